What follows belongs to an exercise in optimizing a design on an open flow for small area and a short achievable clock period; a production flow would make more cautious choices.
RTL that was checked went through simulation tests only; none was proved equivalent to the original.
Order is by start time. A run may have started before the one above it ended, and the first run may already hold edits.
Not every run is shown, and edits may drop behaviour that the tests do not exercise.
No functional check of the RTL was part of runs 2 to 6, 19, 26, 32 and 39.
Power figures rest on the tool's default switching activity, not on a simulated workload.

===== flow/config.mk =====
export PLATFORM = sky130hd
export DESIGN_NAME = fpu_top
export DESIGN_NICKNAME = fpu_top
export VERILOG_FILES = /design/flow/design.v
export SDC_FILE = /design/flow/constraint.sdc
export NUM_CORES = 4
export LEC_CHECK = 0
export CAP_MARGIN = 20
export CORE_MARGIN = 2
export CORE_UTILIZATION = 40
export SLEW_MARGIN = 20

===== flow/constraint.sdc =====
create_clock -name core_clock -period 8.0 [get_ports {clk}]
set_input_delay 1.6000 -clock core_clock [delete_from_list [all_inputs] [get_ports {clk}]]
set_output_delay 1.6000 -clock core_clock [all_outputs]
set_load 0.01 [all_outputs]

===== flow/design.v =====
`default_nettype none
package fpu_pkg;
	typedef logic [31:0] fp32_t;	 
	typedef logic [31:0] int32_t;	 
	typedef logic [7:0]  exp_t;	 
	typedef logic [22:0] frac_t;	 
	typedef logic [23:0] sig_t;	 
	localparam exp_t EXP_MAX  = 8'd255;
	localparam exp_t EXP_BIAS = 8'd127;
	localparam int LATENCY = 3;
	typedef struct packed {
		logic [5:0] op1;	 
		logic [4:0] fmt;	 
		logic [5:0] op2;	 
	} instr_t;
	typedef struct packed {
		logic invalid_op;
		logic nan;
		logic ovf;
	} fpu_exc_t;
	typedef enum logic [2:0] {
		OP_IDLE,
		OP_ABS,
		OP_NEG,
		OP_FLOOR,
		OP_FTOI,
		OP_ITOF,
		OP_INVALID
	} op_t;
	localparam logic [5:0] OP1_COP1    = 6'b010001;
	localparam logic [4:0] FMT_S       = 5'b10000;
	localparam logic [4:0] FMT_W_FTOI  = 5'b00000;
	localparam logic [4:0] FMT_ITOF    = 5'b00100;
	localparam logic [5:0] FUNCT_ABS   = 6'b000101;
	localparam logic [5:0] FUNCT_NEG   = 6'b000111;
	localparam logic [5:0] FUNCT_FLOOR = 6'b001111;
	localparam logic [5:0] FUNCT_CVT   = 6'b000000;
endpackage
`default_nettype wire
`default_nettype none
module fpu_ftoi (
	input  wire      clk,
	input  wire      rstn,
	input       fpu_pkg::fp32_t x,
	output fpu_pkg::int32_t   y,
	output fpu_pkg::fpu_exc_t flags
);
	localparam fpu_pkg::exp_t EXP_HALF    = fpu_pkg::EXP_BIAS - 8'd1;	 
	localparam fpu_pkg::exp_t EXP_INT_TOP = fpu_pkg::EXP_BIAS + 8'd31;	 
	fpu_pkg::exp_t        e;
	fpu_pkg::sig_t        sig;
	logic        is_nan;
	logic [55:0] aligned;
	logic [32:0] rounded;
	fpu_pkg::int32_t      y_d;
	fpu_pkg::fpu_exc_t    flags_d;
	assign e      = x[30:23];
	assign sig    = {1'b1, x[22:0]};	 
	assign is_nan = (e == fpu_pkg::EXP_MAX) && (x[22:0] != '0);
	always_comb begin
		if (e == EXP_HALF) begin
			aligned = {32'd0, sig};
		end else begin
			aligned = {31'd0, sig, 1'b0} << (e - fpu_pkg::EXP_BIAS);
		end
	end
	assign rounded = {1'b0, aligned[55:24]} + {32'd0, aligned[23]};
	always_comb begin
		y_d     = '0;
		flags_d = '0;
		if (is_nan) begin
			flags_d.nan = 1'b1;
		end else if (e > EXP_INT_TOP) begin
			flags_d.ovf = 1'b1;	 
		end else if (e >= EXP_HALF) begin
			if (x[31] && rounded == {2'b01, 31'd0}) begin
				y_d = {1'b1, 31'd0};	 
			end else if (rounded[32:31] != 2'b00) begin
				flags_d.ovf = 1'b1;
			end else if (x[31]) begin
				y_d = ~rounded[31:0] + 32'd1;
			end else begin
				y_d = rounded[31:0];
			end
		end
	end
	always_ff @(posedge clk) begin
		if (!rstn) begin
			y     <= '0;
			flags <= '0;
		end else begin
			y     <= y_d;
			flags <= flags_d;
		end
	end
endmodule
`default_nettype wire
`default_nettype none
module fpu_itof (
	input  wire         clk,
	input  wire         rstn,
	input       fpu_pkg::int32_t x,
	output fpu_pkg::fp32_t       y
);
	fpu_pkg::int32_t      mag;
	logic [4:0]  lead;
	logic [31:0] norm;
	fpu_pkg::sig_t        sig;
	logic        guard;
	logic        sticky;
	logic        round_up;
	logic [24:0] sum;
	fpu_pkg::exp_t        e;
	fpu_pkg::frac_t       frac;
	fpu_pkg::fp32_t       y_d;
	assign mag = x[31] ? ~x + 32'd1 : x;
	always_comb begin
		lead = '0;
		for (int i = 0; i < 32; i++) begin
			if (mag[i]) begin
				lead = 5'(i);
			end
		end
	end
	assign norm = mag << (5'd31 - lead);
	assign sig      = norm[31:8];
	assign guard    = norm[7];
	assign sticky   = |norm[6:0];
	assign round_up = guard & (sig[0] | sticky);
	assign sum = {1'b0, sig} + {24'd0, round_up};	 
	assign frac = sum[22:0];
	assign e    = fpu_pkg::EXP_BIAS + {3'd0, lead} + {7'd0, sum[24]};
	assign y_d = (x == '0) ? '0 : {x[31], e, frac};	 
	always_ff @(posedge clk) begin
		if (!rstn) begin
			y <= '0;
		end else begin
			y <= y_d;
		end
	end
endmodule
`default_nettype wire
`default_nettype none
module fpu_floor (
	input  wire        clk,
	input  wire        rstn,
	input       fpu_pkg::fp32_t x,
	output fpu_pkg::fp32_t      y
);
	localparam fpu_pkg::exp_t EXP_INT = fpu_pkg::EXP_BIAS + 8'd23;
	fpu_pkg::exp_t        e;
	fpu_pkg::frac_t       frac;
	logic        is_nan;
	logic [4:0]  shamt;
	logic [45:0] aligned;
	logic        has_frac;
	logic [23:0] int_part;
	logic [46:0] restored;
	fpu_pkg::exp_t        e_out;
	fpu_pkg::fp32_t       y_d;
	assign e      = x[30:23];
	assign frac   = x[22:0];
	assign is_nan = (e == fpu_pkg::EXP_MAX) && (frac != '0);
	assign shamt = 5'(e - fpu_pkg::EXP_BIAS);	 
	assign aligned  = {23'd1, frac} << shamt;
	assign has_frac = |aligned[22:0];
	assign int_part = {1'b0, aligned[45:23]} + {23'd0, x[31] & has_frac};
	assign restored = {int_part, 23'd0} >> shamt;
	assign e_out    = e + {7'd0, restored[24]};
	always_comb begin
		if (is_nan) begin
			y_d = {x[31], fpu_pkg::EXP_MAX, 1'b1, frac[21:0]};	 
		end else if (e >= EXP_INT) begin
			y_d = x;	 
		end else if (e < fpu_pkg::EXP_BIAS) begin
			if (x[31] && x[30:0] != '0) begin
				y_d = {1'b1, fpu_pkg::EXP_BIAS, 23'd0};	 
			end else begin
				y_d = {x[31], 31'd0};
			end
		end else begin
			y_d = {x[31], e_out, restored[22:0]};
		end
	end
	always_ff @(posedge clk) begin
		if (!rstn) begin
			y <= '0;
		end else begin
			y <= y_d;
		end
	end
endmodule
`default_nettype wire
`default_nettype none
module fpu_result_select #(
	parameter int OUT_STAGES = 2
) (
	input  wire           clk,
	input  wire           rstn,
	input       fpu_pkg::instr_t   instr,
	input       fpu_pkg::fp32_t    x1,
	input       fpu_pkg::int32_t   ftoi_y,
	input       fpu_pkg::fpu_exc_t ftoi_flags,
	input       fpu_pkg::fp32_t    itof_y,
	input       fpu_pkg::fp32_t    floor_y,
	output fpu_pkg::fp32_t         y,
	output fpu_pkg::fpu_exc_t      exc
);
	typedef struct packed {
		fpu_pkg::fp32_t    y;
		fpu_pkg::fpu_exc_t exc;
	} result_t;
	fpu_pkg::op_t     op_d;
	fpu_pkg::op_t     op_q;
	fpu_pkg::fp32_t   sign_d;
	fpu_pkg::fp32_t   sign_q;
	result_t sel;
	logic [OUT_STAGES-1:0][34:0] out_q;	 
	function automatic fpu_pkg::op_t decode(fpu_pkg::instr_t i);
		fpu_pkg::op_t op;
		op = fpu_pkg::OP_INVALID;
		if (i.op1 == fpu_pkg::OP1_COP1) begin
			if (i.fmt == fpu_pkg::FMT_S) begin
				case (i.op2)
					fpu_pkg::FUNCT_ABS:   op = fpu_pkg::OP_ABS;
					fpu_pkg::FUNCT_NEG:   op = fpu_pkg::OP_NEG;
					fpu_pkg::FUNCT_FLOOR: op = fpu_pkg::OP_FLOOR;
					default:     op = fpu_pkg::OP_INVALID;
				endcase
			end else if (i.fmt == fpu_pkg::FMT_W_FTOI && i.op2 == fpu_pkg::FUNCT_CVT) begin
				op = fpu_pkg::OP_FTOI;
			end else if (i.fmt == fpu_pkg::FMT_ITOF && i.op2 == fpu_pkg::FUNCT_CVT) begin
				op = fpu_pkg::OP_ITOF;
			end
		end
		decode = op;
	endfunction
	assign op_d = decode(instr);
	assign sign_d = (op_d == fpu_pkg::OP_NEG) ? {~x1[31], x1[30:0]} : {1'b0, x1[30:0]};
	always_ff @(posedge clk) begin
		if (!rstn) begin
			op_q   <= fpu_pkg::OP_IDLE;
			sign_q <= '0;
		end else begin
			op_q   <= op_d;
			sign_q <= sign_d;
		end
	end
	always_comb begin
		sel = '0;	 
		case (op_q)
			fpu_pkg::OP_ABS, fpu_pkg::OP_NEG: sel.y = sign_q;
			fpu_pkg::OP_FLOOR:       sel.y = floor_y;
			fpu_pkg::OP_FTOI: begin
				sel.y   = ftoi_y;
				sel.exc = ftoi_flags;	 
			end
			fpu_pkg::OP_ITOF:        sel.y = itof_y;
			fpu_pkg::OP_INVALID:     sel.exc.invalid_op = 1'b1;
			default:        sel = '0;
		endcase
	end
	always_ff @(posedge clk) begin
		if (!rstn) begin
			for (int i = 0; i < OUT_STAGES; i++) begin
				out_q[i] <= '0;
			end
		end else begin
			out_q[0] <= sel;
			for (int i = 1; i < OUT_STAGES; i++) begin
				out_q[i] <= out_q[i-1];
			end
		end
	end
	result_t last;
	assign last = out_q[OUT_STAGES-1];
	assign y    = last.y;
	assign exc  = last.exc;
endmodule
`default_nettype wire
`default_nettype none
module fpu_top (
	input  wire         clk,
	input  wire         rstn,
	input       fpu_pkg::instr_t instr,
	input       fpu_pkg::fp32_t  x1,	 
	input       fpu_pkg::int32_t x2,	 
	output fpu_pkg::fp32_t       y,
	output fpu_pkg::fpu_exc_t    exc
);
	fpu_pkg::int32_t   ftoi_y;
	fpu_pkg::fpu_exc_t ftoi_flags;
	fpu_pkg::fp32_t    itof_y;
	fpu_pkg::fp32_t    floor_y;
	fpu_ftoi u_ftoi (
		.clk   (clk),
		.rstn  (rstn),
		.x     (x1),
		.y     (ftoi_y),
		.flags (ftoi_flags)
	);
	fpu_itof u_itof (
		.clk  (clk),
		.rstn (rstn),
		.x    (x2),
		.y    (itof_y)
	);
	fpu_floor u_floor (
		.clk  (clk),
		.rstn (rstn),
		.x    (x1),
		.y    (floor_y)
	);
	fpu_result_select #(
		.OUT_STAGES (fpu_pkg::LATENCY - 1)
	) u_select (
		.clk        (clk),
		.rstn       (rstn),
		.instr      (instr),
		.x1         (x1),
		.ftoi_y     (ftoi_y),
		.ftoi_flags (ftoi_flags),
		.itof_y     (itof_y),
		.floor_y    (floor_y),
		.y          (y),
		.exc        (exc)
	);
endmodule
`default_nettype wire

===== flow/run.sh =====
#!/bin/bash
# synth_recipe.tcl (not shown) runs the flow's synth.tcl, then flattens the netlist and writes it again
# the make line also repeats each setting of config.mk as NAME=value (left out here)
make -C /OpenROAD-flow-scripts/flow DESIGN_CONFIG=/design/flow/config.mk WORK_HOME=/design/flow/orfs CLKGATE_MAP_FILE= SYNTH_SCRIPT=/design/flow/synth_recipe.tcl finish

==> results.tsv, run 1 <==
metric	value	unit
Post-Route WL	77300	um
Avg Inst Size Synth	7.74	um2
Nets	2591	
met3 usage	3.75	%
GRT overflow	0	
flop-to-flop setup slack	6.04	ns
final hold violations	0	
Hold Path Origin	u_select.out_q[32]	
status	no timing/DRC/antenna violations	
Placement Setup Slack	0.193	ns
max-cap viol count	0	
grt met2 use	47.4	%
sequential area share after synthesis	22.3	%
Final Skew	0.0137	ns
CTS Root Buffer Type	clkbuf_16	
R2R Path Start	u_select.op_q[0]	
vias in the first global route	18300	
# clock sinks	203	
register bit total from synthesis	203	
fill cell count	4494	
initial antenna violation count	0	
pwr dens	168	nW/um2
Critical Path Start Type	input port	
Final Non-Filler Cells	3105	
Top FF cell, synth	dfxtp_1	
Max Slew Vio Count	0	
Mapped Area	18200	um2
Max FO, Critical Path	30	
Detail Route Antenna Nets	0	
global-route wire length before repair	116000	um
CP max stage delay	0.59	ns
Via density	6.42	
DRC Markers	0	
relative slew slack	31.8	%
grt peak-use layer	met1	
post-synthesis cell count	2349	
Tcrit/Tclk final	93.9	%
largest net degree at the start of global routing	90	
Yosys cell types	126	
design area	21500	um2
Initial Utilization	40.3	%
RSZ-0062 raised after global routing	false	
Syn. warnings	4	
clock transition at the registers of the reported paths	0.06	ns
Post-synth EDFFs	0	
Final HPWL DP	61300	um
crit path buf inv count	3	
asr flop ratio synth	0	%
post-route minimum period	7.52	ns
r2r endpoint	u_select.out_q[32]	
Setup TNS Final	0	ns
DRT Pass-1 Iters	8	
Worst Path Required	8.37	ns
WL per Instance	24.9	um
Clock Path Buffers	3	
commonest non-fill, non-tap cell in the layout	nor2_1	
GPL Wtd Cong	1.01	
number of post-CTS setup repair buffers	0	
Peak Freq	0.133	GHz
Syn Nets	2445	
H-Tree Depth	1	
core area	45100	um2
Hold-fix buffers, CTS	0	
LEAKAGE	7.93	nW
P&R area growth vs syn	18.0	%
share of cells above drive strength 1	17.2	%
slowest CP cell	or4_1	
Worst EP arrival	7.88	ns
Die W	217	um
Hold Crit Class	flip-flop to flip-flop	
num ports	118	
all-layer global routing usage	31.8	%
R2R cell count	6	
Die Footprint	47200	um2
CP delay by family, top	compound AO/OA/AOI/OAI gates	
WHS Endpoint	u_select.out_q[67]	
GR Layer Usage met1	47.7	%
CTS Buf Count	20	
VDD IR max	0.000118	V
hold path depth	1	
Hold WS	0.420	ns
CTS tree	built	
cts repair resizes	0	
most frequent cells in the layout	nor2_1, buf_4, nand2_1	
final setup margin	0.484	ns
placed cell areas	20800	um2
via count	19900	
Rows	78	
die span in y	217	um
final setup vio count	0	
I/O Buffers	117	
Crit Path Category	input port to flip-flop	
starting DRC count in detailed routing	2599	
Least-Margin Pin Slew	1.02	ns
Setup crit end kind	flip-flop	
placed insts	3073	
Critical Path Most Common Cell	ha_1	
clock latency (worst-skew pair)	0.48	ns
## power breakdown
group	switching (mW)	internal, mW	leakage, nW
Clock	0.364	0.563	0.318
Combinational	0.991	0.599	5.95
Sequential	0.0197	1.06	1.66
Total	1.38	2.23	7.93
## cells in the mapped netlist, types with 13 or more instances
cell | count | share of area (%)
inv_1 | 23 | 0.47
a31oi_1 | 34 | 1.2
o22ai_1 | 14 | 0.48
mux4_2 | 25 | 3.1
a21oi_1 | 110 | 3.0
a21o_1 | 13 | 0.54
nand2_1 | 210 | 4.3
or4_1 | 16 | 0.66
and3_1 | 29 | 1.0
xnor2_1 | 74 | 3.6
or2_2 | 13 | 0.45
buf_1 | 18 | 0.37
o31ai_1 | 24 | 0.99
buf_4 | 42 | 1.7
nor3_1 | 84 | 2.3
dfxtp_1 | 203 | 22
xor2_1 | 43 | 2.1
clkbuf_1 | 123 | 2.5
ha_1 | 13 | 0.89
nor2_1 | 264 | 5.4
a211oi_1 | 25 | 1.0
a222oi_1 | 32 | 1.8
buf_2 | 20 | 0.55
o21ai_0 | 114 | 3.1
or3_1 | 19 | 0.65
o21a_1 | 22 | 0.91
nor4_1 | 45 | 1.5
nand3_1 | 91 | 2.5
and2_1 | 87 | 3.0
mux2i_1 | 77 | 4.2
o211ai_1 | 31 | 1.3
mux2_2 | 49 | 3.0
nand4_1 | 30 | 1.0
## area by class of cell
type	count	area [um2]	share of cell area, %
clock inverter	5	77.6	0.362
clock buffer	25	571	2.66
timing repair buffer	341	2880	13.4
inverter	26	103	0.478
sequential	203	4060	18.9
tap	600	751	3.50
antenna	2	5.00	0.0233
multi-input combinational	1903	13000	60.6
## flip-flops by register name, indices dropped and copies added (netlist names)
signal           cells
u_floor.y           32
u_ftoi.flags         2
u_ftoi.y            32
u_itof.y            32
u_select.op_q        3
u_select.out_q      70
u_select.sign_q     32
## worst register-to-register path: stages (launching register included)
cell and delay, ns:
dfxtp_1 0.32, buf_4 0.40, xnor2_1 0.20, nor2_2 0.04, buf_4 0.24, a222oi_1 0.51, nor2_1 0.10
## routing by layer
metal,routed length (um),vias to the layer above
met5,0,-
met4,2340,0
met3,6690,148
met2,32800,1109
met1,35500,9604
li1,-,9075
## metrics by stage
step | power, mW | utilization (%)
after floorplan | 2.04 | -
after global placement | 2.64 | 46.1
after detailed placement | 2.63 | 46.1
after CTS | 3.56 | 47.6
after global routing | 3.75 | 47.6
final | 3.60 | 47.6
## worst max path at each step
stage,slack (ns),depth (start not counted),start,to
after CTS,0.66,26,x1[24],u_floor.y[27]
after global placement,0.23,26,x1[25],u_floor.y[27]
after floorplan,0.09,32,x1[23],u_floor.y[27]
after detailed placement,0.19,26,x1[24],u_floor.y[27]
final,0.48,26,x1[24],u_floor.y[27]
after global routing,0.12,25,x1[24],u_floor.y[29]
## logic make-up after synthesis
kind of cell,synth area share [%]
fa+ha+maj,0.894
simple gates,28.1
compound gates,25.6
mux,10.7
buf+inv,6.56
xor+xnor,5.81
flops,22.3
==> run 2, diff against run 1 <==
==> flow/design.v (replaced) <==
`default_nettype none
package fpu_pkg;
	typedef logic [31:0] fp32_t;	 
	typedef logic [31:0] int32_t;	 
	typedef logic [7:0]  exp_t;	 
	typedef logic [22:0] frac_t;	 
	typedef logic [23:0] sig_t;	 
	localparam exp_t EXP_MAX  = 8'd255;
	localparam exp_t EXP_BIAS = 8'd127;
	localparam int LATENCY = 3;
	typedef struct packed {
		logic [5:0] op1;	 
		logic [4:0] fmt;	 
		logic [5:0] op2;	 
	} instr_t;
	typedef struct packed {
		logic invalid_op;
		logic nan;
		logic ovf;
	} fpu_exc_t;
	typedef enum logic [2:0] {
		OP_IDLE,
		OP_ABS,
		OP_NEG,
		OP_FLOOR,
		OP_FTOI,
		OP_ITOF,
		OP_INVALID
	} op_t;
	localparam logic [5:0] OP1_COP1    = 6'b010001;
	localparam logic [4:0] FMT_S       = 5'b10000;
	localparam logic [4:0] FMT_W_FTOI  = 5'b00000;
	localparam logic [4:0] FMT_ITOF    = 5'b00100;
	localparam logic [5:0] FUNCT_ABS   = 6'b000101;
	localparam logic [5:0] FUNCT_NEG   = 6'b000111;
	localparam logic [5:0] FUNCT_FLOOR = 6'b001111;
	localparam logic [5:0] FUNCT_CVT   = 6'b000000;
endpackage
`default_nettype wire
`default_nettype none
module fpu_top (
	input  wire         clk,
	input  wire         rstn,
	input       fpu_pkg::instr_t instr,
	input       fpu_pkg::fp32_t  x1,	 
	input       fpu_pkg::int32_t x2,	 
	output fpu_pkg::fp32_t       y,
	output fpu_pkg::fpu_exc_t    exc
);
	localparam logic [2:0] O_IDLE = 3'd0;
	localparam logic [2:0] O_SGN  = 3'd1;	 
	localparam logic [2:0] O_FLR  = 3'd2;
	localparam logic [2:0] O_FTOI = 3'd3;
	localparam logic [2:0] O_ITOF = 3'd4;
	localparam logic [2:0] O_INV  = 3'd5;
	localparam logic [2:0] K_IDLE = 3'd0;	 
	localparam logic [2:0] K_FT   = 3'd1;	 
	localparam logic [2:0] K_IT   = 3'd2;	 
	localparam logic [2:0] K_NAN  = 3'd3;
	localparam logic [2:0] K_OVF  = 3'd4;
	localparam logic [2:0] K_INV  = 3'd5;
	logic d_abs, d_neg, d_flr, d_ftoi, d_itof, cop1;
	assign cop1   = instr.op1 == fpu_pkg::OP1_COP1;
	assign d_abs  = cop1 && instr.fmt == fpu_pkg::FMT_S && instr.op2 == fpu_pkg::FUNCT_ABS;
	assign d_neg  = cop1 && instr.fmt == fpu_pkg::FMT_S && instr.op2 == fpu_pkg::FUNCT_NEG;
	assign d_flr  = cop1 && instr.fmt == fpu_pkg::FMT_S && instr.op2 == fpu_pkg::FUNCT_FLOOR;
	assign d_ftoi = cop1 && instr.fmt == fpu_pkg::FMT_W_FTOI && instr.op2 == fpu_pkg::FUNCT_CVT;
	assign d_itof = cop1 && instr.fmt == fpu_pkg::FMT_ITOF && instr.op2 == fpu_pkg::FUNCT_CVT;
	logic [2:0] op_d;
	always_comb begin
		if (!rstn)                op_d = O_IDLE;
		else if (d_abs || d_neg)  op_d = O_SGN;
		else if (d_flr)           op_d = O_FLR;
		else if (d_ftoi)          op_d = O_FTOI;
		else if (d_itof)          op_d = O_ITOF;
		else                      op_d = O_INV;
	end
	logic        s2;
	logic [30:0] v2;
	logic [31:0] d_d;
	assign s2 = x2[31];
	assign v2 = x2[30:0] ^ {31{s2}};
	always_comb begin
		for (int i = 0; i < 23; i++) d_d[i] = instr.fmt[2] ? v2[22-i] : x1[i];
		for (int i = 23; i < 31; i++) d_d[i] = instr.fmt[2] ? v2[53-i] : x1[i];
		if (instr.fmt[2])  d_d[31] = s2;
		else if (d_neg)    d_d[31] = ~x1[31];
		else if (d_abs)    d_d[31] = 1'b0;
		else               d_d[31] = x1[31];
	end
	logic [2:0]  op_q;
	logic [31:0] d_q;
	always_ff @(posedge clk) begin
		op_q <= op_d;
		d_q  <= d_d;
	end
	logic        s;
	logic [7:0]  e;
	logic [22:0] fr;
	logic        is_it, is_ft, is_fl;
	assign s     = d_q[31];
	assign e     = d_q[30:23];
	assign fr    = d_q[22:0];
	assign is_it = op_q == O_ITOF;
	assign is_ft = op_q == O_FTOI;
	assign is_fl = op_q == O_FLR;
	logic [30:0] vq;
	always_comb begin
		for (int i = 0; i < 23; i++) vq[22-i] = d_q[i];
		for (int i = 23; i < 31; i++) vq[53-i] = d_q[i];
	end
	logic [4:0] lz;
	logic       allz;
	always_comb begin
		lz = 5'd31;
		for (int i = 0; i < 31; i++) begin
			if (vq[i]) lz = 5'(30 - i);
		end
	end
	assign allz = ~|vq;
	logic f_nan, f_ovf, f_half, f_norm;
	assign f_nan  = (e == 8'hff) && (fr != '0);
	assign f_ovf  = !f_nan && ((e > 8'd158) || (e == 8'd158 && !(s && fr == '0)));
	assign f_half = e == 8'd126;
	assign f_norm = (e >= 8'd127) && !f_nan && !f_ovf;
	logic [32:0] sin, sa, sb, sc;
	logic [4:0]  amt;
	logic        fill;
	assign sin  = {is_it ? s : 1'b1, d_q[22:0], is_it ? d_q[30:23] : 8'd0, 1'b0};
	assign fill = is_it & s;
	assign amt  = is_it ? lz : 5'(5'd30 - e[4:0]);
	assign sa   = amt[4] ? {{16{fill}}, sin[32:16]} : sin;
	assign sb   = amt[3] ? {{8{fill}}, sa[32:8]} : sa;
	assign sc   = amt[2] ? {{4{fill}}, sb[32:4]} : sb;
	logic [22:0] mask;
	logic        hf, fl_c, fl_mid;
	logic [31:0] fl_a;
	assign mask   = 23'h7fffff >> 5'(e[4:0] + 5'd1);
	assign hf     = |(fr & mask);
	assign fl_mid = (e >= 8'd127) && (e < 8'd150);
	assign fl_c   = fl_mid & s & hf;
	always_comb begin
		if (e == 8'hff && fr != '0)  fl_a = d_q | 32'h0040_0000;
		else if (!fl_mid && e >= 8'd150) fl_a = d_q;
		else if (!fl_mid) fl_a = (s && d_q[30:0] != '0) ? 32'hbf80_0000 : {s, 31'd0};
		else if (s & hf)  fl_a = d_q | {9'd0, mask};
		else              fl_a = d_q & ~{9'd0, mask};
	end
	logic        use_sh;
	logic [32:0] data_d;
	logic [1:0]  amt_d;
	logic [2:0]  lzhi_d;
	logic        s_d;
	logic [2:0]  kind_d;
	assign use_sh = is_it | (is_ft & f_norm);
	always_comb begin
		if (use_sh)     data_d = sc;
		else if (is_fl) data_d = {fl_a, fl_c};
		else if (is_ft) data_d = 33'd1;	 
		else            data_d = {d_q, 1'b0};
	end
	assign amt_d  = use_sh ? amt[1:0] : 2'd0;
	assign lzhi_d = lz[4:2];
	assign s_d    = (is_it | is_ft) & s;
	always_comb begin
		kind_d = K_IDLE;
		if (rstn) begin
			case (op_q)
				O_SGN, O_FLR: kind_d = K_FT;
				O_FTOI: begin
					if (f_nan)                kind_d = K_NAN;
					else if (f_ovf)           kind_d = K_OVF;
					else if (f_norm || f_half) kind_d = K_FT;
					else                      kind_d = K_IDLE;
				end
				O_ITOF: kind_d = (allz && !s) ? K_IDLE : K_IT;
				O_INV:  kind_d = K_INV;
				default: kind_d = K_IDLE;
			endcase
		end
	end
	logic [32:0] data_q;
	logic [1:0]  amt_q;
	logic [2:0]  lzhi_q;
	logic        s_q;
	logic [2:0]  kind_q;
	always_ff @(posedge clk) begin
		data_q <= data_d;
		amt_q  <= amt_d;
		lzhi_q <= lzhi_d;
		s_q    <= s_d;
		kind_q <= kind_d;
	end
	logic        fill3;
	logic [32:0] sd, se;
	assign fill3 = (kind_q == K_IT) & s_q;
	assign sd    = amt_q[1] ? {{2{fill3}}, data_q[32:2]} : data_q;
	assign se    = amt_q[0] ? {fill3, sd[32:1]} : sd;
	logic sel_f, sel_i;
	assign sel_f = rstn && kind_q == K_FT;
	assign sel_i = rstn && kind_q == K_IT;
	logic [31:0] af;
	logic        cf;
	assign af = se[32:1] ^ {32{s_q}};
	assign cf = se[0] ^ s_q;
	logic [31:0] nrm;
	logic [7:0]  ep;
	logic [31:0] ai;
	logic        ci;
	always_comb begin
		for (int n = 0; n < 32; n++) nrm[n] = se[32-n];
	end
	assign ep = 8'd157 - {3'd0, lzhi_q, amt_q};
	assign ai = {s_q, ep, nrm[30:8]};
	assign ci = s_q ? (nrm[7] | (&nrm[6:0] & nrm[8])) : (nrm[7] & (nrm[8] | (|nrm[6:0])));
	logic [31:0] a;
	logic        c;
	logic [31:0] y_d;
	assign a = ({32{sel_f}} & af) | ({32{sel_i}} & ai);
	assign c = (sel_f & cf) | (sel_i & ci);
	logic [31:0] pre;	 
	always_comb begin
		pre[0] = 1'b1;
		for (int i = 1; i < 32; i++) pre[i] = pre[i-1] & a[i-1];
	end
	assign y_d = a ^ ({32{c}} & pre);
	fpu_pkg::fpu_exc_t exc_d;
	assign exc_d.invalid_op = rstn && kind_q == K_INV;
	assign exc_d.nan        = rstn && kind_q == K_NAN;
	assign exc_d.ovf        = rstn && kind_q == K_OVF;
	always_ff @(posedge clk) begin
		y   <= y_d;
		exc <= exc_d;
	end
endmodule
`default_nettype wire
==> run 2 against run 1 <==
  * Sequential share of layout area rose by 3.5 points
  * Critical path type unchanged
  * Via count fell by 58%
  * Synthesized area decreased by 54%
  * Die area decreased by 53%
==> results.tsv, run 2 <==
metric	value	unit	change
Die Footprint	22200	um2	-53%
Rows	53		-32%
register bit total from synthesis	112		-45%
commonest non-fill, non-tap cell in the layout	clkdlybuf4s50_1		
most frequent cells in the layout	clkdlybuf4s50_1, dfxtp_1, a21oi_1		
I/O Buffers	117		unchanged
Post-synth EDFFs	0		unchanged
Initial Utilization	40.4	%	+0.081 points
Hold-fix buffers, CTS	0		unchanged
RSZ-0062 raised after global routing	false		
pwr dens	180	nW/um2	+7.2%
grt met2 use	39.9	%	-7.5 points
multi-input logic area	5670	um2	-56%
GR Layer Usage met1	32.5	%	-15 points
Syn Nets	1157		-53%
VDD IR max	0.0000965	V	-18%
Hold Crit Class	flip-flop to flip-flop		
Avg Inst Size Synth	7.88	um2	+1.8%
CTS Root Buffer Type	clkbuf_16		
Final Skew	0.0102	ns	-0.00351 ns
grt peak-use layer	met2		
post-route minimum period	5.29	ns	-2.22 ns
die span in y	149	um	-31%
flop-to-flop setup slack	3.43	ns	-2.61 ns
final setup vio count	0		unchanged
vias in the first global route	7968		-57%
clock transition at the registers of the reported paths	0.08	ns	+0.02 ns
r2r endpoint	data_q[6]		
cts repair resizes	0		unchanged
via count	8412		-58%
Core Util, Final	48.0	%	+0.44 points
P&R area growth vs syn	18.9	%	
Clock Path Buffers	2		-1
num ports	118		unchanged
R2R cell count	11		+5
CTS Buf Count	9		-55%
Via density	6.01		-6.4%
GRT overflow	0		unchanged
post-synthesis cell count	1068		-55%
cells taking the most area after synthesis	dfxtp_1, xnor2_1, a21oi_1, o21ai_0, mux4_2		
Post-Route WL	27500	um	-64%
Worst EP arrival	5.59	ns	-2.29 ns
met3 usage	4.65	%	+0.90 points
top cell type by total area after synthesis	dfxtp_1		
DRC Markers	0		unchanged
all-layer global routing usage	24.9	%	-6.9 points
critical path endpoint	y[30]		
number of post-CTS setup repair buffers	0		unchanged
Crit Path Category	input port to flip-flop		
Detail Route Antenna Nets	0		unchanged
Max Slew Vio Count	0		unchanged
Peak Freq	0.189	GHz	+42%
Reg area	2240	um2	-45%
CTS tree	built		
# clock sinks	112		-45%
final hold violations	0		unchanged
Worst Path Required	8.30	ns	-0.07 ns
sequential area share after synthesis	26.6	%	+4.3 points
Mapped Area	8420	um2	-54%
Tcrit/Tclk final	66.1	%	-28 points
H-Tree Depth	3		+2
Synth top area share	26.6	%	+4.3 points
WL per Instance	19.7	um	-21%
Critical Path Start Type	input port		
Least-Margin Pin Slew	1.16	ns	+0.138 ns
max reg flops	33		-53%
Max FO, Critical Path	27		-10%
Nets	1209		-53%
Setup crit end kind	flip-flop		
asr flop ratio synth	0	%	unchanged
R2R Path Start	d_q[24]		
core area	20800	um2	-54%
status	no timing/DRC/antenna violations		
Antenna Cells	0		-2
hold path depth	2		+1
GPL Wtd Cong	0.970		-4.1%
Syn. warnings	1		-3
origin of the worst setup path	rstn		
fill cell count	2084		-54%
biggest regs	data_q (33), d_q (32), y (32)		
Die W	149	um	-31%
clock latency (worst-skew pair)	0.37	ns	-0.11 ns
Setup TNS Final	0	ns	unchanged
Final HPWL DP	19900	um	-68%
global-route wire length before repair	43300	um	-63%
largest net degree at the start of global routing	68		-24%
LEAKAGE	3.60	nW	-55%
synth cell count leaders	dfxtp_1, a21oi_1, nand2_1		
initial antenna violation count	0		unchanged
DRT Pass-1 Iters	7		-1
max-cap viol count	0		unchanged
Top FF cell, synth	dfxtp_1		
starting DRC count in detailed routing	779		-70%
relative slew slack	23.0	%	-8.8 points
share of cells above drive strength 1	7.82	%	-9.4 points
Largest Register	data_q		
Yosys cell types	76		-40%
most frequent cell after synthesis	dfxtp_1		
run 2: cell count changes after synthesis, sizes merged, moves of 33 or more:
cell / delta
nor4: -44
nor3: -70
dfxtp: -91
mux2i: -46
o21ai: -36
clkbuf: -60
mux2: -33
nand2: -113
buf: -62
nand3: -57
and2: -84
nor2: -178
run 2: area by class of cell:
type | instances | area share [%]
Multi-Input combinational cell | 835 | 56.7
Clock inverter | 7 | 1.14
Sequential cell | 112 | 22.4
Clock buffer | 9 | 2.25
Timing Repair Buffer | 136 | 13.0
Tap cell | 275 | 3.44
Inverter | 26 | 0.976
run 2: how the worst min path moves through the flow:
| stage | from | to | slack [ns] |
|---|---|---|---|
| 5_1_grt | kind_q[2] | exc[0] | 0.57 |
| 6_report | op_q[2] | kind_q[2] | 0.52 |
| 3_3_place_gp | kind_q[0] | exc[0] | 0.50 |
| 3_5_place_dp | op_q[2] | kind_q[2] | 0.50 |
| 2_1_floorplan | kind_q[0] | exc[0] | 0.46 |
| 4_1_cts | op_q[2] | kind_q[2] | 0.52 |
run 2: through the flow:
stage          instances  power (mW)  area (um2)  hold slack (ns)  setup slack, ns
3_5_place_dp        1384        1.28        9660            0.499             2.30
4_1_cts             1400        1.80       10000            0.522             2.68
2_1_floorplan       1068        1.08        8420            0.461             3.59
6_report            1400        1.80       10000            0.525             2.71
5_1_grt             1400        1.89       10000            0.573             2.39
3_3_place_gp        1384        1.28        9660            0.504             2.34
run 2: worst max-delay path: stages:
cell and delay [ns]:
clkdlybuf4s50_1 0.67, nor2b_1 0.28, nand3b_2 0.44, o21ai_0 0.55
nand4_1 0.27, or4_1 0.56, or4_1 0.56, or4_1 0.51
a21oi_1 0.15
run 2: cell families (layout without fill, tap and decap cells):
group	Yosys count	after routing	share of synthesized area (%)
buffers and inverters	121	178	6.26
multiplexers	75	75	13.2
AO/OA/AOI/OAI	333	333	24.2
XOR/XNOR	93	93	9.68
adder cells (fa/ha/maj)	6	6	0.892
flip-flops	112	112	26.6
AND/OR/NAND/NOR	328	328	19.1
run 2: power by group:
part	switching [mW]	internal, mW	total (mW)	leakage, nW
clock network	0.232	0.282	0.514	0.165
registers	0.0898	0.611	0.701	0.932
logic	0.318	0.267	0.585	2.51
run 2: per-layer routing:
| layer | vias up | share of wire (%) |
|---|---|---|
| met1 | 3846 | 43 |
| met4 | 0 | 4.5 |
| li1 | 4020 | - |
| met5 | - | 0 |
| met3 | 101 | 7.8 |
| met2 | 445 | 45 |
==> run 3, diff against run 2 <==
--- a/flow/design.v
+++ b/flow/design.v
@@ -199,4 +199,4 @@
 	logic sel_f, sel_i;
-	assign sel_f = rstn && kind_q == K_FT;
-	assign sel_i = rstn && kind_q == K_IT;
+	assign sel_f = kind_q == K_FT;
+	assign sel_i = kind_q == K_IT;
 	logic [31:0] af;
@@ -225,3 +225,3 @@
 	end
-	assign y_d = a ^ ({32{c}} & pre);
+	assign y_d = {32{rstn}} & (a ^ ({32{c}} & pre));	 
 	fpu_pkg::fpu_exc_t exc_d;
--- a/flow/config.mk
+++ b/flow/config.mk
@@ -10,2 +10,3 @@
 export CORE_UTILIZATION = 40
+export SETUP_SLACK_MARGIN = 4
 export SLEW_MARGIN = 20
==> run 3 against run 2 <==
  * Still clean
  * Total power down 4.3%
  * Sequential share of layout area grew 0.52 points
  * Non-clock buffer count down 3
  * Critical path depth grew 2
  * Sequential power rose by 1%
  * Synthesized cell count down 3.5%
  * Combinational power decreased by 3.8%
  * Global-route usage about the same
  * Clock power shrank 12%
  * Count of clock-buffer cells in the layout is 2 higher
  * Critical path type is now flip-flop to flip-flop
  * Critical endpoint is now data_q[16]
  * Largest power group unchanged
==> results.tsv, run 3 <==
metric	value	unit	change
post-route minimum period	3.87	ns	-1.42 ns
clock latency (worst-skew pair)	0.36	ns	about the same
flop-to-flop setup slack	4.13	ns	+0.70 ns
top cell type by total area after synthesis	dfxtp_1		
DRT Pass-1 Iters	6		-1
WHS Endpoint	data_q[3]		
Yosys cell types	77		+1.3%
Critical Path Start Type	flip-flop		
largest net degree at the start of global routing	68		unchanged
max-cap viol count	0		unchanged
Largest Register	data_q		
asr flop ratio synth	0	%	unchanged
I/O Buffers	117		unchanged
final setup vio count	0		unchanged
Tcrit/Tclk final	48.4	%	-18 points
Mapped Area	8220	um2	-2.3%
Final Non-Filler Cells	1361		-2.8%
R2R cell count	11		unchanged
most frequent cells in the layout	a21oi_1, clkdlybuf4s50_1, dfxtp_1		
synth cell count leaders	a21oi_1, dfxtp_1, nor2_1		
via count	8296		-1.4%
Post-synth EDFFs	0		unchanged
Least-Margin Pin Slew	1.03	ns	-0.121 ns
placed insts	1345		-2.8%
GPL Wtd Cong	1.04		+7.5%
Setup TNS Final	0	ns	unchanged
Syn. warnings	1		unchanged
Crit Path Category	flip-flop to flip-flop		
Top FF cell, synth	dfxtp_1		
Initial Utilization	40.6	%	+0.23 points
sequential area share after synthesis	27.3	%	+0.62 points
Max Slew Vio Count	0		unchanged
Synth top area share	27.3	%	+0.62 points
post-synthesis cell count	1031		-3.5%
r2r endpoint	data_q[16]		
Hold Crit Class	flip-flop to flip-flop		
VDD IR max	0.000102	V	+5.5%
core area	20200	um2	-2.8%
# clock sinks	112		unchanged
H-Tree Depth	3		unchanged
hold path depth	2		unchanged
all-layer global routing usage	24.9	%	-0.038 points
num ports	118		unchanged
Nets	1175		-2.8%
Syn Nets	1120		-3.2%
starting DRC count in detailed routing	828		+6.3%
Final HPWL DP	20300	um	+1.9%
initial antenna violation count	0		unchanged
global-route wire length before repair	42700	um	-1.4%
biggest regs	data_q (33), d_q (32), y (32)		
LEAKAGE	3.48	nW	-3.5%
DRC Markers	0		unchanged
commonest non-fill, non-tap cell in the layout	a21oi_1		
Peak Freq	0.258	GHz	+37%
Via density	6.10		+1.4%
P&R area growth vs syn	19.0	%	
relative slew slack	31.0	%	+8.0 points
GRT overflow	0		unchanged
number of post-CTS setup repair buffers	0		unchanged
Worst Path Required	8.24	ns	-0.06 ns
pwr dens	176	nW/um2	-2.2%
Antenna Cells	0		unchanged
max reg flops	33		unchanged
Post-Route WL	27200	um	-1.1%
clock transition at the registers of the reported paths	0.08	ns	about the same
die span in y	147	um	-1.1%
Detail Route Antenna Nets	0		unchanged
R2R Path Start	d_q[24]		
Setup crit end kind	flip-flop		
CTS Buf Count	9		unchanged
status	no timing/DRC/antenna violations		
Die W	147	um	-1.1%
RSZ-0062 raised after global routing	true		
cells taking the most area after synthesis	dfxtp_1, mux4_2, a21oi_1, xnor2_1, nor2_1		
Rows	52		-1.9%
most frequent cell after synthesis	a21oi_1		
register bit total from synthesis	112		unchanged
Hold-fix buffers, CTS	0		unchanged
Clock Path Buffers	2		unchanged
Die Footprint	21700	um2	-2.2%
share of cells above drive strength 1	9.17	%	+1.3 points
final hold violations	0		unchanged
CTS tree	built		
Worst EP arrival	4.11	ns	-1.48 ns
Max FO, Critical Path	13		-52%
Avg Inst Size Synth	7.98	um2	+1.2%
CTS Root Buffer Type	clkbuf_16		
vias in the first global route	7619		-4.4%
Core Util, Final	48.4	%	+0.33 points
Final Skew	0.0117	ns	+0.00151 ns
WL per Instance	20.0	um	+1.8%
Hold Path Origin	d_q[2]		
run 3: cell count changes after synthesis, sizes merged, moves of 14 or more:
cell	delta
xnor2	-14
nand3	-18
o21ai	-15
a21oi	+21
nor2	+19
a211oi	+14
a31oi	-14
run 3: logic make-up after synthesis:
family                     Yosys count  share of synthesized area, %
AOI/OAI and AO/OA                  338                          25.5
muxes                               71                          13.5
xor gates and xnor gates            74                          7.88
buffers and inverters              106                          5.80
DFF                                112                          27.3
adders and majority gates            7                          1.03
and+or+nand+nor                    323                          19.0
run 3: area by class of cell:
cell class / count / area (um2)
multi-input combinational: 813 / 5560
clock buffer: 11 / 253
tap: 270 / 338
sequential: 112 / 2250
clock inverter: 5 / 47.5
timing repair buffer: 133 / 1280
fill: 2012 / 10400
inverter: 17 / 63.8
run 3: layer usage:
| metal | up-vias | wire [um] | track usage (%) |
|---|---|---|---|
| met5 | - | 0 | 0 |
| met4 | 0 | 1300 | 11.3 |
| met3 | 101 | 2260 | 5.19 |
| met2 | 448 | 12500 | 40.9 |
| met1 | 3854 | 11100 | 31.5 |
| li1 | 3893 | - | - |
run 3: worst max-delay path by stage:
stage	startpoint	cells past startpoint	to
after floorplan	amt_q[0]	12	y[25]
after global placement	amt_q[0]	9	y[25]
after detailed placement	amt_q[0]	9	y[25]
after CTS	amt_q[0]	9	y[25]
after global routing	kind_q[0]	9	y[25]
final	d_q[24]	11	data_q[16]
run 3: power breakdown:
group / switching (mW) / internal [mW]
Sequential: 0.0993 / 0.610
Clock: 0.216 / 0.234
Combinational: 0.305 / 0.259
run 3: repair_timing:
action,in CTS,in global routing
endpoints found under the setup margin,0,22
gates resized for setup,0,4
endpoints found under the hold margin,0,0
run 3: critical path, stage by stage (launching register included):
cell and delay, ns:
dfxtp_1 0.63, ha_1 0.31, inv_1 0.08, ha_1 0.47
a221o_1 0.42, a21oi_1 0.15, o2111ai_1 0.13, o41ai_1 0.39
o2111ai_1 0.19, and3_1 0.40, and2_1 0.29, a211o_1 0.32
run 3: metrics by stage:
step | total power, mW | hold slack, ns | setup slack, ns | cell area [um2]
CTS | 1.72 | 0.604 | 4.04 | 9770
global route | 1.81 | 0.637 | 3.97 | 9790
global placement | 1.27 | 0.592 | 4.12 | 9470
detailed placement | 1.27 | 0.596 | 4.07 | 9470
finish | 1.72 | 0.611 | 4.13 | 9790
floorplan | 1.07 | 0.480 | 4.88 | 8220
==> run 4, diff against run 3 <==
--- a/flow/config.mk
+++ b/flow/config.mk
@@ -10,3 +10,3 @@
 export CORE_UTILIZATION = 40
-export SETUP_SLACK_MARGIN = 4
+export SETUP_SLACK_MARGIN = 5
 export SLEW_MARGIN = 20
==> run 4 against run 3 <==
  * Count of clock-buffer cells in the layout fell by 1
  * Non-clock buffer count rose by 69
  * Synthesized cell count did not move
  * Design area rose by 15%
  * Maximum frequency rose by 16%
  * Hold slack got worse by 0.043 ns
  * Synthesized area did not move
  * Utilization rose by 7.4 points
  * Register-to-register slack improved by 0.54 ns
  * Via count rose by 6.4%
  * Die area did not move
  * Clock power rose by 17%
  * Largest cell class unchanged
==> results.tsv, run 4 <==
metric	value	unit	change
Reg area	2280	um2	+1.4%
most frequent cell after synthesis	a21oi_1		
Crit Path Category	flip-flop to flip-flop		
Top FF cell, synth	dfxtp_1		
Worst EP arrival	3.63	ns	-0.48 ns
starting DRC count in detailed routing	949		+15%
Setup crit end kind	flip-flop		
VDD IR max	0.000104	V	+2.3%
most frequent cells in the layout	clkdlybuf4s50_1, a21oi_1, nor2_1		
Die Footprint	21700	um2	unchanged
Avg Inst Size Synth	7.98	um2	unchanged
Syn Nets	1120		unchanged
Least-Margin Pin Slew	0.894	ns	-0.140 ns
synth cell count leaders	a21oi_1, dfxtp_1, nor2_1		
RSZ-0062 raised after global routing	true		
clock latency (worst-skew pair)	0.37	ns	about the same
Peak Freq	0.300	GHz	+16%
# clock sinks	112		unchanged
Final HPWL DP	20700	um	+2.3%
final setup vio count	0		unchanged
Tcrit/Tclk final	41.7	%	-6.7 points
Post-synth EDFFs	0		unchanged
Core Util, Final	55.8	%	+7.4 points
cells taking the most area after synthesis	dfxtp_1, mux4_2, a21oi_1, xnor2_1, nor2_1		
sequential area share after synthesis	27.3	%	unchanged
Largest Register	data_q		
via count	8825		+6.4%
WL per Instance	21.7	um	+8.2%
Detail Route Antenna Nets	0		unchanged
H-Tree Depth	3		unchanged
all-layer global routing usage	28.2	%	+3.3 points
post-synthesis cell count	1031		unchanged
CTS Root Buffer Type	clkbuf_16		
max reg flops	33		unchanged
multi-input logic area	6080	um2	+9.5%
Syn. warnings	1		unchanged
global-route wire length before repair	47700	um	+12%
Clock Path Buffers	2		unchanged
Hold Crit Class	flip-flop to flip-flop		
Post-Route WL	31000	um	+14%
status	no timing/DRC/antenna violations		
DRT Pass-1 Iters	6		unchanged
R2R cell count	11		unchanged
Setup TNS Final	0	ns	unchanged
Via density	6.16		+1.0%
pwr dens	170	nW/um2	-3.4%
Top Metal Used	met4		
relative slew slack	40.2	%	+9.2 points
commonest non-fill, non-tap cell in the layout	clkdlybuf4s50_1		
Final Non-Filler Cells	1433		+5.3%
placed cell areas	9490	um2	+0.20%
max-cap viol count	0		unchanged
largest net degree at the start of global routing	68		unchanged
top cell type by total area after synthesis	dfxtp_1		
Yosys cell types	77		unchanged
Critical Path Start Type	flip-flop		
GRT overflow	0		unchanged
DR WL met3	2700	um	+19%
Initial Utilization	40.6	%	unchanged
Rows	52		unchanged
Worst Path Required	8.29	ns	+0.05 ns
Max Slew Vio Count	0		unchanged
register bit total from synthesis	112		unchanged
GPL Wtd Cong	0.997		-4.4%
hold path depth	1		-1
num ports	118		unchanged
post-route minimum period	3.33	ns	-0.536 ns
Max FO, Critical Path	8		-5
CTS tree	built		
asr flop ratio synth	0	%	unchanged
Post-Route M1 WL	12300	um	+10%
vias in the first global route	8234		+8.1%
Final Skew	0.0165	ns	+0.00485 ns
biggest regs	data_q (33), d_q (32), y (32)		
Mapped Area	8220	um2	unchanged
met2 WL	14400	um	+14%
core area	20200	um2	unchanged
I/O Buffers	117		unchanged
Synth top area share	27.3	%	unchanged
LEAKAGE	4.10	nW	+18%
placed insts	1346		+0.074%
fill cell count	1845		-8.3%
Die W	147	um	unchanged
clock transition at the registers of the reported paths	0.07	ns	about the same
design area	11300	um2	+15%
die span in y	147	um	unchanged
Nets	1246		+6.0%
initial antenna violation count	2		+2
Hold-fix buffers, CTS	0		unchanged
DRC Markers	0		unchanged
final hold violations	0		unchanged
CTS Buf Count	9		unchanged
share of cells above drive strength 1	22.6	%	+13 points
P&R area growth vs syn	37.2	%	
[run 4: changes by cell type in the layout (fill, tap and decap cells not counted), sizes merged, moves of 2 or more]
cell | before | now
clkinv | 3 | 0
bufbuf | 0 | 3
clkdlybuf4s50 | 115 | 113
buf | 18 | 83
bufinv | 0 | 2
clkinvlp | 0 | 2
[run 4: worst paths after layout]
path                 from          to  slack (ns)
hold reg to reg   d_q[24]    amt_q[1]        0.57
setup / recovery  d_q[19]  data_q[21]        4.67
hold / removal    d_q[24]    amt_q[1]        0.57
setup reg to reg  d_q[19]  data_q[21]        4.67
[run 4: cells by family (layout without fill, tap and decap cells)]
group | after synthesis | count (layout) | share of synthesized area, %
AO/OA/AOI/OAI | 338 | 338 | 25.5
XOR/XNOR | 74 | 74 | 7.88
adder cells (fa/ha/maj) | 7 | 7 | 1.03
buffers and inverters | 106 | 236 | 5.80
flip-flops | 112 | 112 | 27.3
multiplexers | 71 | 71 | 13.5
other | 0 | 1 | 0
AND/OR/NAND/NOR | 323 | 324 | 19.0
[run 4: power by group]
group | leakage [nW] | internal [mW] | switching, mW | total (mW)
sequential | 0.935 | 0.611 | 0.102 | 0.712
clock | 0.169 | 0.292 | 0.235 | 0.527
combinational | 3.00 | 0.318 | 0.361 | 0.679
[run 4: metrics by stage]
stage / hold slack, ns / power [mW] / worst slack [ns]
2_1_floorplan: 0.480 / 1.07 / 4.96
3_3_place_gp: 0.596 / 1.27 / 4.01
3_5_place_dp: 0.597 / 1.27 / 4.08
4_1_cts: 0.558 / 1.87 / 4.72
5_1_grt: 0.583 / 1.99 / 4.62
6_report: 0.568 / 1.92 / 4.67
[run 4: repair_timing]
action	in CTS	in global routing
setup endpoints to repair	74	57
gates resized for setup	108	55
cloned	10	1
pin swaps	28	29
setup buffers	46	13
[run 4: final cells by class]
type                            count  area share [%]
Timing Repair Buffer              202            19.2
Inverter                           17           0.599
Sequential cell                   112            20.2
Tap cell                          270            2.99
Antenna cell                        1          0.0222
Timing Repair inverter              1          0.0665
Clock inverter                      6           0.932
Clock buffer                       10            2.12
Multi-Input combinational cell    814            53.9
[run 4: worst max-delay path, cell delays in order (launching register included)]
cell,delay [ns]
dfxtp_4,0.35
or4_4,0.54
or4_4,0.50
or4_4,0.42
a211o_1,0.36
a211oi_4,0.23
buf_6,0.17
or2_4,0.19
buf_12,0.16
o221ai_4,0.10
o21a_1,0.13
a21oi_1,0.12
[run 4: routing by layer]
| layer | vias to the layer above | global-route usage [%] |
|---|---|---|
| li1 | 4064 | - |
| met1 | 4129 | 34.7 |
| met2 | 499 | 46.2 |
| met3 | 133 | 6.57 |
| met4 | 0 | 14.5 |
| met5 | - | 0 |
==> run 5, diff against run 4 <==
--- a/flow/design.v
+++ b/flow/design.v
@@ -61,2 +61,13 @@
 	localparam logic [2:0] K_INV  = 3'd5;
+	function automatic logic [4:0] ftoi_amt(input logic [4:0] k);	 
+		ftoi_amt = '0;
+		for (int j = 0; j < 32; j++) if (k == 5'(j)) ftoi_amt = 5'((30 - j) & 31);
+	endfunction
+	function automatic logic [7:0] itof_exp(input logic [4:0] k);	 
+		itof_exp = '0;
+		for (int j = 0; j < 32; j++) if (k == 5'(j)) itof_exp = 8'(157 - j);
+	endfunction
+	function automatic logic [22:0] floor_mask(input logic [7:0] ee);
+		for (int i = 0; i < 23; i++) floor_mask[i] = !ee[7] || (i < 22 && ee[4:0] <= 5'(21 - i));
+	endfunction
 	logic d_abs, d_neg, d_flr, d_ftoi, d_itof, cop1;
@@ -81,3 +92,3 @@
 	assign s2 = x2[31];
-	assign v2 = x2[30:0] ^ {31{s2}};
+	assign v2 = x2[30:0];
 	always_comb begin
@@ -106,6 +117,8 @@
 	assign is_fl = op_q == O_FLR;
+	logic [30:0] dx;
 	logic [30:0] vq;
-	always_comb begin
-		for (int i = 0; i < 23; i++) vq[22-i] = d_q[i];
-		for (int i = 23; i < 31; i++) vq[53-i] = d_q[i];
+	assign dx = d_q[30:0] ^ {31{s}};
+	always_comb begin
+		for (int i = 0; i < 23; i++) vq[22-i] = dx[i];
+		for (int i = 23; i < 31; i++) vq[53-i] = dx[i];
 	end
@@ -128,5 +141,5 @@
 	logic        fill;
-	assign sin  = {is_it ? s : 1'b1, d_q[22:0], is_it ? d_q[30:23] : 8'd0, 1'b0};
-	assign fill = is_it & s;
-	assign amt  = is_it ? lz : 5'(5'd30 - e[4:0]);
+	assign sin  = {is_it ? s : ~s, dx[22:0], is_it ? dx[30:23] : {8{s}}, s};
+	assign fill = s;
+	assign amt  = is_it ? lz : ftoi_amt(e[4:0]);
 	assign sa   = amt[4] ? {{16{fill}}, sin[32:16]} : sin;
@@ -137,3 +150,3 @@
 	logic [31:0] fl_a;
-	assign mask   = 23'h7fffff >> 5'(e[4:0] + 5'd1);
+	assign mask   = floor_mask(e);
 	assign hf     = |(fr & mask);
@@ -158,3 +171,3 @@
 		else if (is_fl) data_d = {fl_a, fl_c};
-		else if (is_ft) data_d = 33'd1;	 
+		else if (is_ft) data_d = {{32{s}}, ~s};	 
 		else            data_d = {d_q, 1'b0};
@@ -195,3 +208,3 @@
 	logic [32:0] sd, se;
-	assign fill3 = (kind_q == K_IT) & s_q;
+	assign fill3 = s_q;
 	assign sd    = amt_q[1] ? {{2{fill3}}, data_q[32:2]} : data_q;
@@ -203,4 +216,4 @@
 	logic        cf;
-	assign af = se[32:1] ^ {32{s_q}};
-	assign cf = se[0] ^ s_q;
+	assign af = se[32:1];
+	assign cf = se[0];
 	logic [31:0] nrm;
@@ -212,3 +225,3 @@
 	end
-	assign ep = 8'd157 - {3'd0, lzhi_q, amt_q};
+	assign ep = itof_exp({lzhi_q, amt_q});
 	assign ai = {s_q, ep, nrm[30:8]};
--- a/flow/config.mk
+++ b/flow/config.mk
@@ -7,2 +7,3 @@
 export LEC_CHECK = 0
+export ABC_AREA = 1
 export CAP_MARGIN = 20
==> run 5 against run 4 <==
  * Maximum frequency increased by 12%
  * Clock power shrank 14%
  * Via count increased by 18%
  * Critical path depth grew 6
  * Combinational power grew 17%
  * Sequential cell count did not move
  * Still clean on timing, DRC and antenna
  * Clock skew fell by 0.0066 ns
  * Highest routed layer unchanged
==> results.tsv, run 5 <==
metric	value	unit	change
Via density	5.50		-11%
sequential area share after synthesis	26.2	%	-1.1 points
Top FF cell, synth	dfxtp_1		
Hold Crit Class	flip-flop to flip-flop		
Avg Inst Size Synth	5.92	um2	-26%
Synth top area share	26.2	%	-1.1 points
Setup TNS Final	0	ns	unchanged
Hold Path Origin	kind_q[0]		
CTS Buf Count	9		unchanged
# clock sinks	112		unchanged
RSZ-0062 raised after global routing	true		
final hold violations	0		unchanged
num ports	118		unchanged
Post-synth EDFFs	0		unchanged
r2r endpoint	data_q[9]		
hold path depth	1		unchanged
design area	12100	um2	+6.9%
Worst Path Required	8.32	ns	+0.03 ns
max-cap viol count	0		unchanged
vias in the first global route	9382		+14%
Setup crit end kind	flip-flop		
largest net degree at the start of global routing	35		-49%
placed cell areas	9820	um2	+3.5%
Syn Nets	1529		+37%
Clock Path Buffers	2		unchanged
CTS tree	built		
all-layer global routing usage	28.6	%	+0.38 points
max reg flops	33		unchanged
register bit total from synthesis	112		unchanged
asr flop ratio synth	0	%	unchanged
Nets	1692		+36%
Max Slew Vio Count	0		unchanged
Yosys cell types	52		-32%
initial antenna violation count	0		-2
Final Skew	0.00995	ns	-0.00656 ns
Placement Setup Slack	3.99	ns	-0.0892 ns
multi-input logic area	5950	um2	-2.1%
clock transition at the registers of the reported paths	0.08	ns	about the same
most frequent cells in the layout	nand2_1, inv_1, o21ai_0		
post-route minimum period	2.98	ns	-0.353 ns
status	no timing/DRC/antenna violations		
global-route wire length before repair	50000	um	+4.8%
post-synthesis cell count	1445		+40%
P&R area growth vs syn	40.9	%	
Reg area	2280	um2	+0.16%
placed insts	1776		+32%
flop-to-flop setup slack	5.02	ns	+0.35 ns
Peak Freq	0.335	GHz	+12%
via count	10400		+18%
Die W	150	um	+2.0%
WL per Instance	17.8	um	-18%
most frequent cell after synthesis	nand2_1		
Critical Path Start Type	flip-flop		
die span in y	150	um	+2.0%
I/O Buffers	117		unchanged
VDD IR max	0.0000898	V	-14%
biggest regs	data_q (33), d_q (32), y (32)		
GRT overflow	0		unchanged
DRC Markers	0		unchanged
DRT Pass-1 Iters	5		-1
cells taking the most area after synthesis	dfxtp_1, nand2_1, o21ai_0, inv_1, nor2_1		
share of cells above drive strength 1	18.5	%	-4.1 points
Final HPWL DP	23600	um	+14%
CTS Root Buffer Type	clkbuf_16		
Post-Route WL	33600	um	+8.2%
Antenna Cells	0		-1
synth cell count leaders	nand2_1, inv_1, o21ai_0		
commonest non-fill, non-tap cell in the layout	nand2_1		
Mapped Area	8560	um2	+4.1%
fill cell count	2093		+13%
LEAKAGE	5.29	nW	+29%
Largest Register	data_q		
Worst EP arrival	3.30	ns	-0.33 ns
R2R cell count	17		+6
H-Tree Depth	3		unchanged
final setup margin	5.02	ns	+0.353 ns
Syn. warnings	1		unchanged
final setup vio count	0		unchanged
Final Non-Filler Cells	1888		+32%
relative slew slack	55.7	%	+16 points
starting DRC count in detailed routing	760		-20%
Least-Margin Pin Slew	0.663	ns	-0.230 ns
Rows	53		+1.9%
WHS Endpoint	exc[0]		
GPL Wtd Cong	1.00		+0.45%
top cell type by total area after synthesis	dfxtp_1		
pwr dens	159	nW/um2	-6.8%
clock latency (worst-skew pair)	0.36	ns	about the same
Die Footprint	22600	um2	+3.9%
core area	21000	um2	+3.9%
Hold-fix buffers, CTS	0		unchanged
Max FO, Critical Path	14		+6
Initial Utilization	40.7	%	+0.068 points
Tcrit/Tclk final	37.3	%	-4.4 points
Crit Path Category	flip-flop to flip-flop		
Detail Route Antenna Nets	0		unchanged
R2R Path Start	d_q[31]		
==> run 5: cell types whose count changed in the layout (fill, tap and decap cells not counted), moves of 19 or more <==
cell,previous run,this run
nand2_1,82,409
inv_1,16,165
o21ai_0,60,120
xnor2_1,58,7
a21oi_1,107,63
mux4_2,31,0
nand3_1,15,46
mux2i_1,31,4
buf_4,54,80
o22ai_1,9,35
o21ai_1,11,31
a32o_1,2,21
==> run 5: worst max-delay path by stage <==
stage              from    endpoint  slack (ns)
2_1_floorplan  instr[8]     d_q[31]        5.29
3_3_place_gp    d_q[31]  data_q[22]        3.97
3_5_place_dp   amt_q[0]       y[30]        3.99
4_1_cts         d_q[31]  data_q[29]        4.97
5_1_grt        amt_q[1]       y[30]        4.87
6_report        d_q[31]   data_q[9]        5.02
==> run 5: cells by family (layout without fill, tap and decap cells) <==
kind of cell / Yosys count / count (layout) / share of synthesized area (%)
DFF: 112 / 112 / 26.2
muxes: 5 / 5 / 0.585
AOI/OAI and AO/OA: 346 / 346 / 23.8
xor gates and xnor gates: 28 / 28 / 2.87
buffers and inverters: 267 / 435 / 12.8
adders and majority gates: 1 / 1 / 0.146
and+or+nand+nor: 686 / 686 / 33.6
==> run 5: layout make-up <==
type / instances / area share, %
Inverter: 191 / 6.60
Multi-Input combinational cell: 1066 / 49.4
Sequential cell: 112 / 18.9
Clock buffer: 11 / 2.10
Timing Repair Buffer: 225 / 19.7
Tap cell: 275 / 2.85
Timing Repair inverter: 3 / 0.197
Clock inverter: 5 / 0.322
==> run 5: report_power, final <==
part           leakage (nW)  switching [mW]  internal (mW)
combinational          4.21           0.466          0.331
clock                 0.148           0.222          0.232
sequential            0.936          0.0557          0.606
==> run 5: repair_timing <==
action,in CTS,in global routing
endpoints found under the setup margin,66,48
endpoints found under the hold margin,0,0
gates resized for setup,107,157
setup buffers,26,56
pin swaps,17,40
cloned,7,7
==> run 5: stage by stage <==
stage	power, mW	hold slack [ns]	utilization [%]
5_1_grt	2.02	0.515	57.4
3_3_place_gp	1.26	0.495	46.7
2_1_floorplan	1.06	0.465	-
6_report	1.91	0.493	57.4
3_5_place_dp	1.26	0.492	46.7
4_1_cts	1.79	0.507	51.6
==> run 5: metal layers <==
metal,up-vias,wire (um),GRT usage [%]
met3,120,2110,2.73
met2,487,16500,50.2
met5,-,0,0
met4,0,1880,14.9
met1,4681,13100,34.5
li1,5105,-,-
==> run 5: worst max-delay path, stage by stage, from the launching register on <==
cell,delay (ns)
dfxtp_4,0.41
buf_12,0.16
buf_12,0.14
xnor2_2,0.21
inv_2,0.07
nor2_2,0.13
nand2_2,0.10
nor2_4,0.14
buf_4,0.13
nand2_1,0.05
nand2_2,0.10
a22oi_2,0.12
buf_4,0.19
clkbuf_16,0.17
o21ai_0,0.37
nand2_1,0.11
a32o_1,0.27
inv_1,0.04
==> run 6, diff against run 5 <==
--- a/flow/config.mk
+++ b/flow/config.mk
@@ -7,3 +7,2 @@
 export LEC_CHECK = 0
-export ABC_AREA = 1
 export CAP_MARGIN = 20
==> run 6 against run 5 <==
  * Largest cell class unchanged
  * Still clean
  * Hold slack is essentially flat
  * Largest power group is now registers
  * Final cell count shrank 21%
  * Register-to-register slack got worse by 0.11 ns
==> results.tsv, run 6 <==
metric	value	unit	change
status	no timing/DRC/antenna violations		
clock latency (worst-skew pair)	0.37	ns	about the same
DRC Markers	0		unchanged
R2R Path Start	d_q[18]		
post-route minimum period	3.09	ns	+0.107 ns
Tcrit/Tclk final	38.6	%	+1.3 points
register bit total from synthesis	112		unchanged
clock transition at the registers of the reported paths	0.08	ns	about the same
Critical Path Most Common Cell	or4_4		
share of cells above drive strength 1	24.0	%	+5.4 points
CP max stage delay	0.54	ns	+0.13 ns
combinational power share	37.0	%	-4.7 points
largest net degree at the start of global routing	44		+26%
Nets	1289		-24%
flop-to-flop setup slack	4.91	ns	-0.11 ns
Final Skew	0.0132	ns	+0.00322 ns
biggest regs	data_q (33), d_q (32), y (32)		
vias in the first global route	8387		-11%
Worst EP arrival	3.32	ns	+0.02 ns
max-cap viol count	0		unchanged
Avg Inst Size Synth	7.96	um2	+34%
num ports	118		unchanged
Post-synth EDFFs	0		unchanged
power share of the clock group	25.2	%	+1.5 points
Mapped Area	8660	um2	+1.2%
Die Footprint	22900	um2	+1.2%
GPL Wtd Cong	0.947		-5.4%
Crit Path Category	flip-flop to flip-flop		
RSZ-0062 raised after global routing	true		
starting DRC count in detailed routing	949		+25%
global-route wire length before repair	46800	um	-6.4%
crit path buf inv count	0		-7
Setup TNS Final	0	ns	unchanged
CTS Buf Count	9		unchanged
most frequent cell after synthesis	nand2_1		
top cell type by total area after synthesis	dfxtp_1		
I/O Buffers	117		unchanged
Sw Share	36.4	%	-2.5 points
Via density	6.17		+12%
via count	9165		-12%
# clock sinks	112		unchanged
Syn. warnings	1		unchanged
Synth top area share	25.9	%	-0.32 points
all-layer global routing usage	26.3	%	-2.3 points
critical-path cell list	or4_4, or4_4, or4_4, or4_1, a21o_1, a31oi_4, a32oi_1		
Antenna Cells	0		unchanged
VDD IR max	0.000115	V	+28%
Top FF cell, synth	dfxtp_1		
Critical Path Start Type	flip-flop		
Rows	53		unchanged
post-synthesis cell count	1088		-25%
Worst Path Required	8.23	ns	-0.09 ns
R2R cell count	7		-10
cells taking the most area after synthesis	dfxtp_1, mux2_2, mux4_2, nand2_1, mux2i_1		
WL per Instance	21.4	um	+20%
commonest non-fill, non-tap cell in the layout	nand2_1		
final hold violations	0		unchanged
Largest Register	data_q		
total internal power	1.15	mW	-1.4%
Syn Nets	1172		-23%
CTS tree	built		
placed insts	1392		-22%
hold path depth	1		unchanged
Final Non-Filler Cells	1485		-21%
Yosys cell types	80		+54%
DRT Pass-1 Iters	5		unchanged
placed cell areas	9910	um2	+0.93%
Least-Margin Pin Slew	0.856	ns	+0.192 ns
LEAKAGE	4.30	nW	-19%
GRT overflow	0		unchanged
initial antenna violation count	0		unchanged
Peak Freq	0.324	GHz	-3.5%
P&R area growth vs syn	35.2	%	
CTS Root Buffer Type	clkbuf_16		
Die W	151	um	+0.61%
Psw	0.658	mW	-11%
core area	21200	um2	+0.63%
slowest CP cell	or4_4		
Max FO, Critical Path	7		-7
Initial Utilization	41.0	%	+0.25 points
pwr dens	154	nW/um2	-2.6%
H-Tree Depth	3		unchanged
relative slew slack	42.7	%	-13 points
r2r endpoint	data_q[25]		
max reg flops	33		unchanged
Post-Route WL	31800	um	-5.2%
Hold WS	0.493	ns	+0.000225 ns
Detail Route Antenna Nets	0		unchanged
synth cell count leaders	nand2_1, dfxtp_1, a21oi_1, nor2_1, clkbuf_1		
most frequent cells in the layout	nand2_1, clkdlybuf4s50_1, dfxtp_1		
design area	11700	um2	-2.9%
sequential area share after synthesis	25.9	%	-0.32 points
Hold Path Origin	kind_q[1]		
WHS Endpoint	exc[0]		
CP delay by family, top	simple AND/OR/NAND/NOR gates		
Max Slew Vio Count	0		unchanged
asr flop ratio synth	0	%	unchanged
Clock Path Buffers	2		unchanged
Final HPWL DP	19900	um	-15%
sequential share of power	37.9	%	+3.3 points
Setup crit end kind	flip-flop		
final setup vio count	0		unchanged
die span in y	151	um	+0.61%
Hold Crit Class	flip-flop to flip-flop		
run 6: cell count changes after synthesis, moves of 21 or more:
| cell | before | now |
|---|---|---|
| and2_1 | 1 | 22 |
| clkbuf_1 | 38 | 64 |
| inv_1 | 177 | 13 |
| mux2_2 | 0 | 44 |
| mux2i_1 | 5 | 43 |
| mux4_2 | 0 | 22 |
| nand2_1 | 431 | 125 |
| nor2_1 | 125 | 73 |
| o21ai_0 | 163 | 62 |
| o22ai_1 | 46 | 12 |
run 6: cells by family (layout without fill, tap and decap cells):
group	after synthesis	in the layout	synth area share [%]
compound gates	314	317	24.0
xor+xnor	51	51	5.16
fa+ha+maj	2	2	0.260
buf+inv	118	237	5.92
flops	112	112	25.9
mux	113	113	16.9
simple gates	378	378	21.9
run 6: layout make-up:
type / instances / area [um2]
Sequential cell: 112 / 2300
Timing Repair Buffer: 207 / 2280
Fill cell: 1979 / 9440
Multi-Input combinational cell: 861 / 6440
Tap cell: 275 / 344
Inverter: 14 / 52.6
Clock inverter: 7 / 71.3
Clock buffer: 9 / 225
run 6: power by group through the flow:
| stage | combinational [mW] | clock [mW] | sequential (mW) |
|---|---|---|---|
| global route | 0.713 | 0.485 | 0.692 |
| CTS | 0.591 | 0.463 | 0.683 |
| detailed placement | 0.529 | 0 | 0.701 |
| floorplan | 0.404 | 0 | 0.648 |
| global placement | 0.528 | 0 | 0.700 |
| finish | 0.669 | 0.456 | 0.685 |
run 6: timing repair:
| item | 4_1_cts | 5_1_grt |
|---|---|---|
| endpoints found under the setup margin | 69 | 58 |
| gates resized for setup | 86 | 88 |
| gates cloned | 9 | 10 |
| pin swaps | 29 | 50 |
| setup buffers | 31 | 27 |
| hold buffers | 0 | 0 |
run 6: routing by layer:
layer  vias up  routed length, um  track usage [%]
met1      4406              13200             33.7
met5         -                  0                0
met3        68               2190             3.67
met2       445              15400             45.2
met4         0               1060             9.25
li1       4246                  -                -
run 6: metrics by stage:
step	total power [mW]	setup WS (ns)	util, %
floorplan	1.05	4.95	-
global placement	1.23	3.87	46.8
detailed placement	1.23	3.93	46.9
CTS	1.74	4.78	51.8
global route	1.89	4.82	55.4
finish	1.81	4.91	55.4
run 6: worst max path at each step:
| stage | start | endpoint | slack (ns) | cells past startpoint |
|---|---|---|---|---|
| 2_1_floorplan | amt_q[0] | y[31] | 4.95 | 13 |
| 3_3_place_gp | d_q[31] | data_q[24] | 3.87 | 11 |
| 3_5_place_dp | d_q[31] | data_q[23] | 3.93 | 11 |
| 4_1_cts | d_q[1] | data_q[21] | 4.78 | 11 |
| 5_1_grt | amt_q[0] | y[30] | 4.82 | 11 |
| 6_report | d_q[18] | data_q[25] | 4.91 | 7 |
==> run 7, diff against run 6 <==
--- a/flow/design.v
+++ b/flow/design.v
@@ -90,3 +90,6 @@
 	logic [30:0] v2;
+	logic [30:0] pick;
+	logic [30:0] cpl;
 	logic [31:0] d_d;
+	logic        fz_d;
 	assign s2 = x2[31];
@@ -94,4 +97,7 @@
 	always_comb begin
-		for (int i = 0; i < 23; i++) d_d[i] = instr.fmt[2] ? v2[22-i] : x1[i];
-		for (int i = 23; i < 31; i++) d_d[i] = instr.fmt[2] ? v2[53-i] : x1[i];
+		for (int i = 0; i < 23; i++) pick[i] = instr.fmt[2] ? v2[22-i] : x1[i];
+		for (int i = 23; i < 31; i++) pick[i] = instr.fmt[2] ? v2[53-i] : x1[i];
+		cpl[22:0]  = {23{instr.fmt[2] ? s2 : (!instr.fmt[4] && x1[31])}};
+		cpl[30:23] = {8{instr.fmt[2] && s2}};
+		d_d[30:0]  = pick ^ cpl;
 		if (instr.fmt[2])  d_d[31] = s2;
@@ -101,4 +107,6 @@
 	end
+	assign fz_d = x1[22:0] == '0;
 	logic [2:0]  op_q;
 	logic [31:0] d_q;
+	logic        fz_q;	 
 	always_ff @(posedge clk) begin
@@ -106,2 +114,3 @@
 		d_q  <= d_d;
+		fz_q <= fz_d;
 	end
@@ -117,8 +126,6 @@
 	assign is_fl = op_q == O_FLR;
-	logic [30:0] dx;
 	logic [30:0] vq;
-	assign dx = d_q[30:0] ^ {31{s}};
-	always_comb begin
-		for (int i = 0; i < 23; i++) vq[22-i] = dx[i];
-		for (int i = 23; i < 31; i++) vq[53-i] = dx[i];
+	always_comb begin
+		for (int i = 0; i < 23; i++) vq[22-i] = d_q[i];
+		for (int i = 23; i < 31; i++) vq[53-i] = d_q[i];
 	end
@@ -134,4 +141,4 @@
 	logic f_nan, f_ovf, f_half, f_norm;
-	assign f_nan  = (e == 8'hff) && (fr != '0);
-	assign f_ovf  = !f_nan && ((e > 8'd158) || (e == 8'd158 && !(s && fr == '0)));
+	assign f_nan  = (e == 8'hff) && !fz_q;
+	assign f_ovf  = !f_nan && ((e > 8'd158) || (e == 8'd158 && !(s && fz_q)));
 	assign f_half = e == 8'd126;
@@ -141,3 +148,3 @@
 	logic        fill;
-	assign sin  = {is_it ? s : ~s, dx[22:0], is_it ? dx[30:23] : {8{s}}, s};
+	assign sin  = {is_it ? s : ~s, d_q[22:0], is_it ? d_q[30:23] : {8{s}}, s};
 	assign fill = s;
@@ -155,5 +162,5 @@
 	always_comb begin
-		if (e == 8'hff && fr != '0)  fl_a = d_q | 32'h0040_0000;
+		if (e == 8'hff && !fz_q)  fl_a = d_q | 32'h0040_0000;
 		else if (!fl_mid && e >= 8'd150) fl_a = d_q;
-		else if (!fl_mid) fl_a = (s && d_q[30:0] != '0) ? 32'hbf80_0000 : {s, 31'd0};
+		else if (!fl_mid) fl_a = (s && (e != '0 || !fz_q)) ? 32'hbf80_0000 : {s, 31'd0};
 		else if (s & hf)  fl_a = d_q | {9'd0, mask};
--- a/flow/config.mk
+++ b/flow/config.mk
@@ -10,3 +10,3 @@
 export CORE_UTILIZATION = 40
-export SETUP_SLACK_MARGIN = 5
+export SETUP_SLACK_MARGIN = 4.5
 export SLEW_MARGIN = 20
==> run 7 against run 6 <==
  * Sequential share of layout area grew 1.9 points
  * Via count shrank 1.8%
  * Setup slack lost 0.23 ns
  * Highest routed layer unchanged
==> results.tsv, run 7 <==
metric	value	unit	change
Worst Path Required	8.27	ns	+0.04 ns
global-route wire length before repair	46800	um	-0.10%
slowest CP cell	dfxtp_1		
GRT overflow	0		unchanged
multi-input logic area	5830	um2	-9.5%
GPL Wtd Cong	1.01		+7.0%
CTS Root Buffer Type	clkbuf_16		
Syn. warnings	1		unchanged
Max Slew Vio Count	0		unchanged
P&R area growth vs syn	22.2	%	
Crit Path Category	flip-flop to flip-flop		
placed insts	1392		unchanged
relative slew slack	28.1	%	-15 points
critical-path cell list	and2_1, o21ai_0, a222oi_1, nand4_1, o31ai_1, nor3_1, buf_4, a2111oi_1, a211oi_1		
CP max stage delay	0.73	ns	+0.19 ns
fill cell count	2025		+2.3%
Hold Path Origin	kind_q[0]		
Final HPWL DP	21700	um	+8.9%
Detail Route Antenna Nets	0		unchanged
cells taking the most area after synthesis	dfxtp_1, mux2i_1, a21oi_1, nand2_1, o21ai_0		
WL per Instance	21.3	um	-0.82%
LEAKAGE	3.83	nW	-11%
commonest non-fill, non-tap cell in the layout	clkdlybuf4s50_1		
Critical Path Start Type	flip-flop		
core area	21000	um2	-0.63%
most frequent cells in the layout	clkdlybuf4s50_1, dfxtp_1, nand2_1		
H-Tree Depth	4		+1
die span in y	151	um	-0.41%
Synth top area share	26.3	%	+0.45 points
share of cells above drive strength 1	11.1	%	-13 points
vias in the first global route	8279		-1.3%
Final Skew	0.0104	ns	-0.00279 ns
status	no timing/DRC/antenna violations		
RSZ-0062 raised after global routing	true		
max-cap viol count	0		unchanged
clock transition at the registers of the reported paths	0.06	ns	-0.02 ns
num ports	118		unchanged
biggest regs	data_q (33), d_q (32), y (32)		
Largest Register	data_q		
max reg flops	33		unchanged
Max FO, Critical Path	20		+13
power share of the clock group	36.3	%	+11 points
post-synthesis cell count	1081		-0.64%
CTS Buf Count	17		+8
CP delay by family, top	compound AO/OA/AOI/OAI gates		
post-route minimum period	3.32	ns	+0.232 ns
CP Depth	9		+2
flop-to-flop setup slack	4.68	ns	-0.23 ns
largest net degree at the start of global routing	50		+14%
final hold violations	0		unchanged
critical path endpoint	data_q[7]		
Psw	0.772	mW	+17%
Final Non-Filler Cells	1429		-3.8%
Peak Freq	0.301	GHz	-7.0%
Via density	6.30		+2.1%
Setup TNS Final	0	ns	unchanged
DRT Pass-1 Iters	7		+2
Setup crit end kind	flip-flop		
combinational power share	29.1	%	-7.9 points
starting DRC count in detailed routing	1036		+9.2%
pwr dens	208	nW/um2	+35%
initial antenna violation count	2		+2
Avg Inst Size Synth	7.95	um2	-0.20%
I/O Buffers	117		unchanged
top cell type by total area after synthesis	dfxtp_1		
Sw Share	35.3	%	-1.1 points
DRC Markers	0		unchanged
most frequent cell after synthesis	dfxtp_1		
Initial Utilization	40.9	%	-0.087 points
Post-Route WL	30400	um	-4.6%
Syn Nets	1165		-0.60%
crit path buf inv count	1		+1
Reg area	2270	um2	-1.5%
r2r endpoint	data_q[7]		
CTS tree	built		
register bit total from synthesis	113		+0.89%
Die W	151	um	-0.41%
origin of the worst setup path	d_q[23]		
Yosys cell types	86		+7.5%
Clock Path Buffers	2		unchanged
sequential area share after synthesis	26.3	%	+0.45 points
all-layer global routing usage	26.9	%	+0.63 points
total internal power	1.42	mW	+23%
clock latency (worst-skew pair)	0.43	ns	+0.06 ns
R2R cell count	9		+2
# clock sinks	113		+0.89%
final setup vio count	0		unchanged
Rows	53		unchanged
Hold-fix buffers, CTS	0		unchanged
Tcrit/Tclk final	41.5	%	+2.9 points
Hold Crit Class	flip-flop to flip-flop		
synth cell count leaders	dfxtp_1, nand2_1, nor2_1		
Post-synth EDFFs	0		unchanged
via count	9003		-1.8%
R2R Path Start	d_q[23]		
VDD IR max	0.000124	V	+7.8%
Nets	1224		-5.0%
Top FF cell, synth	dfxtp_1		
asr flop ratio synth	0	%	unchanged
Least-Margin Pin Slew	1.07	ns	+0.219 ns
sequential share of power	34.6	%	-3.3 points
Mapped Area	8590	um2	-0.84%
Die Footprint	22700	um2	-0.82%
Worst EP arrival	3.59	ns	+0.27 ns
-- run 7: worst min path at each step --
stage,cells past startpoint,slack [ns],to
6_report,1,0.54,exc[0]
2_1_floorplan,1,0.46,exc[0]
3_5_place_dp,1,0.53,exc[0]
4_1_cts,1,0.54,exc[0]
5_1_grt,2,0.59,kind_q[2]
3_3_place_gp,1,0.53,exc[0]
-- run 7: timing repair --
item	in CTS	in global routing
setup buffers	0	4
gates resized for setup	5	11
setup endpoints to repair	23	23
-- run 7: power groups by stage --
stage	logic, mW	clock network (mW)	registers [mW]
floorplan	0.472	0	0.678
global route	0.683	0.831	0.763
detailed placement	0.613	0	0.761
global placement	0.614	0	0.760
finish	0.637	0.793	0.757
CTS	0.618	0.804	0.749
-- run 7: stage by stage --
stage	hold slack (ns)	utilization (%)	power (mW)	cell area, um2	setup WS, ns
after detailed placement	0.528	46.6	1.37	9800	4.31
after global routing	0.594	49.9	2.28	10500	4.43
after floorplan	0.463	-	1.15	8590	5.03
after CTS	0.541	49.6	2.17	10400	4.51
after global placement	0.526	46.6	1.37	9800	4.30
final	0.542	49.9	2.19	10500	4.68
-- run 7: layout make-up --
class	instances	area share, %
well taps	275	3.28
multi-input cells	846	55.5
repair buffers	143	13.0
clock buffers	19	4.22
diodes	1	0.0238
inverters	19	0.715
clock inverters	13	1.66
flip-flops and latches	113	21.6
-- run 7: cells by family after synthesis --
| kind of cell | count (synthesis) | synth area share (%) |
|---|---|---|
| and+or+nand+nor | 360 | 21.6 |
| AOI/OAI and AO/OA | 345 | 26.2 |
| buffers and inverters | 122 | 6.54 |
| DFF | 113 | 26.3 |
| muxes | 93 | 14.5 |
| xor gates and xnor gates | 47 | 4.79 |
| adders and majority gates | 1 | 0.146 |
-- run 7: per-layer routing --
metal	wire [um]	up-vias	global-route usage [%]
met3	2900	133	7.30
met5	0	-	0
met2	13600	537	42.2
met1	12400	4190	34.0
met4	1550	0	13.8
li1	-	4143	-
==> run 8, diff against run 7 <==
--- a/flow/config.mk
+++ b/flow/config.mk
@@ -10,3 +10,4 @@
 export CORE_UTILIZATION = 40
-export SETUP_SLACK_MARGIN = 4.5
+export SETUP_SLACK_MARGIN = 5
 export SLEW_MARGIN = 20
+export TNS_END_PERCENT = 0
==> run 8 against run 7 <==
  * Critical endpoint unchanged
  * Via count up 1.2%
  * Largest cell class unchanged
  * Clock skew about the same
  * First-iteration DRC count up 11%
  * Setup slack better by 0.33 ns
  * Sequential power up 0.5%
  * Still clean on timing, DRC and antenna
==> results.tsv, run 8 <==
metric	value	unit	change
Synth top area share	26.3	%	unchanged
simple-gate share of the synthesized area	21.6	%	unchanged
CP max stage delay	0.82	ns	+0.09 ns
max reg flops	33		unchanged
VDD IR max	0.000120	V	-2.6%
starting DRC count in detailed routing	1149		+11%
Crit Path Category	flip-flop to flip-flop		
post-route minimum period	2.99	ns	-0.332 ns
DRC Markers	0		unchanged
Critical Path Start Type	flip-flop		
post-synthesis cell count	1081		unchanged
Syn Nets	1165		unchanged
most frequent cells in the layout	clkdlybuf4s50_1, dfxtp_1, nand2_1		
Tcrit/Tclk final	37.4	%	-4.1 points
Worst Path Required	8.29	ns	+0.02 ns
via count	9107		+1.2%
Max FO, Critical Path	20		unchanged
Nets	1237		+1.1%
CTS Root Buffer Type	clkbuf_16		
GPL Wtd Cong	1.01		unchanged
clock latency (worst-skew pair)	0.43	ns	about the same
xor/xnor share of the synthesized area	4.79	%	unchanged
pwr dens	205	nW/um2	-1.8%
Avg Inst Size Synth	7.95	um2	unchanged
max-cap viol count	0		unchanged
Top FF cell, synth	dfxtp_1		
Final Skew	0.0107	ns	+0.000343 ns
Detail Route Antenna Nets	0		unchanged
LEAKAGE	3.96	nW	+3.4%
Die W	151	um	unchanged
top cell type by total area after synthesis	dfxtp_1		
clock transition at the registers of the reported paths	0.06	ns	about the same
largest net degree at the start of global routing	50		unchanged
H-Tree Depth	4		unchanged
register bit total from synthesis	113		unchanged
I/O Buffers	117		unchanged
post-synthesis compound-gate area fraction	26.2	%	unchanged
biggest regs	data_q (33), d_q (32), y (32)		
status	no timing/DRC/antenna violations		
Peak Freq	0.334	GHz	+11%
largest family of logic cells by synthesized area	compound AO/OA/AOI/OAI gates		
Largest Register	data_q		
global-route wire length before repair	47500	um	+1.5%
final setup margin	5.01	ns	+0.332 ns
final setup vio count	0		unchanged
relative slew slack	29.5	%	+1.4 points
Hold Crit Class	flip-flop to flip-flop		
Setup TNS Final	0	ns	unchanged
commonest non-fill, non-tap cell in the layout	clkdlybuf4s50_1		
Die Footprint	22700	um2	unchanged
P&R area growth vs syn	25.9	%	
synth cell count leaders	dfxtp_1, nand2_1, nor2_1		
WL per Instance	21.6	um	+1.6%
# clock sinks	113		unchanged
DRT Pass-1 Iters	6		-1
die span in y	151	um	unchanged
Hold-fix buffers, CTS	0		unchanged
Placement Setup Slack	4.31	ns	unchanged
Max Slew Vio Count	0		unchanged
slowest CP cell	nor2_1		
all-layer global routing usage	27.4	%	+0.42 points
Post-Route WL	31100	um	+2.6%
post-synthesis mux area share	14.5	%	unchanged
final hold violations	0		unchanged
critical-path cell list	and2_1, o21a_1, o31a_1, nor2_1, nand2_1, a2111oi_2, a211oi_1		
Post-synth EDFFs	0		unchanged
most frequent cell after synthesis	dfxtp_1		
Adder-Cell Fraction of Synth Area	0.146	%	unchanged
GRT overflow	0		unchanged
Rows	53		unchanged
Syn. warnings	1		unchanged
Final HPWL DP	21700	um	unchanged
share of cells above drive strength 1	14.1	%	+3.0 points
CTS Buf Count	17		unchanged
CTS tree	built		
num ports	118		unchanged
Mapped Area	8590	um2	unchanged
Yosys cell types	86		unchanged
asr flop ratio synth	0	%	unchanged
Initial Utilization	40.9	%	unchanged
initial antenna violation count	2		unchanged
core area	21000	um2	unchanged
Least-Margin Pin Slew	1.05	ns	-0.0203 ns
Clock Path Buffers	2		unchanged
Worst EP arrival	3.28	ns	-0.31 ns
Via density	6.32		+0.24%
vias in the first global route	8388		+1.3%
cells taking the most area after synthesis	dfxtp_1, mux2i_1, a21oi_1, nand2_1, o21ai_0		
RSZ-0062 raised after global routing	true		
sequential area share after synthesis	26.3	%	unchanged
Setup crit end kind	flip-flop		
Power, Total	2.21	mW	+1.1%
-- run 8: per-stage QoR --
stage                     instance area (um2)  hold WS [ns]  util [%]  std cells
after CTS                               10600         0.541      50.2       1431
after detailed placement                 9800         0.528      46.6       1392
after global placement                   9800         0.526      46.6       1392
final                                   10800         0.542      51.4       1442
after global routing                    10800         0.605      51.4       1441
after floorplan                          8590         0.463         -       1081
-- run 8: logic make-up (layout without fill, tap and decap cells) --
kind of cell / after synthesis / after routing
AO/OA/AOI/OAI: 345 / 345
XOR/XNOR: 47 / 47
adder cells (fa/ha/maj): 1 / 1
buffers and inverters: 122 / 204
flip-flops: 113 / 113
multiplexers: 93 / 93
other: 0 / 1
AND/OR/NAND/NOR: 360 / 363
-- run 8: layer usage --
| metal | part of all wire [%] | track usage (%) | routed length (um) | up-vias |
|---|---|---|---|---|
| li1 | - | - | - | 4180 |
| met1 | 41 | 34.5 | 12700 | 4260 |
| met2 | 45 | 43.2 | 13900 | 538 |
| met3 | 9.6 | 6.97 | 2980 | 129 |
| met4 | 5.2 | 14.1 | 1620 | 0 |
| met5 | 0 | 0 | 0 | - |
-- run 8: power breakdown --
| group | internal, mW | switching [mW] | total (mW) |
|---|---|---|---|
| logic | 0.291 | 0.366 | 0.657 |
| registers | 0.631 | 0.131 | 0.761 |
| clock network | 0.502 | 0.291 | 0.794 |
-- run 8: path summary, 6_finish.rpt --
kind	startpoint	slack (ns)	end	cells past startpoint
worst min register to register	kind_q[0]	0.54	exc[0]	1
worst min-delay path	kind_q[0]	0.54	exc[0]	1
worst max-delay path	d_q[24]	5.01	data_q[7]	7
worst max register to register	d_q[24]	5.01	data_q[7]	7
-- run 8: area by class of cell --
| class | count | area [um2] |
|---|---|---|
| clock inverter | 13 | 174 |
| sequential | 113 | 2270 |
| timing repair buffer | 153 | 1480 |
| tap | 275 | 344 |
| fill | 1982 | 10200 |
| antenna | 1 | 2.50 |
| clock buffer | 19 | 443 |
| multi-input combinational | 849 | 6020 |
| inverter | 19 | 75.1 |
-- run 8: critical path, delay by kind of cell, from the launching register on --
family	cells	cell delay [ns]
and+or+nand+nor	3	1.22
AOI/OAI and AO/OA	4	1.20
DFF	1	0.43
-- run 8: repair_timing --
item	CTS	global route
setup buffers	6	8
pin swaps	2	5
cloned	1	2
gates resized for setup	28	42
setup endpoints to repair	61	61
==> run 9, diff against run 8 <==
==> flow/flow/run.sh (new file) <==
#!/bin/bash
# Standard synthesis, then the combinational logic re-mapped by ABC with
# iterated choice-based mapping (flip-flops untouched), then the standard
# layout from floorplan on.
set -euo pipefail
WORK=$(pwd)
R=$WORK/orfs/results/$FLOW_PLATFORM/fpu_top/base
LOGS=$WORK/orfs/logs/$FLOW_PLATFORM/fpu_top/base
bash standard.sh synth > $WORK/flow_synth.log 2>&1
cp $R/1_2_yosys.v $R/1_2_yosys.std.v
YOSYS=$FLOW_HOME/../tools/install/yosys/bin/yosys
[ -x "$YOSYS" ] || YOSYS=$(command -v yosys)
export REABC_LIB=$FLOW_HOME/platforms/$FLOW_PLATFORM/lib/sky130_fd_sc_hd__tt_025C_1v80.lib
export REABC_IN=$R/1_2_yosys.std.v
export REABC_OUT=$R/1_2_yosys.v
export REABC_SCRIPT=$WORK/flow/abc.scr
export REABC_CONSTR=$WORK/orfs/objects/$FLOW_PLATFORM/fpu_top/base/abc.constr
export REABC_DONT_USE="$(grep -m1 -- '^abc -script' $LOGS/1_2_yosys.log | grep -o -- '-dont_use [^ ]*' | awk '{print $2}' | tr '\n' ' ')"
export REABC_FLOPS="$(grep -o 'sky130_fd_sc_hd__[a-z]*df[a-z0-9_]*' $R/1_2_yosys.std.v | sort -u | tr '\n' ' ')"
$YOSYS -c $WORK/flow/reabc.tcl > $WORK/flow_reabc.log 2>&1
rm -f $R/1_synth.odb $R/1_synth.sdc
bash standard.sh finish > $WORK/flow_finish.log 2>&1
==> flow/flow/abc.scr (new file) <==
strash
dc2
dch
map
strash
dc2
dch
map
strash
dch
map
topo
buffer -c
upsize -c
dnsize -c
==> flow/flow/reabc.tcl (new file) <==
# Re-map the combinational logic of the standard synthesis netlist with a
# different ABC script. Every flip-flop instance (name and cell type) is kept.
set lib     $::env(REABC_LIB)
set in      $::env(REABC_IN)
set out     $::env(REABC_OUT)
set script  $::env(REABC_SCRIPT)
set dontuse $::env(REABC_DONT_USE)

yosys read_liberty -ignore_miss_func $lib
yosys read_verilog $in
yosys hierarchy -top $::env(FLOW_TOP)
foreach ff [split $::env(REABC_FLOPS)] {
  yosys setattr -mod -set keep_hierarchy 1 $ff
}
yosys flatten
yosys rename -hide w:*.*
yosys opt_clean
set args [list -script $script -liberty $lib -constr $::env(REABC_CONSTR)]
foreach c [split $dontuse] { if {$c ne ""} { lappend args -dont_use $c } }
yosys abc {*}$args
yosys opt_clean -purge
yosys rename -enumerate
foreach ff [split $::env(REABC_FLOPS)] {
  yosys blackbox $ff
}
yosys tee -o $out.stat stat -liberty $lib
yosys write_verilog -noattr -nohex -nodec $out
==> flow/standard.sh (new file) <==
#!/bin/bash
# synth_recipe.tcl (not shown) runs the flow's synth.tcl, then flattens the netlist and writes it again
# the make line also repeats each setting of config.mk as NAME=value (left out here)
make -C /OpenROAD-flow-scripts/flow DESIGN_CONFIG=/design/flow/config.mk WORK_HOME=/design/flow/orfs CLKGATE_MAP_FILE= SYNTH_SCRIPT=/design/flow/synth_recipe.tcl "${@:-finish}"
--- a/flow/config.mk
+++ b/flow/config.mk
@@ -10,4 +10,3 @@
 export CORE_UTILIZATION = 40
-export SETUP_SLACK_MARGIN = 5
+export SETUP_SLACK_MARGIN = 4.5
 export SLEW_MARGIN = 20
-export TNS_END_PERCENT = 0
removed: flow/run.sh
==> run 9 against run 8 <==
  * Sequential power decreased by 5.9%
  * Via count up 6.2%
  * Clock power decreased by 6.2%
  * Synthesized cell count rose by 14%
  * Combinational power barely moved
  * Synthesized area down 6.4%
  * Sequential share of layout area increased by 1.1 points
  * Register-to-register slack got worse by 0.72 ns
  * Utilization increased by 0.88 points
  * Hold slack lost 0.024 ns
  * Largest cell class unchanged
==> results.tsv, run 9 <==
metric	value	unit	change
status	no timing/DRC/antenna violations		
CTS Root Buffer Type	clkbuf_16		
Hold WS	0.519	ns	-0.0236 ns
Hold-fix buffers, CTS	0		unchanged
total internal power	1.31	mW	-8.3%
R2R Path Start	op_q[0]		
global-route wire length before repair	52800	um	+11%
H-Tree Depth	4		unchanged
Worst Path Required	8.24	ns	-0.05 ns
critical path endpoint	data_q[9]		
post-route minimum period	3.71	ns	+0.724 ns
# clock sinks	113		unchanged
combinational power share	31.1	%	+1.4 points
DRT Pass-1 Iters	6		unchanged
Max FO, Critical Path	10		-50%
max-cap viol count	0		unchanged
Via density	5.93		-6.1%
core area	19600	um2	-6.8%
LEAKAGE	4.16	nW	+4.9%
Syn Nets	1315		+13%
largest net degree at the start of global routing	53		+6.0%
Power, Total	2.12	mW	-4.1%
max reg flops	33		unchanged
CTS tree	built		
via count	9675		+6.2%
Mapped Area	8040	um2	-6.4%
Rows	51		-3.8%
Crit Path Category	flip-flop to flip-flop		
critical-path cell list	inv_1, nand3_1, clkinvlp_4, buf_4, a21oi_4, inv_2, nand2_2, inv_1, a22oi_1, a21oi_1		
biggest regs	data_q (33), d_q (32), y (32)		
Final Skew	0.0147	ns	+0.00397 ns
GPL Wtd Cong	1.04		+2.9%
GRT overflow	0		unchanged
vias in the first global route	9074		+8.2%
final setup vio count	0		unchanged
CP max stage delay	0.49	ns	-0.33 ns
pwr dens	207	nW/um2	+1.1%
Initial Utilization	41.1	%	+0.18 points
Worst EP arrival	3.96	ns	+0.68 ns
origin of the worst setup path	op_q[0]		
Die Footprint	21300	um2	-6.2%
r2r endpoint	data_q[9]		
Hold Crit Class	flip-flop to flip-flop		
Critical Path Most Common Cell	inv_1		
clock transition at the registers of the reported paths	0.06	ns	about the same
post-synthesis cell count	1232		+14%
Tcrit/Tclk final	46.4	%	+9.1 points
DRC Markers	0		unchanged
I/O Buffers	117		unchanged
power share of the clock group	35.1	%	-0.8 points
die span in y	146	um	-3.2%
P&R area growth vs syn	27.5	%	
Sw Share	38.4	%	+2.8 points
Post-Route WL	35200	um	+13%
Clock Path Buffers	2		unchanged
all-layer global routing usage	32.6	%	+5.2 points
relative slew slack	47.9	%	+18 points
Psw	0.815	mW	+3.4%
placed insts	1575		+13%
Setup crit end kind	flip-flop		
starting DRC count in detailed routing	930		-19%
Core Util, Final	52.3	%	+0.88 points
commonest non-fill, non-tap cell in the layout	nand2_1		
share of cells above drive strength 1	10.5	%	-3.5 points
Nets	1435		+16%
Final HPWL DP	27600	um	+27%
Critical Path Start Type	flip-flop		
Final Non-Filler Cells	1631		+13%
Setup TNS Final	0	ns	unchanged
Die W	146	um	-3.2%
WL per Instance	21.6	um	-0.21%
final hold violations	0		unchanged
slowest CP cell	dfxtp_1		
flop-to-flop setup slack	4.29	ns	-0.72 ns
num ports	118		unchanged
Syn. warnings	1		unchanged
Peak Freq	0.269	GHz	-20%
RSZ-0062 raised after global routing	true		
VDD IR max	0.000149	V	+24%
sequential share of power	33.7	%	-0.7 points
most frequent cells in the layout	nand2_1, o21ai_0, clkdlybuf4s50_1		
Largest Register	data_q		
Least-Margin Pin Slew	0.781	ns	-0.273 ns
Max Slew Vio Count	0		unchanged
R2R cell count	10		+3
clock latency (worst-skew pair)	0.43	ns	about the same
CTS Buf Count	17		unchanged
initial antenna violation count	2		unchanged
Avg Inst Size Synth	6.53	um2	-18%
Detail Route Antenna Nets	0		unchanged
-- run 9: changes by cell type in the layout (fill, tap and decap cells not counted), sizes merged, moves of 10 or more --
cell   previous run  this run
nor3             43        29
inv              21       121
nand2           103       261
mux4             22         0
nand3            22        44
mux2i            58         1
nor2             95       122
nand4             3        21
xnor2            43        31
a21oi            90       102
or3              11         1
mux2             13         0
o21ai            83       148
o22ai            10        34
-- run 9: layout make-up --
type                    instances  area (um2)
fillers                      2036        9340
multi-input cells             942        5120
inverters                     128         503
clock buffers                  19         453
flip-flops and latches        113        2270
repair buffers                150        1450
well taps                     265         332
clock inverters                13         124
diodes                          1        2.50
-- run 9: routing by layer --
| layer | wire length [um] | global-route usage [%] |
|---|---|---|
| met5 | 0 | 0 |
| met4 | 2390 | 20.0 |
| met1 | 13200 | 37.6 |
| met3 | 2910 | 6.30 |
| met2 | 16700 | 55.7 |
-- run 9: worst min-delay path by stage --
stage               startpoint    endpoint  slack (ns)  cells past startpoint
floorplan               d_q[9]  data_q[10]        0.49                      2
global placement     kind_q[0]      exc[0]        0.52                      1
detailed placement   kind_q[0]      exc[0]        0.52                      1
CTS                  kind_q[0]      exc[0]        0.52                      1
global route         kind_q[0]      exc[0]        0.55                      1
finish               kind_q[0]      exc[0]        0.52                      1
-- run 9: worst max-delay path, delay by kind of cell, from the launching register on --
kind,cells,cell delay [ns]
flip-flops,1,0.49
AO/OA/AOI/OAI,3,1.10
AND/OR/NAND/NOR,2,0.65
buffers and inverters,5,1.29
-- run 9: power by group through the flow --
stage,clock network [mW],registers (mW),logic (mW)
floorplan,0,0.681,0.395
global placement,0,0.724,0.626
detailed placement,0,0.722,0.615
CTS,0.753,0.710,0.622
global route,0.781,0.717,0.710
finish,0.745,0.716,0.660
-- run 9: timing repair --
item	CTS	global route
resized for setup	8	20
gates cloned	0	0
pin swaps	0	3
setup buffers	3	20
setup endpoints to repair	18	36
-- run 9: metrics by stage --
| step | worst slack, ns | cell area (um2) |
|---|---|---|
| final | 4.29 | 10300 |
| after global routing | 4.30 | 10200 |
| after CTS | 4.51 | 10000 |
| after detailed placement | 4.03 | 9370 |
| after global placement | 3.91 | 9370 |
| after floorplan | 5.02 | 8040 |
==> run 10, diff against run 9 <==
==> flow/run.sh (new file) <==
#!/bin/bash
# synth_recipe.tcl (not shown) runs the flow's synth.tcl, then flattens the netlist and writes it again
# the make line also repeats each setting of config.mk as NAME=value (left out here)
make -C /OpenROAD-flow-scripts/flow DESIGN_CONFIG=/design/flow/config.mk WORK_HOME=/design/flow/orfs CLKGATE_MAP_FILE= SYNTH_SCRIPT=/design/flow/synth_recipe.tcl finish
--- a/flow/config.mk
+++ b/flow/config.mk
@@ -10,3 +10,3 @@
 export CORE_UTILIZATION = 40
-export SETUP_SLACK_MARGIN = 4.5
+export SETUP_SLACK_MARGIN = 5
 export SLEW_MARGIN = 20
removed: flow/flow/run.sh
removed: flow/flow/abc.scr
removed: flow/flow/reabc.tcl
removed: flow/standard.sh
==> run 10 against run 9 <==
  * Sequential cell count unchanged
  * Sequential power increased by 6.4%
  * Final cell count fell by 11%
  * Critical path depth shrank 2
  * Clock power is 6.8% higher
  * Synthesized area up 6.8%
  * Die area up 6.6%
  * Critical endpoint is now data_q[3]
==> results.tsv, run 10 <==
metric	value	unit	change
status	no timing/DRC/antenna violations		
register bit total from synthesis	113		
CTS Buf Count	17		unchanged
Setup crit end kind	flip-flop		
CTS Root Buffer Type	clkbuf_16		
H-Tree Depth	4		unchanged
Crit Path Category	flip-flop to flip-flop		
top cell type by total area after synthesis	dfxtp_1		
critical-path cell list	or3_1, or3_1, nor2_4, a21oi_1, buf_4, mux2i_2, o21ai_0, a211oi_2		
Final Skew	0.00959	ns	-0.00510 ns
Die Footprint	22700	um2	+6.6%
largest net degree at the start of global routing	50		-5.7%
combinational power share	30.2	%	-0.9 points
vias in the first global route	8400		-7.4%
CP delay by family, top	simple AND/OR/NAND/NOR gates		
Setup TNS Final	0	ns	unchanged
all-layer global routing usage	27.4	%	-5.2 points
Avg Inst Size Synth	7.95	um2	+22%
Tcrit/Tclk final	36.9	%	-9.6 points
Worst Path Required	8.31	ns	+0.07 ns
CTS tree	built		
slowest CP cell	or3_1		
num ports	118		unchanged
GPL Wtd Cong	1.01		-2.8%
Largest Register	data_q		
Final Non-Filler Cells	1446		-11%
clock latency (worst-skew pair)	0.43	ns	about the same
final setup vio count	0		unchanged
synth cell count leaders	dfxtp_1, nand2_1, nor2_1		
Critical Path Most Common Cell	or3_1		
most frequent cells in the layout	clkdlybuf4s50_1, dfxtp_1, nand2_1		
sequential area share after synthesis	26.3	%	
Hold-fix buffers, CTS	0		unchanged
fill cell count	1990		-2.3%
via count	9224		-4.7%
Sw Share	35.7	%	-2.7 points
Initial Utilization	40.9	%	-0.18 points
DRC Markers	0		unchanged
global-route wire length before repair	47500	um	-10%
DRT Pass-1 Iters	8		+2
post-synthesis cell count	1081		-12%
placed insts	1392		-12%
relative slew slack	32.5	%	-15 points
Hold Crit Class	flip-flop to flip-flop		
die span in y	151	um	+3.3%
LEAKAGE	4.01	nW	-3.7%
I/O Buffers	117		unchanged
P&R area growth vs syn	27.3	%	about the same
max reg flops	33		unchanged
Yosys cell types	86		
RSZ-0062 raised after global routing	true		
Peak Freq	0.339	GHz	+26%
CP max stage delay	0.54	ns	+0.05 ns
Post-synth EDFFs	0		
Detail Route Antenna Nets	0		unchanged
Clock Path Buffers	2		unchanged
asr flop ratio synth	0	%	
cells taking the most area after synthesis	dfxtp_1, mux2i_1, a21oi_1, nand2_1, o21ai_0		
final hold violations	0		unchanged
Critical Path Start Type	flip-flop		
Max Slew Vio Count	0		unchanged
share of cells above drive strength 1	15.5	%	+5.0 points
Max FO, Critical Path	24		+14
clock transition at the registers of the reported paths	0.06	ns	about the same
Syn. warnings	1		unchanged
core area	21000	um2	+7.3%
biggest regs	data_q (33), d_q (32), y (32)		
pwr dens	204	nW/um2	-1.5%
Psw	0.796	mW	-2.2%
Top FF cell, synth	dfxtp_1		
Least-Margin Pin Slew	1.01	ns	+0.228 ns
Syn Nets	1165		-11%
sequential share of power	34.2	%	+0.5 points
VDD IR max	0.000123	V	-18%
Via density	6.38		+7.5%
Nets	1242		-13%
total internal power	1.43	mW	+9.7%
starting DRC count in detailed routing	1146		+23%
commonest non-fill, non-tap cell in the layout	clkdlybuf4s50_1		
Die W	151	um	+3.3%
initial antenna violation count	1		-1
most frequent cell after synthesis	dfxtp_1		
Mapped Area	8590	um2	+6.8%
WL per Instance	21.8	um	+1.2%
Antenna Cells	0		-1
GRT overflow	0		unchanged
Worst EP arrival	3.26	ns	-0.70 ns
power share of the clock group	35.7	%	+0.6 points
Final HPWL DP	21700	um	-21%
Post-Route WL	31500	um	-10%
Synth top area share	26.3	%	
Rows	53		+3.9%
crit path buf inv count	1		-4
max-cap viol count	0		unchanged
# clock sinks	113		unchanged
post-route minimum period	2.95	ns	-0.765 ns
-- run 10: worst register-to-register path: cells and delay by family, from the launching register on --
family / cells / cell delay, ns
AO/OA/AOI/OAI: 3 / 0.57
AND/OR/NAND/NOR: 3 / 1.30
flip-flops: 1 / 0.44
multiplexers: 1 / 0.28
buffers and inverters: 1 / 0.24
-- run 10: metal layers --
| metal | GRT usage (%) | share of wire, % |
|---|---|---|
| met5 | 0 | 0 |
| met4 | 14.2 | 5.0 |
| met3 | 6.64 | 9.6 |
| met2 | 42.9 | 45 |
| met1 | 34.9 | 40 |
-- run 10: kinds of logic (layout without fill, tap and decap cells) --
logic type | Yosys count | after routing | synth area share, %
AO/OA/AOI/OAI | 345 | 345 | 26.2
XOR/XNOR | 47 | 47 | 4.79
adder cells (fa/ha/maj) | 1 | 1 | 0.146
buffers and inverters | 122 | 209 | 6.54
flip-flops | 113 | 113 | 26.3
multiplexers | 93 | 93 | 14.5
AND/OR/NAND/NOR | 360 | 363 | 21.6
-- run 10: final cells by class --
cell class	count	area (um2)	share of cell area (%)
repair buffers	158	1530	14.0
clock buffers	19	443	4.05
inverters	19	75.1	0.686
clock inverters	13	174	1.59
well taps	275	344	3.15
multi-input cells	849	6090	55.7
flip-flops and latches	113	2280	20.9
-- run 10: metrics by stage --
| step | hold WS [ns] | cell area [um2] | total power [mW] | util, % | setup slack (ns) |
|---|---|---|---|---|---|
| 6_report | 0.515 | 10900 | 2.23 | 52.0 | 5.05 |
| 5_1_grt | 0.557 | 10900 | 2.32 | 52.0 | 4.94 |
| 4_1_cts | 0.541 | 10600 | 2.18 | 50.4 | 4.99 |
| 3_5_place_dp | 0.528 | 9800 | 1.37 | 46.6 | 4.31 |
| 3_3_place_gp | 0.526 | 9800 | 1.37 | 46.6 | 4.30 |
| 2_1_floorplan | 0.463 | 8590 | 1.15 | - | 5.03 |
-- run 10: worst paths after layout --
kind                            depth (start not counted)  slack, ns         to      start
worst max register to register                          8       5.05  data_q[3]    d_q[27]
worst max-delay path                                    8       5.05  data_q[3]    d_q[27]
worst min register to register                          1       0.52     exc[2]  kind_q[1]
worst min-delay path                                    1       0.52     exc[2]  kind_q[1]
-- run 10: power groups by stage --
stage	sequential [mW]	clock, mW	combinational, mW
finish	0.762	0.796	0.672
global route	0.767	0.831	0.719
CTS	0.750	0.804	0.629
detailed placement	0.761	0	0.613
global placement	0.760	0	0.614
floorplan	0.678	0	0.472
-- run 10: timing repair --
item / in CTS / in global routing
pin swaps: 2 / 9
gates cloned: 1 / 3
gates resized for setup: 38 / 51
setup buffers: 6 / 12
endpoints found under the setup margin: 61 / 60
==> run 11, diff against run 10 <==
==> flow/design.v (replaced) <==
`default_nettype none
package fpu_pkg;
	typedef logic [31:0] fp32_t;	 
	typedef logic [31:0] int32_t;	 
	typedef logic [7:0]  exp_t;	 
	typedef logic [22:0] frac_t;	 
	typedef logic [23:0] sig_t;	 
	localparam exp_t EXP_MAX  = 8'd255;
	localparam exp_t EXP_BIAS = 8'd127;
	localparam int LATENCY = 3;
	typedef struct packed {
		logic [5:0] op1;	 
		logic [4:0] fmt;	 
		logic [5:0] op2;	 
	} instr_t;
	typedef struct packed {
		logic invalid_op;
		logic nan;
		logic ovf;
	} fpu_exc_t;
	typedef enum logic [2:0] {
		OP_IDLE,
		OP_ABS,
		OP_NEG,
		OP_FLOOR,
		OP_FTOI,
		OP_ITOF,
		OP_INVALID
	} op_t;
	localparam logic [5:0] OP1_COP1    = 6'b010001;
	localparam logic [4:0] FMT_S       = 5'b10000;
	localparam logic [4:0] FMT_W_FTOI  = 5'b00000;
	localparam logic [4:0] FMT_ITOF    = 5'b00100;
	localparam logic [5:0] FUNCT_ABS   = 6'b000101;
	localparam logic [5:0] FUNCT_NEG   = 6'b000111;
	localparam logic [5:0] FUNCT_FLOOR = 6'b001111;
	localparam logic [5:0] FUNCT_CVT   = 6'b000000;
endpackage
`default_nettype wire
`default_nettype none
module fpu_top (
	input  wire         clk,
	input  wire         rstn,
	input       fpu_pkg::instr_t instr,
	input       fpu_pkg::fp32_t  x1,	 
	input       fpu_pkg::int32_t x2,	 
	output fpu_pkg::fp32_t       y,
	output fpu_pkg::fpu_exc_t    exc
);
	function automatic logic [4:0] ftoi_amt(input logic [4:0] k);	 
		ftoi_amt = '0;
		for (int j = 0; j < 32; j++) if (k == 5'(j)) ftoi_amt = 5'((30 - j) & 31);
	endfunction
	function automatic logic [7:0] itof_exp(input logic [4:0] k);	 
		itof_exp = '0;
		for (int j = 0; j < 32; j++) if (k == 5'(j)) itof_exp = 8'(157 - j);
	endfunction
	function automatic logic [22:0] floor_mask(input logic [7:0] ee);
		for (int i = 0; i < 23; i++) floor_mask[i] = !ee[7] || (i < 22 && ee[4:0] <= 5'(21 - i));
	endfunction
	logic d_abs, d_neg, d_flr, d_ftoi, d_itof, cop1;
	assign cop1   = instr.op1 == fpu_pkg::OP1_COP1;
	assign d_abs  = cop1 && instr.fmt == fpu_pkg::FMT_S && instr.op2 == fpu_pkg::FUNCT_ABS;
	assign d_neg  = cop1 && instr.fmt == fpu_pkg::FMT_S && instr.op2 == fpu_pkg::FUNCT_NEG;
	assign d_flr  = cop1 && instr.fmt == fpu_pkg::FMT_S && instr.op2 == fpu_pkg::FUNCT_FLOOR;
	assign d_ftoi = cop1 && instr.fmt == fpu_pkg::FMT_W_FTOI && instr.op2 == fpu_pkg::FUNCT_CVT;
	assign d_itof = cop1 && instr.fmt == fpu_pkg::FMT_ITOF && instr.op2 == fpu_pkg::FUNCT_CVT;
	logic [7:0] e1;
	logic       fz_d, c_nan, c_ovf, c_half, c_norm;
	assign e1     = x1[30:23];
	assign fz_d   = x1[22:0] == '0;
	assign c_nan  = (e1 == 8'hff) && !fz_d;
	assign c_ovf  = !c_nan && ((e1 > 8'd158) || (e1 == 8'd158 && !(x1[31] && fz_d)));
	assign c_half = e1 == 8'd126;
	assign c_norm = (e1 >= 8'd127) && !c_nan && !c_ovf;
	logic o_sgn_d, o_flr_d, o_ft_d, o_fh_d, o_it_d;
	fpu_pkg::fpu_exc_t x_d;
	assign o_sgn_d       = rstn && (d_abs || d_neg);
	assign o_flr_d       = rstn && d_flr;
	assign o_ft_d        = rstn && d_ftoi && c_norm;
	assign o_fh_d        = rstn && d_ftoi && c_half;	 
	assign o_it_d        = rstn && d_itof && x2 != '0;
	assign x_d.invalid_op = rstn && !(d_abs || d_neg || d_flr || d_ftoi || d_itof);
	assign x_d.nan        = rstn && d_ftoi && c_nan;
	assign x_d.ovf        = rstn && d_ftoi && c_ovf;
	logic        s2;
	logic [30:0] v2;
	logic [30:0] pick;
	logic [30:0] cpl;
	logic [31:0] d_d;
	assign s2 = x2[31];
	assign v2 = x2[30:0];
	always_comb begin
		for (int i = 0; i < 23; i++) pick[i] = instr.fmt[2] ? v2[22-i] : x1[i];
		for (int i = 23; i < 31; i++) pick[i] = instr.fmt[2] ? v2[53-i] : x1[i];
		cpl[22:0]  = {23{instr.fmt[2] ? s2 : (!instr.fmt[4] && x1[31])}};
		cpl[30:23] = {8{instr.fmt[2] && s2}};
		d_d[30:0]  = pick ^ cpl;
		if (instr.fmt[2])  d_d[31] = s2;
		else if (d_neg)    d_d[31] = ~x1[31];
		else if (d_abs)    d_d[31] = 1'b0;
		else               d_d[31] = x1[31];
	end
	logic              o_sgn, o_flr, o_ft, o_fh, o_it;
	fpu_pkg::fpu_exc_t x_q;
	logic [31:0]       d_q;
	logic              fz_q;	 
	always_ff @(posedge clk) begin
		o_sgn <= o_sgn_d;
		o_flr <= o_flr_d;
		o_ft  <= o_ft_d;
		o_fh  <= o_fh_d;
		o_it  <= o_it_d;
		x_q   <= x_d;
		d_q   <= d_d;
		fz_q  <= fz_d;
	end
	logic        s;
	logic [7:0]  e;
	logic [22:0] fr;
	assign s  = d_q[31];
	assign e  = d_q[30:23];
	assign fr = d_q[22:0];
	logic [30:0] vq;
	always_comb begin
		for (int i = 0; i < 23; i++) vq[22-i] = d_q[i];
		for (int i = 23; i < 31; i++) vq[53-i] = d_q[i];
	end
	logic [4:0] lz;
	always_comb begin
		lz = 5'd31;
		for (int i = 0; i < 31; i++) begin
			if (vq[i]) lz = 5'(30 - i);
		end
	end
	logic [32:0] sin, sa, sb, sc;
	logic [4:0]  amt;
	assign sin  = {o_it ? s : ~s, d_q[22:0], o_it ? d_q[30:23] : {8{s}}, s};
	assign amt  = o_it ? lz : ftoi_amt(e[4:0]);
	assign sa   = amt[4] ? {{16{s}}, sin[32:16]} : sin;
	assign sb   = amt[3] ? {{8{s}}, sa[32:8]} : sa;
	assign sc   = amt[2] ? {{4{s}}, sb[32:4]} : sb;
	logic [22:0] mask;
	logic        hf, fl_c, fl_mid;
	logic [31:0] fl_a;
	assign mask   = floor_mask(e);
	assign hf     = |(fr & mask);
	assign fl_mid = (e >= 8'd127) && (e < 8'd150);
	assign fl_c   = fl_mid & s & hf;
	always_comb begin
		if (e == 8'hff && !fz_q)  fl_a = d_q | 32'h0040_0000;
		else if (!fl_mid && e >= 8'd150) fl_a = d_q;
		else if (!fl_mid) fl_a = (s && (e != '0 || !fz_q)) ? 32'hbf80_0000 : {s, 31'd0};
		else if (s & hf)  fl_a = d_q | {9'd0, mask};
		else              fl_a = d_q & ~{9'd0, mask};
	end
	logic        use_sh;
	logic [32:0] data_d;
	logic [1:0]  amt_d;
	logic        s_d;
	logic        sel_f_d, sel_i_d;
	fpu_pkg::fpu_exc_t x2_d;
	assign use_sh = o_it | o_ft;
	always_comb begin
		if (use_sh)     data_d = sc;
		else if (o_flr) data_d = {fl_a, fl_c};
		else if (o_fh)  data_d = {{32{s}}, ~s};	 
		else            data_d = {d_q, 1'b0};
	end
	assign amt_d   = use_sh ? amt[1:0] : 2'd0;
	assign s_d     = use_sh & s;
	assign sel_f_d = rstn && (o_sgn || o_flr || o_ft || o_fh);
	assign sel_i_d = rstn && o_it;
	assign x2_d    = rstn ? x_q : '0;
	logic [32:0]       data_q;
	logic [1:0]        amt_q;
	logic [2:0]        lzhi_q;
	logic              s_q;
	logic              sel_f, sel_i;
	fpu_pkg::fpu_exc_t x2_q;
	always_ff @(posedge clk) begin
		data_q <= data_d;
		amt_q  <= amt_d;
		lzhi_q <= lz[4:2];
		s_q    <= s_d;
		sel_f  <= sel_f_d;
		sel_i  <= sel_i_d;
		x2_q   <= x2_d;
	end
	logic [32:0] sd, se;
	assign sd = amt_q[1] ? {{2{s_q}}, data_q[32:2]} : data_q;
	assign se = amt_q[0] ? {s_q, sd[32:1]} : sd;
	logic [31:0] nrm;
	logic [31:0] ai;
	logic        ci;
	always_comb begin
		for (int n = 0; n < 32; n++) nrm[n] = se[32-n];
	end
	assign ai = {s_q, itof_exp({lzhi_q, amt_q}), nrm[30:8]};
	assign ci = s_q ? (nrm[7] | (&nrm[6:0] & nrm[8])) : (nrm[7] & (nrm[8] | (|nrm[6:0])));
	logic [31:0] a;
	logic        c;
	logic [31:0] pre;	 
	logic [31:0] y_d;
	assign a = ({32{sel_f}} & se[32:1]) | ({32{sel_i}} & ai);
	assign c = (sel_f & se[0]) | (sel_i & ci);
	always_comb begin
		pre[0] = 1'b1;
		for (int i = 1; i < 32; i++) pre[i] = pre[i-1] & a[i-1];
	end
	assign y_d = {32{rstn}} & (a ^ ({32{c}} & pre));	 
	always_ff @(posedge clk) begin
		y   <= y_d;
		exc <= rstn ? x2_q : '0;
	end
endmodule
`default_nettype wire
==> flow/flow/run.sh (new file) <==
#!/bin/bash
# Standard synthesis, then the combinational logic re-mapped by ABC with
# iterated choice-based mapping (flip-flops untouched), then the standard
# layout from floorplan on, with plain buffers on the ports.
set -euo pipefail
WORK=$(pwd)
R=$WORK/orfs/results/$FLOW_PLATFORM/fpu_top/base
LOGS=$WORK/orfs/logs/$FLOW_PLATFORM/fpu_top/base
bash standard.sh synth > $WORK/flow_synth.log 2>&1
cp $R/1_2_yosys.v $R/1_2_yosys.std.v
YOSYS=$FLOW_HOME/../tools/install/yosys/bin/yosys
[ -x "$YOSYS" ] || YOSYS=$(command -v yosys)
export REABC_LIB=$FLOW_HOME/platforms/$FLOW_PLATFORM/lib/sky130_fd_sc_hd__tt_025C_1v80.lib
export REABC_IN=$R/1_2_yosys.std.v
export REABC_OUT=$R/1_2_yosys.v
export REABC_SCRIPT=$WORK/flow/abc.scr
export REABC_CONSTR=$WORK/orfs/objects/$FLOW_PLATFORM/fpu_top/base/abc.constr
export REABC_DONT_USE="$(grep -m1 -- '^abc -script' $LOGS/1_2_yosys.log | grep -o -- '-dont_use [^ ]*' | awk '{print $2}' | tr '\n' ' ')"
export REABC_FLOPS="$(grep -o 'sky130_fd_sc_hd__[a-z]*df[a-z0-9_]*' $R/1_2_yosys.std.v | sort -u | tr '\n' ' ')"
$YOSYS -c $WORK/flow/reabc.tcl > $WORK/flow_reabc.log 2>&1
rm -f $R/1_synth.odb $R/1_synth.sdc
# port buffers: the smallest plain buffer, which the resizer upsizes where needed
export BUFFER_PORTS_ARGS="-buffer_cell sky130_fd_sc_hd__buf_1"
bash standard.sh finish > $WORK/flow_finish.log 2>&1
==> flow/flow/abc.scr (new file) <==
strash
dc2
dch
map
strash
dc2
dch
map
strash
dch
map
topo
buffer -c
upsize -c
dnsize -c
==> flow/flow/reabc.tcl (new file) <==
# Re-map the combinational logic of the standard synthesis netlist with a
# different ABC script. Every flip-flop instance (name and cell type) is kept.
set lib     $::env(REABC_LIB)
set in      $::env(REABC_IN)
set out     $::env(REABC_OUT)
set script  $::env(REABC_SCRIPT)
set dontuse $::env(REABC_DONT_USE)

yosys read_liberty -ignore_miss_func $lib
yosys read_verilog $in
yosys hierarchy -top $::env(FLOW_TOP)
foreach ff [split $::env(REABC_FLOPS)] {
  yosys setattr -mod -set keep_hierarchy 1 $ff
}
yosys flatten
yosys rename -hide w:*.*
yosys opt_clean
set args [list -script $script -liberty $lib -constr $::env(REABC_CONSTR)]
foreach c [split $dontuse] { if {$c ne ""} { lappend args -dont_use $c } }
yosys abc {*}$args
yosys opt_clean -purge
yosys rename -enumerate
foreach ff [split $::env(REABC_FLOPS)] {
  yosys blackbox $ff
}
yosys tee -o $out.stat stat -liberty $lib
yosys write_verilog -noattr -nohex -nodec $out
==> flow/standard.sh (new file) <==
#!/bin/bash
# synth_recipe.tcl (not shown) runs the flow's synth.tcl, then flattens the netlist and writes it again
# the make line also repeats each setting of config.mk as NAME=value (left out here)
make -C /OpenROAD-flow-scripts/flow DESIGN_CONFIG=/design/flow/config.mk WORK_HOME=/design/flow/orfs CLKGATE_MAP_FILE= SYNTH_SCRIPT=/design/flow/synth_recipe.tcl "${@:-finish}"
removed: flow/run.sh
==> run 11 against run 10 <==
  * Count of clock-buffer cells in the layout is the same
  * First-iteration DRC count up 4.7%
  * Final cell count rose by 12%
  * Sequential share of layout area rose by 3.6 points
  * Register-to-register slack worse by 0.28 ns
  * Die area fell by 6.0%
  * Synthesized area is 6.2% lower
  * Setup slack got worse by 0.28 ns
  * Hold slack worse by 0.12 ns
  * Clock skew is 0.00053 ns higher
==> results.tsv, run 11 <==
metric	value	unit	change
Critical Path Start Type	flip-flop		
status	no timing/DRC/antenna violations		
Placement Setup Slack	3.96	ns	-0.347 ns
Hold-fix buffers, CTS	0		unchanged
Hold Crit Class	flip-flop to flip-flop		
final hold violations	0		unchanged
Nets	1429		+15%
DRC Markers	0		unchanged
multi-input logic area	5070	um2	-17%
num ports	118		unchanged
vias in the first global route	8935		+6.4%
Setup crit end kind	flip-flop		
Detail Route Antenna Nets	0		unchanged
most frequent cells in the layout	nand2_1, inv_1, o21ai_0		
Via density	5.78		-9.3%
Post-Route WL	31600	um	+0.26%
relative slew slack	30.5	%	-2.0 points
Die Footprint	21300	um2	-6.0%
Final HPWL DP	23300	um	+7.4%
clock transition at the registers of the reported paths	0.06	ns	about the same
Initial Utilization	41.2	%	+0.28 points
hold path depth	2		+1
CTS Buf Count	17		unchanged
Rows	51		-3.8%
LEAKAGE	4.12	nW	+2.8%
post-route minimum period	3.23	ns	+0.276 ns
Post-Route M1 WL	13300	um	+5.0%
Peak Freq	0.310	GHz	-8.5%
Tcrit/Tclk final	40.3	%	+3.4 points
post-synthesis cell count	1215		+12%
Setup TNS Final	0	ns	unchanged
Hold WS	0.397	ns	-0.118 ns
final setup vio count	0		unchanged
pwr dens	197	nW/um2	-3.6%
I/O Buffers	117		unchanged
share of cells above drive strength 1	13.2	%	-2.3 points
Worst Path Required	8.28	ns	-0.03 ns
Avg Inst Size Synth	6.63	um2	-17%
Largest Register	data_q		
Least-Margin Pin Slew	1.04	ns	+0.0300 ns
final setup margin	4.77	ns	-0.276 ns
GRT overflow	0		unchanged
die span in y	146	um	-3.1%
largest net degree at the start of global routing	62		+24%
Max Slew Vio Count	0		unchanged
biggest regs	data_q (33), d_q (32), y (32)		
global-route wire length before repair	49400	um	+3.9%
Syn. warnings	1		unchanged
starting DRC count in detailed routing	1200		+4.7%
Worst EP arrival	3.51	ns	+0.25 ns
Clock Path Buffers	2		unchanged
met2 WL	14000	um	-1.5%
flop-to-flop setup slack	4.77	ns	-0.28 ns
commonest non-fill, non-tap cell in the layout	nand2_1		
Final Skew	0.0101	ns	+0.000532 ns
via count	9392		+1.8%
Syn Nets	1298		+11%
clock latency (worst-skew pair)	0.43	ns	about the same
CTS tree	built		
Die W	146	um	-3.1%
CTS Root Buffer Type	clkbuf_16		
Core Util, Final	50.8	%	-1.2 points
VDD IR max	0.000106	V	-14%
Crit Path Category	flip-flop to flip-flop		
max-cap viol count	0		unchanged
Antenna Cells	0		unchanged
Max FO, Critical Path	14		-42%
all-layer global routing usage	29.5	%	+2.1 points
Power, Total	1.96	mW	-12%
core area	19600	um2	-6.8%
WL per Instance	19.5	um	-11%
DRT Pass-1 Iters	5		-3
initial antenna violation count	0		-1
# clock sinks	120		+6.2%
Reg area	2430	um2	+6.6%
Top Metal Used	met4		
DR WL met3	2760	um	-8.4%
RSZ-0062 raised after global routing	true		
H-Tree Depth	4		unchanged
fill cell count	2063		+3.7%
Mapped Area	8060	um2	-6.2%
GPL Wtd Cong	1.07		+5.9%
R2R cell count	16		+8
P&R area growth vs syn	23.4	%	
max reg flops	33		unchanged
-- run 11: cell types whose count changed in the layout (fill, tap and decap cells not counted), sizes merged, moves of 51 or more --
| cell | previous run | this run |
|---|---|---|
| buf | 42 | 161 |
| clkdlybuf4s50 | 114 | 0 |
| inv | 21 | 158 |
| mux2i | 58 | 7 |
| nand2 | 103 | 181 |
| o21ai | 83 | 165 |
-- run 11: final cells by class --
type	instances	share of cell area, %
Sequential cell	120	24.5
Inverter	157	6.19
Timing Repair Buffer	163	8.97
Multi-Input combinational cell	887	50.9
Clock inverter	13	1.60
Tap cell	265	3.33
Clock buffer	19	4.55
-- run 11: what timing repair did --
| action | in CTS | in global routing |
|---|---|---|
| setup endpoints to repair | 62 | 48 |
| endpoints found under the hold margin | 0 | 0 |
| gates cloned | 2 | 0 |
| pin swaps | 9 | 9 |
| resized for setup | 62 | 53 |
| setup buffers | 23 | 12 |
-- run 11: metrics by stage --
step / cell area [um2] / std cells
floorplan: 8060 / 1215
global placement: 8620 / 1555
detailed placement: 8620 / 1555
CTS: 9670 / 1612
global route: 9950 / 1624
finish: 9950 / 1624
-- run 11: final timing paths --
kind | to | startpoint
max | y[28] | amt_q[0]
min reg2reg | x2_q[2] | x_q[2]
max reg2reg | y[28] | amt_q[0]
min | x2_q[2] | x_q[2]
-- run 11: report_power, final --
group	internal, mW	leakage (nW)	switching [mW]
registers	0.647	0.995	0.0803
clock network	0.485	0.295	0.308
logic	0.140	2.83	0.296
-- run 11: routing by layer --
| layer | vias to the layer above | track usage (%) |
|---|---|---|
| met4 | 0 | 13.5 |
| li1 | 4506 | - |
| met2 | 536 | 46.6 |
| met1 | 4231 | 38.4 |
| met3 | 119 | 6.49 |
| met5 | - | 0 |
-- run 11: critical path: stages (launching register included) --
cell	delay (ns)
dfxtp_4	0.44
buf_6	0.20
nand2_1	0.10
o21ai_0	0.12
a22oi_1	0.10
nand2_1	0.12
a22oi_1	0.10
o22ai_2	0.27
nand4_4	0.16
nor4_4	0.22
buf_4	0.17
nand4_4	0.09
buf_6	0.17
nor4_4	0.18
nand4_1	0.22
nor4b_2	0.32
nor3_1	0.08
==> run 12, diff against run 11 <==
--- a/flow/config.mk
+++ b/flow/config.mk
@@ -10,2 +10,4 @@
 export CORE_UTILIZATION = 40
+export CTS_BUF_LIST = sky130_fd_sc_hd__clkbuf_4 sky130_fd_sc_hd__clkbuf_8
+export CTS_CLUSTER_SIZE = 30
 export SETUP_SLACK_MARGIN = 5
==> run 12 against run 11 <==
  * Synthesized area did not move
  * Maximum frequency is 0.16% higher
  * Non-clock buffer count rose by 1
  * Sequential power about the same
  * Hold slack got worse by 0.0019 ns
  * Routed wire length is 0.21% higher
  * Via count rose by 0.86%
  * Largest power group is now registers
  * Final cell count about the same
  * First-iteration DRC count shrank 5.5%
  * Critical endpoint unchanged
==> results.tsv, run 12 <==
metric	value	unit	change
R2R cell count	16		unchanged
Final Skew	0.0185	ns	+0.00842 ns
Tcrit/Tclk final	40.3	%	-0.065 points
Power, Total	1.75	mW	-11%
max-cap viol count	0		unchanged
P&R area growth vs syn	21.3	%	
Hold Crit Class	flip-flop to flip-flop		
Peak Freq	0.311	GHz	+0.16%
Syn. warnings	1		unchanged
Post-Route WL	31700	um	+0.21%
starting DRC count in detailed routing	1134		-5.5%
pwr dens	179	nW/um2	-9.0%
critical-path cell list	buf_12, nor2_4, buf_4, a22oi_1, nand2_1, a22oi_1, o22ai_2, nand4_4, nor4_4, buf_4, nand4_4, buf_6, nor4_4, nand4_1, nor4b_2, nor3_1		
final setup margin	4.78	ns	+0.00516 ns
CP delay by family, top	simple AND/OR/NAND/NOR gates		
flop-to-flop setup slack	4.78	ns	about the same
RSZ-0062 raised after global routing	true		
commonest non-fill, non-tap cell in the layout	nand2_1		
die span in y	146	um	unchanged
Critical Path Start Type	flip-flop		
most frequent cells in the layout	nand2_1, inv_1, o21ai_0		
H-Tree Depth	4		unchanged
Max Slew Vio Count	0		unchanged
final setup vio count	0		unchanged
via count	9473		+0.86%
CTS Root Buffer Type	clkbuf_8		
all-layer global routing usage	29.2	%	-0.21 points
I/O Buffers	117		unchanged
largest net degree at the start of global routing	62		unchanged
Max FO, Critical Path	6		-8
Final HPWL DP	23300	um	unchanged
Worst Path Required	8.31	ns	+0.03 ns
Die Footprint	21300	um2	unchanged
Least-Margin Pin Slew	1.09	ns	+0.0528 ns
crit path buf inv count	4		+1
DRC Markers	0		unchanged
WHS Endpoint	x2_q[2]		
Antenna Cells	0		unchanged
Crit Path Category	flip-flop to flip-flop		
relative slew slack	27.0	%	-3.5 points
Via density	5.83		+0.80%
core area	19600	um2	unchanged
Clock Path Buffers	2		unchanged
num ports	118		unchanged
Setup crit end kind	flip-flop		
clock transition at the registers of the reported paths	0.09	ns	+0.03 ns
DRT Pass-1 Iters	6		+1
Hold WS	0.395	ns	-0.00188 ns
Worst EP arrival	3.53	ns	+0.02 ns
Mapped Area	8060	um2	unchanged
# clock sinks	120		unchanged
VDD IR max	0.0000934	V	-12%
Setup TNS Final	0	ns	unchanged
GPL Wtd Cong	1.07		unchanged
Final Non-Filler Cells	1625		+0.062%
global-route wire length before repair	49200	um	-0.38%
vias in the first global route	8940		+0.056%
max reg flops	33		unchanged
Nets	1430		+0.070%
CP max stage delay	0.39	ns	-0.05 ns
R2R Path Start	amt_q[1]		
CTS tree	built		
Avg Inst Size Synth	6.63	um2	unchanged
Rows	51		unchanged
Detail Route Antenna Nets	0		unchanged
Largest Register	data_q		
Hold Path Origin	x_q[2]		
status	no timing/DRC/antenna violations		
CTS Buf Count	17		unchanged
placed insts	1555		unchanged
GRT overflow	0		unchanged
final hold violations	0		unchanged
hold path depth	2		unchanged
WL per Instance	19.5	um	+0.14%
slowest CP cell	dfxtp_4		
share of cells above drive strength 1	13.3	%	+0.064 points
LEAKAGE	4.03	nW	-2.1%
Placement Setup Slack	3.96	ns	unchanged
initial antenna violation count	0		unchanged
post-route minimum period	3.22	ns	-0.00516 ns
r2r endpoint	y[28]		
Hold-fix buffers, CTS	0		unchanged
Die W	146	um	unchanged
biggest regs	data_q (33), d_q (32), y (32)		
Syn Nets	1298		unchanged
clock latency (worst-skew pair)	0.45	ns	+0.02 ns
post-synthesis cell count	1215		unchanged
Initial Utilization	41.2	%	unchanged
run 12: power by group:
part	total, mW	switching [mW]	internal (mW)	leakage (nW)
combinational	0.438	0.298	0.140	2.83
sequential	0.725	0.0792	0.646	0.995
clock	0.586	0.283	0.303	0.208
total	1.75	0.660	1.09	4.03
run 12: area by class of cell:
| class | count | area [um2] |
|---|---|---|
| fillers | 2079 | 9810 |
| multi-input cells | 887 | 5060 |
| flip-flops and latches | 120 | 2430 |
| repair buffers | 164 | 926 |
| inverters | 157 | 616 |
| well taps | 265 | 332 |
| clock buffers | 19 | 262 |
| clock inverters | 13 | 159 |
run 12: worst max-delay path by stage:
stage	depth (start not counted)	start	to	slack, ns
after global routing	17	amt_q[1]	y[28]	4.54
after CTS	17	amt_q[1]	y[29]	4.82
after detailed placement	14	amt_q[0]	y[27]	3.96
final	16	amt_q[1]	y[28]	4.78
after floorplan	5	x2[31]	d_q[0]	4.95
after global placement	14	amt_q[0]	y[28]	3.97
run 12: through the flow:
stage,utilization [%],instance area (um2)
2_1_floorplan,-,8060
3_3_place_gp,44.0,8620
3_5_place_dp,44.0,8620
4_1_cts,48.4,9480
5_1_grt,49.9,9780
6_report,49.9,9780
run 12: metal layers:
metal  wire length, um  up-vias  track usage (%)
li1                  -     4495                -
met2             13900      626             46.4
met3              3280      129             6.24
met1             13000     4223             38.2
met4              1500        0             13.0
met5                 0        -                0
run 12: worst register-to-register path, delay by kind of cell, from the launching register on:
family	cells	cell delay, ns
flip-flops	1	0.39
buffers and inverters	4	0.65
AND/OR/NAND/NOR	9	1.60
AO/OA/AOI/OAI	3	0.46
run 12: repair_timing:
item                                    CTS  global route
pin swaps                                17            13
resized for setup                        59            55
setup buffers                            22            13
endpoints found under the setup margin   56            72
cloned                                    2             1
==> run 13, diff against run 12 <==
==> flow/flow/run.sh (replaced) <==
#!/bin/bash
# The standard layout, with plain buffers on the ports.
set -euo pipefail
WORK=$(pwd)
# port buffers: the smallest plain buffer, which the resizer upsizes where needed
export BUFFER_PORTS_ARGS="-buffer_cell sky130_fd_sc_hd__buf_1"
bash standard.sh finish > $WORK/flow_finish.log 2>&1
--- a/flow/config.mk
+++ b/flow/config.mk
@@ -10,4 +10,2 @@
 export CORE_UTILIZATION = 40
-export CTS_BUF_LIST = sky130_fd_sc_hd__clkbuf_4 sky130_fd_sc_hd__clkbuf_8
-export CTS_CLUSTER_SIZE = 30
 export SETUP_SLACK_MARGIN = 5
removed: flow/flow/abc.scr
removed: flow/flow/reabc.tcl
==> run 13 against run 12 <==
  * Combinational power is 1% higher
  * Sequential share of layout area down 0.13 points
  * Total power rose by 15%
  * First-iteration DRC count is 0.62% higher
  * Routed wire length down 12%
  * Synthesized area is 4.0% higher
  * Critical path depth is 8 lower
  * Global-route usage is 4.3 points lower
  * Sequential power grew 3.4%
  * Clock skew down 0.0030 ns
  * Die area grew 3.9%
  * Critical endpoint is now data_q[4]
  * Largest cell class unchanged
==> results.tsv, run 13 <==
metric	value	unit	change
Detail Route Antenna Nets	0		unchanged
GPL Wtd Cong	0.976		-9.1%
total internal power	1.34	mW	+23%
clock transition at the registers of the reported paths	0.06	ns	-0.03 ns
I/O Buffers	117		unchanged
Antenna Cells	0		unchanged
Max Slew Vio Count	0		unchanged
sequential share of power	37.4	%	-4.0 points
Mapped Area	8380	um2	+4.0%
R2R cell count	8		-8
most frequent cell after synthesis	dfxtp_1		
initial antenna violation count	0		unchanged
power share of the clock group	40.4	%	+6.9 points
Max FO, Critical Path	17		+11
final hold violations	0		unchanged
Top FF cell, synth	dfxtp_1		
Critical Path Most Common Cell	mux2i_1		
commonest non-fill, non-tap cell in the layout	dfxtp_1		
max reg flops	33		unchanged
placed insts	1335		-14%
hold path depth	1		-1
Nets	1177		-18%
Largest Register	data_q		
post-synthesis cell count	1025		-16%
RSZ-0062 raised after global routing	false		
Hold WS	0.434	ns	+0.0388 ns
placed cell areas	8850	um2	+2.6%
vias in the first global route	7911		-12%
Initial Utilization	41.0	%	-0.12 points
max-cap viol count	0		unchanged
DRT Pass-1 Iters	7		+1
all-layer global routing usage	24.9	%	-4.3 points
Peak Freq	0.342	GHz	+10%
VDD IR max	0.000142	V	+52%
die span in y	149	um	+1.9%
H-Tree Depth	4		unchanged
Via density	6.31		+8.3%
slowest CP cell	or4_1		
post-route minimum period	2.92	ns	-0.298 ns
Least-Margin Pin Slew	0.956	ns	-0.135 ns
crit path buf inv count	0		-4
Core Util, Final	47.7	%	-2.3 points
share of cells above drive strength 1	11.7	%	-1.6 points
synth cell count leaders	dfxtp_1, nor2_1, nand2_1		
Hold-fix buffers, CTS	0		unchanged
DRC Markers	0		unchanged
Final Non-Filler Cells	1376		-15%
Final Skew	0.0155	ns	-0.00304 ns
# clock sinks	120		unchanged
P&R area growth vs syn	16.2	%	
core area	20400	um2	+4.3%
final setup margin	5.08	ns	+0.298 ns
Synth top area share	28.7	%	
Die W	149	um	+1.9%
Worst Path Required	8.27	ns	-0.04 ns
Sw Share	33.3	%	-4.4 points
top cell type by total area after synthesis	dfxtp_1		
Crit Path Category	flip-flop to flip-flop		
combinational power share	22.2	%	-2.8 points
Avg Inst Size Synth	8.18	um2	+23%
Clock Path Buffers	2		unchanged
Tcrit/Tclk final	36.5	%	-3.7 points
pwr dens	206	nW/um2	+15%
CP delay by family, top	simple AND/OR/NAND/NOR gates		
Critical Path Start Type	flip-flop		
Final HPWL DP	19500	um	-16%
via count	8684		-8.3%
Power, Total	2.00	mW	+15%
final setup vio count	0		unchanged
CTS tree	built		
CTS Buf Count	17		unchanged
CP max stage delay	0.67	ns	+0.28 ns
CP Depth	8		-8
Die Footprint	22100	um2	+3.9%
Psw	0.667	mW	+1.0%
asr flop ratio synth	0	%	
design area	9740	um2	-0.45%
sequential area share after synthesis	28.7	%	
Worst EP arrival	3.19	ns	-0.34 ns
GRT overflow	0		unchanged
global-route wire length before repair	43200	um	-12%
Post-Route WL	27800	um	-12%
cells taking the most area after synthesis	dfxtp_1, mux2i_1, xnor2_1, mux4_2, nor2_1		
Syn Nets	1109		-15%
clock latency (worst-skew pair)	0.43	ns	-0.02 ns
critical-path cell list	or4_1, a211oi_4, o21ai_4, nand2_4, mux2i_1, mux2i_1, a221oi_1, o21ai_1		
Setup TNS Final	0	ns	unchanged
starting DRC count in detailed routing	1141		+0.62%
Post-synth EDFFs	0		
largest net degree at the start of global routing	46		-26%
most frequent cells in the layout	dfxtp_1, buf_1, nor2_1		
relative slew slack	36.3	%	+9.3 points
Hold Crit Class	flip-flop to flip-flop		
status	no timing/DRC/antenna violations		
biggest regs	data_q (33), d_q (32), y (32)		
Syn. warnings	1		unchanged
CTS Root Buffer Type	clkbuf_16		
num ports	118		unchanged
LEAKAGE	3.42	nW	-15%
Setup crit end kind	flip-flop		
Rows	52		+2.0%
Yosys cell types	81		
register bit total from synthesis	120		
WL per Instance	20.2	um	+3.7%
Placement Setup Slack	4.54	ns	+0.578 ns
==> run 13: path summary, 6_finish.rpt <==
check	start	to	slack [ns]
max	d_q[6]	data_q[4]	5.08
min	x2_q[0]	exc[0]	0.43
max reg2reg	d_q[6]	data_q[4]	5.08
min reg2reg	x2_q[0]	exc[0]	0.43
==> run 13: power groups by stage <==
stage	combinational, mW	sequential [mW]	clock [mW]
6_report	0.444	0.750	0.809
5_1_grt	0.479	0.752	0.846
3_5_place_dp	0.416	0.754	0
2_1_floorplan	0.344	0.683	0
4_1_cts	0.422	0.741	0.816
3_3_place_gp	0.417	0.754	0
==> run 13: kinds of logic after synthesis <==
kind of cell    count (synthesis)  synth area share, %
flops                         120                 28.7
simple gates                  340                 20.3
fa+ha+maj                       1                0.149
xor+xnor                       48                 5.01
buf+inv                       110                 6.04
mux                            84                 13.9
compound gates                322                 25.9
==> run 13: layer usage <==
| layer | share of wire (%) | wire length, um | global-route usage [%] |
|---|---|---|---|
| met4 | 5.1 | 1410 | 11.9 |
| met3 | 9.5 | 2640 | 5.78 |
| met1 | 41 | 11400 | 32.7 |
| met5 | 0 | 0 | 0 |
| met2 | 44 | 12300 | 38.9 |
==> run 13: what timing repair did <==
action	4_1_cts	5_1_grt
pin swaps	0	3
setup buffers	1	5
resized for setup	19	24
gates cloned	0	2
endpoints found under the setup margin	64	50
==> run 13: area by class of cell <==
class	count	area [um2]
clock inverter	13	168
multi-input combinational	797	5640
inverter	18	71.3
sequential	120	2410
timing repair buffer	139	662
tap	270	338
clock buffer	19	453
fill	2026	10700
==> run 13: worst reg2reg max path, cell delays in order (launching register included) <==
cell	delay (ns)
dfxtp_1	0.45
or4_1	0.67
a211oi_4	0.30
o21ai_4	0.13
nand2_4	0.24
mux2i_1	0.31
mux2i_1	0.18
a221oi_1	0.30
o21ai_1	0.18
==> run 14, diff against run 13 <==
--- a/flow/design.v
+++ b/flow/design.v
@@ -92,2 +92,13 @@
 	assign v2 = x2[30:0];
+	logic [30:0] vz;
+	logic [4:0]  lz1;
+	logic [4:0]  amt1;
+	assign vz = x2[30:0] ^ {31{s2}};
+	always_comb begin
+		lz1 = 5'd31;
+		for (int i = 0; i < 31; i++) begin
+			if (vz[i]) lz1 = 5'(30 - i);
+		end
+	end
+	assign amt1 = instr.fmt[2] ? lz1 : ftoi_amt(x1[27:23]);
 	always_comb begin
@@ -106,4 +117,6 @@
 	logic [31:0]       d_q;
+	logic [4:0]        amt;	 
 	logic              fz_q;	 
 	always_ff @(posedge clk) begin
+		amt   <= amt1;
 		o_sgn <= o_sgn_d;
@@ -123,18 +136,4 @@
 	assign fr = d_q[22:0];
-	logic [30:0] vq;
-	always_comb begin
-		for (int i = 0; i < 23; i++) vq[22-i] = d_q[i];
-		for (int i = 23; i < 31; i++) vq[53-i] = d_q[i];
-	end
-	logic [4:0] lz;
-	always_comb begin
-		lz = 5'd31;
-		for (int i = 0; i < 31; i++) begin
-			if (vq[i]) lz = 5'(30 - i);
-		end
-	end
-	logic [32:0] sin, sa, sb, sc;
-	logic [4:0]  amt;
+	logic [32:0] sin, sa, sb, sc, sd, se;
 	assign sin  = {o_it ? s : ~s, d_q[22:0], o_it ? d_q[30:23] : {8{s}}, s};
-	assign amt  = o_it ? lz : ftoi_amt(e[4:0]);
 	assign sa   = amt[4] ? {{16{s}}, sin[32:16]} : sin;
@@ -142,2 +141,4 @@
 	assign sc   = amt[2] ? {{4{s}}, sb[32:4]} : sb;
+	assign sd   = amt[1] ? {{2{s}}, sc[32:2]} : sc;
+	assign se   = amt[0] ? {s, sd[32:1]} : sd;
 	logic [22:0] mask;
@@ -158,3 +159,2 @@
 	logic [32:0] data_d;
-	logic [1:0]  amt_d;
 	logic        s_d;
@@ -164,3 +164,3 @@
 	always_comb begin
-		if (use_sh)     data_d = sc;
+		if (use_sh)     data_d = se;
 		else if (o_flr) data_d = {fl_a, fl_c};
@@ -169,3 +169,2 @@
 	end
-	assign amt_d   = use_sh ? amt[1:0] : 2'd0;
 	assign s_d     = use_sh & s;
@@ -175,4 +174,3 @@
 	logic [32:0]       data_q;
-	logic [1:0]        amt_q;
-	logic [2:0]        lzhi_q;
+	logic [4:0]        lz_q;
 	logic              s_q;
@@ -182,4 +180,3 @@
 		data_q <= data_d;
-		amt_q  <= amt_d;
-		lzhi_q <= lz[4:2];
+		lz_q   <= amt;
 		s_q    <= s_d;
@@ -189,5 +186,4 @@
 	end
-	logic [32:0] sd, se;
-	assign sd = amt_q[1] ? {{2{s_q}}, data_q[32:2]} : data_q;
-	assign se = amt_q[0] ? {s_q, sd[32:1]} : sd;
+	logic [32:0] sq;
+	assign sq = data_q;
 	logic [31:0] nrm;
@@ -196,5 +192,5 @@
 	always_comb begin
-		for (int n = 0; n < 32; n++) nrm[n] = se[32-n];
-	end
-	assign ai = {s_q, itof_exp({lzhi_q, amt_q}), nrm[30:8]};
+		for (int n = 0; n < 32; n++) nrm[n] = sq[32-n];
+	end
+	assign ai = {s_q, itof_exp(lz_q), nrm[30:8]};
 	assign ci = s_q ? (nrm[7] | (&nrm[6:0] & nrm[8])) : (nrm[7] & (nrm[8] | (|nrm[6:0])));
@@ -204,4 +200,4 @@
 	logic [31:0] y_d;
-	assign a = ({32{sel_f}} & se[32:1]) | ({32{sel_i}} & ai);
-	assign c = (sel_f & se[0]) | (sel_i & ci);
+	assign a = ({32{sel_f}} & sq[32:1]) | ({32{sel_i}} & ai);
+	assign c = (sel_f & sq[0]) | (sel_i & ci);
 	always_comb begin
--- a/flow/flow/run.sh
+++ b/flow/flow/run.sh
@@ -4,2 +4,3 @@
 WORK=$(pwd)
+
 # port buffers: the smallest plain buffer, which the resizer upsizes where needed
==> run 14 against run 13 <==
  * Final cell count grew 10%
  * Setup slack worse by 0.25 ns
  * Critical path depth is 1 higher
  * Via count is 0.97% higher
  * Clock power fell by 5.2%
  * Sequential cell count up 5
  * Total power rose by 0.41%
  * Die area rose by 4.9%
  * Maximum frequency fell by 7.8%
  * Hold slack worse by 0.0035 ns
  * Global-route usage fell by 2.4 points
  * Clock skew decreased by 0.0044 ns
  * Critical endpoint is now amt[1]
  * Largest power group unchanged
==> results.tsv, run 14 <==
metric	value	unit	change
status	no timing/DRC/antenna violations		
Least-Margin Pin Slew	0.976	ns	+0.0199 ns
CTS Buf Count	17		unchanged
Syn. warnings	1		unchanged
Largest Register	data_q		
clock transition at the registers of the reported paths	0.06	ns	about the same
top cell type by total area after synthesis	dfxtp_1		
most frequent cells in the layout	dfxtp_1, buf_1, nand2_1		
num ports	118		unchanged
Die Footprint	23200	um2	+4.9%
die span in y	152	um	+2.4%
RSZ-0062 raised after global routing	true		
Yosys cell types	78		-3.7%
DRT Pass-1 Iters	6		-1
Syn Nets	1237		+12%
share of cells above drive strength 1	8.74	%	-2.9 points
Final Non-Filler Cells	1516		+10%
CP max stage delay	0.39	ns	-0.28 ns
GRT overflow	0		unchanged
commonest non-fill, non-tap cell in the layout	dfxtp_1		
Synth top area share	28.4	%	-0.23 points
max reg flops	33		unchanged
max-cap viol count	0		unchanged
sequential share of power	38.1	%	+0.7 points
# clock sinks	125		+4.2%
crit path buf inv count	1		+1
initial antenna violation count	0		unchanged
Tcrit/Tclk final	39.6	%	+3.1 points
global-route wire length before repair	42600	um	-1.5%
Core Util, Final	46.9	%	-0.72 points
largest net degree at the start of global routing	66		+43%
Worst Path Required	8.30	ns	+0.03 ns
H-Tree Depth	4		unchanged
I/O Buffers	117		unchanged
Crit Path Category	input port to flip-flop		
CP delay by family, top	compound AO/OA/AOI/OAI gates		
Peak Freq	0.316	GHz	-7.8%
Sw Share	32.8	%	-0.53 points
post-route minimum period	3.17	ns	+0.247 ns
Critical Path Start Type	input port		
final setup margin	4.83	ns	-0.247 ns
relative slew slack	34.8	%	-1.4 points
Placement Setup Slack	3.74	ns	-0.797 ns
clock latency (worst-skew pair)	0.41	ns	-0.02 ns
Top FF cell, synth	dfxtp_1		
synth cell count leaders	dfxtp_1, nand2_1, nor2_1		
via count	8768		+0.97%
Post-Route WL	27100	um	-2.5%
Worst EP arrival	3.47	ns	+0.28 ns
LEAKAGE	4.06	nW	+19%
Clock Path Buffers	2		unchanged
most frequent cell after synthesis	dfxtp_1		
asr flop ratio synth	0	%	unchanged
register bit total from synthesis	125		+4.2%
Max Slew Vio Count	0		unchanged
Antenna Cells	0		unchanged
DRC Markers	0		unchanged
final hold violations	0		unchanged
Psw	0.659	mW	-1.2%
GPL Wtd Cong	0.984		+0.73%
Nets	1308		+11%
starting DRC count in detailed routing	766		-33%
Max FO, Critical Path	5		-12
Post-synth EDFFs	0		unchanged
power share of the clock group	38.1	%	-2.3 points
Hold-fix buffers, CTS	0		unchanged
CTS tree	built		
pwr dens	198	nW/um2	-4.0%
Rows	54		+3.8%
post-synthesis cell count	1152		+12%
cells taking the most area after synthesis	dfxtp_1, mux2i_1, o21ai_0, a21oi_1, nand2_1		
critical-path cell list	buf_8, or3_4, nand2_4, o21ai_2, a2111oi_2, o22ai_1, a31oi_1, a311oi_1, or3_1		
placed insts	1476		+11%
Hold Crit Class	flip-flop to flip-flop		
all-layer global routing usage	22.6	%	-2.4 points
Final HPWL DP	19700	um	+0.95%
slowest CP cell	or3_4		
total internal power	1.35	mW	+1.2%
Final Skew	0.0111	ns	-0.00442 ns
WL per Instance	17.9	um	-11%
Initial Utilization	40.6	%	-0.44 points
fill cell count	2144		+5.8%
Setup crit end kind	flip-flop		
P&R area growth vs syn	15.6	%	
core area	21700	um2	+6.2%
Detail Route Antenna Nets	0		unchanged
combinational power share	23.8	%	+1.6 points
VDD IR max	0.000123	V	-13%
Avg Inst Size Synth	7.64	um2	-6.6%
Die W	152	um	+2.4%
vias in the first global route	8000		+1.1%
Hold WS	0.430	ns	-0.00351 ns
Mapped Area	8800	um2	+5.0%
biggest regs	data_q (33), d_q (32), y (32)		
CTS Root Buffer Type	clkbuf_16		
sequential area share after synthesis	28.4	%	-0.23 points
Via density	5.78		-8.4%
final setup vio count	0		unchanged
Setup TNS Final	0	ns	unchanged
[run 14: cell types whose count changed after synthesis, moves of 9 or more]
cell / previous run / this run
mux4_2: 16 / 7
a21oi_1: 68 / 86
buf_2: 17 / 3
o21ai_0: 68 / 97
mux2i_1: 50 / 72
nor4_1: 21 / 12
a221o_1: 11 / 0
nand2_1: 90 / 110
inv_1: 17 / 42
xor2_1: 4 / 29
a222oi_1: 14 / 3
xnor2_1: 44 / 24
a22o_1: 5 / 21
[run 14: layer usage]
metal,vias up,share of wire (%),track usage [%]
met5,-,0,0
met4,0,2.4,7.48
met3,53,8.7,4.81
met2,424,45,35.4
met1,3956,44,30.9
li1,4335,-,-
[run 14: power groups by stage]
stage / registers, mW / logic, mW / clock network [mW]
6_report: 0.766 / 0.478 / 0.767
5_1_grt: 0.769 / 0.529 / 0.815
4_1_cts: 0.760 / 0.465 / 0.787
3_5_place_dp: 0.774 / 0.461 / 0
3_3_place_gp: 0.774 / 0.459 / 0
2_1_floorplan: 0.724 / 0.357 / 0
[run 14: worst paths after layout]
path | startpoint | end | slack [ns] | cells past startpoint
min reg2reg | x2_q[2] | exc[2] | 0.43 | 1
max | x2[3] | amt[1] | 4.83 | 9
min | x2_q[2] | exc[2] | 0.43 | 1
max reg2reg | d_q[23] | data_q[1] | 5.18 | 10
[run 14: per-stage QoR]
step | power (mW) | area, um2
6_report | 2.01 | 10200
5_1_grt | 2.11 | 10200
4_1_cts | 2.01 | 10000
3_5_place_dp | 1.23 | 9390
3_3_place_gp | 1.23 | 9390
2_1_floorplan | 1.08 | 8830
[run 14: logic make-up after synthesis]
family	count (synthesis)	synth area share [%]
flip-flops	125	28.4
XOR/XNOR	53	5.27
AO/OA/AOI/OAI	361	26.4
multiplexers	91	11.5
AND/OR/NAND/NOR	386	22.1
buffers and inverters	132	5.81
adder cells (fa/ha/maj)	4	0.512
[run 14: final cells by class]
| class | count | area, um2 | share of cell area (%) |
|---|---|---|---|
| clock buffers | 20 | 457 | 4.49 |
| clock inverters | 12 | 138 | 1.35 |
| inverters | 45 | 169 | 1.66 |
| multi-input cells | 895 | 5860 | 57.6 |
| flip-flops and latches | 125 | 2510 | 24.7 |
| well taps | 280 | 350 | 3.44 |
| repair buffers | 139 | 697 | 6.85 |
[run 14: what timing repair did]
| item | in CTS | in global routing |
|---|---|---|
| endpoints found under the setup margin | 22 | 29 |
| setup buffers | 2 | 4 |
| gates cloned | 0 | 2 |
| pin swaps | 1 | 7 |
| resized for setup | 3 | 27 |
==> run 15, diff against run 14 <==
--- a/flow/flow/run.sh
+++ b/flow/flow/run.sh
@@ -4,3 +4,3 @@
 WORK=$(pwd)
-
+export SETUP_SLACK_MARGIN=5.6
 # port buffers: the smallest plain buffer, which the resizer upsizes where needed
--- a/flow/config.mk
+++ b/flow/config.mk
@@ -10,3 +10,2 @@
 export CORE_UTILIZATION = 40
-export SETUP_SLACK_MARGIN = 5
 export SLEW_MARGIN = 20
==> run 15 against run 14 <==
  * Still clean on timing, DRC and antenna
  * Combinational power is 29% higher
  * Maximum frequency is 0.15% higher
  * Final cell count is 6.1% higher
  * Sequential power is 1% lower
  * Non-clock buffer count is 92 higher
  * Hold slack better by 0.0013 ns
  * Total power is 8.8% higher
  * Largest cell class unchanged
==> results.tsv, run 15 <==
metric	value	unit	change
Post-Route WL	32000	um	+18%
GPL Wtd Cong	0.991		+0.80%
Post-synth EDFFs	0		unchanged
Tcrit/Tclk final	39.6	%	-0.060 points
post-route minimum period	3.16	ns	-0.00481 ns
core area	21700	um2	unchanged
CTS tree	built		
Psw	0.729	mW	+11%
Die Footprint	23200	um2	unchanged
global-route wire length before repair	48200	um	+13%
design area	12300	um2	+21%
vias in the first global route	8953		+12%
I/O Buffers	117		unchanged
num ports	118		unchanged
Via density	5.99		+3.5%
R2R Path Start	d_q[24]		
post-synthesis cell count	1152		unchanged
CTS Buf Count	17		unchanged
Syn. warnings	1		unchanged
Setup crit end kind	flip-flop		
Rows	54		unchanged
Critical Path Start Type	input port		
relative slew slack	23.9	%	-11 points
starting DRC count in detailed routing	740		-3.4%
synth cell count leaders	dfxtp_1, nand2_1, nor2_1		
placed insts	1476		unchanged
WHS Endpoint	exc[2]		
Nets	1401		+7.1%
via count	9634		+9.9%
asr flop ratio synth	0	%	unchanged
Setup TNS Final	0	ns	unchanged
DRC Markers	0		unchanged
biggest regs	data_q (33), d_q (32), y (32)		
# clock sinks	125		unchanged
Mapped Area	8800	um2	unchanged
all-layer global routing usage	25.7	%	+3.1 points
GRT overflow	0		unchanged
Hold WS	0.432	ns	+0.00133 ns
Max Slew Vio Count	0		unchanged
Worst Path Required	8.31	ns	about the same
share of cells above drive strength 1	29.7	%	+21 points
H-Tree Depth	4		unchanged
most frequent cells in the layout	nand2_1, dfxtp_1, nor2_1		
flop-to-flop setup slack	5.38	ns	+0.20 ns
placed cell areas	9560	um2	+1.8%
Core Util, Final	56.9	%	+9.9 points
die span in y	152	um	unchanged
Synth top area share	28.4	%	unchanged
largest net degree at the start of global routing	66		unchanged
R2R cell count	10		unchanged
Hold Path Origin	x2_q[2]		
status	no timing/DRC/antenna violations		
DRT Pass-1 Iters	6		unchanged
LEAKAGE	5.16	nW	+27%
clock transition at the registers of the reported paths	0.06	ns	about the same
Detail Route Antenna Nets	0		unchanged
max reg flops	33		unchanged
Placement Setup Slack	4.03	ns	+0.291 ns
top cell type by total area after synthesis	dfxtp_1		
max-cap viol count	0		unchanged
sequential share of power	34.5	%	-3.6 points
Clock Path Buffers	2		unchanged
Power, Total	2.19	mW	+8.8%
hold path depth	1		unchanged
commonest non-fill, non-tap cell in the layout	nand2_1		
CTS Root Buffer Type	clkbuf_16		
final hold violations	0		unchanged
WL per Instance	19.9	um	+11%
cells taking the most area after synthesis	dfxtp_1, mux2i_1, o21ai_0, a21oi_1, nand2_1		
r2r endpoint	data_q[6]		
total internal power	1.46	mW	+7.9%
Top FF cell, synth	dfxtp_1		
Max FO, Critical Path	2		-3
P&R area growth vs syn	40.1	%	
RSZ-0062 raised after global routing	true		
final setup vio count	0		unchanged
Syn Nets	1237		unchanged
Crit Path Category	input port to flip-flop		
most frequent cell after synthesis	dfxtp_1		
Final Non-Filler Cells	1609		+6.1%
Worst EP arrival	3.48	ns	about the same
Sw Share	33.3	%	+0.55 points
Largest Register	data_q		
initial antenna violation count	0		unchanged
Antenna Cells	0		unchanged
pwr dens	177	nW/um2	-10%
Avg Inst Size Synth	7.64	um2	unchanged
power share of the clock group	37.2	%	-0.9 points
VDD IR max	0.000145	V	+17%
Final HPWL DP	20500	um	+3.8%
Die W	152	um	unchanged
Hold Crit Class	flip-flop to flip-flop		
Yosys cell types	78		unchanged
sequential area share after synthesis	28.4	%	unchanged
Initial Utilization	40.6	%	unchanged
Least-Margin Pin Slew	1.14	ns	+0.163 ns
clock latency (worst-skew pair)	0.43	ns	+0.02 ns
Final Skew	0.00889	ns	-0.00219 ns
final setup margin	4.84	ns	+0.00481 ns
combinational power share	28.3	%	+4.5 points
register bit total from synthesis	125		unchanged
Peak Freq	0.316	GHz	+0.15%
## run 15: per-layer routing
layer	vias to the layer above	global-route usage (%)	wire, um
li1	4533	-	-
met1	4496	32.5	12900
met2	484	43.6	15400
met3	121	4.32	2290
met4	0	10.4	1400
met5	-	0	0
## run 15: what timing repair did
item / in CTS / in global routing
pin swaps: 62 / 78
hold buffers: 0 / 0
setup buffers: 56 / 35
gates cloned: 7 / 3
resized for setup: 190 / 125
endpoints found under the setup margin: 118 / 117
## run 15: logic make-up after synthesis
group / share of synthesized area [%]
compound gates: 26.4
xor+xnor: 5.27
fa+ha+maj: 0.512
buf+inv: 5.81
flops: 28.4
mux: 11.5
simple gates: 22.1
## run 15: how the worst max path moves through the flow
stage | start | slack [ns] | endpoint | cells past startpoint
2_1_floorplan | x2[31] | 4.73 | amt[1] | 8
3_3_place_gp | x2[31] | 4.06 | amt[1] | 10
3_5_place_dp | x2[31] | 4.03 | amt[1] | 10
4_1_cts | x2[31] | 4.81 | amt[1] | 10
5_1_grt | x2[31] | 4.74 | amt[1] | 10
6_report | x2[31] | 4.84 | amt[1] | 10
## run 15: cell type report
type	instances	area, um2
repair buffers	231	1850
inverters	45	185
multi-input cells	896	6740
clock inverters	9	120
fillers	1959	9350
flip-flops and latches	125	2580
clock buffers	23	508
well taps	280	350
## run 15: power by group through the flow
stage	clock, mW	combinational, mW	sequential, mW
detailed placement	0	0.476	0.765
CTS	0.819	0.542	0.748
floorplan	0	0.371	0.724
finish	0.813	0.619	0.755
global placement	0	0.475	0.763
global route	0.851	0.667	0.759
## run 15: worst max-delay path, stage by stage
cell       delay (ns)
clkbuf_16        0.12
buf_12           0.11
or3_4            0.32
nand2_2          0.07
o21ai_2          0.07
a2111oi_4        0.34
o22ai_2          0.14
a31oi_1          0.22
a311oi_1         0.12
or3_1            0.36
==> run 16, diff against run 15 <==
==> flow/flow/run.sh (replaced) <==
#!/bin/bash
# Standard synthesis, then the combinational logic re-mapped by ABC with
# iterated choice-based mapping (flip-flops untouched), then the standard
# layout from floorplan on, with plain buffers on the ports.
set -euo pipefail
WORK=$(pwd)
R=$WORK/orfs/results/$FLOW_PLATFORM/fpu_top/base
LOGS=$WORK/orfs/logs/$FLOW_PLATFORM/fpu_top/base
bash standard.sh synth > $WORK/flow_synth.log 2>&1
cp $R/1_2_yosys.v $R/1_2_yosys.std.v
YOSYS=$FLOW_HOME/../tools/install/yosys/bin/yosys
[ -x "$YOSYS" ] || YOSYS=$(command -v yosys)
export REABC_LIB=$FLOW_HOME/platforms/$FLOW_PLATFORM/lib/sky130_fd_sc_hd__tt_025C_1v80.lib
export REABC_IN=$R/1_2_yosys.std.v
export REABC_OUT=$R/1_2_yosys.v
export REABC_SCRIPT=$WORK/flow/abc.scr
export REABC_CONSTR=$WORK/orfs/objects/$FLOW_PLATFORM/fpu_top/base/abc.constr
export REABC_DONT_USE="$(grep -m1 -- '^abc -script' $LOGS/1_2_yosys.log | grep -o -- '-dont_use [^ ]*' | awk '{print $2}' | tr '\n' ' ')"
export REABC_FLOPS="$(grep -o 'sky130_fd_sc_hd__[a-z]*df[a-z0-9_]*' $R/1_2_yosys.std.v | sort -u | tr '\n' ' ')"
$YOSYS -c $WORK/flow/reabc.tcl > $WORK/flow_reabc.log 2>&1
rm -f $R/1_synth.odb $R/1_synth.sdc
# port buffers: the smallest plain buffer, which the resizer upsizes where needed
export BUFFER_PORTS_ARGS="-buffer_cell sky130_fd_sc_hd__buf_1"
bash standard.sh finish > $WORK/flow_finish.log 2>&1
==> flow/flow/abc.scr (new file) <==
strash
dc2
dch
map
strash
dc2
dch
map
strash
dch
map
topo
buffer -c
upsize -c
dnsize -c
==> flow/flow/reabc.tcl (new file) <==
# Re-map the combinational logic of the standard synthesis netlist with a
# different ABC script. Every flip-flop instance (name and cell type) is kept.
set lib     $::env(REABC_LIB)
set in      $::env(REABC_IN)
set out     $::env(REABC_OUT)
set script  $::env(REABC_SCRIPT)
set dontuse $::env(REABC_DONT_USE)

yosys read_liberty -ignore_miss_func $lib
yosys read_verilog $in
yosys hierarchy -top $::env(FLOW_TOP)
foreach ff [split $::env(REABC_FLOPS)] {
  yosys setattr -mod -set keep_hierarchy 1 $ff
}
yosys flatten
yosys rename -hide w:*.*
yosys opt_clean
set args [list -script $script -liberty $lib -constr $::env(REABC_CONSTR)]
foreach c [split $dontuse] { if {$c ne ""} { lappend args -dont_use $c } }
yosys abc {*}$args
yosys opt_clean -purge
yosys rename -enumerate
foreach ff [split $::env(REABC_FLOPS)] {
  yosys blackbox $ff
}
yosys tee -o $out.stat stat -liberty $lib
yosys write_verilog -noattr -nohex -nodec $out
--- a/flow/config.mk
+++ b/flow/config.mk
@@ -10,2 +10,3 @@
 export CORE_UTILIZATION = 40
+export SETUP_SLACK_MARGIN = 5
 export SLEW_MARGIN = 20
==> run 16 against run 15 <==
  * Clock power decreased by 8.7%
  * Setup slack improved by 0.30 ns
  * Via count decreased by 0.29%
  * Utilization decreased by 9.1 points
  * Synthesized area decreased by 4.8%
  * Clock skew increased by 0.0012 ns
  * First-iteration DRC count increased by 23%
  * Global-route usage increased by 2.7 points
  * Largest power group is now registers
==> results.tsv, run 16 <==
metric	value	unit	change
status	no timing/DRC/antenna violations		
Setup crit end kind	flip-flop		
share of cells above drive strength 1	6.38	%	-23 points
Post-Route WL	31500	um	-1.7%
Worst EP arrival	3.15	ns	-0.33 ns
crit path buf inv count	2		unchanged
max reg flops	33		unchanged
Critical Path Start Type	flip-flop		
Final Non-Filler Cells	1664		+3.4%
Avg Inst Size Synth	6.49	um2	-15%
Least-Margin Pin Slew	0.896	ns	-0.244 ns
Setup TNS Final	0	ns	unchanged
CTS tree	built		
largest net degree at the start of global routing	60		-9.1%
placed cell areas	9000	um2	-5.8%
critical-path cell list	nand2_1, inv_1, nand3_1, nand4_1, a41oi_1, o21ai_0, a21oi_1, nand3b_2, nand2_1, a21oi_4, buf_12, a21oi_1, o21bai_1		
P&R area growth vs syn	16.1	%	
Hold-fix buffers, CTS	0		unchanged
CTS Buf Count	17		unchanged
Worst Path Required	8.29	ns	-0.02 ns
I/O Buffers	117		unchanged
starting DRC count in detailed routing	909		+23%
# clock sinks	125		unchanged
DRC Markers	0		unchanged
clock latency (worst-skew pair)	0.42	ns	about the same
H-Tree Depth	4		unchanged
VDD IR max	0.000144	V	-0.69%
post-synthesis cell count	1290		+12%
DRT Pass-1 Iters	6		unchanged
Hold Path Origin	x2_q[1]		
Crit Path Category	flip-flop to flip-flop		
max-cap viol count	0		unchanged
initial antenna violation count	0		unchanged
Via density	5.77		-3.6%
biggest regs	data_q (33), d_q (32), y (32)		
clock transition at the registers of the reported paths	0.06	ns	about the same
num ports	118		unchanged
via count	9606		-0.29%
Hold WS	0.402	ns	-0.0301 ns
pwr dens	194	nW/um2	+9.7%
Tcrit/Tclk final	35.8	%	-3.7 points
core area	20400	um2	-6.1%
Final Skew	0.0101	ns	+0.00122 ns
Antenna Cells	0		unchanged
Die W	149	um	-2.4%
RSZ-0062 raised after global routing	true		
Initial Utilization	41.1	%	+0.55 points
Core Util, Final	47.8	%	-9.1 points
GRT overflow	0		unchanged
design area	9730	um2	-21%
relative slew slack	40.2	%	+16 points
origin of the worst setup path	d_q[24]		
post-route minimum period	2.87	ns	-0.298 ns
LEAKAGE	4.04	nW	-22%
Syn. warnings	1		unchanged
Syn Nets	1373		+11%
die span in y	149	um	-2.4%
Power, Total	1.89	mW	-14%
Largest Register	data_q		
R2R Path Start	d_q[24]		
final setup vio count	0		unchanged
Die Footprint	22100	um2	-4.7%
Final HPWL DP	24900	um	+22%
vias in the first global route	9066		+1.3%
slowest CP cell	dfxtp_1		
most frequent cells in the layout	nand2_1, o21ai_0, inv_1		
flop-to-flop setup slack	5.13	ns	-0.25 ns
placed insts	1630		+10%
all-layer global routing usage	28.4	%	+2.7 points
global-route wire length before repair	48700	um	+1.0%
Placement Setup Slack	4.44	ns	+0.410 ns
final hold violations	0		unchanged
CP delay by family, top	simple AND/OR/NAND/NOR gates		
commonest non-fill, non-tap cell in the layout	nand2_1		
Mapped Area	8380	um2	-4.8%
GPL Wtd Cong	0.998		+0.68%
Max Slew Vio Count	0		unchanged
WL per Instance	18.9	um	-5.0%
Nets	1465		+4.6%
final setup margin	5.13	ns	+0.298 ns
CTS Root Buffer Type	clkbuf_16		
Clock Path Buffers	2		unchanged
CP max stage delay	0.58	ns	+0.22 ns
Peak Freq	0.349	GHz	+10%
Rows	52		-3.7%
Detail Route Antenna Nets	0		unchanged
Max FO, Critical Path	14		+12
Hold Crit Class	flip-flop to flip-flop		
==> run 16: layer usage <==
metal  part of all wire, %  GRT usage, %
met3                   8.1          6.01
met1                    40          34.6
met2                    47          48.0
met4                   4.3          13.4
met5                     0             0
==> run 16: final timing paths <==
kind                                   end  cells after the start
worst max-delay path            data_q[10]                     13
worst min register to register      exc[1]                      2
worst min-delay path                exc[1]                      2
worst max register to register  data_q[10]                     13
==> run 16: area by class of cell <==
class | instances | area (um2)
inverters | 169 | 648
clock buffers | 18 | 429
clock inverters | 13 | 144
multi-input cells | 936 | 5070
flip-flops and latches | 125 | 2510
fillers | 2155 | 10600
repair buffers | 133 | 591
well taps | 270 | 338
==> run 16: power breakdown <==
group / internal [mW] / total, mW / leakage (nW) / switching (mW)
clock network: 0.457 / 0.742 / 0.268 / 0.285
registers: 0.674 / 0.745 / 1.04 / 0.0712
logic: 0.124 / 0.404 / 2.74 / 0.280
==> run 16: timing repair <==
| action | 4_1_cts | 5_1_grt |
|---|---|---|
| pin swaps | 0 | 2 |
| setup buffers | 0 | 3 |
| endpoints found under the setup margin | 32 | 33 |
| resized for setup | 5 | 23 |
==> run 16: worst min-delay path: stages, from the launching register on <==
cell and delay [ns]:
dfxtp_1 0.29, inv_1 0.04, nor2_1 0.03
==> run 17, diff against run 16 <==
--- a/flow/flow/run.sh
+++ b/flow/flow/run.sh
@@ -3,3 +3,4 @@
 # iterated choice-based mapping (flip-flops untouched), then the standard
-# layout from floorplan on, with plain buffers on the ports.
+# layout from floorplan on, with plain buffers on the ports and a
+# lighter clock tree.
 set -euo pipefail
@@ -23,2 +24,4 @@
 export BUFFER_PORTS_ARGS="-buffer_cell sky130_fd_sc_hd__buf_1"
+# clock tree: mid-size buffers and no dummy loads
+export CTS_ARGS="-sink_clustering_enable -repair_clock_nets -buf_list sky130_fd_sc_hd__clkbuf_8 -dont_use_dummy_load"
 bash standard.sh finish > $WORK/flow_finish.log 2>&1
==> run 17 against run 16 <==
  * Sequential share of layout area increased by 0.95 points
  * Sequential power about the same
  * Critical path depth increased by 1
  * Routed wire length decreased by 0.66%
  * Maximum frequency decreased by 2.5%
  * Die area unchanged
  * Final cell count decreased by 0.78%
  * Register-to-register slack got worse by 0.07 ns
  * Setup slack got worse by 0.072 ns
  * Largest cell class unchanged
  * Highest routed layer unchanged
==> results.tsv, run 17 <==
metric	value	unit	change
status	no timing/DRC/antenna violations		
largest net degree at the start of global routing	60		unchanged
clock transition at the registers of the reported paths	0.08	ns	+0.02 ns
DRC Markers	0		unchanged
hold path depth	2		unchanged
Worst EP arrival	3.26	ns	+0.11 ns
CP Depth	14		+1
Initial Utilization	41.1	%	unchanged
Largest Register	data_q		
final setup vio count	0		unchanged
Syn Nets	1373		unchanged
Post-Route WL	31300	um	-0.66%
pwr dens	164	nW/um2	-15%
commonest non-fill, non-tap cell in the layout	nand2_1		
Antenna Cells	0		unchanged
Hold WS	0.405	ns	+0.00358 ns
Detail Route Antenna Nets	0		unchanged
core area	20400	um2	unchanged
I/O Buffers	117		unchanged
Nets	1466		+0.068%
Hold-fix buffers, CTS	0		unchanged
Max Slew Vio Count	0		unchanged
relative slew slack	40.5	%	+0.27 points
CP delay by family, top	simple AND/OR/NAND/NOR gates		
Final HPWL DP	24900	um	unchanged
R2R cell count	14		+1
critical-path cell list	nand2_1, inv_1, nand3_1, nand4_1, a41oi_1, o21ai_0, a21oi_1, nand3b_2, nand2_1, a21oi_4, buf_12, buf_4, a21oi_1, o21bai_1		
Crit Path Category	flip-flop to flip-flop		
WL per Instance	18.9	um	+0.12%
Peak Freq	0.340	GHz	-2.5%
max reg flops	33		unchanged
Least-Margin Pin Slew	0.892	ns	-0.00412 ns
DRT Pass-1 Iters	6		unchanged
Die Footprint	22100	um2	unchanged
Setup crit end kind	flip-flop		
share of cells above drive strength 1	5.36	%	-1.0 points
Via density	5.75		-0.32%
Avg Inst Size Synth	6.49	um2	unchanged
LEAKAGE	3.90	nW	-3.6%
vias in the first global route	9025		-0.45%
Setup TNS Final	0	ns	unchanged
Hold Crit Class	flip-flop to flip-flop		
crit path buf inv count	3		+1
final hold violations	0		unchanged
starting DRC count in detailed routing	776		-15%
Max FO, Critical Path	13		-1
Mapped Area	8380	um2	unchanged
Final Skew	0.0309	ns	+0.0208 ns
all-layer global routing usage	28.2	%	-0.21 points
RSZ-0062 raised after global routing	true		
initial antenna violation count	0		unchanged
global-route wire length before repair	48300	um	-0.75%
num ports	118		unchanged
CTS Root Buffer Type	clkbuf_8		
clock latency (worst-skew pair)	0.44	ns	+0.02 ns
P&R area growth vs syn	12.0	%	
die span in y	149	um	unchanged
Die W	149	um	unchanged
slowest CP cell	dfxtp_1		
post-route minimum period	2.94	ns	+0.0721 ns
Worst Path Required	8.33	ns	+0.04 ns
post-synthesis cell count	1290		unchanged
max-cap viol count	0		unchanged
biggest regs	data_q (33), d_q (32), y (32)		
GRT overflow	0		unchanged
CTS tree	built		
most frequent cells in the layout	nand2_1, o21ai_0, inv_1		
GPL Wtd Cong	0.998		unchanged
via count	9500		-1.1%
Tcrit/Tclk final	36.7	%	+0.90 points
# clock sinks	125		unchanged
Rows	52		unchanged
H-Tree Depth	4		unchanged
CTS Buf Count	17		unchanged
Critical Path Start Type	flip-flop		
CP max stage delay	0.57	ns	about the same
VDD IR max	0.0000570	V	-60%
Syn. warnings	1		unchanged
Clock Path Buffers	2		unchanged
## run 17: cell count changes in the layout (fill, tap and decap cells not counted), sizes merged
cell / change
bufinv: -2
clkinvlp: -4
buf: +1
clkbuf: -1
clkinv: -6
inv: -1
## run 17: power by group
group          switching, mW  internal (mW)  total, mW
combinational          0.279          0.124      0.403
sequential            0.0711          0.674      0.745
clock                  0.207          0.186      0.393
total                  0.558          0.984       1.54
## run 17: worst paths after layout
path | slack (ns) | to | start
worst min register to register | 0.41 | exc[1] | x2_q[1]
worst min-delay path | 0.41 | exc[1] | x2_q[1]
worst max-delay path | 5.06 | data_q[20] | d_q[23]
worst max register to register | 5.06 | data_q[20] | d_q[23]
## run 17: per-layer routing
layer | wire, um | track usage (%)
met1 | 12700 | 34.2
met2 | 14700 | 48.0
met3 | 2470 | 5.71
met4 | 1320 | 13.3
met5 | 0 | 0
## run 17: repair_timing
action / CTS / global route
setup buffers: 0 / 4
pin swaps: 0 / 2
resized for setup: 6 / 19
setup endpoints to repair: 19 / 29
## run 17: worst register-to-register path, cell delays in order, from the launching register on
cell,delay (ns)
dfxtp_1,0.57
nand2_1,0.17
inv_1,0.24
nand3_1,0.10
nand4_1,0.10
a41oi_1,0.10
o21ai_0,0.17
a21oi_1,0.08
nand3b_2,0.36
nand2_1,0.21
a21oi_4,0.05
buf_12,0.16
buf_4,0.14
a21oi_1,0.25
o21bai_1,0.11
## run 17: per-stage QoR
stage | utilization, % | setup slack [ns] | instance area (um2) | total power, mW | std cells
global placement | 44.2 | 4.51 | 9000 | 1.15 | 1630
CTS | 45.5 | 4.99 | 9260 | 1.53 | 1647
global route | 46.1 | 4.95 | 9380 | 1.62 | 1651
floorplan | - | 4.99 | 8390 | 0.985 | 1290
detailed placement | 44.2 | 4.44 | 9000 | 1.14 | 1630
finish | 46.1 | 5.06 | 9380 | 1.54 | 1651
## run 17: layout make-up
cell class / count / area [um2]
multi-input cells: 936 / 5060
well taps: 270 / 338
repair buffers: 134 / 598
clock buffers: 17 / 234
fillers: 2185 / 11000
flip-flops and latches: 125 / 2510
inverters: 169 / 647
==> run 18, diff against run 17 <==
--- a/flow/config.mk
+++ b/flow/config.mk
@@ -9,3 +9,3 @@
 export CORE_MARGIN = 2
-export CORE_UTILIZATION = 40
+export CORE_UTILIZATION = 60
 export SETUP_SLACK_MARGIN = 5
==> run 18 against run 17 <==
  * Total power shrank 0.70%
  * Design area fell by 0.84%
  * Largest power group unchanged
  * Register-to-register slack gained 0.07 ns
  * Largest cell class unchanged
  * Combinational power decreased by 1%
  * First-iteration DRC count up 57%
  * Utilization up 21 points
  * Routed wire length down 7.8%
  * Global-route usage increased by 9.6 points
==> results.tsv, run 18 <==
metric	value	unit	change
Hold Crit Class	flip-flop to flip-flop		
Die W	122	um	-18%
Hold-fix buffers, CTS	0		unchanged
I/O Buffers	117		unchanged
Syn. warnings	1		unchanged
all-layer global routing usage	37.8	%	+9.6 points
max reg flops	33		unchanged
power share of the clock group	25.5	%	about the same
largest net degree at the start of global routing	60		unchanged
hold path depth	2		unchanged
H-Tree Depth	4		unchanged
flop-to-flop setup slack	5.13	ns	+0.07 ns
initial antenna violation count	0		unchanged
biggest regs	data_q (33), d_q (32), y (32)		
clock latency (worst-skew pair)	0.45	ns	about the same
Final HPWL DP	21900	um	-12%
vias in the first global route	8664		-4.0%
Psw	0.545	mW	-2.2%
Worst EP arrival	3.20	ns	-0.06 ns
r2r endpoint	y[30]		
via count	9993		+5.2%
CP delay by family, top	simple AND/OR/NAND/NOR gates		
R2R cell count	11		-3
Initial Utilization	60.8	%	+20 points
Placement Setup Slack	4.35	ns	-0.0938 ns
Hold WS	0.385	ns	-0.0201 ns
CTS Buf Count	17		unchanged
Rows	43		-17%
VDD IR max	0.0000877	V	+54%
Mapped Area	8380	um2	unchanged
num ports	118		unchanged
Detail Route Antenna Nets	0		unchanged
Largest Register	data_q		
max-cap viol count	0		unchanged
Setup crit end kind	flip-flop		
P&R area growth vs syn	11.0	%	
global-route wire length before repair	44100	um	-8.7%
Power, Total	1.53	mW	-0.70%
Antenna Cells	0		unchanged
Crit Path Category	flip-flop to flip-flop		
status	no timing/DRC/antenna violations		
Final Non-Filler Cells	1561		-5.5%
die span in y	122	um	-18%
GPL Wtd Cong	1.06		+5.8%
starting DRC count in detailed routing	1216		+57%
Tcrit/Tclk final	35.9	%	-0.86 points
Syn Nets	1373		unchanged
Final Skew	0.0288	ns	-0.00213 ns
CP max stage delay	0.34	ns	-0.23 ns
Worst Path Required	8.33	ns	about the same
GRT overflow	0		unchanged
CTS tree	built		
Max FO, Critical Path	31		+18
most frequent cells in the layout	nand2_1, o21ai_0, inv_1		
DRT Pass-1 Iters	7		+1
WHS Endpoint	x2_q[1]		
Hold Path Origin	x_q[1]		
slowest CP cell	o22ai_2		
combinational power share	26.0	%	-0.2 points
total internal power	0.986	mW	+0.17%
Post-Route WL	28800	um	-7.8%
R2R Path Start	sel_f		
final setup vio count	0		unchanged
relative slew slack	26.6	%	-14 points
Avg Inst Size Synth	6.49	um2	unchanged
placed insts	1536		-5.8%
DRC Markers	0		unchanged
Clock Path Buffers	2		unchanged
Least-Margin Pin Slew	1.10	ns	+0.205 ns
Nets	1466		unchanged
share of cells above drive strength 1	5.87	%	+0.51 points
LEAKAGE	3.93	nW	+0.84%
commonest non-fill, non-tap cell in the layout	nand2_1		
core area	13800	um2	-32%
CTS Root Buffer Type	clkbuf_8		
final hold violations	0		unchanged
Peak Freq	0.348	GHz	+2.4%
final setup margin	5.13	ns	+0.0688 ns
pwr dens	165	nW/um2	+0.14%
# clock sinks	125		unchanged
Max Slew Vio Count	0		unchanged
Sw Share	35.6	%	-0.56 points
post-synthesis cell count	1290		unchanged
Die Footprint	14900	um2	-33%
Via density	6.40		+11%
post-route minimum period	2.87	ns	-0.0688 ns
fill cell count	1264		-42%
clock transition at the registers of the reported paths	0.08	ns	about the same
RSZ-0062 raised after global routing	false		
WL per Instance	18.5	um	-2.5%
sequential share of power	48.5	%	+0.2 points
critical-path cell list	buf_6, inv_2, o22ai_2, nand4_4, nor4_4, buf_4, nand4_4, nor4_4, nand4_2, o21ai_0, a21oi_1		
Critical Path Start Type	flip-flop		
Setup TNS Final	0	ns	unchanged
crit path buf inv count	3		unchanged
[run 18: final cells by class]
cell class                 instances  area (um2)  area share, %
inverter                         169         651           6.99
sequential                       125        2510           27.0
tap                              180         225           2.42
clock buffer                      17         234           2.52
multi-input combinational        936        5080           54.6
timing repair buffer             134         598           6.43
[run 18: timing repair]
action	CTS	global route
setup buffers	0	8
gates resized for setup	13	21
pin swaps	0	1
setup endpoints to repair	66	40
[run 18: per-layer routing]
layer | vias up | share of wire (%) | track usage (%)
met1 | 4490 | 39 | 48.6
met4 | 0 | 4.0 | 15.5
li1 | 4683 | - | -
met5 | - | 0 | 0
met2 | 696 | 46 | 62.7
met3 | 124 | 11 | 6.55
[run 18: through the flow]
step	cell area (um2)	utilization, %
after floorplan	8390	-
after global routing	9300	67.5
final	9300	67.5
after detailed placement	8860	64.3
after CTS	9140	66.3
after global placement	8860	64.3
[run 18: worst min-delay path: stages (launching register included)]
cell and delay (ns):
dfxtp_1 0.30, inv_1 0.04, nor2_1 0.03
[run 18: worst max path at each step]
stage	start	cells past startpoint	endpoint
3_5_place_dp	x1[0]	6	o_ft
2_1_floorplan	x2[31]	7	d_q[12]
4_1_cts	sel_f	10	y[30]
5_1_grt	sel_i	12	y[31]
6_report	sel_f	11	y[30]
3_3_place_gp	x1[9]	8	o_ft
[run 18: power by group through the flow]
| stage | clock network (mW) | logic, mW | registers [mW] |
|---|---|---|---|
| after floorplan | 0 | 0.271 | 0.715 |
| after detailed placement | 0 | 0.371 | 0.749 |
| after global routing | 0.419 | 0.436 | 0.745 |
| final | 0.390 | 0.399 | 0.742 |
| after global placement | 0 | 0.369 | 0.749 |
| after CTS | 0.394 | 0.375 | 0.735 |
==> run 19, diff against run 18 <==
--- a/flow/design.v
+++ b/flow/design.v
@@ -157,10 +157,32 @@
 	end
-	logic        use_sh;
+	logic [31:0] nrm;
+	logic [7:0]  v8;
+	logic        g, sig0, t1, t0, ci;
+	logic [31:0] ai;
+	always_comb begin
+		for (int n = 0; n < 32; n++) nrm[n] = se[32-n];
+		for (int k = 0; k < 8; k++) v8[k] = d_q[22-k];
+	end
+	always_comb begin
+		g    = s;
+		sig0 = s;
+		t1   = 1'b1;
+		t0   = 1'b0;
+		for (int j = 0; j < 7; j++) if (amt == 5'(j)) g = v8[6-j];
+		for (int j = 0; j < 8; j++) if (amt == 5'(j)) sig0 = v8[7-j];
+		for (int k = 0; k < 6; k++) begin
+			if (int'(amt) + k <= 5) begin
+				t1 = t1 & v8[k];
+				t0 = t0 | v8[k];
+			end
+		end
+	end
+	assign ci = s ? (g | (t1 & sig0)) : (g & (sig0 | t0));
+	assign ai = {s, itof_exp(amt), nrm[30:8]};
 	logic [32:0] data_d;
-	logic        s_d;
-	logic        sel_f_d, sel_i_d;
+	logic        val_d;
 	fpu_pkg::fpu_exc_t x2_d;
-	assign use_sh = o_it | o_ft;
-	always_comb begin
-		if (use_sh)     data_d = se;
+	always_comb begin
+		if (o_it)       data_d = {ai, ci};
+		else if (o_ft)  data_d = se;
 		else if (o_flr) data_d = {fl_a, fl_c};
@@ -169,10 +191,6 @@
 	end
-	assign s_d     = use_sh & s;
-	assign sel_f_d = rstn && (o_sgn || o_flr || o_ft || o_fh);
-	assign sel_i_d = rstn && o_it;
-	assign x2_d    = rstn ? x_q : '0;
+	assign val_d = rstn && (o_sgn || o_flr || o_ft || o_fh || o_it);
+	assign x2_d  = rstn ? x_q : '0;
 	logic [32:0]       data_q;
-	logic [4:0]        lz_q;
-	logic              s_q;
-	logic              sel_f, sel_i;
+	logic              val_q;
 	fpu_pkg::fpu_exc_t x2_q;
@@ -180,18 +198,5 @@
 		data_q <= data_d;
-		lz_q   <= amt;
-		s_q    <= s_d;
-		sel_f  <= sel_f_d;
-		sel_i  <= sel_i_d;
+		val_q  <= val_d;
 		x2_q   <= x2_d;
 	end
-	logic [32:0] sq;
-	assign sq = data_q;
-	logic [31:0] nrm;
-	logic [31:0] ai;
-	logic        ci;
-	always_comb begin
-		for (int n = 0; n < 32; n++) nrm[n] = sq[32-n];
-	end
-	assign ai = {s_q, itof_exp(lz_q), nrm[30:8]};
-	assign ci = s_q ? (nrm[7] | (&nrm[6:0] & nrm[8])) : (nrm[7] & (nrm[8] | (|nrm[6:0])));
 	logic [31:0] a;
@@ -200,4 +205,4 @@
 	logic [31:0] y_d;
-	assign a = ({32{sel_f}} & sq[32:1]) | ({32{sel_i}} & ai);
-	assign c = (sel_f & sq[0]) | (sel_i & ci);
+	assign a = data_q[32:1];
+	assign c = data_q[0];
 	always_comb begin
@@ -206,3 +211,3 @@
 	end
-	assign y_d = {32{rstn}} & (a ^ ({32{c}} & pre));	 
+	assign y_d = {32{rstn && val_q}} & (a ^ ({32{c}} & pre));	 
 	always_ff @(posedge clk) begin
--- a/flow/config.mk
+++ b/flow/config.mk
@@ -9,3 +9,3 @@
 export CORE_MARGIN = 2
-export CORE_UTILIZATION = 60
+export CORE_UTILIZATION = 40
 export SETUP_SLACK_MARGIN = 5
==> run 19 against run 18 <==
  * Still clean on timing, DRC and antenna
  * Utilization is 22 points lower
  * Global-route usage is 9.4 points lower
  * Via count is 5.0% lower
  * Sequential cell count is 7 lower
  * First-iteration DRC count is 0.66% higher
  * Hold slack worse by 0.0022 ns
  * Final cell count is 6.6% higher
  * Synthesized area is 3.1% lower
  * Setup slack worse by 0.037 ns
  * Maximum frequency is 1.3% lower
  * Total power is 4.5% higher
  * Register-to-register slack worse by 0.04 ns
  * Critical endpoint is now data_q[13]
  * Largest power group unchanged
  * Highest routed layer unchanged
==> results.tsv, run 19 <==
metric	value	unit	change
status	no timing/DRC/antenna violations		
Initial Utilization	40.4	%	-20 points
Final HPWL DP	23900	um	+9.4%
Post-Route WL	30600	um	+6.1%
Setup crit end kind	flip-flop		
fill cell count	2199		+74%
Max FO, Critical Path	27		-13%
# clock sinks	118		-5.6%
Rows	52		+21%
Largest Register	data_q		
starting DRC count in detailed routing	1224		+0.66%
max-cap viol count	0		unchanged
GPL Wtd Cong	1.00		-5.2%
initial antenna violation count	0		unchanged
biggest regs	data_q (33), d_q (32), y (32)		
DRT Pass-1 Iters	7		unchanged
Final Skew	0.0322	ns	+0.00340 ns
hold path depth	2		unchanged
Setup TNS Final	0	ns	unchanged
most frequent cells in the layout	nand2_1, nor2_1, o21ai_0		
die span in y	146	um	+20%
vias in the first global route	8661		-0.035%
Least-Margin Pin Slew	0.874	ns	-0.223 ns
Mapped Area	8120	um2	-3.1%
global-route wire length before repair	47500	um	+7.6%
Peak Freq	0.344	GHz	-1.3%
Worst EP arrival	3.25	ns	+0.05 ns
CTS Root Buffer Type	clkbuf_8		
CTS tree	built		
R2R cell count	10		-1
LEAKAGE	3.80	nW	-3.4%
via count	9491		-5.0%
WL per Instance	18.4	um	-0.45%
Detail Route Antenna Nets	0		unchanged
commonest non-fill, non-tap cell in the layout	nand2_1		
post-synthesis cell count	1296		+0.47%
Hold WS	0.383	ns	-0.00217 ns
all-layer global routing usage	28.3	%	-9.4 points
Worst Path Required	8.34	ns	about the same
pwr dens	175	nW/um2	+6.4%
post-route minimum period	2.91	ns	+0.0367 ns
Syn. warnings	1		unchanged
Tcrit/Tclk final	36.3	%	+0.46 points
Reg area	2370	um2	-5.9%
Die W	146	um	+20%
RSZ-0062 raised after global routing	false		
Clock Path Buffers	2		unchanged
max reg flops	33		unchanged
final hold violations	0		unchanged
Hold-fix buffers, CTS	0		unchanged
share of cells above drive strength 1	5.74	%	-0.12 points
multi-input logic area	5020	um2	-1.3%
Avg Inst Size Synth	6.27	um2	-3.5%
Max Slew Vio Count	0		unchanged
P&R area growth vs syn	12.4	%	
CTS Buf Count	17		unchanged
clock latency (worst-skew pair)	0.45	ns	about the same
VDD IR max	0.0000828	V	-5.7%
H-Tree Depth	4		unchanged
Syn Nets	1379		+0.44%
Crit Path Category	flip-flop to flip-flop		
largest net degree at the start of global routing	51		-15%
I/O Buffers	117		unchanged
relative slew slack	41.5	%	+15 points
Via density	5.70		-11%
final setup vio count	0		unchanged
GRT overflow	0		unchanged
DRC Markers	0		unchanged
Critical Path Start Type	flip-flop		
core area	20100	um2	+46%
clock transition at the registers of the reported paths	0.09	ns	about the same
Hold Crit Class	flip-flop to flip-flop		
num ports	118		unchanged
Die Footprint	21500	um2	+44%
flop-to-flop setup slack	5.09	ns	-0.04 ns
Nets	1478		+0.82%
==> run 19: path summary, 6_finish.rpt <==
path | startpoint | to
max | amt[2] | data_q[13]
min | x2_q[0] | exc[0]
max reg2reg | amt[2] | data_q[13]
min reg2reg | x2_q[0] | exc[0]
==> run 19: per-layer routing <==
metal  part of all wire (%)  GRT usage (%)  vias to the layer above
met5                      0              0                        -
met2                     45           45.6                      480
met1                     43           37.6                     4285
met4                    3.5           11.0                        0
met3                    8.6           5.53                       75
li1                       -              -                     4651
==> run 19: repair_timing <==
item,CTS,global route
resized for setup,12,15
endpoints found under the hold margin,0,0
cloned,1,0
setup endpoints to repair,36,32
setup buffers,2,0
==> run 19: power by group <==
| group | total [mW] | leakage, nW | switching (mW) | internal, mW |
|---|---|---|---|---|
| Combinational | 0.500 | 2.70 | 0.353 | 0.148 |
| Clock | 0.399 | 0.122 | 0.213 | 0.186 |
| Sequential | 0.700 | 0.977 | 0.0635 | 0.637 |
| Total | 1.60 | 3.80 | 0.629 | 0.971 |
==> run 19: layout make-up <==
cell class | instances | area share (%)
multi-input cells | 965 | 54.9
flip-flops and latches | 118 | 25.9
inverters | 163 | 6.89
repair buffers | 130 | 5.97
well taps | 270 | 3.70
clock buffers | 17 | 2.56
diodes | 1 | 0.0274
==> run 19: worst max-delay path: stages, from the launching register on <==
cell and delay (ns):
dfxtp_1 0.33, buf_4 0.29, clkinvlp_4 0.48, nor2_1 0.41, inv_1 0.11, a21oi_1 0.21, a21oi_1 0.10, o21ai_0 0.41
o21ai_1 0.15, o22ai_1 0.17, o21bai_1 0.14
==> run 19: per-stage QoR <==
step / cells / util, % / setup WS (ns) / power (mW) / area [um2]
after global placement: 1643 / 43.8 / 3.96 / 1.19 / 8800
after detailed placement: 1643 / 43.8 / 3.83 / 1.18 / 8800
after CTS: 1663 / 45.2 / 5.01 / 1.58 / 9090
after floorplan: 1296 / - / 4.88 / 1.00 / 8120
final: 1664 / 45.4 / 5.09 / 1.60 / 9130
after global routing: 1663 / 45.4 / 5.01 / 1.68 / 9130
==> run 20, diff against run 19 <==
--- a/flow/design.v
+++ b/flow/design.v
@@ -75,2 +75,4 @@
 	assign c_norm = (e1 >= 8'd127) && !c_nan && !c_ovf;
+	logic fl_c_d;
+	assign fl_c_d = x1[31] && e1 >= 8'd127 && e1 < 8'd150 && |(x1[22:0] & floor_mask(e1));
 	logic o_sgn_d, o_flr_d, o_ft_d, o_fh_d, o_it_d;
@@ -119,3 +121,5 @@
 	logic              fz_q;	 
+	logic              fl_c;	 
 	always_ff @(posedge clk) begin
+		fl_c  <= fl_c_d;
 		amt   <= amt1;
@@ -144,8 +148,6 @@
 	logic [22:0] mask;
-	logic        hf, fl_c, fl_mid;
+	logic        fl_mid;
 	logic [31:0] fl_a;
 	assign mask   = floor_mask(e);
-	assign hf     = |(fr & mask);
 	assign fl_mid = (e >= 8'd127) && (e < 8'd150);
-	assign fl_c   = fl_mid & s & hf;
 	always_comb begin
@@ -154,35 +156,13 @@
 		else if (!fl_mid) fl_a = (s && (e != '0 || !fz_q)) ? 32'hbf80_0000 : {s, 31'd0};
-		else if (s & hf)  fl_a = d_q | {9'd0, mask};
+		else if (fl_c)    fl_a = d_q | {9'd0, mask};
 		else              fl_a = d_q & ~{9'd0, mask};
 	end
-	logic [31:0] nrm;
-	logic [7:0]  v8;
-	logic        g, sig0, t1, t0, ci;
-	logic [31:0] ai;
-	always_comb begin
-		for (int n = 0; n < 32; n++) nrm[n] = se[32-n];
-		for (int k = 0; k < 8; k++) v8[k] = d_q[22-k];
-	end
-	always_comb begin
-		g    = s;
-		sig0 = s;
-		t1   = 1'b1;
-		t0   = 1'b0;
-		for (int j = 0; j < 7; j++) if (amt == 5'(j)) g = v8[6-j];
-		for (int j = 0; j < 8; j++) if (amt == 5'(j)) sig0 = v8[7-j];
-		for (int k = 0; k < 6; k++) begin
-			if (int'(amt) + k <= 5) begin
-				t1 = t1 & v8[k];
-				t0 = t0 | v8[k];
-			end
-		end
-	end
-	assign ci = s ? (g | (t1 & sig0)) : (g & (sig0 | t0));
-	assign ai = {s, itof_exp(amt), nrm[30:8]};
+	logic        use_sh;
 	logic [32:0] data_d;
-	logic        val_d;
+	logic        s_d;
+	logic        sel_f_d, sel_i_d;
 	fpu_pkg::fpu_exc_t x2_d;
-	always_comb begin
-		if (o_it)       data_d = {ai, ci};
-		else if (o_ft)  data_d = se;
+	assign use_sh = o_it | o_ft;
+	always_comb begin
+		if (use_sh)     data_d = se;
 		else if (o_flr) data_d = {fl_a, fl_c};
@@ -191,6 +171,10 @@
 	end
-	assign val_d = rstn && (o_sgn || o_flr || o_ft || o_fh || o_it);
-	assign x2_d  = rstn ? x_q : '0;
+	assign s_d     = use_sh & s;
+	assign sel_f_d = rstn && (o_sgn || o_flr || o_ft || o_fh);
+	assign sel_i_d = rstn && o_it;
+	assign x2_d    = rstn ? x_q : '0;
 	logic [32:0]       data_q;
-	logic              val_q;
+	logic [4:0]        lz_q;
+	logic              s_q;
+	logic              sel_f, sel_i;
 	fpu_pkg::fpu_exc_t x2_q;
@@ -198,5 +182,18 @@
 		data_q <= data_d;
-		val_q  <= val_d;
+		lz_q   <= amt;
+		s_q    <= s_d;
+		sel_f  <= sel_f_d;
+		sel_i  <= sel_i_d;
 		x2_q   <= x2_d;
 	end
+	logic [32:0] sq;
+	assign sq = data_q;
+	logic [31:0] nrm;
+	logic [31:0] ai;
+	logic        ci;
+	always_comb begin
+		for (int n = 0; n < 32; n++) nrm[n] = sq[32-n];
+	end
+	assign ai = {s_q, itof_exp(lz_q), nrm[30:8]};
+	assign ci = s_q ? (nrm[7] | (&nrm[6:0] & nrm[8])) : (nrm[7] & (nrm[8] | (|nrm[6:0])));
 	logic [31:0] a;
@@ -205,4 +202,4 @@
 	logic [31:0] y_d;
-	assign a = data_q[32:1];
-	assign c = data_q[0];
+	assign a = ({32{sel_f}} & sq[32:1]) | ({32{sel_i}} & ai);
+	assign c = (sel_f & sq[0]) | (sel_i & ci);
 	always_comb begin
@@ -211,3 +208,3 @@
 	end
-	assign y_d = {32{rstn && val_q}} & (a ^ ({32{c}} & pre));	 
+	assign y_d = {32{rstn}} & (a ^ ({32{c}} & pre));	 
 	always_ff @(posedge clk) begin
==> run 20 against run 19 <==
  * Critical path depth down 2
  * Die area is 2.2% higher
  * Clock skew rose by 0.0051 ns
  * Count of clock-buffer cells in the layout unchanged
  * Sequential share of layout area is 1.2 points higher
  * First-iteration DRC count fell by 40%
  * Maximum frequency increased by 1.5%
  * Non-clock buffer count increased by 6
  * Via count rose by 0.30%
  * Global-route usage fell by 0.42 points
  * Largest cell class unchanged
==> results.tsv, run 20 <==
metric	value	unit	change
Post-Route WL	30700	um	+0.35%
multi-input logic area	5040	um2	+0.57%
largest net degree at the start of global routing	60		+18%
RSZ-0062 raised after global routing	false		
GRT overflow	0		unchanged
Largest Register	data_q		
Initial Utilization	40.9	%	+0.53 points
critical-path cell list	nand3_1, nor2_1, nor2_1, nor2_1, inv_1, o311ai_0, o21ai_0, o21ai_0		
status	no timing/DRC/antenna violations		
VDD IR max	0.0000803	V	-2.9%
Worst EP arrival	3.19	ns	-0.06 ns
hold path depth	2		unchanged
Antenna Cells	0		-1
Max Slew Vio Count	0		unchanged
Core Util, Final	45.9	%	+0.50 points
# clock sinks	126		+6.8%
num ports	118		unchanged
GPL Wtd Cong	1.02		+2.3%
CTS Buf Count	17		unchanged
CP Depth	8		-2
R2R cell count	8		-2
placed insts	1649		+0.37%
max-cap viol count	0		unchanged
Mapped Area	8310	um2	+2.3%
slowest CP cell	nor2_1		
max reg flops	33		unchanged
biggest regs	data_q (33), d_q (32), y (32)		
Setup TNS Final	0	ns	unchanged
LEAKAGE	3.86	nW	+1.7%
Rows	52		unchanged
Least-Margin Pin Slew	0.928	ns	+0.0539 ns
Via density	5.68		-0.48%
final hold violations	0		unchanged
Crit Path Category	flip-flop to flip-flop		
Hold Crit Class	flip-flop to flip-flop		
Die W	148	um	+1.1%
Tcrit/Tclk final	35.8	%	-0.53 points
flop-to-flop setup slack	5.14	ns	+0.04 ns
WL per Instance	18.3	um	-0.43%
Syn Nets	1393		+1.0%
crit path buf inv count	1		-2
most frequent cells in the layout	nand2_1, nor2_1, a21oi_1		
pwr dens	165	nW/um2	-5.6%
post-synthesis cell count	1310		+1.1%
die span in y	148	um	+1.1%
Final HPWL DP	24700	um	+3.1%
core area	20300	um2	+0.97%
Worst Path Required	8.33	ns	about the same
Nets	1492		+0.95%
Critical Path Most Common Cell	nor2_1		
Peak Freq	0.349	GHz	+1.5%
Critical Path Start Type	flip-flop		
Die Footprint	21900	um2	+2.2%
fill cell count	2285		+3.9%
Final Skew	0.0373	ns	+0.00507 ns
via count	9519		+0.30%
I/O Buffers	117		unchanged
placed cell areas	8930	um2	+1.4%
Setup crit end kind	flip-flop		
final setup vio count	0		unchanged
Syn. warnings	1		unchanged
Avg Inst Size Synth	6.34	um2	+1.2%
H-Tree Depth	4		unchanged
Detail Route Antenna Nets	0		unchanged
P&R area growth vs syn	12.2	%	
vias in the first global route	8992		+3.8%
design area	9320	um2	+2.1%
all-layer global routing usage	27.9	%	-0.42 points
Clock Path Buffers	2		unchanged
initial antenna violation count	0		unchanged
post-route minimum period	2.86	ns	-0.0426 ns
share of cells above drive strength 1	5.19	%	-0.55 points
global-route wire length before repair	47800	um	+0.71%
relative slew slack	37.8	%	-3.8 points
Hold WS	0.404	ns	+0.0208 ns
clock latency (worst-skew pair)	0.44	ns	about the same
DRT Pass-1 Iters	5		-2
DRC Markers	0		unchanged
CTS Root Buffer Type	clkbuf_8		
Max FO, Critical Path	12		-56%
commonest non-fill, non-tap cell in the layout	nand2_1		
Final Non-Filler Cells	1677		+0.78%
CTS tree	built		
clock transition at the registers of the reported paths	0.08	ns	about the same
starting DRC count in detailed routing	731		-40%
Reg area	2530	um2	+6.9%
CP delay by family, top	simple AND/OR/NAND/NOR gates		
CP max stage delay	0.57	ns	+0.09 ns
==> run 20: worst reg2reg max path, delay by kind of cell, from the launching register on <==
kind / cells / cell delay (ns)
and+or+nand+nor: 4 / 1.05
DFF: 1 / 0.53
buffers and inverters: 1 / 0.38
AOI/OAI and AO/OA: 3 / 0.82
==> run 20: layout make-up <==
type	instances	share of cell area [%]
multi-input cells	983	54.1
well taps	270	3.62
inverters	145	6.07
repair buffers	136	6.54
flip-flops and latches	126	27.1
clock buffers	17	2.51
==> run 20: timing repair <==
item                       4_1_cts  5_1_grt
setup endpoints to repair       61       40
setup buffers                    0       11
pin swaps                        0        2
gates resized for setup          7       19
hold buffers                     0        0
==> run 20: power breakdown <==
group | internal [mW] | total (mW) | switching (mW)
Sequential | 0.679 | 0.745 | 0.0662
Clock | 0.186 | 0.385 | 0.199
Combinational | 0.126 | 0.411 | 0.285
==> run 20: metal layers <==
layer	up-vias	part of all wire, %	GRT usage (%)
li1	4701	-	-
met1	4261	41	34.8
met2	457	46	46.5
met3	100	6.8	4.23
met4	0	5.5	15.3
met5	-	0	0
==> run 20: final timing paths <==
check | start | to
worst max-delay path | d_q[24] | data_q[21]
worst max register to register | d_q[24] | data_q[21]
worst min register to register | x_q[0] | x2_q[0]
worst min-delay path | x_q[0] | x2_q[0]
==> run 20: per-stage QoR <==
| step | setup slack [ns] | power (mW) |
|---|---|---|
| 6_report | 5.14 | 1.54 |
| 5_1_grt | 5.00 | 1.63 |
| 4_1_cts | 5.00 | 1.54 |
| 3_5_place_dp | 3.89 | 1.15 |
| 3_3_place_gp | 3.95 | 1.15 |
| 2_1_floorplan | 4.85 | 0.994 |
==> run 21, diff against run 20 <==
--- a/flow/config.mk
+++ b/flow/config.mk
@@ -9,3 +9,3 @@
 export CORE_MARGIN = 2
-export CORE_UTILIZATION = 40
+export CORE_UTILIZATION = 60
 export SETUP_SLACK_MARGIN = 5
==> run 21 against run 20 <==
  * Utilization grew 23 points
  * Hold slack lost 0.019 ns
  * Design area shrank 1.0%
  * Sequential cell count is the same
  * Clock skew grew 0.0036 ns
  * Total power grew 0.92%
  * Register-to-register slack lost 0.23 ns
  * Non-clock buffer count grew 3
  * First-iteration DRC count grew 110%
  * Sequential share of layout area grew 0.25 points
  * Die area shrank 33%
  * Critical path type unchanged
  * Critical endpoint is now data_q[1]
==> results.tsv, run 21 <==
metric	value	unit	change
die span in y	122	um	-18%
biggest regs	data_q (33), d_q (32), y (32)		
largest net degree at the start of global routing	60		unchanged
num ports	118		unchanged
Peak Freq	0.323	GHz	-7.4%
Nets	1495		+0.20%
commonest non-fill, non-tap cell in the layout	nand2_1		
initial antenna violation count	0		unchanged
Final HPWL DP	23600	um	-4.3%
core area	13400	um2	-34%
final setup vio count	0		unchanged
vias in the first global route	9143		+1.7%
Via density	6.43		+13%
max-cap viol count	0		unchanged
LEAKAGE	3.87	nW	+0.26%
DRC Markers	0		unchanged
via count	10200		+7.1%
most frequent cells in the layout	nand2_1, nor2_1, a21oi_1		
VDD IR max	0.000154	V	+92%
CTS Buf Count	17		unchanged
critical-path cell list	clkinvlp_4, nand2_1, nor2_1, nor2_1, inv_1, a221oi_1, a21oi_1		
Mapped Area	8310	um2	unchanged
Clock Path Buffers	2		unchanged
Max Slew Vio Count	0		unchanged
Least-Margin Pin Slew	1.01	ns	+0.0840 ns
CTS tree	built		
Crit Path Category	flip-flop to flip-flop		
# clock sinks	126		unchanged
Hold-fix buffers, CTS	0		unchanged
all-layer global routing usage	41.0	%	+13 points
WL per Instance	19.6	um	+7.0%
final hold violations	0		unchanged
pwr dens	169	nW/um2	+2.0%
Setup TNS Final	0	ns	unchanged
CP delay by family, top	buffers and inverters		
CP max stage delay	0.66	ns	+0.09 ns
Hold Crit Class	flip-flop to flip-flop		
Tcrit/Tclk final	38.7	%	+2.9 points
Largest Register	data_q		
max reg flops	33		unchanged
Syn. warnings	1		unchanged
Detail Route Antenna Nets	0		unchanged
Max FO, Critical Path	19		+7
Die W	122	um	-18%
Final Skew	0.0408	ns	+0.00357 ns
Setup crit end kind	flip-flop		
CTS Root Buffer Type	clkbuf_8		
relative slew slack	32.5	%	-5.3 points
RSZ-0062 raised after global routing	true		
Initial Utilization	62.0	%	+21 points
Hold WS	0.385	ns	-0.0187 ns
status	no timing/DRC/antenna violations		
Syn Nets	1393		unchanged
Critical Path Most Common Cell	nor2_1		
Critical Path Start Type	flip-flop		
Antenna Cells	0		unchanged
post-route minimum period	3.09	ns	+0.229 ns
Worst Path Required	8.26	ns	-0.07 ns
GRT overflow	0		unchanged
I/O Buffers	117		unchanged
Rows	42		-19%
GPL Wtd Cong	1.08		+6.0%
H-Tree Depth	4		unchanged
global-route wire length before repair	46900	um	-1.8%
Post-Route WL	31100	um	+1.2%
clock latency (worst-skew pair)	0.44	ns	about the same
Worst EP arrival	3.36	ns	+0.17 ns
share of cells above drive strength 1	5.39	%	+0.20 points
slowest CP cell	dfxtp_1		
P&R area growth vs syn	11.1	%	
crit path buf inv count	2		+1
starting DRC count in detailed routing	1563		+110%
post-synthesis cell count	1310		unchanged
DRT Pass-1 Iters	14		+9
clock transition at the registers of the reported paths	0.08	ns	about the same
Avg Inst Size Synth	6.34	um2	unchanged
Die Footprint	14800	um2	-33%
-- run 21: final timing paths --
path / from / endpoint / slack (ns) / cells after the start
worst max-delay path: o_flr / data_q[1] / 4.91 / 7
worst min-delay path: x2_q[1] / exc[1] / 0.39 / 2
worst max register to register: o_flr / data_q[1] / 4.91 / 7
worst min register to register: x2_q[1] / exc[1] / 0.39 / 2
-- run 21: power by group --
| group | total [mW] | leakage, nW | internal (mW) | switching [mW] |
|---|---|---|---|---|
| Sequential | 0.747 | 1.04 | 0.679 | 0.0680 |
| Clock | 0.390 | 0.122 | 0.186 | 0.204 |
| Combinational | 0.418 | 2.71 | 0.128 | 0.291 |
-- run 21: cell type report --
| type | count | area [um2] |
|---|---|---|
| inverters | 145 | 562 |
| well taps | 176 | 220 |
| fillers | 1232 | 4170 |
| repair buffers | 139 | 627 |
| clock buffers | 17 | 234 |
| multi-input cells | 983 | 5060 |
| flip-flops and latches | 126 | 2530 |
-- run 21: repair_timing --
| item | CTS | global route |
|---|---|---|
| pin swaps | 0 | 1 |
| setup buffers | 0 | 13 |
| endpoints found under the setup margin | 23 | 32 |
| resized for setup | 7 | 17 |
-- run 21: worst register-to-register path: stages, from the launching register on --
cell and delay (ns):
dfxtp_1 0.66, clkinvlp_4 0.53, nand2_1 0.26, nor2_1 0.11
nor2_1 0.26, inv_1 0.34, a221oi_1 0.64, a21oi_1 0.15
-- run 21: routing by layer --
| metal | GRT usage, % | share of wire [%] | routed length, um | up-vias |
|---|---|---|---|---|
| met5 | 0 | 0 | 0 | - |
| met4 | 22.6 | 6.6 | 2040 | 0 |
| met3 | 9.27 | 11 | 3450 | 179 |
| met2 | 67.0 | 45 | 13900 | 831 |
| met1 | 50.2 | 38 | 11700 | 4472 |
| li1 | - | - | - | 4717 |
-- run 21: through the flow --
| stage | worst slack [ns] | instance area (um2) | utilization [%] | cells | power, mW |
|---|---|---|---|---|---|
| detailed placement | 3.98 | 8820 | 65.8 | 1556 | 1.14 |
| finish | 4.91 | 9230 | 68.9 | 1586 | 1.56 |
| CTS | 5.02 | 9080 | 67.7 | 1573 | 1.53 |
| global placement | 4.09 | 8820 | 65.8 | 1556 | 1.14 |
| global route | 4.96 | 9230 | 68.9 | 1586 | 1.63 |
| floorplan | 4.85 | 8310 | - | 1310 | 0.994 |
==> run 22, diff against run 21 <==
--- a/flow/design.v
+++ b/flow/design.v
@@ -159,10 +159,32 @@
 	end
-	logic        use_sh;
+	logic [31:0] nrm;
+	logic [7:0]  v8;
+	logic        g, sig0, t1, t0, ci;
+	logic [31:0] ai;
+	always_comb begin
+		for (int n = 0; n < 32; n++) nrm[n] = se[32-n];
+		for (int k = 0; k < 8; k++) v8[k] = d_q[22-k];
+	end
+	always_comb begin
+		g    = s;
+		sig0 = s;
+		t1   = 1'b1;
+		t0   = 1'b0;
+		for (int j = 0; j < 7; j++) if (amt == 5'(j)) g = v8[6-j];
+		for (int j = 0; j < 8; j++) if (amt == 5'(j)) sig0 = v8[7-j];
+		for (int k = 0; k < 6; k++) begin
+			if (int'(amt) + k <= 5) begin
+				t1 = t1 & v8[k];
+				t0 = t0 | v8[k];
+			end
+		end
+	end
+	assign ci = s ? (g | (t1 & sig0)) : (g & (sig0 | t0));
+	assign ai = {s, itof_exp(amt), nrm[30:8]};
 	logic [32:0] data_d;
-	logic        s_d;
-	logic        sel_f_d, sel_i_d;
+	logic        val_d;
 	fpu_pkg::fpu_exc_t x2_d;
-	assign use_sh = o_it | o_ft;
-	always_comb begin
-		if (use_sh)     data_d = se;
+	always_comb begin
+		if (o_it)       data_d = {ai, ci};
+		else if (o_ft)  data_d = se;
 		else if (o_flr) data_d = {fl_a, fl_c};
@@ -171,10 +193,6 @@
 	end
-	assign s_d     = use_sh & s;
-	assign sel_f_d = rstn && (o_sgn || o_flr || o_ft || o_fh);
-	assign sel_i_d = rstn && o_it;
-	assign x2_d    = rstn ? x_q : '0;
+	assign val_d = rstn && (o_sgn || o_flr || o_ft || o_fh || o_it);
+	assign x2_d  = rstn ? x_q : '0;
 	logic [32:0]       data_q;
-	logic [4:0]        lz_q;
-	logic              s_q;
-	logic              sel_f, sel_i;
+	logic              val_q;
 	fpu_pkg::fpu_exc_t x2_q;
@@ -182,18 +200,5 @@
 		data_q <= data_d;
-		lz_q   <= amt;
-		s_q    <= s_d;
-		sel_f  <= sel_f_d;
-		sel_i  <= sel_i_d;
+		val_q  <= val_d;
 		x2_q   <= x2_d;
 	end
-	logic [32:0] sq;
-	assign sq = data_q;
-	logic [31:0] nrm;
-	logic [31:0] ai;
-	logic        ci;
-	always_comb begin
-		for (int n = 0; n < 32; n++) nrm[n] = sq[32-n];
-	end
-	assign ai = {s_q, itof_exp(lz_q), nrm[30:8]};
-	assign ci = s_q ? (nrm[7] | (&nrm[6:0] & nrm[8])) : (nrm[7] & (nrm[8] | (|nrm[6:0])));
 	logic [31:0] a;
@@ -202,4 +207,4 @@
 	logic [31:0] y_d;
-	assign a = ({32{sel_f}} & sq[32:1]) | ({32{sel_i}} & ai);
-	assign c = (sel_f & sq[0]) | (sel_i & ci);
+	assign a = data_q[32:1];
+	assign c = data_q[0];
 	always_comb begin
@@ -208,3 +213,3 @@
 	end
-	assign y_d = {32{rstn}} & (a ^ ({32{c}} & pre));	 
+	assign y_d = {32{rstn && val_q}} & (a ^ ({32{c}} & pre));	 
 	always_ff @(posedge clk) begin
--- a/flow/config.mk
+++ b/flow/config.mk
@@ -9,3 +9,3 @@
 export CORE_MARGIN = 2
-export CORE_UTILIZATION = 60
+export CORE_UTILIZATION = 40
 export SETUP_SLACK_MARGIN = 5
==> run 22 against run 21 <==
  * Critical endpoint is now amt[1]
  * Total power is 0.19% lower
  * First-iteration DRC count is 40% lower
  * Synthesized cell count is 3.2% lower
  * Sequential power is 5.5% lower
  * Design area is 2.2% lower
  * Largest cell class unchanged
  * Clock power is 2% lower
  * Synthesized area is 3.5% lower
  * Combinational power is 11% higher
  * Critical path depth is 4 higher
  * Non-clock buffer count is 8 lower
  * Highest routed layer unchanged
==> results.tsv, run 22 <==
metric	value	unit	change
Setup crit end kind	flip-flop		
Worst EP arrival	3.22	ns	-0.14 ns
GRT overflow	0		unchanged
RSZ-0062 raised after global routing	false		
final hold violations	0		unchanged
Hold Path Origin	x2_q[1]		
power share of the clock group	24.6	%	-0.5 points
DRT Pass-1 Iters	6		-8
R2R Path Start	amt[3]		
Power, Total	1.55	mW	-0.19%
Critical Path Start Type	input port		
largest net degree at the start of global routing	59		-1.7%
num ports	118		unchanged
LEAKAGE	3.70	nW	-4.5%
Final Skew	0.0399	ns	-0.000962 ns
Initial Utilization	40.9	%	-21 points
Worst Path Required	8.29	ns	+0.03 ns
Hold Crit Class	flip-flop to flip-flop		
Max Slew Vio Count	0		unchanged
Peak Freq	0.341	GHz	+5.4%
status	no timing/DRC/antenna violations		
Avg Inst Size Synth	6.32	um2	-0.27%
Largest Register	data_q		
Psw	0.582	mW	+3.3%
combinational power share	30.0	%	+3.1 points
max-cap viol count	0		unchanged
die span in y	146	um	+20%
Rows	51		+21%
via count	9276		-9.0%
Syn Nets	1351		-3.0%
Max FO, Critical Path	19		unchanged
origin of the worst setup path	x2[31]		
share of cells above drive strength 1	5.14	%	-0.25 points
R2R cell count	12		+5
Hold WS	0.401	ns	+0.0162 ns
P&R area growth vs syn	12.5	%	
final setup vio count	0		unchanged
core area	19600	um2	+46%
Crit Path Category	input port to flip-flop		
Sw Share	37.5	%	+1.3 points
initial antenna violation count	0		unchanged
total internal power	0.970	mW	-2.2%
Nets	1447		-3.2%
Detail Route Antenna Nets	0		unchanged
r2r endpoint	data_q[0]		
max reg flops	33		unchanged
DRC Markers	0		unchanged
pwr dens	172	nW/um2	+2.1%
Antenna Cells	0		unchanged
Post-Route WL	31000	um	-0.28%
Least-Margin Pin Slew	0.827	ns	-0.185 ns
starting DRC count in detailed routing	934		-40%
VDD IR max	0.0000870	V	-44%
Die W	146	um	+20%
biggest regs	data_q (33), d_q (32), y (32)		
global-route wire length before repair	47500	um	+1.3%
H-Tree Depth	4		unchanged
Clock Path Buffers	2		unchanged
CTS tree	built		
most frequent cells in the layout	nand2_1, o21ai_0, nor2_1		
final setup margin	5.07	ns	+0.159 ns
sequential share of power	45.5	%	-2.5 points
CTS Buf Count	17		unchanged
I/O Buffers	117		unchanged
critical path endpoint	amt[1]		
Final HPWL DP	24700	um	+4.7%
Setup TNS Final	0	ns	unchanged
relative slew slack	44.8	%	+12 points
clock transition at the registers of the reported paths	0.07	ns	about the same
post-route minimum period	2.93	ns	-0.159 ns
Die Footprint	21200	um2	+43%
# clock sinks	119		-5.6%
Mapped Area	8020	um2	-3.5%
Tcrit/Tclk final	36.7	%	-2.0 points
Placement Setup Slack	3.76	ns	-0.227 ns
WL per Instance	19.0	um	-2.8%
flop-to-flop setup slack	5.18	ns	+0.27 ns
Core Util, Final	46.0	%	-23 points
commonest non-fill, non-tap cell in the layout	nand2_1		
Syn. warnings	1		unchanged
GPL Wtd Cong	1.00		-7.6%
vias in the first global route	8779		-4.0%
all-layer global routing usage	28.6	%	-12 points
CTS Root Buffer Type	clkbuf_8		
clock latency (worst-skew pair)	0.44	ns	about the same
Via density	5.70		-11%
post-synthesis cell count	1268		-3.2%
run 22: critical path, stage by stage:
cell and delay (ns):
buf_8 0.15, inv_8 0.13, nand2_1 0.10, a22oi_1 0.15, o21ai_0 0.10, a31oi_1 0.19
o22ai_1 0.11, a221oi_2 0.33, o22ai_1 0.12, a21oi_1 0.17, o31ai_1 0.08
run 22: layer usage:
metal | part of all wire [%] | GRT usage [%] | wire [um]
met1 | 41 | 34.5 | 12700
met3 | 6.9 | 4.42 | 2130
met4 | 5.4 | 16.5 | 1680
met5 | 0 | 0 | 0
met2 | 47 | 48.5 | 14500
run 22: layout make-up:
type / instances / area [um2]
Clock buffer: 17 / 234
Fill cell: 2150 / 10600
Inverter: 162 / 638
Multi-Input combinational cell: 932 / 4860
Sequential cell: 119 / 2390
Tap cell: 265 / 332
Timing Repair Buffer: 131 / 567
Timing Repair inverter: 1 / 5.00
run 22: stage by stage:
| stage | area (um2) | instances |
|---|---|---|
| 2_1_floorplan | 8020 | 1268 |
| 3_3_place_gp | 8650 | 1604 |
| 4_1_cts | 8930 | 1621 |
| 5_1_grt | 9020 | 1627 |
| 3_5_place_dp | 8660 | 1604 |
| 6_report | 9020 | 1627 |
run 22: what timing repair did:
action | CTS | global route
gates resized for setup | 17 | 17
setup buffers | 0 | 5
pin swaps | 0 | 1
hold buffers | 0 | 0
cloned | 0 | 1
setup endpoints to repair | 46 | 34
run 22: power groups by stage:
stage / registers [mW] / clock network, mW / logic (mW)
after floorplan: 0.683 / 0 / 0.306
after global placement: 0.716 / 0 / 0.447
after detailed placement: 0.716 / 0 / 0.444
after CTS: 0.703 / 0.397 / 0.448
after global routing: 0.709 / 0.420 / 0.511
final: 0.706 / 0.381 / 0.465
run 22: how the worst min path moves through the flow:
stage	endpoint	slack [ns]	depth (start not counted)
2_1_floorplan	exc[0]	0.39	2
3_3_place_gp	exc[1]	0.39	2
3_5_place_dp	exc[1]	0.39	2
4_1_cts	exc[1]	0.40	2
5_1_grt	x2_q[2]	0.43	2
6_report	exc[1]	0.40	2
==> run 23, diff against run 22 <==
--- a/flow/design.v
+++ b/flow/design.v
@@ -159,32 +159,10 @@
 	end
-	logic [31:0] nrm;
-	logic [7:0]  v8;
-	logic        g, sig0, t1, t0, ci;
-	logic [31:0] ai;
-	always_comb begin
-		for (int n = 0; n < 32; n++) nrm[n] = se[32-n];
-		for (int k = 0; k < 8; k++) v8[k] = d_q[22-k];
-	end
-	always_comb begin
-		g    = s;
-		sig0 = s;
-		t1   = 1'b1;
-		t0   = 1'b0;
-		for (int j = 0; j < 7; j++) if (amt == 5'(j)) g = v8[6-j];
-		for (int j = 0; j < 8; j++) if (amt == 5'(j)) sig0 = v8[7-j];
-		for (int k = 0; k < 6; k++) begin
-			if (int'(amt) + k <= 5) begin
-				t1 = t1 & v8[k];
-				t0 = t0 | v8[k];
-			end
-		end
-	end
-	assign ci = s ? (g | (t1 & sig0)) : (g & (sig0 | t0));
-	assign ai = {s, itof_exp(amt), nrm[30:8]};
+	logic        use_sh;
 	logic [32:0] data_d;
-	logic        val_d;
+	logic        s_d;
+	logic        sel_f_d, sel_i_d;
 	fpu_pkg::fpu_exc_t x2_d;
-	always_comb begin
-		if (o_it)       data_d = {ai, ci};
-		else if (o_ft)  data_d = se;
+	assign use_sh = o_it | o_ft;
+	always_comb begin
+		if (use_sh)     data_d = se;
 		else if (o_flr) data_d = {fl_a, fl_c};
@@ -193,6 +171,10 @@
 	end
-	assign val_d = rstn && (o_sgn || o_flr || o_ft || o_fh || o_it);
-	assign x2_d  = rstn ? x_q : '0;
+	assign s_d     = use_sh & s;
+	assign sel_f_d = rstn && (o_sgn || o_flr || o_ft || o_fh);
+	assign sel_i_d = rstn && o_it;
+	assign x2_d    = rstn ? x_q : '0;
 	logic [32:0]       data_q;
-	logic              val_q;
+	logic [4:0]        lz_q;
+	logic              s_q;
+	logic              sel_f, sel_i;
 	fpu_pkg::fpu_exc_t x2_q;
@@ -200,5 +182,18 @@
 		data_q <= data_d;
-		val_q  <= val_d;
+		lz_q   <= amt;
+		s_q    <= s_d;
+		sel_f  <= sel_f_d;
+		sel_i  <= sel_i_d;
 		x2_q   <= x2_d;
 	end
+	logic [32:0] sq;
+	assign sq = data_q;
+	logic [31:0] nrm;
+	logic [31:0] ai;
+	logic        ci;
+	always_comb begin
+		for (int n = 0; n < 32; n++) nrm[n] = sq[32-n];
+	end
+	assign ai = {s_q, itof_exp(lz_q), nrm[30:8]};
+	assign ci = s_q ? (nrm[7] | (&nrm[6:0] & nrm[8])) : (nrm[7] & (nrm[8] | (|nrm[6:0])));
 	logic [31:0] a;
@@ -207,4 +202,4 @@
 	logic [31:0] y_d;
-	assign a = data_q[32:1];
-	assign c = data_q[0];
+	assign a = ({32{sel_f}} & sq[32:1]) | ({32{sel_i}} & ai);
+	assign c = (sel_f & sq[0]) | (sel_i & ci);
 	always_comb begin
@@ -213,3 +208,3 @@
 	end
-	assign y_d = {32{rstn && val_q}} & (a ^ ({32{c}} & pre));	 
+	assign y_d = {32{rstn}} & (a ^ ({32{c}} & pre));	 
 	always_ff @(posedge clk) begin
--- a/flow/flow/run.sh
+++ b/flow/flow/run.sh
@@ -22,2 +22,3 @@
 rm -f $R/1_synth.odb $R/1_synth.sdc
+export SETUP_SLACK_MARGIN=5.4
 # port buffers: the smallest plain buffer, which the resizer upsizes where needed
--- a/flow/config.mk
+++ b/flow/config.mk
@@ -10,3 +10,2 @@
 export CORE_UTILIZATION = 40
-export SETUP_SLACK_MARGIN = 5
 export SLEW_MARGIN = 20
==> run 23 against run 22 <==
  * Critical path type unchanged
  * Die area grew 3.5%
  * Register-to-register slack gained 0.32 ns
  * Combinational power shrank 4%
  * Still clean on timing, DRC and antenna
  * Utilization grew 3.4 points
  * Largest power group unchanged
  * Non-clock buffer count grew 33
  * Maximum frequency grew 9.2%
  * Sequential share of layout area shrank 1.1 points
  * Via count grew 7.5%
  * First-iteration DRC count shrank 6.9%
  * Critical endpoint is now amt[0]
  * Setup slack gained 0.25 ns
  * Highest routed layer unchanged
  * Hold slack lost 0.011 ns
==> results.tsv, run 23 <==
metric	value	unit	change
relative slew slack	34.5	%	-10 points
global-route wire length before repair	49900	um	+4.9%
WHS Endpoint	exc[1]		
via count	9976		+7.5%
Setup TNS Final	0	ns	unchanged
WL per Instance	19.4	um	+2.1%
r2r endpoint	data_q[5]		
Sw Share	36.5	%	-0.98 points
multi-input logic area	5350	um2	+10%
VDD IR max	0.0000754	V	-13%
CTS Root Buffer Type	clkbuf_8		
CTS tree	built		
Die Footprint	21900	um2	+3.5%
Hold Path Origin	x2_q[1]		
commonest non-fill, non-tap cell in the layout	nand2_1		
Max Slew Vio Count	0		unchanged
Worst EP arrival	2.97	ns	-0.25 ns
num ports	118		unchanged
starting DRC count in detailed routing	870		-6.9%
GPL Wtd Cong	1.05		+5.1%
Syn Nets	1393		+3.1%
Critical Path Start Type	input port		
Detail Route Antenna Nets	0		unchanged
Nets	1520		+5.0%
die span in y	148	um	+1.7%
flop-to-flop setup slack	5.50	ns	+0.32 ns
Peak Freq	0.372	GHz	+9.2%
core area	20300	um2	+3.6%
Initial Utilization	40.9	%	about the same
Final HPWL DP	25200	um	+2.0%
Reg area	2540	um2	+6.4%
largest net degree at the start of global routing	60		+1.7%
I/O Buffers	117		unchanged
final hold violations	0		unchanged
Least-Margin Pin Slew	0.982	ns	+0.154 ns
Psw	0.580	mW	-0.29%
Hold Crit Class	flip-flop to flip-flop		
max-cap viol count	0		unchanged
Hold-fix buffers, CTS	0		unchanged
Setup crit end kind	flip-flop		
DRC Markers	0		unchanged
origin of the worst setup path	x2[2]		
Worst Path Required	8.28	ns	about the same
max reg flops	33		unchanged
Clock Path Buffers	2		unchanged
Post-Route WL	33100	um	+7.0%
all-layer global routing usage	29.1	%	+0.53 points
# clock sinks	126		+5.9%
Rows	52		+2.0%
Antenna Cells	0		unchanged
post-route minimum period	2.69	ns	-0.247 ns
combinational power share	28.2	%	-1.8 points
Final Non-Filler Cells	1705		+4.8%
final setup vio count	0		unchanged
status	no timing/DRC/antenna violations		
Mapped Area	8310	um2	+3.6%
Tcrit/Tclk final	33.6	%	-3.1 points
clock transition at the registers of the reported paths	0.07	ns	about the same
H-Tree Depth	4		unchanged
most frequent cells in the layout	nand2_1, nor2_1, a21oi_1		
initial antenna violation count	0		unchanged
DRT Pass-1 Iters	6		unchanged
Final Skew	0.0288	ns	-0.0111 ns
total internal power	1.01	mW	+4.0%
clock latency (worst-skew pair)	0.43	ns	about the same
Power, Total	1.59	mW	+2.4%
CTS Buf Count	17		unchanged
Largest Register	data_q		
Crit Path Category	input port to flip-flop		
Avg Inst Size Synth	6.34	um2	+0.27%
R2R Path Start	o_it		
pwr dens	158	nW/um2	-7.9%
Via density	5.85		+2.6%
Die W	148	um	+1.7%
Hold WS	0.390	ns	-0.0115 ns
GRT overflow	0		unchanged
post-synthesis cell count	1310		+3.3%
hold path depth	2		unchanged
Syn. warnings	1		unchanged
RSZ-0062 raised after global routing	true		
fill cell count	2212		+2.9%
placed insts	1650		+2.9%
share of cells above drive strength 1	12.6	%	+7.5 points
vias in the first global route	9252		+5.4%
sequential share of power	46.9	%	+1.4 points
LEAKAGE	4.16	nW	+13%
power share of the clock group	24.9	%	+0.3 points
R2R cell count	8		-4
biggest regs	data_q (33), d_q (32), y (32)		
P&R area growth vs syn	20.8	%	
Core Util, Final	49.4	%	+3.4 points
Max FO, Critical Path	3		-16
run 23: area by class of cell:
type	instances	share of cell area, %
Tap cell	270	3.37
Clock buffer	17	2.33
Multi-Input combinational cell	983	53.3
Sequential cell	126	25.3
Timing Repair Buffer	164	9.79
Inverter	145	5.94
run 23: worst max-delay path: stages:
cell	delay [ns]
buf_2	0.12
inv_1	0.07
a21oi_1	0.13
o21ai_0	0.09
a21oi_1	0.20
o2111ai_1	0.14
a31oi_2	0.24
o21ai_2	0.10
a21oi_2	0.16
o21ai_1	0.10
run 23: worst max path at each step:
stage / slack, ns / cells past startpoint / endpoint
after global routing: 5.27 / 11 / amt[0]
after floorplan: 5.32 / 9 / amt[1]
after CTS: 5.32 / 11 / amt[0]
after global placement: 4.53 / 9 / amt[4]
after detailed placement: 4.45 / 9 / amt[4]
final: 5.31 / 10 / amt[0]
run 23: metrics by stage:
stage / instance area (um2) / setup slack, ns
finish: 10000 / 5.31
global route: 10000 / 5.27
CTS: 9560 / 5.32
detailed placement: 8990 / 4.45
global placement: 8990 / 4.53
floorplan: 8400 / 5.32
run 23: metal layers:
layer  vias up  GRT usage [%]  share of wire, %
met4         0           16.1               6.1
met3       140           4.75               7.3
met2       571           49.7                48
met5         -              0                 0
met1      4484           35.0                39
li1       4781              -                 -
run 23: timing repair:
| action | 4_1_cts | 5_1_grt |
|---|---|---|
| pin swaps | 9 | 33 |
| resized for setup | 54 | 90 |
| endpoints found under the setup margin | 86 | 46 |
| gates cloned | 3 | 1 |
| setup buffers | 10 | 24 |
run 23: power by group through the flow:
stage	clock [mW]	combinational, mW	sequential [mW]
after detailed placement	0	0.399	0.756
after global placement	0	0.402	0.757
final	0.395	0.448	0.746
after global routing	0.439	0.491	0.749
after floorplan	0	0.277	0.723
after CTS	0.409	0.415	0.742
==> run 24, diff against run 23 <==
--- a/flow/design.v
+++ b/flow/design.v
@@ -159,10 +159,32 @@
 	end
-	logic        use_sh;
+	logic [31:0] nrm;
+	logic [7:0]  v8;
+	logic        g, sig0, t1, t0, ci;
+	logic [31:0] ai;
+	always_comb begin
+		for (int n = 0; n < 32; n++) nrm[n] = se[32-n];
+		for (int k = 0; k < 8; k++) v8[k] = d_q[22-k];
+	end
+	always_comb begin
+		g    = s;
+		sig0 = s;
+		t1   = 1'b1;
+		t0   = 1'b0;
+		for (int j = 0; j < 7; j++) if (amt == 5'(j)) g = v8[6-j];
+		for (int j = 0; j < 8; j++) if (amt == 5'(j)) sig0 = v8[7-j];
+		for (int k = 0; k < 6; k++) begin
+			if (int'(amt) + k <= 5) begin
+				t1 = t1 & v8[k];
+				t0 = t0 | v8[k];
+			end
+		end
+	end
+	assign ci = s ? (g | (t1 & sig0)) : (g & (sig0 | t0));
+	assign ai = {s, itof_exp(amt), nrm[30:8]};
 	logic [32:0] data_d;
-	logic        s_d;
-	logic        sel_f_d, sel_i_d;
+	logic        val_d;
 	fpu_pkg::fpu_exc_t x2_d;
-	assign use_sh = o_it | o_ft;
-	always_comb begin
-		if (use_sh)     data_d = se;
+	always_comb begin
+		if (o_it)       data_d = {ai, ci};
+		else if (o_ft)  data_d = se;
 		else if (o_flr) data_d = {fl_a, fl_c};
@@ -171,10 +193,6 @@
 	end
-	assign s_d     = use_sh & s;
-	assign sel_f_d = rstn && (o_sgn || o_flr || o_ft || o_fh);
-	assign sel_i_d = rstn && o_it;
-	assign x2_d    = rstn ? x_q : '0;
+	assign val_d = rstn && (o_sgn || o_flr || o_ft || o_fh || o_it);
+	assign x2_d  = rstn ? x_q : '0;
 	logic [32:0]       data_q;
-	logic [4:0]        lz_q;
-	logic              s_q;
-	logic              sel_f, sel_i;
+	logic              val_q;
 	fpu_pkg::fpu_exc_t x2_q;
@@ -182,18 +200,5 @@
 		data_q <= data_d;
-		lz_q   <= amt;
-		s_q    <= s_d;
-		sel_f  <= sel_f_d;
-		sel_i  <= sel_i_d;
+		val_q  <= val_d;
 		x2_q   <= x2_d;
 	end
-	logic [32:0] sq;
-	assign sq = data_q;
-	logic [31:0] nrm;
-	logic [31:0] ai;
-	logic        ci;
-	always_comb begin
-		for (int n = 0; n < 32; n++) nrm[n] = sq[32-n];
-	end
-	assign ai = {s_q, itof_exp(lz_q), nrm[30:8]};
-	assign ci = s_q ? (nrm[7] | (&nrm[6:0] & nrm[8])) : (nrm[7] & (nrm[8] | (|nrm[6:0])));
 	logic [31:0] a;
@@ -202,4 +207,4 @@
 	logic [31:0] y_d;
-	assign a = ({32{sel_f}} & sq[32:1]) | ({32{sel_i}} & ai);
-	assign c = (sel_f & sq[0]) | (sel_i & ci);
+	assign a = data_q[32:1];
+	assign c = data_q[0];
 	always_comb begin
@@ -208,3 +213,3 @@
 	end
-	assign y_d = {32{rstn}} & (a ^ ({32{c}} & pre));	 
+	assign y_d = {32{rstn && val_q}} & (a ^ ({32{c}} & pre));	 
 	always_ff @(posedge clk) begin
--- a/flow/flow/run.sh
+++ b/flow/flow/run.sh
@@ -22,3 +22,3 @@
 rm -f $R/1_synth.odb $R/1_synth.sdc
-export SETUP_SLACK_MARGIN=5.4
+export SETUP_SLACK_MARGIN=5.3
 # port buffers: the smallest plain buffer, which the resizer upsizes where needed
==> run 24 against run 23 <==
  * Still clean on timing, DRC and antenna
  * Global-route usage fell by 1.3 points
  * Final cell count fell by 3.0%
  * Via count fell by 5.5%
  * Total power rose by 0.16%
  * Sequential power fell by 5.5%
  * Maximum frequency fell by 4.4%
  * Critical endpoint is now amt[1]
==> results.tsv, run 24 <==
metric	value	unit	change
CTS Buf Count	17		unchanged
commonest non-fill, non-tap cell in the layout	nand2_1		
multi-input logic area	5060	um2	-5.4%
Crit Path Category	input port to flip-flop		
Worst EP arrival	3.12	ns	+0.15 ns
Setup TNS Final	0	ns	unchanged
critical-path cell list	clkbuf_2, buf_12, clkinv_8, nand2_4, a22oi_2, o21ai_1, a31oi_1, o22ai_1, a221oi_2, o22ai_1, a21oi_1, o31ai_1		
Post-Route WL	30300	um	-8.6%
placed cell areas	8700	um2	-3.2%
core area	19600	um2	-3.5%
VDD IR max	0.0000839	V	+11%
I/O Buffers	117		unchanged
biggest regs	data_q (33), d_q (32), y (32)		
Hold Crit Class	flip-flop to flip-flop		
Detail Route Antenna Nets	0		unchanged
Rows	51		-1.9%
global-route wire length before repair	46400	um	-6.9%
share of cells above drive strength 1	10.1	%	-2.5 points
GPL Wtd Cong	0.995		-5.5%
hold path depth	2		unchanged
design area	9470	um2	-5.6%
Core Util, Final	48.4	%	-1.1 points
RSZ-0062 raised after global routing	true		
DRT Pass-1 Iters	6		unchanged
Critical Path Most Common Cell	o22ai_1		
max-cap viol count	0		unchanged
Worst Path Required	8.31	ns	+0.03 ns
Tcrit/Tclk final	35.1	%	+1.6 points
Avg Inst Size Synth	6.32	um2	-0.27%
most frequent cells in the layout	nand2_1, o21ai_0, nor2_1		
vias in the first global route	8683		-6.2%
largest net degree at the start of global routing	59		-1.7%
R2R Path Start	o_it		
fill cell count	2144		-3.1%
clock latency (worst-skew pair)	0.46	ns	+0.03 ns
clock transition at the registers of the reported paths	0.06	ns	about the same
Largest Register	data_q		
Hold Path Origin	x2_q[0]		
P&R area growth vs syn	18.1	%	
CP delay by family, top	compound AO/OA/AOI/OAI gates		
max reg flops	33		unchanged
Die Footprint	21200	um2	-3.4%
Mapped Area	8020	um2	-3.5%
pwr dens	168	nW/um2	+6.1%
r2r endpoint	data_q[22]		
num ports	118		unchanged
Final HPWL DP	23400	um	-7.1%
Die W	146	um	-1.7%
relative slew slack	40.1	%	+5.6 points
status	no timing/DRC/antenna violations		
Peak Freq	0.356	GHz	-4.4%
Clock Path Buffers	2		unchanged
Antenna Cells	0		unchanged
WL per Instance	18.3	um	-5.7%
CP max stage delay	0.29	ns	+0.05 ns
Final Skew	0.0351	ns	+0.00632 ns
final setup vio count	0		unchanged
Nets	1473		-3.1%
Syn. warnings	1		unchanged
Setup crit end kind	flip-flop		
via count	9423		-5.5%
Initial Utilization	40.9	%	about the same
all-layer global routing usage	27.8	%	-1.3 points
initial antenna violation count	0		unchanged
final hold violations	0		unchanged
GRT overflow	0		unchanged
CTS tree	built		
Critical Path Start Type	input port		
WHS Endpoint	exc[0]		
slowest CP cell	a221oi_2		
LEAKAGE	3.88	nW	-6.8%
Syn Nets	1351		-3.0%
Max Slew Vio Count	0		unchanged
Max FO, Critical Path	19		+16
die span in y	146	um	-1.7%
Reg area	2390	um2	-5.8%
starting DRC count in detailed routing	1000		+15%
Least-Margin Pin Slew	0.897	ns	-0.0847 ns
DRC Markers	0		unchanged
CTS Root Buffer Type	clkbuf_8		
Via density	5.70		-2.6%
flop-to-flop setup slack	5.43	ns	-0.07 ns
R2R cell count	10		+2
H-Tree Depth	4		unchanged
# clock sinks	119		-5.6%
post-synthesis cell count	1268		-3.2%
post-route minimum period	2.81	ns	+0.124 ns
crit path buf inv count	3		+1
-- run 24: layer usage --
layer	vias to the layer above	global-route usage, %	part of all wire, %
met5	-	0	0
met4	0	13.0	4.4
met3	96	5.14	7.8
met2	485	47.0	46
met1	4267	34.3	41
li1	4575	-	-
-- run 24: power by group --
part | internal (mW) | total [mW] | switching [mW]
registers | 0.642 | 0.705 | 0.0630
clock network | 0.186 | 0.400 | 0.214
logic | 0.158 | 0.486 | 0.328
-- run 24: final cells by class --
cell class | count | area share (%)
inverters | 162 | 6.88
multi-input cells | 932 | 53.4
repair buffers | 157 | 8.48
flip-flops and latches | 119 | 25.3
clock buffers | 17 | 2.47
repair inverters | 1 | 0.0528
well taps | 265 | 3.50
-- run 24: worst reg2reg max path: stages, from the launching register on --
cell	delay, ns
dfxtp_1	0.36
buf_12	0.22
clkinvlp_4	0.24
o21ai_0	0.23
o21ai_0	0.13
o221ai_1	0.26
o21ai_0	0.14
o21ai_0	0.31
o21ai_0	0.18
a22oi_1	0.22
o21ai_0	0.16
-- run 24: worst max path at each step --
stage	end	depth (start not counted)	slack (ns)	from
after floorplan	amt[1]	11	5.15	x2[31]
after global placement	amt[1]	9	3.83	instr[8]
after detailed placement	amt[1]	9	3.72	instr[8]
after CTS	amt[1]	12	5.20	x2[31]
after global routing	amt[0]	12	5.10	x2[2]
final	amt[1]	12	5.19	x2[31]
-- run 24: repair_timing --
action                                  in CTS  in global routing
pin swaps                                    7                 14
endpoints found under the setup margin      72                 48
gates cloned                                 1                  0
resized for setup                           49                 45
setup buffers                                7                 24
hold buffers                                 0                  0
-- run 24: metrics by stage --
stage	worst slack [ns]	cells	total power, mW	hold slack, ns
after floorplan	5.15	1268	0.994	0.388
after global placement	3.83	1604	1.16	0.395
after detailed placement	3.72	1604	1.16	0.395
after CTS	5.20	1629	1.57	0.405
after global routing	5.10	1653	1.68	0.424
final	5.19	1653	1.59	0.403
==> run 25, diff against run 24 <==
--- a/flow/design.v
+++ b/flow/design.v
@@ -159,32 +159,10 @@
 	end
-	logic [31:0] nrm;
-	logic [7:0]  v8;
-	logic        g, sig0, t1, t0, ci;
-	logic [31:0] ai;
-	always_comb begin
-		for (int n = 0; n < 32; n++) nrm[n] = se[32-n];
-		for (int k = 0; k < 8; k++) v8[k] = d_q[22-k];
-	end
-	always_comb begin
-		g    = s;
-		sig0 = s;
-		t1   = 1'b1;
-		t0   = 1'b0;
-		for (int j = 0; j < 7; j++) if (amt == 5'(j)) g = v8[6-j];
-		for (int j = 0; j < 8; j++) if (amt == 5'(j)) sig0 = v8[7-j];
-		for (int k = 0; k < 6; k++) begin
-			if (int'(amt) + k <= 5) begin
-				t1 = t1 & v8[k];
-				t0 = t0 | v8[k];
-			end
-		end
-	end
-	assign ci = s ? (g | (t1 & sig0)) : (g & (sig0 | t0));
-	assign ai = {s, itof_exp(amt), nrm[30:8]};
+	logic        use_sh;
 	logic [32:0] data_d;
-	logic        val_d;
+	logic        s_d;
+	logic        sel_f_d, sel_i_d;
 	fpu_pkg::fpu_exc_t x2_d;
-	always_comb begin
-		if (o_it)       data_d = {ai, ci};
-		else if (o_ft)  data_d = se;
+	assign use_sh = o_it | o_ft;
+	always_comb begin
+		if (use_sh)     data_d = se;
 		else if (o_flr) data_d = {fl_a, fl_c};
@@ -193,6 +171,10 @@
 	end
-	assign val_d = rstn && (o_sgn || o_flr || o_ft || o_fh || o_it);
-	assign x2_d  = rstn ? x_q : '0;
+	assign s_d     = use_sh & s;
+	assign sel_f_d = rstn && (o_sgn || o_flr || o_ft || o_fh);
+	assign sel_i_d = rstn && o_it;
+	assign x2_d    = rstn ? x_q : '0;
 	logic [32:0]       data_q;
-	logic              val_q;
+	logic [4:0]        lz_q;
+	logic              s_q;
+	logic              sel_f, sel_i;
 	fpu_pkg::fpu_exc_t x2_q;
@@ -200,5 +182,18 @@
 		data_q <= data_d;
-		val_q  <= val_d;
+		lz_q   <= amt;
+		s_q    <= s_d;
+		sel_f  <= sel_f_d;
+		sel_i  <= sel_i_d;
 		x2_q   <= x2_d;
 	end
+	logic [32:0] sq;
+	assign sq = data_q;
+	logic [31:0] nrm;
+	logic [31:0] ai;
+	logic        ci;
+	always_comb begin
+		for (int n = 0; n < 32; n++) nrm[n] = sq[32-n];
+	end
+	assign ai = {s_q, itof_exp(lz_q), nrm[30:8]};
+	assign ci = s_q ? (nrm[7] | (&nrm[6:0] & nrm[8])) : (nrm[7] & (nrm[8] | (|nrm[6:0])));
 	logic [31:0] a;
@@ -207,4 +202,4 @@
 	logic [31:0] y_d;
-	assign a = data_q[32:1];
-	assign c = data_q[0];
+	assign a = ({32{sel_f}} & sq[32:1]) | ({32{sel_i}} & ai);
+	assign c = (sel_f & sq[0]) | (sel_i & ci);
 	always_comb begin
@@ -213,3 +208,3 @@
 	end
-	assign y_d = {32{rstn && val_q}} & (a ^ ({32{c}} & pre));	 
+	assign y_d = {32{rstn}} & (a ^ ({32{c}} & pre));	 
 	always_ff @(posedge clk) begin
--- a/flow/flow/run.sh
+++ b/flow/flow/run.sh
@@ -22,3 +22,3 @@
 rm -f $R/1_synth.odb $R/1_synth.sdc
-export SETUP_SLACK_MARGIN=5.3
+export SETUP_SLACK_MARGIN=5.2
 # port buffers: the smallest plain buffer, which the resizer upsizes where needed
==> run 25 against run 24 <==
  * Maximum frequency increased by 1.3%
  * Critical path depth unchanged
  * Still clean
  * Combinational power decreased by 14%
  * Hold slack improved by 0.0017 ns
  * Final cell count increased by 1.6%
  * Clock skew decreased by 0.0059 ns
  * Critical path type unchanged
  * Sequential share of layout area increased by 1.5 points
  * Routed wire length increased by 0.30%
  * Critical endpoint is now amt[2]
  * Via count increased by 2.5%
  * Non-clock buffer count decreased by 20
  * Sequential power increased by 5.8%
==> results.tsv, run 25 <==
metric	value	unit	change
status	no timing/DRC/antenna violations		
commonest non-fill, non-tap cell in the layout	nand2_1		
# clock sinks	126		+5.9%
num ports	118		unchanged
Core Util, Final	46.6	%	-1.8 points
global-route wire length before repair	47800	um	+2.8%
final setup vio count	0		unchanged
Hold Crit Class	flip-flop to flip-flop		
placed cell areas	8940	um2	+2.7%
Post-Route WL	30400	um	+0.30%
Initial Utilization	40.9	%	about the same
Nets	1493		+1.4%
Max FO, Critical Path	11		-8
final setup margin	5.23	ns	+0.0364 ns
Avg Inst Size Synth	6.34	um2	+0.27%
Max Slew Vio Count	0		unchanged
relative slew slack	35.6	%	-4.5 points
CTS Buf Count	17		unchanged
CTS tree	built		
Reg area	2530	um2	+5.9%
origin of the worst setup path	x2[31]		
Hold-fix buffers, CTS	0		unchanged
P&R area growth vs syn	13.8	%	
via count	9655		+2.5%
clock transition at the registers of the reported paths	0.07	ns	about the same
H-Tree Depth	4		unchanged
Die W	148	um	+1.7%
most frequent cells in the layout	nand2_1, nor2_1, a21oi_1		
Least-Margin Pin Slew	0.961	ns	+0.0636 ns
design area	9460	um2	-0.20%
post-route minimum period	2.77	ns	-0.0364 ns
Final Skew	0.0293	ns	-0.00586 ns
Rows	52		+2.0%
max-cap viol count	0		unchanged
Power, Total	1.55	mW	-2.8%
initial antenna violation count	1		+1
Critical Path Start Type	input port		
CP max stage delay	0.21	ns	-0.08 ns
die span in y	148	um	+1.7%
R2R Path Start	amt[3]		
Detail Route Antenna Nets	0		unchanged
I/O Buffers	117		unchanged
Psw	0.552	mW	-8.9%
Placement Setup Slack	3.88	ns	+0.166 ns
pwr dens	164	nW/um2	-2.6%
LEAKAGE	3.90	nW	+0.41%
max reg flops	33		unchanged
largest net degree at the start of global routing	60		+1.7%
sequential share of power	48.2	%	+3.9 points
DRC Markers	0		unchanged
DRT Pass-1 Iters	5		-1
total internal power	0.996	mW	+0.96%
GRT overflow	0		unchanged
power share of the clock group	24.7	%	-0.5 points
vias in the first global route	9113		+5.0%
Clock Path Buffers	2		unchanged
Worst Path Required	8.34	ns	+0.03 ns
share of cells above drive strength 1	6.96	%	-3.1 points
Mapped Area	8310	um2	+3.6%
all-layer global routing usage	27.4	%	-0.45 points
clock latency (worst-skew pair)	0.43	ns	-0.03 ns
biggest regs	data_q (33), d_q (32), y (32)		
Sw Share	35.7	%	-2.4 points
Worst EP arrival	3.11	ns	about the same
critical-path cell list	clkbuf_4, buf_12, buf_4, inv_8, nand2_1, nor2_1, inv_1, o22ai_1, o21ai_0, nand2_1, a21oi_1, o21ai_0		
Final HPWL DP	23900	um	+1.9%
flop-to-flop setup slack	5.26	ns	-0.17 ns
slowest CP cell	o21ai_0		
combinational power share	27.2	%	-3.3 points
Crit Path Category	input port to flip-flop		
Largest Register	data_q		
Setup TNS Final	0	ns	unchanged
final hold violations	0		unchanged
core area	20300	um2	+3.6%
Syn. warnings	1		unchanged
Die Footprint	21900	um2	+3.5%
R2R cell count	8		-2
Via density	5.75		+0.88%
r2r endpoint	data_q[4]		
RSZ-0062 raised after global routing	true		
critical path endpoint	amt[2]		
Tcrit/Tclk final	34.7	%	-0.45 points
VDD IR max	0.0000830	V	-1.1%
multi-input logic area	5130	um2	+1.4%
fill cell count	2237		+4.3%
GPL Wtd Cong	1.04		+4.2%
starting DRC count in detailed routing	756		-24%
Peak Freq	0.360	GHz	+1.3%
CTS Root Buffer Type	clkbuf_8		
Syn Nets	1393		+3.1%
Setup crit end kind	flip-flop		
WL per Instance	18.1	um	-1.3%
post-synthesis cell count	1310		+3.3%
## run 25: how the worst min path moves through the flow
stage | from | end | slack, ns | depth (start not counted)
floorplan | amt[1] | lz_q[1] | 0.33 | 0
global placement | x2_q[1] | exc[1] | 0.39 | 2
detailed placement | x_q[2] | x2_q[2] | 0.39 | 2
CTS | x2_q[2] | exc[2] | 0.41 | 2
global route | x2_q[1] | exc[1] | 0.43 | 2
finish | x2_q[2] | exc[2] | 0.40 | 2
## run 25: worst max-delay path, delay by kind of cell
family / cells / cell delay (ns)
buf+inv: 5 / 0.60
compound gates: 4 / 0.64
simple gates: 3 / 0.26
## run 25: power groups by stage
stage / combinational [mW] / sequential, mW / clock [mW]
6_report: 0.420 / 0.746 / 0.382
2_1_floorplan: 0.273 / 0.723 / 0
3_3_place_gp: 0.393 / 0.755 / 0
5_1_grt: 0.465 / 0.749 / 0.426
4_1_cts: 0.396 / 0.742 / 0.397
3_5_place_dp: 0.392 / 0.755 / 0
## run 25: layer usage
layer,GRT usage (%),up-vias,routed length [um],part of all wire (%)
li1,-,4707,-,-
met1,34.5,4349,12400,41
met2,45.1,506,14100,47
met3,4.26,93,2280,7.5
met4,14.8,0,1600,5.3
met5,0,-,0,0
## run 25: cell type report
cell class,instances,share of cell area (%)
diodes,1,0.0265
clock buffers,17,2.47
inverters,145,6.10
multi-input cells,983,54.2
flip-flops and latches,126,26.8
well taps,270,3.57
repair buffers,137,6.80
## run 25: what timing repair did
action / CTS / global route
setup buffers: 3 / 7
gates resized for setup: 16 / 51
pin swaps: 0 / 9
hold endpoints to repair: 0 / 0
gates cloned: 0 / 1
endpoints found under the setup margin: 78 / 51
## run 25: through the flow
stage | hold slack [ns] | std cells
floorplan | 0.329 | 1310
global placement | 0.392 | 1650
detailed placement | 0.395 | 1650
CTS | 0.408 | 1670
global route | 0.429 | 1678
finish | 0.405 | 1679
==> run 26, diff against run 25 <==
--- a/flow/design.v
+++ b/flow/design.v
@@ -89,4 +89,2 @@
 	logic [30:0] v2;
-	logic [30:0] pick;
-	logic [30:0] cpl;
 	logic [31:0] d_d;
@@ -97,3 +95,3 @@
 	logic [4:0]  amt1;
-	assign vz = x2[30:0] ^ {31{s2}};
+	assign vz = x2[31:1] ^ x2[30:0];
 	always_comb begin
@@ -106,7 +104,4 @@
 	always_comb begin
-		for (int i = 0; i < 23; i++) pick[i] = instr.fmt[2] ? v2[22-i] : x1[i];
-		for (int i = 23; i < 31; i++) pick[i] = instr.fmt[2] ? v2[53-i] : x1[i];
-		cpl[22:0]  = {23{instr.fmt[2] ? s2 : (!instr.fmt[4] && x1[31])}};
-		cpl[30:23] = {8{instr.fmt[2] && s2}};
-		d_d[30:0]  = pick ^ cpl;
+		for (int i = 0; i < 23; i++) d_d[i] = instr.fmt[2] ? v2[22-i] : x1[i];
+		for (int i = 23; i < 31; i++) d_d[i] = instr.fmt[2] ? v2[53-i] : x1[i];
 		if (instr.fmt[2])  d_d[31] = s2;
@@ -141,3 +136,5 @@
 	logic [32:0] sin, sa, sb, sc, sd, se;
-	assign sin  = {o_it ? s : ~s, d_q[22:0], o_it ? d_q[30:23] : {8{s}}, s};
+	logic [30:0] dx;	 
+	assign dx   = d_q[30:0] ^ {31{s}};
+	assign sin  = {o_it ? s : ~s, dx[22:0], o_it ? dx[30:23] : {8{s}}, s};
 	assign sa   = amt[4] ? {{16{s}}, sin[32:16]} : sin;
@@ -159,10 +156,32 @@
 	end
-	logic        use_sh;
+	logic [31:0] nrm;
+	logic [7:0]  v8;
+	logic        g, sig0, t1, t0, ci;
+	logic [31:0] ai;
+	always_comb begin
+		for (int n = 0; n < 32; n++) nrm[n] = se[32-n];
+		for (int k = 0; k < 8; k++) v8[k] = dx[22-k];
+	end
+	always_comb begin
+		g    = s;
+		sig0 = s;
+		t1   = 1'b1;
+		t0   = 1'b0;
+		for (int j = 0; j < 7; j++) if (amt == 5'(j)) g = v8[6-j];
+		for (int j = 0; j < 8; j++) if (amt == 5'(j)) sig0 = v8[7-j];
+		for (int k = 0; k < 6; k++) begin
+			if (int'(amt) + k <= 5) begin
+				t1 = t1 & v8[k];
+				t0 = t0 | v8[k];
+			end
+		end
+	end
+	assign ci = s ? (g | (t1 & sig0)) : (g & (sig0 | t0));
+	assign ai = {s, itof_exp(amt), nrm[30:8]};
 	logic [32:0] data_d;
-	logic        s_d;
-	logic        sel_f_d, sel_i_d;
+	logic        val_d;
 	fpu_pkg::fpu_exc_t x2_d;
-	assign use_sh = o_it | o_ft;
-	always_comb begin
-		if (use_sh)     data_d = se;
+	always_comb begin
+		if (o_it)       data_d = {ai, ci};
+		else if (o_ft)  data_d = se;
 		else if (o_flr) data_d = {fl_a, fl_c};
@@ -171,10 +190,6 @@
 	end
-	assign s_d     = use_sh & s;
-	assign sel_f_d = rstn && (o_sgn || o_flr || o_ft || o_fh);
-	assign sel_i_d = rstn && o_it;
-	assign x2_d    = rstn ? x_q : '0;
+	assign val_d = rstn && (o_sgn || o_flr || o_ft || o_fh || o_it);
+	assign x2_d  = rstn ? x_q : '0;
 	logic [32:0]       data_q;
-	logic [4:0]        lz_q;
-	logic              s_q;
-	logic              sel_f, sel_i;
+	logic              val_q;
 	fpu_pkg::fpu_exc_t x2_q;
@@ -182,18 +197,5 @@
 		data_q <= data_d;
-		lz_q   <= amt;
-		s_q    <= s_d;
-		sel_f  <= sel_f_d;
-		sel_i  <= sel_i_d;
+		val_q  <= val_d;
 		x2_q   <= x2_d;
 	end
-	logic [32:0] sq;
-	assign sq = data_q;
-	logic [31:0] nrm;
-	logic [31:0] ai;
-	logic        ci;
-	always_comb begin
-		for (int n = 0; n < 32; n++) nrm[n] = sq[32-n];
-	end
-	assign ai = {s_q, itof_exp(lz_q), nrm[30:8]};
-	assign ci = s_q ? (nrm[7] | (&nrm[6:0] & nrm[8])) : (nrm[7] & (nrm[8] | (|nrm[6:0])));
 	logic [31:0] a;
@@ -202,4 +204,4 @@
 	logic [31:0] y_d;
-	assign a = ({32{sel_f}} & sq[32:1]) | ({32{sel_i}} & ai);
-	assign c = (sel_f & sq[0]) | (sel_i & ci);
+	assign a = data_q[32:1];
+	assign c = data_q[0];
 	always_comb begin
@@ -208,3 +210,3 @@
 	end
-	assign y_d = {32{rstn}} & (a ^ ({32{c}} & pre));	 
+	assign y_d = {32{rstn && val_q}} & (a ^ ({32{c}} & pre));	 
 	always_ff @(posedge clk) begin
==> run 26 against run 25 <==
  * Clock power is 2% lower
  * Design area is 0.22% higher
  * Critical path depth is 1 higher
  * Register-to-register slack worse by 0.08 ns
  * Final cell count is 1.9% lower
  * Synthesized cell count is 3.4% lower
  * Sequential power is 11% lower
  * Non-clock buffer count is 11 higher
  * Clock skew is 0.0024 ns lower
  * Critical path type unchanged
  * Critical endpoint is now amt[0]
  * Largest power group unchanged
  * Highest routed layer unchanged
==> results.tsv, run 26 <==
metric	value	unit	change
status	no timing/DRC/antenna violations		
Mapped Area	8180	um2	-1.5%
post-route minimum period	2.87	ns	+0.0978 ns
GRT overflow	0		unchanged
met2 WL	14100	um	-0.16%
Crit Path Category	input port to flip-flop		
Avg Inst Size Synth	6.46	um2	+1.9%
Final HPWL DP	24000	um	+0.68%
critical-path cell list	buf_8, and2_4, o211ai_1, o2bb2ai_1, a21oi_1, o22ai_1, a21oi_1, o22ai_1, a21oi_1, o22ai_1, a21oi_2, o21bai_1, nand3_1		
Post-Route M1 WL	12200	um	-1.6%
Hold Crit Class	flip-flop to flip-flop		
P&R area growth vs syn	15.8	%	
H-Tree Depth	4		unchanged
I/O Buffers	117		unchanged
Tcrit/Tclk final	35.9	%	+1.2 points
Hold Path Origin	x_q[1]		
CTS Buf Count	17		unchanged
Post-Route WL	31200	um	+2.5%
Max FO, Critical Path	4		-7
slowest CP cell	o211ai_1		
Syn Nets	1349		-3.2%
Peak Freq	0.348	GHz	-3.4%
Die W	147	um	-0.74%
Nets	1462		-2.1%
design area	9480	um2	+0.22%
initial antenna violation count	0		-1
share of cells above drive strength 1	8.93	%	+2.0 points
Worst EP arrival	3.17	ns	+0.06 ns
max reg flops	33		unchanged
final setup vio count	0		unchanged
DRC Markers	0		unchanged
Antenna Cells	0		-1
Clock Path Buffers	2		unchanged
pwr dens	160	nW/um2	-2.3%
Rows	52		unchanged
# clock sinks	119		-5.6%
Least-Margin Pin Slew	0.882	ns	-0.0785 ns
placed cell areas	8810	um2	-1.4%
hold path depth	2		unchanged
all-layer global routing usage	28.1	%	+0.71 points
Critical Path Start Type	input port		
CTS tree	built		
via count	9688		+0.34%
R2R Path Start	data_q[0]		
CTS Root Buffer Type	clkbuf_8		
CP max stage delay	0.16	ns	-0.05 ns
num ports	118		unchanged
vias in the first global route	8638		-5.2%
Die Footprint	21600	um2	-1.5%
Via density	5.88		+2.3%
final hold violations	0		unchanged
Final Skew	0.0269	ns	-0.00236 ns
Hold-fix buffers, CTS	0		unchanged
post-synthesis cell count	1266		-3.4%
RSZ-0062 raised after global routing	true		
global-route wire length before repair	47300	um	-0.89%
fill cell count	2196		-1.8%
DRT Pass-1 Iters	6		+1
starting DRC count in detailed routing	1019		+35%
max-cap viol count	0		unchanged
most frequent cells in the layout	nand2_1, nor2_1, o21ai_0		
WHS Endpoint	x2_q[1]		
clock transition at the registers of the reported paths	0.07	ns	about the same
r2r endpoint	y[27]		
biggest regs	data_q (33), d_q (32), y (32)		
Largest Register	data_q		
clock latency (worst-skew pair)	0.43	ns	about the same
Hold WS	0.401	ns	-0.00321 ns
DR WL met3	3010	um	+32%
largest net degree at the start of global routing	59		-1.7%
core area	20200	um2	-0.64%
LEAKAGE	3.88	nW	-0.38%
flop-to-flop setup slack	5.18	ns	-0.08 ns
Setup TNS Final	0	ns	unchanged
Detail Route Antenna Nets	0		unchanged
Worst Path Required	8.30	ns	-0.04 ns
VDD IR max	0.0000608	V	-27%
GPL Wtd Cong	1.05		+1.3%
commonest non-fill, non-tap cell in the layout	nand2_1		
WL per Instance	18.9	um	+4.5%
Setup crit end kind	flip-flop		
R2R cell count	15		+7
relative slew slack	41.0	%	+5.4 points
Syn. warnings	1		unchanged
Initial Utilization	40.6	%	-0.36 points
Max Slew Vio Count	0		unchanged
Top Metal Used	met4		
die span in y	147	um	-0.74%
[run 26: cell types whose count changed in the layout (fill, tap and decap cells not counted), moves of 11 or more]
cell      before  now
a22oi_1       16   32
dfxtp_1      121  110
nand2_1      220  205
xor2_1        25   47
o211ai_1       9   29
nor2_1       174  151
a21oi_1      147   93
[run 26: worst max-delay path: cells and delay by family]
kind	cells	cell delay (ns)
and+or+nand+nor	2	0.26
buffers and inverters	1	0.10
AOI/OAI and AO/OA	10	1.20
[run 26: metrics by stage]
step,util (%),worst slack (ns),std cells,power (mW)
6_report,47.0,5.13,1647,1.52
2_1_floorplan,-,5.12,1266,0.951
4_1_cts,45.2,5.12,1626,1.49
5_1_grt,47.0,4.94,1647,1.59
3_3_place_gp,43.7,4.64,1604,1.11
3_5_place_dp,43.7,4.59,1604,1.10
[run 26: cell type report]
cell class              instances  area [um2]  area share, %
well taps                     270         338           3.56
repair buffers                148         722           7.62
multi-input cells             944        5180           54.7
flip-flops and latches        119        2400           25.3
inverters                     146         579           6.11
clock buffers                  17         234           2.47
repair inverters                3        17.5          0.185
[run 26: worst max path at each step]
stage               slack, ns  cells after the start     end       from
detailed placement       4.59                     13  amt[0]      x2[2]
floorplan                5.12                     12  amt[0]      x2[3]
CTS                      5.12                     13  amt[0]      x2[3]
global route             4.94                     15   y[27]  data_q[1]
global placement         4.64                     13  amt[0]      x2[2]
finish                   5.13                     13  amt[0]      x2[3]
[run 26: repair_timing]
item | in CTS | in global routing
pin swaps | 0 | 12
cloned | 3 | 0
endpoints found under the setup margin | 27 | 50
setup buffers | 2 | 21
gates resized for setup | 17 | 71
[run 26: report_power, final]
group          total, mW  internal [mW]  leakage (nW)  switching (mW)
Sequential         0.666          0.623         0.987          0.0428
Clock              0.373          0.186         0.122           0.187
Combinational      0.477          0.149          2.77           0.328
[run 26: routing by layer]
metal / GRT usage, % / up-vias
met5: 0 / -
met4: 17.9 / 0
met3: 4.32 / 110
met2: 44.5 / 631
met1: 35.8 / 4381
li1: - / 4566
==> run 27, diff against run 26 <==
--- a/flow/design.v
+++ b/flow/design.v
@@ -89,2 +89,4 @@
 	logic [30:0] v2;
+	logic [30:0] pick;
+	logic [30:0] cpl;
 	logic [31:0] d_d;
@@ -95,3 +97,3 @@
 	logic [4:0]  amt1;
-	assign vz = x2[31:1] ^ x2[30:0];
+	assign vz = x2[30:0] ^ {31{s2}};
 	always_comb begin
@@ -104,4 +106,7 @@
 	always_comb begin
-		for (int i = 0; i < 23; i++) d_d[i] = instr.fmt[2] ? v2[22-i] : x1[i];
-		for (int i = 23; i < 31; i++) d_d[i] = instr.fmt[2] ? v2[53-i] : x1[i];
+		for (int i = 0; i < 23; i++) pick[i] = instr.fmt[2] ? v2[22-i] : x1[i];
+		for (int i = 23; i < 31; i++) pick[i] = instr.fmt[2] ? v2[53-i] : x1[i];
+		cpl[22:0]  = {23{instr.fmt[2] ? s2 : (!instr.fmt[4] && x1[31])}};
+		cpl[30:23] = {8{instr.fmt[2] && s2}};
+		d_d[30:0]  = pick ^ cpl;
 		if (instr.fmt[2])  d_d[31] = s2;
@@ -136,5 +141,3 @@
 	logic [32:0] sin, sa, sb, sc, sd, se;
-	logic [30:0] dx;	 
-	assign dx   = d_q[30:0] ^ {31{s}};
-	assign sin  = {o_it ? s : ~s, dx[22:0], o_it ? dx[30:23] : {8{s}}, s};
+	assign sin  = {o_it ? s : ~s, d_q[22:0], o_it ? d_q[30:23] : {8{s}}, s};
 	assign sa   = amt[4] ? {{16{s}}, sin[32:16]} : sin;
@@ -162,3 +165,3 @@
 		for (int n = 0; n < 32; n++) nrm[n] = se[32-n];
-		for (int k = 0; k < 8; k++) v8[k] = dx[22-k];
+		for (int k = 0; k < 8; k++) v8[k] = d_q[22-k];
 	end
==> run 27 against run 26 <==
  * Still clean
  * Synthesized cell count grew 0.16%
  * Combinational power fell by 0.8%
  * Global-route usage rose by 0.30 points
  * Count of clock-buffer cells in the layout unchanged
  * Maximum frequency is 2.1% higher
  * Synthesized area is 2.0% lower
  * Largest cell class unchanged
  * Highest routed layer unchanged
==> results.tsv, run 27 <==
metric	value	unit	change
Tcrit/Tclk final	35.2	%	-0.72 points
initial antenna violation count	1		+1
max reg flops	33		unchanged
WL per Instance	18.9	um	about the same
critical-path cell list	buf_1, buf_12, clkinv_8, nand2_4, a22oi_2, o21ai_1, a31oi_1, o22ai_1, a221oi_2, o22ai_1, a21oi_1, o31ai_1		
share of cells above drive strength 1	8.77	%	-0.16 points
Hold Crit Class	flip-flop to flip-flop		
commonest non-fill, non-tap cell in the layout	nand2_1		
Syn. warnings	1		unchanged
Via density	5.74		-2.4%
biggest regs	data_q (33), d_q (32), y (32)		
Setup crit end kind	flip-flop		
DR WL met3	2280	um	-24%
Syn Nets	1351		+0.15%
Antenna Cells	0		unchanged
Clock Path Buffers	2		unchanged
Final Skew	0.0326	ns	+0.00567 ns
Mapped Area	8020	um2	-2.0%
fill cell count	2128		-3.1%
CTS Root Buffer Type	clkbuf_8		
# clock sinks	119		unchanged
most frequent cells in the layout	nand2_1, o21ai_0, nor2_1		
final setup margin	5.19	ns	+0.0580 ns
Power, Total	1.57	mW	+3.9%
largest net degree at the start of global routing	59		unchanged
core area	19600	um2	-2.9%
Crit Path Category	input port to flip-flop		
Initial Utilization	40.9	%	+0.38 points
Worst Path Required	8.31	ns	about the same
via count	9436		-2.6%
Die Footprint	21200	um2	-1.9%
max-cap viol count	0		unchanged
Final HPWL DP	24100	um	+0.13%
clock transition at the registers of the reported paths	0.08	ns	about the same
CTS tree	built		
DRT Pass-1 Iters	12		+6
VDD IR max	0.000109	V	+79%
Peak Freq	0.355	GHz	+2.1%
Largest Register	data_q		
LEAKAGE	3.82	nW	-1.7%
Critical Path Start Type	input port		
num ports	118		unchanged
CTS Buf Count	17		unchanged
Nets	1464		+0.14%
slowest CP cell	a221oi_2		
I/O Buffers	117		unchanged
die span in y	146	um	-0.96%
H-Tree Depth	4		unchanged
Max FO, Critical Path	19		+15
Reg area	2400	um2	-0.10%
Die W	146	um	-0.96%
GRT overflow	0		unchanged
post-route minimum period	2.81	ns	-0.0580 ns
Least-Margin Pin Slew	0.788	ns	-0.0942 ns
pwr dens	169	nW/um2	+5.6%
post-synthesis cell count	1268		+0.16%
Post-Route WL	31100	um	-0.17%
clock latency (worst-skew pair)	0.45	ns	+0.02 ns
final hold violations	0		unchanged
Max Slew Vio Count	0		unchanged
multi-input logic area	4970	um2	-4.1%
Rows	51		-1.9%
final setup vio count	0		unchanged
RSZ-0062 raised after global routing	true		
vias in the first global route	8805		+1.9%
DRC Markers	0		unchanged
global-route wire length before repair	47200	um	-0.20%
P&R area growth vs syn	16.3	%	
Core Util, Final	47.6	%	+0.61 points
relative slew slack	47.4	%	+6.4 points
Final Non-Filler Cells	1644		-0.18%
Top Metal Used	met4		
all-layer global routing usage	28.4	%	+0.30 points
CP max stage delay	0.30	ns	+0.14 ns
Critical Path Most Common Cell	o22ai_1		
starting DRC count in detailed routing	806		-21%
Detail Route Antenna Nets	0		unchanged
Worst EP arrival	3.13	ns	-0.04 ns
GPL Wtd Cong	0.978		-6.8%
Setup TNS Final	0	ns	unchanged
placed insts	1605		+0.062%
status	no timing/DRC/antenna violations		
met2 WL	14400	um	+1.6%
Post-Route M1 WL	12700	um	+4.1%
Placement Setup Slack	4.24	ns	-0.352 ns
Avg Inst Size Synth	6.32	um2	-2.1%
run 27: repair_timing:
action                                  CTS  global route
hold buffers                              0             0
cloned                                    0             2
resized for setup                        24            50
setup buffers                             6            14
endpoints found under the setup margin   37            45
pin swaps                                 0            14
run 27: final timing paths:
| check | startpoint | to | slack, ns | cells past startpoint |
|---|---|---|---|---|
| worst max register to register | data_q[3] | y[31] | 5.28 | 12 |
| worst min register to register | x_q[2] | x2_q[2] | 0.41 | 2 |
| worst max-delay path | x2[31] | amt[1] | 5.19 | 12 |
| worst min-delay path | x_q[2] | x2_q[2] | 0.41 | 2 |
run 27: layout make-up:
| type | count | share of cell area, % |
|---|---|---|
| repair buffers | 148 | 7.89 |
| repair inverters | 1 | 0.0537 |
| multi-input cells | 932 | 53.4 |
| flip-flops and latches | 119 | 25.7 |
| clock buffers | 17 | 2.51 |
| well taps | 265 | 3.56 |
| inverters | 162 | 6.91 |
run 27: critical path: cells and delay by family:
kind | cells | cell delay (ns)
buffers and inverters | 3 | 0.34
and+or+nand+nor | 1 | 0.06
AOI/OAI and AO/OA | 8 | 1.11
run 27: routing by layer:
layer	GRT usage (%)	vias to the layer above
li1	-	4559
met1	34.5	4316
met2	46.8	457
met3	5.74	104
met4	16.3	0
met5	0	-
run 27: per-stage QoR:
step	hold WS, ns	instance area, um2
after CTS	0.412	9050
final	0.411	9320
after floorplan	0.388	8080
after global routing	0.441	9320
after detailed placement	0.399	8700
after global placement	0.392	8690
run 27: power by group:
part / leakage [nW] / switching, mW / internal [mW]
Combinational: 2.71 / 0.325 / 0.148
Clock: 0.122 / 0.207 / 0.186
Sequential: 0.987 / 0.0654 / 0.643
Total: 3.82 / 0.598 / 0.977
==> run 28, diff against run 27 <==
--- a/flow/flow/run.sh
+++ b/flow/flow/run.sh
@@ -22,3 +22,3 @@
 rm -f $R/1_synth.odb $R/1_synth.sdc
-export SETUP_SLACK_MARGIN=5.2
+export SETUP_SLACK_MARGIN=5.15
 # port buffers: the smallest plain buffer, which the resizer upsizes where needed
==> run 28 against run 27 <==
  * Largest power group unchanged
  * Combinational power about the same
  * Clock power grew 1%
  * Maximum frequency decreased by 2.8%
  * Critical path type unchanged
  * Routed wire length is 2.2% lower
  * Still clean on timing, DRC and antenna
==> results.tsv, run 28 <==
metric	value	unit	change
Max Slew Vio Count	0		unchanged
via count	9357		-0.84%
Critical Path Start Type	input port		
clock latency (worst-skew pair)	0.44	ns	about the same
I/O Buffers	117		unchanged
LEAKAGE	3.84	nW	+0.48%
final setup margin	5.10	ns	-0.0816 ns
WL per Instance	18.4	um	-2.6%
CTS tree	built		
biggest regs	data_q (33), d_q (32), y (32)		
Nets	1470		+0.41%
all-layer global routing usage	27.6	%	-0.75 points
Worst EP arrival	3.21	ns	+0.08 ns
Clock Path Buffers	2		unchanged
# clock sinks	119		unchanged
most frequent cells in the layout	nand2_1, o21ai_0, nor2_1		
core area	19600	um2	unchanged
status	no timing/DRC/antenna violations		
Largest Register	data_q		
largest net degree at the start of global routing	59		unchanged
max reg flops	33		unchanged
H-Tree Depth	4		unchanged
GPL Wtd Cong	1.04		+6.8%
Peak Freq	0.345	GHz	-2.8%
Least-Margin Pin Slew	0.794	ns	+0.00606 ns
final setup vio count	0		unchanged
Hold Crit Class	flip-flop to flip-flop		
commonest non-fill, non-tap cell in the layout	nand2_1		
Setup TNS Final	0	ns	unchanged
GRT overflow	0		unchanged
max-cap viol count	0		unchanged
clock transition at the registers of the reported paths	0.08	ns	about the same
post-route minimum period	2.90	ns	+0.0816 ns
Via density	5.67		-1.2%
initial antenna violation count	0		-1
Die Footprint	21200	um2	unchanged
Syn Nets	1351		unchanged
Crit Path Category	input port to flip-flop		
Worst Path Required	8.31	ns	about the same
Placement Setup Slack	4.17	ns	-0.0639 ns
global-route wire length before repair	46100	um	-2.4%
num ports	118		unchanged
Post-Route WL	30400	um	-2.2%
Initial Utilization	40.9	%	unchanged
CTS Root Buffer Type	clkbuf_8		
RSZ-0062 raised after global routing	true		
Detail Route Antenna Nets	0		unchanged
Die W	146	um	unchanged
DRC Markers	0		unchanged
Mapped Area	8020	um2	unchanged
final hold violations	0		unchanged
Syn. warnings	1		unchanged
DRT Pass-1 Iters	6		-6
Final Skew	0.0326	ns	+0.0000542 ns
Rows	51		unchanged
Antenna Cells	0		unchanged
Setup crit end kind	flip-flop		
starting DRC count in detailed routing	797		-1.1%
Hold-fix buffers, CTS	0		unchanged
Tcrit/Tclk final	36.2	%	+1.0 points
post-synthesis cell count	1268		unchanged
CTS Buf Count	17		unchanged
die span in y	146	um	unchanged
pwr dens	169	nW/um2	+0.20%
Max FO, Critical Path	8		-11
relative slew slack	46.4	%	-1.0 points
vias in the first global route	8463		-3.9%
share of cells above drive strength 1	7.80	%	-0.98 points
Final HPWL DP	23700	um	-1.4%
Avg Inst Size Synth	6.32	um2	unchanged
VDD IR max	0.0000812	V	-25%
P&R area growth vs syn	16.4	%	
run 28: worst max-delay path: stages:
cell and delay (ns):
buf_6 0.09, buf_12 0.14, clkinv_16 0.06, nand2_8 0.04, a22oi_2 0.13, o21ai_1 0.09
a31oi_1 0.18, o22ai_1 0.12, a221oi_2 0.30, o22ai_1 0.15, a21oi_1 0.19, o31ai_1 0.09
run 28: final timing paths:
check        startpoint        end  slack (ns)  cells past startpoint
max              x2[31]     amt[1]        5.10                     12
min              x_q[2]    x2_q[2]        0.40                      2
max reg2reg        o_it  data_q[2]        5.28                     10
min reg2reg      x_q[2]    x2_q[2]        0.40                      2
run 28: final cells by class:
class	count	area, um2
fill	2129	10300
multi-input combinational	932	4940
sequential	119	2390
timing repair buffer	153	767
inverter	162	659
tap	265	332
clock buffer	17	234
timing repair inverter	2	10.0
run 28: through the flow:
step                instances  utilization [%]  area (um2)  power, mW  hold WS (ns)
global placement         1603             44.3        8680       1.16         0.392
global route             1650             47.6        9330       1.66         0.423
floorplan                1268                -        8080      0.992         0.388
detailed placement       1603             44.3        8680       1.16         0.392
finish                   1650             47.6        9330       1.58         0.402
CTS                      1620             45.7        8950       1.56         0.404
run 28: power by group:
part           leakage, nW  total (mW)  switching [mW]  internal [mW]
clock                0.122       0.398           0.211          0.186
sequential           0.986       0.707          0.0648          0.642
combinational         2.73       0.475           0.324          0.152
total                 3.84        1.58           0.600          0.980
run 28: what timing repair did:
item,4_1_cts,5_1_grt
pin swaps,0,12
setup endpoints to repair,38,40
cloned,0,2
gates resized for setup,13,50
setup buffers,0,28
run 28: layer usage:
layer | share of wire (%) | GRT usage (%) | up-vias | wire length, um
li1 | - | - | 4578 | -
met1 | 42 | 34.3 | 4200 | 12700
met2 | 46 | 46.3 | 478 | 14000
met3 | 6.7 | 4.67 | 101 | 2040
met4 | 5.5 | 14.0 | 0 | 1670
met5 | 0 | 0 | - | 0
==> run 29, diff against run 28 <==
--- a/flow/flow/run.sh
+++ b/flow/flow/run.sh
@@ -22,3 +22,3 @@
 rm -f $R/1_synth.odb $R/1_synth.sdc
-export SETUP_SLACK_MARGIN=5.15
+export SETUP_SLACK_MARGIN=5.2
 # port buffers: the smallest plain buffer, which the resizer upsizes where needed
--- a/flow/config.mk
+++ b/flow/config.mk
@@ -10,2 +10,3 @@
 export CORE_UTILIZATION = 40
+export PLACE_DENSITY = 0.85
 export SLEW_MARGIN = 20
==> run 29 against run 28 <==
  * Critical endpoint unchanged
  * Synthesized area stayed put
  * Register-to-register slack worse by 0.14 ns
  * Clock skew is 0.011 ns lower
  * Largest power group unchanged
  * Count of clock-buffer cells in the layout stayed put
  * Routed wire length is 0.17% lower
  * Highest routed layer unchanged
==> results.tsv, run 29 <==
metric	value	unit	change
initial antenna violation count	0		unchanged
P&R area growth vs syn	18.2	%	
Final Skew	0.0221	ns	-0.0105 ns
Max FO, Critical Path	8		unchanged
Peak Freq	0.331	GHz	-4.1%
Worst Path Required	8.30	ns	about the same
Setup crit end kind	flip-flop		
# clock sinks	119		unchanged
die span in y	146	um	unchanged
critical-path cell list	buf_8, buf_12, clkinv_16, nand2_8, a22oi_2, o21ai_1, a31oi_1, o22ai_1, a221oi_2, o22ai_1, a21oi_1, o31ai_1		
relative slew slack	43.3	%	-3.1 points
CTS tree	built		
crit path buf inv count	3		unchanged
Mapped Area	8020	um2	unchanged
Syn Nets	1351		unchanged
Hold Crit Class	flip-flop to flip-flop		
Largest Register	data_q		
biggest regs	data_q (33), d_q (32), y (32)		
via count	9606		+2.7%
placed insts	1604		+0.062%
Final Non-Filler Cells	1657		+0.42%
slowest CP cell	a221oi_2		
I/O Buffers	117		unchanged
RSZ-0062 raised after global routing	true		
GRT overflow	0		unchanged
max reg flops	33		unchanged
Initial Utilization	40.9	%	unchanged
status	no timing/DRC/antenna violations		
GPL Wtd Cong	1.04		-0.26%
Final HPWL DP	23100	um	-2.7%
Critical Path Start Type	input port		
Antenna Cells	0		unchanged
final hold violations	0		unchanged
CP delay by family, top	compound AO/OA/AOI/OAI gates		
vias in the first global route	8796		+3.9%
Power, Total	1.58	mW	about the same
Least-Margin Pin Slew	0.840	ns	+0.0457 ns
CP max stage delay	0.39	ns	+0.09 ns
Post-Route WL	30400	um	-0.17%
num ports	118		unchanged
DRT Pass-1 Iters	6		unchanged
Max Slew Vio Count	0		unchanged
Via density	5.80		+2.2%
H-Tree Depth	4		unchanged
Nets	1477		+0.48%
post-synthesis cell count	1268		unchanged
final setup vio count	0		unchanged
DRC Markers	0		unchanged
CTS Buf Count	17		unchanged
Crit Path Category	input port to flip-flop		
Detail Route Antenna Nets	0		unchanged
global-route wire length before repair	45700	um	-0.79%
pwr dens	167	nW/um2	-1.6%
CTS Root Buffer Type	clkbuf_8		
Clock Path Buffers	2		unchanged
Worst EP arrival	3.32	ns	+0.11 ns
Die Footprint	21200	um2	unchanged
LEAKAGE	3.89	nW	+1.4%
post-route minimum period	3.02	ns	+0.123 ns
largest net degree at the start of global routing	59		unchanged
commonest non-fill, non-tap cell in the layout	nand2_1		
starting DRC count in detailed routing	975		+22%
clock latency (worst-skew pair)	0.44	ns	about the same
Hold WS	0.402	ns	+0.000796 ns
Setup TNS Final	0	ns	unchanged
max-cap viol count	0		unchanged
Syn. warnings	1		unchanged
Die W	146	um	unchanged
Tcrit/Tclk final	37.7	%	+1.5 points
most frequent cells in the layout	nand2_1, o21ai_0, nor2_1		
Critical Path Most Common Cell	o22ai_1		
core area	19600	um2	unchanged
all-layer global routing usage	27.1	%	-0.51 points
Rows	51		unchanged
VDD IR max	0.0000694	V	-15%
clock transition at the registers of the reported paths	0.06	ns	-0.02 ns
Avg Inst Size Synth	6.32	um2	unchanged
share of cells above drive strength 1	9.48	%	+1.7 points
WL per Instance	18.3	um	-0.59%
==> run 29: per-layer routing <==
metal	share of wire (%)	global-route usage, %
met1	39	32.7
met4	6.7	17.3
met5	0	0
met2	45	44.0
met3	8.7	5.83
==> run 29: worst paths after layout <==
kind | start | endpoint | slack [ns] | cells after the start
setup / recovery | x2[31] | amt[1] | 4.98 | 12
setup reg to reg | data_q[0] | y[31] | 5.14 | 12
hold / removal | x2_q[1] | exc[1] | 0.40 | 2
hold reg to reg | x2_q[1] | exc[1] | 0.40 | 2
==> run 29: final cells by class <==
cell class	count	area (um2)
inverters	162	663
fillers	2057	10100
repair buffers	160	845
multi-input cells	932	5000
well taps	265	332
flip-flops and latches	119	2400
repair inverters	2	10.0
clock buffers	17	234
==> run 29: stage by stage <==
stage          area [um2]  setup WS [ns]  util [%]
3_3_place_gp         8690           3.91      44.3
4_1_cts              9010           5.10      46.0
6_report             9480           4.98      48.4
3_5_place_dp         8690           3.78      44.3
5_1_grt              9480           5.01      48.4
2_1_floorplan        8080           5.15         -
==> run 29: where the power goes <==
part           total, mW  leakage, nW  internal [mW]  switching (mW)
registers          0.708        0.988          0.642          0.0656
clock network      0.392        0.122          0.186           0.205
logic              0.480         2.78          0.154           0.326
==> run 29: repair_timing <==
action,4_1_cts,5_1_grt
cloned,0,3
hold buffers,0,0
setup buffers,2,31
endpoints found under the setup margin,69,42
resized for setup,23,72
pin swaps,0,14
==> run 29: worst min-delay path: stages (launching register included) <==
cell and delay, ns:
dfxtp_1 0.30, inv_1 0.04, nor2_1 0.03
==> run 30, diff against run 29 <==
--- a/flow/flow/run.sh
+++ b/flow/flow/run.sh
@@ -22,3 +22,3 @@
 rm -f $R/1_synth.odb $R/1_synth.sdc
-export SETUP_SLACK_MARGIN=5.2
+export SETUP_SLACK_MARGIN=5.3
 # port buffers: the smallest plain buffer, which the resizer upsizes where needed
--- a/flow/config.mk
+++ b/flow/config.mk
@@ -10,3 +10,3 @@
 export CORE_UTILIZATION = 40
-export PLACE_DENSITY = 0.85
+export PLACE_DENSITY = 0.75
 export SLEW_MARGIN = 20
==> run 30 against run 29 <==
  * Final cell count down 0.18%
  * Clock power hardly changed
  * Sequential share of layout area is 0.41 points lower
  * Design area is 1.4% higher
  * Via count is 1.5% lower
  * Non-clock buffer count decreased by 4
  * Largest power group unchanged
==> results.tsv, run 30 <==
metric	value	unit	change
status	no timing/DRC/antenna violations		
Least-Margin Pin Slew	0.794	ns	-0.0457 ns
all-layer global routing usage	27.9	%	+0.75 points
Nets	1474		-0.20%
# clock sinks	119		unchanged
Syn Nets	1351		unchanged
critical-path cell list	buf_2, nand2b_1, a21oi_1, o21bai_1, a21oi_1, o21bai_1, a21oi_1, o21bai_1, a31oi_2, o22ai_1, a21oi_1, o22ai_1		
Setup crit end kind	flip-flop		
Hold-fix buffers, CTS	0		unchanged
initial antenna violation count	0		unchanged
Post-Route WL	31300	um	+3.0%
RSZ-0062 raised after global routing	true		
Max Slew Vio Count	0		unchanged
Largest Register	data_q		
Core Util, Final	49.1	%	+0.67 points
Final Skew	0.0320	ns	+0.00992 ns
Avg Inst Size Synth	6.32	um2	unchanged
clock latency (worst-skew pair)	0.44	ns	about the same
share of cells above drive strength 1	10.7	%	+1.2 points
crit path buf inv count	1		-2
CTS Buf Count	17		unchanged
Initial Utilization	40.9	%	unchanged
Syn. warnings	1		unchanged
Critical Path Most Common Cell	a21oi_1		
GPL Wtd Cong	1.01		-2.7%
DRT Pass-1 Iters	6		unchanged
Worst EP arrival	3.16	ns	-0.16 ns
clock transition at the registers of the reported paths	0.08	ns	+0.02 ns
pwr dens	165	nW/um2	-1.0%
Reg area	2400	um2	-0.26%
WL per Instance	18.9	um	+3.2%
fill cell count	2089		+1.6%
combinational power share	30.9	%	+0.5 points
multi-input logic area	5100	um2	+2.1%
P&R area growth vs syn	19.9	%	
Die W	146	um	unchanged
global-route wire length before repair	47000	um	+2.9%
vias in the first global route	8818		+0.25%
starting DRC count in detailed routing	885		-9.2%
Max FO, Critical Path	4		-4
Peak Freq	0.349	GHz	+5.5%
power share of the clock group	24.6	%	-0.2 points
max-cap viol count	0		unchanged
final hold violations	0		unchanged
CTS tree	built		
core area	19600	um2	unchanged
Tcrit/Tclk final	35.8	%	-2.0 points
Antenna Cells	0		unchanged
total internal power	0.984	mW	+0.17%
most frequent cells in the layout	nand2_1, o21ai_0, nor2_1		
Mapped Area	8020	um2	unchanged
post-route minimum period	2.86	ns	-0.157 ns
Setup TNS Final	0	ns	unchanged
I/O Buffers	117		unchanged
commonest non-fill, non-tap cell in the layout	nand2_1		
die span in y	146	um	unchanged
Detail Route Antenna Nets	0		unchanged
DRC Markers	0		unchanged
num ports	118		unchanged
post-synthesis cell count	1268		unchanged
Rows	51		unchanged
CP max stage delay	0.24	ns	-0.15 ns
Crit Path Category	input port to flip-flop		
Critical Path Start Type	input port		
CP delay by family, top	compound AO/OA/AOI/OAI gates		
CTS Root Buffer Type	clkbuf_8		
Final HPWL DP	24100	um	+4.5%
Sw Share	37.9	%	+0.11 points
sequential share of power	44.6	%	-0.2 points
Clock Path Buffers	2		unchanged
via count	9460		-1.5%
H-Tree Depth	4		unchanged
Die Footprint	21200	um2	unchanged
slowest CP cell	a31oi_2		
relative slew slack	46.4	%	+3.1 points
largest net degree at the start of global routing	59		unchanged
Psw	0.601	mW	+0.63%
GRT overflow	0		unchanged
max reg flops	33		unchanged
biggest regs	data_q (33), d_q (32), y (32)		
final setup vio count	0		unchanged
VDD IR max	0.0000803	V	+16%
Worst Path Required	8.29	ns	about the same
Hold Crit Class	flip-flop to flip-flop		
LEAKAGE	3.95	nW	+1.6%
Via density	5.72		-1.3%
==> run 30: changes by cell type in the layout (fill, tap and decap cells not counted), sizes merged <==
cell,change
inv,+2
buf,-8
a21oi,+1
clkbuf,+4
clkinv,+1
clkinvlp,-3
==> run 30: worst paths after layout <==
kind / startpoint / endpoint / slack, ns / depth (start not counted)
max: x2[0] / amt[0] / 5.14 / 12
min: x2_q[1] / exc[1] / 0.41 / 2
max reg2reg: data_q[0] / y[31] / 5.22 / 13
min reg2reg: x2_q[1] / exc[1] / 0.41 / 2
==> run 30: power groups by stage <==
stage               sequential, mW  clock, mW  combinational [mW]
detailed placement           0.714          0               0.444
global route                 0.709      0.424               0.533
CTS                          0.701      0.402               0.453
finish                       0.706      0.390               0.489
global placement             0.713          0               0.445
floorplan                    0.683          0               0.310
==> run 30: layout make-up <==
cell class              instances  area share [%]
flip-flops and latches        119            24.9
repair buffers                156            9.06
multi-input cells             933            53.1
inverters                     162            6.89
clock buffers                  17            2.43
repair inverters                2           0.169
well taps                     265            3.45
==> run 30: metal layers <==
| metal | vias up | track usage [%] | routed length [um] |
|---|---|---|---|
| met1 | 4232 | 33.7 | 12400 |
| met2 | 526 | 47.1 | 14600 |
| met5 | - | 0 | 0 |
| met4 | 0 | 15.0 | 1660 |
| li1 | 4598 | - | - |
| met3 | 104 | 4.98 | 2610 |
==> run 30: what timing repair did <==
| action | 4_1_cts | 5_1_grt |
|---|---|---|
| hold endpoints to repair | 0 | 0 |
| endpoints found under the setup margin | 68 | 67 |
| pin swaps | 5 | 24 |
| setup buffers | 3 | 23 |
| resized for setup | 33 | 96 |
| cloned | 0 | 4 |
==> run 30: worst min-delay path: cells and delay by family (launching register included) <==
kind | cells | cell delay (ns)
buffers and inverters | 1 | 0.04
flip-flops | 1 | 0.30
AND/OR/NAND/NOR | 1 | 0.03
==> run 30: through the flow <==
stage	hold slack (ns)	std cells	setup WS, ns	cell area (um2)	power, mW
2_1_floorplan	0.388	1268	5.15	8110	0.994
3_3_place_gp	0.392	1607	4.33	8720	1.16
3_5_place_dp	0.394	1607	4.23	8720	1.16
4_1_cts	0.405	1627	5.14	9080	1.56
5_1_grt	0.424	1654	5.02	9610	1.67
6_report	0.406	1654	5.14	9610	1.59
==> run 31, diff against run 30 <==
--- a/flow/flow/run.sh
+++ b/flow/flow/run.sh
@@ -22,3 +22,3 @@
 rm -f $R/1_synth.odb $R/1_synth.sdc
-export SETUP_SLACK_MARGIN=5.3
+export SETUP_SLACK_MARGIN=5.2
 # port buffers: the smallest plain buffer, which the resizer upsizes where needed
==> run 31 against run 30 <==
  * Still clean on timing, DRC and antenna
  * Clock power increased by 2%
  * Routed wire length down 4.4%
  * Critical path depth down 5
  * Sequential power barely moved
  * Clock skew shrank 0.0022 ns
  * Sequential share of layout area is 0.83 points higher
  * Non-clock buffer count is 19 lower
  * Utilization decreased by 1.7 points
  * Die area did not move
  * Largest cell class unchanged
  * Largest power group unchanged
==> results.tsv, run 31 <==
metric	value	unit	change
status	no timing/DRC/antenna violations		
crit path buf inv count	3		+2
Detail Route Antenna Nets	0		unchanged
H-Tree Depth	4		unchanged
Largest Register	data_q		
design area	9280	um2	-3.4%
Critical Path Most Common Cell	nor3_1		
placed insts	1603		-0.25%
CTS tree	built		
Syn. warnings	1		unchanged
Antenna Cells	0		unchanged
Die Footprint	21200	um2	unchanged
Setup TNS Final	0	ns	unchanged
Initial Utilization	40.9	%	unchanged
clock transition at the registers of the reported paths	0.07	ns	about the same
P&R area growth vs syn	15.8	%	
Hold Crit Class	flip-flop to flip-flop		
CTS Buf Count	17		unchanged
fill cell count	2110		+1.0%
Worst Path Required	8.31	ns	+0.02 ns
Tcrit/Tclk final	35.8	%	about the same
DRT Pass-1 Iters	5		-1
VDD IR max	0.0000706	V	-12%
Nets	1454		-1.4%
vias in the first global route	8653		-1.9%
max reg flops	33		unchanged
clock latency (worst-skew pair)	0.45	ns	about the same
Final Skew	0.0298	ns	-0.00222 ns
all-layer global routing usage	27.5	%	-0.41 points
critical-path cell list	buf_6, buf_12, buf_4, nor3_1, nand3_1, nor4_1, nor3_1		
Clock Path Buffers	2		unchanged
Mapped Area	8020	um2	unchanged
Die W	146	um	unchanged
relative slew slack	48.8	%	+2.5 points
Critical Path Start Type	input port		
Post-Route WL	29900	um	-4.4%
Least-Margin Pin Slew	0.763	ns	-0.0309 ns
LEAKAGE	3.78	nW	-4.4%
placed cell areas	8680	um2	-0.49%
CP delay by family, top	simple AND/OR/NAND/NOR gates		
Worst EP arrival	3.17	ns	about the same
most frequent cells in the layout	nand2_1, o21ai_0, nor2_1		
via count	9434		-0.27%
GPL Wtd Cong	1.03		+2.0%
final hold violations	0		unchanged
Peak Freq	0.349	GHz	about the same
slowest CP cell	nor4_1		
biggest regs	data_q (33), d_q (32), y (32)		
initial antenna violation count	0		unchanged
Final Non-Filler Cells	1634		-1.2%
Crit Path Category	input port to flip-flop		
Final HPWL DP	23300	um	-3.4%
post-synthesis cell count	1268		unchanged
die span in y	146	um	unchanged
DRC Markers	0		unchanged
I/O Buffers	117		unchanged
share of cells above drive strength 1	7.82	%	-2.8 points
core area	19600	um2	unchanged
starting DRC count in detailed routing	976		+10%
final setup vio count	0		unchanged
global-route wire length before repair	46100	um	-1.9%
Setup crit end kind	flip-flop		
WL per Instance	18.3	um	-3.2%
Rows	51		unchanged
post-route minimum period	2.86	ns	+0.00107 ns
final setup margin	5.14	ns	-0.00107 ns
CTS Root Buffer Type	clkbuf_8		
Syn Nets	1351		unchanged
commonest non-fill, non-tap cell in the layout	nand2_1		
num ports	118		unchanged
Power, Total	1.58	mW	-0.52%
CP max stage delay	0.53	ns	+0.29 ns
Placement Setup Slack	3.81	ns	-0.424 ns
Max FO, Critical Path	15		+11
Avg Inst Size Synth	6.32	um2	unchanged
max-cap viol count	0		unchanged
Max Slew Vio Count	0		unchanged
largest net degree at the start of global routing	59		unchanged
Via density	5.77		+0.95%
pwr dens	170	nW/um2	+3.0%
RSZ-0062 raised after global routing	true		
# clock sinks	119		unchanged
GRT overflow	0		unchanged
-- run 31: per-stage QoR --
step           hold WS (ns)  util (%)
2_1_floorplan         0.388         -
5_1_grt               0.412      47.4
3_5_place_dp          0.395      44.3
4_1_cts               0.402      46.1
6_report              0.400      47.4
3_3_place_gp          0.393      44.3
-- run 31: tightest hold or removal path, delay by kind of cell (launching register included) --
kind	cells	cell delay [ns]
buffers and inverters	1	0.04
flip-flops	1	0.30
AND/OR/NAND/NOR	1	0.03
-- run 31: what timing repair did --
item                       CTS  global route
setup buffers                2            10
hold buffers                 0             0
resized for setup           31            45
pin swaps                    1             4
cloned                       0             2
setup endpoints to repair   72            41
-- run 31: power by group --
part	leakage [nW]	switching, mW	internal (mW)
sequential	0.986	0.0642	0.642
combinational	2.67	0.324	0.147
clock	0.122	0.213	0.186
total	3.78	0.602	0.975
-- run 31: final timing paths --
| path | start | cells past startpoint | to | slack, ns |
|---|---|---|---|---|
| min reg2reg | x_q[2] | 2 | x2_q[2] | 0.40 |
| max reg2reg | amt[4] | 9 | data_q[2] | 5.32 |
| max | x2[31] | 7 | o_it | 5.14 |
| min | x_q[2] | 2 | x2_q[2] | 0.40 |
-- run 31: layout make-up --
cell class                      instances  area [um2]  share of cell area, %
Multi-Input combinational cell        932        5010                   53.9
Sequential cell                       119        2390                   25.8
Inverter                              162         658                   7.09
Timing Repair Buffer                  137         651                   7.01
Tap cell                              265         332                   3.57
Clock buffer                           17         234                   2.52
Timing Repair inverter                  2        10.0                  0.108
-- run 31: per-layer routing --
layer	up-vias	global-route usage, %	share of wire (%)
li1	4541	-	-
met1	4239	34.0	40
met2	547	44.4	45
met3	107	5.30	8.6
met4	0	16.5	6.0
met5	-	0	0
==> run 32, diff against run 31 <==
--- a/flow/design.v
+++ b/flow/design.v
@@ -78,3 +78,3 @@
 	logic o_sgn_d, o_flr_d, o_ft_d, o_fh_d, o_it_d;
-	fpu_pkg::fpu_exc_t x_d;
+	logic [1:0] x_d;	 
 	assign o_sgn_d       = rstn && (d_abs || d_neg);
@@ -84,5 +84,6 @@
 	assign o_it_d        = rstn && d_itof && x2 != '0;
-	assign x_d.invalid_op = rstn && !(d_abs || d_neg || d_flr || d_ftoi || d_itof);
-	assign x_d.nan        = rstn && d_ftoi && c_nan;
-	assign x_d.ovf        = rstn && d_ftoi && c_ovf;
+	logic x_inv;
+	assign x_inv  = !(d_abs || d_neg || d_flr || d_ftoi || d_itof);
+	assign x_d[1] = rstn && (x_inv || (d_ftoi && c_nan));
+	assign x_d[0] = rstn && (x_inv || (d_ftoi && c_ovf));
 	logic        s2;
@@ -117,3 +118,3 @@
 	logic              o_sgn, o_flr, o_ft, o_fh, o_it;
-	fpu_pkg::fpu_exc_t x_q;
+	logic [1:0]        x_q;
 	logic [31:0]       d_q;
@@ -185,3 +186,3 @@
 	logic        val_d;
-	fpu_pkg::fpu_exc_t x2_d;
+	logic [1:0]  x2_d;
 	always_comb begin
@@ -197,3 +198,3 @@
 	logic              val_q;
-	fpu_pkg::fpu_exc_t x2_q;
+	logic [1:0]        x2_q;
 	always_ff @(posedge clk) begin
@@ -216,3 +217,5 @@
 		y   <= y_d;
-		exc <= rstn ? x2_q : '0;
+		exc.invalid_op <= rstn && x2_q == 2'd3;
+		exc.nan        <= rstn && x2_q == 2'd2;
+		exc.ovf        <= rstn && x2_q == 2'd1;
 	end
==> run 32 against run 31 <==
  * Sequential cell count is 2 lower
  * Largest cell class unchanged
  * Final cell count is 1.8% higher
  * Clock power hardly changed
  * Count of clock-buffer cells in the layout stayed put
  * Sequential power is 0.8% lower
  * Utilization is 0.65 points lower
  * Critical endpoint is now o_ft
  * Setup slack better by 0.032 ns
  * First-iteration DRC count is 19% higher
  * Still clean on timing, DRC and antenna
  * Total power is 0.18% higher
==> results.tsv, run 32 <==
metric	value	unit	change
final setup vio count	0		unchanged
r2r endpoint	data_q[19]		
flop-to-flop setup slack	5.30	ns	-0.02 ns
Syn. warnings	1		unchanged
DR WL met3	2750	um	+6.8%
global-route wire length before repair	50100	um	+8.6%
Final HPWL DP	25500	um	+9.3%
largest net degree at the start of global routing	54		-8.5%
Post-Route WL	32700	um	+9.4%
LEAKAGE	3.98	nW	+5.2%
share of cells above drive strength 1	8.32	%	+0.51 points
Syn Nets	1373		+1.6%
Worst EP arrival	3.16	ns	about the same
Peak Freq	0.353	GHz	+1.1%
most frequent cells in the layout	nand2_1, o21ai_0, nor2_1		
Max FO, Critical Path	3		-12
Crit Path Category	input port to flip-flop		
Worst Path Required	8.33	ns	+0.02 ns
clock transition at the registers of the reported paths	0.06	ns	about the same
post-synthesis cell count	1290		+1.7%
Top Metal Used	met4		
all-layer global routing usage	29.8	%	+2.4 points
GPL Wtd Cong	1.07		+3.3%
core area	20200	um2	+3.0%
critical-path cell list	buf_1, nor4_2, and3_1, nand2_1, or4_4, nor2_4, nand2_2, a2111oi_2		
met2 WL	15000	um	+11%
max-cap viol count	0		unchanged
WL per Instance	19.7	um	+7.4%
Die W	147	um	+1.0%
Post-Route M1 WL	12700	um	+6.0%
Largest Register	data_q		
Initial Utilization	40.6	%	-0.33 points
RSZ-0062 raised after global routing	true		
Hold Path Origin	x_q[1]		
Clock Path Buffers	2		unchanged
CP max stage delay	0.45	ns	-0.08 ns
placed insts	1626		+1.4%
initial antenna violation count	0		unchanged
Hold-fix buffers, CTS	0		unchanged
max reg flops	33		unchanged
slowest CP cell	or4_4		
crit path buf inv count	1		-2
relative slew slack	36.2	%	-13 points
clock latency (worst-skew pair)	0.45	ns	about the same
Setup TNS Final	0	ns	unchanged
final hold violations	0		unchanged
Avg Inst Size Synth	6.35	um2	+0.38%
DRT Pass-1 Iters	7		+2
pwr dens	168	nW/um2	-1.3%
CP delay by family, top	simple AND/OR/NAND/NOR gates		
die span in y	147	um	+1.0%
via count	9888		+4.8%
biggest regs	data_q (33), d_q (32), y (32)		
Via density	5.94		+2.9%
DRC Markers	0		unchanged
Final Non-Filler Cells	1664		+1.8%
post-route minimum period	2.83	ns	-0.0318 ns
status	no timing/DRC/antenna violations		
Tcrit/Tclk final	35.4	%	-0.40 points
# clock sinks	117		-1.7%
I/O Buffers	117		unchanged
Max Slew Vio Count	0		unchanged
CTS tree	built		
commonest non-fill, non-tap cell in the layout	nand2_1		
CTS Root Buffer Type	clkbuf_8		
Nets	1479		+1.7%
Hold Crit Class	flip-flop to flip-flop		
WHS Endpoint	x2_q[1]		
Setup crit end kind	flip-flop		
num ports	118		unchanged
Least-Margin Pin Slew	0.955	ns	+0.192 ns
R2R Path Start	o_flr		
Detail Route Antenna Nets	0		unchanged
H-Tree Depth	4		unchanged
Rows	52		+2.0%
starting DRC count in detailed routing	1165		+19%
VDD IR max	0.0000795	V	+13%
hold path depth	2		unchanged
GRT overflow	0		unchanged
Die Footprint	21600	um2	+2.1%
P&R area growth vs syn	15.1	%	
Final Skew	0.0242	ns	-0.00566 ns
vias in the first global route	9173		+6.0%
Mapped Area	8190	um2	+2.1%
Critical Path Start Type	input port		
origin of the worst setup path	instr[16]		
R2R cell count	7		-2
Antenna Cells	0		unchanged
CTS Buf Count	17		unchanged
-- run 32: cell types whose count changed in the layout (fill, tap and decap cells not counted), sizes merged, moves of 7 or more --
cell | previous run | this run
a211oi | 3 | 10
a21oi | 112 | 104
a221oi | 2 | 14
a22oi | 29 | 14
inv | 152 | 142
nand2 | 200 | 238
nor2 | 163 | 153
o21ai | 189 | 179
xnor2 | 26 | 3
xor2 | 3 | 24
-- run 32: stage by stage --
stage	hold slack, ns	cell area, um2	util [%]	setup WS [ns]	total power, mW
3_5_place_dp	0.410	8810	43.7	3.90	1.16
4_1_cts	0.418	9150	45.3	5.12	1.56
6_report	0.417	9430	46.7	5.17	1.58
3_3_place_gp	0.404	8810	43.7	4.04	1.15
2_1_floorplan	0.388	8210	-	4.97	0.990
5_1_grt	0.427	9430	46.7	4.98	1.66
-- run 32: worst reg2reg max path: cells and delay by family, from the launching register on --
family	cells	cell delay (ns)
buf+inv	2	0.45
flops	1	0.64
simple gates	3	0.88
compound gates	2	0.61
-- run 32: worst max-delay path by stage --
stage               endpoint  depth (start not counted)
global route            o_ft                         10
floorplan               o_ft                          9
CTS                     o_ft                         10
detailed placement    amt[3]                          8
global placement      amt[4]                          8
finish                  o_ft                          8
-- run 32: area by class of cell --
cell class / count / area (um2)
sequential: 117 / 2350
inverter: 151 / 594
fill: 2195 / 10700
multi-input combinational: 961 / 5170
timing repair buffer: 146 / 731
timing repair inverter: 2 / 10.0
tap: 270 / 338
clock buffer: 17 / 234
-- run 32: power by group --
part / switching (mW) / internal, mW
registers: 0.0679 / 0.632
clock network: 0.211 / 0.186
logic: 0.330 / 0.152
-- run 32: per-layer routing --
layer / up-vias / global-route usage, %
li1: 4660 / -
met5: - / 0
met3: 136 / 4.88
met2: 592 / 48.9
met1: 4500 / 36.3
met4: 0 / 19.2
-- run 32: timing repair --
action,in CTS,in global routing
pin swaps,2,13
setup endpoints to repair,61,44
gates resized for setup,22,52
cloned,1,2
setup buffers,4,14
==> run 33, diff against run 32 <==
--- a/flow/design.v
+++ b/flow/design.v
@@ -78,3 +78,3 @@
 	logic o_sgn_d, o_flr_d, o_ft_d, o_fh_d, o_it_d;
-	logic [1:0] x_d;	 
+	fpu_pkg::fpu_exc_t x_d;
 	assign o_sgn_d       = rstn && (d_abs || d_neg);
@@ -84,6 +84,5 @@
 	assign o_it_d        = rstn && d_itof && x2 != '0;
-	logic x_inv;
-	assign x_inv  = !(d_abs || d_neg || d_flr || d_ftoi || d_itof);
-	assign x_d[1] = rstn && (x_inv || (d_ftoi && c_nan));
-	assign x_d[0] = rstn && (x_inv || (d_ftoi && c_ovf));
+	assign x_d.invalid_op = rstn && !(d_abs || d_neg || d_flr || d_ftoi || d_itof);
+	assign x_d.nan        = rstn && d_ftoi && c_nan;
+	assign x_d.ovf        = rstn && d_ftoi && c_ovf;
 	logic        s2;
@@ -118,3 +117,3 @@
 	logic              o_sgn, o_flr, o_ft, o_fh, o_it;
-	logic [1:0]        x_q;
+	fpu_pkg::fpu_exc_t x_q;
 	logic [31:0]       d_q;
@@ -186,3 +185,3 @@
 	logic        val_d;
-	logic [1:0]  x2_d;
+	fpu_pkg::fpu_exc_t x2_d;
 	always_comb begin
@@ -198,3 +197,3 @@
 	logic              val_q;
-	logic [1:0]        x2_q;
+	fpu_pkg::fpu_exc_t x2_q;
 	always_ff @(posedge clk) begin
@@ -217,5 +216,3 @@
 		y   <= y_d;
-		exc.invalid_op <= rstn && x2_q == 2'd3;
-		exc.nan        <= rstn && x2_q == 2'd2;
-		exc.ovf        <= rstn && x2_q == 2'd1;
+		exc <= rstn ? x2_q : '0;
 	end
--- a/flow/config.mk
+++ b/flow/config.mk
@@ -12 +12,2 @@
 export SLEW_MARGIN = 20
+export TNS_END_PERCENT = 20
==> run 33 against run 32 <==
  * Still clean on timing, DRC and antenna
  * Hold slack got worse by 0.017 ns
  * Via count down 6.4%
  * Non-clock buffer count is 15 lower
  * Register-to-register slack worse by 0.04 ns
  * Die area shrank 2.0%
  * Total power shrank 0.70%
  * Global-route usage is 2.4 points lower
  * Utilization decreased by 0.22 points
  * Clock power about the same
  * Design area down 3.3%
  * Largest cell class unchanged
==> results.tsv, run 33 <==
metric	value	unit	change
pwr dens	172	nW/um2	+2.7%
largest net degree at the start of global routing	59		+9.3%
CTS Buf Count	17		unchanged
placed cell areas	8680	um2	-1.5%
Initial Utilization	40.9	%	+0.33 points
WL per Instance	18.2	um	-7.3%
initial antenna violation count	0		unchanged
Rows	51		-1.9%
Least-Margin Pin Slew	0.759	ns	-0.196 ns
share of cells above drive strength 1	6.38	%	-1.9 points
global-route wire length before repair	46000	um	-8.2%
Die W	146	um	-1.0%
Mapped Area	8020	um2	-2.1%
Syn. warnings	1		unchanged
Power, Total	1.57	mW	-0.70%
Setup TNS Final	0	ns	unchanged
DRC Markers	0		unchanged
Max FO, Critical Path	19		+16
Tcrit/Tclk final	36.8	%	+1.4 points
Worst Path Required	8.29	ns	-0.04 ns
Syn Nets	1351		-1.6%
status	no timing/DRC/antenna violations		
sequential share of power	45.0	%	+0.7 points
Critical Path Start Type	input port		
critical path endpoint	amt[1]		
biggest regs	data_q (33), d_q (32), y (32)		
Peak Freq	0.340	GHz	-3.9%
relative slew slack	49.1	%	+13 points
Clock Path Buffers	2		unchanged
die span in y	146	um	-1.0%
fill cell count	2121		-3.4%
r2r endpoint	data_q[2]		
most frequent cells in the layout	nand2_1, o21ai_0, nor2_1		
CTS tree	built		
post-synthesis cell count	1268		-1.7%
Detail Route Antenna Nets	0		unchanged
Psw	0.596	mW	-2.0%
DRT Pass-1 Iters	6		-1
P&R area growth vs syn	13.6	%	
Setup crit end kind	flip-flop		
placed insts	1603		-1.4%
Via density	5.69		-4.3%
Final Non-Filler Cells	1628		-2.2%
max reg flops	33		unchanged
core area	19600	um2	-2.9%
# clock sinks	119		+1.7%
vias in the first global route	8640		-5.8%
clock transition at the registers of the reported paths	0.07	ns	about the same
num ports	118		unchanged
max-cap viol count	0		unchanged
Worst EP arrival	3.24	ns	+0.08 ns
commonest non-fill, non-tap cell in the layout	nand2_1		
Nets	1448		-2.1%
CTS Root Buffer Type	clkbuf_8		
clock latency (worst-skew pair)	0.44	ns	about the same
post-route minimum period	2.94	ns	+0.114 ns
multi-input logic area	4920	um2	-4.7%
power share of the clock group	25.4	%	+0.3 points
starting DRC count in detailed routing	948		-19%
Avg Inst Size Synth	6.32	um2	-0.38%
Final Skew	0.0306	ns	+0.00641 ns
via count	9258		-6.4%
all-layer global routing usage	27.4	%	-2.4 points
Crit Path Category	input port to flip-flop		
R2R cell count	9		+2
GRT overflow	0		unchanged
total internal power	0.972	mW	+0.14%
RSZ-0062 raised after global routing	true		
I/O Buffers	117		unchanged
origin of the worst setup path	x2[31]		
Hold Crit Class	flip-flop to flip-flop		
Max Slew Vio Count	0		unchanged
Final HPWL DP	23300	um	-8.5%
combinational power share	29.7	%	-0.8 points
Post-Route WL	29700	um	-9.3%
VDD IR max	0.0000702	V	-12%
flop-to-flop setup slack	5.26	ns	-0.04 ns
LEAKAGE	3.72	nW	-6.3%
Die Footprint	21200	um2	-2.0%
Largest Register	data_q		
Reg area	2390	um2	+1.5%
final setup vio count	0		unchanged
GPL Wtd Cong	1.03		-3.2%
Antenna Cells	0		unchanged
H-Tree Depth	4		unchanged
R2R Path Start	amt[3]		
final hold violations	0		unchanged
design area	9110	um2	-3.3%
Sw Share	38.0	%	-0.52 points
[run 33: layout make-up]
| type | count | area share [%] |
|---|---|---|
| tap | 265 | 3.64 |
| clock buffer | 17 | 2.57 |
| timing repair inverter | 2 | 0.110 |
| sequential | 119 | 26.2 |
| inverter | 162 | 7.06 |
| multi-input combinational | 932 | 54.0 |
| timing repair buffer | 131 | 6.40 |
[run 33: timing repair]
action | CTS | global route
endpoints found under the setup margin | 72 | 41
pin swaps | 0 | 8
resized for setup | 19 | 32
hold buffers | 0 | 0
gates cloned | 0 | 2
setup buffers | 2 | 4
[run 33: worst min-delay path by stage]
stage	from	end	slack, ns	cells after the start
6_report	x_q[2]	x2_q[2]	0.40	2
5_1_grt	x_q[2]	x2_q[2]	0.41	2
4_1_cts	x_q[2]	x2_q[2]	0.40	2
3_5_place_dp	x_q[0]	x2_q[0]	0.39	2
3_3_place_gp	x_q[1]	x2_q[1]	0.39	2
2_1_floorplan	x2_q[0]	exc[0]	0.39	2
[run 33: worst max-delay path: stages]
cell and delay (ns):
buf_1 0.10, buf_12 0.14, clkinv_8 0.09, nand2_4 0.06, a22oi_2 0.12, o21ai_1 0.08
a31oi_1 0.18, o22ai_1 0.12, a221oi_2 0.36, o22ai_1 0.15, a21oi_1 0.15, o31ai_1 0.08
[run 33: metal layers]
metal  track usage (%)  share of wire [%]
met5                 0                  0
met4              17.3                6.1
met3              4.89                8.4
met2              44.2                 45
met1              33.9                 41
[run 33: stage by stage]
stage               worst slack [ns]  hold WS, ns  utilization [%]
CTS                             5.05        0.402             45.9
global route                    5.04        0.412             46.5
detailed placement              3.81        0.395             44.3
floorplan                       5.15        0.388                -
finish                          5.06        0.401             46.5
global placement                3.91        0.393             44.3
[run 33: power by group through the flow]
| stage | Clock, mW | Combinational [mW] | Sequential (mW) |
|---|---|---|---|
| after floorplan | 0 | 0.308 | 0.683 |
| after global placement | 0 | 0.437 | 0.714 |
| after detailed placement | 0 | 0.438 | 0.714 |
| after CTS | 0.405 | 0.442 | 0.702 |
| after global routing | 0.427 | 0.513 | 0.709 |
| final | 0.398 | 0.465 | 0.706 |
==> run 34, diff against run 33 <==
--- a/flow/flow/run.sh
+++ b/flow/flow/run.sh
@@ -2,3 +2,3 @@
 # Standard synthesis, then the combinational logic re-mapped by ABC with
-# iterated choice-based mapping (flip-flops untouched), then the standard
+# iterated choice-based mapping, sizing left to the resizer (flip-flops untouched), then the standard
 # layout from floorplan on, with plain buffers on the ports and a
==> flow/flow/abc.scr (replaced) <==
strash
dc2
dch
map
strash
dc2
dch
map
strash
dch
map
topo
--- a/flow/config.mk
+++ b/flow/config.mk
@@ -12,2 +12 @@
 export SLEW_MARGIN = 20
-export TNS_END_PERCENT = 20
==> run 34 against run 33 <==
  * Utilization increased by 3.4 points
  * Synthesized area decreased by 3.8%
  * Synthesized cell count decreased by 4.3%
  * Via count increased by 4.1%
  * Non-clock buffer count increased by 23
  * Count of clock-buffer cells in the layout unchanged
  * Combinational power increased by 4.3%
  * Sequential cell count unchanged
  * Final cell count increased by 0.98%
  * Die area decreased by 3.7%
  * Critical path type unchanged
==> results.tsv, run 34 <==
metric	value	unit	change
status	no timing/DRC/antenna violations		
Antenna Cells	0		unchanged
CTS Buf Count	17		unchanged
Sw Share	37.5	%	-0.51 points
CTS tree	built		
final setup vio count	0		unchanged
Hold Crit Class	flip-flop to flip-flop		
Syn Nets	1296		-4.1%
Avg Inst Size Synth	6.36	um2	+0.57%
R2R cell count	12		+3
flop-to-flop setup slack	5.13	ns	-0.13 ns
Setup crit end kind	flip-flop		
final hold violations	0		unchanged
r2r endpoint	y[31]		
Setup TNS Final	0	ns	unchanged
Syn. warnings	1		unchanged
GRT overflow	0		unchanged
Critical Path Start Type	input port		
starting DRC count in detailed routing	952		+0.42%
share of cells above drive strength 1	9.90	%	+3.5 points
via count	9635		+4.1%
post-route minimum period	2.97	ns	+0.0241 ns
Reg area	2400	um2	+0.47%
Placement Setup Slack	4.29	ns	+0.487 ns
all-layer global routing usage	29.8	%	+2.4 points
GPL Wtd Cong	1.06		+2.8%
RSZ-0062 raised after global routing	true		
max-cap viol count	0		unchanged
relative slew slack	38.9	%	-10 points
critical-path cell list	clkbuf_2, buf_12, clkinv_16, nand2_4, a22oi_2, o21ai_1, a31oi_1, o22ai_1, a221oi_2, o22ai_1, a21oi_1, o31ai_1		
CP Depth	12		unchanged
Die W	143	um	-1.9%
P&R area growth vs syn	21.8	%	
Detail Route Antenna Nets	0		unchanged
pwr dens	168	nW/um2	-2.6%
R2R Path Start	data_q[6]		
I/O Buffers	117		unchanged
largest net degree at the start of global routing	59		unchanged
slowest CP cell	a221oi_2		
vias in the first global route	8479		-1.9%
placed insts	1603		unchanged
LEAKAGE	3.38	nW	-9.2%
Largest Register	data_q		
post-synthesis cell count	1213		-4.3%
Final HPWL DP	23700	um	+1.8%
H-Tree Depth	4		unchanged
Die Footprint	20400	um2	-3.7%
clock transition at the registers of the reported paths	0.08	ns	about the same
VDD IR max	0.0000663	V	-5.5%
Psw	0.591	mW	-0.96%
WL per Instance	18.9	um	+3.9%
initial antenna violation count	0		unchanged
Worst EP arrival	3.27	ns	+0.03 ns
total internal power	0.984	mW	+1.2%
Worst Path Required	8.31	ns	+0.02 ns
DRC Markers	0		unchanged
num ports	118		unchanged
DRT Pass-1 Iters	9		+3
Max FO, Critical Path	9		-10
origin of the worst setup path	x2[31]		
core area	18800	um2	-3.9%
CP delay by family, top	compound AO/OA/AOI/OAI gates		
Post-Route WL	31100	um	+4.9%
power share of the clock group	24.7	%	-0.7 points
Nets	1469		+1.5%
final setup margin	5.03	ns	-0.0241 ns
Least-Margin Pin Slew	0.905	ns	+0.145 ns
Core Util, Final	49.9	%	+3.4 points
global-route wire length before repair	46500	um	+1.2%
max reg flops	33		unchanged
die span in y	143	um	-1.9%
Final Non-Filler Cells	1644		+0.98%
CTS Root Buffer Type	clkbuf_8		
Tcrit/Tclk final	37.1	%	+0.30 points
Crit Path Category	input port to flip-flop		
Max Slew Vio Count	0		unchanged
sequential share of power	44.5	%	-0.5 points
clock latency (worst-skew pair)	0.46	ns	+0.02 ns
Hold WS	0.396	ns	-0.00504 ns
Peak Freq	0.337	GHz	-0.81%
biggest regs	data_q (33), d_q (32), y (32)		
fill cell count	1995		-5.9%
most frequent cells in the layout	nand2_1, o21ai_0, nor2_1		
Critical Path Most Common Cell	o22ai_1		
Clock Path Buffers	2		unchanged
Mapped Area	7710	um2	-3.8%
Final Skew	0.0309	ns	+0.000385 ns
# clock sinks	119		unchanged
commonest non-fill, non-tap cell in the layout	nand2_1		
combinational power share	30.8	%	+1.1 points
multi-input logic area	5000	um2	+1.5%
CP max stage delay	0.38	ns	+0.02 ns
Rows	50		-2.0%
Via density	5.86		+3.1%
Initial Utilization	41.0	%	about the same
critical path endpoint	amt[1]		
crit path buf inv count	3		unchanged
[run 34: cell types whose count changed in the layout (fill, tap and decap cells not counted), moves of 5 or more]
cell / before / now
dfxtp_2: 2 / 8
clkinvlp_4: 5 / 0
dfxtp_1: 116 / 109
buf_4: 11 / 32
clkinv_1: 3 / 148
inv_1: 149 / 0
[run 34: worst register-to-register path: stages (launching register included)]
cell     delay, ns
dfxtp_2       0.34
inv_2         0.04
nor4_4        0.35
nand4_1       0.23
nor2_2        0.21
nand2_2       0.10
nor3_4        0.26
nand4_1       0.24
nor4_4        0.43
nand3_2       0.19
nor3_4        0.18
o21ai_0       0.10
a21oi_1       0.14
[run 34: how the worst min path moves through the flow]
stage | from | endpoint | slack (ns) | cells past startpoint
3_5_place_dp | x2_q[1] | exc[1] | 0.39 | 2
6_report | x_q[1] | x2_q[1] | 0.40 | 2
4_1_cts | x_q[1] | x2_q[1] | 0.40 | 2
3_3_place_gp | x2_q[1] | exc[1] | 0.38 | 2
2_1_floorplan | x2_q[0] | exc[0] | 0.38 | 2
5_1_grt | x_q[2] | x2_q[2] | 0.41 | 2
[run 34: layout make-up]
| cell class | instances | share of cell area, % |
|---|---|---|
| Clock buffer | 17 | 2.49 |
| Inverter | 162 | 6.96 |
| Multi-Input combinational cell | 932 | 53.2 |
| Sequential cell | 119 | 25.5 |
| Tap cell | 260 | 3.46 |
| Timing Repair Buffer | 154 | 8.36 |
[run 34: routing by layer]
metal / GRT usage [%] / up-vias / part of all wire, % / wire (um)
li1: - / 4600 / - / -
met1: 38.0 / 4350 / 40 / 12600
met2: 47.5 / 565 / 46 / 14200
met3: 4.93 / 120 / 8.2 / 2550
met4: 17.1 / 0 / 5.8 / 1800
met5: 0 / - / 0 / 0
[run 34: per-stage QoR]
stage / cell area, um2 / total power, mW
floorplan: 7740 / 0.975
global placement: 8610 / 1.15
detailed placement: 8610 / 1.15
CTS: 9030 / 1.55
global route: 9400 / 1.66
finish: 9400 / 1.57
[run 34: power by group through the flow]
stage	combinational, mW	clock, mW	sequential (mW)
6_report	0.485	0.388	0.701
5_1_grt	0.532	0.426	0.705
4_1_cts	0.454	0.397	0.694
3_5_place_dp	0.441	0	0.708
3_3_place_gp	0.442	0	0.707
2_1_floorplan	0.280	0	0.695
[run 34: repair_timing]
| item | in CTS | in global routing |
|---|---|---|
| hold buffers | 0 | 0 |
| endpoints found under the setup margin | 73 | 42 |
| gates resized for setup | 43 | 68 |
| pin swaps | 2 | 23 |
| setup buffers | 6 | 17 |
| hold endpoints to repair | 0 | 0 |
| gates cloned | 0 | 1 |
==> run 35, diff against run 34 <==
--- a/flow/flow/run.sh
+++ b/flow/flow/run.sh
@@ -2,3 +2,3 @@
 # Standard synthesis, then the combinational logic re-mapped by ABC with
-# iterated choice-based mapping, sizing left to the resizer (flip-flops untouched), then the standard
+# iterated choice-based mapping (flip-flops untouched), then the standard
 # layout from floorplan on, with plain buffers on the ports and a
==> flow/flow/abc.scr (replaced) <==
strash
dc2
dch
map
strash
dc2
dch
map
strash
dch
map
topo
buffer -c
upsize -c
dnsize -c
--- a/flow/config.mk
+++ b/flow/config.mk
@@ -10,3 +10,3 @@
 export CORE_UTILIZATION = 40
-export PLACE_DENSITY = 0.75
+export PLACE_DENSITY = 0.7
 export SLEW_MARGIN = 20
==> run 35 against run 34 <==
  * Setup slack gained 0.079 ns
  * Total power barely moved
  * Largest cell class unchanged
  * Non-clock buffer count shrank 5
  * Utilization decreased by 2.0 points
  * Global-route usage is 2.1 points lower
  * Combinational power decreased by 2%
  * Synthesized cell count grew 4.5%
  * Die area rose by 3.8%
==> results.tsv, run 35 <==
metric	value	unit	change
clock latency (worst-skew pair)	0.44	ns	-0.02 ns
flop-to-flop setup slack	5.16	ns	+0.03 ns
Hold-fix buffers, CTS	0		unchanged
Die W	146	um	+1.9%
Nets	1466		-0.20%
GPL Wtd Cong	1.04		-2.2%
WHS Endpoint	exc[0]		
num ports	118		unchanged
Hold WS	0.404	ns	+0.00843 ns
RSZ-0062 raised after global routing	true		
commonest non-fill, non-tap cell in the layout	nand2_1		
Syn. warnings	1		unchanged
post-synthesis cell count	1268		+4.5%
Largest Register	data_q		
Final Skew	0.0320	ns	+0.00104 ns
Rows	51		+2.0%
fill cell count	2136		+7.1%
Mapped Area	8020	um2	+3.9%
placed cell areas	8690	um2	+0.94%
Hold Crit Class	flip-flop to flip-flop		
r2r endpoint	y[30]		
Initial Utilization	40.9	%	about the same
final hold violations	0		unchanged
Avg Inst Size Synth	6.32	um2	-0.57%
Least-Margin Pin Slew	0.830	ns	-0.0748 ns
clock transition at the registers of the reported paths	0.08	ns	about the same
Setup TNS Final	0	ns	unchanged
multi-input logic area	5020	um2	+0.48%
final setup vio count	0		unchanged
biggest regs	data_q (33), d_q (32), y (32)		
Core Util, Final	47.9	%	-2.0 points
R2R cell count	12		unchanged
GRT overflow	0		unchanged
global-route wire length before repair	46700	um	+0.44%
share of cells above drive strength 1	8.83	%	-1.1 points
max-cap viol count	0		unchanged
Post-Route WL	30200	um	-2.8%
Syn Nets	1351		+4.2%
Reg area	2400	um2	+0.10%
Worst Path Required	8.30	ns	about the same
Critical Path Most Common Cell	o22ai_1		
status	no timing/DRC/antenna violations		
P&R area growth vs syn	16.9	%	
vias in the first global route	8939		+5.4%
Final HPWL DP	23400	um	-1.2%
die span in y	146	um	+1.9%
VDD IR max	0.0000795	V	+20%
initial antenna violation count	0		unchanged
Power, Total	1.57	mW	about the same
all-layer global routing usage	27.6	%	-2.1 points
Antenna Cells	0		unchanged
CTS Root Buffer Type	clkbuf_8		
pwr dens	168	nW/um2	+0.13%
Peak Freq	0.346	GHz	+2.7%
most frequent cells in the layout	nand2_1, o21ai_0, nor2_1		
DRC Markers	0		unchanged
max reg flops	33		unchanged
Detail Route Antenna Nets	0		unchanged
Critical Path Start Type	input port		
Via density	5.76		-1.7%
via count	9486		-1.5%
LEAKAGE	3.85	nW	+14%
Die Footprint	21200	um2	+3.8%
core area	19600	um2	+4.0%
design area	9380	um2	-0.20%
R2R Path Start	data_q[0]		
WL per Instance	18.4	um	-3.0%
starting DRC count in detailed routing	932		-2.1%
CTS tree	built		
Max FO, Critical Path	19		+10
hold path depth	2		unchanged
H-Tree Depth	4		unchanged
# clock sinks	119		unchanged
slowest CP cell	a221oi_2		
DRT Pass-1 Iters	6		-3
I/O Buffers	117		unchanged
Tcrit/Tclk final	36.1	%	-0.99 points
Worst EP arrival	3.19	ns	-0.08 ns
Hold Path Origin	x2_q[0]		
Setup crit end kind	flip-flop		
post-route minimum period	2.89	ns	-0.0788 ns
Max Slew Vio Count	0		unchanged
largest net degree at the start of global routing	59		unchanged
critical-path cell list	buf_1, buf_12, clkinv_8, nand2_4, a22oi_2, o21ai_1, a31oi_1, o22ai_1, a221oi_2, o22ai_1, a21oi_1, o31ai_1		
CP max stage delay	0.35	ns	-0.03 ns
Clock Path Buffers	2		unchanged
relative slew slack	44.0	%	+5.0 points
CTS Buf Count	17		unchanged
Crit Path Category	input port to flip-flop		
==> run 35: metrics by stage <==
step / std cells / setup WS [ns]
2_1_floorplan: 1268 / 5.15
3_3_place_gp: 1604 / 4.30
3_5_place_dp: 1604 / 4.22
4_1_cts: 1623 / 5.12
5_1_grt: 1646 / 5.00
6_report: 1646 / 5.11
==> run 35: final cells by class <==
| type | instances | area share (%) |
|---|---|---|
| Multi-Input combinational cell | 932 | 53.5 |
| Sequential cell | 119 | 25.6 |
| Timing Repair Buffer | 149 | 7.82 |
| Inverter | 162 | 6.88 |
| Tap cell | 265 | 3.54 |
| Clock buffer | 17 | 2.49 |
| Timing Repair inverter | 2 | 0.107 |
==> run 35: layer usage <==
metal / up-vias / wire (um) / global-route usage, %
met1: 4232 / 12000 / 33.7
li1: 4569 / - / -
met2: 554 / 13800 / 45.4
met3: 131 / 2450 / 4.26
met5: - / 0 / 0
met4: 0 / 2020 / 17.9
==> run 35: how the worst max path moves through the flow <==
stage / start / to / slack, ns
2_1_floorplan: x2[31] / amt[1] / 5.15
3_3_place_gp: instr[8] / amt[1] / 4.30
3_5_place_dp: instr[8] / amt[4] / 4.22
4_1_cts: x2[0] / amt[0] / 5.12
5_1_grt: data_q[0] / y[30] / 5.00
6_report: x2[31] / amt[1] / 5.11
==> run 35: power by group <==
group | internal [mW] | switching, mW | leakage, nW
registers | 0.642 | 0.0649 | 0.988
clock network | 0.186 | 0.204 | 0.122
logic | 0.150 | 0.326 | 2.74
==> run 35: worst max-delay path: cells and delay by family <==
kind / cells / cell delay [ns]
compound gates: 8 / 1.17
buf+inv: 3 / 0.35
simple gates: 1 / 0.06
==> run 35: repair_timing <==
action,CTS,global route
setup buffers,2,20
cloned,0,3
gates resized for setup,22,55
pin swaps,3,16
endpoints found under the setup margin,41,42
==> run 36, diff against run 35 <==
--- a/flow/config.mk
+++ b/flow/config.mk
@@ -9,4 +9,4 @@
 export CORE_MARGIN = 2
-export CORE_UTILIZATION = 40
-export PLACE_DENSITY = 0.7
+export CORE_UTILIZATION = 50
+export PLACE_DENSITY = 0.75
 export SLEW_MARGIN = 20
==> run 36 against run 35 <==
  * Hold slack got worse by 0.0087 ns
  * Synthesized area unchanged
  * Still clean
  * Sequential share of layout area is 0.59 points higher
  * Highest routed layer unchanged
  * Via count decreased by 0.65%
==> results.tsv, run 36 <==
metric	value	unit	change
Max FO, Critical Path	5		-14
Peak Freq	0.355	GHz	+2.5%
Hold Crit Class	flip-flop to flip-flop		
Setup TNS Final	0	ns	unchanged
final setup vio count	0		unchanged
WL per Instance	17.7	um	-3.8%
Syn Nets	1351		unchanged
Critical Path Start Type	input port		
largest net degree at the start of global routing	59		unchanged
Detail Route Antenna Nets	0		unchanged
post-synthesis cell count	1268		unchanged
Setup crit end kind	flip-flop		
Die W	131	um	-10%
Rows	46		-9.8%
Largest Register	data_q		
GPL Wtd Cong	0.990		-4.8%
die span in y	131	um	-10%
Final HPWL DP	22000	um	-5.9%
GRT overflow	0		unchanged
max-cap viol count	0		unchanged
max reg flops	33		unchanged
pwr dens	170	nW/um2	+1.5%
crit path buf inv count	1		-2
most frequent cells in the layout	nand2_1, o21ai_0, nor2_1		
core area	15800	um2	-19%
Antenna Cells	0		unchanged
Clock Path Buffers	2		unchanged
placed insts	1555		-3.1%
post-route minimum period	2.82	ns	-0.0707 ns
CP max stage delay	0.27	ns	-0.08 ns
Die Footprint	17100	um2	-19%
status	no timing/DRC/antenna violations		
CTS Root Buffer Type	clkbuf_8		
CTS tree	built		
critical-path cell list	buf_1, nand3_2, a22oi_2, o21ai_1, a31oi_1, o22ai_1, a221oi_2, o22ai_1, a21oi_1, o31ai_1		
DRT Pass-1 Iters	6		unchanged
relative slew slack	48.8	%	+4.8 points
biggest regs	data_q (33), d_q (32), y (32)		
I/O Buffers	117		unchanged
P&R area growth vs syn	13.9	%	
vias in the first global route	8532		-4.6%
fill cell count	1611		-25%
commonest non-fill, non-tap cell in the layout	nand2_1		
Post-Route WL	28000	um	-7.3%
Least-Margin Pin Slew	0.759	ns	-0.0710 ns
CP delay by family, top	compound AO/OA/AOI/OAI gates		
initial antenna violation count	0		unchanged
final setup margin	5.18	ns	+0.0707 ns
clock transition at the registers of the reported paths	0.07	ns	about the same
Mapped Area	8020	um2	unchanged
H-Tree Depth	4		unchanged
slowest CP cell	a221oi_2		
num ports	118		unchanged
share of cells above drive strength 1	7.01	%	-1.8 points
via count	9424		-0.65%
Via density	5.94		+3.1%
Worst EP arrival	3.11	ns	-0.08 ns
VDD IR max	0.0000981	V	+23%
Initial Utilization	50.8	%	+9.9 points
Crit Path Category	input port to flip-flop		
Final Skew	0.0420	ns	+0.00996 ns
Avg Inst Size Synth	6.32	um2	unchanged
starting DRC count in detailed routing	987		+5.9%
final hold violations	0		unchanged
Final Non-Filler Cells	1586		-3.6%
Hold WS	0.395	ns	-0.00871 ns
Syn. warnings	1		unchanged
Critical Path Most Common Cell	o22ai_1		
CTS Buf Count	17		unchanged
# clock sinks	119		unchanged
global-route wire length before repair	43600	um	-6.8%
all-layer global routing usage	33.1	%	+5.4 points
clock latency (worst-skew pair)	0.45	ns	about the same
Worst Path Required	8.29	ns	about the same
Max Slew Vio Count	0		unchanged
Nets	1455		-0.75%
RSZ-0062 raised after global routing	true		
Tcrit/Tclk final	35.2	%	-0.88 points
Placement Setup Slack	3.76	ns	-0.459 ns
DRC Markers	0		unchanged
LEAKAGE	3.77	nW	-2.1%
run 36: cell types whose count changed in the layout (fill, tap and decap cells not counted), sizes merged:
cell | before | now
buf | 143 | 135
clkinvlp | 7 | 4
inv | 152 | 153
clkbuf | 23 | 21
clkinv | 5 | 6
run 36: stage by stage:
step	power, mW	utilization (%)	instance area, um2
finish	1.55	57.9	9130
global route	1.63	57.9	9130
CTS	1.54	56.8	8960
detailed placement	1.15	54.7	8620
global placement	1.15	54.7	8620
floorplan	0.992	-	8080
run 36: layout make-up:
class | count | area [um2] | area share (%)
Clock buffer | 17 | 234 | 2.56
Timing Repair Buffer | 139 | 641 | 7.02
Tap cell | 216 | 270 | 2.96
Inverter | 162 | 642 | 7.03
Sequential cell | 119 | 2390 | 26.2
Multi-Input combinational cell | 932 | 4950 | 54.2
Timing Repair inverter | 1 | 5.00 | 0.0548
run 36: repair_timing:
action | 4_1_cts | 5_1_grt
setup buffers | 3 | 10
pin swaps | 0 | 1
hold buffers | 0 | 0
endpoints found under the setup margin | 70 | 43
resized for setup | 26 | 28
gates cloned | 0 | 1
run 36: layer usage:
metal,vias to the layer above,part of all wire (%),global-route usage [%]
li1,4539,-,-
met1,4213,39,40.3
met2,554,45,54.4
met3,118,9.7,6.84
met4,0,6.2,19.0
met5,-,0,0
run 36: power breakdown:
group | total (mW) | internal [mW] | switching (mW)
sequential | 0.708 | 0.642 | 0.0659
combinational | 0.459 | 0.144 | 0.315
clock | 0.387 | 0.186 | 0.201
run 36: worst reg2reg max path, cell delays in order (launching register included):
cell and delay (ns):
dfxtp_1 0.32, buf_6 0.29, clkinvlp_4 0.14, buf_4 0.19
buf_4 0.16, o21ai_0 0.16, o221a_2 0.25, a32oi_1 0.12
nand2_1 0.10, o21ai_0 0.21, nand2_1 0.11, o21ai_0 0.10
a22oi_1 0.21, o21ai_0 0.15
run 36: worst paths after layout:
check / from / end / slack (ns) / depth (start not counted)
max reg2reg: o_it / data_q[22] / 5.37 / 13
max: x2[4] / amt[1] / 5.18 / 10
min: x_q[0] / x2_q[0] / 0.40 / 2
min reg2reg: x_q[0] / x2_q[0] / 0.40 / 2
==> run 37, diff against run 36 <==
--- a/flow/config.mk
+++ b/flow/config.mk
@@ -9,3 +9,3 @@
 export CORE_MARGIN = 2
-export CORE_UTILIZATION = 50
+export CORE_UTILIZATION = 55
 export PLACE_DENSITY = 0.75
==> run 37 against run 36 <==
  * Highest routed layer unchanged
  * Still clean
  * Count of clock-buffer cells in the layout unchanged
  * Die area decreased by 8.8%
  * Via count increased by 0.72%
  * Global-route usage increased by 3.4 points
  * Combinational power increased by 3%
  * Non-clock buffer count increased by 3
  * Sequential power about the same
==> results.tsv, run 37 <==
metric	value	unit	change
status	no timing/DRC/antenna violations		
Antenna Cells	0		unchanged
final setup vio count	0		unchanged
Syn. warnings	1		unchanged
Tcrit/Tclk final	36.3	%	+1.0 points
Least-Margin Pin Slew	0.772	ns	+0.0129 ns
critical-path cell list	buf_2, nand2b_1, a21oi_1, o21bai_1, a21oi_1, o21bai_1, a21oi_1, o21bai_1, a31oi_2, o22ai_1, a21oi_1, o22ai_1		
GPL Wtd Cong	1.06		+6.7%
H-Tree Depth	4		unchanged
Critical Path Most Common Cell	a21oi_1		
core area	14400	um2	-8.9%
Rows	44		-4.3%
Mapped Area	8020	um2	unchanged
clock transition at the registers of the reported paths	0.07	ns	about the same
max-cap viol count	0		unchanged
flop-to-flop setup slack	5.25	ns	-0.12 ns
Worst Path Required	8.29	ns	about the same
CP max stage delay	0.27	ns	about the same
Syn Nets	1351		unchanged
DRC Markers	0		unchanged
post-synthesis cell count	1268		unchanged
Hold Path Origin	x2_q[1]		
Peak Freq	0.345	GHz	-2.8%
LEAKAGE	3.79	nW	+0.63%
biggest regs	data_q (33), d_q (32), y (32)		
Critical Path Start Type	input port		
Placement Setup Slack	3.79	ns	+0.0334 ns
I/O Buffers	117		unchanged
Reg area	2390	um2	about the same
Initial Utilization	55.8	%	+5.0 points
final setup margin	5.10	ns	-0.0814 ns
initial antenna violation count	0		unchanged
Max Slew Vio Count	0		unchanged
fill cell count	1425		-12%
slowest CP cell	a31oi_2		
vias in the first global route	8746		+2.5%
Final Skew	0.0440	ns	+0.00201 ns
Setup crit end kind	flip-flop		
DRT Pass-1 Iters	6		unchanged
# clock sinks	119		unchanged
commonest non-fill, non-tap cell in the layout	nand2_1		
post-route minimum period	2.90	ns	+0.0814 ns
num ports	118		unchanged
Crit Path Category	input port to flip-flop		
die span in y	125	um	-4.5%
Die W	125	um	-4.5%
via count	9492		+0.72%
clock latency (worst-skew pair)	0.45	ns	about the same
most frequent cells in the layout	nand2_1, o21ai_0, nor2_1		
multi-input logic area	4970	um2	+0.40%
Hold-fix buffers, CTS	0		unchanged
all-layer global routing usage	36.4	%	+3.4 points
Setup TNS Final	0	ns	unchanged
max reg flops	33		unchanged
Post-Route WL	28900	um	+3.1%
Largest Register	data_q		
Max FO, Critical Path	4		-1
hold path depth	2		unchanged
Clock Path Buffers	2		unchanged
Nets	1459		+0.27%
Detail Route Antenna Nets	0		unchanged
WHS Endpoint	exc[1]		
Final HPWL DP	22300	um	+1.1%
Die Footprint	15600	um2	-8.8%
pwr dens	170	nW/um2	-0.37%
CTS Root Buffer Type	clkbuf_8		
CTS tree	built		
Via density	6.09		+2.5%
Hold Crit Class	flip-flop to flip-flop		
largest net degree at the start of global routing	59		unchanged
Worst EP arrival	3.19	ns	+0.08 ns
VDD IR max	0.0000851	V	-13%
r2r endpoint	data_q[0]		
global-route wire length before repair	45000	um	+3.4%
Avg Inst Size Synth	6.32	um2	unchanged
CTS Buf Count	17		unchanged
RSZ-0062 raised after global routing	true		
starting DRC count in detailed routing	1034		+4.8%
R2R Path Start	amt[1]		
WL per Instance	18.6	um	+5.0%
share of cells above drive strength 1	7.35	%	+0.34 points
relative slew slack	47.9	%	-0.87 points
final hold violations	0		unchanged
P&R area growth vs syn	14.2	%	
GRT overflow	0		unchanged
R2R cell count	11		-2
run 37: layout make-up:
cell class | instances | area share (%)
Tap cell | 184 | 2.51
Inverter | 162 | 7.05
Multi-Input combinational cell | 932 | 54.2
Timing Repair inverter | 2 | 0.109
Sequential cell | 119 | 26.1
Clock buffer | 17 | 2.55
Timing Repair Buffer | 142 | 7.46
run 37: worst max-delay path, delay by kind of cell:
| kind | cells | cell delay (ns) |
|---|---|---|
| compound gates | 10 | 1.30 |
| buf+inv | 1 | 0.15 |
| simple gates | 1 | 0.15 |
run 37: report_power, final:
| group | internal, mW | total (mW) | switching, mW |
|---|---|---|---|
| sequential | 0.642 | 0.706 | 0.0633 |
| clock | 0.185 | 0.378 | 0.192 |
| combinational | 0.149 | 0.471 | 0.322 |
| total | 0.976 | 1.55 | 0.578 |
run 37: routing by layer:
metal  vias to the layer above  global-route usage [%]  routed length (um)
met3                       153                    6.19                2850
met4                         0                    26.4                2300
met2                       629                    57.1               12700
met1                      4161                    45.1               11100
li1                       4549                       -                   -
met5                         -                       0                   0
run 37: metrics by stage:
stage                     util (%)  hold slack [ns]  area, um2  total power [mW]  instances
after floorplan                  -            0.388       8080             0.992       1268
after detailed placement      59.7            0.397       8580              1.15       1523
final                         63.7            0.394       9160              1.55       1558
after global placement        59.7            0.389       8580              1.14       1523
after global routing          63.7            0.423       9160              1.64       1558
after CTS                     62.2            0.396       8930              1.53       1545
run 37: timing repair:
item / 4_1_cts / 5_1_grt
endpoints found under the hold margin: 0 / 0
gates cloned: 0 / 2
pin swaps: 1 / 3
endpoints found under the setup margin: 71 / 40
gates resized for setup: 26 / 30
setup buffers: 5 / 10
run 37: worst max path at each step:
stage	slack [ns]	from	cells after the start	end
6_report	5.10	x2[0]	12	amt[0]
3_5_place_dp	3.79	instr[8]	9	amt[1]
3_3_place_gp	3.87	instr[8]	9	amt[1]
5_1_grt	5.08	amt[0]	11	data_q[0]
2_1_floorplan	5.15	x2[31]	11	amt[1]
4_1_cts	5.18	x2[0]	12	amt[0]
==> run 38, diff against run 37 <==
--- a/flow/flow/run.sh
+++ b/flow/flow/run.sh
@@ -22,3 +22,3 @@
 rm -f $R/1_synth.odb $R/1_synth.sdc
-export SETUP_SLACK_MARGIN=5.2
+export SETUP_SLACK_MARGIN=5.3
 # port buffers: the smallest plain buffer, which the resizer upsizes where needed
--- a/flow/config.mk
+++ b/flow/config.mk
@@ -9,3 +9,3 @@
 export CORE_MARGIN = 2
-export CORE_UTILIZATION = 55
+export CORE_UTILIZATION = 50
 export PLACE_DENSITY = 0.75
==> run 38 against run 37 <==
  * Clock skew decreased by 0.015 ns
  * First-iteration DRC count is 5.1% lower
  * Routed wire length up 6.0%
  * Count of clock-buffer cells in the layout did not move
  * Maximum frequency is 4.5% higher
  * Sequential power hardly changed
  * Final cell count grew 3.4%
  * Synthesized area unchanged
  * Critical path type unchanged
  * Critical endpoint is now amt[1]
==> results.tsv, run 38 <==
metric	value	unit	change
status	no timing/DRC/antenna violations		
met2 WL	14000	um	+11%
biggest regs	data_q (33), d_q (32), y (32)		
Setup crit end kind	flip-flop		
Syn. warnings	1		unchanged
CTS tree	built		
initial antenna violation count	0		unchanged
die span in y	131	um	+4.7%
Syn Nets	1351		unchanged
LEAKAGE	3.93	nW	+3.8%
clock latency (worst-skew pair)	0.44	ns	about the same
Psw	0.591	mW	+2.4%
H-Tree Depth	4		unchanged
VDD IR max	0.000112	V	+32%
final hold violations	0		unchanged
commonest non-fill, non-tap cell in the layout	nand2_1		
starting DRC count in detailed routing	981		-5.1%
Peak Freq	0.360	GHz	+4.5%
Setup TNS Final	0	ns	unchanged
Initial Utilization	50.8	%	-5.0 points
GPL Wtd Cong	0.988		-6.5%
max reg flops	33		unchanged
share of cells above drive strength 1	10.7	%	+3.3 points
sequential share of power	44.7	%	-0.7 points
post-synthesis cell count	1268		unchanged
pwr dens	165	nW/um2	-2.7%
relative slew slack	40.7	%	-7.2 points
Max FO, Critical Path	7		+3
critical-path cell list	buf_6, buf_12, clkinv_16, nand2_4, a22oi_2, o21ai_1, a31oi_1, o22ai_1, a221oi_2, o22ai_1, a21oi_1, o31ai_1		
CTS Root Buffer Type	clkbuf_8		
Tcrit/Tclk final	34.7	%	-1.6 points
Mapped Area	8020	um2	unchanged
Placement Setup Slack	3.74	ns	-0.0570 ns
final setup margin	5.22	ns	+0.124 ns
power share of the clock group	24.2	%	about the same
DR WL met3	2550	um	-10%
Least-Margin Pin Slew	0.887	ns	+0.116 ns
most frequent cells in the layout	nand2_1, o21ai_0, nor2_1		
vias in the first global route	8835		+1.0%
core area	15800	um2	+9.8%
Critical Path Start Type	input port		
Largest Register	data_q		
max-cap viol count	0		unchanged
Nets	1480		+1.4%
# clock sinks	119		unchanged
Critical Path Most Common Cell	o22ai_1		
Die W	131	um	+4.7%
post-route minimum period	2.78	ns	-0.124 ns
WL per Instance	19.0	um	+2.5%
DRT Pass-1 Iters	9		+3
Crit Path Category	input port to flip-flop		
num ports	118		unchanged
Die Footprint	17100	um2	+9.7%
via count	9670		+1.9%
Final HPWL DP	23200	um	+4.3%
I/O Buffers	117		unchanged
Clock Path Buffers	2		unchanged
slowest CP cell	a221oi_2		
Worst Path Required	8.31	ns	+0.02 ns
Worst EP arrival	3.08	ns	-0.11 ns
Sw Share	37.5	%	+0.33 points
RSZ-0062 raised after global routing	true		
Post-Route M1 WL	11800	um	+6.9%
combinational power share	31.1	%	+0.8 points
Rows	46		+4.5%
Max Slew Vio Count	0		unchanged
clock transition at the registers of the reported paths	0.07	ns	about the same
Via density	6.00		-1.5%
GRT overflow	0		unchanged
CP max stage delay	0.30	ns	+0.03 ns
final setup vio count	0		unchanged
Hold-fix buffers, CTS	0		unchanged
Avg Inst Size Synth	6.32	um2	unchanged
Detail Route Antenna Nets	0		unchanged
Core Util, Final	60.6	%	-3.2 points
Hold Crit Class	flip-flop to flip-flop		
all-layer global routing usage	35.1	%	-1.3 points
Antenna Cells	0		unchanged
largest net degree at the start of global routing	59		unchanged
DRC Markers	0		unchanged
total internal power	0.986	mW	+0.93%
CTS Buf Count	17		unchanged
global-route wire length before repair	45500	um	+1.1%
Final Skew	0.0287	ns	-0.0153 ns
P&R area growth vs syn	19.1	%	
Post-Route WL	30700	um	+6.0%
Top Metal Used	met4		
-- run 38: final timing paths --
check         start          to  slack, ns  cells after the start
min          x_q[1]     x2_q[1]       0.40                      2
max reg2reg    o_it  data_q[22]       5.41                     12
min reg2reg  x_q[1]     x2_q[1]       0.40                      2
max          x2[31]      amt[1]       5.22                     12
-- run 38: routing by layer --
layer	track usage, %	vias to the layer above
met5	0	-
met4	24.3	0
met3	6.51	151
met2	57.5	580
met1	41.6	4334
li1	-	4605
-- run 38: power groups by stage --
stage / Clock [mW] / Combinational (mW) / Sequential (mW)
floorplan: 0 / 0.310 / 0.683
global placement: 0 / 0.442 / 0.712
detailed placement: 0 / 0.441 / 0.713
CTS: 0.392 / 0.454 / 0.700
global route: 0.414 / 0.537 / 0.707
finish: 0.381 / 0.491 / 0.704
-- run 38: timing repair --
| item | in CTS | in global routing |
|---|---|---|
| endpoints found under the hold margin | 0 | 0 |
| gates cloned | 1 | 2 |
| setup endpoints to repair | 74 | 60 |
| pin swaps | 6 | 16 |
| resized for setup | 44 | 66 |
| setup buffers | 12 | 24 |
-- run 38: layout make-up --
class,count,area [um2]
inverters,162,666
repair buffers,163,875
repair inverters,2,16.3
well taps,216,270
multi-input cells,932,5090
fillers,1604,6220
clock buffers,17,234
flip-flops and latches,119,2400
-- run 38: critical path, delay by kind of cell --
kind                   cells  cell delay [ns]
AND/OR/NAND/NOR            1             0.05
AO/OA/AOI/OAI              8             1.11
buffers and inverters      3             0.29
-- run 38: per-stage QoR --
step	std cells	instance area (um2)	power, mW	hold WS, ns
2_1_floorplan	1268	8110	0.994	0.388
3_3_place_gp	1555	8640	1.15	0.391
3_5_place_dp	1555	8640	1.15	0.396
4_1_cts	1585	9110	1.55	0.392
5_1_grt	1611	9550	1.66	0.403
6_report	1611	9550	1.58	0.396
==> run 39, diff against run 38 <==
--- a/flow/design.v
+++ b/flow/design.v
@@ -78,3 +78,3 @@
 	logic o_sgn_d, o_flr_d, o_ft_d, o_fh_d, o_it_d;
-	fpu_pkg::fpu_exc_t x_d;
+	logic [1:0] x_d;	 
 	assign o_sgn_d       = rstn && (d_abs || d_neg);
@@ -84,5 +84,6 @@
 	assign o_it_d        = rstn && d_itof && x2 != '0;
-	assign x_d.invalid_op = rstn && !(d_abs || d_neg || d_flr || d_ftoi || d_itof);
-	assign x_d.nan        = rstn && d_ftoi && c_nan;
-	assign x_d.ovf        = rstn && d_ftoi && c_ovf;
+	logic x_inv;
+	assign x_inv  = !(d_abs || d_neg || d_flr || d_ftoi || d_itof);
+	assign x_d[1] = rstn && (x_inv || (d_ftoi && c_nan));
+	assign x_d[0] = rstn && (x_inv || (d_ftoi && c_ovf));
 	logic        s2;
@@ -117,3 +118,3 @@
 	logic              o_sgn, o_flr, o_ft, o_fh, o_it;
-	fpu_pkg::fpu_exc_t x_q;
+	logic [1:0]        x_q;
 	logic [31:0]       d_q;
@@ -185,3 +186,3 @@
 	logic        val_d;
-	fpu_pkg::fpu_exc_t x2_d;
+	logic [1:0]  x2_d;
 	always_comb begin
@@ -197,3 +198,3 @@
 	logic              val_q;
-	fpu_pkg::fpu_exc_t x2_q;
+	logic [1:0]        x2_q;
 	always_ff @(posedge clk) begin
@@ -216,3 +217,5 @@
 		y   <= y_d;
-		exc <= rstn ? x2_q : '0;
+		exc.invalid_op <= rstn && x2_q == 2'd3;
+		exc.nan        <= rstn && x2_q == 2'd2;
+		exc.ovf        <= rstn && x2_q == 2'd1;
 	end
--- a/flow/flow/run.sh
+++ b/flow/flow/run.sh
@@ -22,3 +22,3 @@
 rm -f $R/1_synth.odb $R/1_synth.sdc
-export SETUP_SLACK_MARGIN=5.3
+export SETUP_SLACK_MARGIN=5.2
 # port buffers: the smallest plain buffer, which the resizer upsizes where needed
==> run 39 against run 38 <==
  * Count of clock-buffer cells in the layout is the same
  * Still clean
  * Hold slack got worse by 0.0077 ns
  * Sequential share of layout area down 0.27 points
  * Non-clock buffer count decreased by 11
  * Clock power grew 2%
==> results.tsv, run 39 <==
metric	value	unit	change
status	no timing/DRC/antenna violations		
Die Footprint	17400	um2	+2.1%
GPL Wtd Cong	1.07		+7.9%
Final Skew	0.0294	ns	+0.000726 ns
pwr dens	168	nW/um2	+1.9%
DRT Pass-1 Iters	6		-3
Mapped Area	8190	um2	+2.1%
DRC Markers	0		unchanged
Setup TNS Final	0	ns	unchanged
H-Tree Depth	4		unchanged
WL per Instance	19.7	um	+3.5%
Via density	6.13		+2.2%
post-synthesis cell count	1290		+1.7%
via count	9903		+2.4%
I/O Buffers	117		unchanged
VDD IR max	0.000102	V	-9.6%
LEAKAGE	4.00	nW	+1.7%
relative slew slack	27.4	%	-13 points
all-layer global routing usage	35.5	%	+0.46 points
Critical Path Start Type	input port		
Nets	1484		+0.27%
Setup crit end kind	flip-flop		
Post-Route WL	31800	um	+3.7%
# clock sinks	117		-1.7%
CTS tree	built		
Detail Route Antenna Nets	0		unchanged
largest net degree at the start of global routing	54		-8.5%
most frequent cells in the layout	nand2_1, o21ai_0, inv_1		
Max Slew Vio Count	0		unchanged
core area	15900	um2	+1.1%
num ports	118		unchanged
Worst Path Required	8.33	ns	+0.02 ns
starting DRC count in detailed routing	1315		+34%
Least-Margin Pin Slew	1.08	ns	+0.197 ns
Initial Utilization	51.4	%	+0.52 points
commonest non-fill, non-tap cell in the layout	nand2_1		
Avg Inst Size Synth	6.35	um2	+0.38%
post-route minimum period	2.92	ns	+0.147 ns
Placement Setup Slack	4.00	ns	+0.259 ns
Syn. warnings	1		unchanged
final setup vio count	0		unchanged
RSZ-0062 raised after global routing	true		
initial antenna violation count	0		unchanged
Hold Crit Class	flip-flop to flip-flop		
Worst EP arrival	3.25	ns	+0.17 ns
max-cap viol count	0		unchanged
clock transition at the registers of the reported paths	0.08	ns	about the same
Final HPWL DP	25100	um	+8.0%
vias in the first global route	8837		+0.023%
Rows	46		unchanged
GRT overflow	0		unchanged
Die W	132	um	+1.0%
CTS Root Buffer Type	clkbuf_8		
share of cells above drive strength 1	9.08	%	-1.6 points
CTS Buf Count	17		unchanged
Largest Register	data_q		
die span in y	132	um	+1.0%
Peak Freq	0.342	GHz	-5.0%
clock latency (worst-skew pair)	0.45	ns	about the same
biggest regs	data_q (33), d_q (32), y (32)		
Crit Path Category	input port to flip-flop		
global-route wire length before repair	48300	um	+6.1%
final hold violations	0		unchanged
max reg flops	33		unchanged
Syn Nets	1373		+1.6%
Hold-fix buffers, CTS	0		unchanged
Tcrit/Tclk final	36.5	%	+1.8 points
Power, Total	1.59	mW	+0.55%
final setup margin	5.08	ns	-0.147 ns
Max FO, Critical Path	3		-4
Clock Path Buffers	2		unchanged
P&R area growth vs syn	15.1	%	
Antenna Cells	0		unchanged
run 39: power breakdown:
group / total, mW / leakage [nW] / switching, mW / internal, mW
combinational: 0.497 / 2.91 / 0.341 / 0.156
clock: 0.390 / 0.122 / 0.204 / 0.186
sequential: 0.698 / 0.970 / 0.0651 / 0.633
total: 1.59 / 4.00 / 0.611 / 0.975
run 39: metal layers:
metal | share of wire, % | GRT usage [%]
met1 | 41 | 47.7
met2 | 44 | 55.3
met3 | 12 | 9.53
met4 | 2.9 | 11.8
met5 | 0 | 0
run 39: repair_timing:
action,in CTS,in global routing
setup buffers,4,14
pin swaps,2,13
resized for setup,17,54
cloned,1,2
endpoints found under the setup margin,52,31
run 39: worst paths after layout:
check               from         end  slack (ns)  cells past startpoint
hold reg to reg   x_q[1]     x2_q[1]        0.39                      2
setup / recovery   x1[2]        o_ft        5.08                     10
setup reg to reg  amt[3]  data_q[16]        5.22                     13
hold / removal    x_q[1]     x2_q[1]        0.39                      2
run 39: final cells by class:
| cell class | count | area [um2] |
|---|---|---|
| well taps | 216 | 270 |
| clock buffers | 17 | 234 |
| repair inverters | 1 | 5.00 |
| multi-input cells | 961 | 5200 |
| fillers | 1589 | 6520 |
| inverters | 151 | 591 |
| repair buffers | 152 | 778 |
| flip-flops and latches | 117 | 2340 |
run 39: critical path: stages:
cell and delay (ns):
buf_1 0.09, nor3_2 0.22, nand2_1 0.10, nor4_2 0.14
nand3_1 0.23, buf_4 0.20, buf_4 0.12, nand2_1 0.10
inv_1 0.10, a2111oi_4 0.34
run 39: per-stage QoR:
stage	std cells	cell area, um2	hold slack [ns]	utilization (%)
final	1615	9430	0.388	59.1
after global routing	1615	9430	0.424	59.1
after CTS	1599	9100	0.391	57.1
after detailed placement	1577	8780	0.412	55.1
after global placement	1577	8780	0.408	55.1
after floorplan	1290	8210	0.388	-

## re-timing with driven ports
How much do the figures lean on ideal ports? The routed layouts below were timed once more, with nothing changed but the port constraints.
Step 1 sets driving cells, clkbuf_16 on the clock port and buf_2 on the other inputs (assumed; they add their load-dependent delay and slew).
Step 2, shift: input delay + t, output delay - t, t = (earliest + latest rising clock arrival at the registers) / 2. This alone moves slack from input paths to output paths.
Three values: no drivers, after step 1, after step 2; two values: the first two.
run	shift t [ns]	setup WS [ns]	worst setup path after step 2
run 1	0.518	0.484 / 0.464 / -0.054	input to register
run 2	0.408	2.709 / 2.732 / 2.324	input to register
run 3	0.395	4.129 / 4.129 / 4.129	register to register
run 4	0.414	4.665 / 4.665 / 4.665	register to register
run 5	0.409	5.018 / 5.018 / 4.760	input to register
run 6	0.405	4.911 / 4.911 / 4.698	input to register
run 7	0.468	4.679 / 4.679 / 4.436	input to register
run 8	0.469	5.010 / 5.010 / 4.645	input to register
run 9	0.467	4.286 / 4.286 / 4.286	register to register
run 10	0.469	5.050 / 5.050 / 4.659	input to register
run 11	0.469	4.775 / 4.775 / 4.775	register to register
run 12	0.487	4.780 / 4.780 / 4.780	register to register
run 13	0.471	5.078 / 5.078 / 4.703	input to register
run 14	0.451	4.830 / 4.751 / 4.300	input to register
run 15	0.468	4.835 / 4.832 / 4.364	input to register
run 16	0.461	5.133 / 5.133 / 4.742	input to register
run 17	0.471	5.061 / 5.061 / 4.734	input to register
run 18	0.473	5.130 / 5.130 / 4.681	input to register
run 19	0.472	5.093 / 5.093 / 4.682	input to register
run 20	0.465	5.136 / 5.136 / 4.692	input to register
run 21	0.459	4.907 / 4.907 / 4.670	input to register
run 22	0.462	5.066 / 5.070 / 4.609	input to register
run 23	0.452	5.313 / 5.313 / 4.861	input to register
run 24	0.481	5.189 / 5.208 / 4.727	input to register
run 25	0.451	5.225 / 5.241 / 4.790	input to register
run 26	0.453	5.128 / 5.125 / 4.672	input to register
run 27	0.480	5.186 / 5.211 / 4.731	input to register
run 28	0.471	5.104 / 5.090 / 4.619	input to register
run 29	0.473	4.981 / 4.980 / 4.507	input to register
run 30	0.462	5.138 / 5.153 / 4.691	input to register
run 31	0.474	5.137 / 5.149 / 4.675	input to register
run 32	0.479	5.169 / 5.175 / 4.696	input to register
run 33	0.470	5.055 / 5.079 / 4.610	input to register
run 34	0.485	5.031 / 5.050 / 4.564	input to register
run 35	0.459	5.110 / 5.129 / 4.670	input to register
run 36	0.469	5.180 / 5.201 / 4.732	input to register
run 37	0.465	5.099 / 5.120 / 4.655	input to register
run 38	0.464	5.223 / 5.231 / 4.768	input to register
run 39	0.474	5.076 / 5.097 / 4.623	input to register
With both steps, setup timing fails in run 1, where it was met with ideal ports. The setup slack of run 1, which loses most, moves by -0.020 ns with the drivers and by -0.538 ns with both steps.
